What follows belongs to an exercise in optimizing a design on an open flow for small area and a short achievable clock period; a production flow would make more cautious choices. RTL that was checked went through simulation tests only; none was proved equivalent to the original. Runs are listed by start time; runs that overlapped did not see each other's results, and the first one shown may already differ from the original design. The series may have gaps, and a smaller design here may also do less where the tests do not look. The RTL of runs 4, 5 and 27 was laid out without a check of its function.

$ cat design/flow/design.v
package mips_defs;
    typedef enum logic [2:0] {
        MD_NONE  = 3'd0,
        MD_MULT  = 3'd1,
        MD_MULTU = 3'd2,
        MD_DIV   = 3'd3,
        MD_DIVU  = 3'd4,
        MD_MTHI  = 3'd5,
        MD_MTLO  = 3'd6
    } md_op_e;
endpackage
module md_add36 (
    input  logic [35:0] x,
    input  logic [35:0] y,
    input  logic        ci,
    output logic [35:0] s
);
    logic [36:0] g, p;
    logic [35:0] h;
    always_comb begin
        g[0] = ci;
        p[0] = 1'b0;
        for (int i = 0; i < 36; i++) begin
            g[i+1] = x[i] & y[i];
            p[i+1] = x[i] ^ y[i];
            h[i]   = x[i] ^ y[i];
        end
        for (int l = 1; l < 37; l = l * 2)
            for (int i = 2 * l - 1; i < 37; i += 2 * l) begin
                g[i] = g[i] | (p[i] & g[i-l]);
                p[i] = p[i] & p[i-l];
            end
        for (int l = 32; l >= 1; l = l / 2)
            for (int i = 3 * l - 1; i < 37; i += 2 * l) begin
                g[i] = g[i] | (p[i] & g[i-l]);
                p[i] = p[i] & p[i-l];
            end
        for (int i = 0; i < 36; i++) s[i] = h[i] ^ g[i];
    end
endmodule
module md_step (
    input  logic        dv,       
    input  logic [35:0] u,
    input  logic [32:0] ms,       
    input  logic        nz,
    input  logic        two,
    input  logic        neg,
    input  logic        qin,      
    output logic [35:0] s,        
    output logic        q,        
    output logic [35:0] un        
);
    logic [35:0] m36, y;
    assign m36 = {{3{ms[32]}}, ms};
    assign y   = ((two ? {m36[34:0], 1'b0} : m36) & {36{nz}}) ^ {36{neg}};
    md_add36 u_add (.x(u), .y(y), .ci(neg), .s(s));
    assign q  = ~s[35];
    always_comb begin
        if (dv) un = {3'b000, (q ? s[31:0] : u[31:0]), qin};
        else    un = {{2{s[35]}}, s[35:2]};
    end
endmodule
module md_unit (
    input  logic        clk,
    input  logic        reset,
    input  logic        start,
    input  logic        cancel,
    input  logic [2:0]  op,
    input  logic [31:0] a,
    input  logic [31:0] b,
    output logic        busy,
    output logic [31:0] hi,
    output logic [31:0] lo
);
    logic        accept;
    logic        dv;        
    logic        sg;        
    logic [3:0]  cnt;       
    logic        bprev;     
    logic [31:0] m;         
    logic [35:0] ph;        
    logic [31:0] pl;        
    assign accept = start && !cancel && !busy;
    logic        first, last;
    assign first = (cnt == 4'd0);
    assign last  = dv ? (cnt == 4'd9) : (cnt == 4'd4);
    logic [32:0] ms;
    logic        a_neg, b_neg, div_zero;
    assign ms       = {sg & m[31], m};
    assign b_neg    = sg & m[31];
    assign div_zero = (m == 32'd0);
    logic aneg_r;
    assign a_neg = first ? (sg & pl[31]) : aneg_r;
    logic        negq_en;
    logic [31:0] pl_neg;
    assign negq_en = first ? a_neg : (aneg_r ^ b_neg);
    assign pl_neg  = (pl ^ {32{negq_en}}) + {31'd0, negq_en};
    logic [31:0] rem_neg;
    assign rem_neg = (ph[32:1] ^ {32{aneg_r}}) + {31'd0, aneg_r};
    logic [3:0] nz, two, neg, qin;
    always_comb begin
        for (int j = 0; j < 4; j++) begin
            logic b2, b1, b0;
            b2 = pl[2*j+1];
            b1 = pl[2*j];
            b0 = (j == 0) ? bprev : pl[2*j-1];
            if (dv) begin
                nz[j]  = 1'b1;
                two[j] = 1'b0;
                neg[j] = ~b_neg;
            end else if (cnt == 4'd4) begin
                nz[j]  = (j == 0) & ~sg & bprev;
                two[j] = 1'b0;
                neg[j] = 1'b0;
            end else begin
                nz[j]  = (b1 ^ b0) | (b2 ^ b1);
                two[j] = ~(b1 ^ b0);
                neg[j] = b2 & ~(b1 & b0);
            end
            qin[j] = pl[30-j];
        end
    end
    logic [35:0] u [0:4];
    logic [35:0] s [0:3];
    logic [3:0]  q;
    assign u[0] = ph;
    for (genvar j = 0; j < 4; j++) begin : g_step
        md_step u_step (
            .dv(dv), .u(u[j]), .ms(ms), .nz(nz[j]), .two(two[j]), .neg(neg[j]),
            .qin(qin[j]), .s(s[j]), .q(q[j]), .un(u[j+1])
        );
    end
    always_ff @(posedge clk) begin
        if (reset) begin
            busy <= 1'b0;
            hi   <= '0;
            lo   <= '0;
        end else begin
            if (accept) begin
                case (op)
                    3'd1, 3'd2, 3'd3, 3'd4: busy <= 1'b1;
                    3'd5: hi <= a;
                    3'd6: lo <= a;
                    default: ;
                endcase
            end
            if (busy && last) begin
                busy <= 1'b0;
                if (!dv) begin
                    hi <= s[0][31:0];
                    lo <= pl;
                end else if (!div_zero) begin
                    hi <= rem_neg;
                    lo <= pl_neg;
                end
            end
        end
    end
    always_ff @(posedge clk) begin
        if (!busy) begin
            m     <= b;
            pl    <= a;
            ph    <= '0;
            cnt   <= '0;
            bprev <= 1'b0;
            dv    <= op[2] | (op[1] & op[0]);    
            sg    <= (op == 3'd1) || (op == 3'd3);
        end else begin
            cnt <= cnt + 4'd1;
            if (dv) begin
                if (first) begin
                    aneg_r <= a_neg;
                    pl     <= pl_neg;
                    ph     <= {35'd0, pl_neg[31]};
                end else begin
                    ph <= u[4];
                    pl <= {pl[27:0], q[0], q[1], q[2], q[3]};
                end
            end else begin
                ph    <= u[4];
                pl    <= {s[3][1:0], s[2][1:0], s[1][1:0], s[0][1:0], pl[31:8]};
                bprev <= pl[7];
            end
        end
    end
endmodule
$ cat design/flow/run.sh
#!/bin/bash
# synth_recipe.tcl (not shown) runs the flow's synth.tcl, then flattens the netlist and writes it again
# the make line also repeats each setting of config.mk as NAME=value (left out here)
make -C /OpenROAD-flow-scripts/flow DESIGN_CONFIG=/design/flow/config.mk WORK_HOME=/design/flow/orfs CLKGATE_MAP_FILE= SYNTH_SCRIPT=/design/flow/synth_recipe.tcl finish
$ cat design/flow/config.mk
export PLATFORM = sky130hd
export DESIGN_NAME = md_unit
export DESIGN_NICKNAME = md_unit
export VERILOG_FILES = /design/flow/design.v
export SDC_FILE = /design/flow/constraint.sdc
export NUM_CORES = 4
export LEC_CHECK = 0
export CAP_MARGIN = 20
export CORE_MARGIN = 2
export CORE_UTILIZATION = 40
export SLEW_MARGIN = 20
$ cat design/flow/constraint.sdc
create_clock -name core_clock -period 100.0 [get_ports {clk}]
set_input_delay 20.0000 -clock core_clock [delete_from_list [all_inputs] [get_ports {clk}]]
set_output_delay 20.0000 -clock core_clock [all_outputs]
set_load 0.01 [all_outputs]
==> reports/metrics.csv, run 1 <==
stage;metric;value;unit
status;status;complete, no violations;
global_route;grt_pass1_wl;141000;um
yosys;synth_edf_count;35;
worst_setup_path;path_delay_family;buffers and inverters;
clock_tree;hold_buffers;0;
worst_setup_path;crit_type;in2reg;
worst_setup_path;ff2ff_path_depth;62;
die;pin_count;136;
clock_tree;cts_buffer_depth;2;
die;core-area;56300;sq um
worst_setup_path;crit_chain;clkdlybuf4s50_1 > nor4bb_1 > and3b_2 > buf_4 > mux2i_1 > a22oi_1 > nor2_1 > a2111oi_0;
timing;relSlewSlack;0.186;
yosys;synth.most_common_cell;nand2_1;
timing;period_share;0.223;
clock_tree;post_cts_buffers;0;
worst_setup_path;slowest_stage;clkdlybuf4s50_1;
clock_tree;cts_tree;done;
job;cap_viol_max_count;0;
timing;skew;0.0194;ns
worst_setup_path;cp_max_fo;31;
clock_tree;cts_resized;0;
drt;drt_pass1_iterations;6;
drt;vias;23600;
layout;final_layout_size_suffix_gt1_frac;0.0524;
global_route;grt_use_total;0.311;
global_route;overflow;0;
timing;period_needed;22.28;ns
worst_setup_path;end_kind;register;
layout;nFillCells;5676;
global_route;grt_max_degree;94;
drt;drc_errors;0;
drt;wl_per_cell;24.0;um
yosys;synth_seq_cells;171;
timing;hold_viol;0;
clock_tree;insertion_delay;0.51;ns
min_path;min_delay_path_depth;1;
yosys;ys_seq_area_frac;0.166;
drt;viasPerCell;6.09;
die;start_util;0.403;
timing;tns;0;ns
placed_design;port_buffers;135;
global_route;grt_antenna_before_repair;0;
timing;setup-violations-final;0;
clock_tree;htree_levels;4;
yosys;synthTopCellsByCount;435 x nand2_1, 379 x a21oi_1, 257 x nor2_1, 220 x clkbuf_1, 167 x xnor2_1;
placed_design;routabilityCongestion;0.967;
yosys;async_flop_share;0;
drt;detail-route-antenna-nets;0;
yosys;netlist_instances;3151;
worst_setup_path;arrival;22.64;ns
global_route;grt_pass1_vias;22600;
worst_setup_path;critPathMaxStageDelay;0.54;ns
yosys;synth_top_cell_area_share;0.120;
yosys;synth_warnings;6;
yosys;ys.flop_type;dfxtp_1;
yosys;avgSynthCellArea;7.20;sq um
timing;rsz0062_at_grt;no;
timing;tightest_slew;1.22;ns
clock_tree;clk_pin_slew_worst_paths;0.08;ns
drt;routed_wl;92900;um
layout;diodes;0;
timing;finalMaxSlewViolations;0;
placed_design;hpwl;69400;um
yosys;synthTopCellsByArea;dfxtp_1 12%, a21oi_1 8.4%, ha_1 7.9%, nand2_1 7.2%, xnor2_1 6.4%;
worst_setup_path;required;100.36;ns
clock_tree;cts_buffers;17;
layout;area_delta_synth_final;10.7;%
yosys;synth.distinct_cells;94;
die;die_w;242;um
clock_tree;clock-root-buffer;clkbuf_16;
worst_setup_path;crit_buf_inv;2;
clock_tree;clkSinkCount;171;
timing;fmax;44.9;MHz
layout;layout.nets;3378;
yosys;syn_nets;3429;
die;core.rowCount;87;
worst_setup_path;startpoint_type;primary input;
worst_setup_path;path_depth;8;
die;die-area;58600;sq um
min_path;min_path_type;reg2reg;
die;die_h;242;um
drt;drtIter0Drc;2490;
yosys;syn-cell-area;22700;sq um
yosys;synth_area_leader_cell;dfxtp_1;
-- cells by family after synthesis --
kind of cell | count (synthesis) | synth area share
XOR/XNOR | 312 | 0.121
adder cells (fa/ha/maj) | 210 | 0.137
AO/OA/AOI/OAI | 941 | 0.259
AND/OR/NAND/NOR | 981 | 0.192
buffers and inverters | 408 | 0.0687
multiplexers | 128 | 0.0572
flip-flops | 171 | 0.166
-- area by class of cell --
| class | instances | area [sq um] | share of cell area |
|---|---|---|---|
| clock buffers | 19 | 464 | 0.0185 |
| flip-flops and latches | 171 | 3770 | 0.150 |
| inverters | 142 | 536 | 0.0213 |
| clock inverters | 12 | 129 | 0.00513 |
| well taps | 756 | 946 | 0.0377 |
| repair buffers | 196 | 1800 | 0.0718 |
| multi-input cells | 2572 | 17500 | 0.695 |
-- worst paths after layout --
kind / start / to / slack (ns)
hold reg to reg: cnt[0] / cnt[0] / 0.48
hold / removal: cnt[0] / cnt[0] / 0.48
setup / recovery: op[2] / hi[11] / 77.72
setup reg to reg: cnt[0] / ph[30] / 80.67
-- layout by cell type (no fill, tap or decap), types with 8 or more instances in the layout --
| master | synthesis | routed |
|---|---|---|
| a2111oi_0 | 20 | 19 |
| a211o_1 | 8 | 8 |
| a211oi_1 | 21 | 21 |
| a21o_1 | 71 | 71 |
| a21oi_1 | 379 | 375 |
| a22oi_1 | 30 | 30 |
| a31oi_1 | 33 | 33 |
| and2_1 | 22 | 19 |
| and3_1 | 9 | 9 |
| buf_4 | 3 | 61 |
| clkbuf_16 | 0 | 18 |
| clkdlybuf4s50_1 | 0 | 134 |
| dfxtp_1 | 136 | 135 |
| edfxtp_1 | 35 | 35 |
| fa_1 | 64 | 64 |
| ha_1 | 143 | 143 |
| inv_1 | 142 | 140 |
| mux2_2 | 13 | 13 |
| mux2i_1 | 115 | 115 |
| nand2_1 | 435 | 434 |
| nand2b_1 | 24 | 24 |
| nand3_1 | 50 | 50 |
| nand4_1 | 20 | 20 |
| nor2_1 | 257 | 253 |
| nor2b_1 | 24 | 24 |
| nor3_1 | 61 | 57 |
| nor4_1 | 16 | 16 |
| o211ai_1 | 40 | 40 |
| o21a_1 | 13 | 13 |
| o21ai_0 | 158 | 158 |
| o21ai_1 | 16 | 16 |
| o21bai_1 | 13 | 13 |
| o22a_1 | 19 | 19 |
| o22ai_1 | 29 | 29 |
| o2bb2ai_1 | 9 | 9 |
| o31ai_1 | 12 | 12 |
| or3_1 | 18 | 17 |
| xnor2_1 | 167 | 167 |
| xor2_1 | 144 | 144 |
-- flip-flops by register name, summed over array words and instances, names as in the netlist --
register / flops
ph: 34
bprev: 1
busy: 1
sg: 1
m: 32
lo: 32
dv: 1
pl: 32
cnt: 4
hi: 32
aneg_r: 1
-- metrics by stage --
stage / std cells / cell area (sq um) / hold WS [ns] / utilization / worst slack, ns
global route: 3868 / 25100 / 0.498 / 0.446 / 77.52
detailed placement: 3837 / 24500 / 0.464 / 0.436 / 77.23
floorplan: 3151 / 22700 / 0.430 / - / 77.84
global placement: 3837 / 24500 / 0.448 / 0.436 / 77.49
finish: 3868 / 25100 / 0.477 / 0.446 / 77.72
CTS: 3868 / 25100 / 0.479 / 0.446 / 77.77
-- metal layers --
layer	GRT usage	wire length, um	vias to the layer above
li1	-	-	10900
met1	0.396	38900	11400
met2	0.503	42100	1047
met3	0.0472	6540	238
met4	0.176	5350	0
met5	0	0	-
Power of run 1 is left out: the tool's default activity adds up to more than one toggle a clock period on the data nets, which glitch-free logic cannot reach.
==> run 2, diff against run 1 <==
==> design/flow/design.v (replaced) <==
package mips_defs;
    typedef enum logic [2:0] {
        MD_NONE  = 3'd0,
        MD_MULT  = 3'd1,
        MD_MULTU = 3'd2,
        MD_DIV   = 3'd3,
        MD_DIVU  = 3'd4,
        MD_MTHI  = 3'd5,
        MD_MTLO  = 3'd6
    } md_op_e;
endpackage
module md_add35 (
    input  logic [34:0] x,
    input  logic [34:0] y,
    input  logic        ci,
    output logic [34:0] s
);
    logic [35:0] g, p;
    logic [34:0] h;
    always_comb begin
        g[0] = ci;
        p[0] = 1'b0;
        for (int i = 0; i < 35; i++) begin
            g[i+1] = x[i] & y[i];
            p[i+1] = x[i] ^ y[i];
            h[i]   = x[i] ^ y[i];
        end
        for (int l = 1; l < 36; l = l * 2)
            for (int i = 2 * l - 1; i < 36; i += 2 * l) begin
                g[i] = g[i] | (p[i] & g[i-l]);
                p[i] = p[i] & p[i-l];
            end
        for (int l = 16; l >= 1; l = l / 2)
            for (int i = 3 * l - 1; i < 36; i += 2 * l) begin
                g[i] = g[i] | (p[i] & g[i-l]);
                p[i] = p[i] & p[i-l];
            end
        for (int i = 0; i < 35; i++) s[i] = h[i] ^ g[i];
    end
endmodule
module md_cneg (
    input  logic [31:0] x,
    input  logic        en,
    output logic [31:0] y
);
    logic [32:0] c;
    always_comb begin
        c[0] = en;
        for (int i = 0; i < 32; i++) begin
            y[i]   = (x[i] ^ en) ^ c[i];
            c[i+1] = (x[i] ^ en) & c[i];
        end
    end
endmodule
module md_step (
    input  logic        dv,       
    input  logic [32:0] u,
    input  logic [32:0] ms,       
    input  logic        nz,
    input  logic        two,
    input  logic        neg,
    input  logic        qin,      
    output logic [34:0] s,        
    output logic        q,        
    output logic [32:0] un        
);
    logic [34:0] m35, x, y;
    assign m35 = {{2{ms[32]}}, ms};
    assign y   = ((two ? {m35[33:0], 1'b0} : m35) & {35{nz}}) ^ {35{neg}};
    assign x   = {{2{u[32] & ~dv}}, u};
    md_add35 u_add (.x(x), .y(y), .ci(neg), .s(s));
    assign q  = ~s[34];
    always_comb begin
        if (dv) un = {(q ? s[31:0] : u[31:0]), qin};
        else    un = s[34:2];
    end
endmodule
module md_unit (
    input  logic        clk,
    input  logic        reset,
    input  logic        start,
    input  logic        cancel,
    input  logic [2:0]  op,
    input  logic [31:0] a,
    input  logic [31:0] b,
    output logic        busy,
    output logic [31:0] hi,
    output logic [31:0] lo
);
    logic        dv;        
    logic        sg;        
    logic [3:0]  cnt;       
    logic        bprev;     
    logic        aneg_r;    
    logic [31:0] m;         
    logic [32:0] ph;        
    logic [31:0] pl;        
    logic first, last;
    assign first = (cnt == 4'd0);
    assign last  = dv ? (cnt == 4'd9) : (cnt == 4'd4);
    logic [32:0] ms;
    logic        a_neg, b_neg, div_zero;
    assign ms       = {sg & m[31], m};
    assign b_neg    = sg & m[31];
    assign div_zero = (m == 32'd0);
    assign a_neg    = first ? (sg & pl[31]) : aneg_r;
    logic [31:0] pl_neg, rem_neg;
    md_cneg u_negq (.x(pl), .en(first ? a_neg : (aneg_r ^ b_neg)), .y(pl_neg));
    md_cneg u_negr (.x(ph[32:1]), .en(aneg_r), .y(rem_neg));
    logic [3:0] nz, two, neg, qin;
    always_comb begin
        for (int j = 0; j < 4; j++) begin
            logic b2, b1, b0;
            b2 = pl[2*j+1];
            b1 = pl[2*j];
            b0 = (j == 0) ? bprev : pl[2*j-1];
            if (dv) begin
                nz[j]  = 1'b1;
                two[j] = 1'b0;
                neg[j] = ~b_neg;
            end else if (cnt == 4'd4) begin
                nz[j]  = (j == 0) & ~sg & bprev;
                two[j] = 1'b0;
                neg[j] = 1'b0;
            end else begin
                nz[j]  = (b1 ^ b0) | (b2 ^ b1);
                two[j] = ~(b1 ^ b0);
                neg[j] = b2 & ~(b1 & b0);
            end
            qin[j] = pl[30-j];
        end
    end
    logic [32:0] u [0:4];
    logic [34:0] s [0:3];
    logic [3:0]  q;
    assign u[0] = ph;
    for (genvar j = 0; j < 4; j++) begin : g_step
        md_step u_step (
            .dv(dv), .u(u[j]), .ms(ms), .nz(nz[j]), .two(two[j]), .neg(neg[j]),
            .qin(qin[j]), .s(s[j]), .q(q[j]), .un(u[j+1])
        );
    end
    logic        done, mthi, mtlo;
    logic [31:0] hi_r, lo_r;
    assign done = busy && last;
    assign mthi = start && !cancel && !busy && (op == 3'd5);
    assign mtlo = start && !cancel && !busy && (op == 3'd6);
    always_comb begin
        hi_r = hi;
        lo_r = lo;
        if (done && !dv) begin
            hi_r = s[0][31:0];
            lo_r = pl;
        end else if (done && !div_zero) begin
            hi_r = rem_neg;
            lo_r = pl_neg;
        end
    end
    always_ff @(posedge clk) begin
        if (reset) begin
            busy <= 1'b0;
            hi   <= '0;
            lo   <= '0;
        end else begin
            hi <= mthi ? a : hi_r;
            lo <= mtlo ? a : lo_r;
            if (busy) busy <= !last;
            else      busy <= start && !cancel && (op != 3'd0) && (op[2:1] != 2'b11) && (op != 3'd5);
        end
    end
    always_ff @(posedge clk) begin
        if (!busy) begin
            m     <= b;
            pl    <= a;
            ph    <= '0;
            cnt   <= '0;
            bprev <= 1'b0;
            dv    <= op[2] | (op[1] & op[0]);    
            sg    <= (op == 3'd1) || (op == 3'd3);
        end else begin
            cnt <= cnt + 4'd1;
            if (dv) begin
                if (first) begin
                    aneg_r <= a_neg;
                    pl     <= pl_neg;
                    ph     <= {32'd0, pl_neg[31]};
                end else begin
                    ph <= u[4];
                    pl <= {pl[27:0], q[0], q[1], q[2], q[3]};
                end
            end else begin
                ph    <= u[4];
                pl    <= {s[3][1:0], s[2][1:0], s[1][1:0], s[0][1:0], pl[31:8]};
                bprev <= pl[7];
            end
        end
    end
endmodule
--- a/design/flow/config.mk
+++ b/design/flow/config.mk
@@ -5,6 +5,7 @@
 export SDC_FILE = /design/flow/constraint.sdc
 export NUM_CORES = 4
 export LEC_CHECK = 0
+export ABC_AREA = 1
 export CAP_MARGIN = 20
 export CORE_MARGIN = 2
 export CORE_UTILIZATION = 40
==> run 2 against run 1 <==
  * Clock-buffer cell count shrank 2
  * Global-route usage fell by 0.058 points
  * Register-to-register slack better by 1.8 ns
  * Clock skew decreased by 0.00094 ns
  * Sequential share of layout area rose by 1.9 points
  * Synthesized cell count is 13% lower
  * Synthesized area decreased by 13%
  * First-iteration DRC count down 16%
  * Setup slack lost 0.75 ns
  * Non-clock buffer count decreased by 32
  * Via count is 15% lower
  * Final cell count decreased by 11%
==> reports/metrics.csv, run 2 <==
stage;metric;value;unit;change
timing;hold_viol;0;;unchanged
min_path;min_path_type;reg2reg;;
clock_tree;cts_buffers;17;;unchanged
yosys;netlist_instances;2744;;-13%
layout;final_layout_size_suffix_gt1_frac;0.0510;;-0.00135
worst_setup_path;cp_max_fo;59;;+90%
clock_tree;cts_resized;0;;unchanged
drt;wl_per_cell;23.0;um;-4.2%
yosys;avgSynthCellArea;7.23;sq um;+0.45%
global_route;grt_max_degree;71;;-24%
worst_setup_path;startpoint_type;primary input;;
layout;final_cell_mix;483 x nand2_1, 359 x inv_1, 211 x a21oi_1;;
timing;hold_ws;0.487;ns;+0.0102 ns
timing;setup-violations-final;0;;unchanged
global_route;grt_antenna_before_repair;1;;+1
yosys;synth.most_common_cell;nand2_1;;
layout;layout.nets;3103;;-8.1%
worst_setup_path;ff2ff_path_depth;71;;+15%
clock_tree;insertion_delay;0.50;ns;about the same
die;die_w;227;um;-6.4%
worst_setup_path;arrival;23.41;ns;+0.77 ns
placed_design;routabilityCongestion;0.967;;about the same
layout;design_area;22200;sq um;-11%
status;status;complete, no violations;;
clock_tree;cts_buffer_depth;2;;unchanged
die;core-area;49000;sq um;-13%
job;cap_viol_max_count;0;;unchanged
die;start_util;0.405;;+0.00227
drt;routed_wl;79300;um;-15%
global_route;grt_pass1_wl;118000;um;-16%
worst_setup_path;r2r-start;dv;;
yosys;synth_warnings;7;;+1
global_route;grt_use_total;0.311;;-0.000576
timing;period_share;0.230;;+0.00745
drt;drc_errors;0;;unchanged
layout;largest_register_ffs;33;;-2.9%
timing;relSlewSlack;0.264;;+0.0780
clock_tree;post_cts_buffers;0;;unchanged
min_path;min_from;cnt[0];;
drt;viasPerCell;5.83;;-4.4%
clock_tree;clkSinkCount;170;;-0.58%
die;die-area;51400;sq um;-12%
placed_design;hpwl;60300;um;-13%
die;die_h;227;um;-6.4%
yosys;syn_nets;3077;;-10%
layout;nFillCells;5023;;-12%
clock_tree;clock-root-buffer;clkbuf_16;;
timing;rsz0062_at_grt;no;;
yosys;synth_seq_cells;170;;-0.58%
die;pin_count;136;;unchanged
drt;drt_pass1_iterations;6;;unchanged
yosys;synthTopCellsByCount;486 x nand2_1, 359 x inv_1, 211 x a21oi_1, 204 x o21ai_0;;
yosys;synth_area_leader_cell;dfxtp_1;;
yosys;synthTopCellsByArea;dfxtp_1 14%, ha_1 12%, nand2_1 9.2%, xor2_1 8.7%, inv_1 6.8%;;
layout;layout_commonest_cell;nand2_1;;
global_route;overflow;0;;unchanged
layout;area_delta_synth_final;12.0;%;
clock_tree;clk_pin_slew_worst_paths;0.08;ns;about the same
timing;tightest_slew;1.10;ns;-0.114 ns
worst_setup_path;startpoint;op[2];;
drt;drtIter0Drc;2091;;-16%
global_route;grt_pass1_vias;19400;;-14%
timing;skew;0.0185;ns;-0.000944 ns
worst_setup_path;crit_type;in2reg;;
yosys;ys_seq_area_frac;0.189;;+0.0228
placed_design;dp.cells;3415;;-11%
yosys;ys.flop_type;dfxtp_1;;
placed_design;port_buffers;135;;unchanged
timing;finalMaxSlewViolations;0;;unchanged
worst_setup_path;end_kind;register;;
layout;fin_cells;3447;;-11%
yosys;syn-cell-area;19800;sq um;-13%
timing;fmax;43.4;MHz;-3.2%
timing;tns;0;ns;unchanged
yosys;synth.distinct_cells;61;;-35%
yosys;async_flop_share;0;;unchanged
drt;detail-route-antenna-nets;0;;unchanged
die;core.rowCount;81;;-6.9%
min_path;min_delay_path_depth;1;;unchanged
yosys;synth_edf_count;35;;unchanged
yosys;synth_top_cell_area_share;0.136;;+0.0162
layout;diodes;0;;unchanged
timing;period_needed;23.03;ns;+0.745 ns
layout;regMostFlops;ph;;
clock_tree;htree_levels;4;;unchanged
placed_design;placed_cell_area;21600;sq um;-12%
clock_tree;hold_buffers;0;;unchanged
worst_setup_path;required;100.39;ns;+0.03 ns
clock_tree;cts_tree;done;;
drt;vias;20100;;-15%
-- run 2: routing by layer --
metal | up-vias | track usage | share of wire | routed length [um]
met5 | - | 0 | 0.00013 | 10
met4 | 2 | 0.199 | 0.067 | 5300
li1 | 9378 | - | - | -
met3 | 209 | 0.0364 | 0.067 | 5340
met1 | 9574 | 0.405 | 0.42 | 33400
met2 | 921 | 0.487 | 0.44 | 35300
-- run 2: cells by family (layout without fill, tap and decap cells) --
group,Yosys count,in the layout,synth area share
AOI/OAI and AO/OA,776,776,0.242
and+or+nand+nor,744,744,0.158
buffers and inverters,531,570,0.105
adders and majority gates,262,262,0.189
xor gates and xnor gates,261,261,0.116
DFF,170,170,0.189
-- run 2: cell type report --
| cell class | instances | area (sq um) | area share |
|---|---|---|---|
| inverter | 374 | 1420 | 0.0637 |
| sequential | 170 | 3750 | 0.169 |
| tap | 664 | 831 | 0.0374 |
| multi-input combinational | 2043 | 14000 | 0.632 |
| clock inverter | 15 | 194 | 0.00872 |
| clock buffer | 17 | 425 | 0.0191 |
| timing repair buffer | 164 | 1570 | 0.0706 |
-- run 2: final timing paths --
check | to | slack (ns)
setup / recovery | lo[27] | 76.97
hold / removal | cnt[0] | 0.49
setup reg to reg | ph[18] | 82.49
hold reg to reg | cnt[0] | 0.49
-- run 2: worst max-delay path, cell delays in order --
cell and delay (ns):
clkdlybuf4s50_1 0.49, inv_1 0.09, nor4_2 0.28, buf_4 0.31, inv_1 0.48, nand2_1 0.22, inv_2 0.17, nand2_2 0.76
inv_1 0.28, a211oi_1 0.25, nor2_1 0.05
-- run 2: stage by stage --
stage | util | worst slack (ns)
after global placement | 0.441 | 76.51
final | 0.454 | 76.97
after detailed placement | 0.441 | 76.52
after CTS | 0.454 | 77.05
after global routing | 0.454 | 76.68
after floorplan | - | 78.58
Power of run 2 is left out for the same reason.
==> run 3, diff against run 2 <==
--- a/design/flow/design.v
+++ b/design/flow/design.v
@@ -75,27 +75,27 @@
         else    un = s[34:2];
     end
 endmodule
-module md_unit (
-    input  logic        clk,
-    input  logic        reset,
-    input  logic        start,
-    input  logic        cancel,
-    input  logic [2:0]  op,
-    input  logic [31:0] a,
-    input  logic [31:0] b,
-    output logic        busy,
-    output logic [31:0] hi,
-    output logic [31:0] lo
-);
-    logic        dv;        
-    logic        sg;        
-    logic [3:0]  cnt;       
-    logic        bprev;     
-    logic        aneg_r;    
-    logic [31:0] m;         
-    logic [32:0] ph;        
-    logic [31:0] pl;        
-    logic first, last;
+module md_dp (
+    input  logic        busy,
+    input  logic        dv,
+    input  logic        sg,
+    input  logic [3:0]  cnt,
+    input  logic        bprev,
+    input  logic        aneg_r,
+    input  logic [31:0] m,
+    input  logic [32:0] ph,
+    input  logic [31:0] pl,
+    input  logic [31:0] hi,
+    input  logic [31:0] lo,
+    output logic        last,
+    output logic [32:0] ph_n,
+    output logic [31:0] pl_n,
+    output logic        bprev_n,
+    output logic        aneg_n,
+    output logic [31:0] hi_r,
+    output logic [31:0] lo_r
+);
+    logic first;
     assign first = (cnt == 4'd0);
     assign last  = dv ? (cnt == 4'd9) : (cnt == 4'd4);
     logic [32:0] ms;
@@ -140,22 +140,69 @@
             .qin(qin[j]), .s(s[j]), .q(q[j]), .un(u[j+1])
         );
     end
-    logic        done, mthi, mtlo;
-    logic [31:0] hi_r, lo_r;
-    assign done = busy && last;
-    assign mthi = start && !cancel && !busy && (op == 3'd5);
-    assign mtlo = start && !cancel && !busy && (op == 3'd6);
     always_comb begin
         hi_r = hi;
         lo_r = lo;
-        if (done && !dv) begin
+        if (busy && last && !dv) begin
             hi_r = s[0][31:0];
             lo_r = pl;
-        end else if (done && !div_zero) begin
+        end else if (busy && last && !div_zero) begin
             hi_r = rem_neg;
             lo_r = pl_neg;
         end
     end
+    always_comb begin
+        bprev_n = bprev;
+        aneg_n  = aneg_r;
+        if (dv) begin
+            if (first) begin
+                aneg_n = a_neg;
+                pl_n   = pl_neg;
+                ph_n   = {32'd0, pl_neg[31]};
+            end else begin
+                ph_n = u[4];
+                pl_n = {pl[27:0], q[0], q[1], q[2], q[3]};
+            end
+        end else begin
+            ph_n    = u[4];
+            pl_n    = {s[3][1:0], s[2][1:0], s[1][1:0], s[0][1:0], pl[31:8]};
+            bprev_n = pl[7];
+        end
+    end
+endmodule
+module md_unit (
+    input  logic        clk,
+    input  logic        reset,
+    input  logic        start,
+    input  logic        cancel,
+    input  logic [2:0]  op,
+    input  logic [31:0] a,
+    input  logic [31:0] b,
+    output logic        busy,
+    output logic [31:0] hi,
+    output logic [31:0] lo
+);
+    logic        dv;        
+    logic        sg;        
+    logic [3:0]  cnt;       
+    logic        bprev;     
+    logic        aneg_r;    
+    logic [31:0] m;         
+    logic [32:0] ph;        
+    logic [31:0] pl;        
+    logic        last, bprev_n, aneg_n;
+    logic [32:0] ph_n;
+    logic [31:0] pl_n, hi_r, lo_r;
+    md_dp u_dp (
+        .busy(busy), .dv(dv), .sg(sg), .cnt(cnt), .bprev(bprev), .aneg_r(aneg_r),
+        .m(m), .ph(ph), .pl(pl), .hi(hi), .lo(lo),
+        .last(last), .ph_n(ph_n), .pl_n(pl_n), .bprev_n(bprev_n), .aneg_n(aneg_n),
+        .hi_r(hi_r), .lo_r(lo_r)
+    );
+    logic go, mthi, mtlo;
+    assign go   = start && !cancel && !busy;
+    assign mthi = go && (op == 3'd5);
+    assign mtlo = go && (op == 3'd6);
     always_ff @(posedge clk) begin
         if (reset) begin
             busy <= 1'b0;
@@ -165,7 +212,7 @@
             hi <= mthi ? a : hi_r;
             lo <= mtlo ? a : lo_r;
             if (busy) busy <= !last;
-            else      busy <= start && !cancel && (op != 3'd0) && (op[2:1] != 2'b11) && (op != 3'd5);
+            else      busy <= go && (op != 3'd0) && (op[2:1] != 2'b11) && (op != 3'd5);
         end
     end
     always_ff @(posedge clk) begin
@@ -178,21 +225,11 @@
             dv    <= op[2] | (op[1] & op[0]);    
             sg    <= (op == 3'd1) || (op == 3'd3);
         end else begin
-            cnt <= cnt + 4'd1;
-            if (dv) begin
-                if (first) begin
-                    aneg_r <= a_neg;
-                    pl     <= pl_neg;
-                    ph     <= {32'd0, pl_neg[31]};
-                end else begin
-                    ph <= u[4];
-                    pl <= {pl[27:0], q[0], q[1], q[2], q[3]};
-                end
-            end else begin
-                ph    <= u[4];
-                pl    <= {s[3][1:0], s[2][1:0], s[1][1:0], s[0][1:0], pl[31:8]};
-                bprev <= pl[7];
-            end
-        end
-    end
-endmodule
+            cnt    <= cnt + 4'd1;
+            ph     <= ph_n;
+            pl     <= pl_n;
+            bprev  <= bprev_n;
+            aneg_r <= aneg_n;
+        end
+    end
+endmodule
--- a/design/flow/config.mk
+++ b/design/flow/config.mk
@@ -10,3 +10,5 @@
 export CORE_MARGIN = 2
 export CORE_UTILIZATION = 40
 export SLEW_MARGIN = 20
+export SYNTH_HIERARCHICAL = 1
+export SYNTH_MINIMUM_KEEP_SIZE = 2000
==> run 3 against run 2 <==
  * Still clean
  * Via count up 3.3%
  * Cell area grew 1.7%
  * Synthesized cell count is 7.1% higher
  * Global-route usage down 2.2 points
  * Final cell count increased by 5.7%
  * Die area up 2.4%
  * Non-clock buffer count is 3 lower
  * Sequential share of layout area fell by 0.27 points
  * Setup slack better by 1.3 ns
  * Utilization decreased by 0.34 points
  * Synthesized area increased by 2.5%
  * Critical path depth shrank 10
==> reports/metrics.csv, run 3 <==
stage;metric;value;unit;change
timing;finalMaxSlewViolations;0;;unchanged
clock_tree;clock-root-buffer;clkbuf_16;;
drt;drc_errors;0;;unchanged
timing;tightest_slew;0.958;ns;-0.145 ns
die;die-area;52700;sq um;+2.4%
yosys;synth_seq_cells;170;;unchanged
worst_setup_path;startpoint_type;register;;
worst_setup_path;crit_type;reg2out;;
layout;area_delta_synth_final;11.2;%;
global_route;grt_pass1_wl;118000;um;-0.58%
yosys;synth_area_leader_cell;dfxtp_1;;
worst_setup_path;startpoint;busy;;
clock_tree;hold_buffers;0;;unchanged
worst_setup_path;slowest_stage;clkdlybuf4s50_1;;
clock_tree;htree_levels;4;;unchanged
worst_setup_path;r2r-start;dv;;
global_route;grt-busiest-layer;met2;;
yosys;synthTopCellsByArea;dfxtp_1 13%, ha_1 12%, xor2_1 10%, nand2_1 10%, inv_1 7.1%;;
clock_tree;insertion_delay;0.48;ns;-0.02 ns
worst_setup_path;critPathMaxStageDelay;0.62;ns;-0.14 ns
timing;period_needed;21.69;ns;-1.34 ns
min_path;min_from;cnt[0];;
yosys;syn_nets;3268;;+6.2%
job;cap_viol_max_count;0;;unchanged
global_route;grt_use_total;0.289;;-0.0219
yosys;synthTopCellsByCount;552 x nand2_1, 385 x inv_1, 272 x nor2_1, 251 x o21ai_0, 237 x xor2_1;;
die;pin_count;136;;unchanged
timing;rsz0062_at_grt;no;;
drt;vias;20700;;+3.3%
timing;relSlewSlack;0.360;;+0.0969
layout;regMostFlops;ph;;
timing;hold_viol;0;;unchanged
die;core.rowCount;82;;+1.2%
drt;drtIter0Drc;1741;;-17%
timing;setup-violations-final;0;;unchanged
drt;detail-route-antenna-nets;0;;unchanged
drt;routed_wl;76900;um;-3.1%
layout;largest_register_ffs;33;;unchanged
die;core-area;50200;sq um;+2.5%
worst_setup_path;path_depth;1;;-10
drt;viasPerCell;5.69;;-2.3%
worst_setup_path;cp_max_fo;29;;-51%
placed_design;routabilityCongestion;0.967;;about the same
yosys;synth.distinct_cells;58;;-4.9%
layout;layout.nets;3285;;+5.9%
global_route;grt_util_met3;0.0316;;-0.00479
layout;layout_commonest_cell;nand2_1;;
global_route;grt_max_degree;137;;+93%
timing;fmax;46.1;MHz;+6.2%
placed_design;port_buffers;135;;unchanged
drt;wl_per_cell;21.1;um;-8.3%
clock_tree;cts_tree;done;;
yosys;async_flop_share;0;;unchanged
global_route;global_route.usage.met1;0.344;;-0.0604
yosys;syn-cell-area;20300;sq um;+2.5%
yosys;synth_edf_count;35;;unchanged
clock_tree;cts_resized;0;;unchanged
layout;final_layout_size_suffix_gt1_frac;0.0448;;-0.00624
yosys;ys.flop_type;dfxtp_1;;
status;status;complete, no violations;;
clock_tree;clkSinkCount;170;;unchanged
worst_setup_path;ff2ff_path_depth;73;;+2.8%
yosys;synth_top_cell_area_share;0.133;;-0.00331
die;die_w;230;um;+1.2%
timing;skew;0.0189;ns;+0.000412 ns
worst_setup_path;arrival;1.69;ns;-21.72 ns
timing;tns;0;ns;unchanged
die;start_util;0.405;;about the same
clock_tree;cts_buffer_depth;2;;unchanged
worst_setup_path;path_delay_family;buffers and inverters;;
die;die_h;230;um;+1.2%
worst_setup_path;end_kind;output port;;
placed_design;hpwl;59100;um;-2.2%
worst_setup_path;ff2ff_setup_slack;82.63;ns;+0.14 ns
clock_tree;clk_pin_slew_worst_paths;0.08;ns;about the same
global_route;grt_antenna_before_repair;1;;unchanged
clock_tree;cts_buffers;17;;unchanged
global_route;grt_pass1_vias;20400;;+5.1%
yosys;synth_warnings;14;;+7
worst_setup_path;crit_buf_inv;1;;-5
yosys;netlist_instances;2940;;+7.1%
worst_setup_path;r2r_end;ph[25];;
min_path;min_path_type;reg2reg;;
worst_setup_path;crit_chain;clkdlybuf4s50_1;;
layout;nFillCells;5270;;+4.9%
yosys;avgSynthCellArea;6.92;sq um;-4.3%
global_route;overflow;0;;unchanged
yosys;ys_seq_area_frac;0.185;;-0.00460
worst_setup_path;critPathCapture;busy;;
global_route;grt_use_met2;0.493;;+0.00618
worst_setup_path;required;80.00;ns;-20.39 ns
drt;drt_pass1_iterations;7;;+1
timing;period_share;0.217;;-0.0134
yosys;synth.most_common_cell;nand2_1;;
layout;final_cell_mix;547 x nand2_1, 385 x inv_1, 272 x nor2_1;;
clock_tree;post_cts_buffers;0;;unchanged
-- run 3: cell types whose count changed in the layout (fill, tap and decap cells not counted), moves of 39 or more --
cell	before	now
nor2_1	114	272
nand2_1	483	547
xnor2_1	61	22
xor2_1	198	237
o22ai_1	37	77
o21ai_0	204	251
a21oi_1	211	165
o211ai_1	149	60
o221ai_1	5	45
-- run 3: metrics by stage --
step	area [sq um]	utilization	instances	setup WS, ns	hold WS, ns
2_1_floorplan	20300	-	2940	79.18	0.451
3_3_place_gp	22000	0.439	3610	78.25	0.474
3_5_place_dp	22000	0.439	3610	78.14	0.493
4_1_cts	22600	0.450	3642	78.29	0.513
5_1_grt	22600	0.451	3642	78.26	0.545
6_report	22600	0.451	3644	78.31	0.521
-- run 3: worst min path at each step --
stage	endpoint	slack (ns)	cells past startpoint
after floorplan	cnt[0]	0.45	1
after global placement	cnt[0]	0.47	1
after detailed placement	cnt[0]	0.49	1
after CTS	cnt[0]	0.51	1
after global routing	cnt[0]	0.55	1
final	cnt[0]	0.52	1
-- run 3: Yosys stat by module, one instance, submodules excluded --
module | cell area, sq um | times used
md_unit | 5770 | 1
md_dp | 14600 | 1
-- run 3: kinds of logic (layout without fill, tap and decap cells) --
group | count (synthesis) | in the layout | synth area share
AND/OR/NAND/NOR | 983 | 983 | 0.201
AO/OA/AOI/OAI | 705 | 705 | 0.209
buffers and inverters | 566 | 596 | 0.112
XOR/XNOR | 259 | 259 | 0.112
adder cells (fa/ha/maj) | 257 | 257 | 0.181
flip-flops | 170 | 170 | 0.185
other | 0 | 2 | 0
-- run 3: final cells by class --
cell class              count  area, sq um  area share
well taps                 672          841      0.0372
multi-input cells        2204        14300       0.634
inverters                 403         1520      0.0672
repair buffers            161         1560      0.0689
clock buffers              18          429      0.0190
diodes                      2         5.00    0.000221
flip-flops and latches    170         3760       0.166
clock inverters            14          154     0.00681
-- run 3: layer usage --
layer	routed length (um)	vias to the layer above	share of wire
met1	30800	9917	0.40
met3	4310	208	0.056
met2	36600	804	0.48
met5	0	-	0
met4	5170	0	0.067
li1	-	9808	-
Power of run 3 is left out for the same reason.
==> run 4, diff against run 3 <==
--- a/design/flow/design.v
+++ b/design/flow/design.v
@@ -53,27 +53,29 @@
     end
 endmodule
 module md_step (
-    input  logic        dv,       
-    input  logic [32:0] u,
+    input  logic        dq,       
+    input  logic        df,       
+    input  logic [33:0] u,
     input  logic [32:0] ms,       
     input  logic        nz,
     input  logic        two,
-    input  logic        neg,
+    input  logic        negm,     
+    input  logic        bneg,     
+    input  logic        qp,       
     input  logic        qin,      
     output logic [34:0] s,        
     output logic        q,        
-    output logic [32:0] un        
+    output logic [33:0] un        
 );
     logic [34:0] m35, x, y;
+    logic        neg;
+    assign neg = dq ? (qp ^ bneg) : negm;
     assign m35 = {{2{ms[32]}}, ms};
     assign y   = ((two ? {m35[33:0], 1'b0} : m35) & {35{nz}}) ^ {35{neg}};
-    assign x   = {{2{u[32] & ~dv}}, u};
-    md_add35 u_add (.x(x), .y(y), .ci(neg), .s(s));
+    assign x   = {u[33], u};
+    md_add35 u_add (.x(x), .y(y), .ci(neg & nz), .s(s));
     assign q  = ~s[34];
-    always_comb begin
-        if (dv) un = {(q ? s[31:0] : u[31:0]), qin};
-        else    un = s[34:2];
-    end
+    assign un = df ? {s[32:0], qin} : {s[34], s[34:2]};
 endmodule
 module md_dp (
     input  logic        busy,
@@ -83,12 +85,12 @@
     input  logic        bprev,
     input  logic        aneg_r,
     input  logic [31:0] m,
-    input  logic [32:0] ph,
+    input  logic [33:0] ph,
     input  logic [31:0] pl,
     input  logic [31:0] hi,
     input  logic [31:0] lo,
     output logic        last,
-    output logic [32:0] ph_n,
+    output logic [33:0] ph_n,
     output logic [31:0] pl_n,
     output logic        bprev_n,
     output logic        aneg_n,
@@ -104,40 +106,48 @@
     assign b_neg    = sg & m[31];
     assign div_zero = (m == 32'd0);
     assign a_neg    = first ? (sg & pl[31]) : aneg_r;
-    logic [31:0] pl_neg, rem_neg;
+    logic [31:0] pl_neg;
     md_cneg u_negq (.x(pl), .en(first ? a_neg : (aneg_r ^ b_neg)), .y(pl_neg));
-    md_cneg u_negr (.x(ph[32:1]), .en(aneg_r), .y(rem_neg));
-    logic [3:0] nz, two, neg, qin;
+    logic       fix;
+    logic [3:0] dq, df, nz, two, negm, qp, qin;
+    assign fix = dv & (cnt == 4'd9);
     always_comb begin
         for (int j = 0; j < 4; j++) begin
             logic b2, b1, b0;
             b2 = pl[2*j+1];
             b1 = pl[2*j];
             b0 = (j == 0) ? bprev : pl[2*j-1];
-            if (dv) begin
-                nz[j]  = 1'b1;
-                two[j] = 1'b0;
-                neg[j] = ~b_neg;
+            dq[j] = dv & ~fix;
+            df[j] = dv;
+            if (dv && fix) begin
+                nz[j]   = (j == 0) & ph[33];
+                two[j]  = 1'b1;
+                negm[j] = (j == 0) ? (b_neg & ph[33]) : aneg_r;
+            end else if (dv) begin
+                nz[j]   = 1'b1;
+                two[j]  = 1'b0;
+                negm[j] = 1'b0;
             end else if (cnt == 4'd4) begin
-                nz[j]  = (j == 0) & ~sg & bprev;
-                two[j] = 1'b0;
-                neg[j] = 1'b0;
+                nz[j]   = (j == 0) & ~sg & bprev;
+                two[j]  = 1'b0;
+                negm[j] = 1'b0;
             end else begin
-                nz[j]  = (b1 ^ b0) | (b2 ^ b1);
-                two[j] = ~(b1 ^ b0);
-                neg[j] = b2 & ~(b1 & b0);
-            end
-            qin[j] = pl[30-j];
-        end
-    end
-    logic [32:0] u [0:4];
+                nz[j]   = (b1 ^ b0) | (b2 ^ b1);
+                two[j]  = ~(b1 ^ b0);
+                negm[j] = b2 & ~(b1 & b0);
+            end
+            qin[j] = pl[30-j] & ~(dv & (fix | (cnt == 4'd8 && j == 3)));
+        end
+    end
+    logic [33:0] u [0:4];
     logic [34:0] s [0:3];
     logic [3:0]  q;
     assign u[0] = ph;
+    assign qp   = {q[2:0], ~ph[33]};
     for (genvar j = 0; j < 4; j++) begin : g_step
         md_step u_step (
-            .dv(dv), .u(u[j]), .ms(ms), .nz(nz[j]), .two(two[j]), .neg(neg[j]),
-            .qin(qin[j]), .s(s[j]), .q(q[j]), .un(u[j+1])
+            .dq(dq[j]), .df(df[j]), .u(u[j]), .ms(ms), .nz(nz[j]), .two(two[j]), .negm(negm[j]),
+            .bneg(b_neg), .qp(qp[j]), .qin(qin[j]), .s(s[j]), .q(q[j]), .un(u[j+1])
         );
     end
     always_comb begin
@@ -147,7 +157,7 @@
             hi_r = s[0][31:0];
             lo_r = pl;
         end else if (busy && last && !div_zero) begin
-            hi_r = rem_neg;
+            hi_r = s[1][33:2] ^ {32{aneg_r}};
             lo_r = pl_neg;
         end
     end
@@ -158,7 +168,7 @@
             if (first) begin
                 aneg_n = a_neg;
                 pl_n   = pl_neg;
-                ph_n   = {32'd0, pl_neg[31]};
+                ph_n   = {33'd0, pl_neg[31]};
             end else begin
                 ph_n = u[4];
                 pl_n = {pl[27:0], q[0], q[1], q[2], q[3]};
@@ -182,41 +192,50 @@
     output logic [31:0] hi,
     output logic [31:0] lo
 );
+    logic        idle;      
     logic        dv;        
     logic        sg;        
     logic [3:0]  cnt;       
     logic        bprev;     
     logic        aneg_r;    
     logic [31:0] m;         
-    logic [32:0] ph;        
+    logic [33:0] ph;        
     logic [31:0] pl;        
     logic        last, bprev_n, aneg_n;
-    logic [32:0] ph_n;
+    logic [33:0] ph_n;
     logic [31:0] pl_n, hi_r, lo_r;
     md_dp u_dp (
-        .busy(busy), .dv(dv), .sg(sg), .cnt(cnt), .bprev(bprev), .aneg_r(aneg_r),
+        .busy(!idle), .dv(dv), .sg(sg), .cnt(cnt), .bprev(bprev), .aneg_r(aneg_r),
         .m(m), .ph(ph), .pl(pl), .hi(hi), .lo(lo),
         .last(last), .ph_n(ph_n), .pl_n(pl_n), .bprev_n(bprev_n), .aneg_n(aneg_n),
         .hi_r(hi_r), .lo_r(lo_r)
     );
     logic go, mthi, mtlo;
-    assign go   = start && !cancel && !busy;
+    assign go   = start && !cancel && idle;
     assign mthi = go && (op == 3'd5);
     assign mtlo = go && (op == 3'd6);
+    logic run;
+    assign run = go && (op != 3'd0) && (op[2:1] != 2'b11) && (op != 3'd5);
     always_ff @(posedge clk) begin
         if (reset) begin
             busy <= 1'b0;
+            idle <= 1'b1;
             hi   <= '0;
             lo   <= '0;
         end else begin
             hi <= mthi ? a : hi_r;
             lo <= mtlo ? a : lo_r;
-            if (busy) busy <= !last;
-            else      busy <= go && (op != 3'd0) && (op[2:1] != 2'b11) && (op != 3'd5);
+            if (!idle) begin
+                busy <= !last;
+                idle <= last;
+            end else begin
+                busy <= run;
+                idle <= !run;
+            end
         end
     end
     always_ff @(posedge clk) begin
-        if (!busy) begin
+        if (idle) begin
             m     <= b;
             pl    <= a;
             ph    <= '0;
==> design/flow/flow/run.sh (new file) <==
#!/bin/bash
# Standard layout, with plain buffers (not delay cells) on the ports.
set -euo pipefail
export BUFFER_PORTS_ARGS="-buffer_cell sky130_fd_sc_hd__buf_1"
bash standard.sh > standard_make.log 2>&1
==> design/flow/standard.sh (new file) <==
#!/bin/bash
# synth_recipe.tcl (not shown) runs the flow's synth.tcl, then flattens the netlist and writes it again
# the make line also repeats each setting of config.mk as NAME=value (left out here)
make -C /OpenROAD-flow-scripts/flow DESIGN_CONFIG=/design/flow/config.mk WORK_HOME=/design/flow/orfs CLKGATE_MAP_FILE= SYNTH_SCRIPT=/design/flow/synth_recipe.tcl "${@:-finish}"
removed: design/flow/run.sh
==> run 4 against run 3 <==
  * Still clean on timing, DRC and antenna
  * Via count down 3.6%
  * Synthesized cell count up 6.4%
  * Die area up 1.9%
  * Setup slack better by 0.53 ns
  * Worst hold slack better by 0.036 ns
==> reports/metrics.csv, run 4 <==
stage;metric;value;unit;change
placed_design;pre_cts_ws;78.49;ns;+0.352 ns
clock_tree;cts_buffer_depth;2;;unchanged
worst_setup_path;crit_chain;buf_1;;
clock_tree;htree_levels;4;;unchanged
global_route;grt_pass1_vias;19000;;-6.7%
die;die_h;232;um;+0.97%
drt;wl_per_cell;18.2;um;-14%
worst_setup_path;arrival;1.16;ns;-0.53 ns
worst_setup_path;crit_type;reg2out;;
timing;worst_slack;78.84;ns;+0.526 ns
yosys;netlist_instances;3127;;+6.4%
yosys;ys_seq_area_frac;0.183;;-0.00165
yosys;ys.flop_type;dfxtp_1;;
worst_setup_path;cp_max_fo;2;;-93%
global_route;grt_antenna_before_repair;0;;-1
die;die-area;53700;sq um;+1.9%
drt;detail-route-antenna-nets;0;;unchanged
layout;area_delta_synth_final;5.80;%;
die;die_w;232;um;+0.97%
global_route;grt_pass1_wl;110000;um;-6.5%
layout;final_cell_mix;831 x nand2_1, 420 x inv_1, 316 x nand3_1;;
timing;tightest_slew;1.08;ns;+0.123 ns
clock_tree;cts_tree;done;;
job;cap_viol_max_count;0;;unchanged
min_path;min_path_type;reg2reg;;
yosys;synth_area_leader_cell;nand2_1;;
drt;vias;20000;;-3.6%
drt;drtIter0Drc;1891;;+8.6%
worst_setup_path;path_delay_family;flip-flops;;
yosys;synth_seq_cells;172;;+1.2%
drt;routed_wl;69700;um;-9.3%
yosys;async_flop_share;0;;unchanged
clock_tree;hold_buffers;0;;unchanged
clock_tree;cts_resized;0;;unchanged
timing;relSlewSlack;0.279;;-0.0816
drt;viasPerCell;5.22;;-8.3%
yosys;synthTopCellsByArea;nand2_1 15%, dfxtp_1 13%, xor2_1 11%, ha_1 9.9%, nand3_1 7.6%;;
timing;period_needed;21.16;ns;-0.526 ns
yosys;synth_warnings;13;;-1
drt;drt_pass1_iterations;6;;-1
placed_design;routabilityCongestion;0.912;;-5.6%
yosys;synth_edf_count;35;;unchanged
timing;setup-violations-final;0;;unchanged
timing;skew;0.0188;ns;-0.0000308 ns
yosys;synth.distinct_cells;50;;-14%
worst_setup_path;crit_buf_inv;1;;unchanged
layout;regMostFlops;ph;;
die;core.rowCount;83;;+1.2%
clock_tree;clkSinkCount;172;;+1.2%
clock_tree;post_cts_buffers;0;;unchanged
layout;final_layout_size_suffix_gt1_frac;0.0384;;-0.00639
yosys;synthTopCellsByCount;832 x nand2_1, 421 x inv_1, 316 x nand3_1, 258 x xor2_1, 250 x nor2_1;;
layout;layout.nets;3446;;+4.9%
global_route;overflow;0;;unchanged
clock_tree;clk_pin_slew_worst_paths;0.07;ns;about the same
worst_setup_path;end_kind;output port;;
clock_tree;cts_buffers;17;;unchanged
timing;period_share;0.212;;-0.00526
die;core-area;51300;sq um;+2.3%
status;status;complete, no violations;;
drt;drc_errors;0;;unchanged
clock_tree;insertion_delay;0.51;ns;+0.03 ns
timing;rsz0062_at_grt;no;;
worst_setup_path;required;80.00;ns;about the same
yosys;synth_top_cell_area_share;0.151;;+0.0177
layout;largest_register_ffs;34;;+3.0%
worst_setup_path;critPathMaxStageDelay;0.45;ns;-0.17 ns
timing;fmax;47.3;MHz;+2.5%
timing;finalMaxSlewViolations;0;;unchanged
timing;tns;0;ns;unchanged
global_route;grt_max_degree;177;;+29%
worst_setup_path;startpoint_type;register;;
yosys;syn_nets;3434;;+5.1%
clock_tree;clock-root-buffer;clkbuf_16;;
yosys;avgSynthCellArea;6.63;sq um;-4.1%
layout;nFillCells;5610;;+6.5%
timing;hold_viol;0;;unchanged
die;pin_count;136;;unchanged
layout;layout_commonest_cell;nand2_1;;
die;start_util;0.404;;-0.00109
worst_setup_path;slowest_stage;dfxtp_1;;
yosys;syn-cell-area;20700;sq um;+2.0%
placed_design;hpwl;51900;um;-12%
placed_design;port_buffers;135;;unchanged
yosys;synth.most_common_cell;nand2_1;;
global_route;grt_use_total;0.264;;-0.0245
-- run 4: changes by cell type after synthesis, sizes merged, moves of 30 or more --
cell / delta
o21ai: -84
clkbuf: -40
a21oi: -118
buf: +47
ha: -30
o22ai: -53
nand2: +272
nand3: +245
-- run 4: path summary, 6_finish.rpt --
kind / end / cells past startpoint / from / slack (ns)
setup / recovery: hi[17] / 1 / hi[17] / 78.84
hold reg to reg: cnt[0] / 1 / cnt[0] / 0.56
setup reg to reg: ph[27] / 78 / dv / 83.51
hold / removal: cnt[0] / 1 / cnt[0] / 0.56
-- run 4: stage by stage --
stage | instance area (sq um) | std cells | util | hold WS (ns)
after floorplan | 20700 | 3127 | - | 0.479
after global placement | 21400 | 3800 | 0.416 | 0.520
final | 21900 | 3833 | 0.428 | 0.557
after global routing | 21900 | 3832 | 0.428 | 0.587
after detailed placement | 21400 | 3800 | 0.416 | 0.535
after CTS | 21900 | 3832 | 0.428 | 0.553
-- run 4: final cells by class --
cell class	instances	area, sq um	area share
well taps	680	851	0.0388
inverters	430	1620	0.0738
clock buffers	18	439	0.0200
repair buffers	163	729	0.0332
multi-input cells	2355	14400	0.654
flip-flops and latches	172	3800	0.173
clock inverters	14	146	0.00667
diodes	1	2.50	0.000114
-- run 4: cells by family after synthesis --
logic type / Yosys count / share of synthesized area
XOR/XNOR: 286 / 0.121
buffers and inverters: 600 / 0.125
multiplexers: 5 / 0.00241
AND/OR/NAND/NOR: 1474 / 0.299
adder cells (fa/ha/maj): 236 / 0.168
flip-flops: 172 / 0.183
AO/OA/AOI/OAI: 354 / 0.101
-- run 4: routing by layer --
layer  wire length [um]  global-route usage  vias to the layer above  part of all wire
met3               5330              0.0410                      118             0.076
met5                  0                   0                        -                 0
met2              31100               0.421                      787              0.45
met1              30900               0.358                     9141              0.44
met4               2370               0.103                        0             0.034
li1                   -                   -                     9950                 -
-- run 4: per-module statistics from Yosys (local to each module, per instance) --
module   flip-flops and latches  area [sq um]  copies in the design
md_dp                         0         14700                     1
md_unit                     172          6010                     1
Power of run 4 is left out for the same reason.
==> run 5, diff against run 4 <==
==> design/flow/flow/run.sh (replaced) <==
#!/bin/bash
# Standard layout, with plain buffers (not delay cells) on the ports.
set -euo pipefail
export BUFFER_PORTS_ARGS="-buffer_cell sky130_fd_sc_hd__buf_2"
bash standard.sh > standard_make.log 2>&1
==> run 5 against run 4 <==
  * Worst hold slack got worse by 0.0058 ns
  * Sequential share of layout area fell by 0.13 points
  * Routed wire length rose by 1.6%
  * Die area did not move
  * Register-to-register slack got worse by 0.04 ns
  * Cell area rose by 0.78%
  * Clock skew fell by 0.0024 ns
  * Global-route usage rose by 0.26 points
  * Flip-flop and latch count did not move
  * Critical path type unchanged
==> reports/metrics.csv, run 5 <==
stage;metric;value;unit;change
yosys;async_flop_share;0;;unchanged
job;cap_viol_max_count;0;;unchanged
timing;skew;0.0165;ns;-0.00235 ns
drt;detail-route-antenna-nets;0;;unchanged
timing;tns;0;ns;unchanged
worst_setup_path;r2r-start;dv;;
timing;fmax;47.3;MHz;about the same
yosys;synth_warnings;13;;unchanged
timing;rsz0062_at_grt;no;;
layout;layout_commonest_cell;nand2_1;;
min_path;min_from;cnt[0];;
placed_design;hpwl;52500;um;+1.2%
timing;hold_viol;0;;unchanged
worst_setup_path;slowest_stage;dfxtp_1;;
clock_tree;cts_buffers;17;;unchanged
drt;viasPerCell;5.23;;+0.33%
yosys;ys_seq_area_frac;0.183;;unchanged
timing;period_share;0.212;;about the same
drt;wl_per_cell;18.5;um;+1.6%
timing;relSlewSlack;0.333;;+0.0544
placed_design;port_buffers;135;;unchanged
yosys;syn_nets;3434;;unchanged
drt;routed_wl;70800;um;+1.6%
layout;layout.nets;3446;;unchanged
worst_setup_path;end_kind;output port;;
min_path;min_delay_path_depth;1;;unchanged
yosys;synth_area_leader_cell;nand2_1;;
layout;nFillCells;5588;;-0.39%
clock_tree;clk_pin_slew_worst_paths;0.07;ns;about the same
layout;largest_register_ffs;34;;unchanged
global_route;grt_pass1_vias;18900;;-0.38%
global_route;overflow;0;;unchanged
yosys;synth_edf_count;35;;unchanged
layout;diodes;0;;-1
layout;final_layout_size_suffix_gt1_frac;0.0806;;+0.0422
status;status;complete, no violations;;
drt;drc_errors;0;;unchanged
clock_tree;clkSinkCount;172;;unchanged
yosys;synth.distinct_cells;50;;unchanged
die;core.rowCount;83;;unchanged
die;die_h;232;um;unchanged
global_route;grt_max_degree;177;;unchanged
timing;tightest_slew;0.999;ns;-0.0827 ns
yosys;synth_top_cell_area_share;0.151;;unchanged
worst_setup_path;crit_buf_inv;1;;unchanged
die;start_util;0.404;;unchanged
worst_setup_path;path_delay_family;flip-flops;;
clock_tree;cts_tree;done;;
worst_setup_path;ff2ff_path_depth;78;;unchanged
layout;seqCellArea;3800;sq um;unchanged
global_route;grt_antenna_before_repair;0;;unchanged
clock_tree;post_cts_buffers;0;;unchanged
die;core-area;51300;sq um;unchanged
clock_tree;htree_levels;4;;unchanged
drt;drtIter0Drc;1959;;+3.6%
placed_design;routabilityCongestion;0.896;;-1.8%
clock_tree;cts_buffer_depth;2;;unchanged
worst_setup_path;ff2ff_setup_slack;83.47;ns;-0.04 ns
layout;multi_input_area;14400;sq um;unchanged
min_path;min_to;cnt[0];;
drt;drt_pass1_iterations;6;;unchanged
worst_setup_path;r2r_end;ph[29];;
layout;final_cell_mix;831 x nand2_1, 420 x inv_1, 316 x nand3_1;;
yosys;synth_seq_cells;172;;unchanged
yosys;netlist_instances;3127;;unchanged
min_path;min_path_type;reg2reg;;
worst_setup_path;critPathMaxStageDelay;0.48;ns;+0.03 ns
clock_tree;cts_resized;0;;unchanged
global_route;grt_pass1_wl;111000;um;+0.50%
worst_setup_path;path_depth;1;;unchanged
die;die-area;53700;sq um;unchanged
global_route;grt_use_total;0.267;;+0.00261
yosys;syn-cell-area;20700;sq um;unchanged
drt;vias;20100;;+0.30%
timing;setup-violations-final;0;;unchanged
clock_tree;hold_buffers;0;;unchanged
worst_setup_path;crit_chain;buf_2;;
yosys;synthTopCellsByCount;832 x nand2_1, 421 x inv_1, 316 x nand3_1, 258 x xor2_1, 250 x nor2_1;;
yosys;synth.most_common_cell;nand2_1;;
clock_tree;clock-root-buffer;clkbuf_16;;
yosys;synthTopCellsByArea;nand2_1 15%, dfxtp_1 13%, xor2_1 11%, ha_1 9.9%, nand3_1 7.6%;;
layout;regMostFlops;ph;;
timing;finalMaxSlewViolations;0;;unchanged
layout;area_delta_synth_final;6.62;%;
worst_setup_path;crit_type;reg2out;;
yosys;ys.flop_type;dfxtp_1;;
timing;period_needed;21.16;ns;+0.000700 ns
die;pin_count;136;;unchanged
clock_tree;insertion_delay;0.50;ns;about the same
worst_setup_path;arrival;1.16;ns;about the same
die;die_w;232;um;unchanged
worst_setup_path;required;80.00;ns;about the same
worst_setup_path;startpoint_type;register;;
yosys;avgSynthCellArea;6.63;sq um;unchanged
worst_setup_path;cp_max_fo;2;;unchanged
-- run 5: cell counts after synthesis --
Identical to the previous run, type by type.
-- run 5: cells by family after synthesis --
| family | share of synthesized area |
|---|---|
| and+or+nand+nor | 0.299 |
| buffers and inverters | 0.125 |
| AOI/OAI and AO/OA | 0.101 |
| xor gates and xnor gates | 0.121 |
| adders and majority gates | 0.168 |
| DFF | 0.183 |
| muxes | 0.00241 |
-- run 5: cell type report --
| cell class | count | share of cell area |
|---|---|---|
| clock buffers | 21 | 0.0218 |
| clock inverters | 11 | 0.00481 |
| inverters | 430 | 0.0733 |
| multi-input cells | 2355 | 0.649 |
| flip-flops and latches | 172 | 0.172 |
| well taps | 680 | 0.0385 |
| repair buffers | 163 | 0.0406 |
-- run 5: routing by layer --
layer,share of wire,wire (um),global-route usage,vias up
li1,-,-,-,9954
met1,0.45,31600,0.361,9334
met2,0.45,32000,0.428,668
met3,0.070,4940,0.0446,100
met4,0.032,2290,0.0938,0
met5,0,0,0,-
-- run 5: worst max-delay path by stage --
stage                   to  slack (ns)    from
CTS                 hi[21]       78.85  hi[21]
finish              hi[19]       78.84  hi[19]
detailed placement    idle       78.62   start
global route        hi[18]       78.82  hi[18]
global placement      idle       78.66   start
floorplan            hi[0]       79.30   start
-- run 5: modules after synthesis, one instance, submodules excluded --
module | copies in the design | flip-flops and latches | cells
md_dp | 1 | 0 | 2459
md_unit | 1 | 172 | 668
-- run 5: per-stage QoR --
stage	cell area, sq um	hold slack [ns]	worst slack (ns)	util	cells
final	22100	0.551	78.84	0.431	3832
after global routing	22100	0.588	78.82	0.431	3832
after CTS	22100	0.542	78.85	0.431	3832
after detailed placement	21500	0.528	78.62	0.420	3800
after global placement	21500	0.517	78.66	0.420	3800
after floorplan	20700	0.479	79.30	-	3127
Power of run 5 is left out for the same reason.
==> run 6, diff against run 5 <==
--- a/design/flow/design.v
+++ b/design/flow/design.v
@@ -53,8 +53,7 @@
     end
 endmodule
 module md_step (
-    input  logic        dq,       
-    input  logic        df,       
+    input  logic        dvj,      
     input  logic [33:0] u,
     input  logic [32:0] ms,       
     input  logic        nz,
@@ -69,13 +68,13 @@
 );
     logic [34:0] m35, x, y;
     logic        neg;
-    assign neg = dq ? (qp ^ bneg) : negm;
+    assign neg = dvj ? (qp ^ bneg) : negm;
     assign m35 = {{2{ms[32]}}, ms};
     assign y   = ((two ? {m35[33:0], 1'b0} : m35) & {35{nz}}) ^ {35{neg}};
     assign x   = {u[33], u};
-    md_add35 u_add (.x(x), .y(y), .ci(neg & nz), .s(s));
+    md_add35 u_add (.x(x), .y(y), .ci(neg), .s(s));
     assign q  = ~s[34];
-    assign un = df ? {s[32:0], qin} : {s[34], s[34:2]};
+    assign un = dvj ? {s[32:0], qin} : {s[34], s[34:2]};
 endmodule
 module md_dp (
     input  logic        busy,
@@ -106,10 +105,11 @@
     assign b_neg    = sg & m[31];
     assign div_zero = (m == 32'd0);
     assign a_neg    = first ? (sg & pl[31]) : aneg_r;
-    logic [31:0] pl_neg;
+    logic [31:0] pl_neg, rem_neg;
     md_cneg u_negq (.x(pl), .en(first ? a_neg : (aneg_r ^ b_neg)), .y(pl_neg));
+    md_cneg u_negr (.x(s[0][32:1]), .en(aneg_r), .y(rem_neg));
     logic       fix;
-    logic [3:0] dq, df, nz, two, negm, qp, qin;
+    logic [3:0] dvj, nz, two, negm, qp, qin;
     assign fix = dv & (cnt == 4'd9);
     always_comb begin
         for (int j = 0; j < 4; j++) begin
@@ -117,16 +117,11 @@
             b2 = pl[2*j+1];
             b1 = pl[2*j];
             b0 = (j == 0) ? bprev : pl[2*j-1];
-            dq[j] = dv & ~fix;
-            df[j] = dv;
-            if (dv && fix) begin
-                nz[j]   = (j == 0) & ph[33];
-                two[j]  = 1'b1;
-                negm[j] = (j == 0) ? (b_neg & ph[33]) : aneg_r;
-            end else if (dv) begin
-                nz[j]   = 1'b1;
-                two[j]  = 1'b0;
-                negm[j] = 1'b0;
+            dvj[j] = dv & ~fix;
+            if (dv) begin
+                nz[j]   = (j == 0) ? (~fix | ph[33]) : 1'b1;
+                two[j]  = fix;
+                negm[j] = b_neg;
             end else if (cnt == 4'd4) begin
                 nz[j]   = (j == 0) & ~sg & bprev;
                 two[j]  = 1'b0;
@@ -136,7 +131,7 @@
                 two[j]  = ~(b1 ^ b0);
                 negm[j] = b2 & ~(b1 & b0);
             end
-            qin[j] = pl[30-j] & ~(dv & (fix | (cnt == 4'd8 && j == 3)));
+            qin[j] = pl[30-j];
         end
     end
     logic [33:0] u [0:4];
@@ -146,7 +141,7 @@
     assign qp   = {q[2:0], ~ph[33]};
     for (genvar j = 0; j < 4; j++) begin : g_step
         md_step u_step (
-            .dq(dq[j]), .df(df[j]), .u(u[j]), .ms(ms), .nz(nz[j]), .two(two[j]), .negm(negm[j]),
+            .dvj(dvj[j]), .u(u[j]), .ms(ms), .nz(nz[j]), .two(two[j]), .negm(negm[j]),
             .bneg(b_neg), .qp(qp[j]), .qin(qin[j]), .s(s[j]), .q(q[j]), .un(u[j+1])
         );
     end
@@ -157,7 +152,7 @@
             hi_r = s[0][31:0];
             lo_r = pl;
         end else if (busy && last && !div_zero) begin
-            hi_r = s[1][33:2] ^ {32{aneg_r}};
+            hi_r = rem_neg;
             lo_r = pl_neg;
         end
     end
==> design/flow/flow/run.sh (replaced) <==
#!/bin/bash
# Standard layout, with plain buffers (not delay cells) on the ports.
set -euo pipefail
export BUFFER_PORTS_ARGS="-buffer_cell sky130_fd_sc_hd__buf_1"
bash standard.sh > standard_make.log 2>&1
==> run 6 against run 5 <==
  * Worst hold slack worse by 0.013 ns
  * Setup slack better by 0.014 ns
  * Global-route usage is 0.59 points lower
  * Critical path depth is the same
  * Register-to-register slack got worse by 2.0 ns
  * Highest routed layer unchanged
==> reports/metrics.csv, run 6 <==
stage;metric;value;unit;change
status;status;complete, no violations;;
clock_tree;post_cts_buffers;0;;unchanged
drt;detail-route-antenna-nets;0;;unchanged
layout;final_layout_size_suffix_gt1_frac;0.0523;;-0.0283
clock_tree;hold_buffers;0;;unchanged
yosys;synth.most_common_cell;nand2_1;;
clock_tree;cts_buffers;17;;unchanged
worst_setup_path;crit_chain;buf_1;;
timing;tns;0;ns;unchanged
global_route;global_route.usage.met1;0.351;;-0.00979
yosys;synthTopCellsByArea;dfxtp_1 14%, ha_1 12%, xor2_1 9.5%, nand2_1 8.5%, o21ai_0 8.4%;;
min_path;min_path_type;reg2reg;;
worst_setup_path;path_delay_family;flip-flops;;
yosys;synth_warnings;13;;unchanged
layout;layout_commonest_cell;nand2_1;;
yosys;ys_seq_area_frac;0.189;;+0.00589
die;core.rowCount;82;;-1.2%
global_route;grt_use_total;0.261;;-0.00594
global_route;grt_pass1_wl;107000;um;-2.8%
worst_setup_path;arrival;1.15;ns;about the same
layout;largest_register_ffs;34;;unchanged
layout;final_cell_mix;453 x nand2_1, 337 x o21ai_0, 334 x inv_1;;
clock_tree;cts_buffer_depth;2;;unchanged
die;die-area;52100;sq um;-3.1%
drt;routed_wl;68500;um;-3.3%
clock_tree;cts_resized;0;;unchanged
worst_setup_path;cp_max_fo;2;;unchanged
layout;area_delta_synth_final;6.41;%;
drt;drtIter0Drc;1861;;-5.0%
worst_setup_path;slowest_stage;dfxtp_1;;
drt;viasPerCell;5.51;;+5.3%
drt;drt_pass1_iterations;6;;unchanged
clock_tree;clk_pin_slew_worst_paths;0.08;ns;about the same
timing;relSlewSlack;0.267;;-0.0666
yosys;synthTopCellsByCount;456 x nand2_1, 337 x o21ai_0, 336 x inv_1, 295 x nor2_1, 219 x xor2_1;;
layout;nFillCells;5274;;-5.6%
global_route;grt_use_met2;0.423;;-0.00506
drt;drc_errors;0;;unchanged
clock_tree;insertion_delay;0.52;ns;+0.02 ns
layout;design_area;21400;sq um;-3.3%
yosys;synth_area_leader_cell;dfxtp_1;;
global_route;grt-busiest-layer;met2;;
global_route;grt_util_met3;0.0393;;-0.00532
clock_tree;htree_levels;4;;unchanged
worst_setup_path;required;80.00;ns;about the same
clock_tree;cts_tree;done;;
worst_setup_path;crit_type;reg2out;;
layout;diodes;0;;unchanged
global_route;grt_pass1_vias;19000;;+0.28%
placed_design;routabilityCongestion;0.903;;+0.84%
worst_setup_path;critPathMaxStageDelay;0.46;ns;-0.02 ns
drt;wl_per_cell;19.2;um;+4.1%
drt;vias;19600;;-2.1%
worst_setup_path;startpoint_type;register;;
placed_design;placed_cell_area;20800;sq um;-3.4%
yosys;async_flop_share;0;;unchanged
timing;period_share;0.211;;about the same
job;cap_viol_max_count;0;;unchanged
die;core-area;49900;sq um;-2.8%
timing;rsz0062_at_grt;no;;
timing;setup-violations-final;0;;unchanged
timing;fmax;47.3;MHz;about the same
timing;skew;0.0292;ns;+0.0127 ns
global_route;grt_max_degree;87;;-51%
yosys;synth_seq_cells;172;;unchanged
yosys;netlist_instances;2870;;-8.2%
placed_design;hpwl;49400;um;-5.9%
timing;period_needed;21.15;ns;-0.0139 ns
worst_setup_path;end_kind;output port;;
placed_design;port_buffers;135;;unchanged
layout;utilization;0.429;;-0.00221
die;die_h;228;um;-1.5%
placed_design;dp.cells;3529;;-7.1%
timing;tightest_slew;1.10;ns;+0.0998 ns
yosys;ys.flop_type;dfxtp_1;;
yosys;avgSynthCellArea;7.00;sq um;+5.6%
layout;regMostFlops;ph;;
global_route;overflow;0;;unchanged
timing;hold_viol;0;;unchanged
worst_setup_path;crit_buf_inv;1;;unchanged
clock_tree;clock-root-buffer;clkbuf_16;;
die;start_util;0.403;;-0.00130
die;die_w;228;um;-1.5%
layout;layout.nets;3209;;-6.9%
die;pin_count;136;;unchanged
timing;finalMaxSlewViolations;0;;unchanged
yosys;synth_top_cell_area_share;0.136;;-0.0141
yosys;syn-cell-area;20100;sq um;-3.1%
yosys;synth.distinct_cells;53;;+6.0%
clock_tree;clkSinkCount;172;;unchanged
layout;fin_cells;3561;;-7.1%
global_route;grt_antenna_before_repair;0;;unchanged
yosys;synth_edf_count;35;;unchanged
yosys;syn_nets;3203;;-6.7%
## run 6: cell types whose count changed in the layout (fill, tap and decap cells not counted), moves of 20 or more
cell,delta
nand2_1,-378
nand3_1,-216
o21ai_0,+173
buf_1,+135
buf_2,-135
a21oi_1,+131
inv_1,-86
nor2_1,+45
xor2_1,-39
a31oi_1,+33
ha_1,+30
nand2_2,+21
xnor2_1,+20
## run 6: metal layers
layer / wire, um / vias to the layer above / share of wire
li1: - / 9436 / -
met1: 30400 / 9356 / 0.44
met2: 31300 / 721 / 0.46
met3: 4500 / 118 / 0.066
met4: 2370 / 0 / 0.035
met5: 0 / - / 0
## run 6: cell type report
| cell class | count | area (sq um) | area share |
|---|---|---|---|
| clock buffer | 17 | 425 | 0.0199 |
| clock inverter | 15 | 168 | 0.00784 |
| inverter | 350 | 1320 | 0.0617 |
| multi-input combinational | 2181 | 14200 | 0.663 |
| sequential | 172 | 3800 | 0.178 |
| tap | 672 | 841 | 0.0393 |
| timing repair buffer | 154 | 649 | 0.0304 |
## run 6: per-module statistics from Yosys, one instance, submodules excluded
module / copies in the design / flops+latches
md_unit: 1 / 172
md_dp: 1 / 0
## run 6: kinds of logic (layout without fill, tap and decap cells)
group,after synthesis,count (layout),share of synthesized area
buffers and inverters,517,536,0.107
adders and majority gates,262,262,0.189
DFF,172,172,0.189
and+or+nand+nor,957,957,0.207
AOI/OAI and AO/OA,695,695,0.193
xor gates and xnor gates,267,267,0.116
## run 6: stage by stage
step / worst slack (ns) / hold slack [ns]
4_1_cts: 78.84 / 0.540
3_3_place_gp: 78.55 / 0.519
5_1_grt: 78.83 / 0.556
3_5_place_dp: 78.49 / 0.521
6_report: 78.85 / 0.539
2_1_floorplan: 79.30 / 0.507
## run 6: final timing paths
check | endpoint | from | depth (start not counted) | slack [ns]
max | hi[31] | hi[31] | 1 | 78.85
max reg2reg | ph[28] | dv | 84 | 81.47
min | dv | idle | 0 | 0.54
min reg2reg | dv | idle | 0 | 0.54
Power of run 6 is left out for the same reason.
==> run 7, diff against run 6 <==
==> design/flow/flow/run.sh (replaced) <==
#!/bin/bash
# The standard layout (standard.sh) with two changes:
#  - synthesis maps with ORFS's ABC area script without its upsize step (flow/abc_area.script),
#  - the ports get plain buffers (buf_1) instead of delay cells.
# Tool output: standard_make.log here and ORFS's own logs under orfs/logs.
set -euo pipefail
W=$(pwd)
rm -rf "$W/orfs_scripts"
cp -r "$FLOW_HOME/scripts" "$W/orfs_scripts"
cp "$W/flow/abc_area.script" "$W/orfs_scripts/abc_area.script"
export SCRIPTS_DIR="$W/orfs_scripts"
export BUFFER_PORTS_ARGS="-buffer_cell sky130_fd_sc_hd__buf_1"
bash standard.sh > standard_make.log 2>&1
==> design/flow/flow/abc_area.script (new file) <==
strash
dch
map -B 0.9
topo
stime -c
buffer -c
dnsize -c
==> run 7 against run 6 <==
  * Still clean on timing, DRC and antenna
  * Die area is 2.6% lower
  * Sequential share of layout area is 0.27 points higher
  * Clock-buffer cell count is 2 higher
  * Fmax hardly changed
  * Clock skew is 0.010 ns lower
  * Cell area is 1.5% lower
  * Critical endpoint is now hi[1]
==> reports/metrics.csv, run 7 <==
stage;metric;value;unit;change
status;status;complete, no violations;;
drt;drt_pass1_iterations;6;;unchanged
worst_setup_path;startpoint_type;register;;
timing;relSlewSlack;0.327;;+0.0600
global_route;grt_pass1_vias;18800;;-0.76%
layout;final_cell_mix;487 x nand2_1, 344 x o21ai_0, 340 x inv_1;;
timing;skew;0.0191;ns;-0.0101 ns
die;start_util;0.402;;-0.000932
timing;period_share;0.211;;about the same
layout;layout_commonest_cell;nand2_1;;
drt;vias;19600;;-0.39%
drt;drtIter0Drc;1893;;+1.7%
placed_design;port_buffers;135;;unchanged
worst_setup_path;critPathMaxStageDelay;0.46;ns;about the same
yosys;avgSynthCellArea;6.82;sq um;-2.7%
yosys;ys_seq_area_frac;0.194;;+0.00517
timing;rsz0062_at_grt;no;;
drt;detail-route-antenna-nets;0;;unchanged
worst_setup_path;startpoint;hi[1];;
yosys;netlist_instances;2870;;unchanged
die;pin_count;136;;unchanged
yosys;synth.distinct_cells;38;;-28%
drt;routed_wl;67600;um;-1.4%
global_route;grt_pass1_wl;105000;um;-2.5%
timing;period_needed;21.14;ns;-0.00700 ns
worst_setup_path;cp_max_fo;2;;unchanged
global_route;grt_use_total;0.265;;+0.00449
timing;tightest_slew;0.985;ns;-0.114 ns
layout;fin_cells;3521;;-1.1%
clock_tree;hold_buffers;0;;unchanged
die;core-area;48600;sq um;-2.4%
yosys;synth.most_common_cell;nand2_1;;
worst_setup_path;end_kind;output port;;
layout;largest_register_ffs;34;;unchanged
die;die-area;50700;sq um;-2.6%
clock_tree;insertion_delay;0.51;ns;about the same
yosys;synth_top_cell_area_share;0.140;;+0.00374
die;core.rowCount;81;;-1.2%
worst_setup_path;required;80.00;ns;about the same
placed_design;routabilityCongestion;0.928;;+2.7%
yosys;synthTopCellsByArea;dfxtp_1 14%, ha_1 12%, xor2_1 9.8%, nand2_1 9.5%, o21ai_0 8.8%;;
clock_tree;clock-root-buffer;clkbuf_16;;
clock_tree;cts_tree;done;;
worst_setup_path;slowest_stage;dfxtp_1;;
yosys;synth_edf_count;35;;unchanged
worst_setup_path;critPathCapture;hi[1];;
drt;wl_per_cell;19.2;um;-0.27%
yosys;async_flop_share;0;;unchanged
job;cap_viol_max_count;0;;unchanged
clock_tree;clk_pin_slew_worst_paths;0.08;ns;about the same
yosys;syn_nets;3203;;unchanged
worst_setup_path;arrival;1.14;ns;about the same
worst_setup_path;ff2ff_path_depth;85;;+1.2%
die;die_h;225;um;-1.3%
worst_setup_path;path_depth;1;;unchanged
layout;nFillCells;5184;;-1.7%
layout;regMostFlops;ph;;
clock_tree;cts_resized;0;;unchanged
timing;finalMaxSlewViolations;0;;unchanged
yosys;syn-cell-area;19600;sq um;-2.7%
clock_tree;post_cts_buffers;0;;unchanged
clock_tree;htree_levels;4;;unchanged
yosys;ys.flop_type;dfxtp_1;;
drt;drc_errors;0;;unchanged
placed_design;hpwl;49600;um;+0.26%
yosys;synth_seq_cells;172;;unchanged
timing;tns;0;ns;unchanged
timing;fmax;47.3;MHz;about the same
clock_tree;cts_buffer_depth;2;;unchanged
min_path;min_path_type;reg2reg;;
clock_tree;cts_buffers;17;;unchanged
timing;hold_viol;0;;unchanged
global_route;grt_max_degree;127;;+46%
timing;setup-violations-final;0;;unchanged
worst_setup_path;ff2ff_setup_slack;81.91;ns;+0.44 ns
worst_setup_path;path_delay_family;flip-flops;;
layout;final_layout_size_suffix_gt1_frac;0.0324;;-0.0198
worst_setup_path;r2r_end;ph[33];;
layout;layout.nets;3219;;+0.31%
yosys;synthTopCellsByCount;495 x nand2_1, 344 x inv_1, 344 x o21ai_0, 306 x nor2_1, 219 x xor2_1;;
global_route;overflow;0;;unchanged
worst_setup_path;crit_type;reg2out;;
global_route;grt_antenna_before_repair;0;;unchanged
placed_design;dp.cells;3489;;-1.1%
yosys;synth_warnings;13;;unchanged
worst_setup_path;crit_buf_inv;1;;unchanged
clock_tree;clkSinkCount;172;;unchanged
layout;area_delta_synth_final;7.66;%;
worst_setup_path;crit_chain;buf_1;;
die;die_w;225;um;-1.3%
yosys;synth_area_leader_cell;dfxtp_1;;
worst_setup_path;r2r-start;m[31];;
drt;viasPerCell;5.55;;+0.74%
layout;diodes;0;;unchanged
## run 7: cell count changes in the layout (fill, tap and decap cells not counted), sizes merged
cell / previous run / this run
clkbuf: 17 / 19
inv: 355 / 349
clkinvlp: 0 / 1
buf: 154 / 164
clkinv: 10 / 13
## run 7: per-stage QoR
step	hold slack [ns]	utilization	area, sq um	worst slack, ns
2_1_floorplan	0.437	-	19600	79.17
3_3_place_gp	0.461	0.421	20500	78.70
3_5_place_dp	0.476	0.421	20500	78.65
4_1_cts	0.491	0.433	21100	78.83
5_1_grt	0.531	0.433	21100	78.80
6_report	0.514	0.433	21100	78.86
## run 7: worst min path at each step
stage | startpoint | end | slack (ns) | cells past startpoint
CTS | cnt[0] | cnt[0] | 0.49 | 1
detailed placement | cnt[0] | cnt[0] | 0.48 | 1
floorplan | cnt[0] | cnt[0] | 0.44 | 1
global route | cnt[0] | cnt[0] | 0.53 | 1
global placement | cnt[0] | cnt[0] | 0.46 | 1
finish | cnt[0] | cnt[0] | 0.51 | 1
## run 7: per-module statistics from Yosys, one instance, submodules excluded
module / cell area, sq um / times used / flip-flops and latches
md_dp: 13700 / 1 / 0
md_unit: 5820 / 1 / 172
## run 7: cell families after synthesis
kind of cell / count (synthesis) / synth area share
adder cells (fa/ha/maj): 262 / 0.194
flip-flops: 172 / 0.194
AND/OR/NAND/NOR: 957 / 0.196
AO/OA/AOI/OAI: 695 / 0.196
buffers and inverters: 517 / 0.100
XOR/XNOR: 267 / 0.120
## run 7: final cells by class
type | count | area, sq um | share of cell area
well taps | 622 | 778 | 0.0370
repair buffers | 164 | 728 | 0.0346
multi-input cells | 2181 | 13900 | 0.659
clock inverters | 13 | 134 | 0.00636
flip-flops and latches | 172 | 3800 | 0.180
inverters | 350 | 1320 | 0.0625
clock buffers | 19 | 433 | 0.0206
## run 7: metal layers
metal	wire length, um	GRT usage	up-vias
li1	-	-	9451
met1	30000	0.359	9277
met2	31100	0.432	706
met3	4320	0.0365	120
met4	2190	0.0949	0
met5	0	0	-
Power of run 7 is left out for the same reason.
==> run 8, diff against run 7 <==
--- a/design/flow/config.mk
+++ b/design/flow/config.mk
@@ -9,6 +9,8 @@
 export CAP_MARGIN = 20
 export CORE_MARGIN = 2
 export CORE_UTILIZATION = 40
+export CTS_BUF_LIST = sky130_fd_sc_hd__clkbuf_8 sky130_fd_sc_hd__clkbuf_16
+export CTS_CLUSTER_SIZE = 30
 export SLEW_MARGIN = 20
 export SYNTH_HIERARCHICAL = 1
 export SYNTH_MINIMUM_KEEP_SIZE = 2000
==> run 8 against run 7 <==
  * Final cell count unchanged
  * Critical path type unchanged
  * Worst hold slack got worse by 0.010 ns
  * Largest cell class unchanged
  * Sequential share of layout area unchanged
  * Flip-flop and latch count unchanged
  * Fmax about the same
==> reports/metrics.csv, run 8 <==
stage;metric;value;unit;change
die;die-area;50700;sq um;unchanged
drt;viasPerCell;5.55;;about the same
yosys;synth_warnings;13;;unchanged
timing;skew;0.0179;ns;-0.00120 ns
placed_design;pre_cts_ws;78.65;ns;unchanged
worst_setup_path;path_depth;1;;unchanged
worst_setup_path;arrival;1.15;ns;about the same
clock_tree;insertion_delay;0.50;ns;about the same
yosys;syn_nets;3203;;unchanged
global_route;grt_antenna_before_repair;0;;unchanged
yosys;synth_top_cell_area_share;0.140;;unchanged
timing;worst_slack;78.85;ns;-0.00340 ns
clock_tree;cts_tree;done;;
clock_tree;post_cts_buffers;0;;unchanged
yosys;synth_edf_count;35;;unchanged
timing;hold_ws;0.504;ns;-0.0101 ns
global_route;grt_pass1_wl;105000;um;unchanged
die;die_h;225;um;unchanged
global_route;grt_use_total;0.265;;unchanged
clock_tree;hold_buffers;0;;unchanged
layout;nFillCells;5184;;unchanged
yosys;synthTopCellsByArea;dfxtp_1 14%, ha_1 12%, xor2_1 9.8%, nand2_1 9.5%, o21ai_0 8.8%;;
die;start_util;0.402;;unchanged
timing;period_needed;21.15;ns;+0.00340 ns
layout;diodes;0;;unchanged
layout;utilization;0.433;;unchanged
layout;regMostFlops;ph;;
timing;tightest_slew;1.02;ns;+0.0309 ns
min_path;min_path_type;reg2reg;;
worst_setup_path;crit_chain;buf_1;;
min_path;min_delay_path_depth;1;;unchanged
yosys;ys.flop_type;dfxtp_1;;
status;status;complete, no violations;;
drt;drc_errors;0;;unchanged
worst_setup_path;ff2ff_path_depth;85;;unchanged
placed_design;routabilityCongestion;0.928;;unchanged
drt;wl_met2;31100;um;+0.12%
yosys;synthTopCellsByCount;495 x nand2_1, 344 x inv_1, 344 x o21ai_0, 306 x nor2_1, 219 x xor2_1;;
die;core-area;48600;sq um;unchanged
worst_setup_path;path_delay_family;flip-flops;;
yosys;netlist_instances;2870;;unchanged
drt;top_layer_used;met4;;
worst_setup_path;startpoint_type;register;;
yosys;ys_seq_area_frac;0.194;;unchanged
drt;dr_wl_met3;4490;um;+4.0%
timing;rsz0062_at_grt;no;;
drt;drtIter0Drc;1892;;-0.053%
drt;detail-route-antenna-nets;0;;unchanged
yosys;synth.distinct_cells;38;;unchanged
yosys;synth_seq_cells;172;;unchanged
layout;layout.nets;3219;;unchanged
clock_tree;htree_levels;4;;unchanged
placed_design;hpwl;49600;um;unchanged
drt;wl_met1;29800;um;-0.64%
layout;final_cell_mix;487 x nand2_1, 344 x o21ai_0, 342 x inv_1;;
die;pin_count;136;;unchanged
worst_setup_path;end_kind;output port;;
layout;layout_commonest_cell;nand2_1;;
drt;drt_pass1_iterations;6;;unchanged
clock_tree;cts_buffer_depth;2;;unchanged
placed_design;port_buffers;135;;unchanged
job;cap_viol_max_count;0;;unchanged
layout;final_layout_size_suffix_gt1_frac;0.0324;;unchanged
yosys;async_flop_share;0;;unchanged
timing;fmax;47.3;MHz;about the same
yosys;synth_area_leader_cell;dfxtp_1;;
worst_setup_path;crit_type;reg2out;;
layout;area_delta_synth_final;7.66;%;unchanged
drt;vias;19600;;-0.010%
timing;relSlewSlack;0.319;;-0.00779
drt;wl_per_cell;19.2;um;about the same
global_route;grt_max_degree;127;;unchanged
clock_tree;clkSinkCount;172;;unchanged
yosys;avgSynthCellArea;6.82;sq um;unchanged
timing;period_share;0.211;;about the same
layout;largest_register_ffs;34;;unchanged
layout;multi_input_area;13900;sq um;unchanged
layout;seqCellArea;3800;sq um;unchanged
global_route;grt_pass1_vias;18800;;unchanged
clock_tree;clk_pin_slew_worst_paths;0.08;ns;about the same
clock_tree;cts_resized;0;;unchanged
timing;tns;0;ns;unchanged
timing;finalMaxSlewViolations;0;;unchanged
worst_setup_path;critPathMaxStageDelay;0.46;ns;about the same
drt;routed_wl;67500;um;about the same
worst_setup_path;crit_buf_inv;1;;unchanged
yosys;synth.most_common_cell;nand2_1;;
clock_tree;clock-root-buffer;clkbuf_16;;
worst_setup_path;slowest_stage;dfxtp_1;;
global_route;overflow;0;;unchanged
timing;setup-violations-final;0;;unchanged
timing;hold_viol;0;;unchanged
die;core.rowCount;81;;unchanged
worst_setup_path;required;80.00;ns;about the same
yosys;syn-cell-area;19600;sq um;unchanged
clock_tree;cts_buffers;17;;unchanged
worst_setup_path;cp_max_fo;1;;-1
die;die_w;225;um;unchanged
run 8: cell counts after synthesis:
No cell type changed its count.
run 8: final cells by class:
cell class              count  share of cell area
clock buffers              17              0.0202
well taps                 622              0.0370
inverters                 350              0.0625
multi-input cells        2181               0.659
clock inverters            15             0.00671
repair buffers            164              0.0346
flip-flops and latches    172               0.180
run 8: final timing paths:
path / from / to / slack [ns]
worst max-delay path: busy / busy / 78.85
worst min-delay path: cnt[0] / cnt[0] / 0.50
worst max register to register: m[31] / ph[33] / 81.89
worst min register to register: cnt[0] / cnt[0] / 0.50
run 8: worst register-to-register path, delay by kind of cell (launching register included):
family                     cells  cell delay, ns
AOI/OAI and AO/OA             15            3.75
DFF                            1            0.62
adders and majority gates      8            2.85
buffers and inverters         16            4.08
xor gates and xnor gates       5            1.61
and+or+nand+nor               41            5.19
run 8: logic make-up after synthesis:
family	share of synthesized area
buffers and inverters	0.100
and+or+nand+nor	0.196
xor gates and xnor gates	0.120
DFF	0.194
adders and majority gates	0.194
AOI/OAI and AO/OA	0.196
run 8: layer usage:
layer  vias to the layer above  track usage
met4                         0       0.0949
met2                       721        0.432
met1                      9258        0.359
met5                         -            0
met3                       121       0.0365
li1                       9452            -
run 8: per-stage QoR:
step | instance area [sq um] | std cells
floorplan | 19600 | 2870
global placement | 20500 | 3489
detailed placement | 20500 | 3489
CTS | 21100 | 3521
global route | 21100 | 3521
finish | 21100 | 3521
run 8: per-module statistics from Yosys, one instance, submodules excluded:
module	flops+latches	copies in the design	area, sq um	cells
md_unit	172	1	5820	668
md_dp	0	1	13700	2202
Power of run 8 is left out for the same reason.
==> run 9, diff against run 8 <==
--- a/design/flow/config.mk
+++ b/design/flow/config.mk
@@ -9,8 +9,7 @@
 export CAP_MARGIN = 20
 export CORE_MARGIN = 2
 export CORE_UTILIZATION = 40
-export CTS_BUF_LIST = sky130_fd_sc_hd__clkbuf_8 sky130_fd_sc_hd__clkbuf_16
-export CTS_CLUSTER_SIZE = 30
+export CTS_BUF_LIST = sky130_fd_sc_hd__clkbuf_8
 export SLEW_MARGIN = 20
 export SYNTH_HIERARCHICAL = 1
 export SYNTH_MINIMUM_KEEP_SIZE = 2000
==> run 9 against run 8 <==
  * Still clean
  * Synthesized area did not move
  * Non-clock buffer count is the same
  * Setup slack worse by 0.11 ns
  * Flip-flop and latch count stayed put
  * Clock-buffer cell count unchanged
==> reports/metrics.csv, run 9 <==
stage;metric;value;unit;change
drt;routed_wl;67600;um;+0.19%
timing;skew;0.0279;ns;+0.0100 ns
global_route;grt_pass1_vias;18800;;+0.021%
yosys;synthTopCellsByCount;495 x nand2_1, 344 x inv_1, 344 x o21ai_0, 306 x nor2_1, 219 x xor2_1;;
global_route;overflow;0;;unchanged
status;status;complete, no violations;;
die;die-area;50700;sq um;unchanged
timing;hold_ws;0.506;ns;+0.00272 ns
timing;finalMaxSlewViolations;0;;unchanged
clock_tree;hold_buffers;0;;unchanged
layout;multi_input_area;13900;sq um;unchanged
drt;vias;19500;;-0.082%
die;pin_count;136;;unchanged
worst_setup_path;critPathMaxStageDelay;0.48;ns;+0.02 ns
timing;hold_viol;0;;unchanged
timing;period_share;0.213;;+0.00106
min_path;min_to;cnt[0];;
timing;fmax;47.1;MHz;-0.50%
clock_tree;clk_pin_slew_worst_paths;0.12;ns;+0.04 ns
die;die_w;225;um;unchanged
drt;detail-route-antenna-nets;0;;unchanged
yosys;avgSynthCellArea;6.82;sq um;unchanged
die;core-area;48600;sq um;unchanged
worst_setup_path;startpoint_type;register;;
worst_setup_path;ff2ff_setup_slack;81.77;ns;-0.12 ns
die;start_util;0.402;;unchanged
yosys;ys.flop_type;dfxtp_1;;
global_route;grt_use_total;0.265;;about the same
timing;rsz0062_at_grt;no;;
worst_setup_path;path_depth;1;;unchanged
clock_tree;clkSinkCount;172;;unchanged
yosys;synth_seq_cells;172;;unchanged
layout;fin_cells;3521;;unchanged
die;core.rowCount;81;;unchanged
yosys;synth_top_cell_area_share;0.140;;unchanged
worst_setup_path;r2r-start;m[31];;
yosys;syn-cell-area;19600;sq um;unchanged
drt;drtIter0Drc;1877;;-0.79%
clock_tree;insertion_delay;0.59;ns;+0.09 ns
worst_setup_path;crit_buf_inv;1;;unchanged
yosys;synth_area_leader_cell;dfxtp_1;;
layout;seqCellArea;3800;sq um;unchanged
global_route;grt_pass1_wl;105000;um;about the same
worst_setup_path;arrival;1.25;ns;+0.10 ns
worst_setup_path;cp_max_fo;2;;+1
placed_design;port_buffers;135;;unchanged
worst_setup_path;crit_type;reg2out;;
layout;final_layout_size_suffix_gt1_frac;0.0324;;unchanged
drt;viasPerCell;5.55;;about the same
timing;worst_slack;78.75;ns;-0.106 ns
timing;tns;0;ns;unchanged
worst_setup_path;crit_chain;buf_1;;
worst_setup_path;path_delay_family;flip-flops;;
yosys;synth.most_common_cell;nand2_1;;
worst_setup_path;required;80.00;ns;about the same
placed_design;dp.cells;3489;;unchanged
drt;drt_pass1_iterations;6;;unchanged
yosys;ys_seq_area_frac;0.194;;unchanged
clock_tree;cts_resized;0;;unchanged
layout;nFillCells;5213;;+0.56%
yosys;async_flop_share;0;;unchanged
worst_setup_path;r2r_end;ph[33];;
timing;tightest_slew;1.00;ns;-0.0136 ns
clock_tree;cts_tree;done;;
drt;wl_per_cell;19.2;um;+0.19%
yosys;syn_nets;3203;;unchanged
min_path;min_path_type;reg2reg;;
global_route;grt_antenna_before_repair;0;;unchanged
clock_tree;htree_levels;4;;unchanged
layout;area_delta_synth_final;6.68;%;
global_route;grt_max_degree;127;;unchanged
layout;layout.nets;3219;;unchanged
timing;setup-violations-final;0;;unchanged
yosys;netlist_instances;2870;;unchanged
job;cap_viol_max_count;0;;unchanged
clock_tree;cts_buffer_depth;2;;unchanged
die;die_h;225;um;unchanged
clock_tree;clock-root-buffer;clkbuf_8;;
placed_design;hpwl;49600;um;unchanged
timing;period_needed;21.25;ns;+0.106 ns
yosys;synth.distinct_cells;38;;unchanged
min_path;min_from;cnt[0];;
placed_design;routabilityCongestion;0.928;;unchanged
layout;final_cell_mix;487 x nand2_1, 344 x o21ai_0, 342 x inv_1;;
min_path;min_delay_path_depth;1;;unchanged
drt;drc_errors;0;;unchanged
worst_setup_path;slowest_stage;dfxtp_1;;
worst_setup_path;end_kind;output port;;
yosys;synthTopCellsByArea;dfxtp_1 14%, ha_1 12%, xor2_1 9.8%, nand2_1 9.5%, o21ai_0 8.8%;;
placed_design;pre_cts_ws;78.65;ns;unchanged
layout;largest_register_ffs;34;;unchanged
layout;regMostFlops;ph;;
layout;diodes;0;;unchanged
yosys;synth_warnings;13;;unchanged
yosys;synth_edf_count;35;;unchanged
clock_tree;cts_buffers;17;;unchanged
timing;relSlewSlack;0.315;;-0.00399
clock_tree;post_cts_buffers;0;;unchanged
worst_setup_path;ff2ff_path_depth;85;;unchanged
layout;layout_commonest_cell;nand2_1;;
==> run 9: cell counts after synthesis <==
Identical to the previous run, type by type.
==> run 9: per-module statistics from Yosys (local to each module, per instance) <==
module   flops+latches  cells inside  area [sq um]
md_dp                0          2202         13700
md_unit            172           668          5820
==> run 9: how the worst max path moves through the flow <==
stage               startpoint  endpoint  slack (ns)
floorplan                op[1]    lo[10]       79.17
global placement         start      idle       78.70
detailed placement       start      idle       78.65
CTS                      hi[1]     hi[1]       78.71
global route              busy      busy       78.73
finish                   hi[1]     hi[1]       78.75
==> run 9: logic make-up (layout without fill, tap and decap cells) <==
| kind of cell | after synthesis | in the layout | share of synthesized area |
|---|---|---|---|
| flops | 172 | 172 | 0.194 |
| fa+ha+maj | 262 | 262 | 0.194 |
| compound gates | 695 | 695 | 0.196 |
| xor+xnor | 267 | 267 | 0.120 |
| buf+inv | 517 | 546 | 0.100 |
| simple gates | 957 | 957 | 0.196 |
==> run 9: layout make-up <==
cell class,instances,share of cell area
well taps,622,0.0373
inverters,350,0.0631
multi-input cells,2181,0.665
flip-flops and latches,172,0.182
repair buffers,164,0.0349
clock inverters,15,0.00677
clock buffers,17,0.0112
==> run 9: stage by stage <==
stage                util  instance area [sq um]
CTS                 0.429                  20900
finish              0.429                  20900
global placement    0.421                  20500
floorplan               -                  19600
detailed placement  0.421                  20500
global route        0.429                  20900
==> run 9: metal layers <==
layer / GRT usage / vias up / share of wire
met2: 0.433 / 692 / 0.46
met3: 0.0330 / 119 / 0.061
li1: - / 9442 / -
met1: 0.358 / 9283 / 0.44
met4: 0.0987 / 0 / 0.033
met5: 0 / - / 0
Power of run 9 is left out for the same reason.
==> run 10, diff against run 9 <==
--- a/design/flow/config.mk
+++ b/design/flow/config.mk
@@ -9,7 +9,6 @@
 export CAP_MARGIN = 20
 export CORE_MARGIN = 2
 export CORE_UTILIZATION = 40
-export CTS_BUF_LIST = sky130_fd_sc_hd__clkbuf_8
-export SLEW_MARGIN = 20
+export SLEW_MARGIN = 75
 export SYNTH_HIERARCHICAL = 1
 export SYNTH_MINIMUM_KEEP_SIZE = 2000
==> run 10 against run 9 <==
  * Register-to-register slack gained 2.0 ns
  * Highest routed layer unchanged
  * First-iteration DRC count up 8.6%
  * Largest cell class unchanged
  * Sequential share of layout area is 0.99 points lower
==> reports/metrics.csv, run 10 <==
stage;metric;value;unit;change
worst_setup_path;path_delay_family;flip-flops;;
timing;setup-violations-final;0;;unchanged
die;die_w;225;um;unchanged
yosys;syn-cell-area;19600;sq um;unchanged
drt;drt_pass1_iterations;8;;+2
yosys;async_flop_share;0;;unchanged
layout;fin_cells;3547;;+0.74%
die;start_util;0.402;;unchanged
clock_tree;htree_levels;4;;unchanged
timing;hold_viol;0;;unchanged
timing;rsz0062_at_grt;no;;
layout;final_cell_mix;485 x nand2_1, 338 x inv_1, 325 x o21ai_0;;
worst_setup_path;crit_type;reg2out;;
layout;design_area;22100;sq um;+5.8%
global_route;grt_antenna_before_repair;0;;unchanged
clock_tree;clk_pin_slew_worst_paths;0.08;ns;-0.04 ns
layout;nFillCells;5030;;-3.5%
yosys;ys.flop_type;dfxtp_1;;
job;cap_viol_max_count;0;;unchanged
yosys;synth_area_leader_cell;dfxtp_1;;
layout;regMostFlops;ph;;
min_path;min_delay_path_depth;1;;unchanged
yosys;netlist_instances;2870;;unchanged
global_route;grt_pass1_wl;105000;um;+0.73%
timing;hold_ws;0.512;ns;+0.00533 ns
yosys;synth_seq_cells;172;;unchanged
layout;diodes;0;;unchanged
die;die_h;225;um;unchanged
clock_tree;insertion_delay;0.50;ns;-0.09 ns
timing;period_share;0.212;;-0.000925
clock_tree;cts_buffer_depth;2;;unchanged
worst_setup_path;startpoint_type;register;;
placed_design;routabilityCongestion;0.928;;unchanged
clock_tree;clock-root-buffer;clkbuf_16;;
yosys;ys_seq_area_frac;0.194;;unchanged
yosys;synth_edf_count;35;;unchanged
die;pin_count;136;;unchanged
die;core-area;48600;sq um;unchanged
drt;routed_wl;68100;um;+0.74%
drt;wl_per_cell;19.2;um;about the same
drt;detail-route-antenna-nets;0;;unchanged
layout;area_delta_synth_final;12.8;%;
layout;layout.nets;3245;;+0.81%
global_route;grt_pass1_vias;19000;;+1.0%
drt;vias;19900;;+1.7%
layout;layout_commonest_cell;nand2_1;;
worst_setup_path;crit_buf_inv;1;;unchanged
timing;finalMaxSlewViolations;0;;unchanged
layout;largest_register_ffs;34;;unchanged
yosys;synthTopCellsByArea;dfxtp_1 14%, ha_1 12%, xor2_1 9.8%, nand2_1 9.5%, o21ai_0 8.8%;;
timing;relSlewSlack;0.746;;+0.432
worst_setup_path;required;80.00;ns;about the same
yosys;synth.distinct_cells;38;;unchanged
min_path;min_path_type;reg2reg;;
die;die-area;50700;sq um;unchanged
die;core.rowCount;81;;unchanged
worst_setup_path;cp_max_fo;2;;unchanged
timing;skew;0.0190;ns;-0.00892 ns
status;status;complete, no violations;;
yosys;synth_warnings;13;;unchanged
worst_setup_path;arrival;1.16;ns;-0.09 ns
yosys;synth.most_common_cell;nand2_1;;
worst_setup_path;slowest_stage;dfxtp_1;;
yosys;syn_nets;3203;;unchanged
worst_setup_path;ff2ff_path_depth;87;;+2.4%
placed_design;port_buffers;135;;unchanged
placed_design;hpwl;51100;um;+3.1%
clock_tree;cts_tree;done;;
worst_setup_path;end_kind;output port;;
worst_setup_path;critPathMaxStageDelay;0.46;ns;-0.02 ns
timing;fmax;47.3;MHz;+0.44%
drt;drtIter0Drc;2038;;+8.6%
drt;drc_errors;0;;unchanged
timing;tns;0;ns;unchanged
yosys;synth_top_cell_area_share;0.140;;unchanged
layout;final_layout_size_suffix_gt1_frac;0.0516;;+0.0192
global_route;overflow;0;;unchanged
yosys;avgSynthCellArea;6.82;sq um;unchanged
timing;tightest_slew;0.379;ns;-0.622 ns
clock_tree;hold_buffers;0;;unchanged
global_route;grt_max_degree;67;;-47%
placed_design;dp.cells;3509;;+0.57%
worst_setup_path;path_depth;1;;unchanged
global_route;grt_use_total;0.268;;+0.00247
clock_tree;post_cts_buffers;0;;unchanged
worst_setup_path;crit_chain;buf_1;;
clock_tree;cts_buffers;17;;unchanged
yosys;synthTopCellsByCount;495 x nand2_1, 344 x inv_1, 344 x o21ai_0, 306 x nor2_1, 219 x xor2_1;;
placed_design;placed_cell_area;21300;sq um;+3.9%
clock_tree;cts_resized;0;;unchanged
timing;period_needed;21.16;ns;-0.0925 ns
clock_tree;clkSinkCount;172;;unchanged
drt;viasPerCell;5.60;;+0.94%
## run 10: cell counts after synthesis
No cell type changed its count.
## run 10: metrics by stage
stage	worst slack [ns]	util
detailed placement	78.84	0.438
finish	78.84	0.454
global placement	78.70	0.421
floorplan	79.17	-
global route	78.82	0.454
CTS	78.82	0.449
## run 10: cells by family after synthesis
group,synth area share
AO/OA/AOI/OAI,0.196
XOR/XNOR,0.120
adder cells (fa/ha/maj),0.194
buffers and inverters,0.100
flip-flops,0.194
AND/OR/NAND/NOR,0.196
## run 10: path summary, 6_finish.rpt
path	end	slack [ns]	from
setup / recovery	hi[1]	78.84	hi[1]
hold reg to reg	cnt[0]	0.51	cnt[0]
setup reg to reg	ph[28]	83.72	m[31]
hold / removal	cnt[0]	0.51	cnt[0]
## run 10: cell type report
class	instances	area (sq um)	share of cell area
Clock buffer	20	447	0.0202
Clock inverter	12	129	0.00584
Inverter	350	1350	0.0612
Multi-Input combinational cell	2181	14200	0.645
Sequential cell	172	3800	0.172
Tap cell	622	778	0.0353
Timing Repair Buffer	190	1320	0.0599
## run 10: modules after synthesis, one instance, submodules excluded
module / cells / flops+latches / cell area [sq um] / copies in the design
md_unit: 668 / 172 / 5820 / 1
md_dp: 2202 / 0 / 13700 / 1
## run 10: layer usage
layer,vias up,wire [um],global-route usage
met5,-,0,0
met4,0,2550,0.108
met3,140,4840,0.0370
met2,813,31200,0.430
met1,9419,29500,0.362
li1,9494,-,-
Power of run 10 is left out for the same reason.
==> run 11, diff against run 10 <==
--- a/design/flow/config.mk
+++ b/design/flow/config.mk
@@ -9,6 +9,6 @@
 export CAP_MARGIN = 20
 export CORE_MARGIN = 2
 export CORE_UTILIZATION = 40
-export SLEW_MARGIN = 75
+export SLEW_MARGIN = 50
 export SYNTH_HIERARCHICAL = 1
 export SYNTH_MINIMUM_KEEP_SIZE = 2000
==> run 11 against run 10 <==
  * Clock skew shrank 0.0026 ns
  * First-iteration DRC count is 3.8% lower
  * Synthesized area did not move
  * Non-clock buffer count shrank 25
  * Worst hold slack got worse by 0.0077 ns
  * Setup slack better by 0.011 ns
  * Synthesized cell count unchanged
  * Flip-flop and latch count unchanged
  * Utilization shrank 1.9 points
  * Fmax about the same
  * Routed wire length shrank 0.44%
  * Critical path type unchanged
  * Critical endpoint unchanged
==> reports/metrics.csv, run 11 <==
stage;metric;value;unit;change
status;status;complete, no violations;;
timing;setup-violations-final;0;;unchanged
clock_tree;clock-root-buffer;clkbuf_16;;
layout;multi_input_area;13900;sq um;-2.4%
worst_setup_path;path_delay_family;flip-flops;;
timing;period_needed;21.15;ns;-0.0106 ns
yosys;syn-cell-area;19600;sq um;unchanged
drt;detail-route-antenna-nets;0;;unchanged
yosys;synth_seq_cells;172;;unchanged
layout;layout.nets;3220;;-0.77%
global_route;grt_use_total;0.267;;-0.000530
worst_setup_path;crit_chain;buf_1;;
layout;seqCellArea;3800;sq um;unchanged
global_route;overflow;0;;unchanged
job;cap_viol_max_count;0;;unchanged
clock_tree;cts_buffer_depth;2;;unchanged
die;core-area;48600;sq um;unchanged
timing;fmax;47.3;MHz;about the same
drt;routed_wl;67800;um;-0.44%
placed_design;port_buffers;135;;unchanged
timing;tns;0;ns;unchanged
global_route;grt_use_met2;0.431;;+0.000896
layout;largest_register_ffs;34;;unchanged
clock_tree;post_cts_buffers;0;;unchanged
drt;drt_pass1_iterations;6;;-2
timing;skew;0.0164;ns;-0.00255 ns
worst_setup_path;ff2ff_path_depth;89;;+2.3%
die;core.rowCount;81;;unchanged
die;die_h;225;um;unchanged
worst_setup_path;end_kind;output port;;
yosys;synth.most_common_cell;nand2_1;;
clock_tree;insertion_delay;0.51;ns;about the same
drt;wl_per_cell;19.3;um;+0.24%
min_path;min_path_type;reg2reg;;
worst_setup_path;arrival;1.15;ns;about the same
global_route;grt_util_met3;0.0349;;-0.00209
yosys;ys_seq_area_frac;0.194;;unchanged
yosys;synth.distinct_cells;38;;unchanged
drt;viasPerCell;5.59;;-0.17%
global_route;global_route.usage.met1;0.359;;-0.00259
clock_tree;cts_resized;0;;unchanged
die;start_util;0.402;;unchanged
yosys;netlist_instances;2870;;unchanged
layout;regMostFlops;ph;;
yosys;synth_area_leader_cell;dfxtp_1;;
placed_design;routabilityCongestion;0.928;;unchanged
drt;drc_errors;0;;unchanged
worst_setup_path;ff2ff_setup_slack;82.72;ns;-1.00 ns
die;pin_count;136;;unchanged
layout;area_delta_synth_final;8.15;%;
drt;drtIter0Drc;1960;;-3.8%
global_route;grt_antenna_before_repair;1;;+1
timing;period_share;0.211;;about the same
yosys;ys.flop_type;dfxtp_1;;
placed_design;hpwl;49600;um;-2.9%
timing;rsz0062_at_grt;no;;
clock_tree;clk_pin_slew_worst_paths;0.09;ns;about the same
yosys;synth_top_cell_area_share;0.140;;unchanged
clock_tree;clkSinkCount;172;;unchanged
timing;tightest_slew;0.765;ns;+0.385 ns
worst_setup_path;critPathCapture;hi[1];;
worst_setup_path;r2r-start;m[31];;
yosys;synthTopCellsByArea;dfxtp_1 14%, ha_1 12%, xor2_1 9.8%, nand2_1 9.5%, o21ai_0 8.8%;;
layout;utilization;0.435;;-0.0188
timing;hold_viol;0;;unchanged
clock_tree;cts_buffers;17;;unchanged
worst_setup_path;path_depth;1;;unchanged
worst_setup_path;r2r_end;ph[33];;
global_route;grt_max_degree;127;;+90%
drt;vias;19700;;-0.85%
worst_setup_path;startpoint_type;register;;
yosys;synth_edf_count;35;;unchanged
worst_setup_path;required;80.00;ns;about the same
clock_tree;htree_levels;4;;unchanged
yosys;async_flop_share;0;;unchanged
layout;final_cell_mix;486 x nand2_1, 344 x o21ai_0, 339 x inv_1;;
yosys;synthTopCellsByCount;495 x nand2_1, 344 x inv_1, 344 x o21ai_0, 306 x nor2_1, 219 x xor2_1;;
global_route;grt_pass1_wl;105000;um;about the same
yosys;synth_warnings;13;;unchanged
layout;layout_commonest_cell;nand2_1;;
yosys;avgSynthCellArea;6.82;sq um;unchanged
worst_setup_path;crit_type;reg2out;;
min_path;min_from;cnt[0];;
die;die-area;50700;sq um;unchanged
layout;final_layout_size_suffix_gt1_frac;0.0345;;-0.0171
worst_setup_path;startpoint;hi[1];;
clock_tree;cts_tree;done;;
die;die_w;225;um;unchanged
global_route;grt_pass1_vias;19000;;-0.33%
worst_setup_path;crit_buf_inv;1;;unchanged
yosys;syn_nets;3203;;unchanged
worst_setup_path;critPathMaxStageDelay;0.45;ns;about the same
layout;nFillCells;5156;;+2.5%
worst_setup_path;slowest_stage;dfxtp_1;;
clock_tree;hold_buffers;0;;unchanged
timing;finalMaxSlewViolations;0;;unchanged
global_route;grt-busiest-layer;met2;;
worst_setup_path;cp_max_fo;2;;unchanged
timing;relSlewSlack;0.488;;-0.258
[run 11: cell counts after synthesis]
Identical to the previous run, type by type.
[run 11: worst min path at each step]
stage / to / slack, ns / cells past startpoint
after floorplan: cnt[0] / 0.44 / 1
after global placement: cnt[0] / 0.46 / 1
after detailed placement: cnt[0] / 0.49 / 1
after CTS: cnt[0] / 0.51 / 1
after global routing: cnt[0] / 0.57 / 1
final: cnt[0] / 0.50 / 1
[run 11: final cells by class]
cell class | count | share of cell area
well taps | 622 | 0.0368
clock buffers | 21 | 0.0223
repair buffers | 165 | 0.0361
diodes | 1 | 0.000118
flip-flops and latches | 172 | 0.180
multi-input cells | 2181 | 0.657
inverters | 350 | 0.0624
clock inverters | 11 | 0.00591
[run 11: Yosys stat by module (local to each module, per instance)]
module	area (sq um)	flip-flops and latches
md_dp	13700	0
md_unit	5820	172
[run 11: cell families (layout without fill, tap and decap cells)]
group | count (synthesis) | in the layout | synth area share
simple gates | 957 | 957 | 0.196
compound gates | 695 | 695 | 0.196
buf+inv | 517 | 547 | 0.100
xor+xnor | 267 | 267 | 0.120
fa+ha+maj | 262 | 262 | 0.194
flops | 172 | 172 | 0.194
other cells | 0 | 1 | 0
[run 11: metal layers]
layer | vias to the layer above | part of all wire
li1 | 9450 | -
met1 | 9340 | 0.44
met2 | 790 | 0.46
met3 | 118 | 0.068
met4 | 0 | 0.037
met5 | - | 0
[run 11: stage by stage]
step	hold WS [ns]	instance area, sq um	worst slack [ns]	cells
after global routing	0.566	21200	78.82	3522
final	0.504	21200	78.85	3523
after floorplan	0.437	19600	79.17	2870
after CTS	0.506	21100	78.82	3521
after global placement	0.461	20500	78.70	3489
after detailed placement	0.485	20500	78.67	3489
Power of run 11 is left out for the same reason.
==> run 12, diff against run 11 <==
--- a/design/flow/config.mk
+++ b/design/flow/config.mk
@@ -9,6 +9,8 @@
 export CAP_MARGIN = 20
 export CORE_MARGIN = 2
 export CORE_UTILIZATION = 40
-export SLEW_MARGIN = 50
+export CTS_CLUSTER_DIAMETER = 150
+export CTS_CLUSTER_SIZE = 50
+export SLEW_MARGIN = 20
 export SYNTH_HIERARCHICAL = 1
 export SYNTH_MINIMUM_KEEP_SIZE = 2000
==> run 12 against run 11 <==
  * Still clean
  * Worst hold slack improved by 0.0098 ns
  * Via count down 0.73%
  * Critical path depth stayed put
  * Clock skew up 0.0027 ns
  * Clock-buffer cell count shrank 2
  * First-iteration DRC count fell by 3.4%
  * Non-clock buffer count shrank 1
  * Fmax about the same
  * Synthesized cell count is the same
  * Critical endpoint unchanged
  * Highest routed layer unchanged
==> reports/metrics.csv, run 12 <==
stage;metric;value;unit;change
status;status;complete, no violations;;
drt;drc_errors;0;;unchanged
yosys;yosys.area_share.simple;0.196;;unchanged
layout;largest_register_ffs;34;;unchanged
yosys;synthTopCellsByCount;495 x nand2_1, 344 x inv_1, 344 x o21ai_0, 306 x nor2_1, 219 x xor2_1;;
timing;relSlewSlack;0.327;;-0.162
worst_setup_path;r2r-start;m[31];;
timing;skew;0.0191;ns;+0.00267 ns
yosys;synth_edf_count;35;;unchanged
timing;rsz0062_at_grt;no;;
yosys;synth_seq_cells;172;;unchanged
worst_setup_path;slowest_stage;dfxtp_1;;
clock_tree;htree_levels;4;;unchanged
worst_setup_path;cp_max_fo;2;;unchanged
placed_design;port_buffers;135;;unchanged
worst_setup_path;required;80.00;ns;about the same
yosys;avgSynthCellArea;6.82;sq um;unchanged
worst_setup_path;critPathMaxStageDelay;0.46;ns;about the same
drt;drt_pass1_iterations;6;;unchanged
layout;layout.nets;3219;;-0.031%
worst_setup_path;crit_chain;buf_1;;
layout;layout_commonest_cell;nand2_1;;
yosys;synth_warnings;13;;unchanged
timing;setup-violations-final;0;;unchanged
yosys;syn-cell-area;19600;sq um;unchanged
die;die-area;50700;sq um;unchanged
worst_setup_path;path_depth;1;;unchanged
die;start_util;0.402;;unchanged
layout;nFillCells;5184;;+0.54%
yosys;synth_compound_area_frac;0.196;;unchanged
global_route;grt_pass1_wl;105000;um;-0.68%
drt;detail-route-antenna-nets;0;;unchanged
worst_setup_path;ff2ff_path_depth;85;;-4.5%
worst_setup_path;startpoint_type;register;;
clock_tree;clock-root-buffer;clkbuf_16;;
yosys;synth.distinct_cells;38;;unchanged
clock_tree;cts_buffers;17;;unchanged
layout;final_layout_size_suffix_gt1_frac;0.0324;;-0.00206
yosys;ys_seq_area_frac;0.194;;unchanged
clock_tree;cts_buffer_depth;2;;unchanged
yosys;synthAdderAreaFrac;0.194;;unchanged
layout;regMostFlops;ph;;
yosys;synth.most_common_cell;nand2_1;;
global_route;grt_pass1_vias;18800;;-0.69%
clock_tree;clk_pin_slew_worst_paths;0.08;ns;about the same
timing;period_share;0.211;;about the same
layout;diodes;0;;-1
yosys;synth_comb_area_leader;simple AND/OR/NAND/NOR gates;;
global_route;overflow;0;;unchanged
worst_setup_path;r2r_end;ph[33];;
worst_setup_path;startpoint;hi[1];;
global_route;grt_antenna_before_repair;0;;-1
job;cap_viol_max_count;0;;unchanged
yosys;synth_area_leader_cell;dfxtp_1;;
min_path;min_path_type;reg2reg;;
die;core.rowCount;81;;unchanged
layout;area_delta_synth_final;7.66;%;
yosys;synthMuxAreaShare;0;;unchanged
worst_setup_path;path_delay_family;flip-flops;;
timing;fmax;47.3;MHz;about the same
worst_setup_path;crit_buf_inv;1;;unchanged
clock_tree;post_cts_buffers;0;;unchanged
yosys;synth_top_cell_area_share;0.140;;unchanged
clock_tree;cts_tree;done;;
placed_design;routabilityCongestion;0.928;;unchanged
worst_setup_path;arrival;1.14;ns;about the same
die;core-area;48600;sq um;unchanged
die;die_w;225;um;unchanged
yosys;synthTopCellsByArea;dfxtp_1 14%, ha_1 12%, xor2_1 9.8%, nand2_1 9.5%, o21ai_0 8.8%;;
drt;vias;19600;;-0.73%
yosys;ys.flop_type;dfxtp_1;;
yosys;synthXorXnorAreaFrac;0.120;;unchanged
drt;viasPerCell;5.55;;-0.67%
timing;period_needed;21.14;ns;-0.00670 ns
clock_tree;cts_resized;0;;unchanged
clock_tree;hold_buffers;0;;unchanged
layout;final_cell_mix;487 x nand2_1, 344 x o21ai_0, 340 x inv_1;;
global_route;grt_max_degree;127;;unchanged
timing;tns;0;ns;unchanged
placed_design;hpwl;49600;um;about the same
worst_setup_path;end_kind;output port;;
drt;drtIter0Drc;1893;;-3.4%
die;die_h;225;um;unchanged
worst_setup_path;crit_type;reg2out;;
global_route;grt_use_total;0.265;;-0.00183
drt;routed_wl;67600;um;-0.41%
timing;finalMaxSlewViolations;0;;unchanged
timing;hold_viol;0;;unchanged
drt;wl_per_cell;19.2;um;-0.35%
yosys;syn_nets;3203;;unchanged
yosys;async_flop_share;0;;unchanged
die;pin_count;136;;unchanged
timing;tightest_slew;0.985;ns;+0.220 ns
clock_tree;insertion_delay;0.51;ns;about the same
worst_setup_path;critPathCapture;hi[1];;
worst_setup_path;ff2ff_setup_slack;81.91;ns;-0.81 ns
yosys;netlist_instances;2870;;unchanged
clock_tree;clkSinkCount;172;;unchanged
run 12: cell counts after synthesis:
No cell type changed its count.
run 12: worst min path at each step:
stage            from     end  slack (ns)  cells past startpoint
2_1_floorplan  cnt[0]  cnt[0]        0.44                      1
3_3_place_gp   cnt[0]  cnt[0]        0.46                      1
3_5_place_dp   cnt[0]  cnt[0]        0.48                      1
4_1_cts        cnt[0]  cnt[0]        0.49                      1
5_1_grt        cnt[0]  cnt[0]        0.53                      1
6_report       cnt[0]  cnt[0]        0.51                      1
run 12: modules after synthesis (local to each module, per instance):
module,flops+latches,copies in the design,cells,cell area (sq um)
md_dp,0,1,2202,13700
md_unit,172,1,668,5820
run 12: stage by stage:
step,cells,hold WS (ns),instance area [sq um],utilization,setup WS [ns]
after global placement,3489,0.461,20500,0.421,78.70
after floorplan,2870,0.437,19600,-,79.17
after global routing,3521,0.531,21100,0.433,78.80
final,3521,0.514,21100,0.433,78.86
after CTS,3521,0.491,21100,0.433,78.83
after detailed placement,3489,0.476,20500,0.421,78.65
run 12: layout make-up:
class                      instances  area (sq um)  share of cell area
multi-input combinational       2181         13900               0.659
sequential                       172          3800               0.180
inverter                         350          1320              0.0625
tap                              622           778              0.0370
timing repair buffer             164           728              0.0346
clock buffer                      19           433              0.0206
clock inverter                    13           134             0.00636
run 12: kinds of logic after synthesis:
logic type               Yosys count
XOR/XNOR                         267
buffers and inverters            517
AO/OA/AOI/OAI                    695
adder cells (fa/ha/maj)          262
AND/OR/NAND/NOR                  957
flip-flops                       172
run 12: routing by layer:
layer / wire (um) / GRT usage / share of wire / up-vias
li1: - / - / - / 9451
met1: 30000 / 0.359 / 0.44 / 9277
met2: 31100 / 0.432 / 0.46 / 706
met3: 4320 / 0.0365 / 0.064 / 120
met4: 2190 / 0.0949 / 0.032 / 0
met5: 0 / 0 / 0 / -
Power of run 12 is left out for the same reason.
==> run 13, diff against run 12 <==
--- a/design/flow/config.mk
+++ b/design/flow/config.mk
@@ -9,8 +9,8 @@
 export CAP_MARGIN = 20
 export CORE_MARGIN = 2
 export CORE_UTILIZATION = 40
-export CTS_CLUSTER_DIAMETER = 150
-export CTS_CLUSTER_SIZE = 50
+export CTS_CLUSTER_DIAMETER = 100
+export CTS_CLUSTER_SIZE = 30
 export SLEW_MARGIN = 20
 export SYNTH_HIERARCHICAL = 1
 export SYNTH_MINIMUM_KEEP_SIZE = 2000
==> run 13 against run 12 <==
  * Via count stayed put
  * Die area stayed put
  * Critical path depth stayed put
  * Fmax stayed put
  * Setup slack stayed put
==> reports/metrics.csv, run 13 <==
stage;metric;value;unit;change
status;status;complete, no violations;;
timing;skew;0.0191;ns;unchanged
yosys;synth_edf_count;35;;unchanged
clock_tree;htree_levels;4;;unchanged
placed_design;hpwl;49600;um;unchanged
timing;relSlewSlack;0.327;;unchanged
global_route;grt_max_degree;127;;unchanged
placed_design;routabilityCongestion;0.928;;unchanged
yosys;synth.most_common_cell;nand2_1;;
yosys;synth_top_cell_area_share;0.140;;unchanged
clock_tree;cts_resized;0;;unchanged
yosys;synth_area_leader_cell;dfxtp_1;;
layout;largest_register_ffs;34;;unchanged
global_route;grt_antenna_before_repair;0;;unchanged
global_route;grt_pass1_vias;18800;;unchanged
yosys;ys.flop_type;dfxtp_1;;
yosys;netlist_instances;2870;;unchanged
die;die_h;225;um;unchanged
timing;setup-violations-final;0;;unchanged
worst_setup_path;arrival;1.14;ns;about the same
yosys;synthTopCellsByCount;495 x nand2_1, 344 x inv_1, 344 x o21ai_0, 306 x nor2_1, 219 x xor2_1;;
clock_tree;cts_tree;done;;
worst_setup_path;required;80.00;ns;about the same
yosys;syn_nets;3203;;unchanged
worst_setup_path;end_kind;output port;;
yosys;synthTopCellsByArea;dfxtp_1 14%, ha_1 12%, xor2_1 9.8%, nand2_1 9.5%, o21ai_0 8.8%;;
clock_tree;insertion_delay;0.51;ns;about the same
drt;vias;19600;;unchanged
drt;detail-route-antenna-nets;0;;unchanged
clock_tree;post_cts_buffers;0;;unchanged
worst_setup_path;crit_chain;buf_1;;
layout;multi_input_area;13900;sq um;unchanged
yosys;synth_warnings;13;;unchanged
worst_setup_path;slowest_stage;dfxtp_1;;
drt;drtIter0Drc;1893;;unchanged
layout;regMostFlops;ph;;
layout;layout.nets;3219;;unchanged
timing;tightest_slew;0.985;ns;unchanged
layout;area_delta_synth_final;7.66;%;unchanged
layout;final_layout_size_suffix_gt1_frac;0.0324;;unchanged
timing;fmax;47.3;MHz;unchanged
yosys;synth_seq_cells;172;;unchanged
die;core-area;48600;sq um;unchanged
layout;layout_commonest_cell;nand2_1;;
clock_tree;clk_pin_slew_worst_paths;0.08;ns;about the same
drt;viasPerCell;5.55;;unchanged
global_route;grt_use_total;0.265;;unchanged
worst_setup_path;path_delay_family;flip-flops;;
worst_setup_path;critPathMaxStageDelay;0.46;ns;about the same
yosys;syn-cell-area;19600;sq um;unchanged
die;die-area;50700;sq um;unchanged
clock_tree;cts_buffer_depth;2;;unchanged
job;cap_viol_max_count;0;;unchanged
clock_tree;cts_buffers;17;;unchanged
yosys;synth.distinct_cells;38;;unchanged
die;core.rowCount;81;;unchanged
global_route;grt_pass1_wl;105000;um;unchanged
clock_tree;clock-root-buffer;clkbuf_16;;
clock_tree;hold_buffers;0;;unchanged
worst_setup_path;cp_max_fo;2;;unchanged
layout;final_cell_mix;487 x nand2_1, 344 x o21ai_0, 340 x inv_1;;
timing;period_needed;21.14;ns;unchanged
die;start_util;0.402;;unchanged
drt;routed_wl;67600;um;unchanged
global_route;overflow;0;;unchanged
drt;wl_per_cell;19.2;um;unchanged
yosys;async_flop_share;0;;unchanged
layout;diodes;0;;unchanged
drt;drt_pass1_iterations;6;;unchanged
worst_setup_path;crit_buf_inv;1;;unchanged
die;pin_count;136;;unchanged
drt;drc_errors;0;;unchanged
timing;tns;0;ns;unchanged
placed_design;port_buffers;135;;unchanged
yosys;ys_seq_area_frac;0.194;;unchanged
die;die_w;225;um;unchanged
timing;rsz0062_at_grt;no;;
worst_setup_path;crit_type;reg2out;;
clock_tree;clkSinkCount;172;;unchanged
timing;period_share;0.211;;unchanged
timing;finalMaxSlewViolations;0;;unchanged
timing;hold_viol;0;;unchanged
yosys;avgSynthCellArea;6.82;sq um;unchanged
min_path;min_path_type;reg2reg;;
worst_setup_path;startpoint_type;register;;
layout;seqCellArea;3800;sq um;unchanged
layout;nFillCells;5184;;unchanged
## run 13: cell families after synthesis
| logic type | synth area share |
|---|---|
| simple gates | 0.196 |
| compound gates | 0.196 |
| buf+inv | 0.100 |
| xor+xnor | 0.120 |
| fa+ha+maj | 0.194 |
| flops | 0.194 |
## run 13: area by class of cell
class | count | share of cell area
clock buffer | 19 | 0.0206
clock inverter | 13 | 0.00636
inverter | 350 | 0.0625
multi-input combinational | 2181 | 0.659
sequential | 172 | 0.180
tap | 622 | 0.0370
timing repair buffer | 164 | 0.0346
## run 13: stage by stage
| step | area (sq um) | hold slack (ns) | util | setup slack (ns) | cells |
|---|---|---|---|---|---|
| after detailed placement | 20500 | 0.476 | 0.421 | 78.65 | 3489 |
| after floorplan | 19600 | 0.437 | - | 79.17 | 2870 |
| after global placement | 20500 | 0.461 | 0.421 | 78.70 | 3489 |
| after global routing | 21100 | 0.531 | 0.433 | 78.80 | 3521 |
| final | 21100 | 0.514 | 0.433 | 78.86 | 3521 |
| after CTS | 21100 | 0.491 | 0.433 | 78.83 | 3521 |
## run 13: per-layer routing
metal	vias to the layer above	GRT usage	wire, um	part of all wire
met4	0	0.0949	2190	0.032
met5	-	0	0	0
met2	706	0.432	31100	0.46
met3	120	0.0365	4320	0.064
met1	9277	0.359	30000	0.44
li1	9451	-	-	-
## run 13: path summary, 6_finish.rpt
| check | start | to | slack (ns) | cells after the start |
|---|---|---|---|---|
| setup reg to reg | m[31] | ph[33] | 81.91 | 85 |
| hold reg to reg | cnt[0] | cnt[0] | 0.51 | 1 |
| hold / removal | cnt[0] | cnt[0] | 0.51 | 1 |
| setup / recovery | hi[1] | hi[1] | 78.86 | 1 |
## run 13: per-module statistics from Yosys (local to each module, per instance)
module   copies in the design  area [sq um]  cells  flops+latches
md_dp                       1         13700   2202              0
md_unit                     1          5820    668            172
Power of run 13 is left out for the same reason.
==> run 14, diff against run 13 <==
--- a/design/flow/flow/run.sh
+++ b/design/flow/flow/run.sh
@@ -10,4 +10,5 @@
 cp "$W/flow/abc_area.script" "$W/orfs_scripts/abc_area.script"
 export SCRIPTS_DIR="$W/orfs_scripts"
 export BUFFER_PORTS_ARGS="-buffer_cell sky130_fd_sc_hd__buf_1"
+export CTS_ARGS="-sink_clustering_enable -repair_clock_nets -dont_use_dummy_load -buf_list sky130_fd_sc_hd__clkbuf_8"
 bash standard.sh > standard_make.log 2>&1
--- a/design/flow/config.mk
+++ b/design/flow/config.mk
@@ -9,8 +9,6 @@
 export CAP_MARGIN = 20
 export CORE_MARGIN = 2
 export CORE_UTILIZATION = 40
-export CTS_CLUSTER_DIAMETER = 100
-export CTS_CLUSTER_SIZE = 30
 export SLEW_MARGIN = 20
 export SYNTH_HIERARCHICAL = 1
 export SYNTH_MINIMUM_KEEP_SIZE = 2000
==> run 14 against run 13 <==
  * Routed wire length about the same
  * Final cell count down 0.43%
  * Flip-flop and latch count unchanged
  * Clock skew up 0.024 ns
  * First-iteration DRC count down 5.2%
  * Clock-buffer cell count down 2
  * Die area unchanged
  * Register-to-register slack worse by 0.05 ns
  * Worst hold slack worse by 0.017 ns
  * Cell area down 1.6%
  * Still clean on timing, DRC and antenna
  * Non-clock buffer count unchanged
  * Synthesized area unchanged
==> reports/metrics.csv, run 14 <==
stage;metric;value;unit;change
status;status;complete, no violations;;
layout;layout_commonest_cell;nand2_1;;
layout;diodes;0;;unchanged
clock_tree;cts_resized;0;;unchanged
worst_setup_path;ff2ff_setup_slack;81.86;ns;-0.05 ns
clock_tree;insertion_delay;0.58;ns;+0.07 ns
layout;seqCellArea;3800;sq um;unchanged
timing;hold_viol;0;;unchanged
die;pin_count;136;;unchanged
yosys;netlist_instances;2870;;unchanged
layout;utilization;0.426;;-0.00684
layout;layout.nets;3219;;unchanged
worst_setup_path;crit_chain;buf_1;;
yosys;synth_warnings;13;;unchanged
yosys;synth.most_common_cell;nand2_1;;
die;core.rowCount;81;;unchanged
drt;routed_wl;67500;um;about the same
layout;final_cell_mix;487 x nand2_1, 344 x o21ai_0, 340 x inv_1;;
timing;period_needed;21.24;ns;+0.0933 ns
die;start_util;0.402;;unchanged
global_route;overflow;0;;unchanged
yosys;async_flop_share;0;;unchanged
die;die_w;225;um;unchanged
yosys;synth_area_leader_cell;dfxtp_1;;
global_route;grt_pass1_wl;105000;um;-0.14%
layout;multi_input_area;13900;sq um;unchanged
yosys;syn-cell-area;19600;sq um;unchanged
timing;tightest_slew;1.02;ns;+0.0392 ns
timing;skew;0.0431;ns;+0.0240 ns
layout;regMostFlops;ph;;
drt;drc_errors;0;;unchanged
drt;viasPerCell;5.56;;about the same
clock_tree;clkSinkCount;172;;unchanged
yosys;synth_edf_count;35;;unchanged
timing;tns;0;ns;unchanged
yosys;synthTopCellsByArea;dfxtp_1 14%, ha_1 12%, xor2_1 9.8%, nand2_1 9.5%, o21ai_0 8.8%;;
worst_setup_path;crit_buf_inv;1;;unchanged
worst_setup_path;path_delay_family;flip-flops;;
min_path;min_path_type;reg2reg;;
drt;wl_per_cell;19.3;um;+0.36%
worst_setup_path;startpoint_type;register;;
placed_design;routabilityCongestion;0.928;;unchanged
clock_tree;hold_buffers;0;;unchanged
global_route;grt_use_total;0.265;;-0.000280
drt;detail-route-antenna-nets;0;;unchanged
worst_setup_path;arrival;1.24;ns;+0.10 ns
die;die-area;50700;sq um;unchanged
clock_tree;post_cts_buffers;0;;unchanged
yosys;synth_top_cell_area_share;0.140;;unchanged
job;cap_viol_max_count;0;;unchanged
layout;nFillCells;5219;;+0.68%
timing;worst_slack;78.76;ns;-0.0933 ns
yosys;avgSynthCellArea;6.82;sq um;unchanged
die;core-area;48600;sq um;unchanged
clock_tree;cts_buffer_depth;2;;unchanged
placed_design;pre_cts_ws;78.65;ns;unchanged
worst_setup_path;cp_max_fo;2;;unchanged
drt;drt_pass1_iterations;6;;unchanged
timing;rsz0062_at_grt;no;;
global_route;grt_pass1_vias;18800;;-0.20%
layout;area_delta_synth_final;5.96;%;
layout;largest_register_ffs;34;;unchanged
yosys;ys_seq_area_frac;0.194;;unchanged
die;die_h;225;um;unchanged
global_route;grt_max_degree;127;;unchanged
clock_tree;clock-root-buffer;clkbuf_8;;
worst_setup_path;end_kind;output port;;
timing;setup-violations-final;0;;unchanged
global_route;grt_antenna_before_repair;0;;unchanged
clock_tree;cts_tree;done;;
timing;fmax;47.1;MHz;-0.44%
clock_tree;htree_levels;4;;unchanged
yosys;ys.flop_type;dfxtp_1;;
layout;final_layout_size_suffix_gt1_frac;0.0281;;-0.00434
worst_setup_path;critPathMaxStageDelay;0.48;ns;+0.02 ns
timing;relSlewSlack;0.300;;-0.0268
worst_setup_path;crit_type;reg2out;;
yosys;synth.distinct_cells;38;;unchanged
yosys;synth_seq_cells;172;;unchanged
worst_setup_path;slowest_stage;dfxtp_1;;
yosys;syn_nets;3203;;unchanged
clock_tree;cts_buffers;17;;unchanged
drt;vias;19500;;-0.36%
placed_design;port_buffers;135;;unchanged
clock_tree;clk_pin_slew_worst_paths;0.10;ns;+0.02 ns
placed_design;hpwl;49600;um;unchanged
drt;drtIter0Drc;1794;;-5.2%
timing;period_share;0.212;;+0.000933
yosys;synthTopCellsByCount;495 x nand2_1, 344 x inv_1, 344 x o21ai_0, 306 x nor2_1, 219 x xor2_1;;
worst_setup_path;required;80.00;ns;about the same
timing;finalMaxSlewViolations;0;;unchanged
[run 14: modules after synthesis (local to each module, per instance)]
module	cells inside	flops+latches
md_dp	2202	0
md_unit	668	172
[run 14: area by class of cell]
type / instances / area share
well taps: 622 / 0.0375
flip-flops and latches: 172 / 0.183
inverters: 350 / 0.0635
multi-input cells: 2181 / 0.669
repair buffers: 164 / 0.0351
clock buffers: 17 / 0.0113
[run 14: worst paths after layout]
check	start	cells past startpoint	to
worst min-delay path	cnt[0]	1	cnt[0]
worst max-delay path	hi[1]	1	hi[1]
worst min register to register	cnt[0]	1	cnt[0]
worst max register to register	m[31]	86	ph[33]
[run 14: layer usage]
layer / global-route usage / vias up / share of wire
met3: 0.0321 / 109 / 0.060
met2: 0.431 / 682 / 0.46
met5: 0 / - / 0
met1: 0.359 / 9268 / 0.45
met4: 0.100 / 0 / 0.033
li1: - / 9424 / -
[run 14: per-stage QoR]
| step | hold slack [ns] | std cells | instance area, sq um |
|---|---|---|---|
| after floorplan | 0.437 | 2870 | 19600 |
| after global placement | 0.461 | 3489 | 20500 |
| after detailed placement | 0.476 | 3489 | 20500 |
| after CTS | 0.496 | 3506 | 20700 |
| after global routing | 0.541 | 3506 | 20700 |
| final | 0.497 | 3506 | 20700 |
[run 14: cells by family (layout without fill, tap and decap cells)]
group                      count (synthesis)  in the layout  share of synthesized area
buffers and inverters                    517            531                      0.100
and+or+nand+nor                          957            957                      0.196
DFF                                      172            172                      0.194
xor gates and xnor gates                 267            267                      0.120
AOI/OAI and AO/OA                        695            695                      0.196
adders and majority gates                262            262                      0.194
Power of run 14 is left out for the same reason.
==> run 15, diff against run 14 <==
--- a/design/flow/flow/run.sh
+++ b/design/flow/flow/run.sh
@@ -10,5 +10,5 @@
 cp "$W/flow/abc_area.script" "$W/orfs_scripts/abc_area.script"
 export SCRIPTS_DIR="$W/orfs_scripts"
 export BUFFER_PORTS_ARGS="-buffer_cell sky130_fd_sc_hd__buf_1"
-export CTS_ARGS="-sink_clustering_enable -repair_clock_nets -dont_use_dummy_load -buf_list sky130_fd_sc_hd__clkbuf_8"
+export CTS_ARGS="-sink_clustering_enable -repair_clock_nets -dont_use_dummy_load"
 bash standard.sh > standard_make.log 2>&1
==> run 15 against run 14 <==
  * Global-route usage increased by 0.058 points
  * Sequential share of layout area decreased by 0.17 points
  * Worst hold slack got worse by 0.0028 ns
  * Via count about the same
  * First-iteration DRC count increased by 1.1%
  * Clock skew decreased by 0.011 ns
  * Critical path type unchanged
==> reports/metrics.csv, run 15 <==
stage;metric;value;unit;change
die;core-area;48600;sq um;unchanged
drt;viasPerCell;5.56;;about the same
timing;relSlewSlack;0.304;;+0.00429
clock_tree;cts_buffers;17;;unchanged
yosys;synthTopCellsByCount;495 x nand2_1, 344 x inv_1, 344 x o21ai_0, 306 x nor2_1, 219 x xor2_1;;
worst_setup_path;end_kind;output port;;
yosys;avgSynthCellArea;6.82;sq um;unchanged
yosys;synth.distinct_cells;38;;unchanged
layout;largest_register_ffs;34;;unchanged
global_route;grt_antenna_before_repair;0;;unchanged
worst_setup_path;cp_max_fo;1;;-1
layout;area_delta_synth_final;6.94;%;
drt;drtIter0Drc;1814;;+1.1%
clock_tree;hold_buffers;0;;unchanged
clock_tree;clock-root-buffer;clkbuf_16;;
timing;tns;0;ns;unchanged
die;die_h;225;um;unchanged
worst_setup_path;startpoint_type;register;;
yosys;synth_edf_count;35;;unchanged
die;die_w;225;um;unchanged
timing;period_needed;21.13;ns;-0.101 ns
clock_tree;cts_buffer_depth;2;;unchanged
yosys;synthMuxAreaShare;0;;unchanged
layout;final_cell_mix;487 x nand2_1, 344 x o21ai_0, 340 x inv_1;;
yosys;synth_area_leader_cell;dfxtp_1;;
yosys;synth_compound_area_frac;0.196;;unchanged
timing;rsz0062_at_grt;no;;
yosys;yosys.area_share.simple;0.196;;unchanged
yosys;synth_top_cell_area_share;0.140;;unchanged
yosys;ys_seq_area_frac;0.194;;unchanged
layout;layout_commonest_cell;nand2_1;;
timing;fmax;47.3;MHz;+0.48%
worst_setup_path;path_delay_family;flip-flops;;
clock_tree;clk_pin_slew_worst_paths;0.07;ns;-0.03 ns
worst_setup_path;ff2ff_path_depth;85;;-1.2%
yosys;synth_comb_area_leader;simple AND/OR/NAND/NOR gates;;
global_route;grt_max_degree;127;;unchanged
layout;layout.nets;3219;;unchanged
clock_tree;post_cts_buffers;0;;unchanged
timing;setup-violations-final;0;;unchanged
placed_design;hpwl;49600;um;unchanged
yosys;synthAdderAreaFrac;0.194;;unchanged
job;cap_viol_max_count;0;;unchanged
die;die-area;50700;sq um;unchanged
worst_setup_path;slowest_stage;dfxtp_1;;
layout;diodes;0;;unchanged
yosys;synth_seq_cells;172;;unchanged
layout;regMostFlops;ph;;
drt;wl_per_cell;19.2;um;-0.17%
clock_tree;cts_resized;0;;unchanged
worst_setup_path;critPathMaxStageDelay;0.45;ns;-0.03 ns
die;pin_count;136;;unchanged
timing;tightest_slew;1.02;ns;-0.00627 ns
timing;skew;0.0322;ns;-0.0109 ns
placed_design;routabilityCongestion;0.928;;unchanged
global_route;grt_pass1_vias;18800;;+0.0053%
global_route;grt_use_total;0.266;;+0.000580
clock_tree;clkSinkCount;172;;unchanged
worst_setup_path;arrival;1.13;ns;-0.11 ns
min_path;min_delay_path_depth;1;;unchanged
yosys;synth_warnings;13;;unchanged
worst_setup_path;path_depth;1;;unchanged
drt;drc_errors;0;;unchanged
timing;finalMaxSlewViolations;0;;unchanged
drt;routed_wl;67400;um;-0.17%
status;status;complete, no violations;;
timing;period_share;0.211;;-0.00101
placed_design;port_buffers;135;;unchanged
worst_setup_path;crit_chain;buf_1;;
yosys;syn_nets;3203;;unchanged
yosys;ys.flop_type;dfxtp_1;;
min_path;min_path_type;reg2reg;;
yosys;synth.most_common_cell;nand2_1;;
drt;vias;19500;;+0.010%
clock_tree;insertion_delay;0.50;ns;-0.08 ns
timing;hold_viol;0;;unchanged
yosys;netlist_instances;2870;;unchanged
die;start_util;0.402;;unchanged
clock_tree;cts_tree;done;;
yosys;synthTopCellsByArea;dfxtp_1 14%, ha_1 12%, xor2_1 9.8%, nand2_1 9.5%, o21ai_0 8.8%;;
worst_setup_path;required;80.00;ns;about the same
global_route;overflow;0;;unchanged
yosys;synthXorXnorAreaFrac;0.120;;unchanged
yosys;syn-cell-area;19600;sq um;unchanged
drt;drt_pass1_iterations;5;;-1
worst_setup_path;crit_type;reg2out;;
global_route;grt_pass1_wl;105000;um;about the same
die;core.rowCount;81;;unchanged
worst_setup_path;crit_buf_inv;1;;unchanged
drt;detail-route-antenna-nets;0;;unchanged
layout;final_layout_size_suffix_gt1_frac;0.0281;;unchanged
clock_tree;htree_levels;4;;unchanged
yosys;async_flop_share;0;;unchanged
## run 15: area by class of cell
cell class                      count  area [sq um]
Inverter                          350          1320
Fill cell                        5197         27700
Sequential cell                   172          3800
Clock buffer                       17           425
Tap cell                          622           778
Multi-Input combinational cell   2181         13900
Timing Repair Buffer              164           728
## run 15: kinds of logic (layout without fill, tap and decap cells)
logic type	count (synthesis)	in the layout
and+or+nand+nor	957	957
DFF	172	172
AOI/OAI and AO/OA	695	695
xor gates and xnor gates	267	267
buffers and inverters	517	531
adders and majority gates	262	262
## run 15: modules after synthesis, one instance, submodules excluded
module   copies in the design  cell area [sq um]  cells  flip-flops and latches
md_dp                       1              13700   2202                       0
md_unit                     1               5820    668                     172
## run 15: final timing paths
check                           startpoint     end  slack (ns)
worst max-delay path                  busy    busy       78.87
worst min-delay path                cnt[0]  cnt[0]        0.49
worst max register to register       m[31]  ph[33]       81.83
worst min register to register      cnt[0]  cnt[0]        0.49
## run 15: metal layers
metal  global-route usage  wire length [um]  part of all wire  up-vias
li1                     -                 -                 -     9429
met1                0.360             30000              0.45     9227
met2                0.430             31000              0.46      715
met3               0.0365              4200             0.062      114
met4               0.0983              2130             0.032        0
met5                    0                 0                 0        -
## run 15: stage by stage
step / instances / utilization / instance area (sq um) / hold slack (ns) / setup slack (ns)
3_3_place_gp: 3489 / 0.421 / 20500 / 0.461 / 78.70
5_1_grt: 3506 / 0.430 / 20900 / 0.535 / 78.83
4_1_cts: 3506 / 0.430 / 20900 / 0.489 / 78.83
2_1_floorplan: 2870 / - / 19600 / 0.437 / 79.17
3_5_place_dp: 3489 / 0.421 / 20500 / 0.476 / 78.65
6_report: 3506 / 0.430 / 20900 / 0.494 / 78.87
Power of run 15 is left out for the same reason.
==> run 16, diff against run 15 <==
==> design/flow/flow/run.sh (replaced) <==
#!/bin/bash
# The standard layout (standard.sh) with these changes:
#  - synthesis maps with ORFS's ABC area script without its upsize step (flow/abc_area.script),
#  - the ports get plain buffers (buf_1) instead of delay cells,
#  - clock tree synthesis uses clkbuf_8 and no dummy loads.
# Tool output: standard_make.log here and ORFS's own logs under orfs/logs.
set -euo pipefail
W=$(pwd)
rm -rf "$W/orfs_scripts"
cp -r "$FLOW_HOME/scripts" "$W/orfs_scripts"
cp "$W/flow/abc_area.script" "$W/orfs_scripts/abc_area.script"
export SCRIPTS_DIR="$W/orfs_scripts"
export BUFFER_PORTS_ARGS="-buffer_cell sky130_fd_sc_hd__buf_1"
export CTS_ARGS="-sink_clustering_enable -repair_clock_nets -dont_use_dummy_load -buf_list sky130_fd_sc_hd__clkbuf_8"
bash standard.sh > standard_make.log 2>&1
==> run 16 against run 15 <==
  * Worst hold slack improved by 0.0028 ns
  * Flip-flop and latch count stayed put
  * Final cell count stayed put
  * Via count about the same
  * Setup slack worse by 0.10 ns
  * Largest cell class unchanged
==> reports/metrics.csv, run 16 <==
stage;metric;value;unit;change
status;status;complete, no violations;;
worst_setup_path;crit_type;reg2out;;
timing;hold_viol;0;;unchanged
yosys;ys.flop_type;dfxtp_1;;
min_path;min_path_type;reg2reg;;
clock_tree;post_cts_buffers;0;;unchanged
worst_setup_path;end_kind;output port;;
yosys;synth_seq_cells;172;;unchanged
drt;viasPerCell;5.56;;about the same
layout;final_cell_mix;487 x nand2_1, 344 x o21ai_0, 340 x inv_1;;
drt;drc_errors;0;;unchanged
timing;fmax;47.1;MHz;-0.48%
drt;drtIter0Drc;1794;;-1.1%
job;cap_viol_max_count;0;;unchanged
placed_design;port_buffers;135;;unchanged
clock_tree;htree_levels;4;;unchanged
global_route;grt_pass1_vias;18800;;-0.0053%
yosys;async_flop_share;0;;unchanged
timing;skew;0.0431;ns;+0.0109 ns
timing;period_share;0.212;;+0.00101
timing;setup-violations-final;0;;unchanged
yosys;synth_area_leader_cell;dfxtp_1;;
worst_setup_path;critPathMaxStageDelay;0.48;ns;+0.03 ns
worst_setup_path;cp_max_fo;2;;+1
drt;drt_pass1_iterations;6;;+1
layout;area_delta_synth_final;5.96;%;
timing;rsz0062_at_grt;no;;
layout;layout.nets;3219;;unchanged
placed_design;routabilityCongestion;0.928;;unchanged
clock_tree;hold_buffers;0;;unchanged
die;core-area;48600;sq um;unchanged
yosys;synthTopCellsByArea;dfxtp_1 14%, ha_1 12%, xor2_1 9.8%, nand2_1 9.5%, o21ai_0 8.8%;;
worst_setup_path;required;80.00;ns;about the same
yosys;ys_seq_area_frac;0.194;;unchanged
clock_tree;clock-root-buffer;clkbuf_8;;
clock_tree;clk_pin_slew_worst_paths;0.10;ns;+0.03 ns
worst_setup_path;slowest_stage;dfxtp_1;;
die;core.rowCount;81;;unchanged
clock_tree;insertion_delay;0.58;ns;+0.08 ns
layout;final_layout_size_suffix_gt1_frac;0.0281;;unchanged
global_route;grt_pass1_wl;105000;um;about the same
layout;diodes;0;;unchanged
clock_tree;clkSinkCount;172;;unchanged
yosys;synth_edf_count;35;;unchanged
yosys;synthTopCellsByCount;495 x nand2_1, 344 x inv_1, 344 x o21ai_0, 306 x nor2_1, 219 x xor2_1;;
die;die-area;50700;sq um;unchanged
yosys;syn_nets;3203;;unchanged
worst_setup_path;crit_buf_inv;1;;unchanged
yosys;syn-cell-area;19600;sq um;unchanged
yosys;synth_warnings;13;;unchanged
die;pin_count;136;;unchanged
yosys;synth.most_common_cell;nand2_1;;
worst_setup_path;arrival;1.24;ns;+0.11 ns
yosys;synth.distinct_cells;38;;unchanged
clock_tree;cts_buffers;17;;unchanged
layout;largest_register_ffs;34;;unchanged
timing;relSlewSlack;0.300;;-0.00429
timing;period_needed;21.24;ns;+0.101 ns
die;start_util;0.402;;unchanged
global_route;grt_max_degree;127;;unchanged
clock_tree;cts_resized;0;;unchanged
yosys;netlist_instances;2870;;unchanged
timing;tns;0;ns;unchanged
global_route;overflow;0;;unchanged
timing;tightest_slew;1.02;ns;+0.00627 ns
layout;regMostFlops;ph;;
yosys;avgSynthCellArea;6.82;sq um;unchanged
worst_setup_path;crit_chain;buf_1;;
worst_setup_path;startpoint_type;register;;
die;die_h;225;um;unchanged
global_route;grt_use_total;0.265;;-0.000580
yosys;synth_top_cell_area_share;0.140;;unchanged
placed_design;hpwl;49600;um;unchanged
timing;finalMaxSlewViolations;0;;unchanged
layout;layout_commonest_cell;nand2_1;;
drt;detail-route-antenna-nets;0;;unchanged
global_route;grt_antenna_before_repair;0;;unchanged
worst_setup_path;path_delay_family;flip-flops;;
drt;wl_per_cell;19.3;um;+0.17%
timing;hold_ws;0.497;ns;+0.00280 ns
drt;vias;19500;;-0.010%
drt;routed_wl;67500;um;+0.17%
die;die_w;225;um;unchanged
clock_tree;cts_tree;done;;
clock_tree;cts_buffer_depth;2;;unchanged
-- run 16: path summary, 6_finish.rpt --
| check | start | endpoint | slack (ns) | cells after the start |
|---|---|---|---|---|
| worst min-delay path | cnt[0] | cnt[0] | 0.50 | 1 |
| worst max-delay path | hi[1] | hi[1] | 78.76 | 1 |
| worst min register to register | cnt[0] | cnt[0] | 0.50 | 1 |
| worst max register to register | m[31] | ph[33] | 81.86 | 86 |
-- run 16: kinds of logic after synthesis --
| family | count (synthesis) | share of synthesized area |
|---|---|---|
| AND/OR/NAND/NOR | 957 | 0.196 |
| AO/OA/AOI/OAI | 695 | 0.196 |
| buffers and inverters | 517 | 0.100 |
| XOR/XNOR | 267 | 0.120 |
| adder cells (fa/ha/maj) | 262 | 0.194 |
| flip-flops | 172 | 0.194 |
-- run 16: final cells by class --
class / count / area (sq um)
clock buffer: 17 / 234
fill: 5219 / 27900
inverter: 350 / 1320
multi-input combinational: 2181 / 13900
sequential: 172 / 3800
tap: 622 / 778
timing repair buffer: 164 / 728
-- run 16: layer usage --
| metal | wire (um) | GRT usage | share of wire | vias up |
|---|---|---|---|---|
| met2 | 31100 | 0.431 | 0.46 | 682 |
| li1 | - | - | - | 9424 |
| met1 | 30200 | 0.359 | 0.45 | 9268 |
| met3 | 4060 | 0.0321 | 0.060 | 109 |
| met5 | 0 | 0 | 0 | - |
| met4 | 2210 | 0.100 | 0.033 | 0 |
-- run 16: per-module statistics from Yosys, one instance, submodules excluded --
module	flops+latches	copies in the design
md_unit	172	1
md_dp	0	1
-- run 16: stage by stage --
step,std cells,area [sq um],utilization,worst slack [ns]
floorplan,2870,19600,-,79.17
detailed placement,3489,20500,0.421,78.65
global route,3506,20700,0.426,78.73
finish,3506,20700,0.426,78.76
CTS,3506,20700,0.426,78.72
global placement,3489,20500,0.421,78.70
Power of run 16 is left out for the same reason.
==> run 17, diff against run 16 <==
--- a/design/flow/flow/run.sh
+++ b/design/flow/flow/run.sh
@@ -11,5 +11,5 @@
 cp "$W/flow/abc_area.script" "$W/orfs_scripts/abc_area.script"
 export SCRIPTS_DIR="$W/orfs_scripts"
 export BUFFER_PORTS_ARGS="-buffer_cell sky130_fd_sc_hd__buf_1"
-export CTS_ARGS="-sink_clustering_enable -repair_clock_nets -dont_use_dummy_load -buf_list sky130_fd_sc_hd__clkbuf_8"
+export CTS_ARGS="-sink_clustering_enable -repair_clock_nets -dont_use_dummy_load -root_buf sky130_fd_sc_hd__clkbuf_16 -buf_list sky130_fd_sc_hd__clkbuf_8"
 bash standard.sh > standard_make.log 2>&1
==> run 17 against run 16 <==
  * Critical path depth did not move
  * Register-to-register slack about the same
  * Cell area about the same
  * Global-route usage stayed put
  * Die area did not move
  * Via count up 0.35%
  * Flip-flop and latch count is the same
  * Setup slack improved by 0.11 ns
  * Final cell count stayed put
  * Synthesized area stayed put
  * Sequential share of layout area about the same
  * Worst hold slack gained 0.0069 ns
==> reports/metrics.csv, run 17 <==
stage;metric;value;unit;change
clock_tree;insertion_delay;0.46;ns;-0.12 ns
die;start_util;0.402;;unchanged
timing;relSlewSlack;0.335;;+0.0348
worst_setup_path;crit_type;reg2out;;
timing;finalMaxSlewViolations;0;;unchanged
worst_setup_path;crit_chain;buf_1;;
yosys;synth_seq_cells;172;;unchanged
clock_tree;clk_pin_slew_worst_paths;0.10;ns;about the same
layout;largest_register_ffs;34;;unchanged
yosys;async_flop_share;0;;unchanged
die;pin_count;136;;unchanged
global_route;overflow;0;;unchanged
clock_tree;htree_levels;4;;unchanged
worst_setup_path;cp_max_fo;2;;unchanged
clock_tree;post_cts_buffers;0;;unchanged
layout;regMostFlops;ph;;
layout;diodes;0;;unchanged
layout;layout_commonest_cell;nand2_1;;
worst_setup_path;ff2ff_path_depth;86;;unchanged
global_route;grt_pass1_wl;105000;um;unchanged
timing;rsz0062_at_grt;no;;
clock_tree;cts_buffer_depth;2;;unchanged
timing;setup-violations-final;0;;unchanged
die;core.rowCount;81;;unchanged
drt;drt_pass1_iterations;8;;+2
timing;skew;0.0426;ns;-0.000549 ns
yosys;syn-cell-area;19600;sq um;unchanged
worst_setup_path;required;80.00;ns;about the same
worst_setup_path;end_kind;output port;;
global_route;grt_max_degree;127;;unchanged
worst_setup_path;ff2ff_setup_slack;81.87;ns;about the same
drt;routed_wl;67500;um;about the same
yosys;ys_seq_area_frac;0.194;;unchanged
drt;drtIter0Drc;1806;;+0.67%
worst_setup_path;r2r-start;m[31];;
yosys;synthTopCellsByArea;dfxtp_1 14%, ha_1 12%, xor2_1 9.8%, nand2_1 9.5%, o21ai_0 8.8%;;
yosys;synth_top_cell_area_share;0.140;;unchanged
worst_setup_path;startpoint_type;register;;
yosys;synth.distinct_cells;38;;unchanged
clock_tree;cts_resized;0;;unchanged
timing;tns;0;ns;unchanged
yosys;synth_warnings;13;;unchanged
timing;period_needed;21.13;ns;-0.109 ns
layout;final_cell_mix;487 x nand2_1, 344 x o21ai_0, 340 x inv_1;;
clock_tree;clkSinkCount;172;;unchanged
clock_tree;cts_tree;done;;
layout;layout.nets;3219;;unchanged
global_route;grt_antenna_before_repair;0;;unchanged
yosys;synthTopCellsByCount;495 x nand2_1, 344 x inv_1, 344 x o21ai_0, 306 x nor2_1, 219 x xor2_1;;
status;status;complete, no violations;;
die;die_h;225;um;unchanged
yosys;ys.flop_type;dfxtp_1;;
min_path;min_delay_path_depth;1;;unchanged
global_route;grt_pass1_vias;18800;;unchanged
worst_setup_path;slowest_stage;dfxtp_1;;
job;cap_viol_max_count;0;;unchanged
worst_setup_path;arrival;1.13;ns;-0.11 ns
yosys;avgSynthCellArea;6.82;sq um;unchanged
timing;period_share;0.211;;-0.00109
worst_setup_path;crit_buf_inv;1;;unchanged
yosys;synth_area_leader_cell;dfxtp_1;;
global_route;grt_use_total;0.265;;unchanged
placed_design;hpwl;49600;um;unchanged
die;die-area;50700;sq um;unchanged
timing;fmax;47.3;MHz;+0.52%
drt;vias;19600;;+0.35%
yosys;netlist_instances;2870;;unchanged
clock_tree;cts_buffers;17;;unchanged
drt;drc_errors;0;;unchanged
die;core-area;48600;sq um;unchanged
layout;final_layout_size_suffix_gt1_frac;0.0281;;unchanged
yosys;syn_nets;3203;;unchanged
timing;tightest_slew;0.973;ns;-0.0508 ns
timing;hold_viol;0;;unchanged
placed_design;routabilityCongestion;0.928;;unchanged
yosys;synth.most_common_cell;nand2_1;;
clock_tree;clock-root-buffer;clkbuf_16;;
worst_setup_path;critPathMaxStageDelay;0.48;ns;about the same
drt;wl_per_cell;19.2;um;about the same
drt;viasPerCell;5.58;;+0.35%
worst_setup_path;path_delay_family;flip-flops;;
layout;nFillCells;5216;;-0.057%
yosys;synth_edf_count;35;;unchanged
placed_design;port_buffers;135;;unchanged
min_path;min_path_type;reg2reg;;
worst_setup_path;r2r_end;ph[33];;
min_path;min_from;cnt[0];;
layout;area_delta_synth_final;6.02;%;about the same
clock_tree;hold_buffers;0;;unchanged
drt;detail-route-antenna-nets;0;;unchanged
min_path;min_to;cnt[0];;
die;die_w;225;um;unchanged
[run 17: final cells by class]
type	count	area (sq um)	area share
clock buffer	17	245	0.0118
timing repair buffer	164	728	0.0351
sequential	172	3800	0.183
tap	622	778	0.0375
inverter	350	1320	0.0635
multi-input combinational	2181	13900	0.669
[run 17: kinds of logic after synthesis]
| kind of cell | share of synthesized area |
|---|---|
| fa+ha+maj | 0.194 |
| flops | 0.194 |
| simple gates | 0.196 |
| xor+xnor | 0.120 |
| compound gates | 0.196 |
| buf+inv | 0.100 |
[run 17: metal layers]
metal / track usage / vias to the layer above / part of all wire
li1: - / 9428 / -
met1: 0.359 / 9294 / 0.45
met3: 0.0321 / 113 / 0.061
met2: 0.431 / 716 / 0.46
met5: 0 / - / 0
met4: 0.100 / 0 / 0.033
[run 17: per-module statistics from Yosys (local to each module, per instance)]
module	cell area [sq um]	cells
md_unit	5820	668
md_dp	13700	2202
[run 17: how the worst max path moves through the flow]
| stage | slack (ns) | cells past startpoint | end | startpoint |
|---|---|---|---|---|
| after floorplan | 79.17 | 6 | lo[10] | op[1] |
| after global placement | 78.70 | 7 | idle | start |
| after detailed placement | 78.65 | 7 | idle | start |
| after CTS | 78.85 | 1 | hi[1] | hi[1] |
| after global routing | 78.85 | 1 | busy | busy |
| final | 78.87 | 1 | hi[1] | hi[1] |
[run 17: stage by stage]
stage / hold slack, ns / std cells / worst slack [ns] / area [sq um] / util
after global routing: 0.541 / 3506 / 78.85 / 20700 / 0.426
after detailed placement: 0.476 / 3489 / 78.65 / 20500 / 0.421
after floorplan: 0.437 / 2870 / 79.17 / 19600 / -
after global placement: 0.461 / 3489 / 78.70 / 20500 / 0.421
after CTS: 0.495 / 3506 / 78.85 / 20700 / 0.426
final: 0.504 / 3506 / 78.87 / 20700 / 0.426
Power of run 17 is left out for the same reason.
==> run 18, diff against run 17 <==
--- a/design/flow/flow/run.sh
+++ b/design/flow/flow/run.sh
@@ -2,7 +2,7 @@
 # The standard layout (standard.sh) with these changes:
 #  - synthesis maps with ORFS's ABC area script without its upsize step (flow/abc_area.script),
 #  - the ports get plain buffers (buf_1) instead of delay cells,
-#  - clock tree synthesis uses clkbuf_8 and no dummy loads.
+#  - clock tree synthesis uses a clkbuf_16 root, clkbuf_8 elsewhere, and no dummy loads.
 # Tool output: standard_make.log here and ORFS's own logs under orfs/logs.
 set -euo pipefail
 W=$(pwd)
==> run 18 against run 17 <==
  * Still clean
  * Final cell count stayed put
  * Fmax unchanged
  * Cell area did not move
  * Synthesized cell count did not move
  * Synthesized area did not move
  * First-iteration DRC count is the same
  * Sequential share of layout area stayed put
  * Critical path depth stayed put
  * Non-clock buffer count did not move
  * Utilization stayed put
  * Via count unchanged
  * Clock skew stayed put
  * Critical path type unchanged
  * Critical endpoint unchanged
==> reports/metrics.csv, run 18 <==
stage;metric;value;unit;change
clock_tree;clkSinkCount;172;;unchanged
layout;final_cell_mix;487 x nand2_1, 344 x o21ai_0, 340 x inv_1;;
clock_tree;htree_levels;4;;unchanged
worst_setup_path;startpoint;hi[1];;
clock_tree;post_cts_buffers;0;;unchanged
yosys;synth_warnings;13;;unchanged
timing;fmax;47.3;MHz;unchanged
yosys;synthMuxAreaShare;0;;unchanged
min_path;min_path_type;reg2reg;;
worst_setup_path;required;80.00;ns;about the same
worst_setup_path;end_kind;output port;;
die;die_h;225;um;unchanged
drt;drt_pass1_iterations;8;;unchanged
placed_design;port_buffers;135;;unchanged
worst_setup_path;path_delay_family;flip-flops;;
clock_tree;insertion_delay;0.46;ns;about the same
worst_setup_path;r2r-start;m[31];;
global_route;grt_pass1_wl;105000;um;unchanged
die;die_w;225;um;unchanged
yosys;async_flop_share;0;;unchanged
yosys;netlist_instances;2870;;unchanged
worst_setup_path;crit_buf_inv;1;;unchanged
worst_setup_path;critPathMaxStageDelay;0.48;ns;about the same
yosys;avgSynthCellArea;6.82;sq um;unchanged
job;cap_viol_max_count;0;;unchanged
layout;layout_commonest_cell;nand2_1;;
clock_tree;cts_buffer_depth;2;;unchanged
layout;largest_register_ffs;34;;unchanged
timing;tightest_slew;0.973;ns;unchanged
yosys;synth.distinct_cells;38;;unchanged
min_path;min_from;cnt[0];;
clock_tree;hold_buffers;0;;unchanged
clock_tree;cts_buffers;17;;unchanged
layout;regMostFlops;ph;;
placed_design;hpwl;49600;um;unchanged
timing;tns;0;ns;unchanged
global_route;grt_max_degree;127;;unchanged
timing;period_share;0.211;;unchanged
yosys;synth_compound_area_frac;0.196;;unchanged
clock_tree;cts_tree;done;;
clock_tree;cts_resized;0;;unchanged
layout;nFillCells;5216;;unchanged
yosys;synthXorXnorAreaFrac;0.120;;unchanged
layout;area_delta_synth_final;6.02;%;unchanged
worst_setup_path;slowest_stage;dfxtp_1;;
drt;detail-route-antenna-nets;0;;unchanged
drt;vias;19600;;unchanged
drt;drc_errors;0;;unchanged
layout;diodes;0;;unchanged
global_route;grt_antenna_before_repair;0;;unchanged
yosys;yosys.area_share.simple;0.196;;unchanged
clock_tree;clock-root-buffer;clkbuf_16;;
timing;period_needed;21.13;ns;unchanged
drt;routed_wl;67500;um;unchanged
layout;final_layout_size_suffix_gt1_frac;0.0281;;unchanged
timing;rsz0062_at_grt;no;;
yosys;synth_top_cell_area_share;0.140;;unchanged
die;pin_count;136;;unchanged
yosys;synth_area_leader_cell;dfxtp_1;;
worst_setup_path;crit_type;reg2out;;
yosys;synth_edf_count;35;;unchanged
layout;layout.nets;3219;;unchanged
global_route;grt_use_total;0.265;;unchanged
global_route;overflow;0;;unchanged
drt;wl_per_cell;19.2;um;unchanged
timing;skew;0.0426;ns;unchanged
yosys;synth.most_common_cell;nand2_1;;
yosys;synthAdderAreaFrac;0.194;;unchanged
timing;relSlewSlack;0.335;;unchanged
placed_design;routabilityCongestion;0.928;;unchanged
yosys;synth_seq_cells;172;;unchanged
yosys;ys.flop_type;dfxtp_1;;
global_route;grt_pass1_vias;18800;;unchanged
clock_tree;clk_pin_slew_worst_paths;0.10;ns;about the same
yosys;ys_seq_area_frac;0.194;;unchanged
worst_setup_path;startpoint_type;register;;
worst_setup_path;arrival;1.13;ns;about the same
worst_setup_path;crit_chain;buf_1;;
timing;hold_viol;0;;unchanged
timing;finalMaxSlewViolations;0;;unchanged
yosys;syn_nets;3203;;unchanged
status;status;complete, no violations;;
die;core.rowCount;81;;unchanged
timing;setup-violations-final;0;;unchanged
drt;drtIter0Drc;1806;;unchanged
die;start_util;0.402;;unchanged
yosys;syn-cell-area;19600;sq um;unchanged
yosys;synthTopCellsByCount;495 x nand2_1, 344 x inv_1, 344 x o21ai_0, 306 x nor2_1, 219 x xor2_1;;
yosys;synth_comb_area_leader;simple AND/OR/NAND/NOR gates;;
yosys;synthTopCellsByArea;dfxtp_1 14%, ha_1 12%, xor2_1 9.8%, nand2_1 9.5%, o21ai_0 8.8%;;
die;core-area;48600;sq um;unchanged
die;die-area;50700;sq um;unchanged
drt;viasPerCell;5.58;;unchanged
worst_setup_path;cp_max_fo;2;;unchanged
## run 18: cell counts after synthesis
Identical to the previous run, type by type.
## run 18: worst paths after layout
| path | to | slack, ns | cells after the start |
|---|---|---|---|
| worst max-delay path | hi[1] | 78.87 | 1 |
| worst min-delay path | cnt[0] | 0.50 | 1 |
| worst max register to register | ph[33] | 81.87 | 86 |
| worst min register to register | cnt[0] | 0.50 | 1 |
## run 18: layout make-up
class | count | area [sq um] | share of cell area
tap | 622 | 778 | 0.0375
clock buffer | 17 | 245 | 0.0118
inverter | 350 | 1320 | 0.0635
multi-input combinational | 2181 | 13900 | 0.669
timing repair buffer | 164 | 728 | 0.0351
sequential | 172 | 3800 | 0.183
## run 18: modules after synthesis, one instance, submodules excluded
module | cells inside | flops+latches | cell area (sq um) | copies in the design
md_unit | 668 | 172 | 5820 | 1
md_dp | 2202 | 0 | 13700 | 1
## run 18: layer usage
metal / vias up / GRT usage / wire length (um)
li1: 9428 / - / -
met1: 9294 / 0.359 / 30100
met2: 716 / 0.431 / 31100
met3: 113 / 0.0321 / 4110
met4: 0 / 0.100 / 2230
met5: - / 0 / 0
## run 18: logic make-up (layout without fill, tap and decap cells)
group | count (synthesis) | in the layout
adders and majority gates | 262 | 262
buffers and inverters | 517 | 531
xor gates and xnor gates | 267 | 267
AOI/OAI and AO/OA | 695 | 695
and+or+nand+nor | 957 | 957
DFF | 172 | 172
## run 18: stage by stage
step | hold slack (ns) | worst slack [ns] | cells | instance area, sq um | utilization
floorplan | 0.437 | 79.17 | 2870 | 19600 | -
global placement | 0.461 | 78.70 | 3489 | 20500 | 0.421
detailed placement | 0.476 | 78.65 | 3489 | 20500 | 0.421
CTS | 0.495 | 78.85 | 3506 | 20700 | 0.426
global route | 0.541 | 78.85 | 3506 | 20700 | 0.426
finish | 0.504 | 78.87 | 3506 | 20700 | 0.426
Power of run 18 is left out for the same reason.
==> run 19, diff against run 18 <==
--- a/design/flow/design.v
+++ b/design/flow/design.v
@@ -106,7 +106,7 @@
     assign div_zero = (m == 32'd0);
     assign a_neg    = first ? (sg & pl[31]) : aneg_r;
     logic [31:0] pl_neg, rem_neg;
-    md_cneg u_negq (.x(pl), .en(first ? a_neg : (aneg_r ^ b_neg)), .y(pl_neg));
+    md_cneg u_negq (.x(pl), .en(dv & (first ? a_neg : (aneg_r ^ b_neg))), .y(pl_neg));
     md_cneg u_negr (.x(s[0][32:1]), .en(aneg_r), .y(rem_neg));
     logic       fix;
     logic [3:0] dvj, nz, two, negm, qp, qin;
@@ -148,11 +148,8 @@
     always_comb begin
         hi_r = hi;
         lo_r = lo;
-        if (busy && last && !dv) begin
-            hi_r = s[0][31:0];
-            lo_r = pl;
-        end else if (busy && last && !div_zero) begin
-            hi_r = rem_neg;
+        if (busy && last && (!dv || !div_zero)) begin
+            hi_r = dv ? rem_neg : s[0][31:0];
             lo_r = pl_neg;
         end
     end
==> run 19 against run 18 <==
  * Synthesized area fell by 0.59%
  * Non-clock buffer count fell by 1
  * Register-to-register slack got worse by 0.11 ns
  * Critical path depth did not move
  * Worst hold slack got worse by 0.019 ns
  * Synthesized cell count fell by 2.3%
  * Flip-flop and latch count did not move
==> reports/metrics.csv, run 19 <==
stage;metric;value;unit;change
die;core-area;47800;sq um;-1.6%
clock_tree;htree_levels;4;;unchanged
status;status;complete, no violations;;
clock_tree;clk_pin_slew_worst_paths;0.10;ns;about the same
layout;layout.nets;3160;;-1.8%
clock_tree;clkSinkCount;172;;unchanged
layout;diodes;0;;unchanged
drt;top_layer_used;met5;;
yosys;synth.most_common_cell;nand2_1;;
die;core.rowCount;80;;-1.2%
drt;wl_met1;29200;um;-2.9%
drt;wl_per_cell;19.4;um;+0.75%
layout;regMostFlops;ph;;
clock_tree;post_cts_buffers;0;;unchanged
drt;drc_errors;0;;unchanged
worst_setup_path;arrival;1.06;ns;-0.07 ns
timing;relSlewSlack;0.205;;-0.129
drt;wl_met2;31300;um;+0.90%
global_route;grt_pass1_vias;18300;;-2.5%
worst_setup_path;crit_chain;buf_1;;
clock_tree;insertion_delay;0.46;ns;about the same
global_route;grt_use_total;0.267;;+0.00184
yosys;synth_edf_count;35;;unchanged
yosys;netlist_instances;2805;;-2.3%
global_route;overflow;0;;unchanged
timing;setup-violations-final;0;;unchanged
layout;layout_commonest_cell;nand2_1;;
timing;rsz0062_at_grt;no;;
worst_setup_path;critPathMaxStageDelay;0.43;ns;-0.05 ns
timing;skew;0.0498;ns;+0.00728 ns
worst_setup_path;crit_buf_inv;1;;unchanged
timing;worst_slack;78.94;ns;+0.0712 ns
yosys;syn_nets;3138;;-2.0%
yosys;syn-cell-area;19400;sq um;-0.59%
worst_setup_path;ff2ff_path_depth;85;;-1.2%
drt;detail-route-antenna-nets;0;;unchanged
layout;final_layout_size_suffix_gt1_frac;0.0393;;+0.0112
layout;area_delta_synth_final;5.99;%;about the same
clock_tree;cts_buffer_depth;2;;unchanged
global_route;grt_pass1_wl;104000;um;-0.57%
yosys;synthTopCellsByCount;462 x nand2_1, 344 x inv_1, 321 x o21ai_0, 308 x nor2_1, 219 x xor2_1;;
worst_setup_path;crit_type;reg2out;;
worst_setup_path;r2r-start;dv;;
yosys;ys_seq_area_frac;0.195;;+0.00115
drt;routed_wl;66700;um;-1.1%
worst_setup_path;slowest_stage;dfxtp_1;;
worst_setup_path;r2r_end;ph[28];;
die;pin_count;136;;unchanged
yosys;synth.distinct_cells;36;;-5.3%
drt;drt_pass1_iterations;5;;-3
placed_design;hpwl;49900;um;+0.72%
clock_tree;cts_buffers;17;;unchanged
placed_design;routabilityCongestion;0.913;;-1.6%
die;die_w;224;um;-0.29%
layout;seqCellArea;3800;sq um;unchanged
die;die-area;50400;sq um;-0.58%
worst_setup_path;cp_max_fo;2;;unchanged
min_path;min_from;cnt[0];;
min_path;min_path_type;reg2reg;;
yosys;synth_warnings;13;;unchanged
clock_tree;clock-root-buffer;clkbuf_16;;
worst_setup_path;path_delay_family;flip-flops;;
layout;multi_input_area;13800;sq um;-0.75%
drt;dr_wl_met3;3910;um;-4.9%
job;cap_viol_max_count;0;;unchanged
timing;period_needed;21.06;ns;-0.0712 ns
die;start_util;0.406;;+0.00432
clock_tree;cts_resized;0;;unchanged
timing;finalMaxSlewViolations;0;;unchanged
yosys;avgSynthCellArea;6.93;sq um;+1.7%
placed_design;port_buffers;135;;unchanged
yosys;synth_area_leader_cell;dfxtp_1;;
drt;drtIter0Drc;1763;;-2.4%
yosys;synth_seq_cells;172;;unchanged
layout;nFillCells;5059;;-3.0%
worst_setup_path;startpoint;hi[4];;
yosys;async_flop_share;0;;unchanged
drt;viasPerCell;5.48;;-1.6%
worst_setup_path;ff2ff_setup_slack;81.76;ns;-0.11 ns
yosys;synthTopCellsByArea;dfxtp_1 14%, ha_1 12%, xor2_1 9.9%, nand2_1 8.9%, o21ai_0 8.3%;;
yosys;synth_top_cell_area_share;0.141;;+0.000830
layout;final_cell_mix;454 x nand2_1, 341 x inv_1, 321 x o21ai_0;;
timing;hold_viol;0;;unchanged
worst_setup_path;path_depth;1;;unchanged
global_route;grt_max_degree;98;;-23%
clock_tree;hold_buffers;0;;unchanged
timing;fmax;47.5;MHz;+0.34%
timing;tightest_slew;1.16;ns;+0.189 ns
worst_setup_path;end_kind;output port;;
die;die_h;224;um;-0.29%
worst_setup_path;required;80.00;ns;about the same
layout;largest_register_ffs;34;;unchanged
worst_setup_path;startpoint_type;register;;
timing;tns;0;ns;unchanged
timing;period_share;0.211;;-0.000712
worst_setup_path;critPathCapture;hi[4];;
yosys;ys.flop_type;dfxtp_1;;
placed_design;pre_cts_ws;78.64;ns;-0.00950 ns
global_route;grt_antenna_before_repair;1;;+1
clock_tree;cts_tree;done;;
drt;vias;18900;;-3.5%
-- run 19: worst min-delay path by stage --
stage | endpoint | slack (ns) | depth (start not counted)
floorplan | cnt[0] | 0.44 | 1
global placement | cnt[0] | 0.46 | 1
detailed placement | cnt[0] | 0.48 | 1
CTS | cnt[0] | 0.50 | 1
global route | cnt[0] | 0.54 | 1
finish | cnt[0] | 0.48 | 1
-- run 19: worst register-to-register path: cells and delay by family (launching register included) --
family | cells | cell delay [ns]
adders and majority gates | 8 | 2.82
DFF | 1 | 0.46
xor gates and xnor gates | 5 | 1.47
AOI/OAI and AO/OA | 16 | 4.00
and+or+nand+nor | 40 | 5.51
buffers and inverters | 16 | 3.87
-- run 19: per-module statistics from Yosys, one instance, submodules excluded --
module,flip-flops and latches,cell area (sq um)
md_dp,0,13600
md_unit,172,5820
-- run 19: per-stage QoR --
stage          cell area (sq um)  hold slack [ns]  cells   util
2_1_floorplan              19400            0.437   2805      -
3_3_place_gp               20400            0.457   3423  0.426
3_5_place_dp               20400            0.478   3423  0.426
4_1_cts                    20600            0.496   3440  0.431
5_1_grt                    20600            0.537   3440  0.431
6_report                   20600            0.485   3440  0.431
-- run 19: area by class of cell --
class,count,area share
Timing Repair Buffer,163,0.0348
Clock buffer,17,0.0119
Sequential cell,172,0.184
Tap cell,615,0.0373
Inverter,349,0.0637
Multi-Input combinational cell,2124,0.668
-- run 19: kinds of logic (layout without fill, tap and decap cells) --
kind of cell,after synthesis,in the layout,share of synthesized area
AND/OR/NAND/NOR,929,929,0.192
AO/OA/AOI/OAI,638,638,0.181
buffers and inverters,509,529,0.0997
XOR/XNOR,263,263,0.118
adder cells (fa/ha/maj),262,262,0.195
flip-flops,172,172,0.195
multiplexers,32,32,0.0185
-- run 19: routing by layer --
layer,up-vias,GRT usage
li1,9202,-
met1,8933,0.353
met2,615,0.442
met3,115,0.0358
met4,2,0.104
met5,-,0
Power of run 19 is left out for the same reason.
==> run 20, diff against run 19 <==
--- a/design/flow/config.mk
+++ b/design/flow/config.mk
@@ -8,7 +8,7 @@
 export ABC_AREA = 1
 export CAP_MARGIN = 20
 export CORE_MARGIN = 2
-export CORE_UTILIZATION = 40
+export CORE_UTILIZATION = 60
 export SLEW_MARGIN = 20
 export SYNTH_HIERARCHICAL = 1
 export SYNTH_MINIMUM_KEEP_SIZE = 2000
==> run 20 against run 19 <==
  * Routed wire length decreased by 4.2%
  * Global-route usage increased by 12 points
  * Die area decreased by 33%
  * Critical path type unchanged
  * Highest routed layer is now met4
==> reports/metrics.csv, run 20 <==
stage;metric;value;unit;change
worst_setup_path;crit_chain;buf_1;;
global_route;grt_antenna_before_repair;0;;-1
layout;seqCellArea;3800;sq um;unchanged
timing;finalMaxSlewViolations;0;;unchanged
timing;period_share;0.210;;-0.000564
timing;rsz0062_at_grt;no;;
status;status;complete, no violations;;
drt;wl_per_cell;19.8;um;+2.0%
global_route;grt_pass1_wl;100000;um;-3.7%
clock_tree;htree_levels;4;;unchanged
layout;multi_input_area;13800;sq um;unchanged
yosys;synth_top_cell_area_share;0.141;;unchanged
clock_tree;cts_buffers;17;;unchanged
layout;area_delta_synth_final;4.68;%;
yosys;synth_edf_count;35;;unchanged
yosys;async_flop_share;0;;unchanged
global_route;grt_use_total;0.382;;+0.115
yosys;synthTopCellsByArea;dfxtp_1 14%, ha_1 12%, xor2_1 9.9%, nand2_1 8.9%, o21ai_0 8.3%;;
clock_tree;clk_pin_slew_worst_paths;0.10;ns;about the same
placed_design;hpwl;46700;um;-6.5%
worst_setup_path;required;80.00;ns;about the same
clock_tree;clock-root-buffer;clkbuf_16;;
worst_setup_path;path_delay_family;flip-flops;;
yosys;syn_nets;3138;;unchanged
clock_tree;post_cts_buffers;0;;unchanged
yosys;syn-cell-area;19400;sq um;unchanged
timing;worst_slack;79.00;ns;+0.0564 ns
drt;viasPerCell;5.96;;+8.7%
timing;skew;0.0400;ns;-0.00983 ns
layout;layout_commonest_cell;nand2_1;;
timing;relSlewSlack;0.284;;+0.0783
drt;routed_wl;63900;um;-4.2%
worst_setup_path;cp_max_fo;2;;unchanged
die;core-area;31700;sq um;-34%
placed_design;routabilityCongestion;0.962;;+5.4%
worst_setup_path;startpoint_type;register;;
placed_design;port_buffers;135;;unchanged
layout;nFillCells;3004;;-41%
global_route;grt_max_degree;94;;-4.1%
timing;tightest_slew;1.05;ns;-0.115 ns
die;die-area;33900;sq um;-33%
timing;setup-violations-final;0;;unchanged
yosys;ys_seq_area_frac;0.195;;unchanged
layout;regMostFlops;ph;;
yosys;netlist_instances;2805;;unchanged
timing;tns;0;ns;unchanged
yosys;ys.flop_type;dfxtp_1;;
worst_setup_path;crit_buf_inv;1;;unchanged
worst_setup_path;slowest_stage;dfxtp_1;;
die;pin_count;136;;unchanged
worst_setup_path;end_kind;output port;;
worst_setup_path;arrival;1.00;ns;-0.06 ns
clock_tree;insertion_delay;0.41;ns;-0.05 ns
die;die_w;184;um;-18%
drt;detail-route-antenna-nets;0;;unchanged
global_route;grt_pass1_vias;18100;;-1.1%
timing;hold_viol;0;;unchanged
layout;final_cell_mix;454 x nand2_1, 341 x inv_1, 321 x o21ai_0;;
clock_tree;cts_resized;0;;unchanged
job;cap_viol_max_count;0;;unchanged
drt;drc_errors;0;;unchanged
min_path;min_path_type;reg2reg;;
layout;layout.nets;3161;;+0.032%
timing;fmax;47.6;MHz;+0.27%
worst_setup_path;crit_type;reg2out;;
clock_tree;hold_buffers;0;;unchanged
clock_tree;cts_buffer_depth;2;;unchanged
drt;drtIter0Drc;2078;;+18%
clock_tree;clkSinkCount;172;;unchanged
layout;largest_register_ffs;34;;unchanged
yosys;synthTopCellsByCount;462 x nand2_1, 344 x inv_1, 321 x o21ai_0, 308 x nor2_1, 219 x xor2_1;;
yosys;synth_area_leader_cell;dfxtp_1;;
die;core.rowCount;65;;-19%
yosys;synth.most_common_cell;nand2_1;;
yosys;avgSynthCellArea;6.93;sq um;unchanged
timing;period_needed;21.00;ns;-0.0564 ns
yosys;synth_warnings;13;;unchanged
worst_setup_path;critPathMaxStageDelay;0.41;ns;-0.02 ns
die;start_util;0.613;;+0.207
die;die_h;184;um;-18%
drt;vias;19300;;+2.0%
yosys;synth_seq_cells;172;;unchanged
clock_tree;cts_tree;done;;
global_route;overflow;0;;unchanged
layout;final_layout_size_suffix_gt1_frac;0.0396;;+0.000340
drt;drt_pass1_iterations;8;;+3
yosys;synth.distinct_cells;36;;unchanged
placed_design;pre_cts_ws;78.66;ns;+0.0154 ns
-- run 20: cell counts after synthesis --
No cell type changed its count.
-- run 20: path summary, 6_finish.rpt --
kind,startpoint,endpoint,slack [ns],cells past startpoint
worst max-delay path,hi[1],hi[1],79.00,1
worst min-delay path,cnt[0],cnt[0],0.50,1
worst max register to register,m[31],pl[0],80.90,86
worst min register to register,cnt[0],cnt[0],0.50,1
-- run 20: per-module statistics from Yosys, one instance, submodules excluded --
| module | cell area, sq um | copies in the design | cells |
|---|---|---|---|
| md_dp | 13600 | 1 | 2137 |
| md_unit | 5820 | 1 | 668 |
-- run 20: cells by family after synthesis --
group,synth area share
XOR/XNOR,0.118
buffers and inverters,0.0997
AND/OR/NAND/NOR,0.192
multiplexers,0.0185
flip-flops,0.195
AO/OA/AOI/OAI,0.181
adder cells (fa/ha/maj),0.195
-- run 20: stage by stage --
| stage | area, sq um | std cells | utilization | hold slack, ns |
|---|---|---|---|---|
| after global placement | 20100 | 3211 | 0.634 | 0.461 |
| after detailed placement | 20100 | 3211 | 0.634 | 0.491 |
| final | 20400 | 3230 | 0.642 | 0.502 |
| after global routing | 20400 | 3228 | 0.642 | 0.552 |
| after CTS | 20400 | 3228 | 0.642 | 0.512 |
| after floorplan | 19400 | 2805 | - | 0.437 |
-- run 20: layout make-up --
cell class                      instances  area share
Clock buffer                           17      0.0120
Inverter                              349      0.0645
Sequential cell                       172       0.187
Tap cell                              402      0.0247
Antenna cell                            2    0.000246
Timing Repair Buffer                  164      0.0356
Multi-Input combinational cell       2124       0.676
-- run 20: worst register-to-register path, delay by kind of cell (launching register included) --
family | cells | cell delay [ns]
buffers and inverters | 17 | 4.62
AOI/OAI and AO/OA | 18 | 4.36
DFF | 1 | 0.63
xor gates and xnor gates | 4 | 1.57
adders and majority gates | 8 | 2.93
and+or+nand+nor | 39 | 4.88
-- run 20: metal layers --
layer  vias up  wire length, um  track usage
met1      8933            27100        0.524
met3       141             6380       0.0794
met4         0             2690        0.149
li1       9210                -            -
met5         -                0            0
met2       969            27800        0.588
Power of run 20 is left out for the same reason.
==> run 21, diff against run 20 <==
--- a/design/flow/flow/run.sh
+++ b/design/flow/flow/run.sh
@@ -11,5 +11,5 @@
 cp "$W/flow/abc_area.script" "$W/orfs_scripts/abc_area.script"
 export SCRIPTS_DIR="$W/orfs_scripts"
 export BUFFER_PORTS_ARGS="-buffer_cell sky130_fd_sc_hd__buf_1"
-export CTS_ARGS="-sink_clustering_enable -repair_clock_nets -dont_use_dummy_load -root_buf sky130_fd_sc_hd__clkbuf_16 -buf_list sky130_fd_sc_hd__clkbuf_8"
+export CTS_ARGS="-sink_clustering_enable -repair_clock_nets -dont_use_dummy_load -root_buf sky130_fd_sc_hd__clkbuf_16 -buf_list sky130_fd_sc_hd__clkbuf_8 -sink_clustering_size 40 -sink_clustering_max_diameter 200 -sink_clustering_levels 1"
 bash standard.sh > standard_make.log 2>&1
--- a/design/flow/config.mk
+++ b/design/flow/config.mk
@@ -8,7 +8,7 @@
 export ABC_AREA = 1
 export CAP_MARGIN = 20
 export CORE_MARGIN = 2
-export CORE_UTILIZATION = 60
+export CORE_UTILIZATION = 40
 export SLEW_MARGIN = 20
 export SYNTH_HIERARCHICAL = 1
 export SYNTH_MINIMUM_KEEP_SIZE = 2000
==> run 21 against run 20 <==
  * Non-clock buffer count is 1 lower
  * Global-route usage down 12 points
  * Clock skew is 0.0098 ns higher
  * First-iteration DRC count fell by 15%
  * Cell area grew 1.2%
  * Clock-buffer cell count stayed put
  * Flip-flop and latch count unchanged
  * Setup slack lost 0.056 ns
  * Via count is 2.0% lower
  * Final cell count is 6.5% higher
  * Critical endpoint is now hi[4]
  * Largest cell class unchanged
==> reports/metrics.csv, run 21 <==
stage;metric;value;unit;change
global_route;grt_pass1_wl;104000;um;+3.8%
timing;tns;0;ns;unchanged
drt;detail-route-antenna-nets;0;;unchanged
worst_setup_path;required;80.00;ns;about the same
timing;relSlewSlack;0.205;;-0.0783
die;pin_count;136;;unchanged
timing;period_needed;21.06;ns;+0.0564 ns
clock_tree;cts_resized;0;;unchanged
yosys;syn-cell-area;19400;sq um;unchanged
placed_design;routabilityCongestion;0.913;;-5.1%
layout;largest_register_ffs;34;;unchanged
global_route;overflow;0;;unchanged
global_route;grt_antenna_before_repair;1;;+1
clock_tree;insertion_delay;0.46;ns;+0.05 ns
clock_tree;cts_tree;done;;
layout;final_cell_mix;454 x nand2_1, 341 x inv_1, 321 x o21ai_0;;
yosys;synth_area_leader_cell;dfxtp_1;;
status;status;complete, no violations;;
layout;final_layout_size_suffix_gt1_frac;0.0393;;-0.000340
worst_setup_path;path_delay_family;flip-flops;;
timing;period_share;0.211;;+0.000564
die;start_util;0.406;;-0.207
worst_setup_path;crit_buf_inv;1;;unchanged
placed_design;dp.cells;3423;;+6.6%
timing;rsz0062_at_grt;no;;
yosys;synth.distinct_cells;36;;unchanged
die;die-area;50400;sq um;+49%
yosys;ys.flop_type;dfxtp_1;;
clock_tree;clkSinkCount;172;;unchanged
die;core.rowCount;80;;+23%
yosys;avgSynthCellArea;6.93;sq um;unchanged
global_route;grt_max_degree;98;;+4.3%
layout;layout.nets;3160;;-0.032%
clock_tree;hold_buffers;0;;unchanged
timing;finalMaxSlewViolations;0;;unchanged
placed_design;pre_cts_ws;78.64;ns;-0.0154 ns
clock_tree;htree_levels;4;;unchanged
worst_setup_path;crit_chain;buf_1;;
worst_setup_path;arrival;1.06;ns;+0.06 ns
layout;fin_cells;3440;;+6.5%
layout;area_delta_synth_final;5.99;%;
worst_setup_path;critPathMaxStageDelay;0.43;ns;+0.02 ns
drt;drc_errors;0;;unchanged
worst_setup_path;end_kind;output port;;
yosys;async_flop_share;0;;unchanged
clock_tree;cts_buffer_depth;2;;unchanged
drt;drt_pass1_iterations;5;;-3
timing;worst_slack;78.94;ns;-0.0564 ns
yosys;synthTopCellsByCount;462 x nand2_1, 344 x inv_1, 321 x o21ai_0, 308 x nor2_1, 219 x xor2_1;;
layout;nFillCells;5059;;+68%
timing;setup-violations-final;0;;unchanged
yosys;synthTopCellsByArea;dfxtp_1 14%, ha_1 12%, xor2_1 9.9%, nand2_1 8.9%, o21ai_0 8.3%;;
drt;wl_per_cell;19.4;um;-2.0%
drt;viasPerCell;5.48;;-8.0%
timing;hold_viol;0;;unchanged
yosys;synth_warnings;13;;unchanged
timing;hold_ws;0.485;ns;-0.0170 ns
yosys;ys_seq_area_frac;0.195;;unchanged
yosys;synth_edf_count;35;;unchanged
die;die_w;224;um;+22%
placed_design;hpwl;49900;um;+6.9%
clock_tree;clk_pin_slew_worst_paths;0.10;ns;about the same
layout;layout_commonest_cell;nand2_1;;
die;die_h;224;um;+22%
clock_tree;clock-root-buffer;clkbuf_16;;
global_route;grt_use_total;0.267;;-0.115
placed_design;port_buffers;135;;unchanged
worst_setup_path;crit_type;reg2out;;
layout;diodes;0;;-2
die;core-area;47800;sq um;+51%
yosys;synth.most_common_cell;nand2_1;;
yosys;syn_nets;3138;;unchanged
timing;tightest_slew;1.16;ns;+0.115 ns
yosys;synth_seq_cells;172;;unchanged
layout;regMostFlops;ph;;
timing;fmax;47.5;MHz;-0.27%
clock_tree;cts_buffers;17;;unchanged
drt;drtIter0Drc;1763;;-15%
timing;skew;0.0498;ns;+0.00983 ns
drt;routed_wl;66700;um;+4.4%
yosys;netlist_instances;2805;;unchanged
worst_setup_path;slowest_stage;dfxtp_1;;
global_route;grt_pass1_vias;18300;;+1.2%
worst_setup_path;startpoint_type;register;;
worst_setup_path;cp_max_fo;2;;unchanged
clock_tree;post_cts_buffers;0;;unchanged
min_path;min_path_type;reg2reg;;
job;cap_viol_max_count;0;;unchanged
drt;vias;18900;;-2.0%
yosys;synth_top_cell_area_share;0.141;;unchanged
-- run 21: cell count changes in the layout (fill, tap and decap cells not counted) --
cell | before | now
diode_2 | 2 | 0
buf_4 | 29 | 28
-- run 21: area by class of cell --
cell class                      instances  area [sq um]  area share
Timing Repair Buffer                  163           717      0.0348
Clock buffer                           17           245      0.0119
Multi-Input combinational cell       2124         13800       0.668
Sequential cell                       172          3800       0.184
Inverter                              349          1310      0.0637
Tap cell                              615           769      0.0373
-- run 21: cell families (layout without fill, tap and decap cells) --
family / Yosys count / count (layout) / synth area share
AND/OR/NAND/NOR: 929 / 929 / 0.192
AO/OA/AOI/OAI: 638 / 638 / 0.181
buffers and inverters: 509 / 529 / 0.0997
XOR/XNOR: 263 / 263 / 0.118
adder cells (fa/ha/maj): 262 / 262 / 0.195
flip-flops: 172 / 172 / 0.195
multiplexers: 32 / 32 / 0.0185
-- run 21: Yosys stat by module (local to each module, per instance) --
module | copies in the design | flops+latches
md_dp | 1 | 0
md_unit | 1 | 172
-- run 21: through the flow --
stage / cell area [sq um] / util
CTS: 20600 / 0.431
detailed placement: 20400 / 0.426
global placement: 20400 / 0.426
floorplan: 19400 / -
global route: 20600 / 0.431
finish: 20600 / 0.431
-- run 21: per-layer routing --
metal | share of wire | GRT usage
met4 | 0.034 | 0.104
met3 | 0.059 | 0.0358
met1 | 0.44 | 0.353
met5 | 0.00019 | 0
met2 | 0.47 | 0.442
-- run 21: path summary, 6_finish.rpt --
| kind | endpoint | cells after the start | startpoint | slack (ns) |
|---|---|---|---|---|
| setup / recovery | hi[4] | 1 | hi[4] | 78.94 |
| hold / removal | cnt[0] | 1 | cnt[0] | 0.48 |
| setup reg to reg | ph[28] | 85 | dv | 81.76 |
| hold reg to reg | cnt[0] | 1 | cnt[0] | 0.48 |
Power of run 21 is left out for the same reason.
==> run 22, diff against run 21 <==
--- a/design/flow/flow/run.sh
+++ b/design/flow/flow/run.sh
@@ -11,5 +11,5 @@
 cp "$W/flow/abc_area.script" "$W/orfs_scripts/abc_area.script"
 export SCRIPTS_DIR="$W/orfs_scripts"
 export BUFFER_PORTS_ARGS="-buffer_cell sky130_fd_sc_hd__buf_1"
-export CTS_ARGS="-sink_clustering_enable -repair_clock_nets -dont_use_dummy_load -root_buf sky130_fd_sc_hd__clkbuf_16 -buf_list sky130_fd_sc_hd__clkbuf_8 -sink_clustering_size 40 -sink_clustering_max_diameter 200 -sink_clustering_levels 1"
+export CTS_ARGS="-sink_clustering_enable -repair_clock_nets -dont_use_dummy_load -root_buf sky130_fd_sc_hd__clkbuf_16 -buf_list sky130_fd_sc_hd__clkbuf_16 -sink_clustering_size 40 -sink_clustering_max_diameter 200"
 bash standard.sh > standard_make.log 2>&1
==> run 22 against run 21 <==
  * Setup slack got worse by 0.034 ns
  * Synthesized cell count is the same
  * Sequential share of layout area is 0.19 points lower
  * First-iteration DRC count fell by 7.3%
  * Global-route usage up 0.064 points
  * Utilization increased by 0.44 points
  * Via count shrank 0.23%
  * Non-clock buffer count up 1
==> reports/metrics.csv, run 22 <==
stage;metric;value;unit;change
drt;detail-route-antenna-nets;0;;unchanged
layout;layout.nets;3161;;+0.032%
worst_setup_path;crit_buf_inv;1;;unchanged
drt;drt_pass1_iterations;6;;+1
yosys;syn-cell-area;19400;sq um;unchanged
drt;routed_wl;66800;um;+0.15%
timing;tns;0;ns;unchanged
worst_setup_path;required;80.00;ns;about the same
die;pin_count;136;;unchanged
yosys;synth_warnings;13;;unchanged
worst_setup_path;slowest_stage;dfxtp_1;;
yosys;synth_seq_cells;172;;unchanged
global_route;overflow;0;;unchanged
worst_setup_path;arrival;1.09;ns;+0.03 ns
clock_tree;clkSinkCount;172;;unchanged
drt;vias;18800;;-0.23%
timing;period_share;0.211;;+0.000340
worst_setup_path;startpoint_type;register;;
drt;drc_errors;0;;unchanged
layout;final_layout_size_suffix_gt1_frac;0.0396;;+0.000340
drt;wl_per_cell;19.4;um;about the same
drt;viasPerCell;5.47;;-0.29%
placed_design;routabilityCongestion;0.913;;unchanged
timing;hold_ws;0.483;ns;-0.00229 ns
yosys;synth_area_leader_cell;dfxtp_1;;
worst_setup_path;end_kind;output port;;
die;die_w;224;um;unchanged
layout;utilization;0.435;;+0.00439
timing;hold_viol;0;;unchanged
yosys;avgSynthCellArea;6.93;sq um;unchanged
die;die_h;224;um;unchanged
global_route;grt_pass1_wl;104000;um;-0.19%
timing;rsz0062_at_grt;no;;
timing;skew;0.0277;ns;-0.0221 ns
clock_tree;htree_levels;4;;unchanged
clock_tree;clk_pin_slew_worst_paths;0.07;ns;-0.03 ns
die;start_util;0.406;;unchanged
global_route;grt_use_total;0.268;;+0.000645
layout;area_delta_synth_final;7.07;%;
status;status;complete, no violations;;
worst_setup_path;crit_type;reg2out;;
placed_design;port_buffers;135;;unchanged
global_route;grt_max_degree;98;;unchanged
timing;finalMaxSlewViolations;0;;unchanged
timing;fmax;47.4;MHz;-0.16%
clock_tree;insertion_delay;0.50;ns;+0.04 ns
yosys;synthTopCellsByArea;dfxtp_1 14%, ha_1 12%, xor2_1 9.9%, nand2_1 8.9%, o21ai_0 8.3%;;
global_route;grt_pass1_vias;18400;;+0.27%
yosys;synth_edf_count;35;;unchanged
yosys;async_flop_share;0;;unchanged
layout;layout_commonest_cell;nand2_1;;
yosys;synthTopCellsByCount;462 x nand2_1, 344 x inv_1, 321 x o21ai_0, 308 x nor2_1, 219 x xor2_1;;
clock_tree;clock-root-buffer;clkbuf_16;;
yosys;synth.most_common_cell;nand2_1;;
worst_setup_path;path_delay_family;flip-flops;;
worst_setup_path;cp_max_fo;2;;unchanged
clock_tree;cts_tree;done;;
clock_tree;cts_resized;0;;unchanged
job;cap_viol_max_count;0;;unchanged
clock_tree;cts_buffers;17;;unchanged
drt;drtIter0Drc;1635;;-7.3%
global_route;grt_antenna_before_repair;1;;unchanged
clock_tree;hold_buffers;0;;unchanged
yosys;synth_top_cell_area_share;0.141;;unchanged
layout;regMostFlops;ph;;
timing;tightest_slew;1.15;ns;-0.0126 ns
clock_tree;post_cts_buffers;0;;unchanged
die;core.rowCount;80;;unchanged
timing;relSlewSlack;0.214;;+0.00865
worst_setup_path;crit_chain;buf_1;;
yosys;synth.distinct_cells;36;;unchanged
min_path;min_path_type;reg2reg;;
timing;period_needed;21.09;ns;+0.0340 ns
clock_tree;cts_buffer_depth;2;;unchanged
die;core-area;47800;sq um;unchanged
die;die-area;50400;sq um;unchanged
yosys;netlist_instances;2805;;unchanged
layout;largest_register_ffs;34;;unchanged
yosys;syn_nets;3138;;unchanged
worst_setup_path;critPathMaxStageDelay;0.42;ns;about the same
timing;setup-violations-final;0;;unchanged
layout;final_cell_mix;454 x nand2_1, 341 x inv_1, 321 x o21ai_0;;
placed_design;hpwl;49900;um;unchanged
yosys;ys_seq_area_frac;0.195;;unchanged
yosys;ys.flop_type;dfxtp_1;;
==> run 22: cell counts after synthesis <==
Identical to the previous run, type by type.
==> run 22: Yosys stat by module (local to each module, per instance) <==
| module | flops+latches | cell area (sq um) | cells inside |
|---|---|---|---|
| md_unit | 172 | 5820 | 668 |
| md_dp | 0 | 13600 | 2137 |
==> run 22: worst paths after layout <==
| check | start | to | slack (ns) | cells past startpoint |
|---|---|---|---|---|
| worst max register to register | dv | pl[0] | 81.73 | 86 |
| worst min-delay path | cnt[0] | cnt[0] | 0.48 | 1 |
| worst min register to register | cnt[0] | cnt[0] | 0.48 | 1 |
| worst max-delay path | hi[4] | hi[4] | 78.91 | 1 |
==> run 22: kinds of logic (layout without fill, tap and decap cells) <==
group,Yosys count,count (layout),synth area share
AO/OA/AOI/OAI,638,638,0.181
XOR/XNOR,263,263,0.118
adder cells (fa/ha/maj),262,262,0.195
buffers and inverters,509,530,0.0997
flip-flops,172,172,0.195
multiplexers,32,32,0.0185
other,0,1,0
AND/OR/NAND/NOR,929,929,0.192
==> run 22: per-stage QoR <==
step	cells	setup WS [ns]	area [sq um]
2_1_floorplan	2805	79.17	19400
3_3_place_gp	3423	78.72	20400
3_5_place_dp	3423	78.64	20400
4_1_cts	3440	78.87	20800
5_1_grt	3442	78.86	20800
6_report	3442	78.91	20800
==> run 22: cell type report <==
class | count | area (sq um)
sequential | 172 | 3800
fill | 5041 | 27000
timing repair buffer | 164 | 744
multi-input combinational | 2124 | 13800
antenna | 1 | 2.50
inverter | 349 | 1310
tap | 615 | 769
clock buffer | 17 | 425
==> run 22: routing by layer <==
layer	vias up	track usage	share of wire
met2	622	0.435	0.46
met5	-	0	0
met4	0	0.114	0.039
met3	134	0.0449	0.059
li1	9203	-	-
met1	8865	0.350	0.44
Power of run 22 is left out for the same reason.
==> run 23, diff against run 22 <==
--- a/design/flow/design.v
+++ b/design/flow/design.v
@@ -43,12 +43,12 @@
     input  logic        en,
     output logic [31:0] y
 );
-    logic [32:0] c;
-    always_comb begin
-        c[0] = en;
+    logic [32:0] o;      
+    always_comb begin
+        o[0] = 1'b0;
         for (int i = 0; i < 32; i++) begin
-            y[i]   = (x[i] ^ en) ^ c[i];
-            c[i+1] = (x[i] ^ en) & c[i];
+            y[i]   = x[i] ^ (en & o[i]);
+            o[i+1] = o[i] | x[i];
         end
     end
 endmodule
--- a/design/flow/flow/run.sh
+++ b/design/flow/flow/run.sh
@@ -11,5 +11,5 @@
 cp "$W/flow/abc_area.script" "$W/orfs_scripts/abc_area.script"
 export SCRIPTS_DIR="$W/orfs_scripts"
 export BUFFER_PORTS_ARGS="-buffer_cell sky130_fd_sc_hd__buf_1"
-export CTS_ARGS="-sink_clustering_enable -repair_clock_nets -dont_use_dummy_load -root_buf sky130_fd_sc_hd__clkbuf_16 -buf_list sky130_fd_sc_hd__clkbuf_16 -sink_clustering_size 40 -sink_clustering_max_diameter 200"
+export CTS_ARGS="-sink_clustering_enable -repair_clock_nets -dont_use_dummy_load -root_buf sky130_fd_sc_hd__clkbuf_16 -buf_list sky130_fd_sc_hd__clkbuf_8"
 bash standard.sh > standard_make.log 2>&1
==> run 23 against run 22 <==
  * Still clean
  * Flip-flop and latch count stayed put
  * Cell area is 4.2% lower
  * Setup slack worse by 0.11 ns
  * Utilization down 0.60 points
  * Final cell count fell by 0.73%
  * Die area shrank 3.4%
  * Critical path depth grew 84
  * Via count increased by 0.52%
  * Critical endpoint is now ph[33]
  * Largest cell class unchanged
  * Highest routed layer unchanged
==> reports/metrics.csv, run 23 <==
stage;metric;value;unit;change
yosys;synthTopCellsByArea;dfxtp_1 15%, nand2_1 10%, o21ai_0 9.1%, ha_1 8.9%, xor2_1 7.4%;;
yosys;syn_nets;3061;;-2.5%
clock_tree;cts_buffer_depth;2;;unchanged
global_route;grt_max_degree;80;;-18%
drt;top_layer_used;met4;;
clock_tree;cts_buffers;17;;unchanged
drt;vias;18900;;+0.52%
global_route;overflow;0;;unchanged
die;die-area;48700;sq um;-3.4%
yosys;ys.flop_type;dfxtp_1;;
drt;drtIter0Drc;1707;;+4.4%
timing;period_share;0.212;;+0.00109
timing;period_needed;21.20;ns;+0.109 ns
timing;worst_slack;78.80;ns;-0.109 ns
yosys;ys_seq_area_frac;0.202;;+0.00690
timing;hold_viol;0;;unchanged
placed_design;routabilityCongestion;0.946;;+3.6%
yosys;synth_edf_count;35;;unchanged
min_path;min_path_type;reg2reg;;
drt;drt_pass1_iterations;5;;-1
layout;largest_register_ffs;34;;unchanged
drt;wl_per_cell;18.7;um;-3.9%
yosys;synth_warnings;13;;unchanged
die;core-area;46500;sq um;-2.9%
timing;hold_ws;0.485;ns;+0.00201 ns
layout;nFillCells;4958;;-1.6%
placed_design;port_buffers;135;;unchanged
worst_setup_path;cp_max_fo;66;;+64
die;core.rowCount;79;;-1.3%
clock_tree;cts_tree;done;;
timing;finalMaxSlewViolations;0;;unchanged
clock_tree;clock-root-buffer;clkbuf_16;;
yosys;synth_top_cell_area_share;0.146;;+0.00499
layout;diodes;0;;-1
drt;dr_wl_met3;4260;um;+7.4%
yosys;synthTopCellsByCount;520 x nand2_1, 342 x o21ai_0, 337 x inv_1, 260 x nor2_1, 193 x a21oi_1;;
yosys;async_flop_share;0;;unchanged
placed_design;hpwl;47500;um;-4.8%
yosys;syn-cell-area;18800;sq um;-3.4%
timing;tns;0;ns;unchanged
timing;relSlewSlack;0.272;;+0.0583
timing;setup-violations-final;0;;unchanged
global_route;grt_pass1_vias;17700;;-3.6%
timing;rsz0062_at_grt;no;;
timing;skew;0.0433;ns;+0.0155 ns
drt;wl_met2;29000;um;-5.9%
clock_tree;hold_buffers;0;;unchanged
clock_tree;insertion_delay;0.46;ns;-0.04 ns
layout;final_cell_mix;518 x nand2_1, 342 x o21ai_0, 334 x inv_1;;
worst_setup_path;end_kind;register;;
worst_setup_path;arrival;21.57;ns;+20.48 ns
worst_setup_path;critPathMaxStageDelay;0.92;ns;+0.50 ns
die;start_util;0.404;;-0.00215
worst_setup_path;cp_common_cell;nand2_1;;
timing;tightest_slew;1.09;ns;-0.0578 ns
job;cap_viol_max_count;0;;unchanged
layout;layout.nets;3085;;-2.4%
die;pin_count;136;;unchanged
timing;fmax;47.2;MHz;-0.51%
layout;regMostFlops;ph;;
yosys;synth.distinct_cells;42;;+17%
layout;design_area;19900;sq um;-4.2%
yosys;synth_seq_cells;172;;unchanged
global_route;grt_use_total;0.263;;-0.00467
clock_tree;htree_levels;4;;unchanged
yosys;netlist_instances;2788;;-0.61%
drt;routed_wl;63800;um;-4.6%
worst_setup_path;startpoint_type;register;;
yosys;yosys.area_share.simple;0.213;;+0.0213
clock_tree;cts_resized;0;;unchanged
placed_design;pre_cts_ws;78.59;ns;-0.0551 ns
die;die_h;221;um;-1.7%
die;die_w;221;um;-1.7%
drt;detail-route-antenna-nets;0;;unchanged
worst_setup_path;crit_type;reg2reg;;
clock_tree;clkSinkCount;172;;unchanged
global_route;grt_pass1_wl;98700;um;-4.9%
clock_tree;post_cts_buffers;0;;unchanged
layout;final_layout_size_suffix_gt1_frac;0.0278;;-0.0119
yosys;synthXorXnorAreaFrac;0.116;;-0.00234
yosys;synthMuxAreaShare;0;;-0.0185
yosys;synthAdderAreaFrac;0.162;;-0.0331
drt;drc_errors;0;;unchanged
layout;layout_commonest_cell;nand2_1;;
drt;viasPerCell;5.54;;+1.3%
yosys;synth.most_common_cell;nand2_1;;
layout;area_delta_synth_final;6.17;%;
worst_setup_path;slowest_stage;a32oi_4;;
placed_design;placed_cell_area;19700;sq um;-3.3%
status;status;complete, no violations;;
yosys;synth_area_leader_cell;dfxtp_1;;
worst_setup_path;required;100.37;ns;+20.37 ns
clock_tree;clk_pin_slew_worst_paths;0.11;ns;+0.04 ns
drt;wl_met1;27600;um;-6.2%
yosys;avgSynthCellArea;6.74;sq um;-2.8%
yosys;synth_comb_area_leader;simple AND/OR/NAND/NOR gates;;
global_route;grt_antenna_before_repair;0;;-1
yosys;synth_compound_area_frac;0.203;;+0.0214
[run 23: cell types whose count changed in the layout (fill, tap and decap cells not counted), sizes merged, moves of 28 or more]
cell / before / now
o31ai: 30 / 2
nand2: 462 / 520
ha: 194 / 134
xnor2: 44 / 91
nor2: 308 / 260
mux2: 32 / 0
o221ai: 1 / 31
xor2: 219 / 158
[run 23: layout make-up]
type,count,area (sq um),area share
Clock buffer,17,245,0.0123
Sequential cell,172,3800,0.190
Multi-Input combinational cell,2116,13100,0.659
Timing Repair Buffer,162,709,0.0356
Tap cell,607,759,0.0381
Inverter,343,1290,0.0647
[run 23: path summary, 6_finish.rpt]
path                from     end  slack, ns  cells past startpoint
setup / recovery      dv  ph[33]      78.80                     85
hold / removal    cnt[0]  cnt[0]       0.48                      1
setup reg to reg      dv  ph[33]      78.80                     85
hold reg to reg   cnt[0]  cnt[0]       0.48                      1
[run 23: kinds of logic after synthesis]
logic type | Yosys count
xor+xnor | 249
simple gates | 984
buf+inv | 500
flops | 172
compound gates | 681
fa+ha+maj | 202
[run 23: modules after synthesis (local to each module, per instance)]
module   cell area (sq um)  cells inside
md_dp                13000          2120
md_unit               5820           668
[run 23: per-stage QoR]
step | util | cells
final | 0.429 | 3417
after CTS | 0.429 | 3417
after global placement | 0.424 | 3400
after global routing | 0.429 | 3417
after floorplan | - | 2788
after detailed placement | 0.424 | 3400
[run 23: per-layer routing]
layer / global-route usage / up-vias
met3: 0.0459 / 142
li1: - / 9214
met4: 0.124 / 0
met1: 0.347 / 8844
met2: 0.417 / 722
met5: 0 / -
[run 23: critical path, delay by kind of cell (launching register included)]
family,cells,cell delay (ns)
compound gates,23,7.25
xor+xnor,4,1.08
fa+ha+maj,8,3.26
buf+inv,17,4.78
flops,1,0.34
simple gates,33,4.24
Power of run 23 is left out for the same reason.
==> run 24, diff against run 23 <==
--- a/design/flow/flow/run.sh
+++ b/design/flow/flow/run.sh
@@ -1,6 +1,6 @@
 #!/bin/bash
 # The standard layout (standard.sh) with these changes:
-#  - synthesis maps with ORFS's ABC area script without its upsize step (flow/abc_area.script),
+#  - synthesis maps with ORFS's ABC area script, with dch -f and without its upsize step (flow/abc_area.script),
 #  - the ports get plain buffers (buf_1) instead of delay cells,
 #  - clock tree synthesis uses a clkbuf_16 root, clkbuf_8 elsewhere, and no dummy loads.
 # Tool output: standard_make.log here and ORFS's own logs under orfs/logs.
==> design/flow/flow/abc_area.script (replaced) <==
strash
dch -f
map -B 0.9
topo
stime -c
buffer -c
dnsize -c
==> run 24 against run 23 <==
  * Flip-flop and latch count did not move
  * Fmax is 0.46% lower
  * Utilization is 0.18 points higher
  * Via count is 0.21% lower
  * Synthesized cell count grew 1.3%
  * Critical path type is now in2reg
  * Die area about the same
  * Highest routed layer is now met5
  * Final cell count increased by 1.1%
  * Non-clock buffer count is 1 higher
  * Synthesized area barely moved
  * Register-to-register slack better by 2.0 ns
  * Critical endpoint is now lo[30]
==> reports/metrics.csv, run 24 <==
stage;metric;value;unit;change
timing;relSlewSlack;0.266;;-0.00644
status;status;complete, no violations;;
layout;area_delta_synth_final;6.69;%;
layout;largest_register_ffs;34;;unchanged
timing;setup-violations-final;0;;unchanged
timing;fmax;47.0;MHz;-0.46%
drt;wl_per_cell;18.7;um;about the same
global_route;overflow;0;;unchanged
yosys;synth_top_cell_area_share;0.146;;about the same
worst_setup_path;cp_max_fo;32;;-52%
global_route;grt_use_total;0.267;;+0.00394
layout;final_layout_size_suffix_gt1_frac;0.0253;;-0.00246
global_route;grt_pass1_wl;99500;um;+0.83%
yosys;netlist_instances;2823;;+1.3%
clock_tree;cts_tree;done;;
yosys;async_flop_share;0;;unchanged
timing;rsz0062_at_grt;no;;
die;die_w;221;um;about the same
clock_tree;cts_buffers;17;;unchanged
worst_setup_path;r2r-start;dv;;
yosys;syn-cell-area;18800;sq um;about the same
drt;detail-route-antenna-nets;0;;unchanged
worst_setup_path;ff2ff_path_depth;76;;-11%
drt;viasPerCell;5.47;;-1.3%
worst_setup_path;r2r_end;ph[28];;
clock_tree;cts_buffer_depth;2;;unchanged
drt;drc_errors;0;;unchanged
die;core.rowCount;79;;unchanged
global_route;grt_pass1_vias;17900;;+1.2%
yosys;synth_warnings;13;;unchanged
timing;period_needed;21.30;ns;+0.0976 ns
drt;drt_pass1_iterations;6;;+1
min_path;min_from;cnt[0];;
die;core-area;46500;sq um;unchanged
timing;tns;0;ns;unchanged
placed_design;port_buffers;135;;unchanged
yosys;synth.distinct_cells;37;;-12%
job;cap_viol_max_count;0;;unchanged
drt;drtIter0Drc;1533;;-10%
clock_tree;clkSinkCount;172;;unchanged
worst_setup_path;ff2ff_setup_slack;80.76;ns;+1.96 ns
timing;period_share;0.213;;+0.000976
min_path;min_path_type;reg2reg;;
global_route;grt_max_degree;108;;+35%
worst_setup_path;crit_type;in2reg;;
worst_setup_path;end_kind;register;;
timing;hold_ws;0.498;ns;+0.0132 ns
clock_tree;cts_resized;0;;unchanged
global_route;grt_antenna_before_repair;1;;+1
layout;regMostFlops;ph;;
clock_tree;htree_levels;4;;unchanged
yosys;ys_seq_area_frac;0.202;;about the same
die;die-area;48700;sq um;about the same
layout;layout_commonest_cell;nand2_1;;
layout;utilization;0.431;;+0.00180
yosys;synthTopCellsByArea;dfxtp_1 15%, nand2_1 12%, o21ai_0 9.7%, xor2_1 9.5%, ha_1 8.9%;;
yosys;synth.most_common_cell;nand2_1;;
timing;skew;0.0415;ns;-0.00174 ns
placed_design;routabilityCongestion;0.917;;-3.0%
worst_setup_path;arrival;21.69;ns;+0.12 ns
min_path;min_delay_path_depth;1;;unchanged
drt;vias;18900;;-0.21%
die;die_h;221;um;about the same
yosys;ys.flop_type;dfxtp_1;;
min_path;min_to;cnt[0];;
placed_design;hpwl;47800;um;+0.56%
yosys;synth_edf_count;35;;unchanged
timing;hold_viol;0;;unchanged
yosys;synthTopCellsByCount;578 x nand2_1, 364 x o21ai_0, 346 x inv_1, 262 x nor2_1, 204 x xor2_1;;
layout;diodes;0;;unchanged
yosys;syn_nets;3096;;+1.1%
clock_tree;hold_buffers;0;;unchanged
yosys;synth_seq_cells;172;;unchanged
worst_setup_path;startpoint_type;primary input;;
drt;routed_wl;64400;um;+1.0%
die;pin_count;136;;unchanged
timing;finalMaxSlewViolations;0;;unchanged
die;start_util;0.404;;about the same
clock_tree;post_cts_buffers;0;;unchanged
timing;tightest_slew;1.10;ns;+0.00966 ns
layout;layout.nets;3121;;+1.2%
yosys;avgSynthCellArea;6.65;sq um;-1.3%
yosys;synth_area_leader_cell;dfxtp_1;;
clock_tree;clock-root-buffer;clkbuf_16;;
clock_tree;clk_pin_slew_worst_paths;0.10;ns;about the same
layout;final_cell_mix;573 x nand2_1, 364 x o21ai_0, 342 x inv_1;;
clock_tree;insertion_delay;0.47;ns;about the same
worst_setup_path;required;100.39;ns;+0.02 ns
[run 24: final cells by class]
type	instances	area, sq um
Fill cell	4973	26400
Timing Repair Buffer	163	737
Clock buffer	17	245
Sequential cell	172	3800
Multi-Input combinational cell	2147	13200
Tap cell	607	759
Inverter	347	1310
[run 24: stage by stage]
step,setup slack [ns],instance area [sq um],cells
floorplan,78.92,18800,2823
global placement,78.37,19700,3435
detailed placement,78.30,19800,3435
CTS,78.79,20000,3452
global route,78.52,20000,3453
finish,78.70,20000,3453
[run 24: logic make-up (layout without fill, tap and decap cells)]
kind of cell,count (synthesis),in the layout,share of synthesized area
xor gates and xnor gates,252,252,0.118
AOI/OAI and AO/OA,708,708,0.208
buffers and inverters,504,527,0.101
and+or+nand+nor,985,985,0.209
adders and majority gates,202,202,0.162
DFF,172,172,0.202
[run 24: worst max-delay path: stages]
cell and delay, ns:
buf_1 0.07, inv_1 0.05, nand3_1 0.19, clkinv_1 0.84, nand3_1 0.28, nand2_1 0.09, nor2_1 0.13
[run 24: per-module statistics from Yosys, one instance, submodules excluded]
| module | copies in the design | cells inside | flops+latches |
|---|---|---|---|
| md_dp | 1 | 2160 | 0 |
| md_unit | 1 | 663 | 172 |
[run 24: worst max path at each step]
stage | startpoint | end | slack (ns) | cells past startpoint
after floorplan | cancel | hi[23] | 78.92 | 7
after global placement | cancel | lo[20] | 78.37 | 7
after detailed placement | cancel | lo[26] | 78.30 | 7
after CTS | cancel | lo[26] | 78.79 | 7
after global routing | cancel | lo[21] | 78.52 | 7
final | cancel | lo[30] | 78.70 | 7
[run 24: layer usage]
| metal | vias up | routed length (um) | GRT usage |
|---|---|---|---|
| li1 | 9254 | - | - |
| met1 | 8884 | 28500 | 0.351 |
| met2 | 608 | 29500 | 0.434 |
| met3 | 134 | 3890 | 0.0407 |
| met4 | 2 | 2450 | 0.116 |
| met5 | - | 13 | 0 |
Power of run 24 is left out for the same reason.
==> run 25, diff against run 24 <==
--- a/design/flow/config.mk
+++ b/design/flow/config.mk
@@ -9,6 +9,6 @@
 export CAP_MARGIN = 20
 export CORE_MARGIN = 2
 export CORE_UTILIZATION = 40
-export SLEW_MARGIN = 20
+export SLEW_MARGIN = 50
 export SYNTH_HIERARCHICAL = 1
 export SYNTH_MINIMUM_KEEP_SIZE = 2000
==> run 25 against run 24 <==
  * Still clean
  * Clock-buffer cell count is the same
  * Worst hold slack improved by 0.020 ns
  * Setup slack improved by 0.24 ns
  * Synthesized cell count stayed put
  * Final cell count barely moved
  * Critical endpoint unchanged
==> reports/metrics.csv, run 25 <==
stage;metric;value;unit;change
global_route;grt_max_degree;108;;unchanged
global_route;grt_pass1_wl;99400;um;-0.12%
drt;drc_errors;0;;unchanged
drt;dr_wl_met3;3310;um;-15%
die;core-area;46500;sq um;unchanged
clock_tree;clk_pin_slew_worst_paths;0.10;ns;about the same
drt;drt_pass1_iterations;5;;-1
clock_tree;post_cts_buffers;0;;unchanged
timing;skew;0.0535;ns;+0.0120 ns
clock_tree;clkSinkCount;172;;unchanged
drt;wl_per_cell;18.6;um;-0.30%
global_route;grt_antenna_before_repair;1;;unchanged
worst_setup_path;ff2ff_setup_slack;81.24;ns;+0.48 ns
clock_tree;cts_buffers;17;;unchanged
worst_setup_path;r2r-start;dv;;
worst_setup_path;ff2ff_path_depth;76;;unchanged
yosys;synth_warnings;13;;unchanged
layout;layout.nets;3124;;+0.096%
yosys;async_flop_share;0;;unchanged
placed_design;routabilityCongestion;0.917;;unchanged
worst_setup_path;cp_max_fo;33;;+3.1%
status;status;complete, no violations;;
layout;layout_commonest_cell;nand2_1;;
yosys;synthTopCellsByArea;dfxtp_1 15%, nand2_1 12%, o21ai_0 9.7%, xor2_1 9.5%, ha_1 8.9%;;
yosys;netlist_instances;2823;;unchanged
yosys;ys_seq_area_frac;0.202;;unchanged
die;core.rowCount;79;;unchanged
drt;vias;18800;;-0.70%
clock_tree;cts_resized;0;;unchanged
placed_design;hpwl;48200;um;+0.78%
timing;rsz0062_at_grt;no;;
timing;finalMaxSlewViolations;0;;unchanged
timing;tns;0;ns;unchanged
layout;final_layout_size_suffix_gt1_frac;0.0281;;+0.00278
global_route;grt_use_total;0.267;;about the same
min_path;min_path_type;reg2reg;;
yosys;synth_edf_count;35;;unchanged
clock_tree;hold_buffers;0;;unchanged
timing;fmax;47.5;MHz;+1.1%
timing;hold_viol;0;;unchanged
drt;detail-route-antenna-nets;0;;unchanged
worst_setup_path;r2r_end;ph[28];;
layout;diodes;0;;unchanged
drt;routed_wl;64300;um;-0.21%
global_route;grt_pass1_vias;17800;;-0.74%
yosys;synth.distinct_cells;37;;unchanged
worst_setup_path;startpoint_type;primary input;;
yosys;synth_top_cell_area_share;0.146;;unchanged
drt;wl_met2;29600;um;+0.37%
clock_tree;cts_buffer_depth;2;;unchanged
min_path;min_to;cnt[0];;
timing;setup-violations-final;0;;unchanged
drt;wl_met1;29100;um;+2.1%
die;die_w;221;um;unchanged
timing;tightest_slew;0.704;ns;-0.397 ns
drt;viasPerCell;5.43;;-0.79%
yosys;synth.most_common_cell;nand2_1;;
layout;largest_register_ffs;34;;unchanged
drt;top_layer_used;met5;;
job;cap_viol_max_count;0;;unchanged
yosys;syn_nets;3096;;unchanged
yosys;synth_seq_cells;172;;unchanged
layout;regMostFlops;ph;;
die;start_util;0.404;;unchanged
worst_setup_path;arrival;21.45;ns;-0.24 ns
yosys;ys.flop_type;dfxtp_1;;
worst_setup_path;crit_type;in2reg;;
worst_setup_path;end_kind;register;;
yosys;synth_area_leader_cell;dfxtp_1;;
die;die_h;221;um;unchanged
die;pin_count;136;;unchanged
timing;period_share;0.211;;-0.00240
layout;area_delta_synth_final;7.13;%;
worst_setup_path;required;100.39;ns;about the same
min_path;min_delay_path_depth;1;;unchanged
timing;period_needed;21.06;ns;-0.240 ns
timing;relSlewSlack;0.530;;+0.264
global_route;overflow;0;;unchanged
yosys;synthTopCellsByCount;578 x nand2_1, 364 x o21ai_0, 346 x inv_1, 262 x nor2_1, 204 x xor2_1;;
clock_tree;insertion_delay;0.48;ns;about the same
yosys;avgSynthCellArea;6.65;sq um;unchanged
die;die-area;48700;sq um;unchanged
yosys;syn-cell-area;18800;sq um;unchanged
layout;final_cell_mix;573 x nand2_1, 364 x o21ai_0, 339 x inv_1;;
placed_design;port_buffers;135;;unchanged
clock_tree;cts_tree;done;;
clock_tree;clock-root-buffer;clkbuf_16;;
min_path;min_from;cnt[0];;
drt;drtIter0Drc;1384;;-9.7%
clock_tree;htree_levels;4;;unchanged
run 25: cell counts after synthesis:
No cell type changed its count.
run 25: metrics by stage:
stage	area (sq um)	hold WS, ns	util	setup WS (ns)	instances
final	20100	0.518	0.433	78.94	3456
after global routing	20100	0.528	0.433	78.84	3456
after CTS	20100	0.516	0.432	78.94	3454
after detailed placement	19800	0.493	0.426	78.48	3437
after global placement	19700	0.461	0.425	78.37	3435
after floorplan	18800	0.437	-	78.92	2823
run 25: worst max-delay path, cell delays in order:
cell     delay, ns
buf_1         0.14
nand2_1       0.10
nor2_2        0.08
buf_4         0.35
inv_1         0.10
nor2_2        0.09
buf_4         0.35
nor2_1        0.08
nor2_1        0.14
run 25: Yosys stat by module (local to each module, per instance):
module   flip-flops and latches  area (sq um)  copies in the design
md_unit                     172          5750                     1
md_dp                         0         13000                     1
run 25: how the worst max path moves through the flow:
stage | to | slack, ns | from | cells past startpoint
after global routing | lo[24] | 78.84 | op[2] | 9
after global placement | lo[20] | 78.37 | cancel | 7
final | lo[30] | 78.94 | op[2] | 9
after floorplan | hi[23] | 78.92 | cancel | 7
after CTS | lo[28] | 78.94 | lo[28] | 1
after detailed placement | lo[30] | 78.48 | op[2] | 9
run 25: kinds of logic after synthesis:
group / Yosys count / synth area share
xor+xnor: 252 / 0.118
flops: 172 / 0.202
compound gates: 708 / 0.208
buf+inv: 504 / 0.101
fa+ha+maj: 202 / 0.162
simple gates: 985 / 0.209
run 25: routing by layer:
metal / GRT usage / up-vias
li1: - / 9251
met1: 0.355 / 8813
met2: 0.436 / 570
met3: 0.0388 / 114
met4: 0.103 / 2
met5: 0 / -
run 25: final cells by class:
type / count / area [sq um]
clock buffer: 17 / 245
sequential: 172 / 3800
fill: 4977 / 26400
inverter: 347 / 1310
tap: 607 / 759
timing repair buffer: 166 / 800
multi-input combinational: 2147 / 13200
Power of run 25 is left out for the same reason.
==> run 26, diff against run 25 <==
--- a/design/flow/config.mk
+++ b/design/flow/config.mk
@@ -9,6 +9,6 @@
 export CAP_MARGIN = 20
 export CORE_MARGIN = 2
 export CORE_UTILIZATION = 40
-export SLEW_MARGIN = 50
+export SLEW_MARGIN = 35
 export SYNTH_HIERARCHICAL = 1
 export SYNTH_MINIMUM_KEEP_SIZE = 2000
==> run 26 against run 25 <==
  * Register-to-register slack lost 0.50 ns
  * Critical path depth decreased by 8
  * Highest routed layer unchanged
  * Via count is 0.97% higher
  * Cell area down 0.28%
  * Setup slack better by 0.017 ns
==> reports/metrics.csv, run 26 <==
stage;metric;value;unit;change
status;status;complete, no violations;;
yosys;synthTopCellsByArea;dfxtp_1 15%, nand2_1 12%, o21ai_0 9.7%, xor2_1 9.5%, ha_1 8.9%;;
yosys;synth_warnings;13;;unchanged
worst_setup_path;arrival;1.04;ns;-20.41 ns
yosys;yosys.area_share.simple;0.209;;unchanged
timing;hold_viol;0;;unchanged
worst_setup_path;startpoint_type;register;;
layout;final_cell_mix;573 x nand2_1, 364 x o21ai_0, 341 x inv_1;;
clock_tree;post_cts_buffers;0;;unchanged
drt;viasPerCell;5.48;;+1.0%
worst_setup_path;slowest_stage;dfxtp_1;;
yosys;synth_compound_area_frac;0.208;;unchanged
clock_tree;cts_tree;done;;
layout;layout.nets;3122;;-0.064%
yosys;synthMuxAreaShare;0;;unchanged
timing;skew;0.0530;ns;-0.000524 ns
clock_tree;hold_buffers;0;;unchanged
global_route;grt_antenna_before_repair;1;;unchanged
die;core-area;46500;sq um;unchanged
yosys;synthAdderAreaFrac;0.162;;unchanged
worst_setup_path;path_delay_family;flip-flops;;
die;die-area;48700;sq um;unchanged
timing;period_share;0.210;;about the same
clock_tree;cts_buffers;17;;unchanged
clock_tree;clock-root-buffer;clkbuf_16;;
job;cap_viol_max_count;0;;unchanged
die;core.rowCount;79;;unchanged
layout;layout_commonest_cell;nand2_1;;
layout;utilization;0.432;;-0.00121
worst_setup_path;cp_max_fo;2;;-94%
yosys;synth_comb_area_leader;simple AND/OR/NAND/NOR gates;;
yosys;synth_edf_count;35;;unchanged
die;start_util;0.404;;unchanged
timing;relSlewSlack;0.412;;-0.118
yosys;synth_seq_cells;172;;unchanged
yosys;syn_nets;3096;;unchanged
layout;diodes;0;;unchanged
clock_tree;insertion_delay;0.47;ns;about the same
placed_design;placed_cell_area;19800;sq um;about the same
drt;detail-route-antenna-nets;0;;unchanged
clock_tree;htree_levels;4;;unchanged
worst_setup_path;critPathMaxStageDelay;0.41;ns;+0.06 ns
drt;drc_errors;0;;unchanged
worst_setup_path;crit_buf_inv;1;;-3
global_route;grt_pass1_wl;100000;um;+0.71%
timing;finalMaxSlewViolations;0;;unchanged
clock_tree;clk_pin_slew_worst_paths;0.10;ns;about the same
timing;period_needed;21.04;ns;-0.0165 ns
worst_setup_path;end_kind;output port;;
drt;routed_wl;64500;um;+0.37%
yosys;synthXorXnorAreaFrac;0.118;;unchanged
layout;largest_register_ffs;34;;unchanged
yosys;synth.most_common_cell;nand2_1;;
die;pin_count;136;;unchanged
yosys;syn-cell-area;18800;sq um;unchanged
clock_tree;cts_resized;0;;unchanged
layout;regMostFlops;ph;;
layout;design_area;20100;sq um;-0.28%
timing;rsz0062_at_grt;no;;
yosys;ys.flop_type;dfxtp_1;;
yosys;synth.distinct_cells;37;;unchanged
global_route;overflow;0;;unchanged
yosys;netlist_instances;2823;;unchanged
global_route;grt_max_degree;108;;unchanged
placed_design;routabilityCongestion;0.917;;unchanged
drt;vias;18900;;+0.97%
die;die_h;221;um;unchanged
timing;setup-violations-final;0;;unchanged
placed_design;hpwl;48000;um;-0.40%
yosys;synth_top_cell_area_share;0.146;;unchanged
yosys;avgSynthCellArea;6.65;sq um;unchanged
yosys;async_flop_share;0;;unchanged
yosys;synthTopCellsByCount;578 x nand2_1, 364 x o21ai_0, 346 x inv_1, 262 x nor2_1, 204 x xor2_1;;
worst_setup_path;required;80.00;ns;-20.39 ns
timing;tns;0;ns;unchanged
worst_setup_path;crit_chain;buf_1;;
min_path;min_path_type;reg2reg;;
global_route;grt_use_total;0.268;;+0.00145
drt;drt_pass1_iterations;5;;unchanged
clock_tree;clkSinkCount;172;;unchanged
global_route;grt_pass1_vias;18000;;+1.2%
drt;wl_per_cell;18.7;um;+0.43%
yosys;ys_seq_area_frac;0.202;;unchanged
layout;final_layout_size_suffix_gt1_frac;0.0263;;-0.00174
placed_design;port_buffers;135;;unchanged
layout;area_delta_synth_final;6.83;%;
timing;tightest_slew;0.874;ns;+0.170 ns
clock_tree;cts_buffer_depth;2;;unchanged
drt;drtIter0Drc;1593;;+15%
worst_setup_path;crit_type;reg2out;;
timing;fmax;47.5;MHz;about the same
die;die_w;221;um;unchanged
yosys;synth_area_leader_cell;dfxtp_1;;
## run 26: cell counts after synthesis
No cell type changed its count.
## run 26: path summary, 6_finish.rpt
path              startpoint     end  cells after the start  slack (ns)
setup / recovery      lo[31]  lo[31]                      1       78.96
hold / removal        cnt[0]  cnt[0]                      1        0.50
setup reg to reg          dv   pl[0]                     78       80.74
hold reg to reg       cnt[0]  cnt[0]                      1        0.50
## run 26: cell type report
| type | count | area, sq um |
|---|---|---|
| Tap cell | 607 | 759 |
| Fill cell | 4974 | 26400 |
| Timing Repair Buffer | 164 | 761 |
| Inverter | 347 | 1310 |
| Multi-Input combinational cell | 2147 | 13200 |
| Clock buffer | 17 | 245 |
| Sequential cell | 172 | 3800 |
## run 26: logic make-up after synthesis
| kind of cell | count (synthesis) |
|---|---|
| adders and majority gates | 202 |
| xor gates and xnor gates | 252 |
| DFF | 172 |
| buffers and inverters | 504 |
| AOI/OAI and AO/OA | 708 |
| and+or+nand+nor | 985 |
## run 26: routing by layer
layer  part of all wire  global-route usage  wire length (um)  up-vias
met5            0.00017                   0                11        -
met1               0.45               0.359             29000     8904
met4              0.031              0.0947              1970        2
met3              0.060              0.0415              3860      108
met2               0.46               0.439             29700      662
li1                   -                   -                 -     9255
## run 26: stage by stage
step	worst slack, ns	hold slack, ns	std cells
after floorplan	78.92	0.437	2823
after global placement	78.37	0.461	3435
after detailed placement	78.48	0.482	3437
after CTS	78.93	0.513	3454
after global routing	78.84	0.547	3454
final	78.96	0.499	3454
## run 26: modules after synthesis (local to each module, per instance)
| module | flops+latches | times used | area, sq um | cells inside |
|---|---|---|---|---|
| md_unit | 172 | 1 | 5750 | 663 |
| md_dp | 0 | 1 | 13000 | 2160 |
Power of run 26 is left out for the same reason.
==> run 27, diff against run 26 <==
--- a/design/flow/design.v
+++ b/design/flow/design.v
@@ -54,6 +54,7 @@
 endmodule
 module md_step (
     input  logic        dvj,      
+    input  logic        df,       
     input  logic [33:0] u,
     input  logic [32:0] ms,       
     input  logic        nz,
@@ -74,7 +75,7 @@
     assign x   = {u[33], u};
     md_add35 u_add (.x(x), .y(y), .ci(neg), .s(s));
     assign q  = ~s[34];
-    assign un = dvj ? {s[32:0], qin} : {s[34], s[34:2]};
+    assign un = df ? {s[32:0], qin} : {s[34], s[34:2]};
 endmodule
 module md_dp (
     input  logic        busy,
@@ -117,8 +118,12 @@
             b2 = pl[2*j+1];
             b1 = pl[2*j];
             b0 = (j == 0) ? bprev : pl[2*j-1];
-            dvj[j] = dv & ~fix;
-            if (dv) begin
+            dvj[j] = dv & ~fix & ~first;
+            if (dv && first) begin
+                nz[j]   = 1'b0;
+                two[j]  = 1'b0;
+                negm[j] = 1'b0;
+            end else if (dv) begin
                 nz[j]   = (j == 0) ? (~fix | ph[33]) : 1'b1;
                 two[j]  = fix;
                 negm[j] = b_neg;
@@ -131,7 +136,7 @@
                 two[j]  = ~(b1 ^ b0);
                 negm[j] = b2 & ~(b1 & b0);
             end
-            qin[j] = pl[30-j];
+            qin[j] = (dv && first) ? ((j == 3) & pl_neg[31]) : pl[30-j];
         end
     end
     logic [33:0] u [0:4];
@@ -141,7 +146,7 @@
     assign qp   = {q[2:0], ~ph[33]};
     for (genvar j = 0; j < 4; j++) begin : g_step
         md_step u_step (
-            .dvj(dvj[j]), .u(u[j]), .ms(ms), .nz(nz[j]), .two(two[j]), .negm(negm[j]),
+            .dvj(dvj[j]), .df(dv), .u(u[j]), .ms(ms), .nz(nz[j]), .two(two[j]), .negm(negm[j]),
             .bneg(b_neg), .qp(qp[j]), .qin(qin[j]), .s(s[j]), .q(q[j]), .un(u[j+1])
         );
     end
@@ -157,12 +162,11 @@
         bprev_n = bprev;
         aneg_n  = aneg_r;
         if (dv) begin
+            ph_n = u[4];
             if (first) begin
                 aneg_n = a_neg;
                 pl_n   = pl_neg;
-                ph_n   = {33'd0, pl_neg[31]};
             end else begin
-                ph_n = u[4];
                 pl_n = {pl[27:0], q[0], q[1], q[2], q[3]};
             end
         end else begin
==> run 27 against run 26 <==
  * Worst hold slack better by 0.024 ns
  * Critical path depth up 8
  * Final cell count decreased by 1.3%
  * Global-route usage rose by 0.20 points
  * Fmax is 0.62% lower
  * Setup slack worse by 0.13 ns
  * Clock-buffer cell count did not move
  * Cell area down 0.97%
  * Synthesized area down 0.77%
  * Critical path type is now in2reg
  * Critical endpoint is now lo[22]
==> reports/metrics.csv, run 27 <==
stage;metric;value;unit;change
status;status;complete, no violations;;
global_route;grt_use_total;0.270;;+0.00205
clock_tree;cts_buffers;17;;unchanged
clock_tree;cts_resized;0;;unchanged
yosys;netlist_instances;2765;;-2.1%
layout;nFillCells;4959;;-0.30%
yosys;synth.distinct_cells;41;;+11%
timing;skew;0.0442;ns;-0.00886 ns
yosys;ys_seq_area_frac;0.204;;+0.00158
clock_tree;cts_buffer_depth;2;;unchanged
yosys;ys.flop_type;dfxtp_1;;
drt;viasPerCell;5.55;;+1.3%
global_route;grt_max_degree;77;;-29%
worst_setup_path;required;100.40;ns;+20.40 ns
yosys;synthXorXnorAreaFrac;0.106;;-0.0118
placed_design;port_buffers;135;;unchanged
die;pin_count;136;;unchanged
yosys;yosys.area_share.simple;0.244;;+0.0349
timing;relSlewSlack;0.440;;+0.0280
clock_tree;hold_buffers;0;;unchanged
yosys;synthTopCellsByArea;dfxtp_1 15%, nand2_1 13%, xor2_1 9.7%, ha_1 9.0%, fa_1 7.3%;;
yosys;synth_area_leader_cell;dfxtp_1;;
die;start_util;0.403;;-0.00141
worst_setup_path;cp_max_fo;33;;+31
layout;final_cell_mix;633 x nand2_1, 325 x inv_1, 303 x nor2_1;;
die;die_w;220;um;-0.38%
timing;rsz0062_at_grt;no;;
yosys;syn_nets;3038;;-1.9%
yosys;synth_seq_cells;172;;unchanged
worst_setup_path;ff2ff_setup_slack;79.84;ns;-0.90 ns
timing;finalMaxSlewViolations;0;;unchanged
layout;largest_register_ffs;34;;unchanged
timing;period_needed;21.17;ns;+0.132 ns
drt;detail-route-antenna-nets;0;;unchanged
timing;fmax;47.2;MHz;-0.62%
layout;layout_commonest_cell;nand2_1;;
min_path;min_to;cnt[0];;
drt;vias;18900;;-0.011%
job;cap_viol_max_count;0;;unchanged
worst_setup_path;r2r-start;cnt[2];;
clock_tree;post_cts_buffers;0;;unchanged
min_path;min_delay_path_depth;1;;unchanged
timing;tightest_slew;0.839;ns;-0.0349 ns
drt;drtIter0Drc;1900;;+19%
worst_setup_path;ff2ff_path_depth;84;;+7.7%
yosys;avgSynthCellArea;6.74;sq um;+1.3%
global_route;overflow;0;;unchanged
global_route;grt_pass1_wl;100000;um;about the same
layout;area_delta_synth_final;6.61;%;
clock_tree;cts_tree;done;;
worst_setup_path;arrival;21.57;ns;+20.53 ns
worst_setup_path;r2r_end;ph[33];;
yosys;synth_compound_area_frac;0.175;;-0.0328
layout;diodes;0;;unchanged
layout;regMostFlops;ph;;
min_path;min_path_type;reg2reg;;
yosys;synth_comb_area_leader;simple AND/OR/NAND/NOR gates;;
timing;tns;0;ns;unchanged
yosys;synthAdderAreaFrac;0.163;;+0.00126
placed_design;routabilityCongestion;0.921;;+0.45%
drt;drt_pass1_iterations;8;;+3
global_route;grt_antenna_before_repair;1;;unchanged
die;core-area;46300;sq um;-0.43%
die;core.rowCount;79;;unchanged
clock_tree;clkSinkCount;172;;unchanged
drt;drc_errors;0;;unchanged
layout;final_layout_size_suffix_gt1_frac;0.0286;;+0.00222
timing;hold_viol;0;;unchanged
yosys;async_flop_share;0;;unchanged
placed_design;hpwl;48900;um;+2.0%
clock_tree;clk_pin_slew_worst_paths;0.10;ns;about the same
yosys;synth_warnings;13;;unchanged
timing;setup-violations-final;0;;unchanged
worst_setup_path;end_kind;register;;
die;die-area;48300;sq um;-0.76%
layout;layout.nets;3076;;-1.5%
worst_setup_path;startpoint_type;primary input;;
clock_tree;insertion_delay;0.46;ns;about the same
placed_design;placed_cell_area;19600;sq um;-0.99%
yosys;synthTopCellsByCount;640 x nand2_1, 328 x inv_1, 306 x nor2_1, 207 x o21ai_0, 207 x xor2_1;;
die;die_h;220;um;-0.38%
yosys;synthMuxAreaShare;0.0118;;+0.0118
yosys;synth_edf_count;35;;unchanged
clock_tree;htree_levels;4;;unchanged
global_route;grt_pass1_vias;17700;;-1.8%
layout;design_area;19900;sq um;-0.97%
drt;wl_per_cell;19.0;um;+2.0%
yosys;syn-cell-area;18600;sq um;-0.77%
yosys;synth_top_cell_area_share;0.147;;+0.00114
drt;routed_wl;64900;um;+0.63%
yosys;synth.most_common_cell;nand2_1;;
clock_tree;clock-root-buffer;clkbuf_16;;
worst_setup_path;crit_type;in2reg;;
timing;period_share;0.212;;+0.00132
min_path;min_from;cnt[0];;
-- run 27: cell types whose count changed in the layout (fill, tap and decap cells not counted), sizes merged, moves of 14 or more --
cell and change:
mux2i +22, o21ai -158, inv -19, xnor2 -30
o221ai +24, a31oi +23, nand3 +25, nor2 +44
nand2 +62, a211oi -14, a21oi -101, o211ai +40
-- run 27: logic make-up (layout without fill, tap and decap cells) --
group,Yosys count,count (layout)
DFF,172,172
adders and majority gates,202,202
xor gates and xnor gates,225,225
buffers and inverters,475,511
muxes,22,22
AOI/OAI and AO/OA,538,538
and+or+nand+nor,1131,1131
-- run 27: Yosys stat by module (local to each module, per instance) --
module   cell area, sq um  cells  times used  flops+latches
md_dp               12900   2102           1              0
md_unit              5750    663           1            172
-- run 27: worst max-delay path by stage --
| stage | startpoint | to |
|---|---|---|
| 2_1_floorplan | cancel | hi[23] |
| 3_3_place_gp | op[2] | lo[21] |
| 3_5_place_dp | op[2] | lo[22] |
| 4_1_cts | hi[5] | hi[5] |
| 5_1_grt | dv | ph[33] |
| 6_report | op[2] | lo[22] |
-- run 27: cell type report --
cell class | count | area, sq um | area share
timing repair buffer | 163 | 721 | 0.0363
multi-input combinational | 2118 | 13100 | 0.659
sequential | 172 | 3800 | 0.191
inverter | 331 | 1250 | 0.0628
clock buffer | 17 | 245 | 0.0124
tap | 607 | 759 | 0.0383
-- run 27: stage by stage --
stage          hold slack [ns]  instances  utilization  worst slack [ns]
2_1_floorplan            0.451       2765            -             78.92
3_3_place_gp             0.479       3391        0.424             78.45
3_5_place_dp             0.490       3391        0.424             78.38
4_1_cts                  0.514       3408        0.429             78.86
5_1_grt                  0.573       3408        0.429             78.30
6_report                 0.522       3408        0.429             78.83
-- run 27: metal layers --
layer	global-route usage	vias to the layer above	routed length, um
li1	-	9112	-
met4	0.104	2	2240
met2	0.438	696	30200
met3	0.0399	127	4280
met1	0.362	8992	28200
met5	0	-	11
-- run 27: worst max-delay path: stages --
cell and delay [ns]:
buf_1 0.16, nand2_1 0.10, nor2_2 0.09, buf_4 0.36, inv_1 0.10, nor2_2 0.20, buf_4 0.36, nor2_1 0.07
nor2_1 0.11
Power of run 27 is not shown: the default activity estimate is doubtful for this run.
==> run 28, diff against run 27 <==
--- a/design/flow/design.v
+++ b/design/flow/design.v
@@ -212,15 +212,20 @@
     assign mtlo = go && (op == 3'd6);
     logic run;
     assign run = go && (op != 3'd0) && (op[2:1] != 2'b11) && (op != 3'd5);
+    logic hi_a, hi_k, lo_a, lo_k;
+    assign hi_a = mthi && !reset;
+    assign hi_k = !mthi && !reset;
+    assign lo_a = mtlo && !reset;
+    assign lo_k = !mtlo && !reset;
+    always_ff @(posedge clk) begin
+        hi <= ({32{hi_a}} & a) | ({32{hi_k}} & hi_r);
+        lo <= ({32{lo_a}} & a) | ({32{lo_k}} & lo_r);
+    end
     always_ff @(posedge clk) begin
         if (reset) begin
             busy <= 1'b0;
             idle <= 1'b1;
-            hi   <= '0;
-            lo   <= '0;
         end else begin
-            hi <= mthi ? a : hi_r;
-            lo <= mtlo ? a : lo_r;
             if (!idle) begin
                 busy <= !last;
                 idle <= last;
==> run 28 against run 27 <==
  * Non-clock buffer count is 3 lower
  * Clock skew grew 0.012 ns
  * Sequential share of layout area increased by 0.39 points
  * Worst hold slack got worse by 0.017 ns
  * Synthesized area fell by 2.1%
  * Via count is 4.3% lower
  * Cell area is 2.0% lower
  * Synthesized cell count decreased by 5.3%
  * Final cell count shrank 4.5%
  * First-iteration DRC count is 2.4% lower
  * Setup slack got worse by 0.23 ns
  * Die area fell by 2.1%
  * Largest cell class unchanged
  * Highest routed layer is now met4
==> reports/metrics.csv, run 28 <==
stage;metric;value;unit;change
status;status;complete, no violations;;
timing;tightest_slew;0.920;ns;+0.0814 ns
die;die_w;217;um;-1.0%
worst_setup_path;slowest_stage;nand3_2;;
yosys;ys.flop_type;dfxtp_1;;
yosys;synth.most_common_cell;nand2_1;;
drt;drt_pass1_iterations;7;;-1
die;die-area;47300;sq um;-2.1%
layout;multi_input_area;12700;sq um;-2.6%
drt;drc_errors;0;;unchanged
layout;area_delta_synth_final;6.76;%;
worst_setup_path;arrival;21.72;ns;+0.15 ns
layout;largest_register_ffs;34;;unchanged
drt;vias;18100;;-4.3%
clock_tree;clk_pin_slew_worst_paths;0.09;ns;about the same
layout;layout.nets;2931;;-4.7%
die;die_h;217;um;-1.0%
timing;setup-violations-final;0;;unchanged
job;cap_viol_max_count;0;;unchanged
timing;period_needed;21.40;ns;+0.228 ns
clock_tree;post_cts_buffers;0;;unchanged
layout;regMostFlops;ph;;
layout;layout_commonest_cell;nand2_1;;
clock_tree;clock-root-buffer;clkbuf_16;;
timing;finalMaxSlewViolations;0;;unchanged
drt;detail-route-antenna-nets;0;;unchanged
timing;rsz0062_at_grt;no;;
layout;nFillCells;4726;;-4.7%
timing;hold_viol;0;;unchanged
clock_tree;cts_buffer_depth;2;;unchanged
drt;wl_per_cell;19.3;um;+1.1%
yosys;synth_edf_count;35;;unchanged
clock_tree;insertion_delay;0.47;ns;about the same
die;core.rowCount;78;;-1.3%
placed_design;port_buffers;135;;unchanged
placed_design;routabilityCongestion;0.968;;+5.0%
yosys;synth.distinct_cells;42;;+2.4%
yosys;synth_warnings;13;;unchanged
placed_design;placed_cell_area;19200;sq um;-2.0%
yosys;synth_area_leader_cell;dfxtp_1;;
layout;design_area;19500;sq um;-2.0%
yosys;syn_nets;2892;;-4.8%
worst_setup_path;crit_type;in2reg;;
die;pin_count;136;;unchanged
worst_setup_path;end_kind;register;;
timing;fmax;46.7;MHz;-1.1%
worst_setup_path;startpoint_type;primary input;;
yosys;ys_seq_area_frac;0.208;;+0.00440
timing;skew;0.0561;ns;+0.0119 ns
drt;drtIter0Drc;1855;;-2.4%
yosys;avgSynthCellArea;6.96;sq um;+3.3%
drt;routed_wl;62700;um;-3.4%
clock_tree;cts_tree;done;;
layout;diodes;0;;unchanged
layout;seqCellArea;3800;sq um;unchanged
yosys;syn-cell-area;18200;sq um;-2.1%
timing;period_share;0.214;;+0.00228
worst_setup_path;cp_max_fo;32;;-3.0%
clock_tree;clkSinkCount;172;;unchanged
worst_setup_path;critPathMaxStageDelay;0.65;ns;+0.29 ns
placed_design;hpwl;48500;um;-0.84%
worst_setup_path;crit_chain;buf_1 > nand2_1 > nor2_1 > nand3_2 > o21ai_0;;
clock_tree;htree_levels;4;;unchanged
global_route;grt_antenna_before_repair;0;;-1
timing;tns;0;ns;unchanged
yosys;synth_seq_cells;172;;unchanged
drt;viasPerCell;5.57;;+0.20%
yosys;synthTopCellsByCount;523 x nand2_1, 320 x inv_1, 263 x o21ai_0, 208 x xor2_1, 181 x nor2_1;;
clock_tree;hold_buffers;0;;unchanged
clock_tree;cts_resized;0;;unchanged
global_route;overflow;0;;unchanged
die;start_util;0.403;;+0.000843
yosys;netlist_instances;2619;;-5.3%
layout;final_layout_size_suffix_gt1_frac;0.0297;;+0.00118
global_route;grt_pass1_vias;17100;;-3.4%
yosys;synthTopCellsByArea;dfxtp_1 15%, nand2_1 11%, xor2_1 10%, ha_1 9.2%, fa_1 7.5%;;
min_path;min_path_type;reg2reg;;
layout;final_cell_mix;517 x nand2_1, 317 x inv_1, 263 x o21ai_0;;
global_route;grt_use_total;0.268;;-0.00274
worst_setup_path;required;100.32;ns;-0.08 ns
global_route;grt_max_degree;78;;+1.3%
yosys;synth_top_cell_area_share;0.150;;+0.00318
timing;relSlewSlack;0.387;;-0.0537
global_route;grt_pass1_wl;97500;um;-2.5%
die;core-area;45200;sq um;-2.3%
yosys;async_flop_share;0;;unchanged
clock_tree;cts_buffers;17;;unchanged
-- run 28: worst max-delay path, delay by kind of cell --
family / cells / cell delay (ns)
AO/OA/AOI/OAI: 1 / 0.39
AND/OR/NAND/NOR: 3 / 1.23
buffers and inverters: 1 / 0.09
-- run 28: layout make-up --
type	count	share of cell area
Multi-Input combinational cell	1981	0.655
Sequential cell	172	0.195
Inverter	326	0.0631
Tap cell	600	0.0386
Timing Repair Buffer	160	0.0357
Clock buffer	17	0.0126
-- run 28: final timing paths --
kind	slack, ns	from	cells past startpoint	to
min reg2reg	0.51	cnt[0]	1	cnt[0]
max reg2reg	81.66	dv	81	ph[23]
min	0.51	cnt[0]	1	cnt[0]
max	78.60	start	5	hi[9]
-- run 28: kinds of logic after synthesis --
| family | after synthesis | synth area share |
|---|---|---|
| flops | 172 | 0.208 |
| xor+xnor | 226 | 0.109 |
| compound gates | 604 | 0.198 |
| fa+ha+maj | 202 | 0.167 |
| mux | 23 | 0.0126 |
| simple gates | 926 | 0.210 |
| buf+inv | 466 | 0.0960 |
-- run 28: per-module statistics from Yosys (local to each module, per instance) --
module	copies in the design	flip-flops and latches	area [sq um]
md_dp	1	0	12900
md_unit	1	172	5370
-- run 28: per-layer routing --
| metal | share of wire | global-route usage | vias to the layer above | wire, um |
|---|---|---|---|---|
| met1 | 0.46 | 0.372 | 8492 | 28500 |
| met4 | 0.032 | 0.0952 | 0 | 1990 |
| met2 | 0.44 | 0.422 | 739 | 27600 |
| li1 | - | - | 8804 | - |
| met3 | 0.073 | 0.0388 | 86 | 4560 |
| met5 | 0 | 0 | - | 0 |
-- run 28: metrics by stage --
stage                     std cells  worst slack, ns  hold WS (ns)   util
after floorplan                2619            79.13         0.451      -
after detailed placement       3239            78.26         0.491  0.425
after global routing           3256            78.53         0.544  0.431
final                          3256            78.60         0.506  0.431
after CTS                      3256            78.72         0.513  0.431
after global placement         3239            77.56         0.477  0.425
Power of run 28 is not shown: the default activity estimate is doubtful for this run.
==> run 29, diff against run 28 <==
--- a/design/flow/config.mk
+++ b/design/flow/config.mk
@@ -9,6 +9,6 @@
 export CAP_MARGIN = 20
 export CORE_MARGIN = 2
 export CORE_UTILIZATION = 40
-export SLEW_MARGIN = 35
+export SLEW_MARGIN = 50
 export SYNTH_HIERARCHICAL = 1
 export SYNTH_MINIMUM_KEEP_SIZE = 2000
==> run 29 against run 28 <==
  * Still clean on timing, DRC and antenna
  * Synthesized cell count stayed put
  * Global-route usage about the same
  * Final cell count hardly changed
  * Cell area is 0.26% higher
  * Fmax increased by 0.51%
  * Flip-flop and latch count did not move
  * Critical path type unchanged
  * Critical endpoint is now hi[11]
  * Highest routed layer unchanged
==> reports/metrics.csv, run 29 <==
stage;metric;value;unit;change
status;status;complete, no violations;;
min_path;min_path_type;reg2reg;;
timing;skew;0.0622;ns;+0.00611 ns
layout;largest_register_ffs;34;;unchanged
worst_setup_path;path_delay_family;simple AND/OR/NAND/NOR gates;;
die;die-area;47300;sq um;unchanged
yosys;synth_edf_count;35;;unchanged
worst_setup_path;r2r-start;dv;;
die;core-area;45200;sq um;unchanged
timing;finalMaxSlewViolations;0;;unchanged
die;start_util;0.403;;unchanged
yosys;synth_area_leader_cell;dfxtp_1;;
timing;tns;0;ns;unchanged
layout;area_delta_synth_final;7.04;%;
yosys;netlist_instances;2619;;unchanged
clock_tree;htree_levels;4;;unchanged
die;core.rowCount;78;;unchanged
worst_setup_path;arrival;21.62;ns;-0.10 ns
worst_setup_path;slowest_stage;nand3_2;;
global_route;grt_use_total;0.268;;about the same
die;pin_count;136;;unchanged
placed_design;routabilityCongestion;0.968;;unchanged
drt;drc_errors;0;;unchanged
drt;drt_pass1_iterations;5;;-2
yosys;syn-cell-area;18200;sq um;unchanged
timing;period_share;0.213;;-0.00109
layout;regMostFlops;ph;;
placed_design;hpwl;48600;um;about the same
min_path;min_from;cnt[0];;
layout;final_layout_size_suffix_gt1_frac;0.0316;;+0.00186
timing;hold_viol;0;;unchanged
timing;setup-violations-final;0;;unchanged
worst_setup_path;cp_max_fo;32;;unchanged
worst_setup_path;required;100.33;ns;about the same
clock_tree;hold_buffers;0;;unchanged
yosys;async_flop_share;0;;unchanged
global_route;overflow;0;;unchanged
drt;wl_per_cell;19.2;um;-0.15%
clock_tree;cts_resized;0;;unchanged
drt;routed_wl;62700;um;about the same
layout;nFillCells;4726;;unchanged
clock_tree;cts_buffers;17;;unchanged
yosys;ys.flop_type;dfxtp_1;;
worst_setup_path;critPathMaxStageDelay;0.61;ns;-0.04 ns
drt;detail-route-antenna-nets;0;;unchanged
yosys;synth.distinct_cells;42;;unchanged
timing;rsz0062_at_grt;no;;
global_route;grt_antenna_before_repair;2;;+2
yosys;synthTopCellsByArea;dfxtp_1 15%, nand2_1 11%, xor2_1 10%, ha_1 9.2%, fa_1 7.5%;;
yosys;syn_nets;2892;;unchanged
placed_design;port_buffers;135;;unchanged
layout;seqCellArea;3800;sq um;unchanged
global_route;grt_pass1_vias;17200;;+0.67%
drt;vias;18100;;-0.33%
worst_setup_path;crit_buf_inv;1;;unchanged
yosys;synth_warnings;13;;unchanged
drt;drtIter0Drc;1731;;-6.7%
clock_tree;clkSinkCount;172;;unchanged
worst_setup_path;startpoint_type;primary input;;
worst_setup_path;ff2ff_setup_slack;81.97;ns;+0.31 ns
layout;multi_input_area;12800;sq um;about the same
job;cap_viol_max_count;0;;unchanged
yosys;avgSynthCellArea;6.96;sq um;unchanged
clock_tree;clk_pin_slew_worst_paths;0.08;ns;about the same
yosys;synthTopCellsByCount;523 x nand2_1, 320 x inv_1, 263 x o21ai_0, 208 x xor2_1, 181 x nor2_1;;
global_route;grt_pass1_wl;97800;um;+0.30%
clock_tree;cts_tree;done;;
clock_tree;insertion_delay;0.48;ns;about the same
layout;final_cell_mix;517 x nand2_1, 316 x inv_1, 262 x o21ai_0;;
yosys;synth_top_cell_area_share;0.150;;unchanged
yosys;synth.most_common_cell;nand2_1;;
clock_tree;clock-root-buffer;clkbuf_16;;
timing;fmax;47.0;MHz;+0.51%
timing;period_needed;21.29;ns;-0.109 ns
timing;relSlewSlack;0.533;;+0.146
die;die_w;217;um;unchanged
worst_setup_path;startpoint;start;;
clock_tree;post_cts_buffers;0;;unchanged
timing;tightest_slew;0.700;ns;-0.220 ns
die;die_h;217;um;unchanged
yosys;synth_seq_cells;172;;unchanged
worst_setup_path;crit_type;in2reg;;
drt;viasPerCell;5.54;;-0.42%
global_route;grt_max_degree;78;;unchanged
worst_setup_path;crit_chain;buf_1 > nand2_1 > nor2_1 > nand3_2 > o21ai_0;;
layout;layout.nets;2933;;+0.068%
clock_tree;cts_buffer_depth;2;;unchanged
layout;layout_commonest_cell;nand2_1;;
worst_setup_path;end_kind;register;;
yosys;ys_seq_area_frac;0.208;;unchanged
run 29: cell counts after synthesis:
No cell type changed its count.
run 29: area by class of cell:
type,instances,area share
Timing Repair Buffer,162,0.0374
Clock buffer,17,0.0126
Inverter,326,0.0632
Antenna cell,1,0.000128
Tap cell,600,0.0385
Multi-Input combinational cell,1981,0.654
Sequential cell,172,0.195
run 29: stage by stage:
step	worst slack (ns)	instance area, sq um	hold WS, ns	instances	utilization
6_report	78.71	19500	0.507	3259	0.432
4_1_cts	78.72	19500	0.511	3258	0.431
3_5_place_dp	78.27	19300	0.490	3241	0.426
3_3_place_gp	77.56	19200	0.477	3239	0.425
2_1_floorplan	79.13	18200	0.451	2619	-
5_1_grt	78.58	19500	0.545	3259	0.432
run 29: cell families after synthesis:
logic type                 after synthesis  share of synthesized area
and+or+nand+nor                        926                      0.210
AOI/OAI and AO/OA                      604                      0.198
buffers and inverters                  466                     0.0960
xor gates and xnor gates               226                      0.109
adders and majority gates              202                      0.167
DFF                                    172                      0.208
muxes                                   23                     0.0126
run 29: metal layers:
metal / track usage / vias up / routed length, um
met4: 0.105 / 0 / 1970
met5: 0 / - / 0
met1: 0.370 / 8494 / 28900
li1: - / 8818 / -
met2: 0.415 / 663 / 27600
met3: 0.0450 / 87 / 4170
run 29: final timing paths:
kind              cells past startpoint      to
setup / recovery                      5  hi[11]
hold / removal                        1  cnt[0]
setup reg to reg                     81  ph[20]
hold reg to reg                       1  cnt[0]
run 29: worst register-to-register path, delay by kind of cell (launching register included):
| kind | cells | cell delay [ns] |
|---|---|---|
| AND/OR/NAND/NOR | 31 | 3.86 |
| flip-flops | 1 | 0.37 |
| AO/OA/AOI/OAI | 23 | 5.84 |
| XOR/XNOR | 5 | 1.41 |
| adder cells (fa/ha/maj) | 8 | 3.33 |
| buffers and inverters | 14 | 3.10 |
run 29: per-module statistics from Yosys, one instance, submodules excluded:
module	cells	flip-flops and latches
md_unit	530	172
md_dp	2089	0
Power of run 29 is not shown: the default activity estimate is doubtful for this run.
==> run 30, diff against run 29 <==
--- a/design/flow/config.mk
+++ b/design/flow/config.mk
@@ -9,6 +9,6 @@
 export CAP_MARGIN = 20
 export CORE_MARGIN = 2
 export CORE_UTILIZATION = 40
-export SLEW_MARGIN = 50
+export SLEW_MARGIN = 60
 export SYNTH_HIERARCHICAL = 1
 export SYNTH_MINIMUM_KEEP_SIZE = 2000
==> run 30 against run 29 <==
  * Still clean
  * First-iteration DRC count fell by 2.8%
  * Global-route usage barely moved
  * Worst hold slack got worse by 0.0065 ns
  * Routed wire length fell by 0.28%
  * Sequential share of layout area fell by 0.097 points
  * Final cell count barely moved
  * Register-to-register slack improved by 0.60 ns
  * Via count fell by 0.17%
  * Non-clock buffer count did not move
  * Largest cell class unchanged
  * Highest routed layer unchanged
==> reports/metrics.csv, run 30 <==
stage;metric;value;unit;change
worst_setup_path;arrival;1.07;ns;-20.55 ns
layout;area_delta_synth_final;7.58;%;
clock_tree;clkSinkCount;172;;unchanged
global_route;grt_use_total;0.268;;about the same
layout;layout_commonest_cell;nand2_1;;
timing;finalMaxSlewViolations;0;;unchanged
drt;drc_errors;0;;unchanged
worst_setup_path;slowest_stage;dfxtp_1;;
drt;drt_pass1_iterations;8;;+3
layout;regMostFlops;ph;;
timing;rsz0062_at_grt;no;;
clock_tree;clock-root-buffer;clkbuf_16;;
clock_tree;post_cts_buffers;0;;unchanged
worst_setup_path;crit_buf_inv;1;;unchanged
worst_setup_path;cp_max_fo;2;;-94%
layout;diodes;0;;-1
drt;wl_per_cell;19.2;um;-0.25%
drt;detail-route-antenna-nets;0;;unchanged
die;die_w;217;um;unchanged
die;start_util;0.403;;unchanged
clock_tree;cts_tree;done;;
timing;period_needed;21.07;ns;-0.220 ns
timing;fmax;47.5;MHz;+1.0%
timing;hold_viol;0;;unchanged
global_route;grt_pass1_wl;97900;um;+0.12%
placed_design;hpwl;48600;um;about the same
yosys;synth.most_common_cell;nand2_1;;
yosys;synthTopCellsByCount;523 x nand2_1, 320 x inv_1, 263 x o21ai_0, 208 x xor2_1, 181 x nor2_1;;
placed_design;placed_cell_area;19300;sq um;+0.34%
layout;final_cell_mix;517 x nand2_1, 315 x inv_1, 261 x o21ai_0;;
yosys;avgSynthCellArea;6.96;sq um;unchanged
yosys;synth_area_leader_cell;dfxtp_1;;
worst_setup_path;crit_chain;buf_1;;
clock_tree;clk_pin_slew_worst_paths;0.11;ns;+0.03 ns
timing;tightest_slew;0.595;ns;-0.106 ns
yosys;synth_warnings;13;;unchanged
yosys;netlist_instances;2619;;unchanged
job;cap_viol_max_count;0;;unchanged
global_route;grt_max_degree;78;;unchanged
layout;design_area;19600;sq um;+0.50%
yosys;synth_edf_count;35;;unchanged
timing;worst_slack;78.93;ns;+0.220 ns
die;die-area;47300;sq um;unchanged
drt;viasPerCell;5.53;;-0.14%
worst_setup_path;startpoint_type;register;;
clock_tree;hold_buffers;0;;unchanged
worst_setup_path;end_kind;output port;;
drt;top_layer_used;met4;;
worst_setup_path;required;80.00;ns;-20.33 ns
drt;drtIter0Drc;1682;;-2.8%
layout;final_layout_size_suffix_gt1_frac;0.0346;;+0.00301
drt;wl_met2;27200;um;-1.4%
yosys;syn-cell-area;18200;sq um;unchanged
global_route;overflow;0;;unchanged
placed_design;port_buffers;135;;unchanged
global_route;grt_pass1_vias;17100;;-0.42%
drt;routed_wl;62500;um;-0.28%
yosys;synth.distinct_cells;42;;unchanged
worst_setup_path;path_delay_family;flip-flops;;
layout;layout.nets;2933;;unchanged
drt;dr_wl_met3;4090;um;-1.9%
min_path;min_path_type;reg2reg;;
clock_tree;cts_buffers;17;;unchanged
yosys;ys.flop_type;dfxtp_1;;
die;core.rowCount;78;;unchanged
clock_tree;cts_buffer_depth;2;;unchanged
clock_tree;htree_levels;4;;unchanged
yosys;syn_nets;2892;;unchanged
clock_tree;insertion_delay;0.47;ns;about the same
worst_setup_path;crit_type;reg2out;;
timing;tns;0;ns;unchanged
layout;utilization;0.434;;+0.00216
die;pin_count;136;;unchanged
status;status;complete, no violations;;
placed_design;pre_cts_ws;78.47;ns;+0.205 ns
layout;largest_register_ffs;34;;unchanged
yosys;async_flop_share;0;;unchanged
yosys;synthTopCellsByArea;dfxtp_1 15%, nand2_1 11%, xor2_1 10%, ha_1 9.2%, fa_1 7.5%;;
die;core-area;45200;sq um;unchanged
timing;skew;0.0546;ns;-0.00759 ns
worst_setup_path;critPathMaxStageDelay;0.42;ns;-0.19 ns
timing;relSlewSlack;0.604;;+0.0704
drt;wl_met1;29000;um;+0.33%
global_route;grt_antenna_before_repair;0;;-2
yosys;ys_seq_area_frac;0.208;;unchanged
timing;setup-violations-final;0;;unchanged
yosys;synth_seq_cells;172;;unchanged
drt;vias;18000;;-0.17%
yosys;synth_top_cell_area_share;0.150;;unchanged
clock_tree;cts_resized;0;;unchanged
placed_design;routabilityCongestion;0.968;;unchanged
die;die_h;217;um;unchanged
timing;period_share;0.211;;-0.00220
==> run 30: layout make-up <==
cell class,count,area (sq um)
inverters,326,1240
well taps,600,751
flip-flops and latches,172,3800
clock buffers,17,245
repair buffers,162,773
fillers,4761,25600
multi-input cells,1981,12800
==> run 30: routing by layer <==
| metal | GRT usage | up-vias |
|---|---|---|
| met2 | 0.413 | 684 |
| met4 | 0.105 | 0 |
| met3 | 0.0423 | 86 |
| met1 | 0.374 | 8457 |
| met5 | 0 | - |
| li1 | - | 8805 |
==> run 30: final timing paths <==
path                  to    from  depth (start not counted)  slack [ns]
setup reg to reg  ph[23]      dv                         82       82.57
hold / removal    cnt[0]  cnt[0]                          1        0.50
setup / recovery  hi[31]  hi[31]                          1       78.93
hold reg to reg   cnt[0]  cnt[0]                          1        0.50
==> run 30: kinds of logic (layout without fill, tap and decap cells) <==
| kind of cell | Yosys count | after routing | share of synthesized area |
|---|---|---|---|
| AND/OR/NAND/NOR | 926 | 926 | 0.210 |
| flip-flops | 172 | 172 | 0.208 |
| buffers and inverters | 466 | 505 | 0.0960 |
| AO/OA/AOI/OAI | 604 | 604 | 0.198 |
| adder cells (fa/ha/maj) | 202 | 202 | 0.167 |
| multiplexers | 23 | 23 | 0.0126 |
| XOR/XNOR | 226 | 226 | 0.109 |
==> run 30: stage by stage <==
step	instances	hold slack, ns
after floorplan	2619	0.451
after global placement	3239	0.477
after detailed placement	3240	0.487
after CTS	3257	0.507
after global routing	3258	0.534
final	3258	0.500
==> run 30: modules after synthesis, one instance, submodules excluded <==
module,cell area [sq um],cells,flops+latches,times used
md_unit,5370,530,172,1
md_dp,12900,2089,0,1
Power of run 30 is not shown: the default activity estimate is doubtful for this run.
==> run 31, diff against run 30 <==
--- a/design/flow/flow/run.sh
+++ b/design/flow/flow/run.sh
@@ -11,5 +11,5 @@
 cp "$W/flow/abc_area.script" "$W/orfs_scripts/abc_area.script"
 export SCRIPTS_DIR="$W/orfs_scripts"
 export BUFFER_PORTS_ARGS="-buffer_cell sky130_fd_sc_hd__buf_1"
-export CTS_ARGS="-sink_clustering_enable -repair_clock_nets -dont_use_dummy_load -root_buf sky130_fd_sc_hd__clkbuf_16 -buf_list sky130_fd_sc_hd__clkbuf_8"
+export CTS_ARGS="-sink_clustering_enable -repair_clock_nets -dont_use_dummy_load"
 bash standard.sh > standard_make.log 2>&1
==> run 31 against run 30 <==
  * Fmax decreased by 0.16%
  * Flip-flop and latch count unchanged
  * Critical endpoint is now hi[26]
  * Cell area increased by 0.84%
  * First-iteration DRC count increased by 1.8%
  * Final cell count about the same
  * Clock-buffer cell count unchanged
  * Synthesized cell count unchanged
  * Sequential share of layout area decreased by 0.16 points
  * Global-route usage about the same
  * Die area unchanged
  * Routed wire length increased by 0.19%
==> reports/metrics.csv, run 31 <==
stage;metric;value;unit;change
yosys;synth_area_leader_cell;dfxtp_1;;
yosys;synth_edf_count;35;;unchanged
timing;hold_viol;0;;unchanged
die;pin_count;136;;unchanged
min_path;min_path_type;reg2reg;;
timing;skew;0.0387;ns;-0.0159 ns
global_route;grt_use_total;0.268;;about the same
placed_design;routabilityCongestion;0.968;;unchanged
status;status;complete, no violations;;
clock_tree;clk_pin_slew_worst_paths;0.08;ns;-0.03 ns
clock_tree;insertion_delay;0.50;ns;+0.03 ns
clock_tree;hold_buffers;0;;unchanged
placed_design;dp.cells;3240;;unchanged
timing;tightest_slew;0.583;ns;-0.0119 ns
layout;final_cell_mix;517 x nand2_1, 315 x inv_1, 261 x o21ai_0;;
yosys;synthMuxAreaShare;0.0126;;unchanged
timing;period_needed;21.10;ns;+0.0331 ns
global_route;grt_antenna_before_repair;0;;unchanged
drt;drtIter0Drc;1713;;+1.8%
global_route;grt_pass1_wl;98000;um;about the same
yosys;ys_seq_area_frac;0.208;;unchanged
placed_design;hpwl;48600;um;unchanged
yosys;synth.distinct_cells;42;;unchanged
clock_tree;htree_levels;4;;unchanged
yosys;syn-cell-area;18200;sq um;unchanged
worst_setup_path;path_delay_family;flip-flops;;
timing;worst_slack;78.90;ns;-0.0331 ns
global_route;overflow;0;;unchanged
worst_setup_path;startpoint_type;register;;
worst_setup_path;crit_buf_inv;1;;unchanged
clock_tree;post_cts_buffers;0;;unchanged
die;core.rowCount;78;;unchanged
timing;period_share;0.211;;+0.000331
layout;regMostFlops;ph;;
worst_setup_path;end_kind;output port;;
timing;tns;0;ns;unchanged
layout;largest_register_ffs;34;;unchanged
clock_tree;cts_tree;done;;
yosys;synth_comb_area_leader;simple AND/OR/NAND/NOR gates;;
layout;multi_input_area;12800;sq um;unchanged
layout;final_layout_size_suffix_gt1_frac;0.0342;;-0.000363
yosys;synthAdderAreaFrac;0.167;;unchanged
drt;drt_pass1_iterations;6;;-2
placed_design;pre_cts_ws;78.47;ns;unchanged
yosys;netlist_instances;2619;;unchanged
timing;finalMaxSlewViolations;0;;unchanged
layout;seqCellArea;3800;sq um;unchanged
job;cap_viol_max_count;0;;unchanged
die;core-area;45200;sq um;unchanged
yosys;avgSynthCellArea;6.96;sq um;unchanged
yosys;synth_seq_cells;172;;unchanged
worst_setup_path;cp_max_fo;2;;unchanged
drt;detail-route-antenna-nets;0;;unchanged
layout;layout.nets;2932;;-0.034%
die;start_util;0.403;;unchanged
layout;nFillCells;4740;;-0.44%
yosys;ys.flop_type;dfxtp_1;;
worst_setup_path;arrival;1.10;ns;+0.03 ns
yosys;synth_compound_area_frac;0.198;;unchanged
timing;relSlewSlack;0.611;;+0.00794
clock_tree;clock-root-buffer;clkbuf_16;;
layout;utilization;0.438;;+0.00363
worst_setup_path;crit_type;reg2out;;
drt;routed_wl;62600;um;+0.19%
yosys;syn_nets;2892;;unchanged
drt;wl_per_cell;19.2;um;+0.22%
timing;rsz0062_at_grt;no;;
worst_setup_path;critPathMaxStageDelay;0.44;ns;+0.02 ns
timing;fmax;47.4;MHz;-0.16%
drt;drc_errors;0;;unchanged
clock_tree;cts_resized;0;;unchanged
worst_setup_path;required;80.00;ns;about the same
die;die_w;217;um;unchanged
timing;setup-violations-final;0;;unchanged
worst_setup_path;crit_chain;buf_1;;
die;die-area;47300;sq um;unchanged
layout;diodes;0;;unchanged
worst_setup_path;slowest_stage;dfxtp_1;;
yosys;synth_top_cell_area_share;0.150;;unchanged
yosys;async_flop_share;0;;unchanged
layout;area_delta_synth_final;8.48;%;
clock_tree;clkSinkCount;172;;unchanged
layout;fin_cells;3257;;-0.031%
yosys;synth.most_common_cell;nand2_1;;
drt;viasPerCell;5.54;;about the same
drt;vias;18000;;+0.061%
clock_tree;cts_buffer_depth;2;;unchanged
yosys;synth_warnings;13;;unchanged
clock_tree;cts_buffers;17;;unchanged
layout;layout_commonest_cell;nand2_1;;
placed_design;port_buffers;135;;unchanged
global_route;grt_max_degree;78;;unchanged
yosys;synthXorXnorAreaFrac;0.109;;unchanged
global_route;grt_pass1_vias;17100;;-0.20%
yosys;synthTopCellsByCount;523 x nand2_1, 320 x inv_1, 263 x o21ai_0, 208 x xor2_1, 181 x nor2_1;;
yosys;synthTopCellsByArea;dfxtp_1 15%, nand2_1 11%, xor2_1 10%, ha_1 9.2%, fa_1 7.5%;;
die;die_h;217;um;unchanged
yosys;yosys.area_share.simple;0.210;;unchanged
==> run 31: cell counts after synthesis <==
Identical to the previous run, type by type.
==> run 31: final timing paths <==
kind / cells past startpoint / to / startpoint / slack (ns)
worst max register to register: 82 / ph[23] / cnt[0] / 82.66
worst max-delay path: 1 / hi[26] / hi[26] / 78.90
worst min register to register: 1 / cnt[0] / cnt[0] / 0.50
worst min-delay path: 1 / cnt[0] / cnt[0] / 0.50
==> run 31: per-stage QoR <==
| stage | hold slack (ns) | instance area, sq um |
|---|---|---|
| finish | 0.495 | 19800 |
| global route | 0.529 | 19800 |
| CTS | 0.503 | 19700 |
| detailed placement | 0.487 | 19300 |
| global placement | 0.477 | 19200 |
| floorplan | 0.451 | 18200 |
==> run 31: cell families (layout without fill, tap and decap cells) <==
group           count (synthesis)  in the layout
fa+ha+maj                     202            202
simple gates                  926            926
buf+inv                       466            504
flops                         172            172
mux                            23             23
xor+xnor                      226            226
compound gates                604            604
==> run 31: modules after synthesis, one instance, submodules excluded <==
module	cell area, sq um	times used	flip-flops and latches
md_unit	5370	1	172
md_dp	12900	1	0
==> run 31: routing by layer <==
layer,part of all wire,up-vias,global-route usage
li1,-,8805,-
met1,0.46,8442,0.375
met2,0.44,705,0.416
met3,0.068,91,0.0409
met4,0.033,0,0.0982
met5,0,-,0
==> run 31: final cells by class <==
type	count	area share
clock buffer	17	0.0215
inverter	326	0.0626
multi-input combinational	1981	0.648
sequential	172	0.192
tap	600	0.0380
timing repair buffer	161	0.0383
Power of run 31 is not shown: the default activity estimate is doubtful for this run.
==> run 32, diff against run 31 <==
--- a/design/flow/design.v
+++ b/design/flow/design.v
@@ -57,8 +57,8 @@
     input  logic        df,       
     input  logic [33:0] u,
     input  logic [32:0] ms,       
-    input  logic        nz,
-    input  logic        two,
+    input  logic        one,      
+    input  logic        two,      
     input  logic        negm,     
     input  logic        bneg,     
     input  logic        qp,       
@@ -71,7 +71,7 @@
     logic        neg;
     assign neg = dvj ? (qp ^ bneg) : negm;
     assign m35 = {{2{ms[32]}}, ms};
-    assign y   = ((two ? {m35[33:0], 1'b0} : m35) & {35{nz}}) ^ {35{neg}};
+    assign y   = (({35{one}} & m35) | ({35{two}} & {m35[33:0], 1'b0})) ^ {35{neg}};
     assign x   = {u[33], u};
     md_add35 u_add (.x(x), .y(y), .ci(neg), .s(s));
     assign q  = ~s[34];
@@ -110,7 +110,7 @@
     md_cneg u_negq (.x(pl), .en(dv & (first ? a_neg : (aneg_r ^ b_neg))), .y(pl_neg));
     md_cneg u_negr (.x(s[0][32:1]), .en(aneg_r), .y(rem_neg));
     logic       fix;
-    logic [3:0] dvj, nz, two, negm, qp, qin;
+    logic [3:0] dvj, one, two, negm, qp, qin;
     assign fix = dv & (cnt == 4'd9);
     always_comb begin
         for (int j = 0; j < 4; j++) begin
@@ -120,21 +120,25 @@
             b0 = (j == 0) ? bprev : pl[2*j-1];
             dvj[j] = dv & ~fix & ~first;
             if (dv && first) begin
-                nz[j]   = 1'b0;
+                one[j]  = 1'b0;
                 two[j]  = 1'b0;
                 negm[j] = 1'b0;
+            end else if (dv && fix) begin
+                one[j]  = 1'b0;
+                two[j]  = (j == 0) & ph[33];
+                negm[j] = b_neg;
             end else if (dv) begin
-                nz[j]   = (j == 0) ? (~fix | ph[33]) : 1'b1;
-                two[j]  = fix;
-                negm[j] = b_neg;
+                one[j]  = 1'b1;
+                two[j]  = 1'b0;
+                negm[j] = 1'b0;
             end else if (cnt == 4'd4) begin
-                nz[j]   = (j == 0) & ~sg & bprev;
+                one[j]  = (j == 0) & ~sg & bprev;
                 two[j]  = 1'b0;
                 negm[j] = 1'b0;
             end else begin
-                nz[j]   = (b1 ^ b0) | (b2 ^ b1);
-                two[j]  = ~(b1 ^ b0);
-                negm[j] = b2 & ~(b1 & b0);
+                one[j]  = b1 ^ b0;
+                two[j]  = b2 ? (~b1 & ~b0) : (b1 & b0);
+                negm[j] = b2;
             end
             qin[j] = (dv && first) ? ((j == 3) & pl_neg[31]) : pl[30-j];
         end
@@ -146,7 +150,7 @@
     assign qp   = {q[2:0], ~ph[33]};
     for (genvar j = 0; j < 4; j++) begin : g_step
         md_step u_step (
-            .dvj(dvj[j]), .df(dv), .u(u[j]), .ms(ms), .nz(nz[j]), .two(two[j]), .negm(negm[j]),
+            .dvj(dvj[j]), .df(dv), .u(u[j]), .ms(ms), .one(one[j]), .two(two[j]), .negm(negm[j]),
             .bneg(b_neg), .qp(qp[j]), .qin(qin[j]), .s(s[j]), .q(q[j]), .un(u[j+1])
         );
     end
--- a/design/flow/flow/run.sh
+++ b/design/flow/flow/run.sh
@@ -11,5 +11,5 @@
 cp "$W/flow/abc_area.script" "$W/orfs_scripts/abc_area.script"
 export SCRIPTS_DIR="$W/orfs_scripts"
 export BUFFER_PORTS_ARGS="-buffer_cell sky130_fd_sc_hd__buf_1"
-export CTS_ARGS="-sink_clustering_enable -repair_clock_nets -dont_use_dummy_load"
+export CTS_ARGS="-sink_clustering_enable -repair_clock_nets -dont_use_dummy_load -root_buf sky130_fd_sc_hd__clkbuf_16 -buf_list sky130_fd_sc_hd__clkbuf_8"
 bash standard.sh > standard_make.log 2>&1
==> run 32 against run 31 <==
  * Register-to-register slack lost 1.1 ns
  * Routed wire length is 4.0% lower
  * Sequential share of layout area up 0.66 points
  * Non-clock buffer count down 1
  * Utilization is 0.34 points lower
  * First-iteration DRC count shrank 3.0%
  * Setup slack gained 0.016 ns
  * Final cell count decreased by 3.1%
  * Synthesized area fell by 2.7%
  * Critical endpoint is now hi[5]
  * Critical path depth unchanged
  * Highest routed layer unchanged
  * Clock-buffer cell count unchanged
  * Still clean
==> reports/metrics.csv, run 32 <==
stage;metric;value;unit;change
clock_tree;insertion_delay;0.46;ns;-0.04 ns
yosys;ys_seq_area_frac;0.214;;+0.00583
layout;regMostFlops;ph;;
timing;fmax;47.4;MHz;about the same
yosys;synth_warnings;13;;unchanged
die;start_util;0.403;;-0.000677
clock_tree;hold_buffers;0;;unchanged
timing;rsz0062_at_grt;no;;
yosys;synthTopCellsByCount;424 x nand2_1, 289 x inv_1, 274 x o21ai_0, 208 x xor2_1, 193 x nor2_1;;
worst_setup_path;crit_buf_inv;1;;unchanged
timing;hold_viol;0;;unchanged
layout;layout_commonest_cell;nand2_1;;
yosys;synth_area_leader_cell;dfxtp_1;;
worst_setup_path;required;80.00;ns;about the same
die;die_w;215;um;-1.3%
yosys;async_flop_share;0;;unchanged
layout;final_layout_size_suffix_gt1_frac;0.0312;;-0.00305
clock_tree;cts_tree;done;;
timing;worst_slack;78.91;ns;+0.0156 ns
clock_tree;cts_buffers;17;;unchanged
clock_tree;clkSinkCount;172;;unchanged
timing;relSlewSlack;0.611;;-0.000883
layout;fin_cells;3156;;-3.1%
drt;drtIter0Drc;1661;;-3.0%
die;pin_count;136;;unchanged
drt;drc_errors;0;;unchanged
global_route;grt_use_total;0.263;;-0.00453
drt;wl_per_cell;19.1;um;-0.91%
drt;detail-route-antenna-nets;0;;unchanged
yosys;ys.flop_type;dfxtp_1;;
clock_tree;cts_resized;0;;unchanged
drt;routed_wl;60100;um;-4.0%
placed_design;port_buffers;135;;unchanged
yosys;avgSynthCellArea;7.03;sq um;+1.1%
clock_tree;post_cts_buffers;0;;unchanged
worst_setup_path;critPathMaxStageDelay;0.45;ns;about the same
layout;final_cell_mix;421 x nand2_1, 286 x inv_1, 273 x o21ai_0;;
timing;skew;0.0392;ns;+0.000583 ns
timing;finalMaxSlewViolations;0;;unchanged
yosys;synth_edf_count;35;;unchanged
drt;vias;17600;;-2.3%
yosys;syn-cell-area;17700;sq um;-2.7%
placed_design;routabilityCongestion;0.947;;-2.2%
placed_design;hpwl;45400;um;-6.5%
worst_setup_path;crit_type;reg2out;;
yosys;syn_nets;2797;;-3.3%
worst_setup_path;path_delay_family;flip-flops;;
yosys;synth_top_cell_area_share;0.155;;+0.00421
global_route;overflow;0;;unchanged
placed_design;dp.cells;3138;;-3.1%
min_path;min_path_type;reg2reg;;
layout;layout.nets;2842;;-3.1%
yosys;synth.most_common_cell;nand2_1;;
global_route;grt_antenna_before_repair;0;;unchanged
die;die-area;46000;sq um;-2.7%
worst_setup_path;startpoint_type;register;;
timing;tightest_slew;0.584;ns;+0.00133 ns
layout;utilization;0.434;;-0.00342
worst_setup_path;end_kind;output port;;
clock_tree;htree_levels;4;;unchanged
die;core-area;44000;sq um;-2.6%
drt;drt_pass1_iterations;6;;unchanged
status;status;complete, no violations;;
layout;area_delta_synth_final;7.81;%;
timing;tns;0;ns;unchanged
yosys;netlist_instances;2521;;-3.7%
layout;largest_register_ffs;34;;unchanged
global_route;grt_pass1_vias;17000;;-0.32%
yosys;synth.distinct_cells;37;;-12%
yosys;synthTopCellsByArea;dfxtp_1 15%, xor2_1 10%, ha_1 9.7%, nand2_1 9.0%, o21ai_0 7.7%;;
timing;period_share;0.211;;about the same
die;die_h;215;um;-1.3%
worst_setup_path;arrival;1.09;ns;about the same
yosys;synth_seq_cells;172;;unchanged
placed_design;pre_cts_ws;78.62;ns;+0.143 ns
job;cap_viol_max_count;0;;unchanged
timing;period_needed;21.09;ns;-0.0156 ns
clock_tree;cts_buffer_depth;2;;unchanged
global_route;grt_pass1_wl;95300;um;-2.8%
timing;setup-violations-final;0;;unchanged
worst_setup_path;slowest_stage;dfxtp_1;;
worst_setup_path;crit_chain;buf_1;;
die;core.rowCount;77;;-1.3%
clock_tree;clock-root-buffer;clkbuf_16;;
drt;viasPerCell;5.58;;+0.80%
global_route;grt_max_degree;84;;+7.7%
layout;diodes;0;;unchanged
worst_setup_path;cp_max_fo;2;;unchanged
clock_tree;clk_pin_slew_worst_paths;0.11;ns;+0.03 ns
-- run 32: kinds of logic after synthesis --
kind of cell    Yosys count  synth area share
flops                   172             0.214
compound gates          606             0.196
fa+ha+maj               205             0.173
buf+inv                 457            0.0969
xor+xnor                224             0.111
mux                      22            0.0124
simple gates            835             0.196
-- run 32: area by class of cell --
cell class / count / area (sq um)
Timing Repair Buffer: 160 / 803
Multi-Input combinational cell: 1892 / 12300
Fill cell: 4579 / 24900
Tap cell: 592 / 741
Sequential cell: 172 / 3800
Inverter: 323 / 1240
Clock buffer: 17 / 245
-- run 32: per-module statistics from Yosys, one instance, submodules excluded --
module	times used	cells inside	flip-flops and latches	area, sq um
md_dp	1	1991	0	12400
md_unit	1	530	172	5370
-- run 32: final timing paths --
| kind | startpoint | to | slack, ns | cells after the start |
|---|---|---|---|---|
| worst max register to register | dv | ph[33] | 81.55 | 86 |
| worst max-delay path | hi[5] | hi[5] | 78.91 | 1 |
| worst min-delay path | cnt[0] | cnt[0] | 0.49 | 1 |
| worst min register to register | cnt[0] | cnt[0] | 0.49 | 1 |
-- run 32: per-stage QoR --
stage | hold WS (ns) | instance area [sq um]
after floorplan | 0.437 | 17700
after global placement | 0.458 | 18700
after detailed placement | 0.486 | 18900
after CTS | 0.502 | 19100
after global routing | 0.518 | 19100
final | 0.490 | 19100
-- run 32: layer usage --
layer	up-vias	share of wire	GRT usage	wire, um
li1	8528	-	-	-
met1	8293	0.46	0.363	27400
met2	713	0.44	0.416	26700
met3	90	0.071	0.0434	4280
met4	0	0.029	0.0919	1750
met5	-	0	0	0
Power of run 32 is not shown: the default activity estimate is doubtful for this run.
==> run 33, diff against run 32 <==
--- a/design/flow/flow/run.sh
+++ b/design/flow/flow/run.sh
@@ -1,6 +1,6 @@
 #!/bin/bash
 # The standard layout (standard.sh) with these changes:
-#  - synthesis maps with ORFS's ABC area script, with dch -f and without its upsize step (flow/abc_area.script),
+#  - synthesis maps with ORFS's ABC area script without its upsize step (flow/abc_area.script),
 #  - the ports get plain buffers (buf_1) instead of delay cells,
 #  - clock tree synthesis uses a clkbuf_16 root, clkbuf_8 elsewhere, and no dummy loads.
 # Tool output: standard_make.log here and ORFS's own logs under orfs/logs.
==> design/flow/flow/abc_area.script (replaced) <==
strash
dch
map -B 0.9
topo
stime -c
buffer -c
dnsize -c
==> run 33 against run 32 <==
  * Setup slack better by 0.012 ns
  * Clock-buffer cell count unchanged
  * Sequential share of layout area up 0.15 points
  * Clock skew up 0.016 ns
  * Cell area down 0.77%
  * Final cell count down 0.95%
  * Critical path type unchanged
  * Largest cell class unchanged
==> reports/metrics.csv, run 33 <==
stage;metric;value;unit;change
drt;drc_errors;0;;unchanged
worst_setup_path;cp_max_fo;2;;unchanged
layout;utilization;0.438;;+0.00424
global_route;grt_max_degree;95;;+13%
placed_design;dp.cells;3108;;-0.96%
layout;layout_commonest_cell;nand2_1;;
yosys;synth.distinct_cells;41;;+11%
die;die_h;214;um;-0.30%
status;status;complete, no violations;;
clock_tree;htree_levels;4;;unchanged
yosys;ys_seq_area_frac;0.215;;+0.00132
clock_tree;cts_buffers;17;;unchanged
drt;detail-route-antenna-nets;0;;unchanged
yosys;synth_seq_cells;172;;unchanged
worst_setup_path;crit_buf_inv;1;;unchanged
worst_setup_path;ff2ff_path_depth;82;;-4.7%
clock_tree;cts_buffer_depth;2;;unchanged
timing;hold_viol;0;;unchanged
die;pin_count;136;;unchanged
global_route;overflow;0;;unchanged
layout;layout.nets;2819;;-0.81%
yosys;synth.most_common_cell;nand2_1;;
worst_setup_path;crit_type;reg2out;;
timing;relSlewSlack;0.617;;+0.00625
yosys;synth_warnings;13;;unchanged
min_path;min_from;cnt[0];;
clock_tree;hold_buffers;0;;unchanged
die;core.rowCount;76;;-1.3%
timing;fmax;47.4;MHz;about the same
global_route;grt_use_total;0.263;;about the same
drt;drt_pass1_iterations;6;;unchanged
timing;tightest_slew;0.571;ns;-0.0135 ns
global_route;grt_pass1_vias;16700;;-2.2%
clock_tree;clk_pin_slew_worst_paths;0.09;ns;-0.02 ns
layout;final_layout_size_suffix_gt1_frac;0.0338;;+0.00264
timing;skew;0.0550;ns;+0.0157 ns
worst_setup_path;slowest_stage;dfxtp_1;;
layout;largest_register_ffs;34;;unchanged
die;core-area;43300;sq um;-1.7%
clock_tree;post_cts_buffers;0;;unchanged
min_path;min_delay_path_depth;1;;unchanged
worst_setup_path;path_delay_family;flip-flops;;
worst_setup_path;startpoint_type;register;;
die;start_util;0.407;;+0.00458
drt;routed_wl;60600;um;+0.82%
worst_setup_path;crit_chain;buf_1;;
yosys;syn-cell-area;17600;sq um;-0.61%
worst_setup_path;r2r_end;ph[28];;
placed_design;hpwl;45500;um;+0.21%
drt;drtIter0Drc;1596;;-3.9%
min_path;min_to;cnt[0];;
timing;period_needed;21.08;ns;-0.0116 ns
clock_tree;insertion_delay;0.48;ns;+0.02 ns
global_route;grt_antenna_before_repair;2;;+2
yosys;synth_top_cell_area_share;0.156;;+0.000955
job;cap_viol_max_count;0;;unchanged
worst_setup_path;required;80.00;ns;about the same
yosys;netlist_instances;2497;;-0.95%
worst_setup_path;critPathMaxStageDelay;0.43;ns;-0.02 ns
yosys;synthTopCellsByArea;dfxtp_1 16%, ha_1 9.7%, xor2_1 9.2%, nand2_1 8.2%, o21ai_0 8.1%;;
min_path;min_path_type;reg2reg;;
layout;area_delta_synth_final;7.64;%;
drt;viasPerCell;5.59;;about the same
layout;final_cell_mix;383 x nand2_1, 300 x inv_1, 282 x o21ai_0;;
timing;tns;0;ns;unchanged
clock_tree;cts_tree;done;;
yosys;async_flop_share;0;;unchanged
layout;fin_cells;3126;;-0.95%
die;die-area;45800;sq um;-0.60%
drt;wl_per_cell;19.4;um;+1.8%
worst_setup_path;end_kind;output port;;
timing;rsz0062_at_grt;no;;
yosys;ys.flop_type;dfxtp_1;;
clock_tree;cts_resized;0;;unchanged
worst_setup_path;ff2ff_setup_slack;81.65;ns;+0.10 ns
worst_setup_path;arrival;1.08;ns;about the same
worst_setup_path;r2r-start;dv;;
clock_tree;clkSinkCount;172;;unchanged
drt;vias;17500;;-0.91%
clock_tree;clock-root-buffer;clkbuf_16;;
layout;regMostFlops;ph;;
die;die_w;214;um;-0.30%
global_route;grt_pass1_wl;94700;um;-0.62%
yosys;synth_area_leader_cell;dfxtp_1;;
yosys;avgSynthCellArea;7.06;sq um;+0.34%
layout;diodes;0;;unchanged
yosys;synth_edf_count;35;;unchanged
placed_design;routabilityCongestion;0.951;;+0.48%
placed_design;placed_cell_area;18700;sq um;-0.94%
placed_design;port_buffers;135;;unchanged
yosys;synthTopCellsByCount;387 x nand2_1, 304 x inv_1, 286 x o21ai_0, 188 x nor2_1, 186 x xor2_1;;
layout;design_area;19000;sq um;-0.77%
yosys;syn_nets;2773;;-0.86%
timing;period_share;0.211;;about the same
timing;setup-violations-final;0;;unchanged
timing;finalMaxSlewViolations;0;;unchanged
## run 33: how the worst max path moves through the flow
stage / from / end / slack, ns / cells past startpoint
6_report: hi[6] / hi[6] / 78.92 / 1
5_1_grt: op[0] / hi[21] / 78.88 / 5
4_1_cts: hi[5] / hi[5] / 78.92 / 1
3_5_place_dp: op[1] / lo[3] / 78.59 / 5
3_3_place_gp: reset / hi[17] / 77.81 / 5
2_1_floorplan: reset / hi[13] / 79.13 / 5
## run 33: layer usage
| layer | track usage | routed length [um] | up-vias |
|---|---|---|---|
| met5 | 0 | 17 | - |
| met4 | 0.102 | 1990 | 4 |
| met2 | 0.408 | 26700 | 639 |
| li1 | - | - | 8483 |
| met3 | 0.0459 | 4190 | 99 |
| met1 | 0.364 | 27700 | 8239 |
## run 33: stage by stage
stage               hold slack (ns)  setup WS [ns]
global placement              0.443          77.81
CTS                           0.478          78.92
finish                        0.477          78.92
global route                  0.517          78.88
detailed placement            0.457          78.59
floorplan                     0.426          79.13
## run 33: cell type report
type / instances / area, sq um
well taps: 585 / 732
clock buffers: 17 / 245
multi-input cells: 1859 / 12200
inverters: 339 / 1290
fillers: 4520 / 24300
repair buffers: 154 / 712
flip-flops and latches: 172 / 3800
## run 33: logic make-up after synthesis
group,after synthesis,share of synthesized area
simple gates,804,0.192
flops,172,0.215
mux,8,0.00454
compound gates,618,0.203
fa+ha+maj,205,0.174
xor+xnor,224,0.111
buf+inv,466,0.0995
## run 33: modules after synthesis (local to each module, per instance)
module   flip-flops and latches  cells inside  times used
md_unit                     172           531           1
md_dp                         0          1966           1
Power of run 33 is not shown: the default activity estimate is doubtful for this run.
==> run 34, diff against run 33 <==
==> design/flow/flow/run.sh (replaced) <==
#!/bin/bash
# The standard layout (standard.sh) with these changes:
#  - synthesis maps with ORFS's ABC area script without its upsize step (flow/abc_area.script),
#  - the ports get plain buffers (buf_1) instead of delay cells,
#  - clock tree synthesis uses no dummy loads.
# Tool output: standard_make.log here and ORFS's own logs under orfs/logs.
set -euo pipefail
W=$(pwd)
rm -rf "$W/orfs_scripts"
cp -r "$FLOW_HOME/scripts" "$W/orfs_scripts"
cp "$W/flow/abc_area.script" "$W/orfs_scripts/abc_area.script"
export SCRIPTS_DIR="$W/orfs_scripts"
export BUFFER_PORTS_ARGS="-buffer_cell sky130_fd_sc_hd__buf_1"
export CTS_ARGS="-sink_clustering_enable -repair_clock_nets -dont_use_dummy_load"
bash standard.sh > standard_make.log 2>&1
==> run 34 against run 33 <==
  * Still clean on timing, DRC and antenna
  * First-iteration DRC count up 1.4%
  * Critical path depth stayed put
  * Non-clock buffer count is the same
  * Final cell count did not move
  * Register-to-register slack about the same
  * Clock-buffer cell count did not move
  * Die area unchanged
  * Setup slack got worse by 0.028 ns
  * Worst hold slack lost 0.0053 ns
  * Global-route usage is essentially flat
==> reports/metrics.csv, run 34 <==
stage;metric;value;unit;change
layout;diodes;0;;unchanged
clock_tree;cts_buffers;17;;unchanged
timing;hold_viol;0;;unchanged
layout;area_delta_synth_final;8.66;%;
yosys;synth_area_leader_cell;dfxtp_1;;
timing;setup-violations-final;0;;unchanged
drt;wl_per_cell;19.4;um;+0.22%
yosys;synthAdderAreaFrac;0.174;;unchanged
clock_tree;cts_resized;0;;unchanged
global_route;grt_pass1_wl;94600;um;about the same
worst_setup_path;critPathMaxStageDelay;0.42;ns;about the same
worst_setup_path;crit_type;reg2out;;
timing;relSlewSlack;0.605;;-0.0116
yosys;avgSynthCellArea;7.06;sq um;unchanged
yosys;async_flop_share;0;;unchanged
yosys;synthXorXnorAreaFrac;0.111;;unchanged
timing;skew;0.0367;ns;-0.0182 ns
clock_tree;clk_pin_slew_worst_paths;0.06;ns;-0.03 ns
yosys;synth_comb_area_leader;compound AO/OA/AOI/OAI gates;;
min_path;min_from;cnt[0];;
worst_setup_path;critPathCapture;hi[6];;
die;die-area;45800;sq um;unchanged
die;core-area;43300;sq um;unchanged
yosys;syn_nets;2773;;unchanged
layout;layout.nets;2819;;unchanged
clock_tree;clock-root-buffer;clkbuf_16;;
drt;detail-route-antenna-nets;0;;unchanged
timing;period_needed;21.10;ns;+0.0284 ns
global_route;grt_use_total;0.263;;-0.000365
worst_setup_path;r2r-start;dv;;
min_path;min_delay_path_depth;1;;unchanged
die;die_h;214;um;unchanged
yosys;synthMuxAreaShare;0.00454;;unchanged
worst_setup_path;crit_chain;buf_1;;
timing;tightest_slew;0.591;ns;+0.0199 ns
worst_setup_path;path_depth;1;;unchanged
global_route;grt_antenna_before_repair;2;;unchanged
die;die_w;214;um;unchanged
yosys;synthTopCellsByArea;dfxtp_1 16%, ha_1 9.7%, xor2_1 9.2%, nand2_1 8.2%, o21ai_0 8.1%;;
yosys;synth_top_cell_area_share;0.156;;unchanged
clock_tree;clkSinkCount;172;;unchanged
clock_tree;cts_tree;done;;
drt;routed_wl;60800;um;+0.22%
yosys;synth.distinct_cells;41;;unchanged
worst_setup_path;required;80.00;ns;about the same
drt;viasPerCell;5.61;;+0.37%
yosys;synthTopCellsByCount;387 x nand2_1, 304 x inv_1, 286 x o21ai_0, 188 x nor2_1, 186 x xor2_1;;
worst_setup_path;ff2ff_setup_slack;81.65;ns;about the same
global_route;grt_max_degree;95;;unchanged
drt;drtIter0Drc;1618;;+1.4%
timing;finalMaxSlewViolations;0;;unchanged
clock_tree;cts_buffer_depth;2;;unchanged
placed_design;routabilityCongestion;0.951;;unchanged
layout;utilization;0.443;;+0.00416
worst_setup_path;startpoint;hi[6];;
timing;rsz0062_at_grt;no;;
global_route;overflow;0;;unchanged
yosys;synth_warnings;13;;unchanged
yosys;synth.most_common_cell;nand2_1;;
worst_setup_path;startpoint_type;register;;
layout;final_cell_mix;383 x nand2_1, 300 x inv_1, 282 x o21ai_0;;
die;start_util;0.407;;unchanged
layout;largest_register_ffs;34;;unchanged
yosys;syn-cell-area;17600;sq um;unchanged
clock_tree;htree_levels;4;;unchanged
worst_setup_path;arrival;1.10;ns;+0.02 ns
timing;tns;0;ns;unchanged
yosys;yosys.area_share.simple;0.192;;unchanged
yosys;synth_compound_area_frac;0.203;;unchanged
die;core.rowCount;76;;unchanged
timing;period_share;0.211;;+0.000284
yosys;synth_edf_count;35;;unchanged
timing;fmax;47.4;MHz;-0.13%
yosys;synth_seq_cells;172;;unchanged
yosys;ys.flop_type;dfxtp_1;;
yosys;ys_seq_area_frac;0.215;;unchanged
drt;drc_errors;0;;unchanged
worst_setup_path;end_kind;output port;;
placed_design;port_buffers;135;;unchanged
worst_setup_path;path_delay_family;flip-flops;;
drt;vias;17500;;+0.37%
worst_setup_path;ff2ff_path_depth;82;;unchanged
worst_setup_path;slowest_stage;dfxtp_1;;
min_path;min_path_type;reg2reg;;
job;cap_viol_max_count;0;;unchanged
placed_design;hpwl;45500;um;unchanged
worst_setup_path;r2r_end;ph[28];;
drt;drt_pass1_iterations;5;;-1
worst_setup_path;crit_buf_inv;1;;unchanged
clock_tree;insertion_delay;0.50;ns;+0.02 ns
die;pin_count;136;;unchanged
layout;regMostFlops;ph;;
yosys;netlist_instances;2497;;unchanged
worst_setup_path;cp_max_fo;2;;unchanged
clock_tree;post_cts_buffers;0;;unchanged
layout;layout_commonest_cell;nand2_1;;
layout;final_layout_size_suffix_gt1_frac;0.0338;;unchanged
clock_tree;hold_buffers;0;;unchanged
global_route;grt_pass1_vias;16700;;+0.20%
timing;hold_ws;0.472;ns;-0.00528 ns
status;status;complete, no violations;;
## run 34: changes by cell type in the layout (fill, tap and decap cells not counted)
cell / change
clkbuf_8: -16
clkbuf_16: +16
## run 34: area by class of cell
type	instances	area, sq um
well taps	585	732
clock buffers	17	425
repair buffers	154	712
flip-flops and latches	172	3800
fillers	4510	24100
multi-input cells	1859	12200
inverters	339	1290
## run 34: per-layer routing
metal,track usage,part of all wire,up-vias,routed length (um)
met5,0,0.00033,-,20
met4,0.103,0.033,4,1990
met3,0.0453,0.073,105,4450
met2,0.407,0.44,701,26800
met1,0.363,0.45,8227,27500
li1,-,-,8491,-
## run 34: logic make-up after synthesis
kind of cell | Yosys count
mux | 8
fa+ha+maj | 205
buf+inv | 466
simple gates | 804
xor+xnor | 224
compound gates | 618
flops | 172
## run 34: Yosys stat by module, one instance, submodules excluded
| module | flip-flops and latches | cell area [sq um] |
|---|---|---|
| md_dp | 0 | 12300 |
| md_unit | 172 | 5370 |
## run 34: how the worst min path moves through the flow
stage          slack, ns  endpoint
6_report            0.47    cnt[0]
5_1_grt             0.51    cnt[0]
4_1_cts             0.47    cnt[0]
3_5_place_dp        0.46    cnt[0]
3_3_place_gp        0.44    cnt[0]
2_1_floorplan       0.43    cnt[0]
## run 34: through the flow
stage / cells / area, sq um / worst slack, ns
after global routing: 3126 / 19200 / 78.87
after detailed placement: 3108 / 18700 / 78.59
after CTS: 3125 / 19100 / 78.89
after global placement: 3108 / 18600 / 77.81
after floorplan: 2497 / 17600 / 79.13
final: 3126 / 19200 / 78.90
Power of run 34 is not shown: the default activity estimate is doubtful for this run.
==> run 35, diff against run 34 <==
==> design/flow/flow/run.sh (replaced) <==
#!/bin/bash
# The standard layout (standard.sh) with these changes:
#  - synthesis maps with ORFS's ABC area script without its upsize step (flow/abc_area.script),
#  - the ports get plain buffers (buf_1) instead of delay cells,
#  - clock tree synthesis uses a clkbuf_16 root, clkbuf_8 elsewhere, and no dummy loads.
# Tool output: standard_make.log here and ORFS's own logs under orfs/logs.
set -euo pipefail
W=$(pwd)
rm -rf "$W/orfs_scripts"
cp -r "$FLOW_HOME/scripts" "$W/orfs_scripts"
cp "$W/flow/abc_area.script" "$W/orfs_scripts/abc_area.script"
export SCRIPTS_DIR="$W/orfs_scripts"
export BUFFER_PORTS_ARGS="-buffer_cell sky130_fd_sc_hd__buf_1"
export CTS_ARGS="-sink_clustering_enable -repair_clock_nets -dont_use_dummy_load -root_buf sky130_fd_sc_hd__clkbuf_16 -buf_list sky130_fd_sc_hd__clkbuf_8"
bash standard.sh > standard_make.log 2>&1
--- a/design/flow/config.mk
+++ b/design/flow/config.mk
@@ -9,6 +9,6 @@
 export CAP_MARGIN = 20
 export CORE_MARGIN = 2
 export CORE_UTILIZATION = 40
-export SLEW_MARGIN = 60
+export SLEW_MARGIN = 45
 export SYNTH_HIERARCHICAL = 1
 export SYNTH_MINIMUM_KEEP_SIZE = 2000
==> run 35 against run 34 <==
  * Cell area shrank 1.6%
  * Flip-flop and latch count is the same
  * Routed wire length is essentially flat
  * Via count up 0.31%
  * Clock-buffer cell count did not move
  * First-iteration DRC count down 6.9%
  * Synthesized cell count is the same
  * Worst hold slack better by 0.0041 ns
  * Register-to-register slack worse by 0.78 ns
  * Critical path type is now in2reg
==> reports/metrics.csv, run 35 <==
stage;metric;value;unit;change
timing;period_share;0.214;;+0.00333
yosys;synth.most_common_cell;nand2_1;;
yosys;avgSynthCellArea;7.06;sq um;unchanged
global_route;grt_pass1_vias;16700;;+0.13%
timing;skew;0.0409;ns;+0.00419 ns
status;status;complete, no violations;;
global_route;grt_max_degree;95;;unchanged
global_route;grt_pass1_wl;94700;um;about the same
placed_design;port_buffers;135;;unchanged
clock_tree;post_cts_buffers;0;;unchanged
timing;setup-violations-final;0;;unchanged
layout;area_delta_synth_final;6.95;%;
timing;fmax;46.6;MHz;-1.6%
clock_tree;cts_resized;0;;unchanged
clock_tree;htree_levels;4;;unchanged
die;die_w;214;um;unchanged
timing;hold_viol;0;;unchanged
drt;drtIter0Drc;1507;;-6.9%
layout;layout_commonest_cell;nand2_1;;
clock_tree;cts_tree;done;;
die;core.rowCount;76;;unchanged
drt;viasPerCell;5.63;;+0.34%
timing;tns;0;ns;unchanged
layout;layout.nets;2818;;-0.035%
timing;period_needed;21.44;ns;+0.333 ns
yosys;ys_seq_area_frac;0.215;;unchanged
layout;largest_register_ffs;34;;unchanged
worst_setup_path;arrival;21.80;ns;+20.70 ns
timing;relSlewSlack;0.469;;-0.136
yosys;synth_edf_count;35;;unchanged
clock_tree;clkSinkCount;172;;unchanged
die;start_util;0.407;;unchanged
yosys;syn_nets;2773;;unchanged
drt;detail-route-antenna-nets;0;;unchanged
drt;drc_errors;0;;unchanged
clock_tree;hold_buffers;0;;unchanged
worst_setup_path;startpoint_type;primary input;;
yosys;netlist_instances;2497;;unchanged
yosys;async_flop_share;0;;unchanged
layout;nFillCells;4608;;+2.2%
global_route;grt_use_total;0.263;;about the same
yosys;syn-cell-area;17600;sq um;unchanged
clock_tree;cts_buffer_depth;2;;unchanged
yosys;synth_warnings;13;;unchanged
clock_tree;insertion_delay;0.46;ns;-0.04 ns
clock_tree;clk_pin_slew_worst_paths;0.10;ns;+0.04 ns
yosys;synthTopCellsByArea;dfxtp_1 16%, ha_1 9.7%, xor2_1 9.2%, nand2_1 8.2%, o21ai_0 8.1%;;
layout;multi_input_area;12100;sq um;-0.53%
placed_design;routabilityCongestion;0.951;;unchanged
layout;utilization;0.436;;-0.00697
die;die-area;45800;sq um;unchanged
clock_tree;cts_buffers;17;;unchanged
timing;rsz0062_at_grt;no;;
clock_tree;clock-root-buffer;clkbuf_16;;
placed_design;hpwl;45500;um;about the same
drt;drt_pass1_iterations;5;;unchanged
die;core-area;43300;sq um;unchanged
layout;regMostFlops;ph;;
yosys;synth_area_leader_cell;dfxtp_1;;
yosys;synth_seq_cells;172;;unchanged
global_route;overflow;0;;unchanged
timing;finalMaxSlewViolations;0;;unchanged
worst_setup_path;cp_max_fo;67;;+65
layout;diodes;0;;unchanged
worst_setup_path;crit_type;in2reg;;
yosys;synthTopCellsByCount;387 x nand2_1, 304 x inv_1, 286 x o21ai_0, 188 x nor2_1, 186 x xor2_1;;
yosys;synth_top_cell_area_share;0.156;;unchanged
drt;routed_wl;60800;um;about the same
yosys;synth.distinct_cells;41;;unchanged
drt;vias;17600;;+0.31%
global_route;grt_antenna_before_repair;0;;-2
timing;tightest_slew;0.796;ns;+0.206 ns
layout;final_cell_mix;383 x nand2_1, 301 x inv_1, 285 x o21ai_0;;
die;pin_count;136;;unchanged
drt;wl_per_cell;19.4;um;about the same
min_path;min_path_type;reg2reg;;
layout;seqCellArea;3800;sq um;unchanged
yosys;ys.flop_type;dfxtp_1;;
worst_setup_path;end_kind;register;;
job;cap_viol_max_count;0;;unchanged
layout;final_layout_size_suffix_gt1_frac;0.0311;;-0.00274
worst_setup_path;required;100.36;ns;+20.36 ns
die;die_h;214;um;unchanged
## run 35: cell count changes in the layout (fill, tap and decap cells not counted), moves of 2 or more
| cell | delta |
|---|---|
| clkbuf_16 | -16 |
| clkbuf_8 | +14 |
| buf_6 | +3 |
| buf_8 | -3 |
| o21ai_0 | +3 |
| o21ai_1 | -3 |
| buf_4 | +2 |
| nand2_2 | +2 |
| nand3_2 | +2 |
| nand3_4 | -2 |
| nor2_1 | +2 |
## run 35: worst paths after layout
path,cells after the start,endpoint,slack (ns),startpoint
max,5,lo[6],78.56,reset
min,1,cnt[0],0.48,cnt[0]
max reg2reg,83,ph[28],80.87,dv
min reg2reg,1,cnt[0],0.48,cnt[0]
## run 35: critical path, cell delays in order
cell and delay, ns:
buf_1 0.09, inv_2 0.04, buf_4 0.59, nand3_2 0.64, o21ai_0 0.41
## run 35: cells by family (layout without fill, tap and decap cells)
family / Yosys count / in the layout / share of synthesized area
simple gates: 804 / 804 / 0.192
compound gates: 618 / 618 / 0.203
buf+inv: 466 / 509 / 0.0995
xor+xnor: 224 / 224 / 0.111
fa+ha+maj: 205 / 205 / 0.174
flops: 172 / 172 / 0.215
mux: 8 / 8 / 0.00454
## run 35: routing by layer
| layer | wire, um | vias to the layer above | track usage | share of wire |
|---|---|---|---|---|
| li1 | - | 8476 | - | - |
| met1 | 27300 | 8321 | 0.364 | 0.45 |
| met2 | 27200 | 705 | 0.414 | 0.45 |
| met3 | 4720 | 80 | 0.0462 | 0.078 |
| met4 | 1530 | 0 | 0.0834 | 0.025 |
| met5 | 0 | - | 0 | 0 |
## run 35: metrics by stage
stage          instances  hold slack [ns]  instance area [sq um]  setup WS [ns]
2_1_floorplan       2497            0.426                  17600          79.13
3_3_place_gp        3108            0.443                  18600          77.81
3_5_place_dp        3108            0.460                  18600          78.10
4_1_cts             3125            0.480                  18800          78.61
5_1_grt             3125            0.526                  18800          78.42
6_report            3125            0.476                  18800          78.56
## run 35: per-module statistics from Yosys (local to each module, per instance)
module	times used	cells	area (sq um)
md_unit	1	531	5370
md_dp	1	1966	12300
## run 35: layout make-up
| class | count | area share |
|---|---|---|
| inverter | 339 | 0.0680 |
| tap | 585 | 0.0388 |
| multi-input combinational | 1859 | 0.644 |
| sequential | 172 | 0.201 |
| clock buffer | 17 | 0.0130 |
| timing repair buffer | 153 | 0.0350 |
Power of run 35 is not shown: the default activity estimate is doubtful for this run.

## re-timing with driven ports
No port has a modelled driver above. Below, the same layouts with a new extraction and two added sets of constraints. Step 1: set_driving_cell puts a clkbuf_16 on clk and a buf_2 on each other input, an assumption about the parent block. Step 2, shift: input delay + t, output delay - t, t = (earliest + latest rising clock arrival at the registers) / 2. This alone moves slack from input paths to output paths. Three values: ideal ports, drivers, drivers and shift; two values: the first two.
| run | t (ns) | setup slack, ns | hold slack, ns | worst slew at a driven data input, ns | pins driven straight from the clock port |
|---|---|---|---|---|---|
| run 1 | 0.559 | 77.719 / 77.759 / 77.200 | 0.477 / 0.477 / 0.477 | 0.07 | 1 |
| run 2 | 0.553 | 76.974 / 77.004 / 76.451 | 0.487 / 0.487 / 0.487 | 0.06 | 1 |
| run 3 | 0.526 | 78.311 / 78.256 / 78.095 | 0.521 / 0.521 / 0.521 | 0.05 | 1 |
| run 4 | 0.556 | 78.837 / 78.779 / 78.434 | 0.557 / 0.557 / 0.557 | 0.04 | 1 |
| run 5 | 0.558 | 78.836 / 78.774 / 78.609 | 0.551 / 0.551 / 0.551 | 0.03 | 1 |
| run 6 | 0.570 | 78.850 / 78.785 / 78.433 | 0.539 / 0.539 / 0.539 | 0.04 | 1 |
| run 7 | 0.560 | 78.857 / 78.793 / 78.559 | 0.514 / 0.514 / 0.514 | 0.05 | 1 |
| run 8 | 0.559 | 78.854 / 78.790 / 78.552 | 0.504 / 0.504 / 0.504 | 0.05 | 1 |
| run 9 | 0.632 | 78.748 / 78.689 / 78.557 | 0.506 / 0.506 / 0.506 | 0.05 | 1 |
| run 10 | 0.552 | 78.840 / 78.780 / 78.876 | 0.512 / 0.512 / 0.512 | 0.05 | 1 |
| run 11 | 0.559 | 78.851 / 78.790 / 78.653 | 0.504 / 0.504 / 0.504 | 0.04 | 1 |
| run 12 | 0.560 | 78.857 / 78.793 / 78.559 | 0.514 / 0.514 / 0.514 | 0.05 | 1 |
| run 13 | 0.560 | 78.857 / 78.793 / 78.559 | 0.514 / 0.514 / 0.514 | 0.05 | 1 |
| run 14 | 0.613 | 78.764 / 78.707 / 78.527 | 0.497 / 0.497 / 0.497 | 0.05 | 1 |
| run 15 | 0.549 | 78.865 / 78.803 / 78.540 | 0.494 / 0.494 / 0.494 | 0.05 | 1 |
| run 16 | 0.613 | 78.764 / 78.707 / 78.527 | 0.497 / 0.497 / 0.497 | 0.05 | 1 |
| run 17 | 0.504 | 78.873 / 78.812 / 78.522 | 0.504 / 0.504 / 0.504 | 0.05 | 1 |
| run 18 | 0.504 | 78.873 / 78.812 / 78.522 | 0.504 / 0.504 / 0.504 | 0.05 | 1 |
| run 19 | 0.493 | 78.944 / 78.890 / 78.628 | 0.485 / 0.485 / 0.485 | 0.05 | 1 |
| run 20 | 0.451 | 79.001 / 78.945 / 78.605 | 0.502 / 0.502 / 0.502 | 0.05 | 1 |
| run 21 | 0.493 | 78.944 / 78.890 / 78.628 | 0.485 / 0.485 / 0.485 | 0.05 | 1 |
| run 22 | 0.540 | 78.911 / 78.857 / 78.636 | 0.483 / 0.483 / 0.483 | 0.05 | 1 |
| run 23 | 0.495 | 78.802 / 78.802 / 78.499 | 0.485 / 0.485 / 0.485 | 0.05 | 1 |
| run 24 | 0.496 | 78.704 / 78.733 / 78.236 | 0.498 / 0.498 / 0.498 | 0.05 | 1 |
| run 25 | 0.504 | 78.944 / 78.908 / 78.470 | 0.518 / 0.518 / 0.518 | 0.05 | 1 |
| run 26 | 0.498 | 78.961 / 78.908 / 78.493 | 0.499 / 0.499 / 0.499 | 0.05 | 1 |
| run 27 | 0.501 | 78.829 / 78.831 / 78.359 | 0.522 / 0.522 / 0.522 | 0.05 | 1 |
| run 28 | 0.494 | 78.601 / 78.627 / 78.133 | 0.506 / 0.506 / 0.506 | 0.04 | 1 |
| run 29 | 0.500 | 78.710 / 78.741 / 78.241 | 0.507 / 0.507 / 0.507 | 0.04 | 1 |
| run 30 | 0.496 | 78.930 / 78.875 / 78.559 | 0.500 / 0.500 / 0.500 | 0.04 | 1 |
| run 31 | 0.532 | 78.897 / 78.841 / 78.528 | 0.495 / 0.495 / 0.495 | 0.04 | 1 |
| run 32 | 0.500 | 78.913 / 78.858 / 78.556 | 0.490 / 0.490 / 0.490 | 0.04 | 1 |
| run 33 | 0.504 | 78.925 / 78.870 / 78.586 | 0.477 / 0.477 / 0.477 | 0.04 | 1 |
| run 34 | 0.536 | 78.896 / 78.841 / 78.589 | 0.472 / 0.472 / 0.472 | 0.04 | 1 |
| run 35 | 0.493 | 78.563 / 78.588 / 78.095 | 0.476 / 0.476 / 0.476 | 0.04 | 1 |
After both steps setup and hold are still met in every run listed. For run 2, which loses most, drivers alone change the setup slack by +0.030 ns; drivers and shift together by -0.523 ns.
